This is an optimization exercise on Yosys and OpenROAD, whose aim is small area, a short achievable clock period and few clock cycles per item, not a production implementation. The RTL was checked by simulation tests, not by an equivalence proof against the original design. The runs stand in the order in which they began. Some may have run side by side, so a run need not build on the results above it, and the first need not be the original design. Not every run is shown, and edits may drop behaviour that the tests do not exercise.

File: design/flow/run.sh
#!/bin/bash
# synth_recipe.tcl (not shown) runs the flow's synth.tcl, then flattens the netlist and writes it again
# the make line also repeats each setting of config.mk as NAME=value (left out here)
make -C /OpenROAD-flow-scripts/flow DESIGN_CONFIG=/design/flow/config.mk WORK_HOME=/design/flow/orfs CLKGATE_MAP_FILE= SYNTH_SCRIPT=/design/flow/synth_recipe.tcl finish
File: design/flow/config.mk
export PLATFORM = sky130hd
export DESIGN_NAME = sw_top
export DESIGN_NICKNAME = sw_top
export VERILOG_FILES = /design/flow/design.v
export SDC_FILE = /design/flow/constraint.sdc
export NUM_CORES = 4
export LEC_CHECK = 0
export CAP_MARGIN = 20
export CORE_MARGIN = 2
export CORE_UTILIZATION = 40
export SLEW_MARGIN = 20
File: design/flow/constraint.sdc
create_clock -name core_clock -period 7.5 [get_ports {clk}]
set_input_delay 1.5000 -clock core_clock [delete_from_list [all_inputs] [get_ports {clk}]]
set_output_delay 1.5000 -clock core_clock [all_outputs]
set_load 0.01 [all_outputs]
File: design/flow/design.v
package sw_pkg;
    typedef logic [1:0] base_t;
    typedef logic signed [8-1:0] score_t;
    localparam int RIDX_W = $clog2(16);
    localparam int QIDX_W = $clog2(24);
    typedef logic [RIDX_W-1:0] ref_idx_t;
    typedef logic [QIDX_W-1:0] query_idx_t;
    typedef enum logic [2:0] {
        IDLE,
        LOAD,
        DRAIN,
        SCAN,
        DONE
    } seq_state_t;
endpackage
`timescale 1ns/1ps
module sw_sequencer (
    input  logic                                   clk,
    input  logic                                   reset,
    input  logic                                   i_valid,
    input  sw_pkg::base_t                          i_ref_base,
    input  sw_pkg::base_t                          i_query_base,
    output logic                                   o_feed_valid,
    output sw_pkg::base_t                          o_feed_query,
    output sw_pkg::query_idx_t                     o_feed_idx,
    output logic [16-1:0][1:0]            o_ref_bases,
    output logic                                   o_clear,
    output logic                                   o_scan,
    output logic                                   o_finish
);
    localparam int CNT_W      = $clog2(((24) + 2 * (16) + 2) + 1);
    localparam int LOAD_LAST  = 24 - 1;
    localparam int DRAIN_LAST = 24 + 16 + 1;
    localparam int SCAN_LAST  = DRAIN_LAST + 16;
    sw_pkg::seq_state_t state;
    logic [CNT_W-1:0]   cnt;
    logic               start;
    logic               capture;
    logic               cap_valid;
    logic               feed_valid;
    logic               clear;
    sw_pkg::base_t      cap_query;
    sw_pkg::base_t      feed_query;
    sw_pkg::query_idx_t cap_idx;
    sw_pkg::query_idx_t feed_idx;
    logic [16-1:0][1:0] ref_bank;
    assign start   = i_valid && (state == sw_pkg::IDLE || state == sw_pkg::DONE);
    assign capture = start || (state == sw_pkg::LOAD);
    always_ff @(posedge clk or posedge reset) begin
        if (reset) begin
            state <= sw_pkg::IDLE;
            cnt   <= '0;
        end else begin
            case (state)
                sw_pkg::LOAD: begin
                    cnt <= cnt + 1'b1;
                    if (cnt == CNT_W'(LOAD_LAST)) begin
                        state <= sw_pkg::DRAIN;
                    end
                end
                sw_pkg::DRAIN: begin
                    cnt <= cnt + 1'b1;
                    if (cnt == CNT_W'(DRAIN_LAST)) begin
                        state <= sw_pkg::SCAN;
                    end
                end
                sw_pkg::SCAN: begin
                    cnt <= cnt + 1'b1;
                    if (cnt == CNT_W'(SCAN_LAST)) begin
                        state <= sw_pkg::DONE;
                    end
                end
                default: begin
                    if (start) begin
                        state <= sw_pkg::LOAD;
                        cnt   <= CNT_W'(1);
                    end else begin
                        state <= sw_pkg::IDLE;
                        cnt   <= '0;
                    end
                end
            endcase
        end
    end
    always_ff @(posedge clk or posedge reset) begin
        if (reset) begin
            cap_valid  <= 1'b0;
            feed_valid <= 1'b0;
            clear      <= 1'b0;
        end else begin
            cap_valid  <= capture;
            feed_valid <= cap_valid;
            clear      <= start;
        end
    end
    always_ff @(posedge clk) begin
        if (capture) begin
            cap_query <= i_query_base;
            cap_idx   <= start ? '0 : sw_pkg::query_idx_t'(cnt);
        end
        feed_query <= cap_query;
        feed_idx   <= cap_idx;
        if (start) begin
            ref_bank[0] <= i_ref_base;
        end else if (state == sw_pkg::LOAD && cnt < 16) begin
            ref_bank[sw_pkg::ref_idx_t'(cnt)] <= i_ref_base;
        end
    end
    assign o_feed_valid = feed_valid;
    assign o_feed_query = feed_query;
    assign o_feed_idx   = feed_idx;
    assign o_ref_bases  = ref_bank;
    assign o_clear  = clear;
    assign o_scan   = (state == sw_pkg::SCAN);
    assign o_finish = (state == sw_pkg::DONE);
endmodule
`timescale 1ns/1ps
module sw_pe (
    input  logic               clk,
    input  logic               reset,
    input  logic               i_clear,
    input  logic               i_valid,
    input  sw_pkg::base_t      i_query_base,
    input  sw_pkg::query_idx_t i_query_idx,
    input  sw_pkg::base_t      i_ref_base,
    input  sw_pkg::score_t     i_diag_align,
    input  sw_pkg::score_t     i_top_align,
    input  sw_pkg::score_t     i_top_insert,
    output logic               o_valid,
    output sw_pkg::base_t      o_query_base,
    output sw_pkg::query_idx_t o_query_idx,
    output sw_pkg::score_t     o_align,
    output sw_pkg::score_t     o_insert,
    output sw_pkg::score_t     o_align_prev
);
    localparam sw_pkg::score_t MATCH      = 2;
    localparam sw_pkg::score_t MISMATCH   = (-1);
    localparam sw_pkg::score_t GAP_OPEN   = 2;
    localparam sw_pkg::score_t GAP_EXTEND = 1;
    localparam sw_pkg::score_t BOUND_GAP  = -1;
    sw_pkg::score_t delete_q;
    sw_pkg::score_t subst;
    sw_pkg::score_t diag_sum;
    sw_pkg::score_t ins_open;
    sw_pkg::score_t ins_ext;
    sw_pkg::score_t del_open;
    sw_pkg::score_t del_ext;
    sw_pkg::score_t ins_nxt;
    sw_pkg::score_t del_nxt;
    sw_pkg::score_t align_nxt;
    always_comb begin
        subst    = (i_query_base == i_ref_base) ? MATCH : MISMATCH;
        diag_sum = i_diag_align + subst;
        ins_open = i_top_align - GAP_OPEN;
        ins_ext  = i_top_insert - GAP_EXTEND;
        del_open = o_align - GAP_OPEN;
        del_ext  = delete_q - GAP_EXTEND;
        ins_nxt  = (ins_open > ins_ext) ? ins_open : ins_ext;
        del_nxt  = (del_open > del_ext) ? del_open : del_ext;
        align_nxt = diag_sum;
        if (ins_nxt > align_nxt) begin
            align_nxt = ins_nxt;
        end
        if (del_nxt > align_nxt) begin
            align_nxt = del_nxt;
        end
        if (align_nxt < 0) begin
            align_nxt = '0;
        end
    end
    always_ff @(posedge clk or posedge reset) begin
        if (reset) begin
            o_valid      <= 1'b0;
            o_align      <= '0;
            o_insert     <= BOUND_GAP;
            delete_q     <= BOUND_GAP;
            o_align_prev <= '0;
        end else if (i_clear) begin
            o_valid      <= 1'b0;
            o_align      <= '0;
            o_insert     <= BOUND_GAP;
            delete_q     <= BOUND_GAP;
            o_align_prev <= '0;
        end else begin
            o_valid <= i_valid;
            if (i_valid) begin
                o_align      <= align_nxt;
                o_insert     <= ins_nxt;
                delete_q     <= del_nxt;
                o_align_prev <= o_align;
            end
        end
    end
    always_ff @(posedge clk) begin
        o_query_base <= i_query_base;
        o_query_idx  <= i_query_idx;
    end
endmodule
`timescale 1ns/1ps
module sw_pe_array (
    input  logic                                            clk,
    input  logic                                            reset,
    input  logic                                            i_feed_valid,
    input  sw_pkg::base_t                                   i_feed_query,
    input  sw_pkg::query_idx_t                              i_feed_idx,
    input  logic [16-1:0][1:0]                     i_ref_bases,
    input  logic                                            i_clear,
    output logic [16-1:0][8-1:0]         o_align,
    output logic [16-1:0]                          o_valid,
    output logic [16-1:0][sw_pkg::QIDX_W-1:0] o_query_idx
);
    localparam sw_pkg::score_t BOUND_ALIGN = '0;
    localparam sw_pkg::score_t BOUND_GAP   = -1;
    logic               valid_c  [16];
    sw_pkg::base_t      base_c   [16];
    sw_pkg::query_idx_t idx_c    [16];
    sw_pkg::score_t     align_c  [16];
    sw_pkg::score_t     insert_c [16];
    sw_pkg::score_t     prev_c   [16];
    for (genvar j = 0; j < 16; j++) begin : g_cell
        logic               in_valid;
        sw_pkg::base_t      in_base;
        sw_pkg::query_idx_t in_idx;
        sw_pkg::score_t     top_align;
        sw_pkg::score_t     top_insert;
        sw_pkg::score_t     diag_align;
        if (j == 0) begin : g_head
            assign in_valid   = i_feed_valid;
            assign in_base    = i_feed_query;
            assign in_idx     = i_feed_idx;
            assign top_align  = BOUND_ALIGN;
            assign top_insert = BOUND_GAP;
            assign diag_align = BOUND_ALIGN;
        end else begin : g_body
            assign in_valid   = valid_c[j-1];
            assign in_base    = base_c[j-1];
            assign in_idx     = idx_c[j-1];
            assign top_align  = align_c[j-1];
            assign top_insert = insert_c[j-1];
            assign diag_align = prev_c[j-1];
        end
        sw_pe u_pe (
            .clk          (clk),
            .reset        (reset),
            .i_clear      (i_clear),
            .i_valid      (in_valid),
            .i_query_base (in_base),
            .i_query_idx  (in_idx),
            .i_ref_base   (i_ref_bases[j]),
            .i_diag_align (diag_align),
            .i_top_align  (top_align),
            .i_top_insert (top_insert),
            .o_valid      (valid_c[j]),
            .o_query_base (base_c[j]),
            .o_query_idx  (idx_c[j]),
            .o_align      (align_c[j]),
            .o_insert     (insert_c[j]),
            .o_align_prev (prev_c[j])
        );
        assign o_align[j]     = align_c[j];
        assign o_valid[j]     = valid_c[j];
        assign o_query_idx[j] = idx_c[j];
    end
endmodule
`timescale 1ns/1ps
module sw_max_tracker (
    input  logic                                                   clk,
    input  logic                                                   reset,
    input  logic                                                   i_clear,
    input  logic                                                   i_scan,
    input  logic [16-1:0][8-1:0]                i_align,
    input  logic [16-1:0]                                 i_valid,
    input  logic [16-1:0][sw_pkg::QIDX_W-1:0] i_query_idx,
    output sw_pkg::score_t                                         o_max,
    output logic [sw_pkg::RIDX_W:0]                      o_pos_ref,
    output logic [sw_pkg::QIDX_W:0]                    o_pos_query
);
    localparam sw_pkg::ref_idx_t LAST_PE = sw_pkg::ref_idx_t'(16 - 1);
    logic [16-1:0][8-1:0]                col_best;
    logic [16-1:0][sw_pkg::QIDX_W-1:0] col_qidx;
    sw_pkg::ref_idx_t   ptr;
    sw_pkg::score_t     best_score;
    sw_pkg::ref_idx_t   best_ref;
    sw_pkg::query_idx_t best_qidx;
    sw_pkg::score_t     ptr_score;
    sw_pkg::score_t     nxt_score;
    sw_pkg::ref_idx_t   nxt_ref;
    sw_pkg::query_idx_t nxt_qidx;
    logic               take;
    always_ff @(posedge clk) begin
        for (int j = 0; j < 16; j++) begin
            if (i_clear) begin
                col_best[j] <= '0;
                col_qidx[j] <= '0;
            end else if (i_valid[j] && $signed(i_align[j]) > $signed(col_best[j])) begin
                col_best[j] <= i_align[j];
                col_qidx[j] <= i_query_idx[j];
            end
        end
    end
    assign ptr_score = col_best[ptr];
    assign take      = i_scan && (ptr_score > best_score);
    assign nxt_score = take ? ptr_score : best_score;
    assign nxt_ref   = take ? ptr : best_ref;
    assign nxt_qidx  = take ? col_qidx[ptr] : best_qidx;
    always_ff @(posedge clk) begin
        if (i_clear) begin
            best_score <= '0;
            best_ref   <= '0;
            best_qidx  <= '0;
        end else if (i_scan) begin
            best_score <= nxt_score;
            best_ref   <= nxt_ref;
            best_qidx  <= nxt_qidx;
        end
    end
    always_ff @(posedge clk or posedge reset) begin
        if (reset) begin
            ptr         <= '0;
            o_max       <= '0;
            o_pos_ref   <= '0;
            o_pos_query <= '0;
        end else begin
            ptr <= i_scan ? ptr + 1'b1 : '0;
            if (i_scan && ptr == LAST_PE) begin
                o_max       <= nxt_score;
                o_pos_ref   <= {1'b0, nxt_ref} + 1'b1;
                o_pos_query <= {1'b0, nxt_qidx} + 1'b1;
            end
        end
    end
endmodule
`timescale 1ns/1ps
module sw_top (
    input  logic                                clk,
    input  logic                                reset,
    input  logic                                i_valid,
    input  sw_pkg::base_t                       i_ref_base,
    input  sw_pkg::base_t                       i_query_base,
    output logic                                o_finish,
    output sw_pkg::score_t                      o_max,
    output logic [sw_pkg::RIDX_W:0]             o_pos_ref,
    output logic [sw_pkg::QIDX_W:0]             o_pos_query
);
    logic clear;
    logic scan;
    logic                                                   feed_valid;
    sw_pkg::base_t                                          feed_query;
    sw_pkg::query_idx_t                                     feed_idx;
    logic [16-1:0][1:0]                            ref_bases;
    logic [16-1:0][8-1:0]                align;
    logic [16-1:0]                                 valid;
    logic [16-1:0][sw_pkg::QIDX_W-1:0] query_idx;
    sw_sequencer u_sequencer (
        .clk          (clk),
        .reset        (reset),
        .i_valid      (i_valid),
        .i_ref_base   (i_ref_base),
        .i_query_base (i_query_base),
        .o_feed_valid (feed_valid),
        .o_feed_query (feed_query),
        .o_feed_idx   (feed_idx),
        .o_ref_bases  (ref_bases),
        .o_clear      (clear),
        .o_scan       (scan),
        .o_finish     (o_finish)
    );
    sw_pe_array u_pe_array (
        .clk          (clk),
        .reset        (reset),
        .i_feed_valid (feed_valid),
        .i_feed_query (feed_query),
        .i_feed_idx   (feed_idx),
        .i_ref_bases  (ref_bases),
        .i_clear      (clear),
        .o_align      (align),
        .o_valid      (valid),
        .o_query_idx  (query_idx)
    );
    sw_max_tracker u_max_tracker (
        .clk         (clk),
        .reset       (reset),
        .i_clear     (clear),
        .i_scan      (scan),
        .i_align     (align),
        .i_valid     (valid),
        .i_query_idx (query_idx),
        .o_max       (o_max),
        .o_pos_ref   (o_pos_ref),
        .o_pos_query (o_pos_query)
    );
endmodule
==> results.py, run 1 <==
metrics = {
    "logic_synthesis": {
        "yosysSeqAreaShare_pct": 34.4,
        "synth.area.top_cells": "ha_1 (15%), dfrtp_1 (11%), dfxtp_1 (11%)",
        "synth.avg_cell_area_um2": 9.28,
        "syn_inst": 6499,
        "synth_top_area_cell": "ha_1",
        "synthFlopType": "dfxtp_1",
        "synth_cell_types": 97,
        "ys_ff_latch": 874,
        "synth_top_area_share_pct": 15.3,
        "ys_async_sr_fraction_pct": 58.2,
        "yosys_warnings": 10,
        "synth-edff-count": 39,
        "syn_area_um2": 60300,
    },
    "clock_network": {
        "cts_tree": "done",
        "cts_sinks": 874,
        "cts-hold-fix-buffers": 0,
        "clock_latency_ps": 760,
        "cts_root_buf": "clkbuf_16",
        "cts_max_level": 3,
        "path_clk_slew_ps": 60,
        "numCtsBuffers": 101,
        "cts_buffer_depth": 3,
    },
    "global_route": {
        "grt_pass1_vias": 45500,
        "gr-usage-all-layers_pct": 20.2,
        "grt_max_degree": 166,
        "grt_pass1_wl_um": 252000,
        "antenna_found_initial": 0,
        "grt_overflow": 0,
    },
    "drt": {
        "wl_met2_um": 71900,
        "drtPass1Iterations": 6,
        "wl_met1_um": 76300,
        "drt_wl_total_um": 156000,
        "antenna_left": 0,
        "wire_per_inst_um": 18.2,
        "top_layer": "met4",
        "drc_errors": 0,
        "vias": 46400,
        "dr_wl_met3_um": 5220,
        "via_per_inst": 5.39,
        "drt-initial-drc-count": 2544,
    },
    "floorplan": {
        "dieArea_um2": 154000,
        "die_y_um": 392,
        "core-area_um2": 150000,
        "floorplan.initialDensity_pct": 40.3,
        "std_cell_rows": 142,
        "ios": 27,
        "die_w_um": 392,
    },
    "cells_and_area": {
        "area_growth_pct": 11.1,
        "fin_nets": 7251,
        "final_util_pct": 44.7,
        "nFillCells": 14200,
        "antenna-diode-count": 0,
        "drive_gt1_share_pct": 11.7,
    },
    "outcome": {
        "status": "timing/DRC/antenna clean",
    },
    "worst_hold_path": {
        "hold_class": "reg -> reg",
        "whs_path_depth": 0,
        "hold_start": "u_pe_array.g_cell[13].u_pe.o_query_idx[0]",
    },
    "worst_setup_path": {
        "r2r-start": "u_pe_array.g_cell[4].u_pe.o_align[1]",
        "slowest_stage": "maj3_2",
        "path_delay_family": "compound AO/OA/AOI/OAI gates",
        "cp.required_ps": 8160,
        "crit_buf_inv": 3,
        "worstPathMaxFanout": 15,
        "cp.arrival_ps": 7780,
        "startpoint_type": "flop",
        "ff2ff_path_depth": 33,
        "end_kind": "flop",
        "worstSetupStartpoint": "u_pe_array.g_cell[4].u_pe.o_align[1]",
        "crit_cells": 33,
        "path_class": "reg -> reg",
        "cp_slowest_stage_delay_ps": 400,
    },
    "sta": {
        "relSlewSlack_pct": 20.9,
        "final-hold-violation-count": 0,
        "tightest_slew_ps": 1180,
        "period_share_pct": 94.9,
        "fmax_mhz": 141,
        "fin_skew_ps": 45.8,
        "drv_slew": 0,
        "setup_tns_ps": 0,
        "setup_viol_count_final": 0,
        "fin_crit_ps": 7110,
    },
    "flow_run": {
        "max-cap-violations": 0,
    },
    "placement": {
        "portBuffers": 26,
        "place.gp.congestion": 0.885,
        "place_hpwl_um": 118000,
    },
}
==> synth_stat cells, types with 16 or more instances <==
master / count
a211oi_1: 22
a21o_1: 88
a21oi_1: 431
a22o_1: 16
a22oi_1: 24
a31oi_1: 16
a32o_1: 37
and2_1: 24
buf_1: 27
clkbuf_1: 182
dfrtp_1: 268
dfstp_2: 241
dfxtp_1: 326
edfxtp_1: 39
ha_1: 738
inv_1: 544
mux2_2: 70
mux2i_1: 485
mux4_2: 60
nand2_1: 371
nand2b_1: 86
nand3_1: 99
nand4_1: 72
nor2_1: 803
nor2b_1: 107
nor3_1: 98
nor4_1: 26
o211a_1: 18
o211ai_1: 47
o21a_1: 107
o21ai_0: 231
o22a_1: 98
o22ai_1: 23
or2_2: 31
or3_1: 25
xnor2_1: 230
xor2_1: 139
==> flip-flops by register name (all words and copies together) (netlist names), 4 cells and up <==
register / cells
u_sequencer.feed_idx: 5
u_pe_array.g_cell.u_pe.o_insert: 113
u_sequencer.cap_idx: 5
u_max_tracker.o_pos_ref: 5
u_pe_array.g_cell.u_pe.o_valid: 16
u_pe_array.g_cell.u_pe.o_align_prev: 105
u_pe_array.g_cell.u_pe.o_align: 112
u_max_tracker.best_ref: 4
u_pe_array.g_cell.u_pe.o_query_base: 30
u_sequencer.cnt: 6
u_pe_array.g_cell.u_pe.delete_q: 128
u_max_tracker.col_qidx: 80
u_max_tracker.best_qidx: 5
u_max_tracker.o_pos_query: 6
u_sequencer.ref_bank: 32
u_pe_array.g_cell.u_pe.o_query_idx: 80
u_max_tracker.col_best: 112
u_max_tracker.ptr: 4
u_max_tracker.best_score: 8
u_max_tracker.o_max: 8
==> logic make-up after synthesis <==
| kind of cell | count (synthesis) | synth area share [%] |
|---|---|---|
| buffers and inverters | 763 | 4.80 |
| XOR/XNOR | 371 | 5.41 |
| AND/OR/NAND/NOR | 1831 | 14.0 |
| multiplexers | 622 | 11.8 |
| adder cells (fa/ha/maj) | 753 | 15.6 |
| AO/OA/AOI/OAI | 1285 | 14.0 |
| flip-flops | 874 | 34.4 |
==> final cells by class <==
type	instances	area [µm²]	share of cell area, %
clock inverters	63	875	1.31
flip-flops and latches	874	20700	31.0
clock buffers	129	2810	4.19
inverters	545	2050	3.06
repair buffers	121	1040	1.55
multi-input cells	4863	37000	55.2
well taps	2016	2520	3.77
==> timing repair <==
| item | CTS | global route |
|---|---|---|
| setup endpoints to repair | 0 | 85 |
| resized for setup | 0 | 57 |
| setup buffers | 0 | 10 |
==> cells in the final DEF, fill, tap and decap left out, types with 60 or more instances in the layout <==
cell       count
clkbuf_16    105
nand2_1      371
inv_1        541
o21a_1       107
a21o_1        88
mux2_2        70
mux2i_1      476
xor2_1       136
dfstp_2      241
mux4_2        60
nor2_1       803
o22a_1        98
nand3_1       99
dfrtp_1      264
o21ai_0      227
xnor2_1      228
nor2b_1      107
nor3_1        98
nand4_1       72
a21oi_1      422
dfxtp_1      326
buf_4         90
nand2b_1      86
ha_1         738
==> routing by layer <==
layer / vias to the layer above / global-route usage, %
met5: - / 0
met4: 0 / 4.67
met3: 179 / 2.37
met2: 739 / 33.0
met1: 22500 / 28.5
li1: 23000 / -
==> per-stage QoR <==
step | worst slack (ps) | instance area (µm²) | hold slack (ps) | instances
3_3_place_gp | 210 | 63000 | 313 | 8408
4_1_cts | 2.00 | 66700 | 308 | 8600
5_1_grt | -10.4 | 67000 | 329 | 8611
6_report | 385 | 67000 | 313 | 8611
3_5_place_dp | 47.9 | 63000 | 314 | 8408
2_1_floorplan | -714 | 60300 | 310 | 6499
==> path summary, 6_finish.rpt <==
path	slack [ps]	endpoint
worst max-delay path	390	u_pe_array.g_cell[5].u_pe.o_align[1]
worst min-delay path	310	u_pe_array.g_cell[14].u_pe.o_query_idx[0]
worst max register to register	390	u_pe_array.g_cell[5].u_pe.o_align[1]
worst min register to register	310	u_pe_array.g_cell[14].u_pe.o_query_idx[0]
max in group asynchronous	4490	u_pe_array.g_cell[11].u_pe.delete_q[7]
min in group asynchronous	1370	u_sequencer.cnt[5]
Testbench counts, summed over its fixed seeds: cycles 18,560, runs 320.
Power of run 1 is left out: the tool's default activity adds up to more than one toggle a clock period on the data nets, which glitch-free logic cannot reach.
==> run 2: changes to the inputs <==
==> design/flow/design.v (replaced) <==
package sw_pkg;
    typedef logic [1:0] base_t;
    localparam int RIDX_W = $clog2(16);
    localparam int QIDX_W = $clog2(24);
    localparam int HW = $clog2(2 * 16 + 1);
endpackage
`timescale 1ns/1ps
module sw_sequencer (
    input  logic       clk,
    input  logic       reset,
    input  logic       i_valid,
    output logic       o_start,    
    output logic       o_load,     
    output logic [5:0] o_cnt,      
    output logic       o_finish
);
    localparam int LAST = 24 + 16;
    logic       busy;
    logic [5:0] cnt;
    logic       fin;
    assign o_start = i_valid && !busy;
    assign o_load  = o_start || (busy && cnt < 6'(24 - 1));
    assign o_cnt   = cnt;
    assign o_finish = fin;
    always_ff @(posedge clk or posedge reset) begin
        if (reset) begin
            busy <= 1'b0;
            cnt  <= '0;
            fin  <= 1'b0;
        end else begin
            fin <= busy && (cnt == 6'(LAST));
            if (o_start) begin
                busy <= 1'b1;
                cnt  <= '0;
            end else if (busy) begin
                cnt <= cnt + 1'b1;
                if (cnt == 6'(LAST)) begin
                    busy <= 1'b0;
                end
            end
        end
    end
endmodule
`timescale 1ns/1ps
module sw_pe #(
    parameter int J = 1
) (
    input  logic       clk,
    input  logic       i_first,     
    input  logic       i_cell,      
    input  logic [1:0] i_query,     
    input  logic [1:0] i_ref_pin,   
    input  logic [5:0] i_h_left,    
    input  logic [5:0] i_ins_left,  
    output logic [1:0] o_query,
    output logic [5:0] o_h,
    output logic [5:0] o_ins
);
    localparam int WH = $clog2(2 * J + 1);
    localparam int WG = (J == 1) ? 1 : $clog2(2 * J - 1);
    function automatic logic [WH-1:0] sat_sub(input logic [WH-1:0] a, input logic [WH-1:0] b);
        sat_sub = (a > b) ? a - b : {WH{1'b0}};
    endfunction
    function automatic logic [WH-1:0] max2(input logic [WH-1:0] a, input logic [WH-1:0] b);
        max2 = (a > b) ? a : b;
    endfunction
    localparam logic [WH-1:0] C_MATCH = 2;
    localparam logic [WH-1:0] C_MIS   = -((-1));
    localparam logic [WH-1:0] C_OPEN  = 2;
    localparam logic [WH-1:0] C_EXT   = 1;
    logic [1:0]    ref_q;
    logic [1:0]    query_q;
    logic [WH-1:0] dg_q;
    logic [WH-1:0] h_q;
    logic [WG-1:0] ins_q;
    logic [WG-1:0] del_q;
    logic [1:0]    ref_b;
    logic [WH-1:0] hd;
    logic [WH-1:0] dg_nxt;
    logic [WH-1:0] iv;
    logic [WH-1:0] dv;
    logic [WH-1:0] h_nxt;
    logic [WH-1:0] ins_nxt;
    logic [WH-1:0] del_nxt;
    assign ref_b = i_first ? i_ref_pin : ref_q;
    assign hd    = (J == 1) ? '0 : WH'(i_h_left);
    assign dg_nxt = (i_query == ref_b) ? hd + C_MATCH : sat_sub(hd, C_MIS);
    always_ff @(posedge clk) begin
        if (i_first) begin
            ref_q <= i_ref_pin;
        end
        query_q <= i_query;
        dg_q    <= dg_nxt;
    end
    assign iv = (J == 1) ? '0 : WH'(i_ins_left);
    assign dv = WH'(del_q);
    assign h_nxt   = max2(dg_q, max2(iv, dv));
    assign ins_nxt = max2(sat_sub(max2(dg_q, dv), C_OPEN), sat_sub(iv, C_EXT));
    assign del_nxt = max2(sat_sub(max2(dg_q, iv), C_OPEN), sat_sub(dv, C_EXT));
    always_ff @(posedge clk) begin
        h_q   <= i_cell ? h_nxt : '0;
        del_q <= i_cell ? WG'(del_nxt) : '0;
        ins_q <= WG'(ins_nxt);
    end
    assign o_query = query_q;
    assign o_h     = 6'(h_q);
    assign o_ins   = (J == 1) ? '0 : 6'(ins_q);
endmodule
`timescale 1ns/1ps
module sw_pe_array (
    input  logic                              clk,
    input  logic                              reset,
    input  logic                              i_start,
    input  logic                              i_load,
    input  logic [1:0]                        i_query_base,
    input  logic [1:0]                        i_ref_base,
    output logic [16-1:0][5:0]       o_h
);
    logic [16-1:0]      cell_q;    
    logic [16-1:0]      first_q;   
    logic [16-1:0][1:0] query_c;
    logic [16-1:0][5:0] h_c;
    logic [16-1:0][5:0] ins_c;
    for (genvar j = 0; j < 16; j++) begin : g_cell
        logic       diag_act;
        logic       first;
        logic [1:0] query;
        logic [5:0] h_left;
        logic [5:0] ins_left;
        if (j == 0) begin : g_head
            assign diag_act = i_load;
            assign first    = i_start;
            assign query    = i_query_base;
            assign h_left   = '0;
            assign ins_left = '0;
        end else begin : g_body
            assign diag_act = cell_q[j-1];
            assign first    = first_q[j-1];
            assign query    = query_c[j-1];
            assign h_left   = h_c[j-1];
            assign ins_left = ins_c[j-1];
        end
        always_ff @(posedge clk or posedge reset) begin
            if (reset) begin
                cell_q[j]  <= 1'b0;
                first_q[j] <= 1'b0;
            end else begin
                cell_q[j]  <= diag_act;
                first_q[j] <= first;
            end
        end
        sw_pe #(.J(j + 1)) u_pe (
            .clk        (clk),
            .i_first    (first),
            .i_cell     (cell_q[j]),
            .i_query    (query),
            .i_ref_pin  (i_ref_base),
            .i_h_left   (h_left),
            .i_ins_left (ins_left),
            .o_query    (query_c[j]),
            .o_h        (h_c[j]),
            .o_ins      (ins_c[j])
        );
    end
    assign o_h = h_c;
endmodule
`timescale 1ns/1ps
module sw_max_tracker (
    input  logic                          clk,
    input  logic                          i_clear,
    input  logic [5:0]                    i_cnt,
    input  logic [16-1:0][5:0]   i_h,
    output logic [5:0]                    o_max,
    output logic [4:0]                    o_pos_ref,
    output logic [4:0]                    o_pos_query
);
    typedef logic [10:0] cand_t;
    function automatic cand_t pick(input cand_t lo, input cand_t hi);
        pick = (hi[10:5] > lo[10:5]) ? hi : lo;
    endfunction
    cand_t l0 [16];
    cand_t l1 [8];
    cand_t l2 [4];
    cand_t l3 [2];
    cand_t l3_q [2];
    cand_t l4;
    cand_t best;
    logic  take;
    logic [4:0] row;
    for (genvar k = 0; k < 16; k++) begin : g_l0
        assign l0[k] = {i_h[k], 5'(k + 1)};
    end
    for (genvar k = 0; k < 8; k++) begin : g_l1
        assign l1[k] = pick(l0[2*k], l0[2*k+1]);
    end
    for (genvar k = 0; k < 4; k++) begin : g_l2
        assign l2[k] = pick(l1[2*k], l1[2*k+1]);
    end
    for (genvar k = 0; k < 2; k++) begin : g_l3
        assign l3[k] = pick(l2[2*k], l2[2*k+1]);
    end
    always_ff @(posedge clk) begin
        l3_q[0] <= l3[0];
        l3_q[1] <= l3[1];
    end
    assign l4   = pick(l3_q[0], l3_q[1]);
    assign row  = i_cnt[4:0] - l4[4:0];
    assign take = (l4[10:5] > best[10:5]) || ((l4[10:5] == best[10:5]) && (l4[4:0] < best[4:0]));
    logic [4:0] best_row;
    always_ff @(posedge clk) begin
        if (i_clear) begin
            best     <= {6'd0, 5'd1};
            best_row <= 5'd1;
        end else if (take) begin
            best     <= l4;
            best_row <= row;
        end
    end
    assign o_max       = best[10:5];
    assign o_pos_ref   = best[4:0];
    assign o_pos_query = best_row;
endmodule
`timescale 1ns/1ps
module sw_top (
    input  logic                                clk,
    input  logic                                reset,
    input  logic                                i_valid,
    input  sw_pkg::base_t                       i_ref_base,
    input  sw_pkg::base_t                       i_query_base,
    output logic                                o_finish,
    output logic [8-1:0]              o_max,
    output logic [sw_pkg::RIDX_W:0]             o_pos_ref,
    output logic [sw_pkg::QIDX_W:0]             o_pos_query
);
    logic                        start;
    logic                        load;
    logic [5:0]                  cnt;
    logic [16-1:0][5:0] h;
    logic [5:0]                  best_s;
    logic [4:0]                  best_j;
    logic [4:0]                  best_i;
    sw_sequencer u_sequencer (
        .clk      (clk),
        .reset    (reset),
        .i_valid  (i_valid),
        .o_start  (start),
        .o_load   (load),
        .o_cnt    (cnt),
        .o_finish (o_finish)
    );
    sw_pe_array u_pe_array (
        .clk          (clk),
        .reset        (reset),
        .i_start      (start),
        .i_load       (load),
        .i_query_base (i_query_base),
        .i_ref_base   (i_ref_base),
        .o_h          (h)
    );
    sw_max_tracker u_max_tracker (
        .clk         (clk),
        .i_clear     (start),
        .i_cnt       (cnt),
        .i_h         (h),
        .o_max       (best_s),
        .o_pos_ref   (best_j),
        .o_pos_query (best_i)
    );
    assign o_max       = 8'(best_s);
    assign o_pos_ref   = best_j;
    assign o_pos_query = {1'b0, best_i};
endmodule
==> results.py, run 2 <==
metrics = {
    "global_route": {
        "grt_pass1_wl_um": 127000,
        "antenna_found_initial": 4,
        "grt_max_degree": 40,
        "gr-usage-all-layers_pct": 17.6,
        "grt_overflow": 0,
        "grt_pass1_vias": 25900,
    },
    "logic_synthesis": {
        "synth_top_area_cell": "ha_1",
        "synth_top_area_share_pct": 22.2,
        "synthFlopType": "dfxtp_1",
        "syn_area_um2": 32800,
        "ys_ff_latch": 398,
        "synth.most_common_cell": "ha_1",
        "synth.area.top_cells": "ha_1 (22%), dfxtp_1 (22%), mux2i_1 (6.7%)",
        "synth_cell_types": 90,
        "syn_inst": 3867,
        "synth.avg_cell_area_um2": 8.49,
        "yosys_warnings": 24,
        "synth_commonest_cells": "ha_1 (583), dfxtp_1 (359), inv_1 (321)",
        "ys_async_sr_fraction_pct": 9.80,
        "yosysSeqAreaShare_pct": 24.9,
        "synth-edff-count": 0,
    },
    "worst_setup_path": {
        "end_kind": "flop",
        "ff2ff_path_depth": 21,
        "cp.arrival_ps": 6040,
        "cp.required_ps": 7970,
        "path_class": "reg -> reg",
        "rrSetupSlack_ps": 1930,
        "r2r-end": "u_max_tracker.l3_q[1][6]",
        "worstPathMaxFanout": 13,
        "startpoint_type": "flop",
        "r2r-start": "u_pe_array.g_cell[10].u_pe.h_q[2]",
    },
    "placement": {
        "place.gp.congestion": 0.863,
        "portBuffers": 23,
        "place_hpwl_um": 58000,
    },
    "worst_hold_path": {
        "hold_start": "u_pe_array.g_cell[7].u_pe.query_q[1]",
        "hold-path-endpoint": "u_pe_array.g_cell[8].u_pe.query_q[1]",
        "whs_path_depth": 0,
        "hold_class": "reg -> reg",
    },
    "cells_and_area": {
        "final_common_cell": "ha_1",
        "drive_gt1_share_pct": 6.36,
        "antenna-diode-count": 0,
        "final_cell_mix": "ha_1 (583), dfxtp_1 (359), inv_1 (320), nor2_1 (306), nand2_1 (244)",
        "area_growth_pct": 8.94,
        "fin_nets": 4468,
        "reg.largest.list": "u_pe_array.g_cell.u_pe.dg_q (69), u_pe_array.g_cell.u_pe.h_q (69), u_pe_array.g_cell.u_pe.del_q (64)",
    },
    "clock_network": {
        "cts_buffer_depth": 3,
        "cts_tree": "done",
        "cts-hold-fix-buffers": 0,
        "post-cts-setup-buffers": 0,
        "numCtsBuffers": 47,
        "cts_resized": 0,
        "cts_root_buf": "clkbuf_16",
        "cts_sinks": 398,
        "path_clk_slew_ps": 60,
        "cts_max_level": 2,
        "clock_latency_ps": 600,
    },
    "sta": {
        "relSlewSlack_pct": 43.0,
        "setup_viol_count_final": 0,
        "tightest_slew_ps": 849,
        "fmax_mhz": 179,
        "rsz0062_at_grt": "no",
        "final-hold-violation-count": 0,
        "setup_tns_ps": 0,
        "period_share_pct": 74.3,
        "fin_skew_ps": 39.8,
        "drv_slew": 0,
        "fin_crit_ps": 5570,
    },
    "floorplan": {
        "std_cell_rows": 105,
        "floorplan.initialDensity_pct": 40.2,
        "die_w_um": 291,
        "die_y_um": 291,
        "ios": 27,
        "core-area_um2": 81700,
        "dieArea_um2": 84400,
    },
    "drt": {
        "antenna_left": 0,
        "via_per_inst": 5.38,
        "drt_wl_total_um": 75700,
        "drt-initial-drc-count": 1173,
        "drc_errors": 0,
        "vias": 26800,
        "wire_per_inst_um": 15.2,
        "drtPass1Iterations": 6,
    },
    "flow_run": {
        "max-cap-violations": 0,
    },
    "outcome": {
        "status": "timing/DRC/antenna clean",
    },
}
==> run 2: layout make-up <==
class	instances	area, µm²
clock buffers	68	1350
clock inverters	20	278
repair buffers	24	238
fillers	8158	45900
multi-input cells	3083	23200
flip-flops and latches	398	8160
well taps	1070	1340
inverters	323	1210
==> run 2: cell families after synthesis <==
family                   synth area share, %
AO/OA/AOI/OAI                           20.0
XOR/XNOR                                2.21
adder cells (fa/ha/maj)                 22.3
buffers and inverters                   4.62
flip-flops                              24.9
multiplexers                            9.39
other                                 0.0229
AND/OR/NAND/NOR                         16.6
==> run 2: worst max-delay path by stage <==
stage	startpoint	to	slack [ps]	cells after the start
2_1_floorplan	u_pe_array.g_cell[10].u_pe.h_q[2]	u_max_tracker.l3_q[1][8]	2590	24
3_3_place_gp	u_pe_array.g_cell[14].u_pe.h_q[1]	u_max_tracker.l3_q[1][6]	1770	19
3_5_place_dp	u_pe_array.g_cell[14].u_pe.h_q[1]	u_max_tracker.l3_q[1][6]	1720	19
4_1_cts	u_pe_array.g_cell[14].u_pe.h_q[1]	u_max_tracker.l3_q[1][6]	1670	19
5_1_grt	u_pe_array.g_cell[10].u_pe.h_q[3]	u_max_tracker.l3_q[1][6]	1150	21
6_report	u_pe_array.g_cell[10].u_pe.h_q[2]	u_max_tracker.l3_q[1][6]	1930	21
==> run 2: worst max-delay path: stages, from the launching register on <==
cell and delay (ps):
dfxtp_1 410, inv_1 140, ha_1 290, nand3_1 70
o21ai_0 270, o21a_1 350, mux2i_1 310, inv_1 70
ha_1 310, nor2b_1 130, o21ai_0 140, nand2b_1 70
a221oi_1 380, a41o_1 420, mux2i_1 310, inv_1 70
ha_1 280, nor2b_1 130, o211ai_1 150, a21oi_1 100
nor2_1 640, mux2_2 410
==> run 2: layer usage <==
layer / global-route usage [%] / share of wire (%) / vias to the layer above
met3: 2.23 / 3.4 / 94
met2: 29.3 / 45 / 338
met5: 0 / 0.011 / -
li1: - / - / 14000
met4: 4.70 / 2.1 / 2
met1: 24.1 / 50 / 12400
==> run 2: through the flow <==
stage / hold slack, ps / instance area [µm²] / cells / util (%) / worst slack (ps)
after floorplan: 346 / 32900 / 3872 / - / 2590
after global placement: 351 / 34100 / 4898 / 41.8 / 1770
after detailed placement: 355 / 34100 / 4898 / 41.8 / 1720
after CTS: 335 / 35800 / 4986 / 43.8 / 1670
after global routing: 334 / 35800 / 4986 / 43.8 / 1150
final: 332 / 35800 / 4986 / 43.8 / 1930
Testbench counts for the RTL of run 2, summed over its fixed seeds: cycles 13,440, runs 320.
Power of run 2 is left out for the same reason.
==> run 3: changes to the inputs <==
--- a/design/flow/design.v
+++ b/design/flow/design.v
@@ -52,27 +52,30 @@
     input  logic [1:0] i_ref_pin,   
     input  logic [5:0] i_h_left,    
-    input  logic [5:0] i_ins_left,  
+    input  logic       i_eq_left,   
     output logic [1:0] o_query,
     output logic [5:0] o_h,
-    output logic [5:0] o_ins
+    output logic       o_eq
 );
     localparam int WH = $clog2(2 * J + 1);
-    localparam int WG = (J == 1) ? 1 : $clog2(2 * J - 1);
-    function automatic logic [WH-1:0] sat_sub(input logic [WH-1:0] a, input logic [WH-1:0] b);
-        sat_sub = (a > b) ? a - b : {WH{1'b0}};
-    endfunction
-    function automatic logic [WH-1:0] max2(input logic [WH-1:0] a, input logic [WH-1:0] b);
-        max2 = (a > b) ? a : b;
+    function automatic logic gt(input logic [WH-1:0] a, input logic [WH-1:0] b);
+        logic c;
+        c = 1'b0;
+        for (int k = 0; k < WH; k++) begin
+            c = (a[k] & ~b[k]) | ((a[k] | ~b[k]) & c);
+        end
+        gt = c;
+    endfunction
+    function automatic logic [WH-1:0] gap(input logic [WH-1:0] a, input logic e);
+        logic [WH:0] t;
+        t   = {1'b0, a} - (e ? 1 : 2);
+        gap = t[WH] ? '0 : t[WH-1:0];
     endfunction
     localparam logic [WH-1:0] C_MATCH = 2;
-    localparam logic [WH-1:0] C_MIS   = -((-1));
-    localparam logic [WH-1:0] C_OPEN  = 2;
-    localparam logic [WH-1:0] C_EXT   = 1;
     logic [1:0]    ref_q;
     logic [1:0]    query_q;
     logic [WH-1:0] dg_q;
     logic [WH-1:0] h_q;
-    logic [WG-1:0] ins_q;
-    logic [WG-1:0] del_q;
+    logic          eq_i_q;
+    logic          eq_d_q;
     logic [1:0]    ref_b;
     logic [WH-1:0] hd;
@@ -80,10 +83,11 @@
     logic [WH-1:0] iv;
     logic [WH-1:0] dv;
+    logic          dg_gt_i;
+    logic          dg_gt_d;
+    logic          i_gt_d;
     logic [WH-1:0] h_nxt;
-    logic [WH-1:0] ins_nxt;
-    logic [WH-1:0] del_nxt;
     assign ref_b = i_first ? i_ref_pin : ref_q;
     assign hd    = (J == 1) ? '0 : WH'(i_h_left);
-    assign dg_nxt = (i_query == ref_b) ? hd + C_MATCH : sat_sub(hd, C_MIS);
+    assign dg_nxt = (i_query == ref_b) ? hd + C_MATCH : ((hd == '0) ? '0 : hd - 1'b1);
     always_ff @(posedge clk) begin
         if (i_first) begin
@@ -93,17 +97,18 @@
         dg_q    <= dg_nxt;
     end
-    assign iv = (J == 1) ? '0 : WH'(i_ins_left);
-    assign dv = WH'(del_q);
-    assign h_nxt   = max2(dg_q, max2(iv, dv));
-    assign ins_nxt = max2(sat_sub(max2(dg_q, dv), C_OPEN), sat_sub(iv, C_EXT));
-    assign del_nxt = max2(sat_sub(max2(dg_q, iv), C_OPEN), sat_sub(dv, C_EXT));
+    assign iv = (J <= 2) ? '0 : gap(WH'(i_h_left), i_eq_left);
+    assign dv = (J == 1) ? '0 : gap(h_q, eq_d_q);
+    assign dg_gt_i = gt(dg_q, iv);
+    assign dg_gt_d = gt(dg_q, dv);
+    assign i_gt_d  = gt(iv, dv);
+    assign h_nxt   = (dg_gt_i && dg_gt_d) ? dg_q : (i_gt_d ? iv : dv);
     always_ff @(posedge clk) begin
-        h_q   <= i_cell ? h_nxt : '0;
-        del_q <= i_cell ? WG'(del_nxt) : '0;
-        ins_q <= WG'(ins_nxt);
+        h_q    <= i_cell ? h_nxt : '0;
+        eq_i_q <= !dg_gt_i && !gt(dv, iv);
+        eq_d_q <= !dg_gt_d && !i_gt_d;
     end
     assign o_query = query_q;
     assign o_h     = 6'(h_q);
-    assign o_ins   = (J == 1) ? '0 : 6'(ins_q);
+    assign o_eq    = eq_i_q;
 endmodule
 `timescale 1ns/1ps
@@ -121,5 +126,5 @@
     logic [16-1:0][1:0] query_c;
     logic [16-1:0][5:0] h_c;
-    logic [16-1:0][5:0] ins_c;
+    logic [16-1:0]      eq_c;
     for (genvar j = 0; j < 16; j++) begin : g_cell
         logic       diag_act;
@@ -127,5 +132,5 @@
         logic [1:0] query;
         logic [5:0] h_left;
-        logic [5:0] ins_left;
+        logic       eq_left;
         if (j == 0) begin : g_head
             assign diag_act = i_load;
@@ -133,5 +138,5 @@
             assign query    = i_query_base;
             assign h_left   = '0;
-            assign ins_left = '0;
+            assign eq_left  = 1'b0;
         end else begin : g_body
             assign diag_act = cell_q[j-1];
@@ -139,5 +144,5 @@
             assign query    = query_c[j-1];
             assign h_left   = h_c[j-1];
-            assign ins_left = ins_c[j-1];
+            assign eq_left  = eq_c[j-1];
         end
         always_ff @(posedge clk or posedge reset) begin
@@ -157,8 +162,8 @@
             .i_ref_pin  (i_ref_base),
             .i_h_left   (h_left),
-            .i_ins_left (ins_left),
+            .i_eq_left  (eq_left),
             .o_query    (query_c[j]),
             .o_h        (h_c[j]),
-            .o_ins      (ins_c[j])
+            .o_eq       (eq_c[j])
         );
     end
@@ -175,49 +180,70 @@
     output logic [4:0]                    o_pos_query
 );
-    typedef logic [10:0] cand_t;
-    function automatic cand_t pick(input cand_t lo, input cand_t hi);
-        pick = (hi[10:5] > lo[10:5]) ? hi : lo;
-    endfunction
-    cand_t l0 [16];
-    cand_t l1 [8];
-    cand_t l2 [4];
-    cand_t l3 [2];
-    cand_t l3_q [2];
-    cand_t l4;
-    cand_t best;
-    logic  take;
-    logic [4:0] row;
-    for (genvar k = 0; k < 16; k++) begin : g_l0
-        assign l0[k] = {i_h[k], 5'(k + 1)};
-    end
-    for (genvar k = 0; k < 8; k++) begin : g_l1
-        assign l1[k] = pick(l0[2*k], l0[2*k+1]);
-    end
-    for (genvar k = 0; k < 4; k++) begin : g_l2
-        assign l2[k] = pick(l1[2*k], l1[2*k+1]);
-    end
-    for (genvar k = 0; k < 2; k++) begin : g_l3
-        assign l3[k] = pick(l2[2*k], l2[2*k+1]);
-    end
-    always_ff @(posedge clk) begin
-        l3_q[0] <= l3[0];
-        l3_q[1] <= l3[1];
-    end
-    assign l4   = pick(l3_q[0], l3_q[1]);
-    assign row  = i_cnt[4:0] - l4[4:0];
-    assign take = (l4[10:5] > best[10:5]) || ((l4[10:5] == best[10:5]) && (l4[4:0] < best[4:0]));
-    logic [4:0] best_row;
+    localparam int N = 16;
+    function automatic logic gtc(input logic [5:0] a, input logic [5:0] b, input logic c);
+        logic r;
+        r = c;
+        for (int k = 0; k < 6; k++) begin
+            r = (a[k] & ~b[k]) | ((a[k] | ~b[k]) & r);
+        end
+        gtc = r;
+    endfunction
+    logic [5:0]   g_q;        
+    logic [4:0]   col_q;      
+    logic [5:0]   diag_q;     
+    logic [4:0]   row_q;      
+    logic [N-1:0] c2;
+    logic [N-1:0] c1;
+    logic [N-1:0] c0;
+    logic [N-1:0] below;      
+    logic [N-1:0] c0b;
+    logic         any2;
+    logic         any1;
+    logic         any0;
+    logic [4:0]   enc2;
+    logic [4:0]   enc1;
+    logic [4:0]   enc0;
+    logic [5:0]   cnt1;
+    function automatic logic [4:0] lowest(input logic [N-1:0] v);
+        lowest = '0;
+        for (int k = N - 1; k >= 0; k--) begin
+            if (v[k]) begin
+                lowest = 5'(k + 1);
+            end
+        end
+    endfunction
+    for (genvar k = 0; k < N; k++) begin : g_cls
+        logic       ge;
+        logic [1:0] d;
+        assign ge = gtc(i_h[k], g_q, 1'b1);
+        assign d  = i_h[k][1:0] - g_q[1:0];
+        assign c2[k] = ge && (d == 2'd2);
+        assign c1[k] = ge && (d == 2'd1);
+        assign c0[k] = ge && (d == 2'd0);
+        assign below[k] = (5'(k + 1) < col_q);
+    end
+    assign c0b  = c0 & below;
+    assign any2 = |c2;
+    assign any1 = |c1;
+    assign any0 = |c0b;
+    assign enc2 = lowest(c2);
+    assign enc1 = lowest(c1);
+    assign enc0 = lowest(c0b);
+    assign cnt1 = i_cnt + 1'b1;
     always_ff @(posedge clk) begin
         if (i_clear) begin
-            best     <= {6'd0, 5'd1};
-            best_row <= 5'd1;
-        end else if (take) begin
-            best     <= l4;
-            best_row <= row;
-        end
-    end
-    assign o_max       = best[10:5];
-    assign o_pos_ref   = best[4:0];
-    assign o_pos_query = best_row;
+            g_q    <= '0;
+            col_q  <= 5'd1;
+            diag_q <= 6'd2;
+        end else if (any2 || any1 || any0) begin
+            g_q    <= g_q + (any2 ? 6'd2 : (any1 ? 6'd1 : 6'd0));
+            col_q  <= any2 ? enc2 : (any1 ? enc1 : enc0);
+            diag_q <= cnt1;
+        end
+        row_q <= diag_q[4:0] - col_q;
+    end
+    assign o_max       = g_q;
+    assign o_pos_ref   = col_q;
+    assign o_pos_query = row_q;
 endmodule
 `timescale 1ns/1ps
==> results.py, run 3 <==
metrics = {
    "drt": {
        "drt-initial-drc-count": 928,
        "antenna_left": 0,
        "wire_per_inst_um": 16.5,
        "dr_wl_met3_um": 2270,
        "drc_errors": 0,
        "drt_wl_total_um": 53200,
        "drtPass1Iterations": 5,
        "vias": 18100,
        "wl_met1_um": 24500,
        "via_per_inst": 5.62,
        "top_layer": "met4",
        "wl_met2_um": 25300,
    },
    "clock_network": {
        "cts_resized": 0,
        "post-cts-setup-buffers": 0,
        "cts-hold-fix-buffers": 0,
        "cts_root_buf": "clkbuf_16",
        "clock_latency_ps": 550,
        "path_clk_slew_ps": 60,
        "cts_buffer_depth": 3,
        "cts_max_level": 2,
        "cts_sinks": 289,
        "cts_tree": "done",
        "numCtsBuffers": 35,
    },
    "placement": {
        "portBuffers": 23,
        "dp.cells": 3161,
        "place.gp.congestion": 0.892,
        "place_hpwl_um": 40000,
    },
    "logic_synthesis": {
        "synth_cell_types": 107,
        "synth_top_area_cell": "dfxtp_1",
        "ys_async_sr_fraction_pct": 13.5,
        "yosysSeqAreaShare_pct": 28.4,
        "synth-edff-count": 0,
        "synth.most_common_cell": "dfxtp_1",
        "synth.area.top_cells": "dfxtp_1 (24%), ha_1 (7.9%), dfrtp_1 (4.6%)",
        "syn_inst": 2515,
        "synth_top_area_share_pct": 23.8,
        "synth.avg_cell_area_um2": 8.36,
        "syn_area_um2": 21000,
        "synthFlopType": "dfxtp_1",
        "yosys_warnings": 19,
        "ys_ff_latch": 289,
        "synth_commonest_cells": "dfxtp_1 (250), nor2_1 (216), nand2_1 (209)",
    },
    "worst_setup_path": {
        "worstPathMaxFanout": 21,
        "end_kind": "flop",
        "rrSetupSlack_ps": 2790,
        "path_class": "reg -> reg",
        "r2r-end": "u_max_tracker.g_q[1]",
        "cp.required_ps": 7920,
        "worstSetupStartpoint": "u_max_tracker.g_q[0]",
        "r2r-start": "u_max_tracker.g_q[0]",
        "startpoint_type": "flop",
        "ff2ff_path_depth": 14,
        "cp.arrival_ps": 5130,
        "endpoint": "u_max_tracker.g_q[1]",
    },
    "global_route": {
        "grt_max_degree": 40,
        "grtUsageMet1_pct": 24.9,
        "antenna_found_initial": 1,
        "gr-usage-all-layers_pct": 19.5,
        "grt_overflow": 0,
        "grt_util_met2_pct": 33.6,
        "grt_pass1_vias": 17800,
        "grt_pass1_wl_um": 87900,
        "use_met3_pct": 2.91,
        "grt_busiest_layer": "met2",
    },
    "sta": {
        "drv_slew": 0,
        "setup_viol_count_final": 0,
        "setup_tns_ps": 0,
        "fin_skew_ps": 22.0,
        "relSlewSlack_pct": 28.3,
        "period_share_pct": 62.8,
        "final-hold-violation-count": 0,
        "rsz0062_at_grt": "no",
        "tightest_slew_ps": 1070,
        "fmax_mhz": 212,
        "fin_crit_ps": 4710,
    },
    "cells_and_area": {
        "area_growth_pct": 9.24,
        "stdcell_count": 3224,
        "final_common_cell": "dfxtp_1",
        "fin_nets": 2696,
        "antenna-diode-count": 0,
        "drive_gt1_share_pct": 7.18,
        "reg.largest.list": "u_pe_array.g_cell.u_pe.dg_q (69), u_pe_array.g_cell.u_pe.h_q (69), u_pe_array.g_cell.u_pe.ref_q (32)",
        "final_cell_mix": "dfxtp_1 (250), nor2_1 (216), nand2_1 (209), inv_1 (192), o21ai_0 (165)",
    },
    "floorplan": {
        "dieArea_um2": 54400,
        "ios": 27,
        "std_cell_rows": 84,
        "floorplan.initialDensity_pct": 40.3,
        "die_w_um": 233,
        "die_y_um": 233,
        "core-area_um2": 52200,
    },
    "outcome": {
        "status": "timing/DRC/antenna clean",
    },
    "flow_run": {
        "max-cap-violations": 0,
    },
    "worst_hold_path": {
        "hold_class": "reg -> reg",
    },
}
run 3: changes by cell type in the layout (fill, tap and decap cells not counted), sizes merged, moves of 92 or more:
cell and delta:
ha -450, mux2i -161, inv -130, dfxtp -109
a21oi -105, o21a -102, nor2 -92
run 3: cell families (layout without fill, tap and decap cells):
logic type | Yosys count | count (layout) | share of synthesized area, %
multiplexers | 124 | 124 | 6.29
AND/OR/NAND/NOR | 804 | 804 | 18.8
adder cells (fa/ha/maj) | 264 | 264 | 16.4
AO/OA/AOI/OAI | 701 | 701 | 22.2
flip-flops | 289 | 289 | 28.4
buffers and inverters | 269 | 288 | 5.24
other | 1 | 3 | 0.0178
XOR/XNOR | 63 | 63 | 2.62
run 3: critical path, cell delays in order (launching register included):
cell,delay [ps]
dfxtp_1,1030
ha_1,280
inv_1,50
fa_1,370
and2_1,180
or4_4,520
o2111ai_1,140
nand3_1,140
nand3b_1,240
or4b_1,660
nor2_1,160
ha_1,190
fa_1,420
mux2i_1,140
nor2_1,50
run 3: final cells by class:
cell class | instances | area (µm²)
clock inverter | 12 | 130
sequential | 289 | 5980
timing repair buffer | 29 | 275
multi-input combinational | 1959 | 14000
tap | 688 | 861
inverter | 196 | 736
clock buffer | 51 | 1040
fill | 5055 | 29300
run 3: per-stage QoR:
stage | setup slack (ps) | hold slack [ps] | utilization, % | cell area [µm²]
3_3_place_gp | 2950 | 355 | 41.8 | 21800
4_1_cts | 2820 | 364 | 44.0 | 23000
3_5_place_dp | 2840 | 355 | 41.8 | 21800
2_1_floorplan | 3330 | 346 | - | 21000
5_1_grt | 2510 | 367 | 44.0 | 23000
6_report | 2790 | 362 | 44.0 | 23000
run 3: how the worst min path moves through the flow:
stage | from | end | slack [ps] | cells after the start
finish | u_pe_array.g_cell[5].u_pe.query_q[1] | u_pe_array.g_cell[6].u_pe.query_q[1] | 360 | 0
global route | u_pe_array.g_cell[5].u_pe.query_q[1] | u_pe_array.g_cell[6].u_pe.query_q[1] | 370 | 0
CTS | u_pe_array.g_cell[5].u_pe.query_q[1] | u_pe_array.g_cell[6].u_pe.query_q[1] | 360 | 0
detailed placement | u_pe_array.g_cell[0].u_pe.query_q[1] | u_pe_array.g_cell[1].u_pe.query_q[1] | 350 | 0
global placement | u_pe_array.g_cell[5].u_pe.query_q[1] | u_pe_array.g_cell[6].u_pe.query_q[1] | 350 | 0
floorplan | u_pe_array.cell_q[0] | u_pe_array.cell_q[1] | 350 | 0
Testbench counts for the RTL of run 3, summed over its fixed seeds: cycles 13,440, runs 320.
Power of run 3 is left out for the same reason.
==> run 4: changes to the inputs <==
--- a/design/flow/config.mk
+++ b/design/flow/config.mk
@@ -9,3 +9,5 @@
 export CORE_MARGIN = 2
 export CORE_UTILIZATION = 40
+export SETUP_SLACK_MARGIN = 3.5
 export SLEW_MARGIN = 20
+export TNS_END_PERCENT = 100
==> results.py, run 4 <==
metrics = {
    "outcome": {
        "status": "timing/DRC/antenna clean",
    },
    "placement": {
        "place.gp.congestion": 0.890,
        "place_hpwl_um": 40200,
        "portBuffers": 23,
    },
    "floorplan": {
        "ios": 27,
        "floorplan.initialDensity_pct": 40.3,
        "die_w_um": 233,
        "die_y_um": 233,
        "dieArea_um2": 54400,
        "std_cell_rows": 84,
        "core-area_um2": 52200,
    },
    "flow_run": {
        "max-cap-violations": 0,
    },
    "logic_synthesis": {
        "syn_inst": 2515,
        "synth.most_common_cell": "dfxtp_1",
        "synthFlopType": "dfxtp_1",
        "synth_commonest_cells": "dfxtp_1 (250), nor2_1 (216), nand2_1 (209)",
        "ys_async_sr_fraction_pct": 13.5,
        "synth_top_area_share_pct": 23.8,
        "synth-edff-count": 0,
        "ys_ff_latch": 289,
        "yosys_warnings": 19,
        "syn_area_um2": 21000,
        "synth_cell_types": 107,
        "synth.avg_cell_area_um2": 8.36,
        "synth_top_area_cell": "dfxtp_1",
        "synth.area.top_cells": "dfxtp_1 (24%), ha_1 (7.9%), dfrtp_1 (4.6%)",
        "yosysSeqAreaShare_pct": 28.4,
    },
    "cells_and_area": {
        "reg.largest.list": "u_pe_array.g_cell.u_pe.dg_q (69), u_pe_array.g_cell.u_pe.h_q (69), u_pe_array.g_cell.u_pe.ref_q (32)",
        "nFillCells": 5086,
        "final_cell_mix": "dfxtp_1 (247), nor2_1 (215), nand2_1 (209), inv_1 (189), o21ai_0 (165)",
        "final_common_cell": "dfxtp_1",
        "area_growth_pct": 10.7,
        "drive_gt1_share_pct": 8.67,
        "antenna-diode-count": 0,
        "fin_nets": 2708,
    },
    "worst_setup_path": {
        "crit_top_cell": "inv_1",
        "startpoint_type": "flop",
        "path_class": "reg -> reg",
        "crit_chain": "inv_1 -> ha_1 -> inv_1 -> fa_2 -> a21boi_2 -> o22ai_1 -> nand4_2 -> nand2_2 -> or4_4 -> or4b_4 -> nor2_2 -> ha_2 -> fa_1 -> mux2i_1 -> nor2_1",
        "cp_slowest_stage_delay_ps": 580,
        "slowest_stage": "or4b_4",
        "end_kind": "flop",
        "cp.required_ps": 7900,
        "cp.arrival_ps": 4310,
        "worstPathMaxFanout": 7,
    },
    "sta": {
        "setup_tns_ps": 0,
        "relSlewSlack_pct": 30.1,
        "setup_viol_count_final": 0,
        "fin_crit_ps": 3910,
        "fmax_mhz": 256,
        "rsz0062_at_grt": "yes",
        "drv_slew": 0,
        "period_share_pct": 52.1,
        "tightest_slew_ps": 1040,
        "final-hold-violation-count": 0,
        "fin_skew_ps": 12.6,
    },
    "clock_network": {
        "cts_sinks": 289,
        "cts_buffer_depth": 3,
        "cts_max_level": 2,
        "clock_latency_ps": 540,
        "path_clk_slew_ps": 60,
        "cts_tree": "done",
        "cts_root_buf": "clkbuf_16",
        "cts-hold-fix-buffers": 0,
        "numCtsBuffers": 36,
    },
    "drt": {
        "antenna_left": 0,
        "via_per_inst": 5.67,
        "drt_wl_total_um": 53800,
        "wire_per_inst_um": 16.6,
        "drt-initial-drc-count": 1122,
        "drtPass1Iterations": 7,
        "vias": 18400,
        "drc_errors": 0,
    },
    "global_route": {
        "gr-usage-all-layers_pct": 19.5,
        "grt_overflow": 0,
        "grt_pass1_vias": 17600,
        "antenna_found_initial": 0,
        "grt_max_degree": 40,
        "grt_pass1_wl_um": 87700,
    },
    "worst_hold_path": {
        "hold_class": "reg -> reg",
    },
}
-- run 4: cell counts after synthesis --
Identical to the previous run, type by type.
-- run 4: final timing paths --
check,endpoint,depth (start not counted),start,slack (ps)
max,u_max_tracker.g_q[1],15,u_pe_array.g_cell[6].u_pe.h_q[0],3590
min,u_pe_array.g_cell[2].u_pe.query_q[0],0,u_pe_array.g_cell[1].u_pe.query_q[0],360
max reg2reg,u_max_tracker.g_q[1],15,u_pe_array.g_cell[6].u_pe.h_q[0],3590
min reg2reg,u_pe_array.g_cell[2].u_pe.query_q[0],0,u_pe_array.g_cell[1].u_pe.query_q[0],360
max in group asynchronous,u_pe_array.cell_q[11],3,reset,5530
min in group asynchronous,u_pe_array.cell_q[4],3,reset,1470
-- run 4: per-stage QoR --
stage               util [%]  hold WS (ps)  worst slack (ps)  cells  instance area [µm²]
floorplan                  -           346              3520   2517                21100
global placement        41.8           357              3040   3161                21800
detailed placement      41.8           357              2920   3161                21800
CTS                     44.4           366              3520   3231                23200
global route            44.6           370              3440   3238                23300
finish                  44.6           361              3590   3238                23300
-- run 4: logic make-up after synthesis --
family	Yosys count	synth area share (%)
other	1	0.0178
muxes	124	6.29
and+or+nand+nor	804	18.8
xor gates and xnor gates	63	2.62
AOI/OAI and AO/OA	701	22.2
adders and majority gates	264	16.4
buffers and inverters	269	5.24
DFF	289	28.4
-- run 4: worst max-delay path: cells and delay by family (launching register included) --
kind / cells / cell delay (ps)
compound gates: 2 / 270
fa+ha+maj: 4 / 1140
buf+inv: 2 / 280
flops: 1 / 380
mux: 1 / 140
simple gates: 6 / 1550
-- run 4: repair_timing --
| action | in CTS | in global routing |
|---|---|---|
| setup buffers | 4 | 6 |
| cloned | 0 | 1 |
| pin swaps | 0 | 4 |
| setup endpoints to repair | 15 | 17 |
| gates resized for setup | 2 | 12 |
-- run 4: area by class of cell --
type                            count  area, µm²  area share, %
Multi-Input combinational cell   1960      14100           60.4
Sequential cell                   289       5990           25.7
Tap cell                          688        861           3.70
Clock buffer                       45       1020           4.36
Inverter                          196        739           3.18
Timing Repair Buffer               39        370           1.59
Clock inverter                     21        254           1.09
-- run 4: per-layer routing --
metal | vias to the layer above | global-route usage [%] | routed length, µm
met5 | - | 0 | 0
met4 | 0 | 5.73 | 1090
met3 | 80 | 3.03 | 2340
met2 | 364 | 33.9 | 25700
met1 | 8828 | 24.8 | 24700
li1 | 9089 | - | -
Power of run 4 is left out for the same reason.
==> run 5: changes to the inputs <==
--- a/design/flow/config.mk
+++ b/design/flow/config.mk
@@ -9,5 +9,5 @@
 export CORE_MARGIN = 2
 export CORE_UTILIZATION = 40
-export SETUP_SLACK_MARGIN = 3.5
+export SETUP_SLACK_MARGIN = 5.0
 export SLEW_MARGIN = 20
 export TNS_END_PERCENT = 100
==> results.py, run 5 <==
metrics = {
    "worst_hold_path": {
        "whs_path_depth": 0,
        "hold_class": "reg -> reg",
    },
    "placement": {
        "place_hpwl_um": 40500,
        "place.gp.congestion": 0.880,
        "portBuffers": 23,
    },
    "logic_synthesis": {
        "synth_top_area_cell": "dfxtp_1",
        "synth.area.top_cells": "dfxtp_1 (24%), ha_1 (7.9%), dfrtp_1 (4.6%)",
        "synth_cell_types": 107,
        "ys_ff_latch": 289,
        "synth-edff-count": 0,
        "syn_inst": 2515,
        "yosysSeqAreaShare_pct": 28.4,
        "syn_area_um2": 21000,
        "ys_async_sr_fraction_pct": 13.5,
        "yosys_warnings": 19,
        "synth.avg_cell_area_um2": 8.36,
        "synthFlopType": "dfxtp_1",
        "synth_commonest_cells": "dfxtp_1 (250), nor2_1 (216), nand2_1 (209)",
        "synth.most_common_cell": "dfxtp_1",
        "synth_top_area_share_pct": 23.8,
    },
    "clock_network": {
        "cts_buffer_depth": 3,
        "cts_root_buf": "clkbuf_16",
        "cts_sinks": 289,
        "clock_latency_ps": 570,
        "numCtsBuffers": 35,
        "cts_tree": "done",
        "cts_max_level": 2,
        "path_clk_slew_ps": 60,
        "cts-hold-fix-buffers": 0,
    },
    "worst_setup_path": {
        "path_class": "reg -> reg",
        "crit_cells": 15,
        "path_delay_family": "simple AND/OR/NAND/NOR gates",
        "crit_chain": "buf_12 -> ha_4 -> inv_2 -> fa_2 -> and2_4 -> or4_4 -> o2111ai_4 -> nand3_2 -> nand3b_1 -> or4b_4 -> nor2_4 -> ha_4 -> fa_1 -> mux2i_1 -> nor2_1",
        "worstPathMaxFanout": 4,
        "end_kind": "flop",
        "startpoint_type": "flop",
        "cp.required_ps": 7930,
        "cp.arrival_ps": 4240,
        "crit_top_cell": "ha_4",
        "cp_slowest_stage_delay_ps": 590,
        "ff2ff_path_depth": 15,
        "slowest_stage": "or4b_4",
        "crit_buf_inv": 2,
    },
    "sta": {
        "drv_slew": 0,
        "tightest_slew_ps": 923,
        "relSlewSlack_pct": 38.3,
        "fin_crit_ps": 3820,
        "setup_tns_ps": 0,
        "fmax_mhz": 262,
        "setup_viol_count_final": 0,
        "rsz0062_at_grt": "yes",
        "final-hold-violation-count": 0,
        "period_share_pct": 50.9,
        "fin_skew_ps": 30.8,
    },
    "global_route": {
        "grt_pass1_wl_um": 97100,
        "grt_overflow": 0,
        "grt_max_degree": 40,
        "antenna_found_initial": 0,
        "gr-usage-all-layers_pct": 21.8,
        "grt_pass1_vias": 19100,
    },
    "floorplan": {
        "floorplan.initialDensity_pct": 40.3,
        "std_cell_rows": 84,
        "core-area_um2": 52200,
        "dieArea_um2": 54400,
        "die_y_um": 233,
        "die_w_um": 233,
        "ios": 27,
    },
    "cells_and_area": {
        "final_cell_mix": "nand2_1 (202), dfxtp_1 (194), nor2_1 (184), buf_4 (165), inv_1 (152)",
        "drive_gt1_share_pct": 31.3,
        "fin_nets": 2900,
        "final_common_cell": "nand2_1",
        "antenna-diode-count": 0,
        "reg.largest.list": "u_pe_array.g_cell.u_pe.dg_q (69), u_pe_array.g_cell.u_pe.h_q (69), u_pe_array.g_cell.u_pe.ref_q (32)",
        "area_growth_pct": 30.4,
    },
    "drt": {
        "drtPass1Iterations": 5,
        "via_per_inst": 5.71,
        "vias": 19600,
        "drt_wl_total_um": 60700,
        "drc_errors": 0,
        "wire_per_inst_um": 17.7,
        "drt-initial-drc-count": 1004,
        "antenna_left": 0,
    },
    "outcome": {
        "status": "timing/DRC/antenna clean",
    },
    "flow_run": {
        "max-cap-violations": 0,
    },
}
[run 5: repair_timing]
action                                 in CTS  in global routing
gates cloned                                6                  0
setup buffers                             152                 46
pin swaps                                 106                104
endpoints found under the hold margin       0                  0
resized for setup                         395                148
setup endpoints to repair                 208                114
[run 5: area by class of cell]
type                            count  area [µm²]
Clock buffer                       48        1050
Clock inverter                     15         201
Fill cell                        4623       24800
Inverter                          196         830
Multi-Input combinational cell   1961       16200
Sequential cell                   289        6140
Tap cell                          688         861
Timing Repair Buffer              231        2110
[run 5: final timing paths]
check	from	endpoint	slack, ps
worst min register to register	u_pe_array.g_cell[6].u_pe.query_q[0]	u_pe_array.g_cell[7].u_pe.query_q[0]	360
max in group asynchronous	reset	u_pe_array.cell_q[14]	5520
worst min-delay path	u_pe_array.g_cell[6].u_pe.query_q[0]	u_pe_array.g_cell[7].u_pe.query_q[0]	360
min in group asynchronous	reset	u_pe_array.cell_q[4]	1450
worst max register to register	u_max_tracker.g_q[0]	u_max_tracker.g_q[1]	3680
worst max-delay path	u_max_tracker.g_q[0]	u_max_tracker.g_q[1]	3680
[run 5: cell families (layout without fill, tap and decap cells)]
family	count (synthesis)	count (layout)	synth area share [%]
and+or+nand+nor	804	806	18.8
AOI/OAI and AO/OA	701	701	22.2
DFF	289	289	28.4
buffers and inverters	269	490	5.24
adders and majority gates	264	264	16.4
muxes	124	124	6.29
xor gates and xnor gates	63	63	2.62
other	1	3	0.0178
[run 5: through the flow]
| stage | hold slack, ps | util, % | setup slack [ps] | std cells | cell area [µm²] |
|---|---|---|---|---|---|
| finish | 356 | 52.5 | 3680 | 3428 | 27400 |
| global route | 362 | 52.5 | 3570 | 3428 | 27400 |
| CTS | 359 | 50.7 | 3840 | 3382 | 26500 |
| detailed placement | 357 | 43.6 | 2960 | 3161 | 22800 |
| global placement | 356 | 43.6 | 3060 | 3161 | 22800 |
| floorplan | 346 | - | 3580 | 2517 | 22100 |
[run 5: per-layer routing]
layer	global-route usage [%]	share of wire [%]	up-vias
met5	0	0	-
met4	8.32	3.2	0
met3	3.19	4.0	153
met2	38.1	50	436
met1	26.9	43	9514
li1	-	-	9478
Power of run 5 is left out for the same reason.
==> run 6: changes to the inputs <==
--- a/design/flow/config.mk
+++ b/design/flow/config.mk
@@ -9,5 +9,5 @@
 export CORE_MARGIN = 2
 export CORE_UTILIZATION = 40
-export SETUP_SLACK_MARGIN = 5.0
+export SETUP_SLACK_MARGIN = 4.3
 export SLEW_MARGIN = 20
 export TNS_END_PERCENT = 100
==> results.py, run 6 <==
metrics = {
    "worst_setup_path": {
        "crit_chain": "clkinvlp_4 -> buf_12 -> fa_2 -> and2_4 -> or4_4 -> o2111ai_4 -> nand3_2 -> buf_4 -> buf_6 -> buf_4 -> buf_6 -> buf_6 -> buf_4 -> buf_4 -> buf_4 -> buf_4 -> o21bai_4 -> a31oi_1 -> o21bai_1 -> a31o_1",
        "r2r-start": "u_max_tracker.g_q[1]",
        "r2r-end": "u_max_tracker.col_q[1]",
        "cp.required_ps": 7960,
        "cp_slowest_stage_delay_ps": 500,
        "end_kind": "flop",
        "cp.arrival_ps": 4240,
        "ff2ff_path_depth": 20,
        "path_class": "reg -> reg",
        "crit_top_cell": "buf_4",
        "startpoint_type": "flop",
        "slowest_stage": "or4_4",
        "rrSetupSlack_ps": 3720,
        "worstPathMaxFanout": 7,
    },
    "clock_network": {
        "cts_root_buf": "clkbuf_16",
        "path_clk_slew_ps": 60,
        "cts_max_level": 2,
        "numCtsBuffers": 35,
        "cts_tree": "done",
        "clock_latency_ps": 560,
        "cts_buffer_depth": 3,
        "cts-hold-fix-buffers": 0,
        "cts_sinks": 289,
    },
    "logic_synthesis": {
        "syn_inst": 2515,
        "synth.area.top_cells": "dfxtp_1 (24%), ha_1 (7.9%), dfrtp_1 (4.6%)",
        "synth_cell_types": 107,
        "synthFlopType": "dfxtp_1",
        "synth_commonest_cells": "dfxtp_1 (250), nor2_1 (216), nand2_1 (209)",
        "syn_area_um2": 21000,
        "synth_top_area_share_pct": 23.8,
        "synth_top_area_cell": "dfxtp_1",
        "synth.avg_cell_area_um2": 8.36,
        "synth-edff-count": 0,
        "ys_async_sr_fraction_pct": 13.5,
        "yosys_warnings": 19,
        "yosysSeqAreaShare_pct": 28.4,
        "synth.most_common_cell": "dfxtp_1",
        "ys_ff_latch": 289,
    },
    "sta": {
        "fin_skew_ps": 37.9,
        "drv_slew": 0,
        "setup_viol_count_final": 0,
        "setup_tns_ps": 0,
        "fin_crit_ps": 3780,
        "final-hold-violation-count": 0,
        "relSlewSlack_pct": 37.5,
        "period_share_pct": 50.4,
        "tightest_slew_ps": 934,
        "fmax_mhz": 264,
        "rsz0062_at_grt": "yes",
    },
    "global_route": {
        "grt_pass1_vias": 18600,
        "gr-usage-all-layers_pct": 20.6,
        "grt_max_degree": 40,
        "antenna_found_initial": 0,
        "grt_pass1_wl_um": 92300,
        "grt_overflow": 0,
    },
    "worst_hold_path": {
        "whs_path_depth": 0,
        "hold-path-endpoint": "u_pe_array.g_cell[3].u_pe.query_q[0]",
        "hold_start": "u_pe_array.g_cell[2].u_pe.query_q[0]",
        "hold_class": "reg -> reg",
    },
    "placement": {
        "place.gp.congestion": 0.884,
        "place_hpwl_um": 40300,
        "portBuffers": 23,
    },
    "drt": {
        "drt-initial-drc-count": 1018,
        "wire_per_inst_um": 17.2,
        "via_per_inst": 5.69,
        "antenna_left": 0,
        "drtPass1Iterations": 6,
        "drc_errors": 0,
        "vias": 19200,
        "drt_wl_total_um": 57800,
    },
    "floorplan": {
        "dieArea_um2": 54400,
        "std_cell_rows": 84,
        "floorplan.initialDensity_pct": 40.3,
        "ios": 27,
        "die_w_um": 233,
        "core-area_um2": 52200,
        "die_y_um": 233,
    },
    "cells_and_area": {
        "final_cell_mix": "dfxtp_1 (216), nor2_1 (206), nand2_1 (203), inv_1 (169), o21ai_0 (154)",
        "final_common_cell": "dfxtp_1",
        "reg.largest.list": "u_pe_array.g_cell.u_pe.dg_q (69), u_pe_array.g_cell.u_pe.h_q (69), u_pe_array.g_cell.u_pe.ref_q (32)",
        "area_growth_pct": 19.9,
        "drive_gt1_share_pct": 20.3,
        "antenna-diode-count": 0,
        "fin_nets": 2840,
    },
    "outcome": {
        "status": "timing/DRC/antenna clean",
    },
    "flow_run": {
        "max-cap-violations": 0,
    },
}
[run 6: cell counts after synthesis]
Identical to the previous run, type by type.
[run 6: logic make-up (layout without fill, tap and decap cells)]
group,count (synthesis),count (layout),synth area share [%]
AOI/OAI and AO/OA,701,701,22.2
xor gates and xnor gates,63,63,2.62
buffers and inverters,269,429,5.24
other,1,3,0.0178
muxes,124,124,6.29
adders and majority gates,264,264,16.4
DFF,289,289,28.4
and+or+nand+nor,804,807,18.8
[run 6: through the flow]
stage	instances	util, %	setup slack [ps]	cell area (µm²)	hold slack, ps
floorplan	2517	-	3580	21100	346
global placement	3160	41.9	3060	21900	352
detailed placement	3160	41.9	3010	21900	355
CTS	3304	46.3	3840	24200	359
global route	3368	48.3	3640	25200	363
finish	3368	48.3	3720	25200	357
[run 6: worst max path at each step]
stage	from	end	slack, ps	cells after the start
floorplan	u_max_tracker.g_q[1]	u_max_tracker.g_q[1]	3580	14
global placement	u_max_tracker.g_q[1]	u_max_tracker.g_q[1]	3060	12
detailed placement	u_max_tracker.g_q[1]	u_max_tracker.g_q[1]	3010	12
CTS	u_max_tracker.g_q[0]	u_max_tracker.g_q[1]	3840	15
global route	u_max_tracker.g_q[0]	u_max_tracker.g_q[1]	3640	16
finish	u_max_tracker.g_q[1]	u_max_tracker.col_q[1]	3720	20
[run 6: layer usage]
layer	track usage, %	share of wire, %	vias to the layer above
met2	36.4	49	413
met5	0	0	-
li1	-	-	9364
met4	6.23	2.1	0
met3	3.20	4.6	96
met1	25.6	44	9285
[run 6: layout make-up]
class / instances / area [µm²]
tap: 688 / 861
sequential: 289 / 6060
inverter: 196 / 773
timing repair buffer: 170 / 1490
fill: 4936 / 27000
clock buffer: 49 / 970
multi-input combinational: 1962 / 14900
clock inverter: 14 / 169
[run 6: repair_timing]
item,in CTS,in global routing
gates resized for setup,178,147
setup buffers,78,64
cloned,3,0
setup endpoints to repair,137,70
pin swaps,68,81
[run 6: worst max-delay path, delay by kind of cell, from the launching register on]
kind	cells	cell delay, ps
AND/OR/NAND/NOR	3	810
AO/OA/AOI/OAI	5	780
flip-flops	1	360
buffers and inverters	11	1360
adder cells (fa/ha/maj)	1	380
Power of run 6 is left out for the same reason.
==> run 7: changes to the inputs <==
--- a/design/flow/design.v
+++ b/design/flow/design.v
@@ -13,7 +13,8 @@
     output logic       o_load,     
     output logic [5:0] o_cnt,      
+    output logic       o_last,     
     output logic       o_finish
 );
-    localparam int LAST = 24 + 16;
+    localparam int LAST = 24 + 16 - 1;
     logic       busy;
     logic [5:0] cnt;
@@ -22,4 +23,5 @@
     assign o_load  = o_start || (busy && cnt < 6'(24 - 1));
     assign o_cnt   = cnt;
+    assign o_last  = (cnt == 6'(LAST));
     assign o_finish = fin;
     always_ff @(posedge clk or posedge reset) begin
@@ -123,5 +125,4 @@
 );
     logic [16-1:0]      cell_q;    
-    logic [16-1:0]      first_q;   
     logic [16-1:0][1:0] query_c;
     logic [16-1:0][5:0] h_c;
@@ -141,5 +142,5 @@
         end else begin : g_body
             assign diag_act = cell_q[j-1];
-            assign first    = first_q[j-1];
+            assign first    = cell_q[j-1] && !cell_q[j];
             assign query    = query_c[j-1];
             assign h_left   = h_c[j-1];
@@ -149,8 +150,6 @@
             if (reset) begin
                 cell_q[j]  <= 1'b0;
-                first_q[j] <= 1'b0;
             end else begin
                 cell_q[j]  <= diag_act;
-                first_q[j] <= first;
             end
         end
@@ -175,4 +174,5 @@
     input  logic                          i_clear,
     input  logic [5:0]                    i_cnt,
+    input  logic                          i_last,    
     input  logic [16-1:0][5:0]   i_h,
     output logic [5:0]                    o_max,
@@ -205,4 +205,7 @@
     logic [4:0]   enc0;
     logic [5:0]   cnt1;
+    logic [5:0]   g_p1;
+    logic [5:0]   g_p2;
+    logic         take;
     function automatic logic [4:0] lowest(input logic [N-1:0] v);
         lowest = '0;
@@ -231,4 +234,7 @@
     assign enc0 = lowest(c0b);
     assign cnt1 = i_cnt + 1'b1;
+    assign g_p1 = g_q + 6'd1;
+    assign g_p2 = g_q + 6'd2;
+    assign take = any2 || any1 || any0;
     always_ff @(posedge clk) begin
         if (i_clear) begin
@@ -236,10 +242,14 @@
             col_q  <= 5'd1;
             diag_q <= 6'd2;
-        end else if (any2 || any1 || any0) begin
-            g_q    <= g_q + (any2 ? 6'd2 : (any1 ? 6'd1 : 6'd0));
+        end else if (take) begin
+            g_q    <= any2 ? g_p2 : (any1 ? g_p1 : g_q);
             col_q  <= any2 ? enc2 : (any1 ? enc1 : enc0);
             diag_q <= cnt1;
         end
-        row_q <= diag_q[4:0] - col_q;
+        if (i_last && take) begin
+            row_q <= 5'(24);
+        end else begin
+            row_q <= diag_q[4:0] - col_q;
+        end
     end
     assign o_max       = g_q;
@@ -262,4 +272,5 @@
     logic                        load;
     logic [5:0]                  cnt;
+    logic                        last;
     logic [16-1:0][5:0] h;
     logic [5:0]                  best_s;
@@ -273,4 +284,5 @@
         .o_load   (load),
         .o_cnt    (cnt),
+        .o_last   (last),
         .o_finish (o_finish)
     );
@@ -288,4 +300,5 @@
         .i_clear     (start),
         .i_cnt       (cnt),
+        .i_last      (last),
         .i_h         (h),
         .o_max       (best_s),
--- a/design/flow/config.mk
+++ b/design/flow/config.mk
@@ -9,5 +9,5 @@
 export CORE_MARGIN = 2
 export CORE_UTILIZATION = 40
-export SETUP_SLACK_MARGIN = 4.3
+export SETUP_SLACK_MARGIN = 4.0
 export SLEW_MARGIN = 20
 export TNS_END_PERCENT = 100
==> results.py, run 7 <==
metrics = {
    "global_route": {
        "grt_pass1_vias": 17800,
        "use_met3_pct": 2.63,
        "grt_overflow": 0,
        "grt_busiest_layer": "met2",
        "antenna_found_initial": 0,
        "grtUsageMet1_pct": 25.5,
        "gr-usage-all-layers_pct": 19.8,
        "grt_pass1_wl_um": 88900,
        "grt_util_met2_pct": 35.1,
        "grt_max_degree": 28,
    },
    "cells_and_area": {
        "reg.largest.list": "u_pe_array.g_cell.u_pe.dg_q (69), u_pe_array.g_cell.u_pe.h_q (69), u_pe_array.g_cell.u_pe.ref_q (32)",
        "area_growth_pct": 15.3,
        "final_util_pct": 46.4,
        "drive_gt1_share_pct": 14.8,
        "final_cell_mix": "dfxtp_1 (226), nor2_1 (224), nand2_1 (213), inv_1 (164), o21ai_0 (159)",
        "final_common_cell": "dfxtp_1",
        "fin_nets": 2742,
        "antenna-diode-count": 0,
    },
    "clock_network": {
        "cts_max_level": 1,
        "cts_sinks": 274,
        "cts_buffer_depth": 3,
        "clock_latency_ps": 580,
        "cts_root_buf": "clkbuf_16",
        "cts_tree": "done",
        "path_clk_slew_ps": 60,
        "cts-hold-fix-buffers": 0,
        "numCtsBuffers": 31,
    },
    "logic_synthesis": {
        "ys_ff_latch": 274,
        "yosysSeqAreaShare_pct": 27.3,
        "synth.most_common_cell": "dfxtp_1",
        "synth_top_area_cell": "dfxtp_1",
        "ys_async_sr_fraction_pct": 8.76,
        "syn_inst": 2501,
        "synth_top_area_share_pct": 24.4,
        "yosys_warnings": 19,
        "synth.avg_cell_area_um2": 8.22,
        "synth-edff-count": 0,
        "synth_commonest_cells": "dfxtp_1 (250), nor2_1 (233), nand2_1 (218)",
        "syn_area_um2": 20500,
        "synthFlopType": "dfxtp_1",
        "synth_cell_types": 94,
        "synth.area.top_cells": "dfxtp_1 (24%), ha_1 (8.0%), fa_1 (4.4%)",
    },
    "worst_setup_path": {
        "path_delay_family": "simple AND/OR/NAND/NOR gates",
        "cp.required_ps": 8000,
        "cp.arrival_ps": 4240,
        "cp_slowest_stage_delay_ps": 620,
        "end_kind": "flop",
        "slowest_stage": "or4b_4",
        "worstPathMaxFanout": 8,
        "path_class": "reg -> reg",
        "crit_chain": "clkinvlp_4 -> buf_8 -> fa_2 -> a21bo_1 -> a311oi_4 -> o22a_1 -> nand2_2 -> or4_4 -> or2_4 -> or4b_4 -> a211oi_2",
        "startpoint_type": "flop",
        "crit_buf_inv": 2,
    },
    "floorplan": {
        "std_cell_rows": 83,
        "die_w_um": 231,
        "floorplan.initialDensity_pct": 40.2,
        "die_y_um": 231,
        "core-area_um2": 51100,
        "dieArea_um2": 53200,
        "ios": 27,
    },
    "drt": {
        "drt_wl_total_um": 55100,
        "antenna_left": 0,
        "vias": 18600,
        "wire_per_inst_um": 16.9,
        "drc_errors": 0,
        "via_per_inst": 5.70,
        "drt-initial-drc-count": 1240,
        "drtPass1Iterations": 5,
    },
    "sta": {
        "period_share_pct": 49.9,
        "setup_tns_ps": 0,
        "drv_slew": 0,
        "tightest_slew_ps": 971,
        "fmax_mhz": 267,
        "fin_crit_ps": 3740,
        "setup_viol_count_final": 0,
        "rsz0062_at_grt": "yes",
        "relSlewSlack_pct": 34.4,
        "fin_skew_ps": 11.3,
        "final-hold-violation-count": 0,
    },
    "flow_run": {
        "max-cap-violations": 0,
    },
    "placement": {
        "portBuffers": 23,
        "place.gp.congestion": 0.908,
        "place_hpwl_um": 40100,
    },
    "worst_hold_path": {
        "hold_class": "reg -> reg",
    },
    "outcome": {
        "status": "timing/DRC/antenna clean",
    },
}
-- run 7: metal layers --
metal  wire length (µm)  vias up
met5                  0        -
met1              25100     8921
met2              26500      410
met3               2430       98
met4               1130        0
li1                   -     9160
-- run 7: path summary, 6_finish.rpt --
check	slack, ps	cells past startpoint	to	start
setup reg to reg	3760	11	u_max_tracker.diag_q[3]	u_max_tracker.g_q[1]
hold reg to reg	370	0	u_pe_array.g_cell[7].u_pe.query_q[0]	u_pe_array.g_cell[6].u_pe.query_q[0]
hold / removal	370	0	u_pe_array.g_cell[7].u_pe.query_q[0]	u_pe_array.g_cell[6].u_pe.query_q[0]
max in group asynchronous	5870	3	u_pe_array.cell_q[9]	reset
setup / recovery	3760	11	u_max_tracker.diag_q[3]	u_max_tracker.g_q[1]
min in group asynchronous	1320	3	u_pe_array.cell_q[3]	reset
-- run 7: logic make-up after synthesis --
kind of cell / synth area share [%]
buffers and inverters: 4.77
multiplexers: 5.95
XOR/XNOR: 2.73
adder cells (fa/ha/maj): 16.8
flip-flops: 27.3
AO/OA/AOI/OAI: 23.4
AND/OR/NAND/NOR: 19.1
other: 0.0182
-- run 7: per-stage QoR --
stage / instances / hold slack (ps) / worst slack (ps) / instance area (µm²)
after floorplan: 2503 / 349 / 3490 / 20600
after detailed placement: 3140 / 356 / 2750 / 21400
after global placement: 3140 / 359 / 2900 / 21400
final: 3261 / 368 / 3760 / 23700
after global routing: 3261 / 374 / 3660 / 23700
after CTS: 3238 / 369 / 3840 / 23000
-- run 7: area by class of cell --
| class | count | area, µm² |
|---|---|---|
| clock buffer | 47 | 876 |
| clock inverter | 9 | 108 |
| fill | 4920 | 27400 |
| inverter | 181 | 692 |
| multi-input combinational | 1979 | 14700 |
| sequential | 274 | 5650 |
| tap | 680 | 851 |
| timing repair buffer | 91 | 805 |
-- run 7: what timing repair did --
item	4_1_cts	5_1_grt
pin swaps	24	56
gates cloned	3	0
setup endpoints to repair	55	63
gates resized for setup	89	122
setup buffers	39	23
Testbench counts for the RTL of run 7, summed over its fixed seeds: cycles 13,120, runs 320.
Power of run 7 is left out for the same reason.
==> run 8: changes to the inputs <==
--- a/design/flow/design.v
+++ b/design/flow/design.v
@@ -59,37 +59,43 @@
     output logic       o_eq
 );
-    localparam int WH = $clog2(2 * J + 1);
-    function automatic logic gt(input logic [WH-1:0] a, input logic [WH-1:0] b);
-        logic c;
-        c = 1'b0;
-        for (int k = 0; k < WH; k++) begin
-            c = (a[k] & ~b[k]) | ((a[k] | ~b[k]) & c);
+    localparam int WH = $clog2(2 * J + 1);       
+    localparam int WA = $clog2(2 * J + 2);       
+    localparam int WS = WA + 1;                  
+    function automatic logic gtc(input logic [WS-1:0] a, input logic [WS-1:0] b, input logic c);
+        logic r;
+        r = c;
+        for (int k = 0; k < WS; k++) begin
+            r = (a[k] & ~b[k]) | ((a[k] | ~b[k]) & r);
         end
-        gt = c;
-    endfunction
-    function automatic logic [WH-1:0] gap(input logic [WH-1:0] a, input logic e);
-        logic [WH:0] t;
-        t   = {1'b0, a} - (e ? 1 : 2);
-        gap = t[WH] ? '0 : t[WH-1:0];
+        gtc = r;
     endfunction
-    localparam logic [WH-1:0] C_MATCH = 2;
     logic [1:0]    ref_q;
     logic [1:0]    query_q;
-    logic [WH-1:0] dg_q;
+    logic [WA-1:0] a_q;
     logic [WH-1:0] h_q;
     logic          eq_i_q;
     logic          eq_d_q;
     logic [1:0]    ref_b;
-    logic [WH-1:0] hd;
-    logic [WH-1:0] dg_nxt;
-    logic [WH-1:0] iv;
-    logic [WH-1:0] dv;
-    logic          dg_gt_i;
-    logic          dg_gt_d;
-    logic          i_gt_d;
-    logic [WH-1:0] h_nxt;
+    logic [WA-1:0] hd;
+    logic [WA-1:0] a_nxt;
+    logic [WS-1:0] hl;
+    logic [WS-1:0] hu;
+    logic [WS-1:0] av;
+    logic          el;
+    logic [WS-1:0] ival;
+    logic [WS-1:0] dval;
+    logic [WS-1:0] ival_b;
+    logic [WS-1:0] dval_b;
+    logic [WS-1:0] dg;
+    logic          i_ge_g;
+    logic          d_ge_g;
+    logic          i_ge_d;
+    logic          d_ge_i;
+    logic          eq_i;
+    logic          eq_d;
+    logic [WS-1:0] h_nxt;
     assign ref_b = i_first ? i_ref_pin : ref_q;
-    assign hd    = (J == 1) ? '0 : WH'(i_h_left);
-    assign dg_nxt = (i_query == ref_b) ? hd + C_MATCH : ((hd == '0) ? '0 : hd - 1'b1);
+    assign hd    = (J == 1) ? '0 : WA'(i_h_left);
+    assign a_nxt = (i_query == ref_b) ? hd + 2'd3 : ((hd == '0) ? WA'(1) : hd);
     always_ff @(posedge clk) begin
         if (i_first) begin
@@ -97,16 +103,26 @@
         end
         query_q <= i_query;
-        dg_q    <= dg_nxt;
+        a_q     <= a_nxt;
     end
-    assign iv = (J <= 2) ? '0 : gap(WH'(i_h_left), i_eq_left);
-    assign dv = (J == 1) ? '0 : gap(h_q, eq_d_q);
-    assign dg_gt_i = gt(dg_q, iv);
-    assign dg_gt_d = gt(dg_q, dv);
-    assign i_gt_d  = gt(iv, dv);
-    assign h_nxt   = (dg_gt_i && dg_gt_d) ? dg_q : (i_gt_d ? iv : dv);
+    assign hl = (J == 1) ? '0 : WS'(i_h_left);
+    assign el = (J == 1) ? 1'b0 : i_eq_left;
+    assign hu = WS'(h_q);
+    assign av = WS'(a_q);
+    assign i_ge_g = gtc(hl, av, el);               
+    assign d_ge_g = gtc(hu, av, eq_d_q);
+    assign ival   = hl - WS'(2) + WS'(el);
+    assign dval   = hu - WS'(2) + WS'(eq_d_q);
+    assign ival_b = {~ival[WS-1], ival[WS-2:0]};
+    assign dval_b = {~dval[WS-1], dval[WS-2:0]};
+    assign i_ge_d = gtc(ival_b, dval_b, 1'b1);
+    assign d_ge_i = gtc(dval_b, ival_b, 1'b1);
+    assign eq_i   = i_ge_g && i_ge_d;
+    assign eq_d   = d_ge_g && d_ge_i;
+    assign dg     = av - 1'b1;
+    assign h_nxt  = (!i_ge_g && !d_ge_g) ? dg : (eq_i ? ival : dval);
     always_ff @(posedge clk) begin
-        h_q    <= i_cell ? h_nxt : '0;
-        eq_i_q <= !dg_gt_i && !gt(dv, iv);
-        eq_d_q <= !dg_gt_d && !i_gt_d;
+        h_q    <= i_cell ? WH'(h_nxt) : '0;
+        eq_i_q <= eq_i;
+        eq_d_q <= eq_d;
     end
     assign o_query = query_q;
@@ -216,12 +232,14 @@
         end
     endfunction
+    logic [3:0] g_oh;
+    assign g_oh = 4'b0001 << g_q[1:0];
     for (genvar k = 0; k < N; k++) begin : g_cls
         logic       ge;
-        logic [1:0] d;
-        assign ge = gtc(i_h[k], g_q, 1'b1);
-        assign d  = i_h[k][1:0] - g_q[1:0];
-        assign c2[k] = ge && (d == 2'd2);
-        assign c1[k] = ge && (d == 2'd1);
-        assign c0[k] = ge && (d == 2'd0);
+        logic [3:0] h_oh;
+        assign ge    = gtc(i_h[k], g_q, 1'b1);
+        assign h_oh  = 4'b0001 << i_h[k][1:0];
+        assign c0[k] = ge && |(h_oh & g_oh);
+        assign c1[k] = ge && |(h_oh & {g_oh[2:0], g_oh[3]});
+        assign c2[k] = ge && |(h_oh & {g_oh[1:0], g_oh[3:2]});
         assign below[k] = (5'(k + 1) < col_q);
     end
==> results.py, run 8 <==
metrics = {
    "clock_network": {
        "numCtsBuffers": 35,
        "cts_root_buf": "clkbuf_16",
        "cts_sinks": 276,
        "cts_buffer_depth": 3,
        "cts_max_level": 2,
        "cts_tree": "done",
        "path_clk_slew_ps": 60,
        "clock_latency_ps": 580,
    },
    "worst_setup_path": {
        "ff2ff_path_depth": 15,
        "cp.required_ps": 7940,
        "cp_slowest_stage_delay_ps": 570,
        "r2r-start": "u_max_tracker.g_q[1]",
        "crit_chain": "buf_12 -> clkinvlp_4 -> buf_12 -> ha_4 -> buf_12 -> a22oi_1 -> a21oi_2 -> nand3b_1 -> or3_4 -> or4b_4 -> nor4_4 -> buf_6 -> buf_6 -> mux2i_1 -> nor2_1",
        "path_delay_family": "simple AND/OR/NAND/NOR gates",
        "slowest_stage": "or4b_4",
        "crit_buf_inv": 6,
        "rrSetupSlack_ps": 4010,
        "worstPathMaxFanout": 8,
        "path_class": "reg -> reg",
        "r2r-end": "u_max_tracker.diag_q[3]",
        "startpoint_type": "flop",
        "crit_top_cell": "buf_12",
        "cp.arrival_ps": 3940,
        "end_kind": "flop",
    },
    "placement": {
        "place_hpwl_um": 43900,
        "portBuffers": 23,
        "place.gp.congestion": 0.895,
        "place_ws_ps": 2620,
        "dp.cells": 3223,
    },
    "worst_hold_path": {
        "hold-path-endpoint": "u_pe_array.g_cell[2].u_pe.query_q[0]",
        "whs_path_depth": 0,
        "hold_start": "u_pe_array.g_cell[1].u_pe.query_q[0]",
        "hold_class": "reg -> reg",
    },
    "floorplan": {
        "floorplan.initialDensity_pct": 40.3,
        "core-area_um2": 53500,
        "ios": 27,
        "die_y_um": 236,
        "dieArea_um2": 55800,
        "std_cell_rows": 85,
        "die_w_um": 236,
    },
    "cells_and_area": {
        "stdcell_count": 3394,
        "area_growth_pct": 16.8,
        "reg.largest.list": "u_pe_array.g_cell.u_pe.h_q (70), u_pe_array.g_cell.u_pe.a_q (69), u_pe_array.g_cell.u_pe.ref_q (32)",
        "antenna-diode-count": 0,
        "largest_reg_flops": 70,
        "regMostFlops": "u_pe_array.g_cell.u_pe.h_q",
        "final_cell_mix": "nand2_1 (221), dfxtp_1 (217), ha_1 (195), nor2_1 (183), inv_1 (149)",
        "fin_nets": 2882,
        "drive_gt1_share_pct": 13.3,
        "final_common_cell": "nand2_1",
    },
    "logic_synthesis": {
        "synth_commonest_cells": "dfxtp_1 (252), nand2_1 (224), ha_1 (203)",
        "synth_top_area_cell": "dfxtp_1",
        "ys_async_sr_fraction_pct": 8.70,
        "synth.avg_cell_area_um2": 8.31,
        "synth.area.top_cells": "dfxtp_1 (23%), ha_1 (12%), maj3_1 (6.8%)",
        "syn_inst": 2593,
        "yosys_warnings": 19,
        "ys_ff_latch": 276,
        "synth_top_area_share_pct": 23.4,
        "synth-edff-count": 0,
        "synthFlopType": "dfxtp_1",
        "synth.most_common_cell": "dfxtp_1",
        "synth_cell_types": 85,
        "yosysSeqAreaShare_pct": 26.2,
        "syn_area_um2": 21600,
    },
    "global_route": {
        "grt_overflow": 0,
        "gr-usage-all-layers_pct": 22.2,
        "antenna_found_initial": 0,
        "grt_max_degree": 26,
        "grt_pass1_wl_um": 101000,
        "grt_pass1_vias": 19100,
    },
    "sta": {
        "relSlewSlack_pct": 28.5,
        "setup_tns_ps": 0,
        "whs_ps": 367,
        "drv_slew": 0,
        "fin_skew_ps": 27.5,
        "rsz0062_at_grt": "yes",
        "final-hold-violation-count": 0,
        "fmax_mhz": 286,
        "fin_crit_ps": 3490,
        "tightest_slew_ps": 1070,
        "worst_slack_ps": 4010,
        "setup_viol_count_final": 0,
        "period_share_pct": 46.5,
    },
    "drt": {
        "wire_per_inst_um": 18.8,
        "antenna_left": 0,
        "drc_errors": 0,
        "drtPass1Iterations": 6,
        "drt-initial-drc-count": 1236,
        "via_per_inst": 5.71,
        "drt_wl_total_um": 63800,
        "vias": 19400,
    },
    "outcome": {
        "status": "timing/DRC/antenna clean",
    },
    "flow_run": {
        "max-cap-violations": 0,
    },
}
run 8: cell types whose count changed after synthesis, moves of 25 or more:
cell      delta
mux2_2      -26
nor2b_1     +25
ha_1        +71
xnor2_1    +102
nor2_1      -48
nand2b_1    +30
maj3_1      +58
a22oi_1     +75
o21ai_0     -60
xor2_1      +43
a21oi_1     -25
fa_1        -44
run 8: logic make-up (layout without fill, tap and decap cells):
| kind of cell | count (synthesis) | in the layout | synth area share, % |
|---|---|---|---|
| adders and majority gates | 353 | 353 | 18.8 |
| buffers and inverters | 273 | 376 | 4.93 |
| muxes | 74 | 74 | 3.72 |
| xor gates and xnor gates | 209 | 209 | 8.49 |
| AOI/OAI and AO/OA | 611 | 611 | 19.5 |
| other | 1 | 3 | 0.0174 |
| and+or+nand+nor | 796 | 796 | 18.3 |
| DFF | 276 | 276 | 26.2 |
run 8: cell type report:
cell class                      instances  area (µm²)
Clock buffer                           44         950
Inverter                              176         708
Fill cell                            5152       28300
Timing Repair Buffer                  136        1330
Sequential cell                       276        5710
Clock inverter                         20         304
Tap cell                              696         871
Multi-Input combinational cell       2046       15300
run 8: worst max path at each step:
stage | slack (ps) | to | startpoint | cells after the start
after detailed placement | 2620 | u_max_tracker.row_q[3] | u_max_tracker.g_q[1] | 11
after global routing | 3880 | u_max_tracker.diag_q[4] | u_max_tracker.g_q[1] | 16
after global placement | 2750 | u_max_tracker.row_q[3] | u_max_tracker.g_q[1] | 11
after floorplan | 3990 | u_max_tracker.diag_q[1] | u_max_tracker.g_q[0] | 14
final | 4010 | u_max_tracker.diag_q[3] | u_max_tracker.g_q[1] | 15
after CTS | 3980 | u_pe_array.g_cell[9].u_pe.h_q[1] | u_pe_array.g_cell[8].u_pe.h_q[0] | 11
run 8: metal layers:
layer / global-route usage [%] / routed length, µm / up-vias
met5: 0 / 0 / -
met3: 3.04 / 3160 / 148
met1: 29.3 / 29100 / 9276
met4: 7.60 / 1920 / 0
li1: - / - / 9414
met2: 37.2 / 29700 / 530
run 8: per-stage QoR:
| stage | instance area, µm² | utilization [%] |
|---|---|---|
| global route | 25200 | 47.0 |
| detailed placement | 22300 | 41.7 |
| CTS | 24500 | 45.9 |
| finish | 25200 | 47.0 |
| global placement | 22300 | 41.7 |
| floorplan | 21600 | - |
run 8: timing repair:
item                                    CTS  global route
hold buffers                              0             0
resized for setup                        73            84
gates cloned                              2             0
pin swaps                                14            22
endpoints found under the setup margin   50            54
setup buffers                            71            34
Testbench counts for the RTL of run 8, summed over its fixed seeds: cycles 13,120, runs 320.
Power of run 8 is not shown: the default activity estimate is doubtful for this run.
==> run 9: changes to the inputs <==
--- a/design/flow/config.mk
+++ b/design/flow/config.mk
@@ -9,5 +9,5 @@
 export CORE_MARGIN = 2
 export CORE_UTILIZATION = 40
-export SETUP_SLACK_MARGIN = 4.0
+export SETUP_SLACK_MARGIN = 4.8
 export SLEW_MARGIN = 20
 export TNS_END_PERCENT = 100
==> results.py, run 9 <==
metrics = {
    "outcome": {
        "status": "timing/DRC/antenna clean",
    },
    "worst_setup_path": {
        "cp.required_ps": 8010,
        "cp.arrival_ps": 3880,
        "end_kind": "flop",
        "path_class": "reg -> reg",
        "crit_buf_inv": 7,
        "slowest_stage": "dfxtp_4",
        "cp_slowest_stage_delay_ps": 450,
        "worstPathMaxFanout": 10,
        "crit_top_cell": "buf_4",
        "startpoint_type": "flop",
        "path_delay_family": "buffers and inverters",
        "crit_chain": "buf_12 -> inv_8 -> ha_4 -> buf_6 -> buf_12 -> a22o_1 -> a221oi_2 -> o22ai_2 -> nor4b_4 -> nand4b_1 -> buf_4 -> buf_4 -> nor3_4 -> buf_4 -> a22o_1 -> a221o_1",
        "rrSetupSlack_ps": 4130,
    },
    "global_route": {
        "gr-usage-all-layers_pct": 23.1,
        "antenna_found_initial": 2,
        "grt_max_degree": 28,
        "grt_pass1_vias": 19900,
        "grt_overflow": 0,
        "grt_pass1_wl_um": 106000,
    },
    "clock_network": {
        "clock_latency_ps": 570,
        "cts_tree": "done",
        "numCtsBuffers": 36,
        "path_clk_slew_ps": 60,
        "cts_sinks": 276,
        "cts_buffer_depth": 3,
        "cts_root_buf": "clkbuf_16",
        "cts_max_level": 2,
    },
    "cells_and_area": {
        "largest_reg_flops": 70,
        "fin_nets": 2978,
        "drive_gt1_share_pct": 26.3,
        "regMostFlops": "u_pe_array.g_cell.u_pe.h_q",
        "final_common_cell": "nand2_1",
        "area_growth_pct": 28.3,
        "nFillCells": 4840,
        "final_cell_mix": "nand2_1 (215), dfxtp_1 (189), nor2_1 (159), ha_1 (144), buf_4 (139)",
        "stdcell_count": 3491,
        "reg.largest.list": "u_pe_array.g_cell.u_pe.h_q (70), u_pe_array.g_cell.u_pe.a_q (69), u_pe_array.g_cell.u_pe.ref_q (32)",
    },
    "logic_synthesis": {
        "synth_cell_types": 85,
        "ys_async_sr_fraction_pct": 8.70,
        "yosys_warnings": 19,
        "syn_area_um2": 21600,
        "synth-edff-count": 0,
        "synth.most_common_cell": "dfxtp_1",
        "synth.avg_cell_area_um2": 8.31,
        "yosysSeqAreaShare_pct": 26.2,
        "synth_commonest_cells": "dfxtp_1 (252), nand2_1 (224), ha_1 (203)",
        "synth_top_area_share_pct": 23.4,
        "ys_ff_latch": 276,
        "synth.area.top_cells": "dfxtp_1 (23%), ha_1 (12%), maj3_1 (6.8%)",
        "synth_top_area_cell": "dfxtp_1",
        "synthFlopType": "dfxtp_1",
        "syn_inst": 2593,
    },
    "placement": {
        "dp.cells": 3223,
        "place_hpwl_um": 44100,
        "place.gp.congestion": 0.916,
        "portBuffers": 23,
    },
    "sta": {
        "tightest_slew_ps": 765,
        "period_share_pct": 44.9,
        "fin_skew_ps": 28.0,
        "fmax_mhz": 297,
        "rsz0062_at_grt": "yes",
        "final-hold-violation-count": 0,
        "relSlewSlack_pct": 49.0,
        "setup_viol_count_final": 0,
        "setup_tns_ps": 0,
        "drv_slew": 0,
        "fin_crit_ps": 3370,
    },
    "floorplan": {
        "die_w_um": 236,
        "die_y_um": 236,
        "ios": 27,
        "core-area_um2": 53500,
        "std_cell_rows": 85,
        "dieArea_um2": 55800,
        "floorplan.initialDensity_pct": 40.3,
    },
    "drt": {
        "vias": 20100,
        "drtPass1Iterations": 5,
        "antenna_left": 0,
        "drc_errors": 0,
        "drt-initial-drc-count": 1467,
        "wire_per_inst_um": 19.1,
        "via_per_inst": 5.76,
        "drt_wl_total_um": 66600,
    },
    "flow_run": {
        "max-cap-violations": 0,
    },
    "worst_hold_path": {
        "hold_class": "reg -> reg",
    },
}
==> run 9: cell counts after synthesis <==
Identical to the previous run, type by type.
==> run 9: what timing repair did <==
item                                    CTS  global route
pin swaps                                98            76
setup buffers                           162            37
cloned                                    3             0
endpoints found under the setup margin  183            99
hold buffers                              0             0
resized for setup                       356           164
==> run 9: cell families (layout without fill, tap and decap cells) <==
family,Yosys count,in the layout,synth area share (%)
XOR/XNOR,209,209,8.49
multiplexers,74,74,3.72
AND/OR/NAND/NOR,796,796,18.3
flip-flops,276,276,26.2
adder cells (fa/ha/maj),353,353,18.8
AO/OA/AOI/OAI,611,611,19.5
buffers and inverters,273,472,4.93
other,1,4,0.0174
==> run 9: routing by layer <==
layer,wire [µm],vias to the layer above,track usage [%]
li1,-,9617,-
met1,29200,9752,29.6
met2,32000,602,39.7
met3,3670,146,3.34
met4,1740,0,7.47
met5,0,-,0
==> run 9: worst paths after layout <==
kind                            cells after the start                              endpoint                                 start
worst min-delay path                                0  u_pe_array.g_cell[2].u_pe.query_q[1]  u_pe_array.g_cell[1].u_pe.query_q[1]
worst max-delay path                               16                u_max_tracker.col_q[1]                  u_max_tracker.g_q[0]
min in group asynchronous                           3                  u_pe_array.cell_q[2]                                 reset
worst min register to register                      0  u_pe_array.g_cell[2].u_pe.query_q[1]  u_pe_array.g_cell[1].u_pe.query_q[1]
worst max register to register                     16                u_max_tracker.col_q[1]                  u_max_tracker.g_q[0]
max in group asynchronous                           3                 u_pe_array.cell_q[15]                                 reset
==> run 9: area by class of cell <==
cell class,instances,area [µm²],area share [%]
Sequential cell,276,5850,21.1
Antenna cell,1,2.50,0.00905
Inverter,176,764,2.76
Tap cell,696,871,3.15
Clock inverter,16,174,0.629
Clock buffer,49,1000,3.61
Timing Repair Buffer,231,2280,8.26
Multi-Input combinational cell,2046,16700,60.4
==> run 9: worst reg2reg max path: cells and delay by family, from the launching register on <==
family,cells,cell delay (ps)
compound gates,5,900
simple gates,3,840
fa+ha+maj,1,190
flops,1,450
buf+inv,7,960
==> run 9: stage by stage <==
stage	hold WS (ps)	worst slack, ps	utilization, %	area [µm²]
detailed placement	356	2950	42.9	23000
global route	367	3980	51.7	27700
finish	355	4130	51.7	27700
floorplan	349	4330	-	22400
global placement	354	3030	42.9	23000
CTS	358	4140	50.0	26700
Power of run 9 is not shown: the default activity estimate is doubtful for this run.
==> run 10: changes to the inputs <==
--- a/design/flow/config.mk
+++ b/design/flow/config.mk
@@ -9,5 +9,5 @@
 export CORE_MARGIN = 2
 export CORE_UTILIZATION = 40
-export SETUP_SLACK_MARGIN = 4.8
+export SETUP_SLACK_MARGIN = 4.4
 export SLEW_MARGIN = 20
 export TNS_END_PERCENT = 100
==> results.py, run 10 <==
metrics = {
    "outcome": {
        "status": "timing/DRC/antenna clean",
    },
    "logic_synthesis": {
        "synthFlopType": "dfxtp_1",
        "syn_area_um2": 21600,
        "synth_cell_types": 85,
        "ys_async_sr_fraction_pct": 8.70,
        "syn_inst": 2593,
        "synth.avg_cell_area_um2": 8.31,
        "synth.area.top_cells": "dfxtp_1 (23%), ha_1 (12%), maj3_1 (6.8%)",
        "synth-edff-count": 0,
        "yosys_warnings": 19,
        "synth_commonest_cells": "dfxtp_1 (252), nand2_1 (224), ha_1 (203)",
        "yosysSeqAreaShare_pct": 26.2,
        "synth_top_area_share_pct": 23.4,
        "ys_ff_latch": 276,
        "synth_top_area_cell": "dfxtp_1",
        "synth.most_common_cell": "dfxtp_1",
    },
    "drt": {
        "wl_met2_um": 29800,
        "top_layer": "met5",
        "drt_wl_total_um": 65700,
        "drc_errors": 0,
        "via_per_inst": 5.73,
        "wire_per_inst_um": 18.9,
        "vias": 19800,
        "drt-initial-drc-count": 1396,
        "dr_wl_met3_um": 4450,
        "antenna_left": 0,
        "drtPass1Iterations": 6,
        "wl_met1_um": 29600,
    },
    "floorplan": {
        "core-area_um2": 53500,
        "die_w_um": 236,
        "ios": 27,
        "std_cell_rows": 85,
        "die_y_um": 236,
        "floorplan.initialDensity_pct": 40.3,
        "dieArea_um2": 55800,
    },
    "worst_setup_path": {
        "r2r-end": "u_max_tracker.row_q[3]",
        "crit_buf_inv": 5,
        "path_delay_family": "simple AND/OR/NAND/NOR gates",
        "crit_cells": 14,
        "crit_chain": "buf_12 -> buf_6 -> ha_4 -> buf_12 -> a22oi_2 -> nand2_1 -> and3_4 -> or4_4 -> or4b_4 -> nor4_4 -> buf_6 -> buf_4 -> nor2b_2 -> or2_1",
        "cp.arrival_ps": 3850,
        "cp_slowest_stage_delay_ps": 620,
        "end_kind": "flop",
        "startpoint_type": "flop",
        "worstSetupStartpoint": "u_max_tracker.g_q[0]",
        "slowest_stage": "or4b_4",
        "endpoint": "u_max_tracker.row_q[3]",
        "path_class": "reg -> reg",
        "rrSetupSlack_ps": 4100,
        "ff2ff_path_depth": 14,
        "r2r-start": "u_max_tracker.g_q[0]",
        "worstPathMaxFanout": 7,
        "cp.required_ps": 7940,
    },
    "worst_hold_path": {
        "hold_class": "reg -> reg",
    },
    "clock_network": {
        "cts_max_level": 2,
        "cts_root_buf": "clkbuf_16",
        "path_clk_slew_ps": 60,
        "cts_tree": "done",
        "numCtsBuffers": 35,
        "cts_buffer_depth": 3,
        "clock_latency_ps": 560,
        "cts_sinks": 276,
    },
    "sta": {
        "fin_skew_ps": 31.2,
        "setup_viol_count_final": 0,
        "period_share_pct": 45.4,
        "fmax_mhz": 294,
        "tightest_slew_ps": 719,
        "setup_tns_ps": 0,
        "fin_crit_ps": 3400,
        "whs_ps": 360,
        "final-hold-violation-count": 0,
        "rsz0062_at_grt": "yes",
        "relSlewSlack_pct": 52.0,
        "drv_slew": 0,
    },
    "cells_and_area": {
        "reg.largest.list": "u_pe_array.g_cell.u_pe.h_q (70), u_pe_array.g_cell.u_pe.a_q (69), u_pe_array.g_cell.u_pe.ref_q (32)",
        "multi_input_area_um2": 15800,
        "seq_area_um2": 5800,
        "fin_nets": 2954,
        "largest_reg_flops": 70,
        "drive_gt1_share_pct": 19.6,
        "nFillCells": 4933,
        "area_growth_pct": 22.1,
        "antenna-diode-count": 0,
        "final_common_cell": "nand2_1",
        "regMostFlops": "u_pe_array.g_cell.u_pe.h_q",
        "final_cell_mix": "nand2_1 (216), dfxtp_1 (196), ha_1 (182), nor2_1 (181), buf_4 (141)",
    },
    "placement": {
        "place.gp.congestion": 0.899,
        "place_hpwl_um": 44000,
        "portBuffers": 23,
    },
    "global_route": {
        "grt_pass1_wl_um": 103000,
        "gr-usage-all-layers_pct": 22.6,
        "grt_max_degree": 26,
        "antenna_found_initial": 0,
        "grt_pass1_vias": 19200,
        "grt_overflow": 0,
    },
    "flow_run": {
        "max-cap-violations": 0,
    },
}
[run 10: routing by layer]
| metal | vias up | GRT usage, % |
|---|---|---|
| li1 | 9539 | - |
| met1 | 9471 | 30.4 |
| met2 | 686 | 36.9 |
| met3 | 148 | 3.41 |
| met4 | 2 | 7.37 |
| met5 | - | 0 |
[run 10: layout make-up]
type	instances	share of cell area, %
Multi-Input combinational cell	2046	60.0
Clock inverter	18	0.756
Sequential cell	276	22.0
Tap cell	696	3.31
Clock buffer	46	3.84
Inverter	176	2.77
Timing Repair Buffer	208	7.26
[run 10: metrics by stage]
step	util [%]	std cells	setup slack (ps)	instance area, µm²
floorplan	-	2595	4330	21800
global placement	42.0	3220	2940	22500
detailed placement	42.0	3220	2770	22500
CTS	47.2	3406	4210	25200
global route	49.2	3466	4000	26300
finish	49.2	3466	4100	26300
[run 10: timing repair]
item / in CTS / in global routing
resized for setup: 163 / 133
setup buffers: 122 / 60
gates cloned: 0 / 0
endpoints found under the setup margin: 142 / 69
hold buffers: 0 / 0
pin swaps: 27 / 49
[run 10: cells by family (layout without fill, tap and decap cells)]
family / count (synthesis) / after routing / share of synthesized area [%]
and+or+nand+nor: 796 / 796 / 18.3
AOI/OAI and AO/OA: 611 / 611 / 19.5
adders and majority gates: 353 / 353 / 18.8
DFF: 276 / 276 / 26.2
buffers and inverters: 273 / 448 / 4.93
xor gates and xnor gates: 209 / 209 / 8.49
muxes: 74 / 74 / 3.72
other: 1 / 3 / 0.0174
[run 10: worst min-delay path by stage]
stage | start | to | cells past startpoint
2_1_floorplan | u_pe_array.g_cell[9].u_pe.query_q[0] | u_pe_array.g_cell[10].u_pe.query_q[0] | 0
3_3_place_gp | u_pe_array.g_cell[1].u_pe.query_q[1] | u_pe_array.g_cell[2].u_pe.query_q[1] | 0
3_5_place_dp | u_pe_array.g_cell[7].u_pe.query_q[0] | u_pe_array.g_cell[8].u_pe.query_q[0] | 0
4_1_cts | u_pe_array.g_cell[5].u_pe.query_q[0] | u_pe_array.g_cell[6].u_pe.query_q[0] | 0
5_1_grt | u_pe_array.g_cell[0].u_pe.query_q[1] | u_pe_array.g_cell[1].u_pe.query_q[1] | 0
6_report | u_pe_array.g_cell[5].u_pe.query_q[0] | u_pe_array.g_cell[6].u_pe.query_q[0] | 0
Power of run 10 is not shown: the default activity estimate is doubtful for this run.
==> run 11: changes to the inputs <==
--- a/design/flow/design.v
+++ b/design/flow/design.v
@@ -55,4 +55,6 @@
     input  logic [5:0] i_h_left,    
     input  logic       i_eq_left,   
+    input  logic [5:0] i_best,      
+    output logic [1:0] o_cand,      
     output logic [1:0] o_query,
     output logic [5:0] o_h,
@@ -70,4 +72,13 @@
         gtc = r;
     endfunction
+    function automatic logic [WS-1:0] gapv(input logic [WS-1:0] h, input logic e);
+        logic c;
+        gapv[0] = h[0] ^ e;
+        c = h[0] & e;
+        for (int k = 1; k < WS; k++) begin
+            gapv[k] = ~(h[k] ^ c);
+            c = h[k] | c;
+        end
+    endfunction
     logic [1:0]    ref_q;
     logic [1:0]    query_q;
@@ -76,4 +87,5 @@
     logic          eq_i_q;
     logic          eq_d_q;
+    logic [1:0]    cand_q;
     logic [1:0]    ref_b;
     logic [WA-1:0] hd;
@@ -95,4 +107,10 @@
     logic          eq_d;
     logic [WS-1:0] h_nxt;
+    logic [6:0]    a7;
+    logic [6:0]    g7;
+    logic          a_gt_g;
+    logic [3:0]    a_oh;
+    logic [3:0]    g_oh;
+    logic [1:0]    cand;
     assign ref_b = i_first ? i_ref_pin : ref_q;
     assign hd    = (J == 1) ? '0 : WA'(i_h_left);
@@ -111,6 +129,6 @@
     assign i_ge_g = gtc(hl, av, el);               
     assign d_ge_g = gtc(hu, av, eq_d_q);
-    assign ival   = hl - WS'(2) + WS'(el);
-    assign dval   = hu - WS'(2) + WS'(eq_d_q);
+    assign ival   = gapv(hl, el);
+    assign dval   = gapv(hu, eq_d_q);
     assign ival_b = {~ival[WS-1], ival[WS-2:0]};
     assign dval_b = {~dval[WS-1], dval[WS-2:0]};
@@ -121,5 +139,27 @@
     assign dg     = av - 1'b1;
     assign h_nxt  = (!i_ge_g && !d_ge_g) ? dg : (eq_i ? ival : dval);
+    function automatic logic gt7(input logic [6:0] a, input logic [6:0] b);
+        logic r;
+        r = 1'b0;
+        for (int k = 0; k < 7; k++) begin
+            r = (a[k] & ~b[k]) | ((a[k] | ~b[k]) & r);
+        end
+        gt7 = r;
+    endfunction
+    assign a7     = 7'(a_q);
+    assign g7     = {1'b0, i_best};
+    assign a_gt_g = gt7(a7, g7);                   
+    assign a_oh   = 4'b0001 << a_q[1:0];
+    assign g_oh   = 4'b0001 << i_best[1:0];
+    always_comb begin
+        cand = 2'd0;
+        if (i_cell && a_gt_g) begin
+            if (|(a_oh & {g_oh[2:0], g_oh[3]}))      cand = 2'd1;
+            else if (|(a_oh & {g_oh[1:0], g_oh[3:2]})) cand = 2'd2;
+            else                                       cand = 2'd3;
+        end
+    end
     always_ff @(posedge clk) begin
+        cand_q <= cand;
         h_q    <= i_cell ? WH'(h_nxt) : '0;
         eq_i_q <= eq_i;
@@ -129,4 +169,5 @@
     assign o_h     = 6'(h_q);
     assign o_eq    = eq_i_q;
+    assign o_cand  = cand_q;
 endmodule
 `timescale 1ns/1ps
@@ -138,5 +179,7 @@
     input  logic [1:0]                        i_query_base,
     input  logic [1:0]                        i_ref_base,
-    output logic [16-1:0][5:0]       o_h
+    input  logic [5:0]                        i_best,
+    output logic [16-1:0][5:0]       o_h,
+    output logic [16-1:0][1:0]       o_cand
 );
     logic [16-1:0]      cell_q;    
@@ -178,4 +221,6 @@
             .i_h_left   (h_left),
             .i_eq_left  (eq_left),
+            .i_best     (i_best),
+            .o_cand     (o_cand[j]),
             .o_query    (query_c[j]),
             .o_h        (h_c[j]),
@@ -191,5 +236,5 @@
     input  logic [5:0]                    i_cnt,
     input  logic                          i_last,    
-    input  logic [16-1:0][5:0]   i_h,
+    input  logic [16-1:0][1:0]   i_cand,
     output logic [5:0]                    o_max,
     output logic [4:0]                    o_pos_ref,
@@ -197,13 +242,6 @@
 );
     localparam int N = 16;
-    function automatic logic gtc(input logic [5:0] a, input logic [5:0] b, input logic c);
-        logic r;
-        r = c;
-        for (int k = 0; k < 6; k++) begin
-            r = (a[k] & ~b[k]) | ((a[k] | ~b[k]) & r);
-        end
-        gtc = r;
-    endfunction
     logic [5:0]   g_q;        
+    logic [2:0]   step_q;     
     logic [4:0]   col_q;      
     logic [5:0]   diag_q;     
@@ -232,14 +270,14 @@
         end
     endfunction
-    logic [3:0] g_oh;
-    assign g_oh = 4'b0001 << g_q[1:0];
     for (genvar k = 0; k < N; k++) begin : g_cls
-        logic       ge;
-        logic [3:0] h_oh;
-        assign ge    = gtc(i_h[k], g_q, 1'b1);
-        assign h_oh  = 4'b0001 << i_h[k][1:0];
-        assign c0[k] = ge && |(h_oh & g_oh);
-        assign c1[k] = ge && |(h_oh & {g_oh[2:0], g_oh[3]});
-        assign c2[k] = ge && |(h_oh & {g_oh[1:0], g_oh[3:2]});
+        logic p2;
+        logic p1;
+        logic p0;
+        assign p2 = i_cand[k] == 2'd3;
+        assign p1 = i_cand[k] == 2'd2;
+        assign p0 = i_cand[k] == 2'd1;
+        assign c2[k] = p2 & step_q[0];
+        assign c1[k] = (p2 & step_q[1]) | (p1 & step_q[0]);
+        assign c0[k] = (p2 & step_q[2]) | (p1 & step_q[1]) | (p0 & step_q[0]);
         assign below[k] = (5'(k + 1) < col_q);
     end
@@ -258,10 +296,14 @@
         if (i_clear) begin
             g_q    <= '0;
+            step_q <= 3'b001;
             col_q  <= 5'd1;
             diag_q <= 6'd2;
-        end else if (take) begin
-            g_q    <= any2 ? g_p2 : (any1 ? g_p1 : g_q);
-            col_q  <= any2 ? enc2 : (any1 ? enc1 : enc0);
-            diag_q <= cnt1;
+        end else begin
+            step_q <= any2 ? 3'b100 : (any1 ? 3'b010 : 3'b001);
+            if (take) begin
+                g_q    <= any2 ? g_p2 : (any1 ? g_p1 : g_q);
+                col_q  <= any2 ? enc2 : (any1 ? enc1 : enc0);
+                diag_q <= cnt1;
+            end
         end
         if (i_last && take) begin
@@ -292,4 +334,5 @@
     logic                        last;
     logic [16-1:0][5:0] h;
+    logic [16-1:0][1:0] cand;
     logic [5:0]                  best_s;
     logic [4:0]                  best_j;
@@ -312,5 +355,7 @@
         .i_query_base (i_query_base),
         .i_ref_base   (i_ref_base),
-        .o_h          (h)
+        .i_best       (best_s),
+        .o_h          (h),
+        .o_cand       (cand)
     );
     sw_max_tracker u_max_tracker (
@@ -319,5 +364,5 @@
         .i_cnt       (cnt),
         .i_last      (last),
-        .i_h         (h),
+        .i_cand      (cand),
         .o_max       (best_s),
         .o_pos_ref   (best_j),
--- a/design/flow/config.mk
+++ b/design/flow/config.mk
@@ -9,5 +9,5 @@
 export CORE_MARGIN = 2
 export CORE_UTILIZATION = 40
-export SETUP_SLACK_MARGIN = 4.4
+export SETUP_SLACK_MARGIN = 4.3
 export SLEW_MARGIN = 20
 export TNS_END_PERCENT = 100
==> results.py, run 11 <==
metrics = {
    "outcome": {
        "status": "timing/DRC/antenna clean",
    },
    "logic_synthesis": {
        "synth.avg_cell_area_um2": 8.75,
        "syn_area_um2": 21000,
        "ys_ff_latch": 303,
        "synth_commonest_cells": "dfxtp_1 (279), ha_1 (230), inv_1 (216)",
        "synthFlopType": "dfxtp_1",
        "synth_top_area_cell": "dfxtp_1",
        "yosysSeqAreaShare_pct": 29.5,
        "ys_async_sr_fraction_pct": 7.92,
        "syn_inst": 2396,
        "synth-edff-count": 0,
        "synth.most_common_cell": "dfxtp_1",
        "synth_cell_types": 84,
        "synth.area.top_cells": "dfxtp_1 (27%), ha_1 (14%), maj3_1 (5.5%)",
        "synth_top_area_share_pct": 26.6,
        "yosys_warnings": 19,
    },
    "worst_setup_path": {
        "cp_slowest_stage_delay_ps": 580,
        "end_kind": "output pin",
        "slowest_stage": "clkdlybuf4s50_1",
        "worstSetupStartpoint": "u_max_tracker.g_q[0]",
        "ff2ff_path_depth": 12,
        "startpoint_type": "flop",
        "cp.arrival_ps": 1830,
        "path_class": "reg -> out",
        "cp.required_ps": 6000,
        "r2r-start": "u_pe_array.g_cell[13].u_pe.h_q[0]",
        "crit_chain": "buf_6 -> clkdlybuf4s50_1",
        "worstPathMaxFanout": 13,
        "rrSetupSlack_ps": 4470,
    },
    "sta": {
        "worst_slack_ps": 4170,
        "final-hold-violation-count": 0,
        "period_share_pct": 44.5,
        "drv_slew": 0,
        "fin_crit_ps": 3330,
        "rsz0062_at_grt": "yes",
        "setup_tns_ps": 0,
        "tightest_slew_ps": 861,
        "setup_viol_count_final": 0,
        "fin_skew_ps": 13.8,
        "fmax_mhz": 300,
        "relSlewSlack_pct": 42.1,
    },
    "placement": {
        "portBuffers": 23,
        "place_hpwl_um": 38100,
        "place_ws_ps": 3390,
        "place.gp.congestion": 0.834,
    },
    "global_route": {
        "grt_overflow": 0,
        "grt_pass1_vias": 16900,
        "grt_pass1_wl_um": 85400,
        "grt_busiest_layer": "met2",
        "gr-usage-all-layers_pct": 19.1,
        "antenna_found_initial": 0,
        "use_met3_pct": 2.27,
        "grt_max_degree": 53,
        "grtUsageMet1_pct": 25.5,
        "grt_util_met2_pct": 32.7,
    },
    "flow_run": {
        "max-cap-violations": 0,
    },
    "cells_and_area": {
        "largest_reg_flops": 69,
        "reg.largest.list": "u_pe_array.g_cell.u_pe.a_q (69), u_pe_array.g_cell.u_pe.h_q (64)",
        "final_common_cell": "dfxtp_1",
        "regMostFlops": "u_pe_array.g_cell.u_pe.a_q",
        "antenna-diode-count": 0,
        "fin_nets": 2634,
        "drive_gt1_share_pct": 8.67,
        "nFillCells": 4882,
        "area_growth_pct": 10.1,
        "final_util_pct": 44.7,
        "final_cell_mix": "dfxtp_1 (264), ha_1 (229), inv_1 (216), nand2_1 (174), nor2_1 (161)",
    },
    "clock_network": {
        "cts_sinks": 303,
        "cts_buffer_depth": 3,
        "numCtsBuffers": 35,
        "clock_latency_ps": 550,
        "cts-hold-fix-buffers": 0,
        "cts_max_level": 2,
        "cts_tree": "done",
        "path_clk_slew_ps": 60,
        "cts_root_buf": "clkbuf_16",
    },
    "worst_hold_path": {
        "hold_class": "reg -> reg",
        "whs_path_depth": 0,
        "hold_start": "u_pe_array.g_cell[11].u_pe.query_q[0]",
    },
    "drt": {
        "via_per_inst": 5.53,
        "drt_wl_total_um": 52600,
        "antenna_left": 0,
        "vias": 17100,
        "drt-initial-drc-count": 1233,
        "wire_per_inst_um": 17.0,
        "drtPass1Iterations": 6,
        "drc_errors": 0,
    },
    "floorplan": {
        "die_w_um": 233,
        "dieArea_um2": 54300,
        "floorplan.initialDensity_pct": 40.6,
        "ios": 27,
        "core-area_um2": 51600,
        "std_cell_rows": 83,
        "die_y_um": 233,
    },
}
run 11: repair_timing:
item / CTS / global route
endpoints found under the setup margin: 43 / 42
setup buffers: 3 / 2
pin swaps: 1 / 3
gates resized for setup: 17 / 19
run 11: worst max-delay path: cells and delay by family, from the launching register on:
| kind | cells | cell delay, ps |
|---|---|---|
| buffers and inverters | 2 | 820 |
| flip-flops | 1 | 460 |
run 11: logic make-up (layout without fill, tap and decap cells):
logic type | Yosys count | in the layout | share of synthesized area, %
and+or+nand+nor | 638 | 638 | 15.0
muxes | 134 | 134 | 6.83
adders and majority gates | 369 | 369 | 20.5
buffers and inverters | 307 | 331 | 5.64
xor gates and xnor gates | 111 | 111 | 4.64
AOI/OAI and AO/OA | 533 | 533 | 17.9
other | 1 | 3 | 0.0179
DFF | 303 | 303 | 29.5
run 11: worst paths after layout:
path | to
max | o_max[0]
min | u_pe_array.g_cell[12].u_pe.query_q[0]
max reg2reg | u_pe_array.g_cell[14].u_pe.h_q[3]
min reg2reg | u_pe_array.g_cell[12].u_pe.query_q[0]
max in group asynchronous | u_sequencer.fin
min in group asynchronous | u_pe_array.cell_q[15]
run 11: per-stage QoR:
step           instances  hold WS, ps  instance area [µm²]
2_1_floorplan       2398          349                21000
3_3_place_gp        3034          357                21800
3_5_place_dp        3034          358                21800
4_1_cts             3100          369                23000
5_1_grt             3102          370                23100
6_report            3102          368                23100
run 11: per-layer routing:
| metal | up-vias | share of wire (%) |
|---|---|---|
| met5 | - | 0 |
| met3 | 52 | 3.7 |
| met4 | 0 | 1.5 |
| li1 | 8513 | - |
| met1 | 8256 | 48 |
| met2 | 321 | 47 |
run 11: final cells by class:
class / count / area [µm²] / share of cell area (%)
multi-input cells: 1788 / 13700 / 59.1
flip-flops and latches: 303 / 6220 / 26.9
clock buffers: 45 / 943 / 4.09
inverters: 228 / 856 / 3.71
well taps: 680 / 851 / 3.68
repair buffers: 40 / 355 / 1.54
clock inverters: 18 / 213 / 0.921
Testbench counts for the RTL of run 11, summed over its fixed seeds: cycles 13,120, runs 320.
Power of run 11 is not shown: the default activity estimate is doubtful for this run.
==> run 12: changes to the inputs <==
--- a/design/flow/design.v
+++ b/design/flow/design.v
@@ -55,6 +55,4 @@
     input  logic [5:0] i_h_left,    
     input  logic       i_eq_left,   
-    input  logic [5:0] i_best,      
-    output logic [1:0] o_cand,      
     output logic [1:0] o_query,
     output logic [5:0] o_h,
@@ -87,5 +85,4 @@
     logic          eq_i_q;
     logic          eq_d_q;
-    logic [1:0]    cand_q;
     logic [1:0]    ref_b;
     logic [WA-1:0] hd;
@@ -107,10 +104,4 @@
     logic          eq_d;
     logic [WS-1:0] h_nxt;
-    logic [6:0]    a7;
-    logic [6:0]    g7;
-    logic          a_gt_g;
-    logic [3:0]    a_oh;
-    logic [3:0]    g_oh;
-    logic [1:0]    cand;
     assign ref_b = i_first ? i_ref_pin : ref_q;
     assign hd    = (J == 1) ? '0 : WA'(i_h_left);
@@ -139,27 +130,5 @@
     assign dg     = av - 1'b1;
     assign h_nxt  = (!i_ge_g && !d_ge_g) ? dg : (eq_i ? ival : dval);
-    function automatic logic gt7(input logic [6:0] a, input logic [6:0] b);
-        logic r;
-        r = 1'b0;
-        for (int k = 0; k < 7; k++) begin
-            r = (a[k] & ~b[k]) | ((a[k] | ~b[k]) & r);
-        end
-        gt7 = r;
-    endfunction
-    assign a7     = 7'(a_q);
-    assign g7     = {1'b0, i_best};
-    assign a_gt_g = gt7(a7, g7);                   
-    assign a_oh   = 4'b0001 << a_q[1:0];
-    assign g_oh   = 4'b0001 << i_best[1:0];
-    always_comb begin
-        cand = 2'd0;
-        if (i_cell && a_gt_g) begin
-            if (|(a_oh & {g_oh[2:0], g_oh[3]}))      cand = 2'd1;
-            else if (|(a_oh & {g_oh[1:0], g_oh[3:2]})) cand = 2'd2;
-            else                                       cand = 2'd3;
-        end
-    end
     always_ff @(posedge clk) begin
-        cand_q <= cand;
         h_q    <= i_cell ? WH'(h_nxt) : '0;
         eq_i_q <= eq_i;
@@ -169,5 +138,4 @@
     assign o_h     = 6'(h_q);
     assign o_eq    = eq_i_q;
-    assign o_cand  = cand_q;
 endmodule
 `timescale 1ns/1ps
@@ -179,7 +147,5 @@
     input  logic [1:0]                        i_query_base,
     input  logic [1:0]                        i_ref_base,
-    input  logic [5:0]                        i_best,
-    output logic [16-1:0][5:0]       o_h,
-    output logic [16-1:0][1:0]       o_cand
+    output logic [16-1:0][5:0]       o_h
 );
     logic [16-1:0]      cell_q;    
@@ -221,6 +187,4 @@
             .i_h_left   (h_left),
             .i_eq_left  (eq_left),
-            .i_best     (i_best),
-            .o_cand     (o_cand[j]),
             .o_query    (query_c[j]),
             .o_h        (h_c[j]),
@@ -236,5 +200,5 @@
     input  logic [5:0]                    i_cnt,
     input  logic                          i_last,    
-    input  logic [16-1:0][1:0]   i_cand,
+    input  logic [16-1:0][5:0]   i_h,
     output logic [5:0]                    o_max,
     output logic [4:0]                    o_pos_ref,
@@ -242,6 +206,13 @@
 );
     localparam int N = 16;
+    function automatic logic gtc(input logic [5:0] a, input logic [5:0] b, input logic c);
+        logic r;
+        r = c;
+        for (int k = 0; k < 6; k++) begin
+            r = (a[k] & ~b[k]) | ((a[k] | ~b[k]) & r);
+        end
+        gtc = r;
+    endfunction
     logic [5:0]   g_q;        
-    logic [2:0]   step_q;     
     logic [4:0]   col_q;      
     logic [5:0]   diag_q;     
@@ -270,14 +241,14 @@
         end
     endfunction
+    logic [3:0] g_oh;
+    assign g_oh = 4'b0001 << g_q[1:0];
     for (genvar k = 0; k < N; k++) begin : g_cls
-        logic p2;
-        logic p1;
-        logic p0;
-        assign p2 = i_cand[k] == 2'd3;
-        assign p1 = i_cand[k] == 2'd2;
-        assign p0 = i_cand[k] == 2'd1;
-        assign c2[k] = p2 & step_q[0];
-        assign c1[k] = (p2 & step_q[1]) | (p1 & step_q[0]);
-        assign c0[k] = (p2 & step_q[2]) | (p1 & step_q[1]) | (p0 & step_q[0]);
+        logic       ge;
+        logic [3:0] h_oh;
+        assign ge    = gtc(i_h[k], g_q, 1'b1);
+        assign h_oh  = 4'b0001 << i_h[k][1:0];
+        assign c0[k] = ge && |(h_oh & g_oh);
+        assign c1[k] = ge && |(h_oh & {g_oh[2:0], g_oh[3]});
+        assign c2[k] = ge && |(h_oh & {g_oh[1:0], g_oh[3:2]});
         assign below[k] = (5'(k + 1) < col_q);
     end
@@ -296,14 +267,10 @@
         if (i_clear) begin
             g_q    <= '0;
-            step_q <= 3'b001;
             col_q  <= 5'd1;
             diag_q <= 6'd2;
-        end else begin
-            step_q <= any2 ? 3'b100 : (any1 ? 3'b010 : 3'b001);
-            if (take) begin
-                g_q    <= any2 ? g_p2 : (any1 ? g_p1 : g_q);
-                col_q  <= any2 ? enc2 : (any1 ? enc1 : enc0);
-                diag_q <= cnt1;
-            end
+        end else if (take) begin
+            g_q    <= any2 ? g_p2 : (any1 ? g_p1 : g_q);
+            col_q  <= any2 ? enc2 : (any1 ? enc1 : enc0);
+            diag_q <= cnt1;
         end
         if (i_last && take) begin
@@ -334,5 +301,4 @@
     logic                        last;
     logic [16-1:0][5:0] h;
-    logic [16-1:0][1:0] cand;
     logic [5:0]                  best_s;
     logic [4:0]                  best_j;
@@ -355,7 +321,5 @@
         .i_query_base (i_query_base),
         .i_ref_base   (i_ref_base),
-        .i_best       (best_s),
-        .o_h          (h),
-        .o_cand       (cand)
+        .o_h          (h)
     );
     sw_max_tracker u_max_tracker (
@@ -364,5 +328,5 @@
         .i_cnt       (cnt),
         .i_last      (last),
-        .i_cand      (cand),
+        .i_h         (h),
         .o_max       (best_s),
         .o_pos_ref   (best_j),
==> results.py, run 12 <==
metrics = {
    "outcome": {
        "status": "timing/DRC/antenna clean",
    },
    "global_route": {
        "grt_pass1_vias": 17100,
        "grt_pass1_wl_um": 87700,
        "grt_max_degree": 50,
        "grt_overflow": 0,
        "gr-usage-all-layers_pct": 20.1,
        "antenna_found_initial": 0,
    },
    "logic_synthesis": {
        "synth_commonest_cells": "dfxtp_1 (252), ha_1 (232), inv_1 (226)",
        "synth-edff-count": 0,
        "yosys_warnings": 19,
        "synth.most_common_cell": "dfxtp_1",
        "synth_top_area_cell": "dfxtp_1",
        "ys_async_sr_fraction_pct": 8.70,
        "synth.avg_cell_area_um2": 8.74,
        "synth.area.top_cells": "dfxtp_1 (25%), ha_1 (14%), maj3_1 (5.4%)",
        "syn_area_um2": 20200,
        "synth_top_area_share_pct": 24.9,
        "yosysSeqAreaShare_pct": 27.9,
        "syn_inst": 2315,
        "ys_ff_latch": 276,
        "synthFlopType": "dfxtp_1",
        "synth_cell_types": 89,
    },
    "cells_and_area": {
        "largest_reg_flops": 70,
        "seq_area_um2": 5750,
        "antenna-diode-count": 0,
        "area_growth_pct": 16.7,
        "reg.largest.list": "u_pe_array.g_cell.u_pe.h_q (70), u_pe_array.g_cell.u_pe.a_q (69), u_pe_array.g_cell.u_pe.ref_q (32)",
        "multi_input_area_um2": 13900,
        "nFillCells": 4839,
        "regMostFlops": "u_pe_array.g_cell.u_pe.h_q",
        "drive_gt1_share_pct": 14.9,
        "final_common_cell": "ha_1",
        "fin_nets": 2630,
        "final_cell_mix": "ha_1 (218), dfxtp_1 (211), inv_1 (208), nand2_1 (134), a21oi_1 (126)",
    },
    "clock_network": {
        "cts_root_buf": "clkbuf_16",
        "cts_buffer_depth": 3,
        "cts_tree": "done",
        "cts_sinks": 276,
        "cts_max_level": 2,
        "numCtsBuffers": 34,
        "path_clk_slew_ps": 60,
        "clock_latency_ps": 540,
    },
    "sta": {
        "fmax_mhz": 312,
        "period_share_pct": 42.7,
        "drv_slew": 0,
        "rsz0062_at_grt": "yes",
        "setup_viol_count_final": 0,
        "fin_crit_ps": 3200,
        "fin_skew_ps": 18.0,
        "setup_tns_ps": 0,
        "tightest_slew_ps": 724,
        "relSlewSlack_pct": 51.1,
        "final-hold-violation-count": 0,
    },
    "placement": {
        "place.gp.congestion": 0.886,
        "portBuffers": 23,
        "place_hpwl_um": 39100,
    },
    "drt": {
        "wire_per_inst_um": 18.1,
        "drt_wl_total_um": 55900,
        "drt-initial-drc-count": 1114,
        "antenna_left": 0,
        "vias": 17600,
        "via_per_inst": 5.70,
        "drc_errors": 0,
        "drtPass1Iterations": 7,
    },
    "worst_setup_path": {
        "r2r-end": "u_max_tracker.col_q[4]",
        "worstPathMaxFanout": 24,
        "slowest_stage": "dfxtp_4",
        "end_kind": "flop",
        "cp.arrival_ps": 3650,
        "crit_chain": "clkinvlp_4 -> buf_4 -> ha_4 -> buf_12 -> a22o_1 -> a221oi_1 -> inv_1 -> o2bb2ai_2 -> nor4_4 -> o211ai_4 -> buf_6 -> nor4b_4 -> nand3_1 -> a21oi_1",
        "cp_slowest_stage_delay_ps": 380,
        "r2r-start": "u_max_tracker.g_q[1]",
        "ff2ff_path_depth": 14,
        "path_class": "reg -> reg",
        "rrSetupSlack_ps": 4300,
        "cp.required_ps": 7950,
        "startpoint_type": "flop",
    },
    "floorplan": {
        "std_cell_rows": 82,
        "dieArea_um2": 52400,
        "ios": 27,
        "core-area_um2": 50100,
        "die_w_um": 229,
        "floorplan.initialDensity_pct": 40.4,
        "die_y_um": 229,
    },
    "worst_hold_path": {
        "hold-path-endpoint": "u_pe_array.g_cell[8].u_pe.query_q[0]",
        "whs_path_depth": 0,
        "hold_class": "reg -> reg",
        "hold_start": "u_pe_array.g_cell[7].u_pe.query_q[0]",
    },
    "flow_run": {
        "max-cap-violations": 0,
    },
}
-- run 12: changes by cell type after synthesis, sizes merged, moves of 22 or more --
cell / change
nand2: -39
o22ai: +36
nor2: -35
dfxtp: -27
clkbuf: -26
a221oi: +24
maj3: -24
mux2i: -23
o2bb2ai: +22
-- run 12: worst max path at each step --
stage,startpoint,endpoint,cells after the start
floorplan,u_max_tracker.g_q[1],u_max_tracker.diag_q[1],14
global placement,u_max_tracker.g_q[1],u_max_tracker.diag_q[4],12
detailed placement,u_max_tracker.g_q[1],u_max_tracker.diag_q[4],12
CTS,u_max_tracker.g_q[0],u_max_tracker.diag_q[4],13
global route,u_max_tracker.g_q[1],u_max_tracker.col_q[3],11
finish,u_max_tracker.g_q[1],u_max_tracker.col_q[4],14
-- run 12: cells by family after synthesis --
logic type / Yosys count / synth area share (%)
buffers and inverters: 303 / 5.87
adders and majority gates: 347 / 20.1
muxes: 101 / 5.32
other: 1 / 0.0185
DFF: 276 / 27.9
xor gates and xnor gates: 114 / 4.94
AOI/OAI and AO/OA: 636 / 22.3
and+or+nand+nor: 537 / 13.5
-- run 12: stage by stage --
step	instance area (µm²)	hold slack (ps)	worst slack (ps)	instances	util (%)
final	23600	348	4300	3088	47.2
after detailed placement	21100	361	2740	2954	42.1
after global routing	23600	360	4130	3088	47.2
after CTS	22700	351	4290	3051	45.4
after global placement	21100	362	2860	2954	42.1
after floorplan	20300	349	4300	2317	-
-- run 12: critical path: cells and delay by family (launching register included) --
family          cells  cell delay, ps
compound gates      5             960
fa+ha+maj           1             200
buf+inv             5             710
flops               1             380
simple gates        3             850
-- run 12: layout make-up --
cell class                 instances  area share, %
inverter                         238           3.97
multi-input combinational       1738           59.0
tap                              672           3.56
timing repair buffer             102           4.22
sequential                       276           24.4
clock buffer                      54           4.45
clock inverter                     8          0.440
-- run 12: layer usage --
| layer | global-route usage, % | vias to the layer above | wire [µm] |
|---|---|---|---|
| met5 | 0 | - | 0 |
| met4 | 6.11 | 0 | 1580 |
| met3 | 3.12 | 101 | 2530 |
| met2 | 34.7 | 465 | 26700 |
| met1 | 25.8 | 8475 | 25100 |
| li1 | - | 8576 | - |
-- run 12: repair_timing --
item / 4_1_cts / 5_1_grt
gates resized for setup: 92 / 135
cloned: 0 / 3
endpoints found under the setup margin: 109 / 75
hold buffers: 0 / 0
pin swaps: 15 / 26
setup buffers: 35 / 34
Testbench counts for the RTL of run 12, summed over its fixed seeds: cycles 13,120, runs 320.
Power of run 12 is left out: the tool's default activity adds up to more than one toggle a clock period on the data nets, which glitch-free logic cannot reach.
==> run 13: changes to the inputs <==
--- a/design/flow/design.v
+++ b/design/flow/design.v
@@ -55,4 +55,6 @@
     input  logic [5:0] i_h_left,    
     input  logic       i_eq_left,   
+    input  logic [5:0] i_best,      
+    output logic [1:0] o_cand,      
     output logic [1:0] o_query,
     output logic [5:0] o_h,
@@ -60,51 +62,50 @@
 );
     localparam int WH = $clog2(2 * J + 1);       
-    localparam int WA = $clog2(2 * J + 2);       
-    localparam int WS = WA + 1;                  
-    function automatic logic gtc(input logic [WS-1:0] a, input logic [WS-1:0] b, input logic c);
-        logic r;
-        r = c;
+    localparam int WS = WH + 1;                  
+    function automatic logic [1:0] cmp(input logic [WS-1:0] a, input logic [WS-1:0] b);
+        logic g;
+        logic p;
+        g = 1'b0;
+        p = 1'b1;
         for (int k = 0; k < WS; k++) begin
-            r = (a[k] & ~b[k]) | ((a[k] | ~b[k]) & r);
+            g = (a[k] & ~b[k]) | ((a[k] | ~b[k]) & g);
+            p = p & (a[k] | ~b[k]);
         end
-        gtc = r;
+        cmp = {g, g | p};
     endfunction
     function automatic logic [WS-1:0] gapv(input logic [WS-1:0] h, input logic e);
-        logic c;
         gapv[0] = h[0] ^ e;
-        c = h[0] & e;
         for (int k = 1; k < WS; k++) begin
-            gapv[k] = ~(h[k] ^ c);
-            c = h[k] | c;
+            gapv[k] = ~(h[k] ^ ((|(h & ((WS'(1) << k) - WS'(2)))) | (h[0] & e)));
         end
     endfunction
     logic [1:0]    ref_q;
     logic [1:0]    query_q;
-    logic [WA-1:0] a_q;
+    logic [WH-1:0] dg_q;
     logic [WH-1:0] h_q;
     logic          eq_i_q;
     logic          eq_d_q;
+    logic [1:0]    cand_q;
     logic [1:0]    ref_b;
-    logic [WA-1:0] hd;
-    logic [WA-1:0] a_nxt;
-    logic [WS-1:0] hl;
-    logic [WS-1:0] hu;
-    logic [WS-1:0] av;
-    logic          el;
+    logic [WH-1:0] hd;
+    logic [WH-1:0] dg_nxt;
+    logic [WH-1:0] dg_p2;
+    logic [WH-1:0] dg_m1;
     logic [WS-1:0] ival;
     logic [WS-1:0] dval;
     logic [WS-1:0] ival_b;
     logic [WS-1:0] dval_b;
-    logic [WS-1:0] dg;
-    logic          i_ge_g;
-    logic          d_ge_g;
-    logic          i_ge_d;
-    logic          d_ge_i;
+    logic [WS-1:0] dg_b;
+    logic [1:0]    c_ig;
+    logic [1:0]    c_dg;
+    logic [1:0]    c_id;
     logic          eq_i;
     logic          eq_d;
     logic [WS-1:0] h_nxt;
-    assign ref_b = i_first ? i_ref_pin : ref_q;
-    assign hd    = (J == 1) ? '0 : WA'(i_h_left);
-    assign a_nxt = (i_query == ref_b) ? hd + 2'd3 : ((hd == '0) ? WA'(1) : hd);
+    assign ref_b  = i_first ? i_ref_pin : ref_q;
+    assign hd     = (J == 1) ? '0 : WH'(i_h_left);
+    assign dg_p2  = hd + 2'd2;
+    assign dg_m1  = (hd == '0) ? '0 : hd - 1'b1;
+    assign dg_nxt = (i_query == ref_b) ? dg_p2 : dg_m1;
     always_ff @(posedge clk) begin
         if (i_first) begin
@@ -112,22 +113,17 @@
         end
         query_q <= i_query;
-        a_q     <= a_nxt;
+        dg_q    <= dg_nxt;
     end
-    assign hl = (J == 1) ? '0 : WS'(i_h_left);
-    assign el = (J == 1) ? 1'b0 : i_eq_left;
-    assign hu = WS'(h_q);
-    assign av = WS'(a_q);
-    assign i_ge_g = gtc(hl, av, el);               
-    assign d_ge_g = gtc(hu, av, eq_d_q);
-    assign ival   = gapv(hl, el);
-    assign dval   = gapv(hu, eq_d_q);
+    assign ival   = gapv((J == 1) ? '0 : WS'(i_h_left), (J == 1) ? 1'b0 : i_eq_left);
+    assign dval   = gapv(WS'(h_q), eq_d_q);
     assign ival_b = {~ival[WS-1], ival[WS-2:0]};
     assign dval_b = {~dval[WS-1], dval[WS-2:0]};
-    assign i_ge_d = gtc(ival_b, dval_b, 1'b1);
-    assign d_ge_i = gtc(dval_b, ival_b, 1'b1);
-    assign eq_i   = i_ge_g && i_ge_d;
-    assign eq_d   = d_ge_g && d_ge_i;
-    assign dg     = av - 1'b1;
-    assign h_nxt  = (!i_ge_g && !d_ge_g) ? dg : (eq_i ? ival : dval);
+    assign dg_b   = {1'b1, dg_q};
+    assign c_ig   = cmp(ival_b, dg_b);
+    assign c_dg   = cmp(dval_b, dg_b);
+    assign c_id   = cmp(ival_b, dval_b);
+    assign eq_i   = c_ig[0] && c_id[0];
+    assign eq_d   = c_dg[0] && !c_id[1];
+    assign h_nxt  = (!c_ig[0] && !c_dg[0]) ? WS'(dg_q) : (c_id[0] ? ival : dval);
     always_ff @(posedge clk) begin
         h_q    <= i_cell ? WH'(h_nxt) : '0;
@@ -135,7 +131,34 @@
         eq_d_q <= eq_d;
     end
+    function automatic logic ge6(input logic [5:0] a, input logic [5:0] b);
+        logic r;
+        r = 1'b1;
+        for (int k = 0; k < 6; k++) begin
+            r = (a[k] & ~b[k]) | ((a[k] | ~b[k]) & r);
+        end
+        ge6 = r;
+    endfunction
+    logic       dg_ge_g;
+    logic [3:0] d_oh;
+    logic [3:0] g_oh;
+    logic [1:0] cand;
+    assign dg_ge_g = ge6(6'(dg_q), i_best);
+    assign d_oh    = 4'b0001 << dg_q[1:0];
+    assign g_oh    = 4'b0001 << i_best[1:0];
+    always_comb begin
+        cand = 2'd0;
+        if (i_cell && dg_ge_g) begin
+            if (|(d_oh & g_oh))                          cand = 2'd1;
+            else if (|(d_oh & {g_oh[2:0], g_oh[3]}))     cand = 2'd2;
+            else                                         cand = 2'd3;
+        end
+    end
+    always_ff @(posedge clk) begin
+        cand_q <= cand;
+    end
     assign o_query = query_q;
     assign o_h     = 6'(h_q);
     assign o_eq    = eq_i_q;
+    assign o_cand  = cand_q;
 endmodule
 `timescale 1ns/1ps
@@ -147,5 +170,7 @@
     input  logic [1:0]                        i_query_base,
     input  logic [1:0]                        i_ref_base,
-    output logic [16-1:0][5:0]       o_h
+    input  logic [5:0]                        i_best,
+    output logic [16-1:0][5:0]       o_h,
+    output logic [16-1:0][1:0]       o_cand
 );
     logic [16-1:0]      cell_q;    
@@ -187,4 +212,6 @@
             .i_h_left   (h_left),
             .i_eq_left  (eq_left),
+            .i_best     (i_best),
+            .o_cand     (o_cand[j]),
             .o_query    (query_c[j]),
             .o_h        (h_c[j]),
@@ -200,5 +227,6 @@
     input  logic [5:0]                    i_cnt,
     input  logic                          i_last,    
-    input  logic [16-1:0][5:0]   i_h,
+    input  logic [16-1:0][1:0]   i_cand,
+    output logic [5:0]                    o_best,    
     output logic [5:0]                    o_max,
     output logic [4:0]                    o_pos_ref,
@@ -206,16 +234,13 @@
 );
     localparam int N = 16;
-    function automatic logic gtc(input logic [5:0] a, input logic [5:0] b, input logic c);
-        logic r;
-        r = c;
-        for (int k = 0; k < 6; k++) begin
-            r = (a[k] & ~b[k]) | ((a[k] | ~b[k]) & r);
-        end
-        gtc = r;
-    endfunction
     logic [5:0]   g_q;        
+    logic [2:0]   step_q;     
     logic [4:0]   col_q;      
     logic [5:0]   diag_q;     
     logic [4:0]   row_q;      
+    logic [5:0]   max_q;      
+    logic [4:0]   ref_q;
+    logic [5:0]   g_nxt;
+    logic [4:0]   col_nxt;
     logic [N-1:0] c2;
     logic [N-1:0] c1;
@@ -241,14 +266,14 @@
         end
     endfunction
-    logic [3:0] g_oh;
-    assign g_oh = 4'b0001 << g_q[1:0];
     for (genvar k = 0; k < N; k++) begin : g_cls
-        logic       ge;
-        logic [3:0] h_oh;
-        assign ge    = gtc(i_h[k], g_q, 1'b1);
-        assign h_oh  = 4'b0001 << i_h[k][1:0];
-        assign c0[k] = ge && |(h_oh & g_oh);
-        assign c1[k] = ge && |(h_oh & {g_oh[2:0], g_oh[3]});
-        assign c2[k] = ge && |(h_oh & {g_oh[1:0], g_oh[3:2]});
+        logic p2;
+        logic p1;
+        logic p0;
+        assign p2 = i_cand[k] == 2'd3;
+        assign p1 = i_cand[k] == 2'd2;
+        assign p0 = i_cand[k] == 2'd1;
+        assign c2[k] = p2 & step_q[0];
+        assign c1[k] = (p2 & step_q[1]) | (p1 & step_q[0]);
+        assign c0[k] = (p2 & step_q[2]) | (p1 & step_q[1]) | (p0 & step_q[0]);
         assign below[k] = (5'(k + 1) < col_q);
     end
@@ -264,13 +289,23 @@
     assign g_p2 = g_q + 6'd2;
     assign take = any2 || any1 || any0;
+    assign g_nxt   = any2 ? g_p2 : (any1 ? g_p1 : g_q);
+    assign col_nxt = any2 ? enc2 : (any1 ? enc1 : enc0);
     always_ff @(posedge clk) begin
         if (i_clear) begin
             g_q    <= '0;
+            step_q <= 3'b001;
             col_q  <= 5'd1;
             diag_q <= 6'd2;
-        end else if (take) begin
-            g_q    <= any2 ? g_p2 : (any1 ? g_p1 : g_q);
-            col_q  <= any2 ? enc2 : (any1 ? enc1 : enc0);
-            diag_q <= cnt1;
+        end else begin
+            step_q <= any2 ? 3'b100 : (any1 ? 3'b010 : 3'b001);
+            if (take) begin
+                g_q    <= g_nxt;
+                col_q  <= col_nxt;
+                diag_q <= cnt1;
+            end
+        end
+        if (i_last) begin
+            max_q <= g_nxt;
+            ref_q <= take ? col_nxt : col_q;
         end
         if (i_last && take) begin
@@ -280,6 +315,7 @@
         end
     end
-    assign o_max       = g_q;
-    assign o_pos_ref   = col_q;
+    assign o_best      = g_q;
+    assign o_max       = max_q;
+    assign o_pos_ref   = ref_q;
     assign o_pos_query = row_q;
 endmodule
@@ -301,5 +337,7 @@
     logic                        last;
     logic [16-1:0][5:0] h;
+    logic [16-1:0][1:0] cand;
     logic [5:0]                  best_s;
+    logic [5:0]                  best_g;
     logic [4:0]                  best_j;
     logic [4:0]                  best_i;
@@ -321,5 +359,7 @@
         .i_query_base (i_query_base),
         .i_ref_base   (i_ref_base),
-        .o_h          (h)
+        .i_best       (best_g),
+        .o_h          (h),
+        .o_cand       (cand)
     );
     sw_max_tracker u_max_tracker (
@@ -328,5 +368,6 @@
         .i_cnt       (cnt),
         .i_last      (last),
-        .i_h         (h),
+        .i_cand      (cand),
+        .o_best      (best_g),
         .o_max       (best_s),
         .o_pos_ref   (best_j),
--- a/design/flow/config.mk
+++ b/design/flow/config.mk
@@ -9,5 +9,5 @@
 export CORE_MARGIN = 2
 export CORE_UTILIZATION = 40
-export SETUP_SLACK_MARGIN = 4.3
+export SETUP_SLACK_MARGIN = 4.5
 export SLEW_MARGIN = 20
 export TNS_END_PERCENT = 100
==> results.py, run 13 <==
metrics = {
    "drt": {
        "drt_wl_total_um": 54200,
        "via_per_inst": 5.61,
        "drc_errors": 0,
        "drtPass1Iterations": 5,
        "vias": 17600,
        "wire_per_inst_um": 17.3,
        "drt-initial-drc-count": 1191,
        "antenna_left": 0,
    },
    "logic_synthesis": {
        "synth-edff-count": 11,
        "yosys_warnings": 19,
        "syn_inst": 2433,
        "yosysSeqAreaShare_pct": 31.3,
        "synth.area.top_cells": "dfxtp_1 (27%), ha_1 (6.5%), maj3_1 (6.0%)",
        "synth.most_common_cell": "dfxtp_1",
        "synthFlopType": "dfxtp_1",
        "synth_top_area_cell": "dfxtp_1",
        "synth_top_area_share_pct": 26.8,
        "ys_async_sr_fraction_pct": 7.64,
        "synth_cell_types": 100,
        "synth.avg_cell_area_um2": 8.56,
        "syn_area_um2": 20800,
        "synth_commonest_cells": "dfxtp_1 (279), nand2_1 (235), nor2_1 (184)",
        "ys_ff_latch": 314,
    },
    "worst_hold_path": {
        "hold_class": "reg -> reg",
        "whs_path_depth": 0,
        "hold_start": "u_pe_array.g_cell[1].u_pe.query_q[0]",
        "hold-path-endpoint": "u_pe_array.g_cell[2].u_pe.query_q[0]",
    },
    "worst_setup_path": {
        "end_kind": "output pin",
        "cp.arrival_ps": 1440,
        "r2r-start": "u_max_tracker.g_q[1]",
        "path_class": "reg -> out",
        "rrSetupSlack_ps": 4580,
        "path_delay_family": "buffers and inverters",
        "r2r-end": "u_pe_array.g_cell[15].u_pe.cand_q[1]",
        "startpoint_type": "flop",
        "cp.required_ps": 6000,
        "crit_chain": "clkdlybuf4s50_1",
        "crit_buf_inv": 1,
        "worstSetupStartpoint": "u_max_tracker.max_q[1]",
        "slowest_stage": "clkdlybuf4s50_1",
        "worstPathMaxFanout": 1,
        "ff2ff_path_depth": 8,
        "cp_slowest_stage_delay_ps": 540,
    },
    "cells_and_area": {
        "seq_area_um2": 6540,
        "final_cell_mix": "dfxtp_1 (266), nand2_1 (232), nor2_1 (180), inv_1 (147), o21ai_0 (129)",
        "regMostFlops": "u_pe_array.g_cell.u_pe.dg_q",
        "nFillCells": 4957,
        "fin_nets": 2540,
        "reg.largest.list": "u_pe_array.g_cell.u_pe.dg_q (69), u_pe_array.g_cell.u_pe.h_q (64)",
        "stdcell_count": 3132,
        "drive_gt1_share_pct": 11.5,
        "final_area_um2": 23100,
        "area_growth_pct": 10.7,
        "largest_reg_flops": 69,
        "final_common_cell": "dfxtp_1",
        "multi_input_area_um2": 13500,
    },
    "clock_network": {
        "cts_max_level": 2,
        "cts-hold-fix-buffers": 0,
        "cts_buffer_depth": 3,
        "clock_latency_ps": 560,
        "cts_root_buf": "clkbuf_16",
        "cts_tree": "done",
        "path_clk_slew_ps": 60,
        "cts_sinks": 314,
        "numCtsBuffers": 37,
    },
    "sta": {
        "setup_viol_count_final": 0,
        "relSlewSlack_pct": 48.5,
        "final-hold-violation-count": 0,
        "setup_tns_ps": 0,
        "fin_crit_ps": 2940,
        "fin_skew_ps": 28.1,
        "period_share_pct": 39.2,
        "tightest_slew_ps": 772,
        "fmax_mhz": 340,
        "rsz0062_at_grt": "yes",
        "worst_slack_ps": 4560,
        "drv_slew": 0,
    },
    "floorplan": {
        "ios": 27,
        "floorplan.initialDensity_pct": 40.5,
        "die_w_um": 232,
        "std_cell_rows": 83,
        "dieArea_um2": 53900,
        "core-area_um2": 51400,
        "die_y_um": 232,
    },
    "global_route": {
        "gr-usage-all-layers_pct": 19.9,
        "grt_pass1_wl_um": 87800,
        "grt_overflow": 0,
        "antenna_found_initial": 1,
        "grt_max_degree": 50,
        "grt_pass1_vias": 17000,
    },
    "flow_run": {
        "max-cap-violations": 0,
    },
    "outcome": {
        "status": "timing/DRC/antenna clean",
    },
    "placement": {
        "place.gp.congestion": 0.827,
        "dp.cells": 3045,
        "portBuffers": 23,
        "place_ws_ps": 3310,
        "placed_cell_area_um2": 21600,
        "place_hpwl_um": 39200,
    },
}
[run 13: changes by cell type in the layout (fill, tap and decap cells not counted), sizes merged, moves of 22 or more]
cell / previous run / this run
dfxtp: 252 / 279
nand2: 135 / 235
a221oi: 40 / 9
o21ai: 81 / 137
ha: 232 / 109
a22oi: 76 / 12
nor2: 126 / 186
buf: 75 / 29
inv: 224 / 154
nand3: 27 / 59
nor2b: 66 / 101
mux4: 0 / 28
nor3: 44 / 22
[run 13: cell families after synthesis]
kind of cell | count (synthesis) | synth area share (%)
and+or+nand+nor | 792 | 18.8
AOI/OAI and AO/OA | 555 | 17.6
DFF | 314 | 31.3
buffers and inverters | 260 | 4.92
adders and majority gates | 234 | 12.6
muxes | 155 | 9.54
xor gates and xnor gates | 122 | 5.17
other | 1 | 0.0180
[run 13: routing by layer]
layer  routed length [µm]  up-vias  global-route usage, %
li1                     -     8675                      -
met1                25500     8449                   26.8
met2                25300      359                   32.8
met3                 1990       94                   2.14
met4                 1400        0                   6.97
met5                    0        -                      0
[run 13: metrics by stage]
step	utilization, %	hold WS [ps]
2_1_floorplan	-	349
3_3_place_gp	42.0	360
3_5_place_dp	42.0	358
4_1_cts	44.3	367
5_1_grt	44.9	380
6_report	44.9	367
[run 13: worst max path at each step]
stage | cells past startpoint | slack [ps] | to
after floorplan | 7 | 4600 | u_pe_array.g_cell[15].u_pe.dg_q[4]
after global placement | 7 | 3390 | u_pe_array.g_cell[15].u_pe.dg_q[4]
after detailed placement | 7 | 3310 | u_pe_array.g_cell[15].u_pe.dg_q[4]
after CTS | 11 | 4500 | u_pe_array.g_cell[11].u_pe.h_q[3]
after global routing | 10 | 4460 | u_pe_array.g_cell[8].u_pe.h_q[2]
final | 1 | 4560 | o_max[1]
[run 13: area by class of cell]
cell class | instances | area share [%]
Clock buffer | 48 | 4.28
Clock inverter | 19 | 0.624
Sequential cell | 314 | 28.3
Inverter | 156 | 2.54
Antenna cell | 1 | 0.0108
Timing Repair Buffer | 52 | 1.96
Multi-Input combinational cell | 1862 | 58.6
Tap cell | 680 | 3.69
[run 13: what timing repair did]
| action | CTS | global route |
|---|---|---|
| gates resized for setup | 22 | 53 |
| setup buffers | 4 | 14 |
| pin swaps | 2 | 9 |
| gates cloned | 0 | 1 |
| setup endpoints to repair | 107 | 73 |
| endpoints found under the hold margin | 0 | 0 |
Testbench counts for the RTL of run 13, summed over its fixed seeds: cycles 13,120, runs 320.
Power of run 13 is not shown: the default activity estimate is doubtful for this run.
==> run 14: changes to the inputs <==
--- a/design/flow/design.v
+++ b/design/flow/design.v
@@ -75,7 +75,10 @@
     endfunction
     function automatic logic [WS-1:0] gapv(input logic [WS-1:0] h, input logic e);
+        logic c;
         gapv[0] = h[0] ^ e;
+        c = h[0] & e;
         for (int k = 1; k < WS; k++) begin
-            gapv[k] = ~(h[k] ^ ((|(h & ((WS'(1) << k) - WS'(2)))) | (h[0] & e)));
+            gapv[k] = ~(h[k] ^ c);
+            c = h[k] | c;
         end
     endfunction
@@ -90,6 +93,4 @@
     logic [WH-1:0] hd;
     logic [WH-1:0] dg_nxt;
-    logic [WH-1:0] dg_p2;
-    logic [WH-1:0] dg_m1;
     logic [WS-1:0] ival;
     logic [WS-1:0] dval;
@@ -105,7 +106,5 @@
     assign ref_b  = i_first ? i_ref_pin : ref_q;
     assign hd     = (J == 1) ? '0 : WH'(i_h_left);
-    assign dg_p2  = hd + 2'd2;
-    assign dg_m1  = (hd == '0) ? '0 : hd - 1'b1;
-    assign dg_nxt = (i_query == ref_b) ? dg_p2 : dg_m1;
+    assign dg_nxt = (i_query == ref_b) ? hd + 2'd2 : ((hd == '0) ? '0 : hd - 1'b1);
     always_ff @(posedge clk) begin
         if (i_first) begin
@@ -125,5 +124,5 @@
     assign eq_i   = c_ig[0] && c_id[0];
     assign eq_d   = c_dg[0] && !c_id[1];
-    assign h_nxt  = (!c_ig[0] && !c_dg[0]) ? WS'(dg_q) : (c_id[0] ? ival : dval);
+    assign h_nxt  = (!c_ig[0] && !c_dg[0]) ? WS'(dg_q) : (eq_i ? ival : dval);
     always_ff @(posedge clk) begin
         h_q    <= i_cell ? WH'(h_nxt) : '0;
@@ -228,5 +227,4 @@
     input  logic                          i_last,    
     input  logic [16-1:0][1:0]   i_cand,
-    output logic [5:0]                    o_best,    
     output logic [5:0]                    o_max,
     output logic [4:0]                    o_pos_ref,
@@ -239,8 +237,4 @@
     logic [5:0]   diag_q;     
     logic [4:0]   row_q;      
-    logic [5:0]   max_q;      
-    logic [4:0]   ref_q;
-    logic [5:0]   g_nxt;
-    logic [4:0]   col_nxt;
     logic [N-1:0] c2;
     logic [N-1:0] c1;
@@ -289,6 +283,4 @@
     assign g_p2 = g_q + 6'd2;
     assign take = any2 || any1 || any0;
-    assign g_nxt   = any2 ? g_p2 : (any1 ? g_p1 : g_q);
-    assign col_nxt = any2 ? enc2 : (any1 ? enc1 : enc0);
     always_ff @(posedge clk) begin
         if (i_clear) begin
@@ -300,13 +292,9 @@
             step_q <= any2 ? 3'b100 : (any1 ? 3'b010 : 3'b001);
             if (take) begin
-                g_q    <= g_nxt;
-                col_q  <= col_nxt;
+                g_q    <= any2 ? g_p2 : (any1 ? g_p1 : g_q);
+                col_q  <= any2 ? enc2 : (any1 ? enc1 : enc0);
                 diag_q <= cnt1;
             end
         end
-        if (i_last) begin
-            max_q <= g_nxt;
-            ref_q <= take ? col_nxt : col_q;
-        end
         if (i_last && take) begin
             row_q <= 5'(24);
@@ -315,7 +303,6 @@
         end
     end
-    assign o_best      = g_q;
-    assign o_max       = max_q;
-    assign o_pos_ref   = ref_q;
+    assign o_max       = g_q;
+    assign o_pos_ref   = col_q;
     assign o_pos_query = row_q;
 endmodule
@@ -339,5 +326,4 @@
     logic [16-1:0][1:0] cand;
     logic [5:0]                  best_s;
-    logic [5:0]                  best_g;
     logic [4:0]                  best_j;
     logic [4:0]                  best_i;
@@ -359,5 +345,5 @@
         .i_query_base (i_query_base),
         .i_ref_base   (i_ref_base),
-        .i_best       (best_g),
+        .i_best       (best_s),
         .o_h          (h),
         .o_cand       (cand)
@@ -369,5 +355,4 @@
         .i_last      (last),
         .i_cand      (cand),
-        .o_best      (best_g),
         .o_max       (best_s),
         .o_pos_ref   (best_j),
==> results.py, run 14 <==
metrics = {
    "logic_synthesis": {
        "synth.most_common_cell": "dfxtp_1",
        "synth_cell_types": 83,
        "ys_ff_latch": 303,
        "synth_commonest_cells": "dfxtp_1 (279), nand2_1 (211), inv_1 (199)",
        "synth.area.top_cells": "dfxtp_1 (29%), ha_1 (12%), maj3_1 (4.9%)",
        "yosysSeqAreaShare_pct": 31.9,
        "synth_top_area_cell": "dfxtp_1",
        "synthSimpleGateAreaFrac_pct": 16.0,
        "synthFlopType": "dfxtp_1",
        "synth-xor-area-share_pct": 2.48,
        "synthMuxAreaShare_pct": 9.50,
        "synth.avg_cell_area_um2": 8.68,
        "syn_area_um2": 19400,
        "synthAdderAreaFrac_pct": 16.6,
        "yosys_warnings": 19,
        "syn_inst": 2234,
        "synth_compound_area_share_pct": 18.0,
        "synth_comb_area_leader": "compound AO/OA/AOI/OAI gates",
        "synth_top_area_share_pct": 28.8,
        "ys_async_sr_fraction_pct": 7.92,
        "synth-edff-count": 0,
    },
    "cells_and_area": {
        "final_common_cell": "dfxtp_1",
        "drive_gt1_share_pct": 14.6,
        "antenna-diode-count": 0,
        "multi_input_area_um2": 12600,
        "regMostFlops": "u_pe_array.g_cell.u_pe.dg_q",
        "area_growth_pct": 15.1,
        "nFillCells": 4498,
        "final_cell_mix": "dfxtp_1 (246), nand2_1 (208), inv_1 (192), nor2_1 (183), ha_1 (164)",
        "fin_nets": 2458,
        "largest_reg_flops": 69,
        "reg.largest.list": "u_pe_array.g_cell.u_pe.dg_q (69), u_pe_array.g_cell.u_pe.h_q (64)",
        "seq_area_um2": 6260,
    },
    "drt": {
        "via_per_inst": 5.63,
        "wire_per_inst_um": 17.2,
        "wl_met1_um": 23500,
        "drt_wl_total_um": 50100,
        "drc_errors": 0,
        "drt-initial-drc-count": 1289,
        "wl_met2_um": 23100,
        "dr_wl_met3_um": 2570,
        "antenna_left": 0,
        "vias": 16400,
        "drtPass1Iterations": 6,
        "top_layer": "met4",
    },
    "worst_setup_path": {
        "endpoint": "u_max_tracker.diag_q[1]",
        "path_class": "reg -> reg",
        "crit_chain": "buf_12 -> mux2_4 -> a22oi_4 -> nand3_2 -> or4_4 -> nor4b_4 -> nor3b_4 -> buf_12 -> mux2i_1 -> nand2_1",
        "r2r-end": "u_max_tracker.diag_q[1]",
        "crit_top_cell": "buf_12",
        "cp_slowest_stage_delay_ps": 570,
        "end_kind": "flop",
        "slowest_stage": "or4_4",
        "startpoint_type": "flop",
        "path_delay_family": "simple AND/OR/NAND/NOR gates",
        "r2r-start": "u_max_tracker.step_q[1]",
        "crit_buf_inv": 2,
        "cp.arrival_ps": 3330,
        "worstPathMaxFanout": 41,
        "ff2ff_path_depth": 10,
        "crit_cells": 10,
        "rrSetupSlack_ps": 4560,
        "cp.required_ps": 7890,
        "worstSetupStartpoint": "u_max_tracker.step_q[1]",
    },
    "worst_hold_path": {
        "hold_start": "u_pe_array.g_cell[12].u_pe.query_q[1]",
        "hold_class": "reg -> reg",
    },
    "floorplan": {
        "ios": 27,
        "core-area_um2": 47800,
        "die_y_um": 224,
        "std_cell_rows": 80,
        "dieArea_um2": 50300,
        "die_w_um": 224,
        "floorplan.initialDensity_pct": 40.5,
    },
    "sta": {
        "setup_viol_count_final": 0,
        "fmax_mhz": 340,
        "drv_slew": 0,
        "tightest_slew_ps": 870,
        "setup_tns_ps": 0,
        "final-hold-violation-count": 0,
        "period_share_pct": 39.3,
        "rsz0062_at_grt": "yes",
        "fin_crit_ps": 2940,
        "fin_skew_ps": 18.8,
        "relSlewSlack_pct": 42.0,
    },
    "clock_network": {
        "cts_sinks": 303,
        "cts-hold-fix-buffers": 0,
        "cts_buffer_depth": 3,
        "numCtsBuffers": 36,
        "path_clk_slew_ps": 60,
        "cts_max_level": 2,
        "cts_tree": "done",
        "cts_root_buf": "clkbuf_16",
        "clock_latency_ps": 530,
    },
    "global_route": {
        "grt_overflow": 0,
        "antenna_found_initial": 0,
        "grt_pass1_vias": 15700,
        "grt_max_degree": 51,
        "gr-usage-all-layers_pct": 19.3,
        "grt_pass1_wl_um": 80500,
    },
    "placement": {
        "place.gp.congestion": 0.869,
        "place_hpwl_um": 35200,
        "portBuffers": 23,
    },
    "flow_run": {
        "max-cap-violations": 0,
    },
    "outcome": {
        "status": "timing/DRC/antenna clean",
    },
}
[run 14: how the worst min path moves through the flow]
stage | to | slack, ps | depth (start not counted)
detailed placement | u_pe_array.g_cell[4].u_pe.query_q[1] | 360 | 0
CTS | u_pe_array.g_cell[13].u_pe.query_q[1] | 370 | 0
finish | u_pe_array.g_cell[13].u_pe.query_q[1] | 370 | 0
global route | u_pe_array.g_cell[3].u_pe.query_q[1] | 370 | 0
floorplan | u_pe_array.g_cell[10].u_pe.query_q[0] | 350 | 0
global placement | u_pe_array.g_cell[13].u_pe.query_q[1] | 360 | 0
[run 14: what timing repair did]
item	in CTS	in global routing
gates cloned	0	3
endpoints found under the setup margin	131	82
gates resized for setup	68	114
setup buffers	10	20
pin swaps	7	23
[run 14: cells by family after synthesis]
group	after synthesis
AOI/OAI and AO/OA	528
xor gates and xnor gates	55
adders and majority gates	276
buffers and inverters	274
DFF	303
muxes	140
other	1
and+or+nand+nor	657
[run 14: per-layer routing]
layer  track usage (%)  vias to the layer above
met3              2.74                       82
met5                 0                        -
met4              4.72                        0
li1                  -                     8086
met1              26.3                     7771
met2              32.3                      454
[run 14: area by class of cell]
| type | count | area share, % |
|---|---|---|
| clock buffers | 51 | 4.79 |
| repair buffers | 66 | 2.88 |
| well taps | 615 | 3.45 |
| flip-flops and latches | 303 | 28.1 |
| clock inverters | 15 | 0.953 |
| inverters | 203 | 3.42 |
| multi-input cells | 1659 | 56.5 |
[run 14: per-stage QoR]
stage	cell area, µm²	cells	utilization (%)	hold slack, ps	setup WS (ps)
2_1_floorplan	19400	2236	-	349	4530
3_3_place_gp	20200	2813	42.2	362	3400
3_5_place_dp	20200	2813	42.2	357	3390
4_1_cts	21700	2889	45.4	371	4510
5_1_grt	22300	2912	46.7	373	4410
6_report	22300	2912	46.7	367	4560
Testbench counts for the RTL of run 14, summed over its fixed seeds: cycles 13,120, runs 320.
Power of run 14 is not shown: default switching activity piles up to over one toggle a cycle in this logic, so the estimate is an artifact.
==> run 15: changes to the inputs <==
--- a/design/flow/design.v
+++ b/design/flow/design.v
@@ -13,8 +13,9 @@
     output logic       o_load,     
     output logic [5:0] o_cnt,      
+    output logic       o_busy,     
     output logic       o_last,     
     output logic       o_finish
 );
-    localparam int LAST = 24 + 16 - 1;
+    localparam int LAST = 24 + 16 - 2;
     logic       busy;
     logic [5:0] cnt;
@@ -24,4 +25,5 @@
     assign o_cnt   = cnt;
     assign o_last  = (cnt == 6'(LAST));
+    assign o_busy  = busy;
     assign o_finish = fin;
     always_ff @(posedge clk or posedge reset) begin
@@ -49,4 +51,5 @@
 ) (
     input  logic       clk,
+    input  logic       i_diag,      
     input  logic       i_first,     
     input  logic       i_cell,      
@@ -56,4 +59,5 @@
     input  logic       i_eq_left,   
     input  logic [5:0] i_best,      
+    input  logic [5:0] i_best_m2,   
     output logic [1:0] o_cand,      
     output logic [1:0] o_query,
@@ -75,10 +79,7 @@
     endfunction
     function automatic logic [WS-1:0] gapv(input logic [WS-1:0] h, input logic e);
-        logic c;
         gapv[0] = h[0] ^ e;
-        c = h[0] & e;
         for (int k = 1; k < WS; k++) begin
-            gapv[k] = ~(h[k] ^ c);
-            c = h[k] | c;
+            gapv[k] = ~(h[k] ^ ((|(h & ((WS'(1) << k) - WS'(2)))) | (h[0] & e)));
         end
     endfunction
@@ -93,4 +94,6 @@
     logic [WH-1:0] hd;
     logic [WH-1:0] dg_nxt;
+    logic [WH-1:0] dg_p2;
+    logic [WH-1:0] dg_m1;
     logic [WS-1:0] ival;
     logic [WS-1:0] dval;
@@ -106,5 +109,32 @@
     assign ref_b  = i_first ? i_ref_pin : ref_q;
     assign hd     = (J == 1) ? '0 : WH'(i_h_left);
-    assign dg_nxt = (i_query == ref_b) ? hd + 2'd2 : ((hd == '0) ? '0 : hd - 1'b1);
+    assign dg_p2  = hd + 2'd2;
+    assign dg_m1  = (hd == '0) ? '0 : hd - 1'b1;
+    assign dg_nxt = match ? dg_p2 : dg_m1;
+    function automatic logic ge6(input logic [5:0] a, input logic [5:0] b);
+        logic r;
+        r = 1'b1;
+        for (int k = 0; k < 6; k++) begin
+            r = (a[k] & ~b[k]) | ((a[k] | ~b[k]) & r);
+        end
+        ge6 = r;
+    endfunction
+    logic       match;
+    logic       hd_ge;
+    logic [3:0] d_oh;
+    logic [3:0] g_oh;
+    logic [1:0] cand;
+    assign match = (i_query == ref_b);
+    assign hd_ge = ge6(6'(hd), i_best_m2);           
+    assign d_oh  = 4'b0001 << hd[1:0];
+    assign g_oh  = 4'b0001 << (i_best[1:0] ^ 2'b10);  
+    always_comb begin
+        cand = 2'd0;
+        if (i_diag && match && hd_ge) begin
+            if (|(d_oh & g_oh))                          cand = 2'd1;
+            else if (|(d_oh & {g_oh[2:0], g_oh[3]}))     cand = 2'd2;
+            else                                         cand = 2'd3;
+        end
+    end
     always_ff @(posedge clk) begin
         if (i_first) begin
@@ -113,4 +143,5 @@
         query_q <= i_query;
         dg_q    <= dg_nxt;
+        cand_q  <= cand;
     end
     assign ival   = gapv((J == 1) ? '0 : WS'(i_h_left), (J == 1) ? 1'b0 : i_eq_left);
@@ -124,5 +155,5 @@
     assign eq_i   = c_ig[0] && c_id[0];
     assign eq_d   = c_dg[0] && !c_id[1];
-    assign h_nxt  = (!c_ig[0] && !c_dg[0]) ? WS'(dg_q) : (eq_i ? ival : dval);
+    assign h_nxt  = (!c_ig[0] && !c_dg[0]) ? WS'(dg_q) : (c_id[0] ? ival : dval);
     always_ff @(posedge clk) begin
         h_q    <= i_cell ? WH'(h_nxt) : '0;
@@ -130,30 +161,4 @@
         eq_d_q <= eq_d;
     end
-    function automatic logic ge6(input logic [5:0] a, input logic [5:0] b);
-        logic r;
-        r = 1'b1;
-        for (int k = 0; k < 6; k++) begin
-            r = (a[k] & ~b[k]) | ((a[k] | ~b[k]) & r);
-        end
-        ge6 = r;
-    endfunction
-    logic       dg_ge_g;
-    logic [3:0] d_oh;
-    logic [3:0] g_oh;
-    logic [1:0] cand;
-    assign dg_ge_g = ge6(6'(dg_q), i_best);
-    assign d_oh    = 4'b0001 << dg_q[1:0];
-    assign g_oh    = 4'b0001 << i_best[1:0];
-    always_comb begin
-        cand = 2'd0;
-        if (i_cell && dg_ge_g) begin
-            if (|(d_oh & g_oh))                          cand = 2'd1;
-            else if (|(d_oh & {g_oh[2:0], g_oh[3]}))     cand = 2'd2;
-            else                                         cand = 2'd3;
-        end
-    end
-    always_ff @(posedge clk) begin
-        cand_q <= cand;
-    end
     assign o_query = query_q;
     assign o_h     = 6'(h_q);
@@ -170,5 +175,5 @@
     input  logic [1:0]                        i_ref_base,
     input  logic [5:0]                        i_best,
-    output logic [16-1:0][5:0]       o_h,
+    input  logic [5:0]                        i_best_m2,
     output logic [16-1:0][1:0]       o_cand
 );
@@ -205,4 +210,5 @@
         sw_pe #(.J(j + 1)) u_pe (
             .clk        (clk),
+            .i_diag     (diag_act),
             .i_first    (first),
             .i_cell     (cell_q[j]),
@@ -212,4 +218,5 @@
             .i_eq_left  (eq_left),
             .i_best     (i_best),
+            .i_best_m2  (i_best_m2),
             .o_cand     (o_cand[j]),
             .o_query    (query_c[j]),
@@ -218,13 +225,14 @@
         );
     end
-    assign o_h = h_c;
 endmodule
 `timescale 1ns/1ps
 module sw_max_tracker (
     input  logic                          clk,
-    input  logic                          i_clear,
+    input  logic                          i_run,     
     input  logic [5:0]                    i_cnt,
     input  logic                          i_last,    
     input  logic [16-1:0][1:0]   i_cand,
+    output logic [5:0]                    o_best,    
+    output logic [5:0]                    o_best_m2,
     output logic [5:0]                    o_max,
     output logic [4:0]                    o_pos_ref,
@@ -236,5 +244,7 @@
     logic [4:0]   col_q;      
     logic [5:0]   diag_q;     
-    logic [4:0]   row_q;      
+    logic [5:0]   max_q;      
+    logic [4:0]   ref_q;
+    logic [4:0]   row_q;
     logic [N-1:0] c2;
     logic [N-1:0] c1;
@@ -248,8 +258,10 @@
     logic [4:0]   enc1;
     logic [4:0]   enc0;
-    logic [5:0]   cnt1;
+    logic [5:0]   cnt2;
     logic [5:0]   g_p1;
     logic [5:0]   g_p2;
     logic         take;
+    logic [5:0]   g_nxt;
+    logic [4:0]   col_nxt;
     function automatic logic [4:0] lowest(input logic [N-1:0] v);
         lowest = '0;
@@ -272,17 +284,19 @@
         assign below[k] = (5'(k + 1) < col_q);
     end
-    assign c0b  = c0 & below;
-    assign any2 = |c2;
-    assign any1 = |c1;
-    assign any0 = |c0b;
-    assign enc2 = lowest(c2);
-    assign enc1 = lowest(c1);
-    assign enc0 = lowest(c0b);
-    assign cnt1 = i_cnt + 1'b1;
-    assign g_p1 = g_q + 6'd1;
-    assign g_p2 = g_q + 6'd2;
-    assign take = any2 || any1 || any0;
+    assign c0b     = c0 & below;
+    assign any2    = |c2;
+    assign any1    = |c1;
+    assign any0    = |c0b;
+    assign enc2    = lowest(c2);
+    assign enc1    = lowest(c1);
+    assign enc0    = lowest(c0b);
+    assign cnt2    = i_cnt + 6'd2;
+    assign g_p1    = g_q + 6'd1;
+    assign g_p2    = g_q + 6'd2;
+    assign take    = any2 || any1 || any0;
+    assign g_nxt   = any2 ? g_p2 : (any1 ? g_p1 : g_q);
+    assign col_nxt = any2 ? enc2 : (any1 ? enc1 : enc0);
     always_ff @(posedge clk) begin
-        if (i_clear) begin
+        if (!i_run || i_last) begin
             g_q    <= '0;
             step_q <= 3'b001;
@@ -292,17 +306,19 @@
             step_q <= any2 ? 3'b100 : (any1 ? 3'b010 : 3'b001);
             if (take) begin
-                g_q    <= any2 ? g_p2 : (any1 ? g_p1 : g_q);
-                col_q  <= any2 ? enc2 : (any1 ? enc1 : enc0);
-                diag_q <= cnt1;
+                g_q    <= g_nxt;
+                col_q  <= col_nxt;
+                diag_q <= cnt2;
             end
         end
-        if (i_last && take) begin
-            row_q <= 5'(24);
-        end else begin
-            row_q <= diag_q[4:0] - col_q;
+        if (i_last) begin
+            max_q <= g_nxt;
+            ref_q <= take ? col_nxt : col_q;
+            row_q <= take ? 5'(24) : diag_q[4:0] - col_q;
         end
     end
-    assign o_max       = g_q;
-    assign o_pos_ref   = col_q;
+    assign o_best      = g_q;
+    assign o_best_m2   = (g_q > 6'd2) ? g_q - 6'd2 : 6'd0;
+    assign o_max       = max_q;
+    assign o_pos_ref   = ref_q;
     assign o_pos_query = row_q;
 endmodule
@@ -323,7 +339,9 @@
     logic [5:0]                  cnt;
     logic                        last;
-    logic [16-1:0][5:0] h;
+    logic                        busy;
+    logic [5:0]                  best_m2;
     logic [16-1:0][1:0] cand;
     logic [5:0]                  best_s;
+    logic [5:0]                  best_g;
     logic [4:0]                  best_j;
     logic [4:0]                  best_i;
@@ -335,4 +353,5 @@
         .o_load   (load),
         .o_cnt    (cnt),
+        .o_busy   (busy),
         .o_last   (last),
         .o_finish (o_finish)
@@ -345,14 +364,16 @@
         .i_query_base (i_query_base),
         .i_ref_base   (i_ref_base),
-        .i_best       (best_s),
-        .o_h          (h),
+        .i_best       (best_g),
+        .i_best_m2    (best_m2),
         .o_cand       (cand)
     );
     sw_max_tracker u_max_tracker (
         .clk         (clk),
-        .i_clear     (start),
+        .i_run       (busy),
         .i_cnt       (cnt),
         .i_last      (last),
         .i_cand      (cand),
+        .o_best      (best_g),
+        .o_best_m2   (best_m2),
         .o_max       (best_s),
         .o_pos_ref   (best_j),
--- a/design/flow/config.mk
+++ b/design/flow/config.mk
@@ -9,5 +9,5 @@
 export CORE_MARGIN = 2
 export CORE_UTILIZATION = 40
-export SETUP_SLACK_MARGIN = 4.5
+export SETUP_SLACK_MARGIN = 4.7
 export SLEW_MARGIN = 20
 export TNS_END_PERCENT = 100
==> results.py, run 15 <==
metrics = {
    "logic_synthesis": {
        "synth-edff-count": 16,
        "ys_ff_latch": 308,
        "synthFlopType": "dfxtp_1",
        "synth_top_area_cell": "dfxtp_1",
        "synth_commonest_cells": "dfxtp_1 (268), nand2_1 (243), nor2_1 (177)",
        "synth.avg_cell_area_um2": 8.48,
        "synth.most_common_cell": "dfxtp_1",
        "yosysSeqAreaShare_pct": 30.4,
        "synth_cell_types": 98,
        "synth_top_area_share_pct": 25.3,
        "synth.area.top_cells": "dfxtp_1 (25%), ha_1 (8.1%), maj3_1 (5.7%)",
        "ys_async_sr_fraction_pct": 7.79,
        "syn_inst": 2501,
        "yosys_warnings": 19,
        "syn_area_um2": 21200,
    },
    "outcome": {
        "status": "timing/DRC/antenna clean",
    },
    "clock_network": {
        "post-cts-setup-buffers": 33,
        "path_clk_slew_ps": 60,
        "cts_tree": "done",
        "cts_max_level": 2,
        "cts_resized": 157,
        "cts_buffer_depth": 3,
        "cts_sinks": 308,
        "cts_root_buf": "clkbuf_16",
        "numCtsBuffers": 36,
        "clock_latency_ps": 550,
        "cts-hold-fix-buffers": 0,
    },
    "cells_and_area": {
        "fin_nets": 2694,
        "reg.largest.list": "u_pe_array.g_cell.u_pe.h_q (64), u_pe_array.g_cell.u_pe.dg_q (63)",
        "final_common_cell": "nand2_1",
        "largest_reg_flops": 64,
        "drive_gt1_share_pct": 18.9,
        "regMostFlops": "u_pe_array.g_cell.u_pe.h_q",
        "antenna-diode-count": 0,
        "final_cell_mix": "nand2_1 (237), dfxtp_1 (214), nor2_1 (163), o21ai_0 (133)",
        "area_growth_pct": 17.5,
    },
    "global_route": {
        "grt_pass1_wl_um": 91100,
        "grt_pass1_vias": 17900,
        "gr-usage-all-layers_pct": 20.2,
        "grt_max_degree": 49,
        "grt_overflow": 0,
        "antenna_found_initial": 0,
    },
    "worst_hold_path": {
        "whs_path_depth": 0,
        "hold-path-endpoint": "u_pe_array.g_cell[13].u_pe.query_q[1]",
        "hold_class": "reg -> reg",
        "hold_start": "u_pe_array.g_cell[12].u_pe.query_q[1]",
    },
    "floorplan": {
        "die_y_um": 234,
        "floorplan.initialDensity_pct": 40.4,
        "dieArea_um2": 54900,
        "die_w_um": 234,
        "core-area_um2": 52400,
        "std_cell_rows": 84,
        "ios": 27,
    },
    "sta": {
        "period_share_pct": 37.4,
        "tightest_slew_ps": 927,
        "whs_ps": 364,
        "drv_slew": 0,
        "relSlewSlack_pct": 38.1,
        "fin_crit_ps": 2800,
        "rsz0062_at_grt": "yes",
        "setup_tns_ps": 0,
        "setup_viol_count_final": 0,
        "fmax_mhz": 357,
        "final-hold-violation-count": 0,
        "fin_skew_ps": 18.0,
        "worst_slack_ps": 4700,
    },
    "drt": {
        "antenna_left": 0,
        "drtPass1Iterations": 6,
        "vias": 18600,
        "via_per_inst": 5.69,
        "drt-initial-drc-count": 1416,
        "drt_wl_total_um": 57100,
        "wire_per_inst_um": 17.5,
        "drc_errors": 0,
    },
    "worst_setup_path": {
        "cp.arrival_ps": 3180,
        "cp.required_ps": 7880,
        "r2r-start": "u_max_tracker.step_q[1]",
        "startpoint_type": "flop",
        "ff2ff_path_depth": 9,
        "rrSetupSlack_ps": 4700,
        "end_kind": "flop",
        "worstPathMaxFanout": 19,
        "r2r-end": "u_max_tracker.ref_q[0]",
        "path_class": "reg -> reg",
    },
    "placement": {
        "place.gp.congestion": 0.890,
        "place_hpwl_um": 38500,
        "portBuffers": 23,
        "place_ws_ps": 3410,
    },
    "flow_run": {
        "max-cap-violations": 0,
    },
}
## run 15: changes by cell type after synthesis, moves of 19 or more
cell | before | now
a21oi_1 | 111 | 134
nor2b_1 | 61 | 108
nor3b_1 | 4 | 23
inv_1 | 199 | 139
xor2_1 | 36 | 57
a221oi_1 | 37 | 8
ha_1 | 181 | 138
mux4_2 | 29 | 10
a22oi_1 | 9 | 38
maj3_1 | 94 | 121
xnor2_1 | 19 | 78
clkbuf_1 | 58 | 77
nand2_1 | 211 | 243
## run 15: kinds of logic (layout without fill, tap and decap cells)
logic type                 count (synthesis)  in the layout  share of synthesized area (%)
AOI/OAI and AO/OA                        605            605                           18.6
xor gates and xnor gates                 135            135                           5.58
adders and majority gates                260            260                           14.0
buffers and inverters                    248            320                           4.80
DFF                                      308            308                           30.4
muxes                                    144            144                           7.81
other                                      1              3                         0.0177
and+or+nand+nor                          800            801                           18.8
## run 15: worst max-delay path: stages, from the launching register on
cell	delay, ps
dfxtp_4	370
buf_12	160
mux2i_1	130
mux2i_1	130
o21bai_4	190
a21oi_2	170
or3b_4	440
or4_4	590
or2_1	270
nand4_1	160
## run 15: area by class of cell
type / count / area (µm²)
inverters: 143 / 561
multi-input cells: 1948 / 14700
clock inverters: 18 / 204
clock buffers: 48 / 1020
fillers: 4850 / 27500
repair buffers: 111 / 997
flip-flops and latches: 308 / 6580
well taps: 688 / 861
## run 15: how the worst max path moves through the flow
stage                                           startpoint                              endpoint  slack [ps]  cells after the start
after global placement                       i_ref_base[1]     u_pe_array.g_cell[9].u_pe.dg_q[3]        3430                      8
after floorplan                       u_max_tracker.g_q[0]  u_pe_array.g_cell[14].u_pe.cand_q[0]        4700                     12
final                              u_max_tracker.step_q[1]                u_max_tracker.ref_q[0]        4700                      9
after detailed placement                     i_ref_base[1]     u_pe_array.g_cell[9].u_pe.dg_q[3]        3410                      8
after CTS                 u_pe_array.g_cell[9].u_pe.h_q[0]      u_pe_array.g_cell[9].u_pe.h_q[4]        4680                     10
after global routing                u_max_tracker.col_q[4]                u_max_tracker.ref_q[0]        4630                      8
## run 15: stage by stage
stage / instances / util [%] / area (µm²)
after floorplan: 2503 / - / 21300
after global placement: 3122 / 41.9 / 22000
after detailed placement: 3122 / 41.9 / 22000
after CTS: 3223 / 45.6 / 23900
after global routing: 3264 / 47.5 / 24900
final: 3264 / 47.5 / 24900
## run 15: per-layer routing
layer	global-route usage, %	vias up	wire [µm]
met1	26.3	8965	25700
met4	6.69	0	1380
li1	-	9040	-
met3	2.85	98	2850
met5	0	-	0
met2	34.4	472	27200
Testbench counts for the RTL of run 15, summed over its fixed seeds: cycles 12,800, runs 320.
Power of run 15 is left out for the same reason.
==> run 16: changes to the inputs <==
--- a/design/flow/config.mk
+++ b/design/flow/config.mk
@@ -9,5 +9,5 @@
 export CORE_MARGIN = 2
 export CORE_UTILIZATION = 40
-export SETUP_SLACK_MARGIN = 4.7
+export SETUP_SLACK_MARGIN = 4.9
 export SLEW_MARGIN = 20
 export TNS_END_PERCENT = 100
==> results.py, run 16 <==
metrics = {
    "worst_setup_path": {
        "r2r-start": "u_max_tracker.step_q[1]",
        "startpoint_type": "flop",
        "rrSetupSlack_ps": 4770,
        "cp.required_ps": 7790,
        "cp.arrival_ps": 3020,
        "ff2ff_path_depth": 10,
        "worstPathMaxFanout": 19,
        "end_kind": "flop",
        "r2r-end": "u_max_tracker.ref_q[2]",
        "path_class": "reg -> reg",
    },
    "sta": {
        "final-hold-violation-count": 0,
        "fin_skew_ps": 11.1,
        "relSlewSlack_pct": 42.6,
        "setup_viol_count_final": 0,
        "fmax_mhz": 366,
        "period_share_pct": 36.4,
        "drv_slew": 0,
        "fin_crit_ps": 2730,
        "tightest_slew_ps": 860,
        "whs_ps": 369,
        "rsz0062_at_grt": "yes",
        "setup_tns_ps": 0,
        "worst_slack_ps": 4770,
    },
    "global_route": {
        "grt_overflow": 0,
        "gr-usage-all-layers_pct": 20.8,
        "antenna_found_initial": 2,
        "grt_max_degree": 49,
        "grt_pass1_wl_um": 93600,
        "grt_pass1_vias": 18500,
    },
    "clock_network": {
        "clock_latency_ps": 550,
        "cts_root_buf": "clkbuf_16",
        "cts-hold-fix-buffers": 0,
        "cts_sinks": 308,
        "numCtsBuffers": 36,
        "cts_max_level": 2,
        "path_clk_slew_ps": 60,
        "cts_tree": "done",
        "cts_buffer_depth": 3,
    },
    "floorplan": {
        "die_w_um": 234,
        "die_y_um": 234,
        "core-area_um2": 52400,
        "std_cell_rows": 84,
        "floorplan.initialDensity_pct": 40.4,
        "dieArea_um2": 54900,
        "ios": 27,
    },
    "cells_and_area": {
        "antenna-diode-count": 0,
        "reg.largest.list": "u_pe_array.g_cell.u_pe.h_q (64), u_pe_array.g_cell.u_pe.dg_q (63)",
        "nFillCells": 4715,
        "regMostFlops": "u_pe_array.g_cell.u_pe.h_q",
        "area_growth_pct": 24.8,
        "multi_input_area_um2": 15800,
        "drive_gt1_share_pct": 28.4,
        "final_common_cell": "nand2_1",
        "seq_area_um2": 6630,
        "fin_nets": 2749,
        "largest_reg_flops": 64,
        "final_cell_mix": "nand2_1 (232), dfxtp_1 (191), nor2_1 (144), o21ai_0 (126), buf_4 (122)",
    },
    "placement": {
        "portBuffers": 23,
        "place_hpwl_um": 39600,
        "place_ws_ps": 3470,
        "place.gp.congestion": 0.877,
    },
    "logic_synthesis": {
        "synth.area.top_cells": "dfxtp_1 (25%), ha_1 (8.1%), maj3_1 (5.7%)",
        "ys_ff_latch": 308,
        "synth_top_area_share_pct": 25.3,
        "synthFlopType": "dfxtp_1",
        "synth.most_common_cell": "dfxtp_1",
        "syn_inst": 2501,
        "syn_area_um2": 21200,
        "synthSimpleGateAreaFrac_pct": 18.8,
        "synth_cell_types": 98,
        "ys_async_sr_fraction_pct": 7.79,
        "synth-xor-area-share_pct": 5.58,
        "yosys_warnings": 19,
        "synthAdderAreaFrac_pct": 14.0,
        "synthMuxAreaShare_pct": 7.81,
        "synth-edff-count": 16,
        "synth_commonest_cells": "dfxtp_1 (268), nand2_1 (243), nor2_1 (177)",
        "synth_compound_area_share_pct": 18.6,
        "synth_comb_area_leader": "simple AND/OR/NAND/NOR gates",
        "synth.avg_cell_area_um2": 8.48,
        "yosysSeqAreaShare_pct": 30.4,
        "synth_top_area_cell": "dfxtp_1",
    },
    "drt": {
        "wire_per_inst_um": 17.9,
        "drt-initial-drc-count": 1415,
        "antenna_left": 0,
        "drtPass1Iterations": 8,
        "wl_met1_um": 27000,
        "top_layer": "met5",
        "wl_met2_um": 28200,
        "vias": 18800,
        "dr_wl_met3_um": 2490,
        "drt_wl_total_um": 59300,
        "via_per_inst": 5.67,
        "drc_errors": 0,
    },
    "flow_run": {
        "max-cap-violations": 0,
    },
    "worst_hold_path": {
        "whs_path_depth": 0,
        "hold_class": "reg -> reg",
        "hold-path-endpoint": "u_pe_array.g_cell[1].u_pe.query_q[1]",
        "hold_start": "u_pe_array.g_cell[0].u_pe.query_q[1]",
    },
    "outcome": {
        "status": "timing/DRC/antenna clean",
    },
}
[run 16: cell types whose count changed in the layout (fill, tap and decap cells not counted), moves of 23 or more]
cell and delta:
buf_4 +46, maj3_1 -27, maj3_2 +27, ha_4 +24
dfxtp_1 -23, ha_1 -23
[run 16: stage by stage]
stage / util (%) / cell area (µm²) / cells
3_5_place_dp: 42.5 / 22300 / 3121
2_1_floorplan: - / 21600 / 2503
6_report: 50.5 / 26500 / 3319
4_1_cts: 47.6 / 25000 / 3264
5_1_grt: 50.5 / 26500 / 3319
3_3_place_gp: 42.5 / 22300 / 3121
[run 16: logic make-up (layout without fill, tap and decap cells)]
| logic type | count (synthesis) | count (layout) |
|---|---|---|
| fa+ha+maj | 260 | 260 |
| simple gates | 800 | 800 |
| xor+xnor | 135 | 135 |
| buf+inv | 248 | 376 |
| flops | 308 | 308 |
| mux | 144 | 144 |
| other cells | 1 | 3 |
| compound gates | 605 | 605 |
[run 16: worst max-delay path by stage]
stage / slack [ps] / to / start
2_1_floorplan: 4780 / u_pe_array.g_cell[3].u_pe.dg_q[0] / i_ref_base[0]
3_3_place_gp: 3560 / u_pe_array.g_cell[9].u_pe.dg_q[3] / i_ref_base[0]
3_5_place_dp: 3470 / u_pe_array.g_cell[9].u_pe.dg_q[3] / i_ref_base[0]
4_1_cts: 4780 / u_max_tracker.ref_q[0] / u_max_tracker.step_q[1]
5_1_grt: 4720 / u_max_tracker.ref_q[2] / u_max_tracker.step_q[0]
6_report: 4770 / u_max_tracker.ref_q[2] / u_max_tracker.step_q[1]
[run 16: layer usage]
metal / track usage, % / vias up
met5: 0 / -
met1: 27.4 / 9082
li1: - / 9145
met3: 2.57 / 127
met2: 35.3 / 456
met4: 6.78 / 2
[run 16: timing repair]
action	in CTS	in global routing
endpoints found under the setup margin	207	114
pin swaps	49	83
endpoints found under the hold margin	0	0
setup buffers	75	53
cloned	2	2
gates resized for setup	307	262
[run 16: final cells by class]
class	instances	share of cell area, %
Timing Repair Buffer	167	5.21
Clock buffer	52	4.09
Inverter	143	2.23
Sequential cell	308	25.0
Tap cell	688	3.25
Multi-Input combinational cell	1947	59.5
Clock inverter	14	0.634
[run 16: worst max-delay path: stages, from the launching register on]
cell and delay [ps]:
dfxtp_2 340, buf_12 160, mux2i_1 130, mux2_4 190
o21ai_1 70, o21a_1 210, or3b_4 400, or4_4 610
buf_4 180, nor2_4 120, a21oi_4 50
Power of run 16 is left out for the same reason.
==> run 17: changes to the inputs <==
--- a/design/flow/design.v
+++ b/design/flow/design.v
@@ -79,7 +79,10 @@
     endfunction
     function automatic logic [WS-1:0] gapv(input logic [WS-1:0] h, input logic e);
+        logic c;
         gapv[0] = h[0] ^ e;
+        c = h[0] & e;
         for (int k = 1; k < WS; k++) begin
-            gapv[k] = ~(h[k] ^ ((|(h & ((WS'(1) << k) - WS'(2)))) | (h[0] & e)));
+            gapv[k] = ~(h[k] ^ c);
+            c = h[k] | c;
         end
     endfunction
@@ -155,5 +158,5 @@
     assign eq_i   = c_ig[0] && c_id[0];
     assign eq_d   = c_dg[0] && !c_id[1];
-    assign h_nxt  = (!c_ig[0] && !c_dg[0]) ? WS'(dg_q) : (c_id[0] ? ival : dval);
+    assign h_nxt  = (!c_ig[0] && !c_dg[0]) ? WS'(dg_q) : (eq_i ? ival : dval);
     always_ff @(posedge clk) begin
         h_q    <= i_cell ? WH'(h_nxt) : '0;
--- a/design/flow/config.mk
+++ b/design/flow/config.mk
@@ -9,5 +9,5 @@
 export CORE_MARGIN = 2
 export CORE_UTILIZATION = 40
-export SETUP_SLACK_MARGIN = 4.9
+export SETUP_SLACK_MARGIN = 4.5
 export SLEW_MARGIN = 20
 export TNS_END_PERCENT = 100
==> results.py, run 17 <==
metrics = {
    "worst_hold_path": {
        "hold-path-endpoint": "u_pe_array.g_cell[5].u_pe.query_q[0]",
        "whs_path_depth": 0,
        "hold_class": "reg -> reg",
        "hold_start": "u_pe_array.g_cell[4].u_pe.query_q[0]",
    },
    "logic_synthesis": {
        "synth.most_common_cell": "dfxtp_1",
        "synth_top_area_share_pct": 26.6,
        "synth-edff-count": 16,
        "synth_cell_types": 87,
        "ys_ff_latch": 308,
        "synth.area.top_cells": "dfxtp_1 (27%), ha_1 (13%), mux2i_1 (4.0%)",
        "synth_commonest_cells": "dfxtp_1 (268), ha_1 (209), nand2_1 (190)",
        "synthMuxAreaShare_pct": 8.16,
        "synth_top_area_cell": "dfxtp_1",
        "synth-xor-area-share_pct": 2.44,
        "synthSimpleGateAreaFrac_pct": 15.9,
        "yosysSeqAreaShare_pct": 32.0,
        "yosys_warnings": 19,
        "synth_compound_area_share_pct": 19.8,
        "syn_inst": 2282,
        "ys_async_sr_fraction_pct": 7.79,
        "syn_area_um2": 20100,
        "synth.avg_cell_area_um2": 8.83,
        "synth_comb_area_leader": "compound AO/OA/AOI/OAI gates",
        "synthFlopType": "dfxtp_1",
        "synthAdderAreaFrac_pct": 16.7,
    },
    "global_route": {
        "gr-usage-all-layers_pct": 20.1,
        "antenna_found_initial": 1,
        "grt_max_degree": 46,
        "use_met3_pct": 2.51,
        "grt_util_met2_pct": 33.7,
        "grt_pass1_vias": 16700,
        "grt_pass1_wl_um": 87400,
        "grt_busiest_layer": "met2",
        "grt_overflow": 0,
        "grtUsageMet1_pct": 27.0,
    },
    "sta": {
        "drv_slew": 0,
        "period_share_pct": 39.1,
        "fin_skew_ps": 29.1,
        "tightest_slew_ps": 1000,
        "final-hold-violation-count": 0,
        "rsz0062_at_grt": "yes",
        "relSlewSlack_pct": 32.8,
        "fmax_mhz": 341,
        "fin_crit_ps": 2930,
        "setup_tns_ps": 0,
        "setup_viol_count_final": 0,
    },
    "flow_run": {
        "max-cap-violations": 0,
    },
    "drt": {
        "drt_wl_total_um": 54400,
        "drtPass1Iterations": 6,
        "wire_per_inst_um": 17.8,
        "drt-initial-drc-count": 1173,
        "vias": 17200,
        "drc_errors": 0,
        "antenna_left": 0,
        "via_per_inst": 5.63,
    },
    "clock_network": {
        "numCtsBuffers": 36,
        "path_clk_slew_ps": 60,
        "cts_sinks": 308,
        "cts_tree": "done",
        "cts_max_level": 2,
        "cts_root_buf": "clkbuf_16",
        "cts-hold-fix-buffers": 0,
        "clock_latency_ps": 540,
        "cts_buffer_depth": 3,
    },
    "floorplan": {
        "std_cell_rows": 82,
        "dieArea_um2": 52200,
        "ios": 27,
        "core-area_um2": 50000,
        "die_y_um": 228,
        "floorplan.initialDensity_pct": 40.3,
        "die_w_um": 228,
    },
    "placement": {
        "place_hpwl_um": 37300,
        "portBuffers": 23,
        "place.gp.congestion": 0.849,
    },
    "worst_setup_path": {
        "crit_top_cell": "maj3_2",
        "r2r-end": "u_pe_array.g_cell[10].u_pe.h_q[1]",
        "path_class": "reg -> reg",
        "crit_chain": "ha_1 -> inv_1 -> ha_4 -> ha_1 -> maj3_2 -> maj3_2 -> maj3_2 -> nor3_4 -> buf_4 -> mux2_2 -> o22ai_1",
        "cp.required_ps": 7930,
        "startpoint_type": "flop",
        "path_delay_family": "adder cells",
        "cp.arrival_ps": 3360,
        "end_kind": "flop",
        "cp_slowest_stage_delay_ps": 350,
        "slowest_stage": "dfxtp_4",
        "crit_buf_inv": 2,
        "ff2ff_path_depth": 11,
        "r2r-start": "u_pe_array.g_cell[9].u_pe.h_q[0]",
        "rrSetupSlack_ps": 4570,
        "worstPathMaxFanout": 3,
    },
    "cells_and_area": {
        "fin_nets": 2577,
        "reg.largest.list": "u_pe_array.g_cell.u_pe.h_q (64), u_pe_array.g_cell.u_pe.dg_q (63)",
        "final_common_cell": "dfxtp_1",
        "largest_reg_flops": 64,
        "final_cell_mix": "dfxtp_1 (232), nand2_1 (187), ha_1 (186), nor2_1 (180), inv_1 (173)",
        "area_growth_pct": 16.9,
        "drive_gt1_share_pct": 16.2,
        "regMostFlops": "u_pe_array.g_cell.u_pe.h_q",
        "final_util_pct": 47.1,
    },
    "outcome": {
        "status": "timing/DRC/antenna clean",
    },
}
run 17: layer usage:
layer	vias up	share of wire (%)
met5	-	0
met4	0	2.4
met3	81	4.6
met2	414	47
met1	8276	46
li1	8456	-
run 17: stage by stage:
step                setup WS [ps]  instances  cell area (µm²)  hold slack (ps)
detailed placement           3330       2925            21100              357
CTS                          4490       3030            22900              366
global placement             3410       2925            21100              364
finish                       4570       3061            23500              367
floorplan                    4410       2284            20200              349
global route                 4410       3060            23500              372
run 17: area by class of cell:
type / instances / area, µm²
Fill cell: 4642 / 26400
Multi-Input combinational cell: 1719 / 13300
Sequential cell: 308 / 6540
Clock buffer: 51 / 1040
Timing Repair Buffer: 105 / 880
Tap cell: 672 / 841
Inverter: 190 / 741
Clock inverter: 15 / 233
Antenna cell: 1 / 2.50
run 17: kinds of logic (layout without fill, tap and decap cells):
family,Yosys count,after routing
xor+xnor,56,56
compound gates,581,581
simple gates,649,651
flops,308,308
other cells,1,4
mux,145,145
fa+ha+maj,283,283
buf+inv,259,361
run 17: timing repair:
action,4_1_cts,5_1_grt
gates cloned,1,1
setup buffers,38,29
setup endpoints to repair,172,98
pin swaps,15,27
hold endpoints to repair,0,0
resized for setup,77,125
run 17: worst max path at each step:
stage,start,endpoint,slack [ps],cells past startpoint
3_3_place_gp,i_ref_base[1],u_pe_array.g_cell[14].u_pe.cand_q[1],3410,7
5_1_grt,u_pe_array.g_cell[9].u_pe.h_q[0],u_pe_array.g_cell[10].u_pe.h_q[1],4410,15
3_5_place_dp,i_ref_base[1],u_pe_array.g_cell[13].u_pe.dg_q[3],3330,7
2_1_floorplan,u_pe_array.g_cell[11].u_pe.h_q[0],u_pe_array.g_cell[12].u_pe.h_q[1],4410,10
6_report,u_pe_array.g_cell[9].u_pe.h_q[0],u_pe_array.g_cell[10].u_pe.h_q[1],4570,11
4_1_cts,i_ref_base[1],u_pe_array.g_cell[10].u_pe.dg_q[3],4490,7
Testbench counts for the RTL of run 17, summed over its fixed seeds: cycles 12,800, runs 320.
Power of run 17 is left out for the same reason.
==> run 18: changes to the inputs <==
--- a/design/flow/config.mk
+++ b/design/flow/config.mk
@@ -9,5 +9,5 @@
 export CORE_MARGIN = 2
 export CORE_UTILIZATION = 40
-export SETUP_SLACK_MARGIN = 4.5
+export SETUP_SLACK_MARGIN = 4.6
 export SLEW_MARGIN = 20
 export TNS_END_PERCENT = 100
==> results.py, run 18 <==
metrics = {
    "outcome": {
        "status": "timing/DRC/antenna clean",
    },
    "floorplan": {
        "ios": 27,
        "die_y_um": 228,
        "std_cell_rows": 82,
        "dieArea_um2": 52200,
        "die_w_um": 228,
        "floorplan.initialDensity_pct": 40.3,
        "core-area_um2": 50000,
    },
    "cells_and_area": {
        "final_util_pct": 48.0,
        "fin_nets": 2591,
        "area_growth_pct": 19.1,
        "stdcell_count": 3075,
        "final_cell_mix": "dfxtp_1 (225), nand2_1 (185), nor2_1 (178), ha_1 (170), inv_1 (168)",
        "final_common_cell": "dfxtp_1",
        "regMostFlops": "u_pe_array.g_cell.u_pe.h_q",
        "final_area_um2": 24000,
        "largest_reg_flops": 64,
        "drive_gt1_share_pct": 18.7,
        "reg.largest.list": "u_pe_array.g_cell.u_pe.h_q (64), u_pe_array.g_cell.u_pe.dg_q (63)",
    },
    "drt": {
        "drtPass1Iterations": 5,
        "vias": 17500,
        "drt-initial-drc-count": 1088,
        "via_per_inst": 5.69,
        "drt_wl_total_um": 55400,
        "antenna_left": 0,
        "wire_per_inst_um": 18.0,
        "drc_errors": 0,
    },
    "worst_setup_path": {
        "slowest_stage": "dfxtp_4",
        "startpoint_type": "flop",
        "r2r-start": "u_pe_array.g_cell[10].u_pe.h_q[0]",
        "ff2ff_path_depth": 12,
        "end_kind": "flop",
        "cp.required_ps": 7920,
        "crit_buf_inv": 3,
        "path_delay_family": "adder cells",
        "worstPathMaxFanout": 3,
        "crit_chain": "ha_4 -> inv_2 -> ha_4 -> maj3_2 -> maj3_2 -> maj3_2 -> maj3_2 -> nor3_4 -> buf_6 -> buf_4 -> mux2i_1 -> o22ai_2",
        "path_class": "reg -> reg",
        "rrSetupSlack_ps": 4600,
        "r2r-end": "u_pe_array.g_cell[11].u_pe.h_q[2]",
        "cp_slowest_stage_delay_ps": 360,
        "cp.arrival_ps": 3320,
        "crit_top_cell": "maj3_2",
    },
    "sta": {
        "drv_slew": 0,
        "rsz0062_at_grt": "yes",
        "relSlewSlack_pct": 28.7,
        "period_share_pct": 38.7,
        "fin_skew_ps": 28.1,
        "final-hold-violation-count": 0,
        "tightest_slew_ps": 1070,
        "setup_tns_ps": 0,
        "setup_viol_count_final": 0,
        "fin_crit_ps": 2900,
        "fmax_mhz": 344,
    },
    "clock_network": {
        "cts_max_level": 2,
        "cts_root_buf": "clkbuf_16",
        "path_clk_slew_ps": 60,
        "clock_latency_ps": 550,
        "cts_buffer_depth": 3,
        "cts_sinks": 308,
        "cts-hold-fix-buffers": 0,
        "cts_tree": "done",
        "numCtsBuffers": 36,
    },
    "worst_hold_path": {
        "whs_path_depth": 0,
        "hold-path-endpoint": "u_pe_array.g_cell[14].u_pe.query_q[0]",
        "hold_start": "u_pe_array.g_cell[13].u_pe.query_q[0]",
        "hold_class": "reg -> reg",
    },
    "logic_synthesis": {
        "synth_commonest_cells": "dfxtp_1 (268), ha_1 (209), nand2_1 (190)",
        "syn_inst": 2282,
        "ys_ff_latch": 308,
        "synth.avg_cell_area_um2": 8.83,
        "ys_async_sr_fraction_pct": 7.79,
        "yosysSeqAreaShare_pct": 32.0,
        "synth_top_area_share_pct": 26.6,
        "synth_top_area_cell": "dfxtp_1",
        "synth.most_common_cell": "dfxtp_1",
        "synth_cell_types": 87,
        "yosys_warnings": 19,
        "syn_area_um2": 20100,
        "synthFlopType": "dfxtp_1",
        "synth.area.top_cells": "dfxtp_1 (27%), ha_1 (13%), mux2i_1 (4.0%)",
        "synth-edff-count": 16,
    },
    "placement": {
        "place.gp.congestion": 0.846,
        "portBuffers": 23,
        "place_hpwl_um": 37400,
        "placed_cell_area_um2": 21200,
        "dp.cells": 2924,
    },
    "global_route": {
        "grt_max_degree": 46,
        "grt_pass1_wl_um": 88400,
        "grt_overflow": 0,
        "gr-usage-all-layers_pct": 20.5,
        "antenna_found_initial": 0,
        "grt_pass1_vias": 16800,
    },
    "flow_run": {
        "max-cap-violations": 0,
    },
}
run 18: kinds of logic after synthesis:
logic type | count (synthesis) | share of synthesized area (%)
compound gates | 581 | 19.8
xor+xnor | 56 | 2.44
fa+ha+maj | 283 | 16.7
buf+inv | 259 | 5.00
flops | 308 | 32.0
mux | 145 | 8.16
other cells | 1 | 0.0186
simple gates | 649 | 15.9
run 18: metal layers:
layer  wire length (µm)  GRT usage [%]  part of all wire [%]
met1              25400           27.2                    46
met2              25800           34.1                    47
met3               2880           3.12                   5.2
met4               1370           6.54                   2.5
met5                  0              0                     0
run 18: cell type report:
type                    count  area, µm²
clock buffers              52       1040
inverters                 190        747
repair buffers            119       1010
multi-input cells        1719      13600
clock inverters            14        160
flip-flops and latches    308       6560
well taps                 672        841
diodes                      1       2.50
fillers                  4703      26000
run 18: metrics by stage:
step,setup slack [ps],hold WS [ps]
5_1_grt,4500,376
3_3_place_gp,3400,362
4_1_cts,4600,371
2_1_floorplan,4580,349
3_5_place_dp,3300,361
6_report,4600,368
run 18: worst max path at each step:
stage,depth (start not counted),slack [ps],from,endpoint
2_1_floorplan,10,4580,u_pe_array.g_cell[11].u_pe.h_q[0],u_pe_array.g_cell[12].u_pe.h_q[1]
3_3_place_gp,7,3400,i_ref_base[1],u_pe_array.g_cell[14].u_pe.dg_q[3]
3_5_place_dp,7,3300,i_ref_base[1],u_pe_array.g_cell[14].u_pe.cand_q[1]
4_1_cts,10,4600,u_max_tracker.step_q[0],u_max_tracker.ref_q[0]
5_1_grt,15,4500,u_pe_array.g_cell[12].u_pe.eq_d_q,u_pe_array.g_cell[12].u_pe.h_q[1]
6_report,12,4600,u_pe_array.g_cell[10].u_pe.h_q[0],u_pe_array.g_cell[11].u_pe.h_q[2]
run 18: what timing repair did:
action,CTS,global route
setup endpoints to repair,185,97
gates cloned,1,2
pin swaps,22,41
resized for setup,119,150
setup buffers,49,32
Power of run 18 is left out for the same reason.
==> run 19: changes to the inputs <==
--- a/design/flow/design.v
+++ b/design/flow/design.v
@@ -17,5 +17,5 @@
     output logic       o_finish
 );
-    localparam int LAST = 24 + 16 - 2;
+    localparam int LAST = 24 + 16 - 3;
     logic       busy;
     logic [5:0] cnt;
@@ -61,4 +61,5 @@
     input  logic [5:0] i_best_m2,   
     output logic [1:0] o_cand,      
+    output logic       o_row1,      
     output logic [1:0] o_query,
     output logic [5:0] o_h,
@@ -124,9 +125,14 @@
     endfunction
     logic       match;
+    logic       match_q;        
+    logic       cand_ok;
+    logic       row1_q;
     logic       hd_ge;
     logic [3:0] d_oh;
     logic [3:0] g_oh;
     logic [1:0] cand;
-    assign match = (i_query == ref_b);
+    assign match   = (i_query == ref_b);
+    assign match_q = (i_query == ref_q);
+    assign cand_ok = (J == 16) ? (!i_first && match_q) : match;
     assign hd_ge = ge6(6'(hd), i_best_m2);           
     assign d_oh  = 4'b0001 << hd[1:0];
@@ -134,5 +140,5 @@
     always_comb begin
         cand = 2'd0;
-        if (i_diag && match && hd_ge) begin
+        if (i_diag && cand_ok && hd_ge) begin
             if (|(d_oh & g_oh))                          cand = 2'd1;
             else if (|(d_oh & {g_oh[2:0], g_oh[3]}))     cand = 2'd2;
@@ -147,4 +153,5 @@
         dg_q    <= dg_nxt;
         cand_q  <= cand;
+        row1_q  <= i_diag && i_first && match;
     end
     assign ival   = gapv((J == 1) ? '0 : WS'(i_h_left), (J == 1) ? 1'b0 : i_eq_left);
@@ -167,5 +174,6 @@
     assign o_h     = 6'(h_q);
     assign o_eq    = eq_i_q;
-    assign o_cand  = cand_q;
+    assign o_cand  = (J == 16) ? cand : cand_q;
+    assign o_row1  = row1_q;
 endmodule
 `timescale 1ns/1ps
@@ -179,6 +187,9 @@
     input  logic [5:0]                        i_best,
     input  logic [5:0]                        i_best_m2,
-    output logic [16-1:0][1:0]       o_cand
+    output logic [16-1:0][1:0]       o_cand,
+    output logic                              o_row1      
 );
+    logic [16-1:0]      row1_c;
+    assign o_row1 = row1_c[16-1];
     logic [16-1:0]      cell_q;    
     logic [16-1:0][1:0] query_c;
@@ -223,4 +234,5 @@
             .i_best_m2  (i_best_m2),
             .o_cand     (o_cand[j]),
+            .o_row1     (row1_c[j]),
             .o_query    (query_c[j]),
             .o_h        (h_c[j]),
@@ -236,4 +248,5 @@
     input  logic                          i_last,    
     input  logic [16-1:0][1:0]   i_cand,
+    input  logic                          i_row1,    
     output logic [5:0]                    o_best,    
     output logic [5:0]                    o_best_m2,
@@ -262,4 +275,5 @@
     logic [4:0]   enc0;
     logic [5:0]   cnt2;
+    logic [5:0]   cnt3;
     logic [5:0]   g_p1;
     logic [5:0]   g_p2;
@@ -275,5 +289,5 @@
         end
     endfunction
-    for (genvar k = 0; k < N; k++) begin : g_cls
+    for (genvar k = 0; k < N - 1; k++) begin : g_cls
         logic p2;
         logic p1;
@@ -287,4 +301,12 @@
         assign below[k] = (5'(k + 1) < col_q);
     end
+    logic x2;
+    logic x1;
+    assign x2         = i_row1 && (g_q == 6'd0);
+    assign x1         = i_row1 && (g_q == 6'd1);
+    assign c2[N-1]    = (i_cand[N-1] == 2'd3) || x2;
+    assign c1[N-1]    = (i_cand[N-1] == 2'd2) || x1;
+    assign c0[N-1]    = 1'b0;
+    assign below[N-1] = 1'b0;
     assign c0b     = c0 & below;
     assign any2    = |c2;
@@ -295,4 +317,5 @@
     assign enc0    = lowest(c0b);
     assign cnt2    = i_cnt + 6'd2;
+    assign cnt3    = i_cnt + 6'd3;
     assign g_p1    = g_q + 6'd1;
     assign g_p2    = g_q + 6'd2;
@@ -311,5 +334,9 @@
                 g_q    <= g_nxt;
                 col_q  <= col_nxt;
-                diag_q <= cnt2;
+                if (col_nxt == 5'(N)) begin
+                    diag_q <= (any2 ? x2 : x1) ? 6'(N + 1) : cnt3;
+                end else begin
+                    diag_q <= cnt2;
+                end
             end
         end
@@ -345,4 +372,5 @@
     logic [5:0]                  best_m2;
     logic [16-1:0][1:0] cand;
+    logic                        row1;
     logic [5:0]                  best_s;
     logic [5:0]                  best_g;
@@ -369,5 +397,6 @@
         .i_best       (best_g),
         .i_best_m2    (best_m2),
-        .o_cand       (cand)
+        .o_cand       (cand),
+        .o_row1       (row1)
     );
     sw_max_tracker u_max_tracker (
@@ -377,4 +406,5 @@
         .i_last      (last),
         .i_cand      (cand),
+        .i_row1      (row1),
         .o_best      (best_g),
         .o_best_m2   (best_m2),
--- a/design/flow/config.mk
+++ b/design/flow/config.mk
@@ -9,5 +9,5 @@
 export CORE_MARGIN = 2
 export CORE_UTILIZATION = 40
-export SETUP_SLACK_MARGIN = 4.6
+export SETUP_SLACK_MARGIN = 4.5
 export SLEW_MARGIN = 20
 export TNS_END_PERCENT = 100
==> results.py, run 19 <==
metrics = {
    "sta": {
        "tightest_slew_ps": 1110,
        "setup_tns_ps": 0,
        "fin_skew_ps": 18.2,
        "setup_viol_count_final": 0,
        "final-hold-violation-count": 0,
        "drv_slew": 0,
        "relSlewSlack_pct": 25.6,
        "period_share_pct": 46.0,
        "fmax_mhz": 290,
        "fin_crit_ps": 3450,
        "rsz0062_at_grt": "yes",
    },
    "worst_setup_path": {
        "ff2ff_path_depth": 13,
        "end_kind": "flop",
        "cp.required_ps": 8010,
        "path_class": "reg -> reg",
        "crit_chain": "inv_4 -> ha_4 -> buf_12 -> mux4_2 -> or4_4 -> or4b_4 -> a211oi_4 -> buf_4 -> buf_6 -> buf_6 -> nand4_1 -> a221oi_2 -> a31o_2",
        "slowest_stage": "or4b_4",
        "crit_cells": 13,
        "cp_slowest_stage_delay_ps": 540,
        "cp.arrival_ps": 3960,
        "crit_top_cell": "buf_6",
        "crit_buf_inv": 5,
        "startpoint_type": "flop",
        "worstPathMaxFanout": 5,
        "path_delay_family": "simple AND/OR/NAND/NOR gates",
    },
    "drt": {
        "wire_per_inst_um": 18.0,
        "antenna_left": 0,
        "drtPass1Iterations": 6,
        "drt_wl_total_um": 55400,
        "drt-initial-drc-count": 1351,
        "vias": 17600,
        "via_per_inst": 5.73,
        "drc_errors": 0,
    },
    "clock_network": {
        "cts-hold-fix-buffers": 0,
        "clock_latency_ps": 560,
        "cts_tree": "done",
        "cts_root_buf": "clkbuf_16",
        "numCtsBuffers": 37,
        "cts_buffer_depth": 3,
        "cts_max_level": 2,
        "cts_resized": 145,
        "path_clk_slew_ps": 60,
        "post-cts-setup-buffers": 54,
        "cts_sinks": 307,
    },
    "cells_and_area": {
        "antenna-diode-count": 0,
        "fin_nets": 2592,
        "largest_reg_flops": 64,
        "final_common_cell": "dfxtp_1",
        "seq_area_um2": 6520,
        "reg.largest.list": "u_pe_array.g_cell.u_pe.h_q (64), u_pe_array.g_cell.u_pe.dg_q (63), u_pe_array.g_cell.u_pe.ref_q (32)",
        "area_growth_pct": 19.0,
        "multi_input_area_um2": 13700,
        "regMostFlops": "u_pe_array.g_cell.u_pe.h_q",
        "nFillCells": 4583,
        "final_cell_mix": "dfxtp_1 (237), ha_1 (183), nand2_1 (178), inv_1 (174), nor2_1 (166)",
        "drive_gt1_share_pct": 17.5,
    },
    "floorplan": {
        "dieArea_um2": 52300,
        "die_y_um": 229,
        "core-area_um2": 50000,
        "std_cell_rows": 82,
        "ios": 27,
        "floorplan.initialDensity_pct": 40.4,
        "die_w_um": 229,
    },
    "global_route": {
        "grt_max_degree": 41,
        "grt_pass1_wl_um": 88400,
        "antenna_found_initial": 0,
        "gr-usage-all-layers_pct": 20.5,
        "grt_overflow": 0,
        "grt_pass1_vias": 16900,
    },
    "logic_synthesis": {
        "ys_async_sr_fraction_pct": 7.82,
        "yosysSeqAreaShare_pct": 31.8,
        "synthFlopType": "dfxtp_1",
        "synth.most_common_cell": "dfxtp_1",
        "synth.avg_cell_area_um2": 8.82,
        "syn_area_um2": 20200,
        "synth_cell_types": 90,
        "yosys_warnings": 19,
        "ys_ff_latch": 307,
        "synth-edff-count": 16,
        "synth.area.top_cells": "dfxtp_1 (26%), ha_1 (13%), mux2i_1 (4.0%)",
        "synth_commonest_cells": "dfxtp_1 (267), ha_1 (211), inv_1 (189)",
        "synth_top_area_cell": "dfxtp_1",
        "syn_inst": 2290,
        "synth_top_area_share_pct": 26.5,
    },
    "flow_run": {
        "max-cap-violations": 0,
    },
    "outcome": {
        "status": "timing/DRC/antenna clean",
    },
    "worst_hold_path": {
        "hold_class": "reg -> reg",
        "whs_path_depth": 0,
    },
    "placement": {
        "portBuffers": 23,
        "place_hpwl_um": 37600,
        "place.gp.congestion": 0.870,
    },
}
run 19: cell count changes after synthesis, moves of 8 or more:
| cell | previous run | this run |
|---|---|---|
| maj3_1 | 73 | 65 |
| nor2_1 | 185 | 176 |
| a31oi_1 | 27 | 19 |
| o2bb2ai_1 | 5 | 14 |
| o21ai_0 | 105 | 125 |
| a221oi_1 | 20 | 32 |
| nand3_1 | 20 | 39 |
run 19: layout make-up:
| type | count | share of cell area [%] |
|---|---|---|
| Clock buffer | 56 | 4.67 |
| Clock inverter | 12 | 0.500 |
| Inverter | 189 | 3.04 |
| Multi-Input combinational cell | 1725 | 57.0 |
| Sequential cell | 307 | 27.1 |
| Tap cell | 672 | 3.50 |
| Timing Repair Buffer | 113 | 4.11 |
run 19: metal layers:
metal / track usage (%) / up-vias / share of wire, %
li1: - / 8535 / -
met1: 27.5 / 8453 / 46
met2: 33.0 / 518 / 45
met3: 3.29 / 117 / 5.5
met4: 8.17 / 0 / 3.0
met5: 0 / - / 0
run 19: stage by stage:
stage	hold WS [ps]	instances	instance area, µm²	setup WS (ps)	utilization, %
2_1_floorplan	349	2292	20300	3950	-
3_3_place_gp	356	2916	21100	3170	42.2
3_5_place_dp	358	2916	21100	3090	42.2
4_1_cts	358	3043	23300	4110	46.7
5_1_grt	364	3074	24000	3990	48.1
6_report	361	3074	24000	4050	48.1
run 19: worst paths after layout:
| check | startpoint | to | slack, ps |
|---|---|---|---|
| min | u_pe_array.g_cell[11].u_pe.query_q[0] | u_pe_array.g_cell[12].u_pe.query_q[0] | 360 |
| max reg2reg | u_max_tracker.g_q[0] | u_max_tracker.diag_q[3] | 4050 |
| min in group asynchronous | reset | u_pe_array.cell_q[10] | 1360 |
| max | u_max_tracker.g_q[0] | u_max_tracker.diag_q[3] | 4050 |
| max in group asynchronous | reset | u_sequencer.cnt[3] | 5780 |
| min reg2reg | u_pe_array.g_cell[11].u_pe.query_q[0] | u_pe_array.g_cell[12].u_pe.query_q[0] | 360 |
run 19: kinds of logic (layout without fill, tap and decap cells):
| logic type | count (synthesis) | after routing | share of synthesized area (%) |
|---|---|---|---|
| AND/OR/NAND/NOR | 629 | 631 | 15.2 |
| AO/OA/AOI/OAI | 606 | 610 | 20.5 |
| flip-flops | 307 | 307 | 31.8 |
| adder cells (fa/ha/maj) | 277 | 277 | 16.4 |
| buffers and inverters | 266 | 370 | 5.18 |
| multiplexers | 148 | 148 | 8.43 |
| XOR/XNOR | 56 | 56 | 2.43 |
| other | 1 | 3 | 0.0186 |
Testbench counts for the RTL of run 19, summed over its fixed seeds: cycles 12,480, runs 320.
Power of run 19 is left out for the same reason.
==> run 20: changes to the inputs <==
--- a/design/flow/design.v
+++ b/design/flow/design.v
@@ -140,5 +140,7 @@
     always_comb begin
         cand = 2'd0;
-        if (i_diag && cand_ok && hd_ge) begin
+        if (J == 1 && i_first) begin
+            cand = match ? 2'd3 : 2'd0;
+        end else if (i_diag && cand_ok && hd_ge) begin
             if (|(d_oh & g_oh))                          cand = 2'd1;
             else if (|(d_oh & {g_oh[2:0], g_oh[3]}))     cand = 2'd2;
@@ -244,5 +246,5 @@
 module sw_max_tracker (
     input  logic                          clk,
-    input  logic                          i_run,     
+    input  logic                          i_clear,   
     input  logic [5:0]                    i_cnt,
     input  logic                          i_last,    
@@ -260,7 +262,5 @@
     logic [4:0]   col_q;      
     logic [5:0]   diag_q;     
-    logic [5:0]   max_q;      
-    logic [4:0]   ref_q;
-    logic [4:0]   row_q;
+    logic [4:0]   row_q;      
     logic [N-1:0] c2;
     logic [N-1:0] c1;
@@ -324,5 +324,5 @@
     assign col_nxt = any2 ? enc2 : (any1 ? enc1 : enc0);
     always_ff @(posedge clk) begin
-        if (!i_run || i_last) begin
+        if (i_clear) begin
             g_q    <= '0;
             step_q <= 3'b001;
@@ -341,14 +341,14 @@
             end
         end
-        if (i_last) begin
-            max_q <= g_nxt;
-            ref_q <= take ? col_nxt : col_q;
-            row_q <= take ? 5'(24) : diag_q[4:0] - col_q;
+        if (i_last && take) begin
+            row_q <= 5'(24);
+        end else begin
+            row_q <= diag_q[4:0] - col_q;
         end
     end
     assign o_best      = g_q;
     assign o_best_m2   = (g_q > 6'd2) ? g_q - 6'd2 : 6'd0;
-    assign o_max       = max_q;
-    assign o_pos_ref   = ref_q;
+    assign o_max       = g_q;
+    assign o_pos_ref   = col_q;
     assign o_pos_query = row_q;
 endmodule
@@ -402,5 +402,5 @@
     sw_max_tracker u_max_tracker (
         .clk         (clk),
-        .i_run       (busy),
+        .i_clear     (start),
         .i_cnt       (cnt),
         .i_last      (last),
==> results.py, run 20 <==
metrics = {
    "logic_synthesis": {
        "synth_cell_types": 98,
        "syn_inst": 2209,
        "synth_top_area_cell": "dfxtp_1",
        "synth_commonest_cells": "dfxtp_1 (272), ha_1 (211), nor2_1 (187)",
        "synth.most_common_cell": "dfxtp_1",
        "synthFlopType": "dfxtp_1",
        "ys_ff_latch": 296,
        "synth.avg_cell_area_um2": 8.86,
        "yosys_warnings": 19,
        "synth.area.top_cells": "dfxtp_1 (28%), ha_1 (13%), maj3_1 (4.4%)",
        "syn_area_um2": 19600,
        "synth-edff-count": 0,
        "ys_async_sr_fraction_pct": 8.11,
        "yosysSeqAreaShare_pct": 30.9,
        "synth_top_area_share_pct": 27.8,
    },
    "worst_setup_path": {
        "r2r-start": "u_max_tracker.g_q[0]",
        "end_kind": "flop",
        "worstPathMaxFanout": 5,
        "cp.arrival_ps": 3390,
        "cp.required_ps": 7910,
        "ff2ff_path_depth": 14,
        "path_class": "reg -> reg",
        "rrSetupSlack_ps": 4520,
        "r2r-end": "u_max_tracker.diag_q[0]",
        "startpoint_type": "flop",
    },
    "sta": {
        "relSlewSlack_pct": 41.6,
        "rsz0062_at_grt": "yes",
        "fmax_mhz": 336,
        "period_share_pct": 39.7,
        "tightest_slew_ps": 876,
        "fin_skew_ps": 22.9,
        "final-hold-violation-count": 0,
        "setup_viol_count_final": 0,
        "fin_crit_ps": 2980,
        "drv_slew": 0,
        "setup_tns_ps": 0,
    },
    "clock_network": {
        "numCtsBuffers": 35,
        "cts_sinks": 296,
        "cts_max_level": 2,
        "cts_tree": "done",
        "path_clk_slew_ps": 60,
        "cts-hold-fix-buffers": 0,
        "cts_root_buf": "clkbuf_16",
        "clock_latency_ps": 520,
        "cts_buffer_depth": 3,
    },
    "global_route": {
        "grt_util_met2_pct": 32.8,
        "antenna_found_initial": 0,
        "grt_busiest_layer": "met2",
        "grtUsageMet1_pct": 25.8,
        "grt_max_degree": 39,
        "gr-usage-all-layers_pct": 19.6,
        "use_met3_pct": 2.83,
        "grt_overflow": 0,
        "grt_pass1_vias": 16000,
        "grt_pass1_wl_um": 81900,
    },
    "cells_and_area": {
        "fin_nets": 2526,
        "final_cell_mix": "dfxtp_1 (233), ha_1 (188), inv_1 (167), nor2_1 (162), nand2_1 (161)",
        "final_util_pct": 48.6,
        "regMostFlops": "u_pe_array.g_cell.u_pe.h_q",
        "area_growth_pct": 20.7,
        "drive_gt1_share_pct": 19.8,
        "largest_reg_flops": 64,
        "nFillCells": 4415,
        "reg.largest.list": "u_pe_array.g_cell.u_pe.h_q (64), u_pe_array.g_cell.u_pe.dg_q (63), u_pe_array.g_cell.u_pe.ref_q (32)",
        "final_common_cell": "dfxtp_1",
        "antenna-diode-count": 0,
    },
    "drt": {
        "wl_met2_um": 23900,
        "drtPass1Iterations": 6,
        "drt_wl_total_um": 51200,
        "drc_errors": 0,
        "wl_met1_um": 23600,
        "via_per_inst": 5.63,
        "vias": 16600,
        "dr_wl_met3_um": 2020,
        "top_layer": "met4",
        "antenna_left": 0,
        "wire_per_inst_um": 17.3,
        "drt-initial-drc-count": 1223,
    },
    "placement": {
        "portBuffers": 23,
        "place.gp.congestion": 0.894,
        "place_hpwl_um": 35500,
    },
    "worst_hold_path": {
        "whs_path_depth": 0,
        "hold_start": "u_pe_array.g_cell[6].u_pe.query_q[0]",
        "hold-path-endpoint": "u_pe_array.g_cell[7].u_pe.query_q[0]",
        "hold_class": "reg -> reg",
    },
    "floorplan": {
        "core-area_um2": 48600,
        "die_w_um": 225,
        "std_cell_rows": 81,
        "dieArea_um2": 50700,
        "floorplan.initialDensity_pct": 40.2,
        "die_y_um": 225,
        "ios": 27,
    },
    "flow_run": {
        "max-cap-violations": 0,
    },
    "outcome": {
        "status": "timing/DRC/antenna clean",
    },
}
==> run 20: cell types whose count changed in the layout (fill, tap and decap cells not counted), sizes merged, moves of 11 or more <==
| cell | previous run | this run |
|---|---|---|
| buf | 91 | 102 |
| edfxtp | 16 | 0 |
| maj3 | 65 | 87 |
| nand2 | 183 | 165 |
| nand3 | 39 | 20 |
| nor2 | 176 | 187 |
| nor2b | 67 | 79 |
==> run 20: cell families after synthesis <==
| kind of cell | synth area share [%] |
|---|---|
| other cells | 0.0192 |
| simple gates | 15.0 |
| xor+xnor | 2.55 |
| buf+inv | 5.09 |
| fa+ha+maj | 18.0 |
| mux | 8.95 |
| flops | 30.9 |
| compound gates | 19.5 |
==> run 20: what timing repair did <==
action | CTS | global route
gates resized for setup | 138 | 158
pin swaps | 21 | 40
endpoints found under the setup margin | 124 | 112
gates cloned | 1 | 0
setup buffers | 36 | 52
==> run 20: worst max-delay path by stage <==
stage	from	end	slack, ps	depth (start not counted)
floorplan	u_max_tracker.g_q[0]	u_max_tracker.diag_q[0]	4500	12
CTS	u_pe_array.g_cell[5].u_pe.h_q[0]	u_pe_array.g_cell[6].u_pe.h_q[1]	4500	12
detailed placement	u_max_tracker.g_q[0]	u_max_tracker.diag_q[4]	3480	12
global placement	u_max_tracker.g_q[0]	u_max_tracker.diag_q[4]	3660	12
global route	u_max_tracker.g_q[0]	u_max_tracker.diag_q[0]	4380	14
finish	u_max_tracker.g_q[0]	u_max_tracker.diag_q[0]	4520	14
==> run 20: layout make-up <==
cell class	count	area [µm²]	share of cell area (%)
multi-input combinational	1663	13600	57.7
sequential	296	6160	26.1
timing repair buffer	126	1130	4.78
clock buffer	48	1030	4.35
tap	622	778	3.29
inverter	185	721	3.05
clock inverter	14	181	0.768
==> run 20: worst max-delay path, cell delays in order, from the launching register on <==
cell and delay, ps:
dfxtp_4 390, inv_6 50, ha_4 160, buf_12 120, nand2b_4 160, buf_12 140
a211o_1 270, and4_4 190, o211ai_4 150, nand4_4 130, or3_4 430, nor3_4 250
buf_6 150, mux2i_2 200, nor2_1 60
==> run 20: stage by stage <==
stage	setup slack [ps]	hold slack [ps]	instance area, µm²	std cells
floorplan	4500	349	19700	2211
global placement	3660	362	20500	2803
detailed placement	3480	357	20500	2803
CTS	4500	370	22500	2902
global route	4380	381	23600	2954
finish	4520	369	23600	2954
Testbench counts for the RTL of run 20, summed over its fixed seeds: cycles 12,480, runs 320.
Power of run 20 is left out for the same reason.
==> run 21: changes to the inputs <==
--- a/design/flow/config.mk
+++ b/design/flow/config.mk
@@ -8,5 +8,6 @@
 export CAP_MARGIN = 20
 export CORE_MARGIN = 2
-export CORE_UTILIZATION = 40
+export CORE_UTILIZATION = 60
+export PLACE_DENSITY = 0.7
 export SETUP_SLACK_MARGIN = 4.5
 export SLEW_MARGIN = 20
==> results.py, run 21 <==
metrics = {
    "placement": {
        "place_hpwl_um": 34600,
        "place.gp.congestion": 0.918,
        "portBuffers": 23,
        "dp.cells": 2620,
    },
    "logic_synthesis": {
        "syn_inst": 2209,
        "syn_area_um2": 19600,
        "synth_commonest_cells": "dfxtp_1 (272), ha_1 (211), nor2_1 (187)",
        "synth_cell_types": 98,
        "synth.most_common_cell": "dfxtp_1",
        "synth.avg_cell_area_um2": 8.86,
        "ys_async_sr_fraction_pct": 8.11,
        "yosys_warnings": 19,
        "synth-edff-count": 0,
        "ys_ff_latch": 296,
        "synth_top_area_share_pct": 27.8,
        "yosysSeqAreaShare_pct": 30.9,
        "synth.area.top_cells": "dfxtp_1 (28%), ha_1 (13%), maj3_1 (4.4%)",
        "synthFlopType": "dfxtp_1",
        "synth_top_area_cell": "dfxtp_1",
    },
    "cells_and_area": {
        "largest_reg_flops": 64,
        "area_growth_pct": 18.6,
        "final_common_cell": "dfxtp_1",
        "drive_gt1_share_pct": 19.5,
        "final_cell_mix": "dfxtp_1 (233), ha_1 (185), nor2_1 (169), inv_1 (164), nand2_1 (159)",
        "regMostFlops": "u_pe_array.g_cell.u_pe.h_q",
        "stdcell_count": 2767,
        "reg.largest.list": "u_pe_array.g_cell.u_pe.h_q (64), u_pe_array.g_cell.u_pe.dg_q (63), u_pe_array.g_cell.u_pe.ref_q (32)",
        "fin_nets": 2517,
    },
    "worst_setup_path": {
        "ff2ff_path_depth": 15,
        "startpoint_type": "flop",
        "cp.arrival_ps": 3570,
        "worstSetupStartpoint": "u_max_tracker.g_q[0]",
        "path_class": "reg -> reg",
        "r2r-start": "u_max_tracker.g_q[0]",
        "end_kind": "flop",
        "rrSetupSlack_ps": 4330,
        "cp.required_ps": 7900,
        "r2r-end": "u_max_tracker.diag_q[3]",
        "worstPathMaxFanout": 5,
        "endpoint": "u_max_tracker.diag_q[3]",
    },
    "sta": {
        "period_share_pct": 42.3,
        "final-hold-violation-count": 0,
        "rsz0062_at_grt": "yes",
        "relSlewSlack_pct": 26.4,
        "fin_crit_ps": 3170,
        "tightest_slew_ps": 1100,
        "setup_viol_count_final": 0,
        "fmax_mhz": 315,
        "drv_slew": 0,
        "fin_skew_ps": 15.9,
        "setup_tns_ps": 0,
    },
    "outcome": {
        "status": "timing/DRC/antenna clean",
    },
    "clock_network": {
        "cts-hold-fix-buffers": 0,
        "cts_max_level": 2,
        "path_clk_slew_ps": 60,
        "cts_buffer_depth": 3,
        "numCtsBuffers": 34,
        "clock_latency_ps": 510,
        "cts_tree": "done",
        "cts_sinks": 296,
        "cts_root_buf": "clkbuf_16",
    },
    "floorplan": {
        "ios": 27,
        "std_cell_rows": 66,
        "core-area_um2": 32400,
        "die_w_um": 185,
        "floorplan.initialDensity_pct": 60.5,
        "die_y_um": 185,
        "dieArea_um2": 34100,
    },
    "drt": {
        "drc_errors": 0,
        "wire_per_inst_um": 19.2,
        "vias": 17200,
        "drt-initial-drc-count": 1285,
        "via_per_inst": 6.22,
        "drt_wl_total_um": 53000,
        "drtPass1Iterations": 6,
        "antenna_left": 0,
    },
    "global_route": {
        "grt_overflow": 0,
        "grt_pass1_vias": 16200,
        "grt_max_degree": 39,
        "antenna_found_initial": 0,
        "grt_pass1_wl_um": 81900,
        "gr-usage-all-layers_pct": 29.3,
    },
    "flow_run": {
        "max-cap-violations": 0,
    },
    "worst_hold_path": {
        "hold_class": "reg -> reg",
        "hold_start": "u_pe_array.g_cell[10].u_pe.query_q[1]",
    },
}
-- run 21: per-layer routing --
metal	share of wire, %	vias to the layer above	track usage (%)	wire length [µm]
li1	-	8169	-	-
met4	3.1	0	9.11	1630
met5	0	-	0	0
met3	6.1	140	3.73	3240
met1	44	8317	39.1	23200
met2	47	578	49.5	25000
-- run 21: cell families (layout without fill, tap and decap cells) --
group                      Yosys count  after routing  synth area share [%]
xor gates and xnor gates            57             57                  2.55
other                                1              4                0.0192
adders and majority gates          299            299                  18.0
and+or+nand+nor                    601            601                  15.0
muxes                              152            152                  8.95
buffers and inverters              252            365                  5.09
DFF                                296            296                  30.9
AOI/OAI and AO/OA                  551            551                  19.5
-- run 21: worst min path at each step --
stage                                            end  slack, ps  cells past startpoint
4_1_cts        u_pe_array.g_cell[11].u_pe.query_q[1]        360                      0
5_1_grt        u_pe_array.g_cell[11].u_pe.query_q[0]        380                      0
2_1_floorplan  u_pe_array.g_cell[10].u_pe.query_q[0]        350                      0
3_3_place_gp    u_pe_array.g_cell[1].u_pe.query_q[1]        360                      0
6_report       u_pe_array.g_cell[11].u_pe.query_q[1]        370                      0
3_5_place_dp    u_pe_array.g_cell[5].u_pe.query_q[1]        350                      0
-- run 21: area by class of cell --
type                       instances  area (µm²)
clock buffer                      52        1060
multi-input combinational       1663       13500
tap                              442         553
clock inverter                    10         154
inverter                         185         716
fill                            2432        9150
timing repair buffer             118        1090
antenna                            1        2.50
sequential                       296        6150
-- run 21: timing repair --
| item | 4_1_cts | 5_1_grt |
|---|---|---|
| setup buffers | 43 | 38 |
| setup endpoints to repair | 179 | 85 |
| endpoints found under the hold margin | 0 | 0 |
| pin swaps | 25 | 55 |
| resized for setup | 139 | 141 |
| cloned | 1 | 2 |
-- run 21: per-stage QoR --
step	setup slack (ps)	util, %	cell area (µm²)	hold slack, ps
6_report	4330	71.7	23200	365
5_1_grt	4250	71.7	23200	377
4_1_cts	4430	68.8	22300	359
3_5_place_dp	3230	62.5	20200	353
3_3_place_gp	3320	62.5	20200	357
2_1_floorplan	4500	-	19700	349
-- run 21: worst max-delay path: stages (launching register included) --
cell and delay (ps):
dfxtp_4 400, inv_4 60, ha_4 170, buf_12 120, nand2b_4 160, buf_12 140
a21oi_4 210, o21ai_2 110, o211ai_4 330, nand4_4 160, or3_4 440, nor3_4 310
buf_6 170, buf_16 110, nand3_2 80, o41ai_2 70
Power of run 21 is left out for the same reason.
==> run 22: changes to the inputs <==
--- a/design/flow/config.mk
+++ b/design/flow/config.mk
@@ -8,7 +8,6 @@
 export CAP_MARGIN = 20
 export CORE_MARGIN = 2
-export CORE_UTILIZATION = 60
-export PLACE_DENSITY = 0.7
+export CORE_UTILIZATION = 40
 export SETUP_SLACK_MARGIN = 4.5
 export SLEW_MARGIN = 20
-export TNS_END_PERCENT = 100
+export TNS_END_PERCENT = 10
==> results.py, run 22 <==
metrics = {
    "worst_setup_path": {
        "cp.arrival_ps": 1660,
        "slowest_stage": "clkdlybuf4s50_1",
        "path_delay_family": "buffers and inverters",
        "r2r-start": "u_pe_array.g_cell[13].u_pe.h_q[0]",
        "startpoint_type": "flop",
        "crit_chain": "clkdlybuf4s50_1",
        "path_class": "reg -> out",
        "worstPathMaxFanout": 14,
        "worstSetupStartpoint": "u_max_tracker.col_q[1]",
        "cp_slowest_stage_delay_ps": 610,
        "end_kind": "output pin",
        "crit_buf_inv": 1,
        "cp.required_ps": 6000,
    },
    "logic_synthesis": {
        "synth_top_area_cell": "dfxtp_1",
        "yosys_warnings": 19,
        "ys_ff_latch": 296,
        "ys_async_sr_fraction_pct": 8.11,
        "syn_area_um2": 19600,
        "synth-edff-count": 0,
        "synth.most_common_cell": "dfxtp_1",
        "synth.area.top_cells": "dfxtp_1 (28%), ha_1 (13%), maj3_1 (4.4%)",
        "yosysSeqAreaShare_pct": 30.9,
        "synth_cell_types": 98,
        "synth.avg_cell_area_um2": 8.86,
        "syn_inst": 2209,
        "synth_top_area_share_pct": 27.8,
        "synthFlopType": "dfxtp_1",
        "synth_commonest_cells": "dfxtp_1 (272), ha_1 (211), nor2_1 (187)",
    },
    "drt": {
        "wl_met1_um": 23500,
        "drt-initial-drc-count": 1088,
        "dr_wl_met3_um": 2390,
        "antenna_left": 0,
        "drc_errors": 0,
        "wire_per_inst_um": 17.7,
        "top_layer": "met4",
        "via_per_inst": 5.68,
        "wl_met2_um": 24600,
        "vias": 16600,
        "drt_wl_total_um": 51800,
        "drtPass1Iterations": 5,
    },
    "floorplan": {
        "die_y_um": 225,
        "die_w_um": 225,
        "core-area_um2": 48600,
        "std_cell_rows": 81,
        "ios": 27,
        "floorplan.initialDensity_pct": 40.2,
        "dieArea_um2": 50700,
    },
    "clock_network": {
        "cts_max_level": 2,
        "cts_root_buf": "clkbuf_16",
        "cts_tree": "done",
        "numCtsBuffers": 34,
        "path_clk_slew_ps": 60,
        "cts_sinks": 296,
        "clock_latency_ps": 520,
        "cts_buffer_depth": 3,
    },
    "cells_and_area": {
        "antenna-diode-count": 0,
        "final_util_pct": 46.5,
        "reg.largest.list": "u_pe_array.g_cell.u_pe.h_q (64), u_pe_array.g_cell.u_pe.dg_q (63), u_pe_array.g_cell.u_pe.ref_q (32)",
        "largest_reg_flops": 64,
        "fin_nets": 2491,
        "area_growth_pct": 15.7,
        "final_common_cell": "dfxtp_1",
        "regMostFlops": "u_pe_array.g_cell.u_pe.h_q",
        "stdcell_count": 2919,
        "final_cell_mix": "dfxtp_1 (240), ha_1 (198), nor2_1 (173), inv_1 (170), nand2_1 (164)",
        "drive_gt1_share_pct": 15.3,
    },
    "sta": {
        "rsz0062_at_grt": "yes",
        "final-hold-violation-count": 0,
        "fin_skew_ps": 19.2,
        "drv_slew": 0,
        "setup_tns_ps": 0,
        "tightest_slew_ps": 970,
        "relSlewSlack_pct": 35.4,
        "fmax_mhz": 317,
        "setup_viol_count_final": 0,
        "fin_crit_ps": 3160,
        "period_share_pct": 42.1,
    },
    "placement": {
        "place.gp.congestion": 0.894,
        "portBuffers": 23,
        "place_hpwl_um": 35900,
        "dp.cells": 2800,
    },
    "worst_hold_path": {
        "hold_class": "reg -> reg",
        "hold_start": "u_pe_array.g_cell[2].u_pe.query_q[1]",
    },
    "global_route": {
        "grt_max_degree": 39,
        "antenna_found_initial": 0,
        "grt_overflow": 0,
        "grtUsageMet1_pct": 26.1,
        "use_met3_pct": 2.36,
        "gr-usage-all-layers_pct": 19.9,
        "grt_pass1_vias": 16000,
        "grt_busiest_layer": "met2",
        "grt_pass1_wl_um": 82900,
        "grt_util_met2_pct": 34.2,
    },
    "flow_run": {
        "max-cap-violations": 0,
    },
    "outcome": {
        "status": "timing/DRC/antenna clean",
    },
}
[run 22: cell count changes in the layout (fill, tap and decap cells not counted), sizes merged]
cell / before / now
buf: 94 / 67
bufbuf: 0 / 2
bufinv: 4 / 1
clkbuf: 55 / 54
clkdlybuf4s50: 13 / 21
clkinv: 4 / 5
clkinvlp: 2 / 3
diode: 1 / 0
dlygate4sd2: 7 / 1
inv: 185 / 183
[run 22: worst reg2reg max path, delay by kind of cell (launching register included)]
| kind | cells | cell delay, ps |
|---|---|---|
| buffers and inverters | 1 | 80 |
| adders and majority gates | 6 | 1770 |
| DFF | 1 | 350 |
| and+or+nand+nor | 1 | 110 |
| AOI/OAI and AO/OA | 2 | 370 |
| muxes | 1 | 340 |
[run 22: what timing repair did]
action	4_1_cts	5_1_grt
hold buffers	0	0
hold endpoints to repair	0	0
gates cloned	2	0
gates resized for setup	53	100
setup buffers	29	27
endpoints found under the setup margin	125	151
pin swaps	16	24
[run 22: stage by stage]
| step | area, µm² | hold slack, ps | worst slack [ps] |
|---|---|---|---|
| after floorplan | 19700 | 349 | 4470 |
| after global placement | 20500 | 359 | 3870 |
| after detailed placement | 20500 | 357 | 3700 |
| after CTS | 22100 | 369 | 4280 |
| after global routing | 22600 | 382 | 4270 |
| final | 22600 | 368 | 4340 |
[run 22: final timing paths]
kind	end	slack, ps	cells past startpoint
max	o_pos_ref[1]	4340	1
min	u_pe_array.g_cell[3].u_pe.query_q[1]	370	0
max reg2reg	u_pe_array.g_cell[14].u_pe.h_q[3]	4400	11
min reg2reg	u_pe_array.g_cell[3].u_pe.query_q[1]	370	0
max in group asynchronous	u_sequencer.cnt[1]	5770	3
min in group asynchronous	u_pe_array.cell_q[8]	1390	3
[run 22: area by class of cell]
class | instances | area (µm²)
clock buffers | 54 | 1040
clock inverters | 7 | 63.8
fillers | 4588 | 26000
inverters | 185 | 713
multi-input cells | 1663 | 13100
flip-flops and latches | 296 | 6130
well taps | 622 | 778
repair buffers | 92 | 852
[run 22: cells by family after synthesis]
logic type / count (synthesis) / synth area share (%)
XOR/XNOR: 57 / 2.55
AND/OR/NAND/NOR: 601 / 15.0
adder cells (fa/ha/maj): 299 / 18.0
other: 1 / 0.0192
buffers and inverters: 252 / 5.09
AO/OA/AOI/OAI: 551 / 19.5
multiplexers: 152 / 8.95
flip-flops: 296 / 30.9
Power of run 22 is left out for the same reason.
==> run 23: changes to the inputs <==
--- a/design/flow/design.v
+++ b/design/flow/design.v
@@ -259,4 +259,8 @@
     localparam int N = 16;
     logic [5:0]   g_q;        
+    logic [5:0]   gm2_q;      
+    logic [5:0]   g_m1;
+    logic [5:0]   g_m2;
+    logic [5:0]   gm2_nxt;
     logic [2:0]   step_q;     
     logic [4:0]   col_q;      
@@ -322,8 +326,12 @@
     assign take    = any2 || any1 || any0;
     assign g_nxt   = any2 ? g_p2 : (any1 ? g_p1 : g_q);
+    assign g_m1    = (g_q > 6'd1) ? g_q - 6'd1 : 6'd0;
+    assign g_m2    = (g_q > 6'd2) ? g_q - 6'd2 : 6'd0;
+    assign gm2_nxt = any2 ? g_q : (any1 ? g_m1 : g_m2);
     assign col_nxt = any2 ? enc2 : (any1 ? enc1 : enc0);
     always_ff @(posedge clk) begin
         if (i_clear) begin
             g_q    <= '0;
+            gm2_q  <= '0;
             step_q <= 3'b001;
             col_q  <= 5'd1;
@@ -333,4 +341,5 @@
             if (take) begin
                 g_q    <= g_nxt;
+                gm2_q  <= gm2_nxt;
                 col_q  <= col_nxt;
                 if (col_nxt == 5'(N)) begin
@@ -348,5 +357,5 @@
     end
     assign o_best      = g_q;
-    assign o_best_m2   = (g_q > 6'd2) ? g_q - 6'd2 : 6'd0;
+    assign o_best_m2   = gm2_q;
     assign o_max       = g_q;
     assign o_pos_ref   = col_q;
--- a/design/flow/config.mk
+++ b/design/flow/config.mk
@@ -11,3 +11,3 @@
 export SETUP_SLACK_MARGIN = 4.5
 export SLEW_MARGIN = 20
-export TNS_END_PERCENT = 10
+export TNS_END_PERCENT = 100
==> results.py, run 23 <==
metrics = {
    "outcome": {
        "status": "timing/DRC/antenna clean",
    },
    "cells_and_area": {
        "final_cell_mix": "dfxtp_1 (235), nor2_1 (204), ha_1 (196), nand2_1 (171), inv_1 (159)",
        "fin_nets": 2628,
        "nFillCells": 4588,
        "final_common_cell": "dfxtp_1",
        "largest_reg_flops": 64,
        "antenna-diode-count": 0,
        "drive_gt1_share_pct": 16.9,
        "area_growth_pct": 18.0,
        "reg.largest.list": "u_pe_array.g_cell.u_pe.h_q (64), u_pe_array.g_cell.u_pe.dg_q (63), u_pe_array.g_cell.u_pe.ref_q (32)",
        "regMostFlops": "u_pe_array.g_cell.u_pe.h_q",
        "stdcell_count": 3100,
    },
    "logic_synthesis": {
        "synthFlopType": "dfxtp_1",
        "synth.most_common_cell": "dfxtp_1",
        "synth.area.top_cells": "dfxtp_1 (28%), ha_1 (13%), a21oi_1 (3.9%)",
        "ys_async_sr_fraction_pct": 7.95,
        "synth_top_area_share_pct": 27.9,
        "syn_inst": 2322,
        "yosysSeqAreaShare_pct": 30.9,
        "ys_ff_latch": 302,
        "synth-edff-count": 0,
        "synth.avg_cell_area_um2": 8.59,
        "yosys_warnings": 19,
        "synth_cell_types": 93,
        "synth_top_area_cell": "dfxtp_1",
        "synth_commonest_cells": "dfxtp_1 (278), ha_1 (212), nor2_1 (209)",
        "syn_area_um2": 20000,
    },
    "drt": {
        "wire_per_inst_um": 17.4,
        "via_per_inst": 5.68,
        "drt-initial-drc-count": 1227,
        "drt_wl_total_um": 54000,
        "vias": 17600,
        "drtPass1Iterations": 8,
        "antenna_left": 0,
        "drc_errors": 0,
    },
    "floorplan": {
        "die_y_um": 227,
        "die_w_um": 227,
        "dieArea_um2": 51700,
        "ios": 27,
        "core-area_um2": 49100,
        "std_cell_rows": 81,
        "floorplan.initialDensity_pct": 40.7,
    },
    "sta": {
        "relSlewSlack_pct": 37.9,
        "setup_viol_count_final": 0,
        "fin_skew_ps": 24.0,
        "fin_crit_ps": 3140,
        "rsz0062_at_grt": "yes",
        "final-hold-violation-count": 0,
        "drv_slew": 0,
        "period_share_pct": 41.8,
        "setup_tns_ps": 0,
        "tightest_slew_ps": 930,
        "fmax_mhz": 319,
    },
    "worst_hold_path": {
        "hold-path-endpoint": "u_pe_array.g_cell[7].u_pe.query_q[1]",
        "hold_start": "u_pe_array.g_cell[6].u_pe.query_q[1]",
        "hold_class": "reg -> reg",
        "whs_path_depth": 0,
    },
    "placement": {
        "place_hpwl_um": 36500,
        "portBuffers": 23,
        "place.gp.congestion": 0.862,
        "dp.cells": 2943,
    },
    "clock_network": {
        "cts_sinks": 302,
        "cts_buffer_depth": 3,
        "numCtsBuffers": 36,
        "cts-hold-fix-buffers": 0,
        "cts_max_level": 2,
        "clock_latency_ps": 540,
        "cts_root_buf": "clkbuf_16",
        "path_clk_slew_ps": 60,
        "cts_tree": "done",
    },
    "worst_setup_path": {
        "path_class": "reg -> reg",
        "rrSetupSlack_ps": 4360,
        "end_kind": "flop",
        "cp.required_ps": 7900,
        "worstPathMaxFanout": 7,
        "r2r-end": "u_max_tracker.diag_q[1]",
        "r2r-start": "u_max_tracker.g_q[1]",
        "ff2ff_path_depth": 13,
        "cp.arrival_ps": 3540,
        "startpoint_type": "flop",
    },
    "global_route": {
        "grt_overflow": 0,
        "grt_max_degree": 39,
        "grt_pass1_vias": 16900,
        "grt_pass1_wl_um": 87000,
        "antenna_found_initial": 0,
        "gr-usage-all-layers_pct": 20.5,
    },
    "flow_run": {
        "max-cap-violations": 0,
    },
}
run 23: changes by cell type after synthesis, moves of 12 or more:
cell      before  now
o22ai_1       45   62
o21ai_0      115  135
clkbuf_1      52   66
a21oi_1      105  157
a221oi_1      26   14
maj3_1        86   74
mux2i_1       85   47
nor2_1       187  209
run 23: how the worst max path moves through the flow:
stage | to | slack, ps | startpoint
after floorplan | u_pe_array.g_cell[12].u_pe.h_q[0] | 4500 | u_pe_array.g_cell[11].u_pe.h_q[0]
after detailed placement | u_pe_array.g_cell[8].u_pe.dg_q[3] | 3140 | i_ref_base[0]
after global routing | u_max_tracker.gm2_q[2] | 4290 | u_max_tracker.g_q[1]
final | u_max_tracker.diag_q[1] | 4360 | u_max_tracker.g_q[1]
after CTS | u_max_tracker.diag_q[4] | 4430 | u_max_tracker.g_q[0]
after global placement | u_pe_array.g_cell[13].u_pe.dg_q[3] | 3290 | i_ref_base[1]
run 23: per-stage QoR:
stage,worst slack [ps],hold slack [ps],instance area (µm²),utilization (%)
2_1_floorplan,4500,349,20100,-
3_3_place_gp,3290,362,20900,42.6
3_5_place_dp,3140,358,20900,42.6
4_1_cts,4430,366,22900,46.7
5_1_grt,4290,377,23600,48.0
6_report,4360,367,23600,48.0
run 23: what timing repair did:
item | 4_1_cts | 5_1_grt
cloned | 3 | 1
setup endpoints to repair | 188 | 87
pin swaps | 28 | 31
resized for setup | 127 | 87
setup buffers | 50 | 37
run 23: cells by family after synthesis:
group	count (synthesis)	synth area share, %
and+or+nand+nor	649	16.0
other	1	0.0188
buffers and inverters	259	5.02
xor gates and xnor gates	58	2.55
DFF	302	30.9
muxes	114	6.65
AOI/OAI and AO/OA	643	21.3
adders and majority gates	296	17.6
run 23: worst max-delay path, stage by stage, from the launching register on:
cell      delay [ps]
dfxtp_4          370
buf_6            120
ha_4             160
mux4_2           440
or4_4            460
or3_4            370
o211ai_4         200
buf_6            160
nor4b_4           60
buf_4            150
nand2b_4         140
buf_12           150
o221a_4          160
o21ai_1           60
run 23: final cells by class:
type / instances / area [µm²] / area share, %
clock buffer: 52 / 1060 / 4.52
clock inverter: 14 / 161 / 0.685
inverter: 181 / 713 / 3.03
multi-input combinational: 1765 / 13400 / 57.0
sequential: 302 / 6300 / 26.8
tap: 664 / 831 / 3.53
timing repair buffer: 122 / 1070 / 4.53
run 23: routing by layer:
metal | track usage (%) | share of wire (%)
met3 | 2.77 | 4.4
met4 | 4.79 | 2.1
met2 | 36.1 | 48
met5 | 0 | 0
met1 | 26.6 | 45
Testbench counts for the RTL of run 23, summed over its fixed seeds: cycles 12,480, runs 320.
Power of run 23 is left out for the same reason.
==> run 24: changes to the inputs <==
--- a/design/flow/design.v
+++ b/design/flow/design.v
@@ -259,8 +259,4 @@
     localparam int N = 16;
     logic [5:0]   g_q;        
-    logic [5:0]   gm2_q;      
-    logic [5:0]   g_m1;
-    logic [5:0]   g_m2;
-    logic [5:0]   gm2_nxt;
     logic [2:0]   step_q;     
     logic [4:0]   col_q;      
@@ -326,12 +322,8 @@
     assign take    = any2 || any1 || any0;
     assign g_nxt   = any2 ? g_p2 : (any1 ? g_p1 : g_q);
-    assign g_m1    = (g_q > 6'd1) ? g_q - 6'd1 : 6'd0;
-    assign g_m2    = (g_q > 6'd2) ? g_q - 6'd2 : 6'd0;
-    assign gm2_nxt = any2 ? g_q : (any1 ? g_m1 : g_m2);
     assign col_nxt = any2 ? enc2 : (any1 ? enc1 : enc0);
     always_ff @(posedge clk) begin
         if (i_clear) begin
             g_q    <= '0;
-            gm2_q  <= '0;
             step_q <= 3'b001;
             col_q  <= 5'd1;
@@ -341,5 +333,4 @@
             if (take) begin
                 g_q    <= g_nxt;
-                gm2_q  <= gm2_nxt;
                 col_q  <= col_nxt;
                 if (col_nxt == 5'(N)) begin
@@ -357,5 +348,5 @@
     end
     assign o_best      = g_q;
-    assign o_best_m2   = gm2_q;
+    assign o_best_m2   = (g_q > 6'd2) ? g_q - 6'd2 : 6'd0;
     assign o_max       = g_q;
     assign o_pos_ref   = col_q;
--- a/design/flow/config.mk
+++ b/design/flow/config.mk
@@ -9,4 +9,6 @@
 export CORE_MARGIN = 2
 export CORE_UTILIZATION = 40
+export CTS_CLUSTER_DIAMETER = 80
+export CTS_CLUSTER_SIZE = 60
 export SETUP_SLACK_MARGIN = 4.5
 export SLEW_MARGIN = 20
==> results.py, run 24 <==
metrics = {
    "sta": {
        "relSlewSlack_pct": 42.9,
        "setup_tns_ps": 0,
        "drv_slew": 0,
        "final-hold-violation-count": 0,
        "fin_skew_ps": 34.3,
        "rsz0062_at_grt": "yes",
        "period_share_pct": 39.7,
        "setup_viol_count_final": 0,
        "tightest_slew_ps": 856,
        "fmax_mhz": 335,
        "whs_ps": 377,
        "fin_crit_ps": 2980,
    },
    "logic_synthesis": {
        "synthFlopType": "dfxtp_1",
        "synth.avg_cell_area_um2": 8.86,
        "synth_top_area_cell": "dfxtp_1",
        "synth.area.top_cells": "dfxtp_1 (28%), ha_1 (13%), maj3_1 (4.4%)",
        "yosysSeqAreaShare_pct": 30.9,
        "syn_area_um2": 19600,
        "synth.most_common_cell": "dfxtp_1",
        "synth_cell_types": 98,
        "yosys_warnings": 19,
        "ys_async_sr_fraction_pct": 8.11,
        "ys_ff_latch": 296,
        "synth_top_area_share_pct": 27.8,
        "synth_commonest_cells": "dfxtp_1 (272), ha_1 (211), nor2_1 (187)",
        "synth-edff-count": 0,
        "syn_inst": 2209,
    },
    "clock_network": {
        "cts_max_level": 1,
        "cts-hold-fix-buffers": 0,
        "clock_latency_ps": 550,
        "cts_tree": "done",
        "cts_buffer_depth": 3,
        "numCtsBuffers": 18,
        "path_clk_slew_ps": 110,
        "cts_sinks": 296,
        "cts_root_buf": "clkbuf_16",
    },
    "floorplan": {
        "std_cell_rows": 81,
        "die_w_um": 225,
        "core-area_um2": 48600,
        "floorplan.initialDensity_pct": 40.2,
        "die_y_um": 225,
        "dieArea_um2": 50700,
        "ios": 27,
    },
    "global_route": {
        "grt_busiest_layer": "met2",
        "grt_overflow": 0,
        "grt_util_met2_pct": 32.8,
        "use_met3_pct": 2.05,
        "antenna_found_initial": 0,
        "grt_max_degree": 39,
        "gr-usage-all-layers_pct": 19.3,
        "grt_pass1_vias": 15800,
        "grt_pass1_wl_um": 81000,
        "grtUsageMet1_pct": 25.8,
    },
    "worst_setup_path": {
        "path_class": "reg -> out",
        "rrSetupSlack_ps": 4550,
        "startpoint_type": "flop",
        "crit_chain": "clkdlybuf4s15_1",
        "r2r-end": "u_pe_array.g_cell[8].u_pe.h_q[0]",
        "path_delay_family": "flip-flops",
        "ff2ff_path_depth": 12,
        "cp.arrival_ps": 1480,
        "crit_buf_inv": 1,
        "cp.required_ps": 6000,
        "cp_slowest_stage_delay_ps": 490,
        "r2r-start": "u_pe_array.g_cell[7].u_pe.h_q[0]",
        "slowest_stage": "dfxtp_2",
        "end_kind": "output pin",
        "worstPathMaxFanout": 10,
    },
    "drt": {
        "via_per_inst": 5.66,
        "drt_wl_total_um": 51200,
        "wire_per_inst_um": 17.4,
        "drtPass1Iterations": 5,
        "antenna_left": 0,
        "vias": 16600,
        "drt-initial-drc-count": 1288,
        "drc_errors": 0,
    },
    "worst_hold_path": {
        "hold_start": "u_pe_array.g_cell[3].u_pe.query_q[0]",
        "hold-path-endpoint": "u_pe_array.g_cell[4].u_pe.query_q[0]",
        "whs_path_depth": 0,
        "hold_class": "reg -> reg",
    },
    "cells_and_area": {
        "reg.largest.list": "u_pe_array.g_cell.u_pe.h_q (64), u_pe_array.g_cell.u_pe.dg_q (63), u_pe_array.g_cell.u_pe.ref_q (32)",
        "regMostFlops": "u_pe_array.g_cell.u_pe.h_q",
        "fin_nets": 2521,
        "area_growth_pct": 18.2,
        "drive_gt1_share_pct": 19.7,
        "largest_reg_flops": 64,
        "final_common_cell": "dfxtp_1",
        "nFillCells": 4478,
        "antenna-diode-count": 0,
        "final_cell_mix": "dfxtp_1 (230), ha_1 (184), inv_1 (166), nor2_1 (164), nand2_1 (162)",
    },
    "placement": {
        "place_hpwl_um": 35500,
        "portBuffers": 23,
        "place.gp.congestion": 0.894,
    },
    "flow_run": {
        "max-cap-violations": 0,
    },
    "outcome": {
        "status": "timing/DRC/antenna clean",
    },
}
run 24: logic make-up after synthesis:
logic type | Yosys count | share of synthesized area, %
simple gates | 601 | 15.0
compound gates | 551 | 19.5
other cells | 1 | 0.0192
mux | 152 | 8.95
xor+xnor | 57 | 2.55
fa+ha+maj | 299 | 18.0
buf+inv | 252 | 5.09
flops | 296 | 30.9
run 24: metal layers:
metal / part of all wire [%] / up-vias
met2: 47 / 384
met1: 46 / 8000
met5: 0 / -
met4: 2.8 / 0
li1: - / 8154
met3: 3.9 / 80
run 24: final cells by class:
cell class,count,area (µm²),area share (%)
Timing Repair Buffer,138,1200,5.19
Clock inverter,14,199,0.860
Inverter,185,731,3.16
Multi-Input combinational cell,1663,13600,58.8
Sequential cell,296,6180,26.7
Tap cell,622,778,3.36
Clock buffer,18,450,1.95
run 24: per-stage QoR:
stage	worst slack, ps	instances	area (µm²)	util [%]
floorplan	4500	2211	19700	-
global placement	3660	2803	20500	42.1
detailed placement	3480	2803	20500	42.1
CTS	4410	2886	22000	45.2
global route	4430	2936	23100	47.6
finish	4520	2936	23100	47.6
run 24: worst max-delay path by stage:
stage                                              startpoint  slack [ps]                               end  depth (start not counted)
after detailed placement                 u_max_tracker.g_q[0]        3480           u_max_tracker.diag_q[4]                         12
after floorplan                          u_max_tracker.g_q[0]        4500           u_max_tracker.diag_q[0]                         12
after CTS                 u_pe_array.g_cell[7].u_pe.cand_q[1]        4410           u_max_tracker.diag_q[0]                         10
final                                    u_max_tracker.g_q[3]        4520                          o_max[3]                          1
after global placement                   u_max_tracker.g_q[0]        3660           u_max_tracker.diag_q[4]                         12
after global routing         u_pe_array.g_cell[6].u_pe.h_q[0]        4430  u_pe_array.g_cell[6].u_pe.h_q[1]                         16
run 24: timing repair:
item                       4_1_cts  5_1_grt
hold endpoints to repair         0        0
setup endpoints to repair      118      105
gates cloned                     0        1
gates resized for setup        139      149
pin swaps                       17       36
setup buffers                   51       49
Testbench counts for the RTL of run 24, summed over its fixed seeds: cycles 12,480, runs 320.
Power of run 24 is left out for the same reason.
==> run 25: changes to the inputs <==
--- a/design/flow/config.mk
+++ b/design/flow/config.mk
@@ -9,7 +9,7 @@
 export CORE_MARGIN = 2
 export CORE_UTILIZATION = 40
-export CTS_CLUSTER_DIAMETER = 80
-export CTS_CLUSTER_SIZE = 60
-export SETUP_SLACK_MARGIN = 4.5
+export CTS_CLUSTER_DIAMETER = 60
+export CTS_CLUSTER_SIZE = 40
+export SETUP_SLACK_MARGIN = 4.6
 export SLEW_MARGIN = 20
 export TNS_END_PERCENT = 100
==> results.py, run 25 <==
metrics = {
    "outcome": {
        "status": "timing/DRC/antenna clean",
    },
    "placement": {
        "place_hpwl_um": 37400,
        "dp.cells": 2799,
        "place.gp.congestion": 0.912,
        "portBuffers": 23,
    },
    "logic_synthesis": {
        "synth_cell_types": 98,
        "synth_compound_area_share_pct": 19.5,
        "syn_inst": 2209,
        "ys_async_sr_fraction_pct": 8.11,
        "synth_top_area_share_pct": 27.8,
        "synth.area.top_cells": "dfxtp_1 (28%), ha_1 (13%), maj3_1 (4.4%)",
        "synthSimpleGateAreaFrac_pct": 15.0,
        "synthAdderAreaFrac_pct": 18.0,
        "synth_comb_area_leader": "compound AO/OA/AOI/OAI gates",
        "syn_area_um2": 19600,
        "synthMuxAreaShare_pct": 8.95,
        "synth-edff-count": 0,
        "yosysSeqAreaShare_pct": 30.9,
        "synth.most_common_cell": "dfxtp_1",
        "synth_top_area_cell": "dfxtp_1",
        "synth-xor-area-share_pct": 2.55,
        "ys_ff_latch": 296,
        "synthFlopType": "dfxtp_1",
        "synth_commonest_cells": "dfxtp_1 (272), ha_1 (211), nor2_1 (187)",
        "yosys_warnings": 19,
        "synth.avg_cell_area_um2": 8.86,
    },
    "worst_setup_path": {
        "startpoint_type": "flop",
        "crit_chain": "inv_6 -> ha_4 -> buf_12 -> mux4_2 -> nor4_4 -> and4_4 -> o211ai_4 -> buf_12 -> o21ai_4 -> mux2_4 -> nand4_1 -> xor2_1 -> nor2_1",
        "path_delay_family": "multiplexers",
        "cp.arrival_ps": 3460,
        "path_class": "reg -> reg",
        "worstPathMaxFanout": 5,
        "cp.required_ps": 7990,
        "cp_slowest_stage_delay_ps": 500,
        "crit_top_cell": "buf_12",
        "end_kind": "flop",
        "crit_buf_inv": 3,
        "slowest_stage": "mux4_2",
    },
    "sta": {
        "fin_skew_ps": 27.4,
        "rsz0062_at_grt": "yes",
        "fin_crit_ps": 2980,
        "setup_viol_count_final": 0,
        "drv_slew": 0,
        "period_share_pct": 39.7,
        "setup_tns_ps": 0,
        "final-hold-violation-count": 0,
        "relSlewSlack_pct": 36.1,
        "tightest_slew_ps": 958,
        "fmax_mhz": 336,
    },
    "clock_network": {
        "numCtsBuffers": 29,
        "clock_latency_ps": 600,
        "cts-hold-fix-buffers": 0,
        "cts_sinks": 296,
        "path_clk_slew_ps": 80,
        "cts_tree": "done",
        "cts_root_buf": "clkbuf_16",
        "cts_buffer_depth": 3,
        "cts_max_level": 1,
    },
    "drt": {
        "vias": 16900,
        "drt-initial-drc-count": 1087,
        "wire_per_inst_um": 18.6,
        "drt_wl_total_um": 55300,
        "antenna_left": 0,
        "drc_errors": 0,
        "via_per_inst": 5.70,
        "drtPass1Iterations": 6,
    },
    "cells_and_area": {
        "drive_gt1_share_pct": 22.8,
        "reg.largest.list": "u_pe_array.g_cell.u_pe.h_q (64), u_pe_array.g_cell.u_pe.dg_q (63), u_pe_array.g_cell.u_pe.ref_q (32)",
        "nFillCells": 4488,
        "stdcell_count": 2974,
        "regMostFlops": "u_pe_array.g_cell.u_pe.h_q",
        "largest_reg_flops": 64,
        "area_growth_pct": 21.5,
        "fin_nets": 2548,
        "final_common_cell": "dfxtp_1",
        "final_cell_mix": "dfxtp_1 (227), ha_1 (177), nor2_1 (166), inv_1 (162), nand2_1 (159)",
        "antenna-diode-count": 0,
    },
    "floorplan": {
        "dieArea_um2": 50700,
        "die_w_um": 225,
        "std_cell_rows": 81,
        "die_y_um": 225,
        "ios": 27,
        "floorplan.initialDensity_pct": 40.2,
        "core-area_um2": 48600,
    },
    "flow_run": {
        "max-cap-violations": 0,
    },
    "global_route": {
        "grt_pass1_wl_um": 87300,
        "antenna_found_initial": 0,
        "grt_overflow": 0,
        "grt_pass1_vias": 16500,
        "grt_max_degree": 32,
        "gr-usage-all-layers_pct": 21.1,
    },
    "worst_hold_path": {
        "hold_class": "reg -> reg",
    },
}
run 25: cell counts after synthesis:
Identical to the previous run, type by type.
run 25: stage by stage:
stage	hold WS [ps]	area (µm²)	util (%)	setup slack (ps)
floorplan	349	19800	-	4600
finish	366	23800	48.9	4520
detailed placement	359	20600	42.3	3290
CTS	368	22900	47.1	4570
global placement	353	20600	42.3	3390
global route	377	23800	48.9	4420
run 25: cell families after synthesis:
kind of cell / Yosys count
AND/OR/NAND/NOR: 601
buffers and inverters: 252
multiplexers: 152
adder cells (fa/ha/maj): 299
flip-flops: 296
XOR/XNOR: 57
other: 1
AO/OA/AOI/OAI: 551
run 25: worst reg2reg max path, cell delays in order, from the launching register on:
cell,delay (ps)
dfxtp_4,410
inv_6,60
ha_4,170
buf_12,110
mux4_2,500
nor4_4,150
and4_4,270
o211ai_4,120
buf_12,180
o21ai_4,260
mux2_4,330
nand4_1,90
xor2_1,160
nor2_1,60
run 25: final cells by class:
| cell class | count | area (µm²) | area share (%) |
|---|---|---|---|
| well taps | 622 | 778 | 3.27 |
| flip-flops and latches | 296 | 6190 | 26.0 |
| inverters | 185 | 729 | 3.07 |
| clock inverters | 24 | 298 | 1.25 |
| multi-input cells | 1663 | 13700 | 57.5 |
| clock buffers | 30 | 729 | 3.07 |
| repair buffers | 154 | 1400 | 5.86 |
run 25: repair_timing:
item | CTS | global route
resized for setup | 219 | 148
cloned | 3 | 1
pin swaps | 47 | 63
hold endpoints to repair | 0 | 0
endpoints found under the setup margin | 189 | 97
setup buffers | 80 | 37
run 25: path summary, 6_finish.rpt:
path | depth (start not counted) | slack (ps) | end | start
max in group asynchronous | 3 | 5840 | u_sequencer.cnt[2] | reset
worst max register to register | 13 | 4520 | u_max_tracker.g_q[4] | u_max_tracker.g_q[1]
min in group asynchronous | 3 | 1320 | u_pe_array.cell_q[13] | reset
worst max-delay path | 13 | 4520 | u_max_tracker.g_q[4] | u_max_tracker.g_q[1]
worst min register to register | 0 | 370 | u_pe_array.g_cell[1].u_pe.query_q[0] | u_pe_array.g_cell[0].u_pe.query_q[0]
worst min-delay path | 0 | 370 | u_pe_array.g_cell[1].u_pe.query_q[0] | u_pe_array.g_cell[0].u_pe.query_q[0]
run 25: metal layers:
layer  vias up  GRT usage [%]  share of wire [%]
li1       8222              -                  -
met1      8160           28.3                 45
met2       457           34.8                 46
met3        99           2.93                5.5
met4         0           7.39                3.3
met5         -              0                  0
Power of run 25 is left out for the same reason.
==> run 26: changes to the inputs <==
==> design/flow/config.mk (replaced) <==
export PLATFORM = sky130hd
export DESIGN_NAME = sw_top
export DESIGN_NICKNAME = sw_top
export VERILOG_FILES = /design/flow/design.v
export SDC_FILE = /design/flow/constraint.sdc
export NUM_CORES = 4
export LEC_CHECK = 0
export ABC_AREA = 1
export CAP_MARGIN = 20
export CORE_MARGIN = 2
export CORE_UTILIZATION = 40
export CTS_CLUSTER_DIAMETER = 80
export CTS_CLUSTER_SIZE = 60
export SETUP_SLACK_MARGIN = 4.5
export SLEW_MARGIN = 20
export TNS_END_PERCENT = 100
==> results.py, run 26 <==
metrics = {
    "outcome": {
        "status": "timing/DRC/antenna clean",
    },
    "placement": {
        "placed_cell_area_um2": 20700,
        "place.gp.congestion": 0.897,
        "portBuffers": 23,
        "place_ws_ps": 3100,
        "place_hpwl_um": 37200,
    },
    "cells_and_area": {
        "regMostFlops": "u_pe_array.g_cell.u_pe.h_q",
        "nFillCells": 4865,
        "reg.largest.list": "u_pe_array.g_cell.u_pe.h_q (64), u_pe_array.g_cell.u_pe.dg_q (63), u_pe_array.g_cell.u_pe.ref_q (32)",
        "antenna-diode-count": 0,
        "fin_nets": 3070,
        "multi_input_area_um2": 11900,
        "area_growth_pct": 11.4,
        "final_cell_mix": "nand2_1 (587), inv_1 (455), dfxtp_1 (239), o21ai_0 (234), ha_1 (209)",
        "final_common_cell": "nand2_1",
        "seq_area_um2": 6130,
        "drive_gt1_share_pct": 7.23,
        "largest_reg_flops": 64,
        "final_area_um2": 22100,
    },
    "sta": {
        "setup_tns_ps": 0,
        "fin_skew_ps": 26.8,
        "worst_slack_ps": 4550,
        "period_share_pct": 39.3,
        "relSlewSlack_pct": 40.3,
        "tightest_slew_ps": 895,
        "setup_viol_count_final": 0,
        "rsz0062_at_grt": "yes",
        "fmax_mhz": 339,
        "drv_slew": 0,
        "final-hold-violation-count": 0,
        "fin_crit_ps": 2950,
    },
    "logic_synthesis": {
        "synth_top_area_share_pct": 27.4,
        "synth.most_common_cell": "nand2_1",
        "ys_async_sr_fraction_pct": 8.11,
        "syn_inst": 2821,
        "yosysSeqAreaShare_pct": 30.5,
        "synthAdderAreaFrac_pct": 13.8,
        "yosys_warnings": 19,
        "synth.area.top_cells": "dfxtp_1 (27%), ha_1 (13%), nand2_1 (11%)",
        "ys_ff_latch": 296,
        "synth-edff-count": 0,
        "synth_cell_types": 58,
        "synthMuxAreaShare_pct": 0.0567,
        "synth.avg_cell_area_um2": 7.04,
        "synth_top_area_cell": "dfxtp_1",
        "synthFlopType": "dfxtp_1",
        "synth_comb_area_leader": "simple AND/OR/NAND/NOR gates",
        "synth_compound_area_share_pct": 20.4,
        "synthSimpleGateAreaFrac_pct": 21.2,
        "synth-xor-area-share_pct": 3.57,
        "synth_commonest_cells": "nand2_1 (604), inv_1 (467), dfxtp_1 (272)",
        "syn_area_um2": 19900,
    },
    "floorplan": {
        "core-area_um2": 49000,
        "std_cell_rows": 81,
        "die_w_um": 227,
        "floorplan.initialDensity_pct": 40.6,
        "dieArea_um2": 51400,
        "die_y_um": 227,
        "ios": 27,
    },
    "worst_setup_path": {
        "crit_chain": "clkdlybuf4s50_1 -> clkinvlp_4 -> buf_4 -> o21ai_0 -> xnor2_1 -> nand2_1 -> inv_1 -> nor2_1 -> inv_1 -> o22ai_1",
        "cp_slowest_stage_delay_ps": 550,
        "cp.arrival_ps": 3410,
        "end_kind": "flop",
        "path_delay_family": "buffers and inverters",
        "worstPathMaxFanout": 10,
        "startpoint_type": "input port",
        "slowest_stage": "clkdlybuf4s50_1",
        "crit_buf_inv": 5,
        "cp.required_ps": 7960,
        "path_class": "in -> reg",
        "crit_top_cell": "inv_1",
    },
    "global_route": {
        "grt_overflow": 0,
        "grt_pass1_wl_um": 84500,
        "antenna_found_initial": 0,
        "grt_max_degree": 32,
        "grt_pass1_vias": 17000,
        "gr-usage-all-layers_pct": 20.0,
    },
    "drt": {
        "wire_per_inst_um": 14.9,
        "drc_errors": 0,
        "drt_wl_total_um": 52400,
        "vias": 18400,
        "antenna_left": 0,
        "drtPass1Iterations": 6,
        "drt-initial-drc-count": 1492,
        "via_per_inst": 5.22,
    },
    "clock_network": {
        "cts_buffer_depth": 3,
        "cts_tree": "done",
        "cts_max_level": 1,
        "cts_sinks": 296,
        "clock_latency_ps": 550,
        "numCtsBuffers": 20,
        "cts_root_buf": "clkbuf_16",
        "path_clk_slew_ps": 100,
    },
    "flow_run": {
        "max-cap-violations": 0,
    },
    "worst_hold_path": {
        "hold_class": "reg -> reg",
    },
}
## run 26: metrics by stage
step                hold slack (ps)  std cells  util (%)
floorplan                       350       2823         -
global placement                358       3447      42.3
finish                          370       3529      45.2
detailed placement              356       3447      42.3
CTS                             369       3500      44.4
global route                    376       3529      45.2
## run 26: per-layer routing
layer	vias up	global-route usage, %	part of all wire, %
met5	-	0	0
met4	0	5.37	2.1
met3	70	2.71	5.1
met2	439	33.1	45
met1	8468	27.3	47
li1	9459	-	-
## run 26: path summary, 6_finish.rpt
path	start	end	slack, ps	cells past startpoint
min in group asynchronous	reset	u_pe_array.cell_q[8]	1360	3
worst min register to register	u_pe_array.g_cell[11].u_pe.query_q[0]	u_pe_array.g_cell[12].u_pe.query_q[0]	370	0
worst max register to register	u_pe_array.g_cell[8].u_pe.h_q[1]	u_pe_array.g_cell[8].u_pe.h_q[4]	4630	17
worst min-delay path	u_pe_array.g_cell[11].u_pe.query_q[0]	u_pe_array.g_cell[12].u_pe.query_q[0]	370	0
max in group asynchronous	reset	u_pe_array.cell_q[15]	5820	3
worst max-delay path	i_ref_base[1]	u_pe_array.g_cell[8].u_pe.dg_q[1]	4550	10
## run 26: final cells by class
cell class	count	area share [%]
Clock buffer	23	2.50
Timing Repair Buffer	74	2.98
Clock inverter	13	0.939
Timing Repair inverter	1	0.0226
Tap cell	664	3.76
Multi-Input combinational cell	1981	53.8
Inverter	477	8.26
Sequential cell	296	27.7
## run 26: cell families (layout without fill, tap and decap cells)
logic type | after synthesis | in the layout
other | 1 | 3
multiplexers | 1 | 1
AND/OR/NAND/NOR | 1005 | 1007
flip-flops | 296 | 296
adder cells (fa/ha/maj) | 220 | 220
buffers and inverters | 548 | 588
AO/OA/AOI/OAI | 669 | 669
XOR/XNOR | 81 | 81
## run 26: what timing repair did
| item | 4_1_cts | 5_1_grt |
|---|---|---|
| gates resized for setup | 57 | 83 |
| hold buffers | 0 | 0 |
| pin swaps | 3 | 11 |
| setup buffers | 16 | 27 |
| hold endpoints to repair | 0 | 0 |
| setup endpoints to repair | 109 | 130 |
| cloned | 1 | 2 |
Power of run 26 is not shown: the default activity estimate is doubtful for this run.
==> run 27: changes to the inputs <==
--- a/design/flow/config.mk
+++ b/design/flow/config.mk
@@ -12,5 +12,5 @@
 export CTS_CLUSTER_DIAMETER = 80
 export CTS_CLUSTER_SIZE = 60
-export SETUP_SLACK_MARGIN = 4.5
+export SETUP_SLACK_MARGIN = 4.6
 export SLEW_MARGIN = 20
 export TNS_END_PERCENT = 100
==> results.py, run 27 <==
metrics = {
    "outcome": {
        "status": "timing/DRC/antenna clean",
    },
    "logic_synthesis": {
        "synth_top_area_share_pct": 27.4,
        "synthSimpleGateAreaFrac_pct": 21.2,
        "synthAdderAreaFrac_pct": 13.8,
        "ys_ff_latch": 296,
        "synthFlopType": "dfxtp_1",
        "yosysSeqAreaShare_pct": 30.5,
        "synth.area.top_cells": "dfxtp_1 (27%), ha_1 (13%), nand2_1 (11%)",
        "synth_top_area_cell": "dfxtp_1",
        "synth_cell_types": 58,
        "syn_area_um2": 19900,
        "synth.most_common_cell": "nand2_1",
        "synthMuxAreaShare_pct": 0.0567,
        "ys_async_sr_fraction_pct": 8.11,
        "synth_compound_area_share_pct": 20.4,
        "synth-xor-area-share_pct": 3.57,
        "synth.avg_cell_area_um2": 7.04,
        "syn_inst": 2821,
        "synth_comb_area_leader": "simple AND/OR/NAND/NOR gates",
        "synth-edff-count": 0,
        "yosys_warnings": 19,
        "synth_commonest_cells": "nand2_1 (604), inv_1 (467), dfxtp_1 (272)",
    },
    "sta": {
        "fin_crit_ps": 2860,
        "fin_skew_ps": 18.7,
        "rsz0062_at_grt": "yes",
        "relSlewSlack_pct": 43.4,
        "final-hold-violation-count": 0,
        "fmax_mhz": 349,
        "period_share_pct": 38.2,
        "tightest_slew_ps": 849,
        "setup_tns_ps": 0,
        "setup_viol_count_final": 0,
        "drv_slew": 0,
    },
    "worst_setup_path": {
        "startpoint_type": "flop",
        "end_kind": "output pin",
        "cp.required_ps": 6000,
        "path_class": "reg -> out",
        "worstPathMaxFanout": 5,
        "cp.arrival_ps": 1360,
        "ff2ff_path_depth": 18,
    },
    "floorplan": {
        "die_y_um": 227,
        "std_cell_rows": 81,
        "core-area_um2": 49000,
        "dieArea_um2": 51400,
        "die_w_um": 227,
        "floorplan.initialDensity_pct": 40.6,
        "ios": 27,
    },
    "clock_network": {
        "clock_latency_ps": 560,
        "cts-hold-fix-buffers": 0,
        "numCtsBuffers": 22,
        "cts_tree": "done",
        "cts_max_level": 1,
        "cts_buffer_depth": 3,
        "cts_root_buf": "clkbuf_16",
        "cts_sinks": 296,
        "path_clk_slew_ps": 100,
    },
    "worst_hold_path": {
        "whs_path_depth": 0,
        "hold_class": "reg -> reg",
    },
    "cells_and_area": {
        "final_common_cell": "nand2_1",
        "area_growth_pct": 12.5,
        "regMostFlops": "u_pe_array.g_cell.u_pe.h_q",
        "reg.largest.list": "u_pe_array.g_cell.u_pe.h_q (64), u_pe_array.g_cell.u_pe.dg_q (63), u_pe_array.g_cell.u_pe.ref_q (32)",
        "largest_reg_flops": 64,
        "fin_nets": 3076,
        "antenna-diode-count": 0,
        "drive_gt1_share_pct": 8.18,
        "nFillCells": 4842,
        "final_cell_mix": "nand2_1 (586), inv_1 (450), dfxtp_1 (238), o21ai_0 (234), ha_1 (205)",
    },
    "global_route": {
        "use_met3_pct": 2.27,
        "grt_util_met2_pct": 34.4,
        "grt_max_degree": 32,
        "grt_busiest_layer": "met2",
        "grt_overflow": 0,
        "grtUsageMet1_pct": 28.3,
        "grt_pass1_wl_um": 86800,
        "gr-usage-all-layers_pct": 20.6,
        "grt_pass1_vias": 17300,
        "antenna_found_initial": 0,
    },
    "drt": {
        "drt-initial-drc-count": 1279,
        "via_per_inst": 5.24,
        "antenna_left": 0,
        "drc_errors": 0,
        "wire_per_inst_um": 15.1,
        "drt_wl_total_um": 53500,
        "vias": 18600,
        "drtPass1Iterations": 5,
    },
    "placement": {
        "place_hpwl_um": 38100,
        "place.gp.congestion": 0.897,
        "portBuffers": 23,
    },
    "flow_run": {
        "max-cap-violations": 0,
    },
}
-- run 27: cell counts after synthesis --
Identical to the previous run, type by type.
-- run 27: worst paths after layout --
| kind | start | to | slack, ps |
|---|---|---|---|
| setup / recovery | u_max_tracker.g_q[0] | o_max[0] | 4640 |
| hold / removal | u_pe_array.g_cell[7].u_pe.query_q[1] | u_pe_array.g_cell[8].u_pe.query_q[1] | 350 |
| setup reg to reg | u_max_tracker.g_q[0] | u_max_tracker.row_q[3] | 4680 |
| hold reg to reg | u_pe_array.g_cell[7].u_pe.query_q[1] | u_pe_array.g_cell[8].u_pe.query_q[1] | 350 |
| max in group asynchronous | reset | u_sequencer.fin | 5830 |
| min in group asynchronous | reset | u_pe_array.cell_q[5] | 1340 |
-- run 27: final cells by class --
| class | instances | area, µm² | area share [%] |
|---|---|---|---|
| Sequential cell | 296 | 6150 | 27.5 |
| Timing Repair Buffer | 76 | 662 | 2.96 |
| Tap cell | 664 | 831 | 3.72 |
| Timing Repair inverter | 1 | 5.00 | 0.0224 |
| Multi-Input combinational cell | 1983 | 12000 | 53.8 |
| Clock buffer | 24 | 589 | 2.64 |
| Clock inverter | 16 | 238 | 1.06 |
| Inverter | 477 | 1840 | 8.24 |
-- run 27: critical path, stage by stage, from the launching register on --
cell and delay (ps):
dfxtp_4 380, buf_4 110, dlygate4sd2_1 330
-- run 27: cell families after synthesis --
kind of cell,after synthesis
buffers and inverters,548
adders and majority gates,220
xor gates and xnor gates,81
other,1
and+or+nand+nor,1005
DFF,296
muxes,1
AOI/OAI and AO/OA,669
-- run 27: metal layers --
layer,wire length [µm],vias up
li1,-,9493
met3,2580,67
met1,25500,8554
met5,0,-
met4,1030,0
met2,24400,436
-- run 27: repair_timing --
action / 4_1_cts / 5_1_grt
setup buffers: 19 / 26
pin swaps: 4 / 14
setup endpoints to repair: 150 / 130
cloned: 1 / 4
gates resized for setup: 89 / 96
-- run 27: through the flow --
| stage | worst slack, ps | util [%] | hold WS (ps) | cell area (µm²) | std cells |
|---|---|---|---|---|---|
| floorplan | 4660 | - | 350 | 19900 | 2823 |
| global placement | 3530 | 42.3 | 361 | 20700 | 3447 |
| detailed placement | 3420 | 42.3 | 356 | 20700 | 3447 |
| CTS | 4550 | 44.6 | 361 | 21800 | 3507 |
| global route | 4540 | 45.6 | 372 | 22300 | 3537 |
| finish | 4640 | 45.6 | 355 | 22300 | 3537 |
Power of run 27 is not shown: the default activity estimate is doubtful for this run.
==> run 28: changes to the inputs <==
--- a/design/flow/design.v
+++ b/design/flow/design.v
@@ -60,4 +60,5 @@
     input  logic [5:0] i_best,      
     input  logic [5:0] i_best_m2,   
+    input  logic [3:0] i_best_oh,   
     output logic [1:0] o_cand,      
     output logic       o_row1,      
@@ -137,5 +138,5 @@
     assign hd_ge = ge6(6'(hd), i_best_m2);           
     assign d_oh  = 4'b0001 << hd[1:0];
-    assign g_oh  = 4'b0001 << (i_best[1:0] ^ 2'b10);  
+    assign g_oh  = i_best_oh;
     always_comb begin
         cand = 2'd0;
@@ -189,4 +190,5 @@
     input  logic [5:0]                        i_best,
     input  logic [5:0]                        i_best_m2,
+    input  logic [3:0]                        i_best_oh,
     output logic [16-1:0][1:0]       o_cand,
     output logic                              o_row1      
@@ -235,4 +237,5 @@
             .i_best     (i_best),
             .i_best_m2  (i_best_m2),
+            .i_best_oh  (i_best_oh),
             .o_cand     (o_cand[j]),
             .o_row1     (row1_c[j]),
@@ -253,4 +256,5 @@
     output logic [5:0]                    o_best,    
     output logic [5:0]                    o_best_m2,
+    output logic [3:0]                    o_best_oh,  
     output logic [5:0]                    o_max,
     output logic [4:0]                    o_pos_ref,
@@ -259,4 +263,10 @@
     localparam int N = 16;
     logic [5:0]   g_q;        
+    logic [5:0]   gm2_q;      
+    logic [5:0]   g_m1;
+    logic [5:0]   g_m2;
+    logic [5:0]   gm2_nxt;
+    logic [3:0]   goh_q;      
+    logic         w16;        
     logic [2:0]   step_q;     
     logic [4:0]   col_q;      
@@ -322,8 +332,14 @@
     assign take    = any2 || any1 || any0;
     assign g_nxt   = any2 ? g_p2 : (any1 ? g_p1 : g_q);
+    assign g_m1    = (g_q > 6'd1) ? g_q - 6'd1 : 6'd0;
+    assign g_m2    = (g_q > 6'd2) ? g_q - 6'd2 : 6'd0;
+    assign gm2_nxt = any2 ? g_q : (any1 ? g_m1 : g_m2);
+    assign w16     = any2 ? !(|c2[N-2:0]) : (any1 && !(|c1[N-2:0]));
     assign col_nxt = any2 ? enc2 : (any1 ? enc1 : enc0);
     always_ff @(posedge clk) begin
         if (i_clear) begin
             g_q    <= '0;
+            gm2_q  <= '0;
+            goh_q  <= 4'b0100;
             step_q <= 3'b001;
             col_q  <= 5'd1;
@@ -333,6 +349,8 @@
             if (take) begin
                 g_q    <= g_nxt;
+                gm2_q  <= gm2_nxt;
+                goh_q  <= any2 ? {goh_q[1:0], goh_q[3:2]} : (any1 ? {goh_q[2:0], goh_q[3]} : goh_q);
                 col_q  <= col_nxt;
-                if (col_nxt == 5'(N)) begin
+                if (w16) begin
                     diag_q <= (any2 ? x2 : x1) ? 6'(N + 1) : cnt3;
                 end else begin
@@ -348,5 +366,6 @@
     end
     assign o_best      = g_q;
-    assign o_best_m2   = (g_q > 6'd2) ? g_q - 6'd2 : 6'd0;
+    assign o_best_m2   = gm2_q;
+    assign o_best_oh   = goh_q;
     assign o_max       = g_q;
     assign o_pos_ref   = col_q;
@@ -371,4 +390,5 @@
     logic                        busy;
     logic [5:0]                  best_m2;
+    logic [3:0]                  best_oh;
     logic [16-1:0][1:0] cand;
     logic                        row1;
@@ -397,4 +417,5 @@
         .i_best       (best_g),
         .i_best_m2    (best_m2),
+        .i_best_oh    (best_oh),
         .o_cand       (cand),
         .o_row1       (row1)
@@ -409,4 +430,5 @@
         .o_best      (best_g),
         .o_best_m2   (best_m2),
+        .o_best_oh   (best_oh),
         .o_max       (best_s),
         .o_pos_ref   (best_j),
--- a/design/flow/config.mk
+++ b/design/flow/config.mk
@@ -12,5 +12,5 @@
 export CTS_CLUSTER_DIAMETER = 80
 export CTS_CLUSTER_SIZE = 60
-export SETUP_SLACK_MARGIN = 4.6
+export SETUP_SLACK_MARGIN = 4.5
 export SLEW_MARGIN = 20
 export TNS_END_PERCENT = 100
==> results.py, run 28 <==
metrics = {
    "sta": {
        "relSlewSlack_pct": 54.7,
        "rsz0062_at_grt": "yes",
        "tightest_slew_ps": 679,
        "fin_skew_ps": 52.8,
        "period_share_pct": 39.2,
        "setup_viol_count_final": 0,
        "setup_tns_ps": 0,
        "final-hold-violation-count": 0,
        "fin_crit_ps": 2940,
        "drv_slew": 0,
        "fmax_mhz": 340,
    },
    "logic_synthesis": {
        "syn_area_um2": 20300,
        "syn_inst": 2856,
        "synthFlopType": "dfxtp_1",
        "synth_compound_area_share_pct": 21.2,
        "synth-edff-count": 0,
        "ys_async_sr_fraction_pct": 7.84,
        "synthAdderAreaFrac_pct": 13.3,
        "ys_ff_latch": 306,
        "synth_cell_types": 64,
        "synth-xor-area-share_pct": 3.71,
        "synthMuxAreaShare_pct": 0,
        "yosys_warnings": 19,
        "synth.most_common_cell": "nand2_1",
        "synth_comb_area_leader": "compound AO/OA/AOI/OAI gates",
        "synth.area.top_cells": "dfxtp_1 (28%), ha_1 (13%), nand2_1 (11%)",
        "synth_top_area_share_pct": 27.8,
        "synth.avg_cell_area_um2": 7.11,
        "synth_top_area_cell": "dfxtp_1",
        "yosysSeqAreaShare_pct": 30.8,
        "synthSimpleGateAreaFrac_pct": 20.5,
        "synth_commonest_cells": "nand2_1 (601), inv_1 (468), dfxtp_1 (282)",
    },
    "floorplan": {
        "dieArea_um2": 52600,
        "floorplan.initialDensity_pct": 40.5,
        "core-area_um2": 50200,
        "die_w_um": 229,
        "std_cell_rows": 82,
        "ios": 27,
        "die_y_um": 229,
    },
    "drt": {
        "drt-initial-drc-count": 1256,
        "vias": 19100,
        "drc_errors": 0,
        "wire_per_inst_um": 15.5,
        "drtPass1Iterations": 6,
        "drt_wl_total_um": 55700,
        "via_per_inst": 5.34,
        "antenna_left": 0,
    },
    "cells_and_area": {
        "antenna-diode-count": 0,
        "final_cell_mix": "nand2_1 (595), inv_1 (455), dfxtp_1 (248), o21ai_0 (233), ha_1 (211)",
        "drive_gt1_share_pct": 7.11,
        "stdcell_count": 3582,
        "largest_reg_flops": 64,
        "final_util_pct": 45.1,
        "regMostFlops": "u_pe_array.g_cell.u_pe.h_q",
        "nFillCells": 5001,
        "reg.largest.list": "u_pe_array.g_cell.u_pe.h_q (64), u_pe_array.g_cell.u_pe.dg_q (63), u_pe_array.g_cell.u_pe.ref_q (32)",
        "fin_nets": 3113,
        "final_common_cell": "nand2_1",
        "area_growth_pct": 11.4,
        "final_area_um2": 22600,
    },
    "clock_network": {
        "cts_tree": "done",
        "cts_max_level": 1,
        "cts_sinks": 306,
        "numCtsBuffers": 22,
        "path_clk_slew_ps": 120,
        "cts_buffer_depth": 3,
        "clock_latency_ps": 590,
        "cts_root_buf": "clkbuf_16",
    },
    "global_route": {
        "gr-usage-all-layers_pct": 20.6,
        "grt_overflow": 0,
        "grt_pass1_wl_um": 90100,
        "grt_pass1_vias": 17900,
        "grt_max_degree": 35,
        "antenna_found_initial": 1,
    },
    "worst_setup_path": {
        "cp.required_ps": 6000,
        "cp_slowest_stage_delay_ps": 520,
        "cp.arrival_ps": 1440,
        "slowest_stage": "clkdlybuf4s50_1",
        "path_delay_family": "buffers and inverters",
        "worstPathMaxFanout": 1,
        "startpoint_type": "flop",
        "end_kind": "output pin",
        "crit_chain": "clkdlybuf4s50_1",
        "crit_buf_inv": 1,
        "path_class": "reg -> out",
    },
    "flow_run": {
        "max-cap-violations": 0,
    },
    "placement": {
        "placed_cell_area_um2": 21200,
        "dp.cells": 3498,
        "portBuffers": 23,
        "place.gp.congestion": 0.915,
        "place_hpwl_um": 40000,
    },
    "outcome": {
        "status": "timing/DRC/antenna clean",
    },
    "worst_hold_path": {
        "hold_class": "reg -> reg",
    },
}
## run 28: cell count changes after synthesis, moves of 7 or more
cell      before  now
o211ai_1      82   92
nor2_1       169  178
nand4_1       15   23
o21ai_1        7   21
a31oi_1       17   30
nand3_1      151  119
o21ai_0      257  246
nor2_2         0    7
clkbuf_1      60   46
dfxtp_1      272  282
## run 28: repair_timing
item	CTS	global route
pin swaps	0	7
hold buffers	0	0
setup endpoints to repair	108	115
gates cloned	1	1
setup buffers	8	34
gates resized for setup	43	67
## run 28: metrics by stage
stage	hold WS, ps	setup slack [ps]
after floorplan	349	4700
after global placement	362	3800
after detailed placement	359	3740
after CTS	352	4360
after global routing	343	4400
final	357	4560
## run 28: layout make-up
| cell class | instances | area [µm²] | share of cell area (%) |
|---|---|---|---|
| Timing Repair inverter | 1 | 5.00 | 0.0221 |
| Sequential cell | 306 | 6340 | 28.0 |
| Multi-Input combinational cell | 2005 | 12000 | 53.0 |
| Timing Repair Buffer | 78 | 672 | 2.97 |
| Tap cell | 672 | 841 | 3.72 |
| Clock inverter | 17 | 365 | 1.62 |
| Clock buffer | 23 | 564 | 2.50 |
| Inverter | 480 | 1850 | 8.18 |
## run 28: path summary, 6_finish.rpt
path,start,end,slack (ps),cells after the start
max in group asynchronous,reset,u_pe_array.cell_q[3],5820,3
max reg2reg,u_pe_array.g_cell[9].u_pe.h_q[1],u_pe_array.g_cell[10].u_pe.h_q[4],4670,16
min in group asynchronous,reset,u_pe_array.cell_q[7],1320,3
min,u_pe_array.g_cell[6].u_pe.query_q[1],u_pe_array.g_cell[7].u_pe.query_q[1],360,0
min reg2reg,u_pe_array.g_cell[6].u_pe.query_q[1],u_pe_array.g_cell[7].u_pe.query_q[1],360,0
max,u_sequencer.fin,o_finish,4560,1
## run 28: layer usage
layer | GRT usage [%] | vias to the layer above | wire [µm]
li1 | - | 9623 | -
met1 | 28.7 | 8929 | 26800
met2 | 34.0 | 486 | 24900
met3 | 1.93 | 85 | 2720
met4 | 5.54 | 0 | 1250
met5 | 0 | - | 0
## run 28: kinds of logic (layout without fill, tap and decap cells)
group | count (synthesis) | after routing
adder cells (fa/ha/maj) | 216 | 216
buffers and inverters | 548 | 599
other | 1 | 3
AO/OA/AOI/OAI | 705 | 705
flip-flops | 306 | 306
AND/OR/NAND/NOR | 994 | 995
XOR/XNOR | 86 | 86
Testbench counts for the RTL of run 28, summed over its fixed seeds: cycles 12,480, runs 320.
Power of run 28 is not shown: the default activity estimate is doubtful for this run.
==> run 29: changes to the inputs <==
==> design/flow/design.v: back to that of run 20 <==
--- a/design/flow/config.mk
+++ b/design/flow/config.mk
@@ -12,5 +12,5 @@
 export CTS_CLUSTER_DIAMETER = 80
 export CTS_CLUSTER_SIZE = 60
-export SETUP_SLACK_MARGIN = 4.5
+export SETUP_SLACK_MARGIN = 4.9
 export SLEW_MARGIN = 20
 export TNS_END_PERCENT = 100
==> results.py, run 29 <==
metrics = {
    "worst_setup_path": {
        "cp.arrival_ps": 1180,
        "path_class": "reg -> out",
        "worstPathMaxFanout": 4,
        "cp_slowest_stage_delay_ps": 380,
        "crit_chain": "buf_6 -> buf_6",
        "path_delay_family": "flip-flops",
        "cp.required_ps": 6000,
        "slowest_stage": "dfxtp_4",
        "startpoint_type": "flop",
        "crit_buf_inv": 2,
        "end_kind": "output pin",
        "worstSetupStartpoint": "u_max_tracker.g_q[0]",
        "crit_top_cell": "buf_6",
        "r2r-start": "u_max_tracker.g_q[2]",
    },
    "floorplan": {
        "dieArea_um2": 51400,
        "die_y_um": 227,
        "core-area_um2": 49000,
        "die_w_um": 227,
        "ios": 27,
        "floorplan.initialDensity_pct": 40.6,
        "std_cell_rows": 81,
    },
    "logic_synthesis": {
        "synth-xor-area-share_pct": 3.57,
        "synth_top_area_share_pct": 27.4,
        "syn_inst": 2821,
        "synth_commonest_cells": "nand2_1 (604), inv_1 (467), dfxtp_1 (272)",
        "synth.most_common_cell": "nand2_1",
        "synthFlopType": "dfxtp_1",
        "ys_async_sr_fraction_pct": 8.11,
        "synth_compound_area_share_pct": 20.4,
        "synth.area.top_cells": "dfxtp_1 (27%), ha_1 (13%), nand2_1 (11%)",
        "synthSimpleGateAreaFrac_pct": 21.2,
        "yosysSeqAreaShare_pct": 30.5,
        "synth-edff-count": 0,
        "yosys_warnings": 19,
        "synthMuxAreaShare_pct": 0.0567,
        "synth_cell_types": 58,
        "ys_ff_latch": 296,
        "synth_top_area_cell": "dfxtp_1",
        "synth.avg_cell_area_um2": 7.04,
        "syn_area_um2": 19900,
        "synth_comb_area_leader": "simple AND/OR/NAND/NOR gates",
        "synthAdderAreaFrac_pct": 13.8,
    },
    "sta": {
        "fin_crit_ps": 2680,
        "tightest_slew_ps": 818,
        "setup_tns_ps": 0,
        "final-hold-violation-count": 0,
        "drv_slew": 0,
        "relSlewSlack_pct": 45.4,
        "period_share_pct": 35.7,
        "setup_viol_count_final": 0,
        "fin_skew_ps": 36.2,
        "rsz0062_at_grt": "yes",
        "fmax_mhz": 373,
    },
    "global_route": {
        "grt_overflow": 0,
        "grt_max_degree": 30,
        "gr-usage-all-layers_pct": 20.7,
        "grt_pass1_wl_um": 87100,
        "grt_pass1_vias": 17500,
        "antenna_found_initial": 1,
    },
    "worst_hold_path": {
        "hold_class": "reg -> reg",
        "hold_start": "u_pe_array.g_cell[7].u_pe.query_q[1]",
    },
    "clock_network": {
        "cts_max_level": 1,
        "cts_sinks": 296,
        "path_clk_slew_ps": 100,
        "cts_root_buf": "clkbuf_16",
        "cts_buffer_depth": 3,
        "clock_latency_ps": 570,
        "cts_tree": "done",
        "numCtsBuffers": 23,
    },
    "placement": {
        "place_hpwl_um": 38400,
        "portBuffers": 23,
        "placed_cell_area_um2": 20700,
        "place.gp.congestion": 0.883,
    },
    "drt": {
        "antenna_left": 0,
        "drt-initial-drc-count": 1430,
        "drt_wl_total_um": 56900,
        "drtPass1Iterations": 6,
        "via_per_inst": 5.34,
        "wire_per_inst_um": 15.7,
        "vias": 19300,
        "drc_errors": 0,
    },
    "cells_and_area": {
        "final_cell_mix": "nand2_1 (553), inv_1 (422), dfxtp_1 (226), o21ai_0 (206), nor2_1 (165)",
        "final_area_um2": 24300,
        "largest_reg_flops": 64,
        "multi_input_area_um2": 13200,
        "regMostFlops": "u_pe_array.g_cell.u_pe.h_q",
        "antenna-diode-count": 0,
        "area_growth_pct": 22.3,
        "seq_area_um2": 6190,
        "drive_gt1_share_pct": 17.5,
        "fin_nets": 3158,
        "nFillCells": 4722,
        "reg.largest.list": "u_pe_array.g_cell.u_pe.h_q (64), u_pe_array.g_cell.u_pe.dg_q (63), u_pe_array.g_cell.u_pe.ref_q (32)",
        "final_common_cell": "nand2_1",
    },
    "flow_run": {
        "max-cap-violations": 0,
    },
    "outcome": {
        "status": "timing/DRC/antenna clean",
    },
}
[run 29: cell types whose count changed in the layout (fill, tap and decap cells not counted), moves of 15 or more]
cell / change
o21ai_0: -27
o21ai_2: +18
buf_4: +59
inv_1: -33
ha_2: +18
nand2_2: +42
dfxtp_1: -22
buf_6: +15
nand3_1: +19
ha_1: -68
inv_2: +17
nand2_1: -42
ha_4: +50
dfxtp_4: +17
[run 29: layer usage]
layer  track usage [%]  vias up  share of wire, %
li1                  -     9653                 -
met1              28.1     9018                45
met2              34.8      561                47
met3              2.70       84               5.5
met4              4.99        0               2.1
met5                 0        -                 0
[run 29: timing repair]
action | CTS | global route
pin swaps | 24 | 95
hold buffers | 0 | 0
setup buffers | 58 | 60
resized for setup | 243 | 296
cloned | 5 | 8
endpoints found under the setup margin | 185 | 119
[run 29: area by class of cell]
class / count / share of cell area (%)
flip-flops and latches: 296 / 25.5
repair buffers: 150 / 5.14
well taps: 664 / 3.42
clock buffers: 24 / 2.47
multi-input cells: 1989 / 54.2
clock inverters: 17 / 1.31
repair inverters: 2 / 0.0567
inverters: 477 / 7.93
[run 29: per-stage QoR]
step,setup WS (ps),instances,utilization [%],hold slack [ps]
final,4820,3619,49.6,359
after global routing,4780,3619,49.6,357
after CTS,4840,3551,46.1,354
after detailed placement,3720,3447,42.4,361
after global placement,3740,3447,42.4,358
after floorplan,4850,2823,-,350
[run 29: final timing paths]
check	to	slack (ps)	cells after the start
worst max register to register	u_max_tracker.row_q[3]	4900	14
worst min register to register	u_pe_array.g_cell[8].u_pe.query_q[1]	360	0
worst min-delay path	u_pe_array.g_cell[8].u_pe.query_q[1]	360	0
worst max-delay path	o_max[0]	4820	2
max in group asynchronous	u_sequencer.fin	5770	3
min in group asynchronous	u_pe_array.cell_q[9]	1350	3
[run 29: worst register-to-register path, cell delays in order (launching register included)]
cell	delay, ps
dfxtp_4	400
clkinvlp_4	200
ha_4	240
xor2_4	190
nand2_8	120
buf_6	150
a22oi_2	190
nand2_4	90
nand3_4	110
nand3_4	140
nor2_8	220
nand2_8	100
nand2_4	90
inv_2	40
or2_1	190
[run 29: cells by family (layout without fill, tap and decap cells)]
kind of cell	count (synthesis)	count (layout)
simple gates	1005	1015
compound gates	669	669
fa+ha+maj	220	220
xor+xnor	81	81
mux	1	1
buf+inv	548	670
other cells	1	3
flops	296	296
Testbench counts for the RTL of run 29, summed over its fixed seeds: cycles 12,480, runs 320.
Power of run 29 is not shown: the default activity estimate is doubtful for this run.
==> run 30: changes to the inputs <==
--- a/design/flow/config.mk
+++ b/design/flow/config.mk
@@ -12,5 +12,5 @@
 export CTS_CLUSTER_DIAMETER = 80
 export CTS_CLUSTER_SIZE = 60
-export SETUP_SLACK_MARGIN = 4.9
+export SETUP_SLACK_MARGIN = 4.75
 export SLEW_MARGIN = 20
 export TNS_END_PERCENT = 100
==> results.py, run 30 <==
metrics = {
    "sta": {
        "relSlewSlack_pct": 43.3,
        "fin_crit_ps": 2720,
        "fmax_mhz": 368,
        "period_share_pct": 36.3,
        "whs_ps": 360,
        "rsz0062_at_grt": "yes",
        "drv_slew": 0,
        "final-hold-violation-count": 0,
        "fin_skew_ps": 29.6,
        "tightest_slew_ps": 850,
        "setup_tns_ps": 0,
        "setup_viol_count_final": 0,
    },
    "logic_synthesis": {
        "yosysSeqAreaShare_pct": 30.5,
        "ys_ff_latch": 296,
        "ys_async_sr_fraction_pct": 8.11,
        "synth.avg_cell_area_um2": 7.04,
        "syn_area_um2": 19900,
        "synth.most_common_cell": "nand2_1",
        "synth-edff-count": 0,
        "synth_commonest_cells": "nand2_1 (604), inv_1 (467), dfxtp_1 (272)",
        "synth_top_area_cell": "dfxtp_1",
        "synth.area.top_cells": "dfxtp_1 (27%), ha_1 (13%), nand2_1 (11%)",
        "synth-xor-area-share_pct": 3.57,
        "synth_compound_area_share_pct": 20.4,
        "synthSimpleGateAreaFrac_pct": 21.2,
        "synthFlopType": "dfxtp_1",
        "synthAdderAreaFrac_pct": 13.8,
        "synth_comb_area_leader": "simple AND/OR/NAND/NOR gates",
        "yosys_warnings": 19,
        "synth_cell_types": 58,
        "synthMuxAreaShare_pct": 0.0567,
        "syn_inst": 2821,
        "synth_top_area_share_pct": 27.4,
    },
    "clock_network": {
        "cts-hold-fix-buffers": 0,
        "clock_latency_ps": 580,
        "path_clk_slew_ps": 100,
        "cts_buffer_depth": 3,
        "numCtsBuffers": 22,
        "cts_root_buf": "clkbuf_16",
        "cts_tree": "done",
        "cts_max_level": 1,
        "cts_sinks": 296,
    },
    "worst_setup_path": {
        "cp_slowest_stage_delay_ps": 420,
        "startpoint_type": "flop",
        "slowest_stage": "dfxtp_4",
        "end_kind": "flop",
        "path_class": "reg -> reg",
        "path_delay_family": "simple AND/OR/NAND/NOR gates",
        "cp.arrival_ps": 3190,
        "crit_buf_inv": 6,
        "cp.required_ps": 7970,
        "worstPathMaxFanout": 8,
        "crit_chain": "clkinvlp_4 -> ha_4 -> o21ai_4 -> buf_6 -> nand2_8 -> inv_12 -> nand2_1 -> o21ai_1 -> inv_2 -> nand2_1 -> nand2_2 -> nand3_4 -> nand3_4 -> nor2_8 -> buf_6 -> nand2_8 -> nand2_4 -> inv_2 -> or2_1",
    },
    "placement": {
        "place.gp.congestion": 0.906,
        "place_hpwl_um": 37900,
        "portBuffers": 23,
        "dp.cells": 3446,
    },
    "outcome": {
        "status": "timing/DRC/antenna clean",
    },
    "cells_and_area": {
        "final_common_cell": "nand2_1",
        "final_util_pct": 47.6,
        "drive_gt1_share_pct": 12.3,
        "largest_reg_flops": 64,
        "regMostFlops": "u_pe_array.g_cell.u_pe.h_q",
        "final_cell_mix": "nand2_1 (582), inv_1 (442), o21ai_0 (232), dfxtp_1 (232), ha_1 (185)",
        "reg.largest.list": "u_pe_array.g_cell.u_pe.h_q (64), u_pe_array.g_cell.u_pe.dg_q (63), u_pe_array.g_cell.u_pe.ref_q (32)",
        "fin_nets": 3151,
        "stdcell_count": 3613,
        "nFillCells": 4760,
        "area_growth_pct": 17.4,
    },
    "global_route": {
        "grt_pass1_vias": 17200,
        "grt_max_degree": 30,
        "gr-usage-all-layers_pct": 20.6,
        "grt_overflow": 0,
        "grt_pass1_wl_um": 86600,
        "antenna_found_initial": 1,
    },
    "drt": {
        "antenna_left": 0,
        "wire_per_inst_um": 15.2,
        "drt_wl_total_um": 55100,
        "via_per_inst": 5.25,
        "vias": 19000,
        "drc_errors": 0,
        "drt-initial-drc-count": 1365,
        "drtPass1Iterations": 6,
    },
    "floorplan": {
        "dieArea_um2": 51400,
        "floorplan.initialDensity_pct": 40.6,
        "std_cell_rows": 81,
        "die_y_um": 227,
        "die_w_um": 227,
        "ios": 27,
        "core-area_um2": 49000,
    },
    "worst_hold_path": {
        "hold_class": "reg -> reg",
    },
    "flow_run": {
        "max-cap-violations": 0,
    },
}
## run 30: final cells by class
class	count	area, µm²	area share [%]
multi-input cells	1986	12400	53.1
inverters	477	1870	8.00
flip-flops and latches	296	6180	26.5
clock inverters	18	267	1.14
repair inverters	3	21.3	0.0912
repair buffers	146	1210	5.20
clock buffers	22	551	2.36
well taps	664	831	3.56
diodes	1	2.50	0.0107
## run 30: cell families (layout without fill, tap and decap cells)
kind of cell	count (synthesis)	after routing
buf+inv	548	666
xor+xnor	81	81
mux	1	1
other cells	1	4
compound gates	669	669
flops	296	296
simple gates	1005	1012
fa+ha+maj	220	220
## run 30: metrics by stage
step / area (µm²) / setup WS (ps)
floorplan: 19900 / 4750
global placement: 20700 / 3680
detailed placement: 20700 / 3630
CTS: 22000 / 4720
global route: 23300 / 4640
finish: 23300 / 4780
## run 30: repair_timing
action,4_1_cts,5_1_grt
hold endpoints to repair,0,0
gates cloned,3,7
pin swaps,11,45
resized for setup,128,158
setup buffers,35,81
endpoints found under the setup margin,180,108
## run 30: routing by layer
| layer | track usage (%) | part of all wire [%] | vias to the layer above |
|---|---|---|---|
| met3 | 2.53 | 5.7 | 55 |
| met1 | 28.4 | 47 | 8766 |
| met2 | 34.3 | 46 | 492 |
| met4 | 4.20 | 1.6 | 0 |
| met5 | 0 | 0 | - |
| li1 | - | - | 9644 |
## run 30: final timing paths
kind                       slack [ps]  cells after the start                                 start                                   end
min in group asynchronous        1330                      3                                 reset                 u_pe_array.cell_q[13]
hold / removal                    360                      0  u_pe_array.g_cell[4].u_pe.query_q[1]  u_pe_array.g_cell[5].u_pe.query_q[1]
setup reg to reg                 4780                     19                  u_max_tracker.g_q[0]                u_max_tracker.row_q[3]
setup / recovery                 4780                     19                  u_max_tracker.g_q[0]                u_max_tracker.row_q[3]
hold reg to reg                   360                      0  u_pe_array.g_cell[4].u_pe.query_q[1]  u_pe_array.g_cell[5].u_pe.query_q[1]
max in group asynchronous        5820                      3                                 reset                  u_pe_array.cell_q[1]
## run 30: worst register-to-register path: stages, from the launching register on
cell,delay [ps]
dfxtp_4,420
clkinvlp_4,140
ha_4,200
o21ai_4,200
buf_6,150
nand2_8,90
inv_12,120
nand2_1,70
o21ai_1,90
inv_2,40
nand2_1,70
nand2_2,80
nand3_4,110
nand3_4,140
nor2_8,160
buf_6,140
nand2_8,80
nand2_4,90
inv_2,40
or2_1,190
Power of run 30 is not shown: the default activity estimate is doubtful for this run.
==> run 31: changes to the inputs <==
--- a/design/flow/config.mk
+++ b/design/flow/config.mk
@@ -12,5 +12,6 @@
 export CTS_CLUSTER_DIAMETER = 80
 export CTS_CLUSTER_SIZE = 60
-export SETUP_SLACK_MARGIN = 4.75
+export PLACE_DENSITY = 0.5
+export SETUP_SLACK_MARGIN = 4.6
 export SLEW_MARGIN = 20
 export TNS_END_PERCENT = 100
==> results.py, run 31 <==
metrics = {
    "worst_hold_path": {
        "hold_start": "u_pe_array.g_cell[11].u_pe.query_q[0]",
        "hold-path-endpoint": "u_pe_array.g_cell[12].u_pe.query_q[0]",
        "whs_path_depth": 0,
        "hold_class": "reg -> reg",
    },
    "clock_network": {
        "path_clk_slew_ps": 90,
        "cts_buffer_depth": 3,
        "cts_root_buf": "clkbuf_16",
        "numCtsBuffers": 23,
        "cts_sinks": 296,
        "clock_latency_ps": 570,
        "cts_tree": "done",
        "cts_max_level": 1,
    },
    "worst_setup_path": {
        "ff2ff_path_depth": 18,
        "cp.arrival_ps": 1350,
        "rrSetupSlack_ps": 4750,
        "slowest_stage": "dfxtp_1",
        "startpoint_type": "flop",
        "crit_buf_inv": 1,
        "end_kind": "output pin",
        "crit_chain": "clkdlybuf4s15_2",
        "path_class": "reg -> out",
        "r2r-start": "u_max_tracker.g_q[0]",
        "worstPathMaxFanout": 7,
        "crit_cells": 1,
        "cp.required_ps": 6000,
        "cp_slowest_stage_delay_ps": 490,
        "path_delay_family": "flip-flops",
        "r2r-end": "u_max_tracker.row_q[3]",
    },
    "global_route": {
        "grt_max_degree": 30,
        "gr-usage-all-layers_pct": 21.1,
        "grt_pass1_wl_um": 88400,
        "grt_overflow": 0,
        "antenna_found_initial": 0,
        "grt_pass1_vias": 16900,
    },
    "sta": {
        "setup_tns_ps": 0,
        "rsz0062_at_grt": "yes",
        "whs_ps": 365,
        "drv_slew": 0,
        "relSlewSlack_pct": 39.2,
        "tightest_slew_ps": 910,
        "final-hold-violation-count": 0,
        "setup_viol_count_final": 0,
        "fin_skew_ps": 27.4,
        "fmax_mhz": 350,
        "fin_crit_ps": 2850,
        "period_share_pct": 38.0,
    },
    "logic_synthesis": {
        "ys_async_sr_fraction_pct": 8.11,
        "synth.avg_cell_area_um2": 7.04,
        "synth_top_area_share_pct": 27.4,
        "syn_area_um2": 19900,
        "synth_top_area_cell": "dfxtp_1",
        "synth_cell_types": 58,
        "synth-edff-count": 0,
        "yosys_warnings": 19,
        "synthFlopType": "dfxtp_1",
        "yosysSeqAreaShare_pct": 30.5,
        "synth.most_common_cell": "nand2_1",
        "ys_ff_latch": 296,
        "synth.area.top_cells": "dfxtp_1 (27%), ha_1 (13%), nand2_1 (11%)",
        "synth_commonest_cells": "nand2_1 (604), inv_1 (467), dfxtp_1 (272)",
        "syn_inst": 2821,
    },
    "placement": {
        "placed_cell_area_um2": 20700,
        "place_hpwl_um": 39400,
        "portBuffers": 23,
        "place.gp.congestion": 0.861,
    },
    "floorplan": {
        "dieArea_um2": 51400,
        "core-area_um2": 49000,
        "ios": 27,
        "floorplan.initialDensity_pct": 40.6,
        "std_cell_rows": 81,
        "die_w_um": 227,
        "die_y_um": 227,
    },
    "cells_and_area": {
        "nFillCells": 4962,
        "area_growth_pct": 13.0,
        "largest_reg_flops": 64,
        "fin_nets": 3087,
        "drive_gt1_share_pct": 8.56,
        "final_area_um2": 22400,
        "regMostFlops": "u_pe_array.g_cell.u_pe.h_q",
        "final_common_cell": "nand2_1",
        "antenna-diode-count": 0,
        "reg.largest.list": "u_pe_array.g_cell.u_pe.h_q (64), u_pe_array.g_cell.u_pe.dg_q (63), u_pe_array.g_cell.u_pe.ref_q (32)",
        "final_cell_mix": "nand2_1 (586), inv_1 (448), dfxtp_1 (240), o21ai_0 (235), ha_1 (204)",
    },
    "drt": {
        "drtPass1Iterations": 6,
        "wire_per_inst_um": 15.5,
        "wl_met1_um": 27900,
        "via_per_inst": 5.19,
        "drt-initial-drc-count": 1349,
        "dr_wl_met3_um": 2320,
        "antenna_left": 0,
        "drt_wl_total_um": 55100,
        "vias": 18400,
        "drc_errors": 0,
        "top_layer": "met4",
        "wl_met2_um": 24000,
    },
    "flow_run": {
        "max-cap-violations": 0,
    },
    "outcome": {
        "status": "timing/DRC/antenna clean",
    },
}
==> run 31: changes by cell type in the layout (fill, tap and decap cells not counted), sizes merged <==
| cell | change |
|---|---|
| buf | -62 |
| dlygate4sd2 | +7 |
| clkinvlp | -5 |
| clkdlybuf4s15 | -4 |
| nand2 | -4 |
| inv | +2 |
| bufinv | +1 |
| diode | -1 |
| dlymetal6s2s | +1 |
==> run 31: how the worst max path moves through the flow <==
stage                                       from                                   to  slack (ps)
2_1_floorplan                            i_valid  u_pe_array.g_cell[0].u_pe.cand_q[1]        4660
3_3_place_gp                             i_valid  u_pe_array.g_cell[0].u_pe.cand_q[1]        3500
3_5_place_dp                             i_valid  u_pe_array.g_cell[0].u_pe.cand_q[0]        3420
4_1_cts                     u_max_tracker.g_q[0]               u_max_tracker.row_q[3]        4520
5_1_grt        u_pe_array.g_cell[11].u_pe.h_q[0]    u_pe_array.g_cell[11].u_pe.h_q[3]        4560
6_report                  u_max_tracker.col_q[3]                         o_pos_ref[3]        4650
==> run 31: logic make-up after synthesis <==
family,synth area share (%)
buffers and inverters,10.5
flip-flops,30.5
XOR/XNOR,3.57
multiplexers,0.0567
AO/OA/AOI/OAI,20.4
AND/OR/NAND/NOR,21.2
adder cells (fa/ha/maj),13.8
other,0.0189
==> run 31: repair_timing <==
| action | in CTS | in global routing |
|---|---|---|
| endpoints found under the setup margin | 161 | 130 |
| pin swaps | 3 | 21 |
| hold buffers | 0 | 0 |
| setup buffers | 15 | 39 |
| cloned | 1 | 4 |
| resized for setup | 81 | 105 |
==> run 31: layout make-up <==
cell class / instances / area, µm² / area share (%)
Timing Repair inverter: 2 / 12.5 / 0.0558
Multi-Input combinational cell: 1982 / 12000 / 53.5
Tap cell: 664 / 831 / 3.70
Timing Repair Buffer: 86 / 764 / 3.41
Inverter: 477 / 1840 / 8.21
Sequential cell: 296 / 6140 / 27.4
Clock inverter: 17 / 270 / 1.20
Clock buffer: 24 / 579 / 2.58
==> run 31: stage by stage <==
| stage | util, % | std cells | setup slack, ps |
|---|---|---|---|
| 6_report | 45.8 | 3548 | 4650 |
| 3_5_place_dp | 42.3 | 3448 | 3420 |
| 3_3_place_gp | 42.3 | 3448 | 3500 |
| 2_1_floorplan | - | 2823 | 4660 |
| 4_1_cts | 44.6 | 3505 | 4520 |
| 5_1_grt | 45.8 | 3548 | 4560 |
==> run 31: per-layer routing <==
layer | global-route usage, % | up-vias
met5 | 0 | -
met4 | 4.07 | 0
met3 | 2.31 | 59
met2 | 33.4 | 404
met1 | 31.0 | 8474
li1 | - | 9490
Power of run 31 is not shown: the default activity estimate is doubtful for this run.
==> run 32: changes to the inputs <==
--- a/design/flow/config.mk
+++ b/design/flow/config.mk
@@ -9,8 +9,8 @@
 export CAP_MARGIN = 20
 export CORE_MARGIN = 2
-export CORE_UTILIZATION = 40
+export CORE_UTILIZATION = 50
 export CTS_CLUSTER_DIAMETER = 80
 export CTS_CLUSTER_SIZE = 60
-export PLACE_DENSITY = 0.5
+export PLACE_DENSITY = 0.65
 export SETUP_SLACK_MARGIN = 4.6
 export SLEW_MARGIN = 20
==> results.py, run 32 <==
metrics = {
    "outcome": {
        "status": "timing/DRC/antenna clean",
    },
    "logic_synthesis": {
        "synth_commonest_cells": "nand2_1 (604), inv_1 (467), dfxtp_1 (272)",
        "syn_area_um2": 19900,
        "yosys_warnings": 19,
        "synth_top_area_cell": "dfxtp_1",
        "yosysSeqAreaShare_pct": 30.5,
        "ys_async_sr_fraction_pct": 8.11,
        "synth.avg_cell_area_um2": 7.04,
        "synth-edff-count": 0,
        "synthFlopType": "dfxtp_1",
        "synth.area.top_cells": "dfxtp_1 (27%), ha_1 (13%), nand2_1 (11%)",
        "syn_inst": 2821,
        "synth_top_area_share_pct": 27.4,
        "synth_cell_types": 58,
        "ys_ff_latch": 296,
        "synth.most_common_cell": "nand2_1",
    },
    "worst_setup_path": {
        "cp_slowest_stage_delay_ps": 390,
        "startpoint_type": "flop",
        "crit_buf_inv": 2,
        "worstPathMaxFanout": 4,
        "worstSetupStartpoint": "u_max_tracker.g_q[0]",
        "crit_chain": "buf_4 -> dlygate4sd2_1",
        "path_class": "reg -> out",
        "r2r-end": "u_max_tracker.g_q[3]",
        "path_delay_family": "buffers and inverters",
        "slowest_stage": "dfxtp_4",
        "rrSetupSlack_ps": 4660,
        "end_kind": "output pin",
        "ff2ff_path_depth": 16,
        "cp.arrival_ps": 1420,
        "r2r-start": "u_max_tracker.g_q[0]",
        "cp.required_ps": 6000,
    },
    "clock_network": {
        "cts_sinks": 296,
        "cts_max_level": 1,
        "cts_tree": "done",
        "cts-hold-fix-buffers": 0,
        "clock_latency_ps": 530,
        "cts_buffer_depth": 3,
        "cts_root_buf": "clkbuf_16",
        "numCtsBuffers": 18,
        "path_clk_slew_ps": 110,
    },
    "sta": {
        "period_share_pct": 39.0,
        "setup_viol_count_final": 0,
        "fin_skew_ps": 21.5,
        "final-hold-violation-count": 0,
        "rsz0062_at_grt": "yes",
        "whs_ps": 373,
        "relSlewSlack_pct": 42.3,
        "fmax_mhz": 342,
        "fin_crit_ps": 2920,
        "drv_slew": 0,
        "tightest_slew_ps": 865,
        "setup_tns_ps": 0,
    },
    "floorplan": {
        "std_cell_rows": 72,
        "core-area_um2": 38900,
        "die_y_um": 203,
        "die_w_um": 203,
        "ios": 27,
        "dieArea_um2": 41300,
        "floorplan.initialDensity_pct": 51.0,
    },
    "cells_and_area": {
        "regMostFlops": "u_pe_array.g_cell.u_pe.h_q",
        "area_growth_pct": 11.6,
        "reg.largest.list": "u_pe_array.g_cell.u_pe.h_q (64), u_pe_array.g_cell.u_pe.dg_q (63), u_pe_array.g_cell.u_pe.ref_q (32)",
        "nFillCells": 3661,
        "drive_gt1_share_pct": 8.42,
        "final_cell_mix": "nand2_1 (590), inv_1 (448), o21ai_0 (239), dfxtp_1 (238), ha_1 (205)",
        "largest_reg_flops": 64,
        "antenna-diode-count": 0,
        "final_util_pct": 56.9,
        "final_common_cell": "nand2_1",
        "fin_nets": 3094,
    },
    "global_route": {
        "grt_overflow": 0,
        "gr-usage-all-layers_pct": 24.6,
        "antenna_found_initial": 0,
        "grt_max_degree": 32,
        "grt_pass1_vias": 17200,
        "grt_pass1_wl_um": 84600,
    },
    "worst_hold_path": {
        "hold_start": "u_pe_array.g_cell[8].u_pe.query_q[1]",
        "hold_class": "reg -> reg",
        "whs_path_depth": 0,
        "hold-path-endpoint": "u_pe_array.g_cell[9].u_pe.query_q[1]",
    },
    "drt": {
        "wire_per_inst_um": 15.3,
        "top_layer": "met4",
        "vias": 18800,
        "via_per_inst": 5.51,
        "wl_met1_um": 24600,
        "dr_wl_met3_um": 2850,
        "drt_wl_total_um": 51900,
        "drtPass1Iterations": 7,
        "antenna_left": 0,
        "drc_errors": 0,
        "drt-initial-drc-count": 1456,
        "wl_met2_um": 23500,
    },
    "placement": {
        "place.gp.congestion": 0.876,
        "portBuffers": 23,
        "place_hpwl_um": 37100,
    },
    "flow_run": {
        "max-cap-violations": 0,
    },
}
## run 32: cell types whose count changed in the layout (fill, tap and decap cells not counted), sizes merged, moves of 2 or more
cell           before  now
buf                63   75
clkbuf             24   20
clkinv              7    3
inv               476  472
clkinvlp           12   15
dlymetal6s2s        2    5
clkdlybuf4s15       2    0
## run 32: per-stage QoR
step | cells | instance area [µm²] | setup WS (ps)
2_1_floorplan | 2823 | 19900 | 4660
3_3_place_gp | 3301 | 20500 | 3530
3_5_place_dp | 3301 | 20500 | 3410
4_1_cts | 3353 | 21500 | 4590
5_1_grt | 3405 | 22200 | 4530
6_report | 3405 | 22200 | 4580
## run 32: how the worst max path moves through the flow
| stage | endpoint | cells after the start | slack (ps) |
|---|---|---|---|
| final | o_max[0] | 2 | 4580 |
| after global routing | u_pe_array.g_cell[8].u_pe.h_q[3] | 17 | 4530 |
| after CTS | u_pe_array.g_cell[0].u_pe.cand_q[0] | 10 | 4590 |
| after detailed placement | u_pe_array.g_cell[0].u_pe.cand_q[0] | 10 | 3410 |
| after global placement | u_pe_array.g_cell[0].u_pe.cand_q[1] | 10 | 3530 |
| after floorplan | u_pe_array.g_cell[0].u_pe.cand_q[1] | 9 | 4660 |
## run 32: logic make-up (layout without fill, tap and decap cells)
| kind of cell | Yosys count | after routing | share of synthesized area (%) |
|---|---|---|---|
| buf+inv | 548 | 608 | 10.5 |
| simple gates | 1005 | 1009 | 21.2 |
| mux | 1 | 1 | 0.0567 |
| compound gates | 669 | 669 | 20.4 |
| flops | 296 | 296 | 30.5 |
| other cells | 1 | 3 | 0.0189 |
| fa+ha+maj | 220 | 220 | 13.8 |
| xor+xnor | 81 | 81 | 3.57 |
## run 32: area by class of cell
type / instances / area [µm²] / area share [%]
multi-input cells: 1983 / 12000 / 54.0
flip-flops and latches: 296 / 6160 / 27.8
well taps: 518 / 648 / 2.93
repair inverters: 1 / 5.00 / 0.0226
inverters: 477 / 1860 / 8.40
clock buffers: 20 / 479 / 2.16
repair buffers: 98 / 848 / 3.83
clock inverters: 12 / 183 / 0.825
## run 32: timing repair
item | 4_1_cts | 5_1_grt
pin swaps | 5 | 22
endpoints found under the setup margin | 149 | 92
gates cloned | 1 | 4
gates resized for setup | 72 | 105
setup buffers | 19 | 48
## run 32: metal layers
layer / global-route usage (%) / up-vias
met2: 40.4 / 504
met4: 5.29 / 0
met1: 35.1 / 8690
met5: 0 / -
li1: - / 9502
met3: 2.32 / 82
Power of run 32 is not shown: the default activity estimate is doubtful for this run.
==> run 33: changes to the inputs <==
--- a/design/flow/config.mk
+++ b/design/flow/config.mk
@@ -7,11 +7,10 @@
 export LEC_CHECK = 0
 export ABC_AREA = 1
-export CAP_MARGIN = 20
+export CAP_MARGIN = 5
 export CORE_MARGIN = 2
-export CORE_UTILIZATION = 50
+export CORE_UTILIZATION = 40
 export CTS_CLUSTER_DIAMETER = 80
 export CTS_CLUSTER_SIZE = 60
-export PLACE_DENSITY = 0.65
 export SETUP_SLACK_MARGIN = 4.6
-export SLEW_MARGIN = 20
+export SLEW_MARGIN = 5
 export TNS_END_PERCENT = 100
==> results.py, run 33 <==
metrics = {
    "global_route": {
        "grt_overflow": 0,
        "antenna_found_initial": 0,
        "grt_pass1_wl_um": 86800,
        "grt_max_degree": 32,
        "gr-usage-all-layers_pct": 20.6,
        "grt_pass1_vias": 17300,
    },
    "worst_setup_path": {
        "end_kind": "output pin",
        "cp.required_ps": 6000,
        "worstPathMaxFanout": 5,
        "rrSetupSlack_ps": 4680,
        "slowest_stage": "dfxtp_4",
        "crit_chain": "buf_4 -> dlygate4sd2_1",
        "startpoint_type": "flop",
        "cp.arrival_ps": 1360,
        "r2r-end": "u_max_tracker.row_q[3]",
        "ff2ff_path_depth": 18,
        "cp_slowest_stage_delay_ps": 380,
        "r2r-start": "u_max_tracker.g_q[0]",
        "path_class": "reg -> out",
        "path_delay_family": "buffers and inverters",
        "crit_buf_inv": 2,
    },
    "sta": {
        "tightest_slew_ps": 849,
        "fmax_mhz": 349,
        "setup_viol_count_final": 0,
        "rsz0062_at_grt": "yes",
        "relSlewSlack_pct": 43.4,
        "final-hold-violation-count": 0,
        "worst_slack_ps": 4640,
        "setup_tns_ps": 0,
        "fin_skew_ps": 18.7,
        "fin_crit_ps": 2860,
        "period_share_pct": 38.2,
        "drv_slew": 0,
    },
    "placement": {
        "place_hpwl_um": 38100,
        "dp.cells": 3447,
        "place_ws_ps": 3420,
        "portBuffers": 23,
        "place.gp.congestion": 0.897,
    },
    "logic_synthesis": {
        "synth.avg_cell_area_um2": 7.04,
        "synth_top_area_cell": "dfxtp_1",
        "synth_commonest_cells": "nand2_1 (604), inv_1 (467), dfxtp_1 (272)",
        "synth-edff-count": 0,
        "syn_inst": 2821,
        "synth_top_area_share_pct": 27.4,
        "synthFlopType": "dfxtp_1",
        "yosys_warnings": 19,
        "synth_cell_types": 58,
        "yosysSeqAreaShare_pct": 30.5,
        "synth.area.top_cells": "dfxtp_1 (27%), ha_1 (13%), nand2_1 (11%)",
        "synth.most_common_cell": "nand2_1",
        "ys_async_sr_fraction_pct": 8.11,
        "ys_ff_latch": 296,
        "syn_area_um2": 19900,
    },
    "floorplan": {
        "ios": 27,
        "dieArea_um2": 51400,
        "floorplan.initialDensity_pct": 40.6,
        "die_y_um": 227,
        "std_cell_rows": 81,
        "die_w_um": 227,
        "core-area_um2": 49000,
    },
    "clock_network": {
        "cts_sinks": 296,
        "cts-hold-fix-buffers": 0,
        "cts_buffer_depth": 3,
        "path_clk_slew_ps": 100,
        "clock_latency_ps": 560,
        "numCtsBuffers": 22,
        "cts_tree": "done",
        "cts_max_level": 1,
        "cts_root_buf": "clkbuf_16",
    },
    "cells_and_area": {
        "final_util_pct": 45.6,
        "reg.largest.list": "u_pe_array.g_cell.u_pe.h_q (64), u_pe_array.g_cell.u_pe.dg_q (63), u_pe_array.g_cell.u_pe.ref_q (32)",
        "nFillCells": 4842,
        "fin_nets": 3076,
        "drive_gt1_share_pct": 8.18,
        "multi_input_area_um2": 12000,
        "final_common_cell": "nand2_1",
        "antenna-diode-count": 0,
        "seq_area_um2": 6150,
        "largest_reg_flops": 64,
        "regMostFlops": "u_pe_array.g_cell.u_pe.h_q",
        "final_cell_mix": "nand2_1 (586), inv_1 (450), dfxtp_1 (238), o21ai_0 (234), ha_1 (205)",
        "stdcell_count": 3537,
        "area_growth_pct": 12.5,
    },
    "outcome": {
        "status": "timing/DRC/antenna clean",
    },
    "drt": {
        "drt-initial-drc-count": 1279,
        "drtPass1Iterations": 5,
        "drt_wl_total_um": 53500,
        "via_per_inst": 5.24,
        "wire_per_inst_um": 15.1,
        "vias": 18600,
        "drc_errors": 0,
        "antenna_left": 0,
    },
    "flow_run": {
        "max-cap-violations": 0,
    },
    "worst_hold_path": {
        "whs_path_depth": 0,
        "hold-path-endpoint": "u_pe_array.g_cell[8].u_pe.query_q[1]",
        "hold_class": "reg -> reg",
        "hold_start": "u_pe_array.g_cell[7].u_pe.query_q[1]",
    },
}
[run 33: repair_timing]
action	CTS	global route
setup buffers	19	26
setup endpoints to repair	150	130
pin swaps	4	14
cloned	1	4
gates resized for setup	89	96
[run 33: how the worst max path moves through the flow]
stage	startpoint	cells after the start	slack, ps	end
3_5_place_dp	i_valid	10	3420	u_pe_array.g_cell[0].u_pe.cand_q[1]
3_3_place_gp	i_valid	10	3530	u_pe_array.g_cell[0].u_pe.cand_q[0]
2_1_floorplan	i_valid	9	4660	u_pe_array.g_cell[0].u_pe.cand_q[1]
5_1_grt	u_pe_array.g_cell[8].u_pe.h_q[1]	14	4540	u_pe_array.g_cell[9].u_pe.h_q[3]
6_report	u_max_tracker.g_q[0]	2	4640	o_max[0]
4_1_cts	u_max_tracker.g_q[0]	18	4550	u_max_tracker.row_q[3]
[run 33: routing by layer]
metal	vias up	wire length (µm)	GRT usage, %
met5	-	0	0
met4	0	1030	4.94
met3	67	2580	2.27
met2	436	24400	34.4
met1	8554	25500	28.3
li1	9493	-	-
[run 33: stage by stage]
step / area (µm²) / hold slack, ps
detailed placement: 20700 / 356
CTS: 21800 / 361
finish: 22300 / 355
global placement: 20700 / 361
floorplan: 19900 / 350
global route: 22300 / 372
[run 33: logic make-up after synthesis]
family          Yosys count  share of synthesized area [%]
flops                   296                           30.5
buf+inv                 548                           10.5
other cells               1                         0.0189
xor+xnor                 81                           3.57
fa+ha+maj               220                           13.8
compound gates          669                           20.4
simple gates           1005                           21.2
mux                       1                         0.0567
[run 33: layout make-up]
type	count	area share, %
timing repair inverter	1	0.0224
timing repair buffer	76	2.96
multi-input combinational	1983	53.8
inverter	477	8.24
tap	664	3.72
sequential	296	27.5
clock buffer	24	2.64
clock inverter	16	1.06
Power of run 33 is not shown: the default activity estimate is doubtful for this run.
==> run 34: changes to the inputs <==
--- a/design/flow/config.mk
+++ b/design/flow/config.mk
@@ -7,10 +7,10 @@
 export LEC_CHECK = 0
 export ABC_AREA = 1
-export CAP_MARGIN = 5
+export CAP_MARGIN = 20
 export CORE_MARGIN = 2
 export CORE_UTILIZATION = 40
 export CTS_CLUSTER_DIAMETER = 80
 export CTS_CLUSTER_SIZE = 60
-export SETUP_SLACK_MARGIN = 4.6
-export SLEW_MARGIN = 5
+export SETUP_SLACK_MARGIN = 4.65
+export SLEW_MARGIN = 20
 export TNS_END_PERCENT = 100
==> results.py, run 34 <==
metrics = {
    "clock_network": {
        "cts_max_level": 1,
        "numCtsBuffers": 22,
        "clock_latency_ps": 560,
        "cts-hold-fix-buffers": 0,
        "cts_root_buf": "clkbuf_16",
        "cts_tree": "done",
        "cts_buffer_depth": 3,
        "path_clk_slew_ps": 100,
        "cts_sinks": 296,
    },
    "logic_synthesis": {
        "ys_async_sr_fraction_pct": 8.11,
        "synth.most_common_cell": "nand2_1",
        "yosys_warnings": 19,
        "synth_top_area_share_pct": 27.4,
        "synth_top_area_cell": "dfxtp_1",
        "synth_cell_types": 58,
        "yosysSeqAreaShare_pct": 30.5,
        "syn_inst": 2821,
        "synthFlopType": "dfxtp_1",
        "syn_area_um2": 19900,
        "synth.avg_cell_area_um2": 7.04,
        "synth_commonest_cells": "nand2_1 (604), inv_1 (467), dfxtp_1 (272)",
        "synth-edff-count": 0,
        "synth.area.top_cells": "dfxtp_1 (27%), ha_1 (13%), nand2_1 (11%)",
        "ys_ff_latch": 296,
    },
    "cells_and_area": {
        "drive_gt1_share_pct": 9.24,
        "final_common_cell": "nand2_1",
        "area_growth_pct": 13.7,
        "final_cell_mix": "nand2_1 (581), inv_1 (450), dfxtp_1 (236), o21ai_0 (232), ha_1 (198)",
        "final_area_um2": 22600,
        "regMostFlops": "u_pe_array.g_cell.u_pe.h_q",
        "fin_nets": 3093,
        "reg.largest.list": "u_pe_array.g_cell.u_pe.h_q (64), u_pe_array.g_cell.u_pe.dg_q (63), u_pe_array.g_cell.u_pe.ref_q (32)",
        "antenna-diode-count": 0,
        "largest_reg_flops": 64,
    },
    "sta": {
        "worst_slack_ps": 4700,
        "fin_skew_ps": 19.0,
        "setup_tns_ps": 0,
        "whs_ps": 360,
        "setup_viol_count_final": 0,
        "relSlewSlack_pct": 43.3,
        "tightest_slew_ps": 849,
        "fmax_mhz": 357,
        "final-hold-violation-count": 0,
        "drv_slew": 0,
        "period_share_pct": 37.4,
        "rsz0062_at_grt": "yes",
        "fin_crit_ps": 2800,
    },
    "global_route": {
        "grt_pass1_vias": 17300,
        "antenna_found_initial": 0,
        "grt_util_met2_pct": 34.5,
        "gr-usage-all-layers_pct": 20.6,
        "grt_overflow": 0,
        "grtUsageMet1_pct": 28.2,
        "grt_busiest_layer": "met2",
        "grt_pass1_wl_um": 86800,
        "grt_max_degree": 32,
        "use_met3_pct": 2.27,
    },
    "drt": {
        "drt-initial-drc-count": 1250,
        "drt_wl_total_um": 54400,
        "drtPass1Iterations": 5,
        "drc_errors": 0,
        "via_per_inst": 5.24,
        "vias": 18600,
        "wire_per_inst_um": 15.3,
        "antenna_left": 0,
    },
    "floorplan": {
        "ios": 27,
        "core-area_um2": 49000,
        "die_w_um": 227,
        "die_y_um": 227,
        "std_cell_rows": 81,
        "floorplan.initialDensity_pct": 40.6,
        "dieArea_um2": 51400,
    },
    "placement": {
        "portBuffers": 23,
        "place.gp.congestion": 0.897,
        "place_ws_ps": 3420,
        "place_hpwl_um": 38100,
        "placed_cell_area_um2": 20700,
    },
    "worst_setup_path": {
        "path_class": "in -> reg",
        "cp.required_ps": 7980,
        "slowest_stage": "clkdlybuf4s50_1",
        "worstPathMaxFanout": 6,
        "end_kind": "flop",
        "crit_chain": "clkdlybuf4s50_1 -> inv_1 -> nor2_4 -> clkinvlp_4 -> o21ai_1 -> xnor2_1 -> nand2_1 -> nor3_1 -> nand4_1 -> o31ai_1",
        "cp.arrival_ps": 3280,
        "cp_slowest_stage_delay_ps": 460,
        "startpoint_type": "input port",
    },
    "worst_hold_path": {
        "hold_class": "reg -> reg",
    },
    "flow_run": {
        "max-cap-violations": 0,
    },
    "outcome": {
        "status": "timing/DRC/antenna clean",
    },
}
==> run 34: path summary, 6_finish.rpt <==
check / from / end / slack, ps / cells after the start
max in group asynchronous: reset / u_pe_array.cell_q[1] / 5810 / 3
min in group asynchronous: reset / u_pe_array.cell_q[5] / 1340 / 3
min reg2reg: u_pe_array.g_cell[7].u_pe.query_q[1] / u_pe_array.g_cell[8].u_pe.query_q[1] / 360 / 0
max: i_valid / u_pe_array.g_cell[0].u_pe.cand_q[1] / 4700 / 10
max reg2reg: u_pe_array.g_cell[8].u_pe.h_q[1] / u_pe_array.g_cell[8].u_pe.h_q[3] / 4770 / 16
min: u_pe_array.g_cell[7].u_pe.query_q[1] / u_pe_array.g_cell[8].u_pe.query_q[1] / 360 / 0
==> run 34: kinds of logic after synthesis <==
| group | synth area share (%) |
|---|---|
| fa+ha+maj | 13.8 |
| buf+inv | 10.5 |
| simple gates | 21.2 |
| flops | 30.5 |
| mux | 0.0567 |
| other cells | 0.0189 |
| xor+xnor | 3.57 |
| compound gates | 20.4 |
==> run 34: area by class of cell <==
type,count,area [µm²]
Timing Repair inverter,1,5.00
Multi-Input combinational cell,1982,12100
Inverter,477,1840
Tap cell,664,831
Clock buffer,24,589
Clock inverter,16,238
Timing Repair Buffer,94,817
Sequential cell,296,6160
Fill cell,4819,26400
==> run 34: metal layers <==
metal	share of wire (%)	vias to the layer above
met5	0	-
met3	4.6	67
met1	48	8602
met4	1.9	0
li1	-	9533
met2	46	407
==> run 34: per-stage QoR <==
| step | util [%] | instances |
|---|---|---|
| after global placement | 42.3 | 3447 |
| after detailed placement | 42.3 | 3447 |
| after CTS | 44.7 | 3510 |
| after global routing | 46.1 | 3554 |
| final | 46.1 | 3554 |
| after floorplan | - | 2823 |
==> run 34: critical path, delay by kind of cell <==
family                    cells  cell delay (ps)
xor gates and xnor gates      1              150
and+or+nand+nor               4              510
buffers and inverters         3              700
AOI/OAI and AO/OA             2              410
==> run 34: timing repair <==
item | in CTS | in global routing
setup endpoints to repair | 165 | 126
setup buffers | 22 | 40
pin swaps | 6 | 23
gates resized for setup | 101 | 110
cloned | 1 | 4
Power of run 34 is not shown: the default activity estimate is doubtful for this run.
==> run 35: changes to the inputs <==
--- a/design/flow/config.mk
+++ b/design/flow/config.mk
@@ -12,5 +12,5 @@
 export CTS_CLUSTER_DIAMETER = 80
 export CTS_CLUSTER_SIZE = 60
-export SETUP_SLACK_MARGIN = 4.65
+export SETUP_SLACK_MARGIN = 4.55
 export SLEW_MARGIN = 20
 export TNS_END_PERCENT = 100
==> results.py, run 35 <==
metrics = {
    "flow_run": {
        "max-cap-violations": 0,
    },
    "sta": {
        "period_share_pct": 38.9,
        "fin_crit_ps": 2920,
        "final-hold-violation-count": 0,
        "setup_viol_count_final": 0,
        "drv_slew": 0,
        "fin_skew_ps": 18.2,
        "tightest_slew_ps": 851,
        "rsz0062_at_grt": "yes",
        "relSlewSlack_pct": 43.2,
        "setup_tns_ps": 0,
        "whs_ps": 355,
        "fmax_mhz": 343,
    },
    "global_route": {
        "grt_pass1_vias": 17300,
        "grt_pass1_wl_um": 86700,
        "grt_overflow": 0,
        "antenna_found_initial": 0,
        "grt_max_degree": 32,
        "gr-usage-all-layers_pct": 20.6,
    },
    "drt": {
        "drt-initial-drc-count": 1362,
        "drtPass1Iterations": 5,
        "vias": 18500,
        "antenna_left": 0,
        "drt_wl_total_um": 53400,
        "via_per_inst": 5.25,
        "wire_per_inst_um": 15.1,
        "drc_errors": 0,
    },
    "worst_setup_path": {
        "slowest_stage": "dfxtp_4",
        "cp_slowest_stage_delay_ps": 410,
        "startpoint_type": "flop",
        "cp.arrival_ps": 1420,
        "cp.required_ps": 6000,
        "crit_chain": "buf_4 -> dlygate4sd2_1",
        "path_class": "reg -> out",
        "worstPathMaxFanout": 5,
        "end_kind": "output pin",
    },
    "cells_and_area": {
        "stdcell_count": 3530,
        "largest_reg_flops": 64,
        "drive_gt1_share_pct": 7.71,
        "fin_nets": 3069,
        "final_cell_mix": "nand2_1 (585), inv_1 (450), dfxtp_1 (239), o21ai_0 (224), ha_1 (208)",
        "final_common_cell": "nand2_1",
        "antenna-diode-count": 0,
        "regMostFlops": "u_pe_array.g_cell.u_pe.h_q",
        "reg.largest.list": "u_pe_array.g_cell.u_pe.h_q (64), u_pe_array.g_cell.u_pe.dg_q (63), u_pe_array.g_cell.u_pe.ref_q (32)",
        "area_growth_pct": 11.9,
        "final_area_um2": 22200,
        "nFillCells": 4845,
    },
    "logic_synthesis": {
        "syn_area_um2": 19900,
        "synth_top_area_cell": "dfxtp_1",
        "synth.most_common_cell": "nand2_1",
        "syn_inst": 2821,
        "yosys_warnings": 19,
        "synth.avg_cell_area_um2": 7.04,
        "synth_top_area_share_pct": 27.4,
        "synth_commonest_cells": "nand2_1 (604), inv_1 (467), dfxtp_1 (272)",
        "synth-edff-count": 0,
        "ys_ff_latch": 296,
        "synth.area.top_cells": "dfxtp_1 (27%), ha_1 (13%), nand2_1 (11%)",
        "synth_cell_types": 58,
        "yosysSeqAreaShare_pct": 30.5,
        "synthFlopType": "dfxtp_1",
        "ys_async_sr_fraction_pct": 8.11,
    },
    "floorplan": {
        "floorplan.initialDensity_pct": 40.6,
        "std_cell_rows": 81,
        "die_y_um": 227,
        "dieArea_um2": 51400,
        "core-area_um2": 49000,
        "ios": 27,
        "die_w_um": 227,
    },
    "clock_network": {
        "numCtsBuffers": 22,
        "cts_tree": "done",
        "cts_sinks": 296,
        "cts_max_level": 1,
        "path_clk_slew_ps": 100,
        "cts_buffer_depth": 3,
        "cts-hold-fix-buffers": 0,
        "clock_latency_ps": 560,
        "cts_root_buf": "clkbuf_16",
    },
    "placement": {
        "placed_cell_area_um2": 20700,
        "portBuffers": 23,
        "dp.cells": 3447,
        "place.gp.congestion": 0.897,
        "place_hpwl_um": 38100,
    },
    "worst_hold_path": {
        "hold_class": "reg -> reg",
    },
    "outcome": {
        "status": "timing/DRC/antenna clean",
    },
}
==> run 35: cell types whose count changed in the layout (fill, tap and decap cells not counted), moves of 3 or more <==
cell,previous run,this run
ha_4,9,3
dlygate4sd2_1,17,13
nand2_1,581,585
dfxtp_2,7,12
buf_4,65,42
dfxtp_1,236,239
ha_2,4,0
o21ai_1,22,32
dlymetal6s2s_1,1,4
inv_2,14,17
ha_1,198,208
o21ai_0,232,224
dfxtp_4,29,21
==> run 35: metrics by stage <==
stage          utilization, %  worst slack [ps]
2_1_floorplan               -              4660
3_3_place_gp             42.3              3530
3_5_place_dp             42.3              3420
4_1_cts                  44.5              4520
5_1_grt                  45.4              4510
6_report                 45.4              4580
==> run 35: cells by family after synthesis <==
family	after synthesis	share of synthesized area, %
flops	296	30.5
mux	1	0.0567
other cells	1	0.0189
xor+xnor	81	3.57
buf+inv	548	10.5
simple gates	1005	21.2
fa+ha+maj	220	13.8
compound gates	669	20.4
==> run 35: final timing paths <==
kind                       cells past startpoint                                   end                                 start  slack, ps
setup / recovery                               2                              o_max[0]                  u_max_tracker.g_q[0]       4580
hold / removal                                 0  u_pe_array.g_cell[8].u_pe.query_q[1]  u_pe_array.g_cell[7].u_pe.query_q[1]        360
setup reg to reg                              18                u_max_tracker.row_q[3]                  u_max_tracker.g_q[0]       4660
hold reg to reg                                0  u_pe_array.g_cell[8].u_pe.query_q[1]  u_pe_array.g_cell[7].u_pe.query_q[1]        360
max in group asynchronous                      3                  u_pe_array.cell_q[1]                                 reset       5820
min in group asynchronous                      3                  u_pe_array.cell_q[5]                                 reset       1350
==> run 35: repair_timing <==
action                     CTS  global route
cloned                       1             3
pin swaps                    3            11
hold endpoints to repair     0             0
setup buffers               19            20
setup endpoints to repair  122           132
gates resized for setup     67           111
==> run 35: metal layers <==
metal / global-route usage [%] / part of all wire [%] / vias to the layer above
met1: 28.3 / 48 / 8566
met4: 4.94 / 2.0 / 0
met5: 0 / 0 / -
met3: 2.28 / 4.6 / 71
met2: 34.3 / 45 / 410
li1: - / - / 9478
==> run 35: cell type report <==
type | count | area (µm²) | share of cell area, %
multi-input combinational | 1982 | 12000 | 53.8
sequential | 296 | 6140 | 27.6
tap | 664 | 831 | 3.74
clock buffer | 24 | 589 | 2.65
timing repair buffer | 70 | 626 | 2.82
clock inverter | 16 | 238 | 1.07
inverter | 477 | 1840 | 8.26
timing repair inverter | 1 | 5.00 | 0.0225
==> run 35: critical path: cells and delay by family (launching register included) <==
family / cells / cell delay (ps)
flip-flops: 1 / 410
buffers and inverters: 2 / 460
Power of run 35 is not shown: the default activity estimate is doubtful for this run.
==> run 36: changes to the inputs <==
--- a/design/flow/config.mk
+++ b/design/flow/config.mk
@@ -12,5 +12,6 @@
 export CTS_CLUSTER_DIAMETER = 80
 export CTS_CLUSTER_SIZE = 60
-export SETUP_SLACK_MARGIN = 4.55
+export GPL_ROUTABILITY_DRIVEN = 0
+export SETUP_SLACK_MARGIN = 4.6
 export SLEW_MARGIN = 20
 export TNS_END_PERCENT = 100
==> results.py, run 36 <==
metrics = {
    "sta": {
        "fmax_mhz": 350,
        "relSlewSlack_pct": 46.2,
        "fin_crit_ps": 2860,
        "drv_slew": 0,
        "rsz0062_at_grt": "yes",
        "final-hold-violation-count": 0,
        "fin_skew_ps": 29.4,
        "setup_tns_ps": 0,
        "setup_viol_count_final": 0,
        "period_share_pct": 38.1,
        "whs_ps": 359,
        "tightest_slew_ps": 807,
    },
    "clock_network": {
        "cts_root_buf": "clkbuf_16",
        "numCtsBuffers": 20,
        "cts_sinks": 296,
        "cts_tree": "done",
        "cts-hold-fix-buffers": 0,
        "cts_buffer_depth": 3,
        "path_clk_slew_ps": 100,
        "clock_latency_ps": 550,
        "cts_max_level": 1,
    },
    "global_route": {
        "grt_pass1_wl_um": 85800,
        "use_met3_pct": 2.79,
        "grt_pass1_vias": 17100,
        "grt_max_degree": 32,
        "grt_overflow": 0,
        "grt_util_met2_pct": 34.3,
        "gr-usage-all-layers_pct": 20.3,
        "grtUsageMet1_pct": 27.3,
        "grt_busiest_layer": "met2",
        "antenna_found_initial": 1,
    },
    "worst_setup_path": {
        "r2r-start": "u_max_tracker.g_q[1]",
        "path_delay_family": "flip-flops",
        "cp_slowest_stage_delay_ps": 440,
        "worstPathMaxFanout": 9,
        "end_kind": "output pin",
        "path_class": "reg -> out",
        "worstSetupStartpoint": "u_max_tracker.g_q[1]",
        "cp.required_ps": 6000,
        "r2r-end": "u_max_tracker.row_q[3]",
        "ff2ff_path_depth": 17,
        "rrSetupSlack_ps": 4760,
        "crit_cells": 1,
        "cp.arrival_ps": 1360,
        "slowest_stage": "dfxtp_4",
        "crit_buf_inv": 1,
        "startpoint_type": "flop",
        "crit_chain": "dlygate4sd2_1",
        "endpoint": "o_max[1]",
    },
    "cells_and_area": {
        "regMostFlops": "u_pe_array.g_cell.u_pe.h_q",
        "largest_reg_flops": 64,
        "area_growth_pct": 13.4,
        "stdcell_count": 3554,
        "nFillCells": 4819,
        "reg.largest.list": "u_pe_array.g_cell.u_pe.h_q (64), u_pe_array.g_cell.u_pe.dg_q (63), u_pe_array.g_cell.u_pe.ref_q (32)",
        "final_common_cell": "nand2_1",
        "drive_gt1_share_pct": 9.13,
        "fin_nets": 3095,
        "antenna-diode-count": 0,
        "final_cell_mix": "nand2_1 (588), inv_1 (447), o21ai_0 (237), dfxtp_1 (237), ha_1 (198)",
    },
    "floorplan": {
        "floorplan.initialDensity_pct": 40.6,
        "core-area_um2": 49000,
        "std_cell_rows": 81,
        "dieArea_um2": 51400,
        "ios": 27,
        "die_w_um": 227,
        "die_y_um": 227,
    },
    "drt": {
        "vias": 18600,
        "via_per_inst": 5.25,
        "antenna_left": 0,
        "drtPass1Iterations": 5,
        "drc_errors": 0,
        "drt_wl_total_um": 53300,
        "drt-initial-drc-count": 1335,
        "wire_per_inst_um": 15.0,
    },
    "logic_synthesis": {
        "synth.avg_cell_area_um2": 7.04,
        "synth.area.top_cells": "dfxtp_1 (27%), ha_1 (13%), nand2_1 (11%)",
        "synthFlopType": "dfxtp_1",
        "syn_area_um2": 19900,
        "yosys_warnings": 19,
        "synth_commonest_cells": "nand2_1 (604), inv_1 (467), dfxtp_1 (272)",
        "synth_cell_types": 58,
        "synth.most_common_cell": "nand2_1",
        "yosysSeqAreaShare_pct": 30.5,
        "synth_top_area_cell": "dfxtp_1",
        "synth-edff-count": 0,
        "synth_top_area_share_pct": 27.4,
        "syn_inst": 2821,
        "ys_ff_latch": 296,
        "ys_async_sr_fraction_pct": 8.11,
    },
    "flow_run": {
        "max-cap-violations": 0,
    },
    "outcome": {
        "status": "timing/DRC/antenna clean",
    },
    "placement": {
        "dp.cells": 3444,
        "place_hpwl_um": 37300,
        "portBuffers": 23,
    },
    "worst_hold_path": {
        "hold_class": "reg -> reg",
    },
}
-- run 36: cell counts after synthesis --
No cell type changed its count.
-- run 36: worst min path at each step --
stage	slack [ps]	depth (start not counted)	end	from
after floorplan	350	0	u_pe_array.g_cell[10].u_pe.query_q[0]	u_pe_array.g_cell[9].u_pe.query_q[0]
after global placement	360	0	u_pe_array.g_cell[14].u_pe.query_q[1]	u_pe_array.g_cell[13].u_pe.query_q[1]
after detailed placement	360	0	u_pe_array.g_cell[1].u_pe.query_q[1]	u_pe_array.g_cell[0].u_pe.query_q[1]
after CTS	370	0	u_pe_array.g_cell[1].u_pe.query_q[1]	u_pe_array.g_cell[0].u_pe.query_q[1]
after global routing	370	0	u_pe_array.g_cell[1].u_pe.query_q[1]	u_pe_array.g_cell[0].u_pe.query_q[1]
final	360	0	u_pe_array.g_cell[9].u_pe.query_q[0]	u_pe_array.g_cell[8].u_pe.query_q[0]
-- run 36: cell type report --
cell class,count,area (µm²),area share [%]
clock buffer,21,514,2.28
clock inverter,15,240,1.07
inverter,477,1860,8.24
multi-input combinational,1984,12100,53.7
sequential,296,6150,27.3
tap,664,831,3.69
timing repair buffer,96,827,3.67
timing repair inverter,1,5.00,0.0222
-- run 36: repair_timing --
action                     in CTS  in global routing
setup endpoints to repair     139                130
setup buffers                  15                 53
cloned                          1                  5
pin swaps                       3                 20
resized for setup              84                105
-- run 36: through the flow --
stage          instance area [µm²]  setup slack, ps  utilization (%)
6_report                     22500             4640             46.0
5_1_grt                      22500             4540             46.0
4_1_cts                      21700             4550             44.4
3_5_place_dp                 20700             3430             42.2
3_3_place_gp                 20700             3520             42.2
2_1_floorplan                19900             4660                -
-- run 36: cell families (layout without fill, tap and decap cells) --
| logic type | after synthesis | after routing | share of synthesized area (%) |
|---|---|---|---|
| AO/OA/AOI/OAI | 669 | 669 | 20.4 |
| XOR/XNOR | 81 | 81 | 3.57 |
| adder cells (fa/ha/maj) | 220 | 220 | 13.8 |
| buffers and inverters | 548 | 610 | 10.5 |
| flip-flops | 296 | 296 | 30.5 |
| multiplexers | 1 | 1 | 0.0567 |
| other | 1 | 3 | 0.0189 |
| AND/OR/NAND/NOR | 1005 | 1010 | 21.2 |
-- run 36: per-layer routing --
metal	part of all wire, %	wire length (µm)
met5	0	0
met4	2.4	1270
met3	5.1	2740
met2	46	24600
met1	46	24700
Power of run 36 is not shown: the default activity estimate is doubtful for this run.
==> run 37: changes to the inputs <==
--- a/design/flow/design.v
+++ b/design/flow/design.v
@@ -263,4 +263,6 @@
     logic [5:0]   diag_q;     
     logic [4:0]   row_q;      
+    logic [5:0]   max_q;      
+    logic [4:0]   ref_q;
     logic [N-1:0] c2;
     logic [N-1:0] c1;
@@ -341,4 +343,8 @@
             end
         end
+        if (i_last) begin
+            max_q <= g_nxt;
+            ref_q <= take ? col_nxt : col_q;
+        end
         if (i_last && take) begin
             row_q <= 5'(24);
@@ -349,6 +355,6 @@
     assign o_best      = g_q;
     assign o_best_m2   = (g_q > 6'd2) ? g_q - 6'd2 : 6'd0;
-    assign o_max       = g_q;
-    assign o_pos_ref   = col_q;
+    assign o_max       = max_q;
+    assign o_pos_ref   = ref_q;
     assign o_pos_query = row_q;
 endmodule
--- a/design/flow/config.mk
+++ b/design/flow/config.mk
@@ -12,6 +12,5 @@
 export CTS_CLUSTER_DIAMETER = 80
 export CTS_CLUSTER_SIZE = 60
-export GPL_ROUTABILITY_DRIVEN = 0
-export SETUP_SLACK_MARGIN = 4.6
+export SETUP_SLACK_MARGIN = 4.75
 export SLEW_MARGIN = 20
 export TNS_END_PERCENT = 100
==> results.py, run 37 <==
metrics = {
    "clock_network": {
        "cts_max_level": 1,
        "cts_buffer_depth": 3,
        "numCtsBuffers": 22,
        "clock_latency_ps": 560,
        "cts_tree": "done",
        "cts-hold-fix-buffers": 0,
        "path_clk_slew_ps": 110,
        "cts_root_buf": "clkbuf_16",
        "cts_sinks": 307,
    },
    "cells_and_area": {
        "area_growth_pct": 17.0,
        "stdcell_count": 3592,
        "final_common_cell": "nand2_1",
        "final_cell_mix": "nand2_1 (575), inv_1 (414), dfxtp_1 (237), o21ai_0 (232), ha_1 (187)",
        "regMostFlops": "u_pe_array.g_cell.u_pe.h_q",
        "fin_nets": 3124,
        "largest_reg_flops": 64,
        "antenna-diode-count": 0,
        "reg.largest.list": "u_pe_array.g_cell.u_pe.h_q (64), u_pe_array.g_cell.u_pe.dg_q (63), u_pe_array.g_cell.u_pe.ref_q (32)",
        "drive_gt1_share_pct": 12.5,
        "final_util_pct": 47.2,
    },
    "drt": {
        "wire_per_inst_um": 16.2,
        "vias": 19300,
        "drt-initial-drc-count": 1672,
        "drc_errors": 0,
        "via_per_inst": 5.38,
        "drt_wl_total_um": 58100,
        "antenna_left": 0,
        "drtPass1Iterations": 9,
    },
    "placement": {
        "dp.cells": 3459,
        "place_hpwl_um": 39600,
        "place.gp.congestion": 0.939,
        "portBuffers": 23,
        "place_ws_ps": 3430,
    },
    "global_route": {
        "grt_overflow": 0,
        "antenna_found_initial": 0,
        "grt_pass1_wl_um": 91100,
        "grt_pass1_vias": 17600,
        "grt_max_degree": 32,
        "gr-usage-all-layers_pct": 21.1,
    },
    "worst_setup_path": {
        "crit_chain": "clkdlybuf4s15_1",
        "cp.arrival_ps": 1230,
        "cp.required_ps": 6000,
        "worstPathMaxFanout": 1,
        "path_delay_family": "flip-flops",
        "end_kind": "output pin",
        "path_class": "reg -> out",
        "crit_buf_inv": 1,
        "cp_slowest_stage_delay_ps": 430,
        "startpoint_type": "flop",
        "slowest_stage": "edfxtp_1",
    },
    "sta": {
        "fmax_mhz": 367,
        "period_share_pct": 36.3,
        "relSlewSlack_pct": 57.0,
        "setup_tns_ps": 0,
        "tightest_slew_ps": 644,
        "drv_slew": 0,
        "worst_slack_ps": 4770,
        "fin_skew_ps": 25.6,
        "rsz0062_at_grt": "yes",
        "final-hold-violation-count": 0,
        "fin_crit_ps": 2730,
        "setup_viol_count_final": 0,
    },
    "floorplan": {
        "dieArea_um2": 52200,
        "floorplan.initialDensity_pct": 40.3,
        "std_cell_rows": 82,
        "die_y_um": 228,
        "die_w_um": 228,
        "ios": 27,
        "core-area_um2": 50000,
    },
    "logic_synthesis": {
        "synth_cell_types": 63,
        "yosysSeqAreaShare_pct": 31.7,
        "synth.avg_cell_area_um2": 7.16,
        "synth-edff-count": 11,
        "syn_area_um2": 20100,
        "synthFlopType": "dfxtp_1",
        "synth_commonest_cells": "nand2_1 (603), inv_1 (447), o21ai_0 (273)",
        "ys_ff_latch": 307,
        "syn_inst": 2813,
        "synth_top_area_cell": "dfxtp_1",
        "yosys_warnings": 19,
        "synth.area.top_cells": "dfxtp_1 (27%), ha_1 (13%), nand2_1 (11%)",
        "synth_top_area_share_pct": 27.0,
        "ys_async_sr_fraction_pct": 7.82,
        "synth.most_common_cell": "nand2_1",
    },
    "flow_run": {
        "max-cap-violations": 0,
    },
    "worst_hold_path": {
        "hold_class": "reg -> reg",
    },
    "outcome": {
        "status": "timing/DRC/antenna clean",
    },
}
==> run 37: layer usage <==
layer | routed length (µm) | vias to the layer above | GRT usage [%]
li1 | - | 9610 | -
met1 | 26600 | 8955 | 29.3
met2 | 25800 | 639 | 34.4
met3 | 3620 | 129 | 2.15
met4 | 2100 | 0 | 6.82
met5 | 0 | - | 0
==> run 37: final cells by class <==
class / count / area, µm²
Sequential cell: 307 / 6480
Clock buffer: 23 / 576
Timing Repair Buffer: 118 / 1110
Multi-Input combinational cell: 1998 / 12500
Clock inverter: 16 / 224
Tap cell: 672 / 841
Inverter: 458 / 1800
Fill cell: 4926 / 26400
==> run 37: logic make-up (layout without fill, tap and decap cells) <==
group | count (synthesis) | count (layout) | share of synthesized area [%]
DFF | 307 | 307 | 31.7
other | 1 | 3 | 0.0186
adders and majority gates | 220 | 220 | 13.6
muxes | 1 | 1 | 0.0559
and+or+nand+nor | 1006 | 1012 | 20.8
AOI/OAI and AO/OA | 679 | 680 | 20.3
xor gates and xnor gates | 82 | 82 | 3.57
buffers and inverters | 517 | 615 | 9.92
==> run 37: stage by stage <==
step	cell area [µm²]	hold WS (ps)
after floorplan	20100	350
final	23600	351
after detailed placement	21000	360
after CTS	22400	357
after global routing	23600	362
after global placement	21000	360
==> run 37: worst paths after layout <==
kind                       cells past startpoint  slack [ps]                                 start                                   end
setup / recovery                               1        4770                u_max_tracker.ref_q[3]                          o_pos_ref[3]
hold / removal                                 0         350  u_pe_array.g_cell[3].u_pe.query_q[0]  u_pe_array.g_cell[4].u_pe.query_q[0]
setup reg to reg                              20        4840                  u_max_tracker.g_q[0]               u_max_tracker.diag_q[2]
hold reg to reg                                0         350  u_pe_array.g_cell[3].u_pe.query_q[0]  u_pe_array.g_cell[4].u_pe.query_q[0]
max in group asynchronous                      3        5750                                 reset                       u_sequencer.fin
min in group asynchronous                      3        1370                                 reset                  u_pe_array.cell_q[5]
==> run 37: what timing repair did <==
item / 4_1_cts / 5_1_grt
gates resized for setup: 123 / 214
pin swaps: 10 / 52
cloned: 4 / 5
endpoints found under the setup margin: 201 / 125
setup buffers: 35 / 50
hold endpoints to repair: 0 / 0
Testbench counts for the RTL of run 37, summed over its fixed seeds: cycles 12,480, runs 320.
Power of run 37 is left out: the tool's default activity adds up to more than one toggle a clock period on the data nets, which glitch-free logic cannot reach.
==> run 38: changes to the inputs <==
--- a/design/flow/config.mk
+++ b/design/flow/config.mk
@@ -12,5 +12,5 @@
 export CTS_CLUSTER_DIAMETER = 80
 export CTS_CLUSTER_SIZE = 60
-export SETUP_SLACK_MARGIN = 4.75
+export SETUP_SLACK_MARGIN = 4.6
 export SLEW_MARGIN = 20
 export TNS_END_PERCENT = 100
==> results.py, run 38 <==
metrics = {
    "logic_synthesis": {
        "synthAdderAreaFrac_pct": 13.6,
        "synth_top_area_share_pct": 27.0,
        "synthFlopType": "dfxtp_1",
        "synth-edff-count": 11,
        "ys_async_sr_fraction_pct": 7.82,
        "synth-xor-area-share_pct": 3.57,
        "syn_area_um2": 20100,
        "synth_compound_area_share_pct": 20.3,
        "synth_commonest_cells": "nand2_1 (603), inv_1 (447), o21ai_0 (273)",
        "synth.most_common_cell": "nand2_1",
        "yosysSeqAreaShare_pct": 31.7,
        "synth.avg_cell_area_um2": 7.16,
        "ys_ff_latch": 307,
        "synth_top_area_cell": "dfxtp_1",
        "synthMuxAreaShare_pct": 0.0559,
        "yosys_warnings": 19,
        "synthSimpleGateAreaFrac_pct": 20.8,
        "synth_cell_types": 63,
        "synth.area.top_cells": "dfxtp_1 (27%), ha_1 (13%), nand2_1 (11%)",
        "synth_comb_area_leader": "simple AND/OR/NAND/NOR gates",
        "syn_inst": 2813,
    },
    "floorplan": {
        "ios": 27,
        "die_y_um": 228,
        "floorplan.initialDensity_pct": 40.3,
        "std_cell_rows": 82,
        "die_w_um": 228,
        "dieArea_um2": 52200,
        "core-area_um2": 50000,
    },
    "worst_setup_path": {
        "slowest_stage": "clkdlybuf4s50_1",
        "startpoint_type": "input port",
        "worstPathMaxFanout": 15,
        "end_kind": "flop",
        "r2r-start": "u_max_tracker.g_q[0]",
        "worstSetupStartpoint": "i_ref_base[1]",
        "path_class": "in -> reg",
        "crit_chain": "clkdlybuf4s50_1 -> clkinvlp_4 -> buf_12 -> o21ai_0 -> xnor2_1 -> nand2_1 -> nor3_1 -> o211ai_1 -> nor2_1",
        "cp.arrival_ps": 3330,
        "cp.required_ps": 8000,
        "cp_slowest_stage_delay_ps": 500,
    },
    "drt": {
        "via_per_inst": 5.32,
        "antenna_left": 0,
        "vias": 19000,
        "drt_wl_total_um": 57900,
        "drc_errors": 0,
        "drt-initial-drc-count": 1598,
        "wire_per_inst_um": 16.2,
        "drtPass1Iterations": 6,
    },
    "sta": {
        "relSlewSlack_pct": 59.1,
        "final-hold-violation-count": 0,
        "setup_tns_ps": 0,
        "setup_viol_count_final": 0,
        "rsz0062_at_grt": "yes",
        "drv_slew": 0,
        "period_share_pct": 37.8,
        "fin_skew_ps": 34.1,
        "tightest_slew_ps": 606,
        "fin_crit_ps": 2830,
        "fmax_mhz": 353,
    },
    "clock_network": {
        "cts_root_buf": "clkbuf_16",
        "cts_max_level": 1,
        "cts_tree": "done",
        "numCtsBuffers": 22,
        "clock_latency_ps": 580,
        "path_clk_slew_ps": 100,
        "cts_buffer_depth": 3,
        "cts_sinks": 307,
    },
    "outcome": {
        "status": "timing/DRC/antenna clean",
    },
    "cells_and_area": {
        "final_util_pct": 46.1,
        "final_cell_mix": "nand2_1 (587), inv_1 (426), o21ai_0 (245), dfxtp_1 (241), ha_1 (202)",
        "multi_input_area_um2": 12100,
        "drive_gt1_share_pct": 9.64,
        "nFillCells": 5016,
        "final_common_cell": "nand2_1",
        "reg.largest.list": "u_pe_array.g_cell.u_pe.h_q (64), u_pe_array.g_cell.u_pe.dg_q (63), u_pe_array.g_cell.u_pe.ref_q (32)",
        "seq_area_um2": 6470,
        "regMostFlops": "u_pe_array.g_cell.u_pe.h_q",
        "area_growth_pct": 14.4,
        "largest_reg_flops": 64,
        "antenna-diode-count": 0,
        "fin_nets": 3108,
    },
    "global_route": {
        "grt_pass1_wl_um": 91100,
        "grt_max_degree": 32,
        "antenna_found_initial": 1,
        "grt_pass1_vias": 17500,
        "grt_overflow": 0,
        "gr-usage-all-layers_pct": 21.1,
    },
    "worst_hold_path": {
        "hold_start": "u_pe_array.g_cell[7].u_pe.query_q[1]",
        "hold_class": "reg -> reg",
    },
    "placement": {
        "place_hpwl_um": 40500,
        "portBuffers": 23,
        "place.gp.congestion": 0.907,
    },
    "flow_run": {
        "max-cap-violations": 0,
    },
}
run 38: cell counts after synthesis:
No cell type changed its count.
run 38: worst max-delay path: cells and delay by family:
family	cells	cell delay, ps
simple gates	3	480
compound gates	2	420
buf+inv	3	770
xor+xnor	1	160
run 38: area by class of cell:
type / count / area share, %
Multi-Input combinational cell: 1997 / 52.7
Clock buffer: 24 / 2.56
Tap cell: 672 / 3.65
Inverter: 458 / 7.80
Timing Repair Buffer: 103 / 3.98
Sequential cell: 307 / 28.1
Clock inverter: 16 / 1.22
run 38: kinds of logic after synthesis:
group	count (synthesis)
xor+xnor	82
flops	307
other cells	1
mux	1
buf+inv	517
simple gates	1006
fa+ha+maj	220
compound gates	679
run 38: path summary, 6_finish.rpt:
path / end / cells past startpoint / slack [ps]
worst max-delay path: u_pe_array.g_cell[4].u_pe.cand_q[1] / 9 / 4670
worst min-delay path: u_pe_array.g_cell[8].u_pe.query_q[1] / 0 / 370
worst max register to register: u_max_tracker.row_q[3] / 20 / 4720
worst min register to register: u_pe_array.g_cell[8].u_pe.query_q[1] / 0 / 370
max in group asynchronous: u_sequencer.fin / 3 / 5780
min in group asynchronous: u_pe_array.cell_q[1] / 3 / 1350
run 38: per-stage QoR:
stage	area (µm²)	setup slack (ps)	cells	hold WS, ps
floorplan	20100	4680	2815	350
global placement	21000	3630	3461	355
detailed placement	21000	3600	3461	360
CTS	22200	4600	3517	371
global route	23000	4550	3577	375
finish	23000	4670	3577	370
run 38: routing by layer:
layer / wire [µm] / global-route usage, %
met5: 12 / 0
met1: 26800 / 29.5
met3: 3290 / 1.93
met4: 1640 / 6.31
met2: 26100 / 34.7
run 38: timing repair:
action	in CTS	in global routing
hold buffers	0	0
resized for setup	72	140
setup buffers	16	53
pin swaps	1	19
gates cloned	0	7
endpoints found under the setup margin	179	133
Power of run 38 is left out for the same reason.
==> run 39: changes to the inputs <==
--- a/design/flow/config.mk
+++ b/design/flow/config.mk
@@ -12,5 +12,5 @@
 export CTS_CLUSTER_DIAMETER = 80
 export CTS_CLUSTER_SIZE = 60
-export SETUP_SLACK_MARGIN = 4.6
+export SETUP_SLACK_MARGIN = 4.9
 export SLEW_MARGIN = 20
 export TNS_END_PERCENT = 100
==> results.py, run 39 <==
metrics = {
    "outcome": {
        "status": "timing/DRC/antenna clean",
    },
    "clock_network": {
        "cts_tree": "done",
        "path_clk_slew_ps": 80,
        "cts_root_buf": "clkbuf_16",
        "cts_max_level": 1,
        "numCtsBuffers": 23,
        "cts_buffer_depth": 3,
        "cts-hold-fix-buffers": 0,
        "cts_sinks": 307,
        "clock_latency_ps": 560,
    },
    "worst_setup_path": {
        "end_kind": "output pin",
        "worstPathMaxFanout": 1,
        "rrSetupSlack_ps": 4930,
        "crit_chain": "buf_2",
        "r2r-start": "u_max_tracker.g_q[0]",
        "slowest_stage": "edfxtp_1",
        "r2r-end": "u_max_tracker.row_q[3]",
        "path_delay_family": "flip-flops",
        "ff2ff_path_depth": 19,
        "crit_buf_inv": 1,
        "cp.required_ps": 6000,
        "cp_slowest_stage_delay_ps": 380,
        "startpoint_type": "flop",
        "cp.arrival_ps": 1090,
        "path_class": "reg -> out",
    },
    "drt": {
        "wl_met2_um": 27400,
        "wire_per_inst_um": 16.6,
        "dr_wl_met3_um": 4060,
        "top_layer": "met4",
        "wl_met1_um": 26900,
        "via_per_inst": 5.39,
        "drc_errors": 0,
        "vias": 19600,
        "drtPass1Iterations": 6,
        "antenna_left": 0,
        "drt_wl_total_um": 60400,
        "drt-initial-drc-count": 1465,
    },
    "cells_and_area": {
        "final_cell_mix": "nand2_1 (549), inv_1 (398), dfxtp_1 (224), o21ai_0 (208), nor2_1 (164)",
        "final_common_cell": "nand2_1",
        "regMostFlops": "u_pe_array.g_cell.u_pe.h_q",
        "reg.largest.list": "u_pe_array.g_cell.u_pe.h_q (64), u_pe_array.g_cell.u_pe.dg_q (63), u_pe_array.g_cell.u_pe.ref_q (32)",
        "stdcell_count": 3636,
        "fin_nets": 3167,
        "area_growth_pct": 22.3,
        "largest_reg_flops": 64,
        "drive_gt1_share_pct": 19.1,
        "antenna-diode-count": 0,
    },
    "global_route": {
        "grt_pass1_vias": 18200,
        "grt_max_degree": 32,
        "antenna_found_initial": 0,
        "grt_overflow": 0,
        "gr-usage-all-layers_pct": 22.0,
        "grt_pass1_wl_um": 94400,
    },
    "flow_run": {
        "max-cap-violations": 0,
    },
    "logic_synthesis": {
        "synth-edff-count": 11,
        "yosys_warnings": 19,
        "synth.most_common_cell": "nand2_1",
        "synth_top_area_cell": "dfxtp_1",
        "synth_cell_types": 63,
        "yosysSeqAreaShare_pct": 31.7,
        "synth.avg_cell_area_um2": 7.16,
        "synth.area.top_cells": "dfxtp_1 (27%), ha_1 (13%), nand2_1 (11%)",
        "ys_ff_latch": 307,
        "ys_async_sr_fraction_pct": 7.82,
        "synth_top_area_share_pct": 27.0,
        "syn_inst": 2813,
        "synth_commonest_cells": "nand2_1 (603), inv_1 (447), o21ai_0 (273)",
        "syn_area_um2": 20100,
        "synthFlopType": "dfxtp_1",
    },
    "floorplan": {
        "dieArea_um2": 52200,
        "die_w_um": 228,
        "die_y_um": 228,
        "ios": 27,
        "core-area_um2": 50000,
        "floorplan.initialDensity_pct": 40.3,
        "std_cell_rows": 82,
    },
    "placement": {
        "portBuffers": 23,
        "place.gp.congestion": 0.950,
        "place_hpwl_um": 41000,
        "dp.cells": 3463,
    },
    "worst_hold_path": {
        "hold-path-endpoint": "u_pe_array.g_cell[6].u_pe.query_q[0]",
        "whs_path_depth": 0,
        "hold_start": "u_pe_array.g_cell[5].u_pe.query_q[0]",
        "hold_class": "reg -> reg",
    },
    "sta": {
        "relSlewSlack_pct": 58.2,
        "drv_slew": 0,
        "rsz0062_at_grt": "yes",
        "final-hold-violation-count": 0,
        "fin_crit_ps": 2590,
        "setup_tns_ps": 0,
        "fmax_mhz": 386,
        "tightest_slew_ps": 611,
        "setup_viol_count_final": 0,
        "fin_skew_ps": 22.8,
        "period_share_pct": 34.5,
    },
}
==> run 39: logic make-up after synthesis <==
kind of cell               Yosys count  share of synthesized area [%]
xor gates and xnor gates            82                           3.57
adders and majority gates          220                           13.6
AOI/OAI and AO/OA                  679                           20.3
buffers and inverters              517                           9.92
muxes                                1                         0.0559
DFF                                307                           31.7
and+or+nand+nor                   1006                           20.8
other                                1                         0.0186
==> run 39: worst max-delay path by stage <==
stage                                                     end  slack [ps]  cells past startpoint                        startpoint
after CTS                              u_max_tracker.ref_q[3]        4890                     20              u_max_tracker.g_q[0]
after global routing         u_pe_array.g_cell[9].u_pe.h_q[3]        4780                     16  u_pe_array.g_cell[9].u_pe.h_q[0]
after global placement    u_pe_array.g_cell[3].u_pe.cand_q[1]        3660                      8                     i_ref_base[1]
after floorplan           u_pe_array.g_cell[5].u_pe.cand_q[0]        4860                      8                     i_ref_base[0]
final                                            o_pos_ref[3]        4910                      1            u_max_tracker.ref_q[3]
after detailed placement  u_pe_array.g_cell[3].u_pe.cand_q[0]        3660                      8                     i_ref_base[1]
==> run 39: final cells by class <==
| type | count | area (µm²) |
|---|---|---|
| Tap cell | 672 | 841 |
| Fill cell | 4879 | 25300 |
| Clock buffer | 27 | 611 |
| Multi-Input combinational cell | 1999 | 13300 |
| Inverter | 458 | 1820 |
| Sequential cell | 307 | 6510 |
| Timing Repair Buffer | 159 | 1360 |
| Clock inverter | 14 | 214 |
==> run 39: through the flow <==
stage | area (µm²) | worst slack [ps] | hold slack, ps | util (%)
floorplan | 20200 | 4860 | 350 | -
global placement | 21100 | 3660 | 365 | 42.1
detailed placement | 21100 | 3660 | 363 | 42.1
CTS | 23200 | 4890 | 369 | 46.5
global route | 24600 | 4780 | 375 | 49.3
finish | 24600 | 4910 | 368 | 49.3
==> run 39: routing by layer <==
| layer | GRT usage [%] | up-vias |
|---|---|---|
| met4 | 6.72 | 0 |
| met1 | 29.9 | 9149 |
| met2 | 36.2 | 640 |
| met3 | 2.79 | 136 |
| met5 | 0 | - |
| li1 | - | 9690 |
==> run 39: repair_timing <==
item,4_1_cts,5_1_grt
setup endpoints to repair,210,155
setup buffers,70,53
pin swaps,38,102
gates cloned,9,0
resized for setup,313,274
Power of run 39 is left out for the same reason.
==> run 40: changes to the inputs <==
--- a/design/flow/design.v
+++ b/design/flow/design.v
@@ -263,6 +263,4 @@
     logic [5:0]   diag_q;     
     logic [4:0]   row_q;      
-    logic [5:0]   max_q;      
-    logic [4:0]   ref_q;
     logic [N-1:0] c2;
     logic [N-1:0] c1;
@@ -343,8 +341,4 @@
             end
         end
-        if (i_last) begin
-            max_q <= g_nxt;
-            ref_q <= take ? col_nxt : col_q;
-        end
         if (i_last && take) begin
             row_q <= 5'(24);
@@ -355,6 +349,6 @@
     assign o_best      = g_q;
     assign o_best_m2   = (g_q > 6'd2) ? g_q - 6'd2 : 6'd0;
-    assign o_max       = max_q;
-    assign o_pos_ref   = ref_q;
+    assign o_max       = g_q;
+    assign o_pos_ref   = col_q;
     assign o_pos_query = row_q;
 endmodule
--- a/design/flow/config.mk
+++ b/design/flow/config.mk
@@ -11,6 +11,6 @@
 export CORE_UTILIZATION = 40
 export CTS_CLUSTER_DIAMETER = 80
-export CTS_CLUSTER_SIZE = 60
-export SETUP_SLACK_MARGIN = 4.9
+export CTS_CLUSTER_SIZE = 40
+export SETUP_SLACK_MARGIN = 4.6
 export SLEW_MARGIN = 20
 export TNS_END_PERCENT = 100
==> results.py, run 40 <==
metrics = {
    "outcome": {
        "status": "timing/DRC/antenna clean",
    },
    "worst_hold_path": {
        "hold_start": "u_pe_array.g_cell[7].u_pe.query_q[1]",
        "hold_class": "reg -> reg",
        "whs_path_depth": 0,
        "hold-path-endpoint": "u_pe_array.g_cell[8].u_pe.query_q[1]",
    },
    "drt": {
        "wire_per_inst_um": 15.1,
        "drt-initial-drc-count": 1279,
        "drtPass1Iterations": 5,
        "vias": 18600,
        "drc_errors": 0,
        "via_per_inst": 5.24,
        "drt_wl_total_um": 53500,
        "antenna_left": 0,
    },
    "worst_setup_path": {
        "cp.arrival_ps": 1360,
        "path_class": "reg -> out",
        "r2r-start": "u_max_tracker.g_q[0]",
        "startpoint_type": "flop",
        "r2r-end": "u_max_tracker.row_q[3]",
        "ff2ff_path_depth": 18,
        "end_kind": "output pin",
        "worstPathMaxFanout": 5,
        "cp.required_ps": 6000,
        "rrSetupSlack_ps": 4680,
    },
    "floorplan": {
        "die_w_um": 227,
        "dieArea_um2": 51400,
        "std_cell_rows": 81,
        "die_y_um": 227,
        "ios": 27,
        "core-area_um2": 49000,
        "floorplan.initialDensity_pct": 40.6,
    },
    "logic_synthesis": {
        "syn_inst": 2821,
        "ys_async_sr_fraction_pct": 8.11,
        "synth.area.top_cells": "dfxtp_1 (27%), ha_1 (13%), nand2_1 (11%)",
        "syn_area_um2": 19900,
        "synth_commonest_cells": "nand2_1 (604), inv_1 (467), dfxtp_1 (272)",
        "ys_ff_latch": 296,
        "synth-edff-count": 0,
        "yosys_warnings": 19,
        "synth.most_common_cell": "nand2_1",
        "yosysSeqAreaShare_pct": 30.5,
        "synthFlopType": "dfxtp_1",
        "synth_top_area_share_pct": 27.4,
        "synth.avg_cell_area_um2": 7.04,
        "synth_top_area_cell": "dfxtp_1",
        "synth_cell_types": 58,
    },
    "global_route": {
        "gr-usage-all-layers_pct": 20.6,
        "antenna_found_initial": 0,
        "grt_pass1_vias": 17300,
        "grt_overflow": 0,
        "grt_pass1_wl_um": 86800,
        "grt_max_degree": 32,
    },
    "clock_network": {
        "path_clk_slew_ps": 100,
        "cts_buffer_depth": 3,
        "numCtsBuffers": 22,
        "cts-hold-fix-buffers": 0,
        "cts_tree": "done",
        "clock_latency_ps": 560,
        "cts_root_buf": "clkbuf_16",
        "cts_max_level": 1,
        "cts_sinks": 296,
    },
    "sta": {
        "tightest_slew_ps": 849,
        "fin_skew_ps": 18.7,
        "setup_viol_count_final": 0,
        "fin_crit_ps": 2860,
        "relSlewSlack_pct": 43.4,
        "period_share_pct": 38.2,
        "rsz0062_at_grt": "yes",
        "drv_slew": 0,
        "setup_tns_ps": 0,
        "final-hold-violation-count": 0,
        "fmax_mhz": 349,
    },
    "cells_and_area": {
        "reg.largest.list": "u_pe_array.g_cell.u_pe.h_q (64), u_pe_array.g_cell.u_pe.dg_q (63), u_pe_array.g_cell.u_pe.ref_q (32)",
        "antenna-diode-count": 0,
        "fin_nets": 3076,
        "area_growth_pct": 12.5,
        "final_common_cell": "nand2_1",
        "regMostFlops": "u_pe_array.g_cell.u_pe.h_q",
        "largest_reg_flops": 64,
        "final_cell_mix": "nand2_1 (586), inv_1 (450), dfxtp_1 (238), o21ai_0 (234), ha_1 (205)",
        "drive_gt1_share_pct": 8.18,
    },
    "flow_run": {
        "max-cap-violations": 0,
    },
    "placement": {
        "place_hpwl_um": 38100,
        "portBuffers": 23,
        "place.gp.congestion": 0.897,
    },
}
==> run 40: per-stage QoR <==
step	cell area (µm²)	worst slack, ps	hold slack [ps]	utilization, %	instances
2_1_floorplan	19900	4660	350	-	2823
3_3_place_gp	20700	3530	361	42.3	3447
3_5_place_dp	20700	3420	356	42.3	3447
4_1_cts	21800	4550	361	44.6	3507
5_1_grt	22300	4540	372	45.6	3537
6_report	22300	4640	355	45.6	3537
==> run 40: layer usage <==
layer	vias up	wire (µm)	part of all wire [%]	global-route usage, %
met5	-	0	0	0
met4	0	1030	1.9	4.94
met3	67	2580	4.8	2.27
met2	436	24400	46	34.4
met1	8554	25500	48	28.3
li1	9493	-	-	-
==> run 40: timing repair <==
action | CTS | global route
setup buffers | 19 | 26
setup endpoints to repair | 150 | 130
gates cloned | 1 | 4
pin swaps | 4 | 14
gates resized for setup | 89 | 96
==> run 40: final cells by class <==
class	count	area (µm²)
fill	4842	26600
timing repair inverter	1	5.00
multi-input combinational	1983	12000
clock inverter	16	238
clock buffer	24	589
tap	664	831
timing repair buffer	76	662
inverter	477	1840
sequential	296	6150
==> run 40: worst max-delay path by stage <==
stage                                                      to  cells after the start  slack (ps)                        startpoint
after global placement    u_pe_array.g_cell[0].u_pe.cand_q[0]                     10        3530                           i_valid
after detailed placement  u_pe_array.g_cell[0].u_pe.cand_q[1]                     10        3420                           i_valid
final                                                o_max[0]                      2        4640              u_max_tracker.g_q[0]
after floorplan           u_pe_array.g_cell[0].u_pe.cand_q[1]                      9        4660                           i_valid
after CTS                              u_max_tracker.row_q[3]                     18        4550              u_max_tracker.g_q[0]
after global routing         u_pe_array.g_cell[9].u_pe.h_q[3]                     14        4540  u_pe_array.g_cell[8].u_pe.h_q[1]
==> run 40: worst max-delay path, cell delays in order, from the launching register on <==
cell	delay (ps)
dfxtp_4	380
buf_4	110
dlygate4sd2_1	330
==> run 40: cell families after synthesis <==
logic type	share of synthesized area, %
buf+inv	10.5
mux	0.0567
simple gates	21.2
compound gates	20.4
flops	30.5
other cells	0.0189
fa+ha+maj	13.8
xor+xnor	3.57
Testbench counts for the RTL of run 40, summed over its fixed seeds: cycles 12,480, runs 320.
Power of run 40 is not shown: the default activity estimate is doubtful for this run.
==> run 41: changes to the inputs <==
--- a/design/flow/config.mk
+++ b/design/flow/config.mk
@@ -10,6 +10,4 @@
 export CORE_MARGIN = 2
 export CORE_UTILIZATION = 40
-export CTS_CLUSTER_DIAMETER = 80
-export CTS_CLUSTER_SIZE = 40
 export SETUP_SLACK_MARGIN = 4.6
 export SLEW_MARGIN = 20
==> results.py, run 41 <==
metrics = {
    "floorplan": {
        "dieArea_um2": 51400,
        "die_w_um": 227,
        "die_y_um": 227,
        "floorplan.initialDensity_pct": 40.6,
        "std_cell_rows": 81,
        "core-area_um2": 49000,
        "ios": 27,
    },
    "drt": {
        "wire_per_inst_um": 15.2,
        "drt-initial-drc-count": 1424,
        "antenna_left": 0,
        "drtPass1Iterations": 7,
        "drc_errors": 0,
        "drt_wl_total_um": 54100,
        "via_per_inst": 5.24,
        "vias": 18600,
    },
    "clock_network": {
        "cts-hold-fix-buffers": 0,
        "path_clk_slew_ps": 60,
        "cts_max_level": 2,
        "numCtsBuffers": 36,
        "clock_latency_ps": 560,
        "cts_sinks": 296,
        "cts_root_buf": "clkbuf_16",
        "cts_buffer_depth": 3,
        "cts_tree": "done",
    },
    "worst_setup_path": {
        "path_class": "reg -> out",
        "crit_chain": "dlygate4sd2_1",
        "startpoint_type": "flop",
        "crit_buf_inv": 1,
        "cp_slowest_stage_delay_ps": 460,
        "worstPathMaxFanout": 9,
        "end_kind": "output pin",
        "cp.required_ps": 6000,
        "path_delay_family": "flip-flops",
        "cp.arrival_ps": 1370,
        "slowest_stage": "dfxtp_2",
    },
    "sta": {
        "worst_slack_ps": 4630,
        "setup_viol_count_final": 0,
        "relSlewSlack_pct": 43.5,
        "final-hold-violation-count": 0,
        "fin_crit_ps": 2870,
        "fmax_mhz": 348,
        "tightest_slew_ps": 847,
        "period_share_pct": 38.3,
        "drv_slew": 0,
        "fin_skew_ps": 20.0,
        "rsz0062_at_grt": "yes",
        "setup_tns_ps": 0,
    },
    "outcome": {
        "status": "timing/DRC/antenna clean",
    },
    "cells_and_area": {
        "area_growth_pct": 14.3,
        "regMostFlops": "u_pe_array.g_cell.u_pe.h_q",
        "final_common_cell": "nand2_1",
        "final_util_pct": 46.3,
        "final_cell_mix": "nand2_1 (582), inv_1 (450), dfxtp_1 (238), o21ai_0 (234), ha_1 (208)",
        "nFillCells": 4811,
        "drive_gt1_share_pct": 8.71,
        "largest_reg_flops": 64,
        "reg.largest.list": "u_pe_array.g_cell.u_pe.h_q (64), u_pe_array.g_cell.u_pe.dg_q (63), u_pe_array.g_cell.u_pe.ref_q (32)",
        "fin_nets": 3083,
        "antenna-diode-count": 0,
    },
    "placement": {
        "place.gp.congestion": 0.897,
        "place_ws_ps": 3420,
        "place_hpwl_um": 38100,
        "portBuffers": 23,
    },
    "logic_synthesis": {
        "synth.area.top_cells": "dfxtp_1 (27%), ha_1 (13%), nand2_1 (11%)",
        "synth_top_area_share_pct": 27.4,
        "synth_top_area_cell": "dfxtp_1",
        "syn_inst": 2821,
        "yosys_warnings": 19,
        "synth_commonest_cells": "nand2_1 (604), inv_1 (467), dfxtp_1 (272)",
        "yosysSeqAreaShare_pct": 30.5,
        "syn_area_um2": 19900,
        "synth-edff-count": 0,
        "synth_cell_types": 58,
        "ys_async_sr_fraction_pct": 8.11,
        "synth.most_common_cell": "nand2_1",
        "synthFlopType": "dfxtp_1",
        "synth.avg_cell_area_um2": 7.04,
        "ys_ff_latch": 296,
    },
    "worst_hold_path": {
        "hold_class": "reg -> reg",
    },
    "global_route": {
        "gr-usage-all-layers_pct": 20.9,
        "antenna_found_initial": 0,
        "grt_pass1_wl_um": 87700,
        "grt_max_degree": 32,
        "grt_pass1_vias": 17500,
        "grt_overflow": 0,
    },
    "flow_run": {
        "max-cap-violations": 0,
    },
}
[run 41: cell counts after synthesis]
Identical to the previous run, type by type.
[run 41: path summary, 6_finish.rpt]
kind	slack, ps	depth (start not counted)	to	startpoint
min in group asynchronous	1350	3	u_pe_array.cell_q[3]	reset
worst max register to register	4700	18	u_max_tracker.row_q[3]	u_max_tracker.g_q[0]
worst max-delay path	4630	1	o_max[1]	u_max_tracker.g_q[1]
worst min-delay path	360	0	u_pe_array.g_cell[1].u_pe.query_q[0]	u_pe_array.g_cell[0].u_pe.query_q[0]
max in group asynchronous	5820	3	u_pe_array.cell_q[15]	reset
worst min register to register	360	0	u_pe_array.g_cell[1].u_pe.query_q[0]	u_pe_array.g_cell[0].u_pe.query_q[0]
[run 41: stage by stage]
| step | hold slack, ps | cell area (µm²) | instances |
|---|---|---|---|
| 2_1_floorplan | 350 | 19900 | 2823 |
| 3_3_place_gp | 361 | 20700 | 3447 |
| 3_5_place_dp | 356 | 20700 | 3447 |
| 4_1_cts | 363 | 22300 | 3534 |
| 5_1_grt | 367 | 22700 | 3556 |
| 6_report | 361 | 22700 | 3556 |
[run 41: routing by layer]
metal / global-route usage (%) / vias up / part of all wire, %
met5: 0 / - / 0
met3: 3.34 / 81 / 5.2
met2: 34.5 / 489 / 45
met4: 5.90 / 0 / 2.2
li1: - / 9513 / -
met1: 28.2 / 8566 / 47
[run 41: final cells by class]
class | instances | area [µm²] | share of cell area (%)
clock buffers | 47 | 1020 | 4.51
clock inverters | 19 | 267 | 1.17
inverters | 477 | 1830 | 8.07
multi-input cells | 1982 | 12000 | 52.8
flip-flops and latches | 296 | 6140 | 27.1
well taps | 664 | 831 | 3.66
repair buffers | 70 | 612 | 2.70
repair inverters | 1 | 5.00 | 0.0221
[run 41: logic make-up after synthesis]
group	count (synthesis)	share of synthesized area, %
multiplexers	1	0.0567
other	1	0.0189
XOR/XNOR	81	3.57
buffers and inverters	548	10.5
AND/OR/NAND/NOR	1005	21.2
AO/OA/AOI/OAI	669	20.4
adder cells (fa/ha/maj)	220	13.8
flip-flops	296	30.5
[run 41: repair_timing]
| item | 4_1_cts | 5_1_grt |
|---|---|---|
| gates cloned | 1 | 4 |
| gates resized for setup | 84 | 94 |
| pin swaps | 6 | 17 |
| setup endpoints to repair | 150 | 133 |
| setup buffers | 20 | 18 |
Power of run 41 is not shown: the default activity estimate is doubtful for this run.
==> run 42: changes to the inputs <==
--- a/design/flow/config.mk
+++ b/design/flow/config.mk
@@ -10,4 +10,6 @@
 export CORE_MARGIN = 2
 export CORE_UTILIZATION = 40
+export CTS_CLUSTER_DIAMETER = 90
+export CTS_CLUSTER_SIZE = 60
 export SETUP_SLACK_MARGIN = 4.6
 export SLEW_MARGIN = 20
==> results.py, run 42 <==
metrics = {
    "outcome": {
        "status": "timing/DRC/antenna clean",
    },
    "flow_run": {
        "max-cap-violations": 0,
    },
    "global_route": {
        "grt_busiest_layer": "met2",
        "grt_pass1_wl_um": 86700,
        "grt_util_met2_pct": 34.2,
        "grt_max_degree": 35,
        "gr-usage-all-layers_pct": 20.5,
        "grt_pass1_vias": 17300,
        "antenna_found_initial": 0,
        "use_met3_pct": 2.38,
        "grtUsageMet1_pct": 28.2,
        "grt_overflow": 0,
    },
    "logic_synthesis": {
        "synth.avg_cell_area_um2": 7.04,
        "syn_area_um2": 19900,
        "synth_top_area_share_pct": 27.4,
        "yosys_warnings": 19,
        "ys_ff_latch": 296,
        "synth.most_common_cell": "nand2_1",
        "ys_async_sr_fraction_pct": 8.11,
        "synth_cell_types": 58,
        "synth_commonest_cells": "nand2_1 (604), inv_1 (467), dfxtp_1 (272)",
        "synth-edff-count": 0,
        "synth_top_area_cell": "dfxtp_1",
        "synthFlopType": "dfxtp_1",
        "synth.area.top_cells": "dfxtp_1 (27%), ha_1 (13%), nand2_1 (11%)",
        "syn_inst": 2821,
        "yosysSeqAreaShare_pct": 30.5,
    },
    "cells_and_area": {
        "final_area_um2": 22400,
        "area_growth_pct": 13.0,
        "final_cell_mix": "nand2_1 (584), inv_1 (451), dfxtp_1 (238), o21ai_0 (234), ha_1 (197)",
        "antenna-diode-count": 0,
        "seq_area_um2": 6150,
        "largest_reg_flops": 64,
        "nFillCells": 4842,
        "multi_input_area_um2": 12100,
        "regMostFlops": "u_pe_array.g_cell.u_pe.h_q",
        "fin_nets": 3097,
        "stdcell_count": 3552,
        "drive_gt1_share_pct": 9.14,
        "reg.largest.list": "u_pe_array.g_cell.u_pe.h_q (64), u_pe_array.g_cell.u_pe.dg_q (63), u_pe_array.g_cell.u_pe.ref_q (32)",
        "final_common_cell": "nand2_1",
    },
    "worst_hold_path": {
        "whs_path_depth": 0,
        "hold_class": "reg -> reg",
    },
    "sta": {
        "fin_skew_ps": 23.5,
        "whs_ps": 372,
        "relSlewSlack_pct": 42.1,
        "tightest_slew_ps": 868,
        "period_share_pct": 37.9,
        "final-hold-violation-count": 0,
        "drv_slew": 0,
        "rsz0062_at_grt": "yes",
        "fin_crit_ps": 2840,
        "setup_tns_ps": 0,
        "setup_viol_count_final": 0,
        "fmax_mhz": 352,
    },
    "floorplan": {
        "std_cell_rows": 81,
        "floorplan.initialDensity_pct": 40.6,
        "core-area_um2": 49000,
        "die_w_um": 227,
        "dieArea_um2": 51400,
        "die_y_um": 227,
        "ios": 27,
    },
    "clock_network": {
        "cts-hold-fix-buffers": 0,
        "numCtsBuffers": 16,
        "cts_buffer_depth": 3,
        "cts_sinks": 296,
        "cts_max_level": 1,
        "clock_latency_ps": 530,
        "path_clk_slew_ps": 110,
        "cts_root_buf": "clkbuf_16",
        "cts_tree": "done",
    },
    "drt": {
        "drtPass1Iterations": 5,
        "wire_per_inst_um": 15.2,
        "antenna_left": 0,
        "drt_wl_total_um": 54100,
        "drc_errors": 0,
        "via_per_inst": 5.25,
        "drt-initial-drc-count": 1322,
        "vias": 18700,
    },
    "placement": {
        "place_hpwl_um": 38100,
        "dp.cells": 3447,
        "place.gp.congestion": 0.897,
        "portBuffers": 23,
        "placed_cell_area_um2": 20700,
    },
    "worst_setup_path": {
        "crit_buf_inv": 1,
        "cp_slowest_stage_delay_ps": 470,
        "path_delay_family": "flip-flops",
        "path_class": "reg -> out",
        "slowest_stage": "dfxtp_2",
        "end_kind": "output pin",
        "cp.required_ps": 6000,
        "cp.arrival_ps": 1340,
        "crit_chain": "dlygate4sd2_1",
        "worstPathMaxFanout": 9,
        "ff2ff_path_depth": 18,
        "startpoint_type": "flop",
        "crit_cells": 1,
    },
}
run 42: cell count changes in the layout (fill, tap and decap cells not counted), sizes merged, moves of 2 or more:
cell / before / now
buf: 47 / 79
bufinv: 6 / 0
clkbuf: 47 / 17
clkinvlp: 11 / 13
dlygate4sd2: 18 / 16
dlymetal6s2s: 0 / 3
inv: 472 / 469
run 42: final cells by class:
class,count,area share [%]
clock inverters,11,0.770
inverters,477,8.26
multi-input cells,1983,53.9
repair buffers,102,3.94
flip-flops and latches,296,27.4
clock buffers,17,1.90
repair inverters,2,0.0558
well taps,664,3.70
run 42: logic make-up after synthesis:
kind of cell	count (synthesis)	share of synthesized area, %
muxes	1	0.0567
and+or+nand+nor	1005	21.2
buffers and inverters	548	10.5
DFF	296	30.5
xor gates and xnor gates	81	3.57
adders and majority gates	220	13.8
AOI/OAI and AO/OA	669	20.4
other	1	0.0189
run 42: path summary, 6_finish.rpt:
path | startpoint | endpoint | slack (ps)
max | u_max_tracker.g_q[1] | o_max[1] | 4660
max in group asynchronous | reset | u_pe_array.cell_q[2] | 5790
min in group asynchronous | reset | u_pe_array.cell_q[8] | 1360
max reg2reg | u_max_tracker.g_q[0] | u_max_tracker.row_q[3] | 4710
min | u_pe_array.g_cell[0].u_pe.query_q[0] | u_pe_array.g_cell[1].u_pe.query_q[0] | 370
min reg2reg | u_pe_array.g_cell[0].u_pe.query_q[0] | u_pe_array.g_cell[1].u_pe.query_q[0] | 370
run 42: layer usage:
| layer | part of all wire, % | routed length, µm |
|---|---|---|
| met5 | 0 | 0 |
| met1 | 48 | 25800 |
| met4 | 1.9 | 1020 |
| met2 | 46 | 24800 |
| met3 | 4.6 | 2510 |
run 42: metrics by stage:
step | worst slack, ps | utilization [%]
finish | 4660 | 45.8
detailed placement | 3420 | 42.3
global route | 4540 | 45.8
floorplan | 4660 | -
CTS | 4600 | 44.2
global placement | 3530 | 42.3
run 42: what timing repair did:
action / CTS / global route
pin swaps: 4 / 21
gates cloned: 1 / 5
setup endpoints to repair: 153 / 136
setup buffers: 22 / 49
gates resized for setup: 86 / 116
Power of run 42 is not shown: the default activity estimate is doubtful for this run.
==> run 43: changes to the inputs <==
--- a/design/flow/config.mk
+++ b/design/flow/config.mk
@@ -10,5 +10,5 @@
 export CORE_MARGIN = 2
 export CORE_UTILIZATION = 40
-export CTS_CLUSTER_DIAMETER = 90
+export CTS_CLUSTER_DIAMETER = 60
 export CTS_CLUSTER_SIZE = 60
 export SETUP_SLACK_MARGIN = 4.6
==> results.py, run 43 <==
metrics = {
    "floorplan": {
        "ios": 27,
        "floorplan.initialDensity_pct": 40.6,
        "dieArea_um2": 51400,
        "core-area_um2": 49000,
        "std_cell_rows": 81,
        "die_y_um": 227,
        "die_w_um": 227,
    },
    "sta": {
        "tightest_slew_ps": 882,
        "setup_tns_ps": 0,
        "worst_slack_ps": 4640,
        "fin_skew_ps": 14.2,
        "final-hold-violation-count": 0,
        "drv_slew": 0,
        "fmax_mhz": 350,
        "whs_ps": 369,
        "rsz0062_at_grt": "yes",
        "fin_crit_ps": 2860,
        "setup_viol_count_final": 0,
        "period_share_pct": 38.1,
        "relSlewSlack_pct": 41.1,
    },
    "clock_network": {
        "clock_latency_ps": 590,
        "cts_root_buf": "clkbuf_16",
        "numCtsBuffers": 30,
        "cts_sinks": 296,
        "path_clk_slew_ps": 90,
        "cts_max_level": 1,
        "cts_tree": "done",
        "cts_buffer_depth": 3,
        "cts-hold-fix-buffers": 0,
    },
    "drt": {
        "wl_met2_um": 24700,
        "drc_errors": 0,
        "drtPass1Iterations": 5,
        "wire_per_inst_um": 15.3,
        "top_layer": "met4",
        "drt-initial-drc-count": 1481,
        "dr_wl_met3_um": 2590,
        "antenna_left": 0,
        "via_per_inst": 5.23,
        "drt_wl_total_um": 54200,
        "vias": 18600,
        "wl_met1_um": 25800,
    },
    "logic_synthesis": {
        "synth_top_area_share_pct": 27.4,
        "synth.most_common_cell": "nand2_1",
        "yosysSeqAreaShare_pct": 30.5,
        "synth_commonest_cells": "nand2_1 (604), inv_1 (467), dfxtp_1 (272)",
        "synth_cell_types": 58,
        "syn_inst": 2821,
        "synth.area.top_cells": "dfxtp_1 (27%), ha_1 (13%), nand2_1 (11%)",
        "synth_top_area_cell": "dfxtp_1",
        "synth-edff-count": 0,
        "yosys_warnings": 19,
        "syn_area_um2": 19900,
        "ys_async_sr_fraction_pct": 8.11,
        "synth.avg_cell_area_um2": 7.04,
        "synthFlopType": "dfxtp_1",
        "ys_ff_latch": 296,
    },
    "worst_setup_path": {
        "rrSetupSlack_ps": 4720,
        "end_kind": "flop",
        "path_class": "in -> reg",
        "startpoint_type": "input port",
        "cp.arrival_ps": 3400,
        "worstPathMaxFanout": 9,
        "cp.required_ps": 8040,
    },
    "flow_run": {
        "max-cap-violations": 0,
    },
    "cells_and_area": {
        "drive_gt1_share_pct": 8.59,
        "largest_reg_flops": 64,
        "reg.largest.list": "u_pe_array.g_cell.u_pe.h_q (64), u_pe_array.g_cell.u_pe.dg_q (63), u_pe_array.g_cell.u_pe.ref_q (32)",
        "seq_area_um2": 6140,
        "area_growth_pct": 13.7,
        "regMostFlops": "u_pe_array.g_cell.u_pe.h_q",
        "nFillCells": 4803,
        "final_cell_mix": "nand2_1 (582), inv_1 (450), dfxtp_1 (238), o21ai_0 (228), ha_1 (207)",
        "fin_nets": 3082,
        "final_common_cell": "nand2_1",
        "multi_input_area_um2": 12000,
        "final_area_um2": 22600,
        "antenna-diode-count": 0,
    },
    "global_route": {
        "grt_pass1_wl_um": 87200,
        "antenna_found_initial": 0,
        "grt_pass1_vias": 17400,
        "grt_max_degree": 32,
        "gr-usage-all-layers_pct": 20.7,
        "grt_overflow": 0,
    },
    "placement": {
        "place_hpwl_um": 38100,
        "place_ws_ps": 3420,
        "place.gp.congestion": 0.897,
        "portBuffers": 23,
        "placed_cell_area_um2": 20700,
    },
    "worst_hold_path": {
        "hold_class": "reg -> reg",
    },
    "outcome": {
        "status": "timing/DRC/antenna clean",
    },
}
run 43: changes by cell type in the layout (fill, tap and decap cells not counted), sizes merged, moves of 2 or more:
cell and delta:
buf -28, inv +17, clkbuf +15, dlymetal6s2s -2, clkinvlp -5
run 43: worst paths after layout:
kind / cells past startpoint / to / from
max reg2reg: 18 / u_max_tracker.row_q[3] / u_max_tracker.g_q[0]
min: 0 / u_pe_array.g_cell[8].u_pe.query_q[1] / u_pe_array.g_cell[7].u_pe.query_q[1]
min in group asynchronous: 3 / u_pe_array.cell_q[7] / reset
max: 9 / u_pe_array.g_cell[5].u_pe.cand_q[0] / i_ref_base[1]
max in group asynchronous: 3 / u_pe_array.cell_q[14] / reset
min reg2reg: 0 / u_pe_array.g_cell[8].u_pe.query_q[1] / u_pe_array.g_cell[7].u_pe.query_q[1]
run 43: final cells by class:
type / count / share of cell area, %
inverter: 477 / 8.13
timing repair inverter: 1 / 0.0222
clock buffer: 31 / 3.44
multi-input combinational: 1982 / 53.0
sequential: 296 / 27.2
timing repair buffer: 75 / 2.99
tap: 664 / 3.68
clock inverter: 25 / 1.55
run 43: logic make-up after synthesis:
group	after synthesis	share of synthesized area, %
compound gates	669	20.4
xor+xnor	81	3.57
fa+ha+maj	220	13.8
buf+inv	548	10.5
flops	296	30.5
mux	1	0.0567
other cells	1	0.0189
simple gates	1005	21.2
run 43: per-layer routing:
layer	up-vias	GRT usage (%)
met3	66	2.53
li1	9503	-
met4	0	5.43
met2	400	34.4
met1	8594	28.2
met5	-	0
run 43: stage by stage:
| step | instances | util, % |
|---|---|---|
| final | 3551 | 46.1 |
| after global routing | 3551 | 46.1 |
| after global placement | 3447 | 42.3 |
| after CTS | 3525 | 45.2 |
| after floorplan | 2823 | - |
| after detailed placement | 3447 | 42.3 |
run 43: worst max-delay path, stage by stage:
cell and delay (ps):
clkdlybuf4s50_1 560, clkinvlp_4 110, buf_4 190, o21ai_0 290, xnor2_1 180, nand2_2 150, nor3_1 160, o211ai_1 130
nor2_1 110
run 43: repair_timing:
| item | in CTS | in global routing |
|---|---|---|
| gates cloned | 1 | 4 |
| pin swaps | 5 | 15 |
| resized for setup | 91 | 91 |
| endpoints found under the setup margin | 135 | 130 |
| setup buffers | 21 | 22 |
Power of run 43 is not shown: the default activity estimate is doubtful for this run.
==> run 44: changes to the inputs <==
==> design/flow/design.v: back to that of run 28 <==
--- a/design/flow/config.mk
+++ b/design/flow/config.mk
@@ -10,7 +10,7 @@
 export CORE_MARGIN = 2
 export CORE_UTILIZATION = 40
-export CTS_CLUSTER_DIAMETER = 60
+export CTS_CLUSTER_DIAMETER = 80
 export CTS_CLUSTER_SIZE = 60
-export SETUP_SLACK_MARGIN = 4.6
+export SETUP_SLACK_MARGIN = 4.75
 export SLEW_MARGIN = 20
 export TNS_END_PERCENT = 100
==> results.py, run 44 <==
metrics = {
    "worst_hold_path": {
        "hold_class": "reg -> reg",
    },
    "sta": {
        "fin_skew_ps": 28.5,
        "fmax_mhz": 370,
        "setup_viol_count_final": 0,
        "rsz0062_at_grt": "yes",
        "period_share_pct": 36.1,
        "tightest_slew_ps": 738,
        "final-hold-violation-count": 0,
        "relSlewSlack_pct": 50.6,
        "drv_slew": 0,
        "fin_crit_ps": 2700,
        "setup_tns_ps": 0,
    },
    "cells_and_area": {
        "drive_gt1_share_pct": 11.3,
        "multi_input_area_um2": 12400,
        "fin_nets": 3163,
        "seq_area_um2": 6380,
        "largest_reg_flops": 64,
        "reg.largest.list": "u_pe_array.g_cell.u_pe.h_q (64), u_pe_array.g_cell.u_pe.dg_q (63), u_pe_array.g_cell.u_pe.ref_q (32)",
        "area_growth_pct": 14.9,
        "final_common_cell": "nand2_1",
        "final_cell_mix": "nand2_1 (585), inv_1 (439), dfxtp_1 (239), o21ai_0 (218), ha_1 (190)",
        "antenna-diode-count": 0,
        "nFillCells": 4953,
        "regMostFlops": "u_pe_array.g_cell.u_pe.h_q",
    },
    "drt": {
        "wl_met1_um": 26600,
        "antenna_left": 0,
        "drc_errors": 0,
        "via_per_inst": 5.33,
        "drtPass1Iterations": 6,
        "wl_met2_um": 25700,
        "top_layer": "met4",
        "dr_wl_met3_um": 2710,
        "wire_per_inst_um": 15.5,
        "vias": 19400,
        "drt_wl_total_um": 56400,
        "drt-initial-drc-count": 1519,
    },
    "logic_synthesis": {
        "synth-xor-area-share_pct": 3.71,
        "synth_cell_types": 64,
        "yosysSeqAreaShare_pct": 30.8,
        "synth_commonest_cells": "nand2_1 (601), inv_1 (468), dfxtp_1 (282)",
        "yosys_warnings": 19,
        "synth.most_common_cell": "nand2_1",
        "synth_comb_area_leader": "compound AO/OA/AOI/OAI gates",
        "synthAdderAreaFrac_pct": 13.3,
        "synthFlopType": "dfxtp_1",
        "synth_top_area_cell": "dfxtp_1",
        "synthMuxAreaShare_pct": 0,
        "ys_async_sr_fraction_pct": 7.84,
        "synthSimpleGateAreaFrac_pct": 20.5,
        "synth.avg_cell_area_um2": 7.11,
        "syn_area_um2": 20300,
        "syn_inst": 2856,
        "ys_ff_latch": 306,
        "synth_compound_area_share_pct": 21.2,
        "synth-edff-count": 0,
        "synth.area.top_cells": "dfxtp_1 (28%), ha_1 (13%), nand2_1 (11%)",
        "synth_top_area_share_pct": 27.8,
    },
    "clock_network": {
        "numCtsBuffers": 22,
        "path_clk_slew_ps": 100,
        "cts_buffer_depth": 3,
        "cts_sinks": 306,
        "cts_root_buf": "clkbuf_16",
        "cts-hold-fix-buffers": 0,
        "cts_tree": "done",
        "cts_max_level": 1,
        "clock_latency_ps": 570,
    },
    "outcome": {
        "status": "timing/DRC/antenna clean",
    },
    "worst_setup_path": {
        "crit_chain": "clkdlybuf4s15_2",
        "crit_buf_inv": 1,
        "end_kind": "output pin",
        "slowest_stage": "dfxtp_4",
        "path_class": "reg -> out",
        "cp.required_ps": 6000,
        "cp.arrival_ps": 1200,
        "cp_slowest_stage_delay_ps": 410,
        "path_delay_family": "flip-flops",
        "worstPathMaxFanout": 9,
        "startpoint_type": "flop",
    },
    "floorplan": {
        "core-area_um2": 50200,
        "dieArea_um2": 52600,
        "die_y_um": 229,
        "floorplan.initialDensity_pct": 40.5,
        "ios": 27,
        "std_cell_rows": 82,
        "die_w_um": 229,
    },
    "global_route": {
        "grt_pass1_wl_um": 90700,
        "gr-usage-all-layers_pct": 20.7,
        "grt_pass1_vias": 18000,
        "antenna_found_initial": 0,
        "grt_overflow": 0,
        "grt_max_degree": 29,
    },
    "placement": {
        "place_hpwl_um": 39200,
        "portBuffers": 23,
        "place.gp.congestion": 0.891,
    },
    "flow_run": {
        "max-cap-violations": 0,
    },
}
## run 44: changes by cell type in the layout (fill, tap and decap cells not counted), sizes merged, moves of 6 or more
cell | before | now
inv | 486 | 474
nand4 | 15 | 24
a31oi | 17 | 30
clkbuf | 32 | 25
buf | 51 | 100
dfxtp | 272 | 282
o211ai | 82 | 94
a22oi | 4 | 10
nor2 | 172 | 187
clkinvlp | 8 | 16
nand3 | 155 | 122
## run 44: timing repair
action | in CTS | in global routing
pin swaps | 7 | 27
setup endpoints to repair | 203 | 138
gates resized for setup | 113 | 137
gates cloned | 3 | 4
setup buffers | 25 | 61
## run 44: through the flow
step	std cells	hold WS (ps)	utilization, %	worst slack [ps]	instance area (µm²)
5_1_grt	3632	361	46.5	4630	23300
2_1_floorplan	2858	349	-	4830	20300
3_5_place_dp	3499	359	42.2	3180	21200
6_report	3632	360	46.5	4800	23300
3_3_place_gp	3499	363	42.2	3260	21200
4_1_cts	3567	365	44.6	4750	22400
## run 44: metal layers
layer | up-vias | global-route usage [%]
met3 | 83 | 2.35
met2 | 550 | 34.2
met5 | - | 0
met4 | 0 | 5.32
li1 | 9743 | -
met1 | 8975 | 28.5
## run 44: cells by family after synthesis
group           count (synthesis)
simple gates                  994
compound gates                705
buf+inv                       548
flops                         306
fa+ha+maj                     216
xor+xnor                       86
other cells                     1
## run 44: area by class of cell
cell class	instances	share of cell area (%)
clock buffer	24	2.53
clock inverter	16	1.01
inverter	480	8.06
multi-input combinational	2009	53.0
sequential	306	27.4
tap	672	3.61
timing repair buffer	123	4.34
timing repair inverter	2	0.0644
## run 44: path summary, 6_finish.rpt
| path | endpoint | startpoint | slack (ps) | cells after the start |
|---|---|---|---|---|
| worst max-delay path | o_max[2] | u_max_tracker.g_q[2] | 4800 | 1 |
| worst min-delay path | u_pe_array.g_cell[9].u_pe.query_q[0] | u_pe_array.g_cell[8].u_pe.query_q[0] | 360 | 0 |
| worst max register to register | u_pe_array.g_cell[12].u_pe.h_q[4] | u_pe_array.g_cell[12].u_pe.h_q[1] | 4820 | 15 |
| worst min register to register | u_pe_array.g_cell[9].u_pe.query_q[0] | u_pe_array.g_cell[8].u_pe.query_q[0] | 360 | 0 |
| max in group asynchronous | u_sequencer.cnt[4] | reset | 5830 | 3 |
| min in group asynchronous | u_pe_array.cell_q[0] | reset | 1330 | 3 |
Testbench counts for the RTL of run 44, summed over its fixed seeds: cycles 12,480, runs 320.
Power of run 44 is not shown: the default activity estimate is doubtful for this run.
==> run 45: changes to the inputs <==
--- a/design/flow/config.mk
+++ b/design/flow/config.mk
@@ -12,5 +12,5 @@
 export CTS_CLUSTER_DIAMETER = 80
 export CTS_CLUSTER_SIZE = 60
-export SETUP_SLACK_MARGIN = 4.75
+export SETUP_SLACK_MARGIN = 4.6
 export SLEW_MARGIN = 20
 export TNS_END_PERCENT = 100
==> results.py, run 45 <==
metrics = {
    "floorplan": {
        "core-area_um2": 50200,
        "std_cell_rows": 82,
        "die_w_um": 229,
        "ios": 27,
        "dieArea_um2": 52600,
        "floorplan.initialDensity_pct": 40.5,
        "die_y_um": 229,
    },
    "clock_network": {
        "path_clk_slew_ps": 110,
        "cts_root_buf": "clkbuf_16",
        "cts_tree": "done",
        "cts_sinks": 306,
        "numCtsBuffers": 22,
        "cts_max_level": 1,
        "clock_latency_ps": 590,
        "cts_buffer_depth": 3,
        "cts-hold-fix-buffers": 0,
    },
    "logic_synthesis": {
        "synth_top_area_share_pct": 27.8,
        "synth.area.top_cells": "dfxtp_1 (28%), ha_1 (13%), nand2_1 (11%)",
        "synthAdderAreaFrac_pct": 13.3,
        "ys_ff_latch": 306,
        "synth-xor-area-share_pct": 3.71,
        "synth.most_common_cell": "nand2_1",
        "synth_cell_types": 64,
        "syn_inst": 2856,
        "syn_area_um2": 20300,
        "synthMuxAreaShare_pct": 0,
        "synthSimpleGateAreaFrac_pct": 20.5,
        "ys_async_sr_fraction_pct": 7.84,
        "synth.avg_cell_area_um2": 7.11,
        "synthFlopType": "dfxtp_1",
        "synth_compound_area_share_pct": 21.2,
        "synth_top_area_cell": "dfxtp_1",
        "synth-edff-count": 0,
        "synth_comb_area_leader": "compound AO/OA/AOI/OAI gates",
        "synth_commonest_cells": "nand2_1 (601), inv_1 (468), dfxtp_1 (282)",
        "yosysSeqAreaShare_pct": 30.8,
        "yosys_warnings": 19,
    },
    "drt": {
        "drt_wl_total_um": 56100,
        "antenna_left": 0,
        "wire_per_inst_um": 15.5,
        "drtPass1Iterations": 5,
        "drt-initial-drc-count": 1212,
        "drc_errors": 0,
        "via_per_inst": 5.35,
        "vias": 19300,
    },
    "cells_and_area": {
        "largest_reg_flops": 64,
        "fin_nets": 3141,
        "antenna-diode-count": 0,
        "nFillCells": 5003,
        "drive_gt1_share_pct": 8.92,
        "final_cell_mix": "nand2_1 (590), inv_1 (450), dfxtp_1 (243), o21ai_0 (224), ha_1 (205)",
        "reg.largest.list": "u_pe_array.g_cell.u_pe.h_q (64), u_pe_array.g_cell.u_pe.dg_q (63), u_pe_array.g_cell.u_pe.ref_q (32)",
        "final_common_cell": "nand2_1",
        "regMostFlops": "u_pe_array.g_cell.u_pe.h_q",
        "area_growth_pct": 13.2,
    },
    "sta": {
        "drv_slew": 0,
        "relSlewSlack_pct": 53.4,
        "setup_viol_count_final": 0,
        "rsz0062_at_grt": "yes",
        "fin_skew_ps": 55.2,
        "fmax_mhz": 353,
        "period_share_pct": 37.7,
        "final-hold-violation-count": 0,
        "tightest_slew_ps": 697,
        "setup_tns_ps": 0,
        "fin_crit_ps": 2830,
    },
    "placement": {
        "place_hpwl_um": 40000,
        "place.gp.congestion": 0.915,
        "portBuffers": 23,
    },
    "global_route": {
        "gr-usage-all-layers_pct": 20.6,
        "grt_pass1_vias": 17900,
        "grt_overflow": 0,
        "grt_max_degree": 35,
        "grt_pass1_wl_um": 90200,
        "antenna_found_initial": 1,
    },
    "worst_setup_path": {
        "cp.required_ps": 7990,
        "cp.arrival_ps": 3320,
        "startpoint_type": "input port",
        "end_kind": "flop",
        "worstPathMaxFanout": 13,
        "path_class": "in -> reg",
    },
    "worst_hold_path": {
        "hold_class": "reg -> reg",
    },
    "flow_run": {
        "max-cap-violations": 0,
    },
    "outcome": {
        "status": "timing/DRC/antenna clean",
    },
}
-- run 45: cells by family after synthesis --
group                    count (synthesis)
buffers and inverters                  548
AND/OR/NAND/NOR                        994
adder cells (fa/ha/maj)                216
AO/OA/AOI/OAI                          705
other                                    1
flip-flops                             306
XOR/XNOR                                86
-- run 45: timing repair --
item	in CTS	in global routing
endpoints found under the setup margin	164	141
resized for setup	67	105
setup buffers	11	56
pin swaps	1	14
cloned	1	4
-- run 45: worst max-delay path, cell delays in order --
cell	delay, ps
clkdlybuf4s50_1	550
clkinvlp_4	130
buf_12	160
o21ai_0	270
xnor2_1	160
nand2_1	160
inv_1	140
nand4_1	120
nor2_1	130
-- run 45: per-stage QoR --
step                      instance area [µm²]  util [%]  std cells  hold slack [ps]  setup WS [ps]
after floorplan                         20300         -       2858              349           4700
after global placement                  21200      42.2       3498              362           3800
after detailed placement                21200      42.2       3498              359           3740
after CTS                               22300      44.4       3550              352           4470
after global routing                    23000      45.8       3610              342           4540
final                                   23000      45.8       3610              354           4670
-- run 45: layout make-up --
class | instances | area, µm² | share of cell area, %
multi-input combinational | 2008 | 12100 | 52.8
timing repair buffer | 103 | 845 | 3.67
timing repair inverter | 1 | 5.00 | 0.0218
clock inverter | 17 | 365 | 1.59
clock buffer | 23 | 564 | 2.46
sequential | 306 | 6370 | 27.7
tap | 672 | 841 | 3.66
inverter | 480 | 1870 | 8.13
-- run 45: path summary, 6_finish.rpt --
check	startpoint	endpoint	slack, ps	cells after the start
setup / recovery	i_ref_base[1]	u_pe_array.g_cell[5].u_pe.cand_q[0]	4670	9
hold / removal	u_pe_array.g_cell[6].u_pe.query_q[0]	u_pe_array.g_cell[7].u_pe.query_q[0]	350	0
setup reg to reg	u_pe_array.g_cell[11].u_pe.h_q[1]	u_pe_array.g_cell[12].u_pe.h_q[3]	4760	15
hold reg to reg	u_pe_array.g_cell[6].u_pe.query_q[0]	u_pe_array.g_cell[7].u_pe.query_q[0]	350	0
max in group asynchronous	reset	u_pe_array.cell_q[3]	5830	3
min in group asynchronous	reset	u_pe_array.cell_q[7]	1310	3
-- run 45: layer usage --
layer  global-route usage [%]  wire, µm  vias to the layer above
met1                     28.7     26700                     8978
met5                        0         0                        -
met2                     34.0     25100                      541
li1                         -         -                     9690
met4                     5.58      1310                        0
met3                     1.94      2910                       90
Power of run 45 is not shown: the default activity estimate is doubtful for this run.
==> run 46: changes to the inputs <==
--- a/design/flow/config.mk
+++ b/design/flow/config.mk
@@ -12,5 +12,5 @@
 export CTS_CLUSTER_DIAMETER = 80
 export CTS_CLUSTER_SIZE = 60
-export SETUP_SLACK_MARGIN = 4.6
+export SETUP_SLACK_MARGIN = 4.85
 export SLEW_MARGIN = 20
 export TNS_END_PERCENT = 100
==> results.py, run 46 <==
metrics = {
    "outcome": {
        "status": "timing/DRC/antenna clean",
    },
    "worst_setup_path": {
        "startpoint_type": "flop",
        "path_class": "reg -> out",
        "crit_cells": 1,
        "end_kind": "output pin",
        "slowest_stage": "dfxtp_4",
        "crit_chain": "clkdlybuf4s15_2",
        "cp.required_ps": 6000,
        "crit_buf_inv": 1,
        "cp_slowest_stage_delay_ps": 340,
        "ff2ff_path_depth": 15,
        "cp.arrival_ps": 1100,
        "path_delay_family": "flip-flops",
        "worstPathMaxFanout": 2,
    },
    "logic_synthesis": {
        "syn_inst": 2856,
        "synth_top_area_share_pct": 27.8,
        "synth_top_area_cell": "dfxtp_1",
        "ys_ff_latch": 306,
        "synth.avg_cell_area_um2": 7.11,
        "ys_async_sr_fraction_pct": 7.84,
        "synth.area.top_cells": "dfxtp_1 (28%), ha_1 (13%), nand2_1 (11%)",
        "synth-edff-count": 0,
        "synth_cell_types": 64,
        "synthFlopType": "dfxtp_1",
        "syn_area_um2": 20300,
        "synth.most_common_cell": "nand2_1",
        "yosysSeqAreaShare_pct": 30.8,
        "yosys_warnings": 19,
        "synth_commonest_cells": "nand2_1 (601), inv_1 (468), dfxtp_1 (282)",
    },
    "sta": {
        "final-hold-violation-count": 0,
        "fmax_mhz": 384,
        "period_share_pct": 34.7,
        "relSlewSlack_pct": 54.3,
        "tightest_slew_ps": 685,
        "fin_skew_ps": 26.0,
        "fin_crit_ps": 2600,
        "setup_tns_ps": 0,
        "drv_slew": 0,
        "setup_viol_count_final": 0,
        "rsz0062_at_grt": "yes",
        "worst_slack_ps": 4900,
    },
    "placement": {
        "placed_cell_area_um2": 21200,
        "portBuffers": 23,
        "place.gp.congestion": 0.931,
        "place_hpwl_um": 39600,
        "place_ws_ps": 3480,
    },
    "floorplan": {
        "die_w_um": 229,
        "ios": 27,
        "std_cell_rows": 82,
        "core-area_um2": 50200,
        "floorplan.initialDensity_pct": 40.5,
        "dieArea_um2": 52600,
        "die_y_um": 229,
    },
    "drt": {
        "wire_per_inst_um": 15.7,
        "vias": 19500,
        "drt_wl_total_um": 57000,
        "via_per_inst": 5.36,
        "antenna_left": 0,
        "drc_errors": 0,
        "drt-initial-drc-count": 1636,
        "drtPass1Iterations": 6,
    },
    "cells_and_area": {
        "final_util_pct": 47.1,
        "largest_reg_flops": 64,
        "drive_gt1_share_pct": 14.1,
        "final_common_cell": "nand2_1",
        "antenna-diode-count": 0,
        "area_growth_pct": 16.4,
        "final_area_um2": 23600,
        "fin_nets": 3164,
        "final_cell_mix": "nand2_1 (570), inv_1 (429), dfxtp_1 (236), o21ai_0 (199), nor2_1 (173)",
        "reg.largest.list": "u_pe_array.g_cell.u_pe.h_q (64), u_pe_array.g_cell.u_pe.dg_q (63), u_pe_array.g_cell.u_pe.ref_q (32)",
        "regMostFlops": "u_pe_array.g_cell.u_pe.h_q",
    },
    "clock_network": {
        "path_clk_slew_ps": 100,
        "cts_root_buf": "clkbuf_16",
        "cts_tree": "done",
        "cts_sinks": 306,
        "cts_max_level": 1,
        "cts-hold-fix-buffers": 0,
        "clock_latency_ps": 570,
        "numCtsBuffers": 21,
        "cts_buffer_depth": 3,
    },
    "global_route": {
        "grt_max_degree": 36,
        "grt_pass1_wl_um": 92000,
        "grt_overflow": 0,
        "gr-usage-all-layers_pct": 20.9,
        "antenna_found_initial": 0,
        "grt_pass1_vias": 18200,
    },
    "worst_hold_path": {
        "hold_class": "reg -> reg",
        "whs_path_depth": 0,
    },
    "flow_run": {
        "max-cap-violations": 0,
    },
}
## run 46: cell counts after synthesis
No cell type changed its count.
## run 46: cell families after synthesis
kind of cell             share of synthesized area, %
AO/OA/AOI/OAI                                    21.2
XOR/XNOR                                         3.71
adder cells (fa/ha/maj)                          13.3
buffers and inverters                            10.5
flip-flops                                       30.8
other                                          0.0185
AND/OR/NAND/NOR                                  20.5
## run 46: path summary, 6_finish.rpt
kind                                                               to  slack [ps]                                 start
worst max-delay path                                         o_max[3]        4900                  u_max_tracker.g_q[3]
worst min-delay path            u_pe_array.g_cell[10].u_pe.query_q[0]         370  u_pe_array.g_cell[9].u_pe.query_q[0]
worst max register to register       u_pe_array.g_cell[8].u_pe.h_q[4]        4950      u_pe_array.g_cell[8].u_pe.h_q[1]
worst min register to register  u_pe_array.g_cell[10].u_pe.query_q[0]         370  u_pe_array.g_cell[9].u_pe.query_q[0]
max in group asynchronous                       u_pe_array.cell_q[14]        5780                                 reset
min in group asynchronous                        u_pe_array.cell_q[4]        1350                                 reset
## run 46: final cells by class
class	count	area (µm²)
Fill cell	4920	26500
Multi-Input combinational cell	2009	12700
Sequential cell	306	6400
Inverter	480	1900
Timing Repair Buffer	124	951
Tap cell	672	841
Clock buffer	21	526
Clock inverter	17	284
Timing Repair inverter	3	22.5
## run 46: stage by stage
step	cells	hold slack [ps]
2_1_floorplan	2858	349
3_3_place_gp	3497	356
3_5_place_dp	3497	358
4_1_cts	3577	360
5_1_grt	3632	361
6_report	3632	366
## run 46: per-layer routing
metal / GRT usage [%] / wire length, µm / vias to the layer above
met1: 29.0 / 26700 / 9118
met3: 1.74 / 2810 / 87
li1: - / - / 9743
met5: 0 / 0 / -
met2: 34.6 / 26200 / 525
met4: 5.52 / 1310 / 0
## run 46: repair_timing
action | CTS | global route
gates cloned | 4 | 4
resized for setup | 206 | 184
setup buffers | 38 | 51
pin swaps | 11 | 48
setup endpoints to repair | 208 | 117
hold endpoints to repair | 0 | 0
Power of run 46 is not shown: the default activity estimate is doubtful for this run.
==> run 47: changes to the inputs <==
--- a/design/flow/config.mk
+++ b/design/flow/config.mk
@@ -12,5 +12,5 @@
 export CTS_CLUSTER_DIAMETER = 80
 export CTS_CLUSTER_SIZE = 60
-export SETUP_SLACK_MARGIN = 4.85
+export SETUP_SLACK_MARGIN = 4.95
 export SLEW_MARGIN = 20
 export TNS_END_PERCENT = 100
==> results.py, run 47 <==
metrics = {
    "outcome": {
        "status": "timing/DRC/antenna clean",
    },
    "logic_synthesis": {
        "synthMuxAreaShare_pct": 0,
        "synth_top_area_share_pct": 27.8,
        "synth_top_area_cell": "dfxtp_1",
        "ys_async_sr_fraction_pct": 7.84,
        "synth.area.top_cells": "dfxtp_1 (28%), ha_1 (13%), nand2_1 (11%)",
        "synth.most_common_cell": "nand2_1",
        "syn_area_um2": 20300,
        "synth_compound_area_share_pct": 21.2,
        "yosysSeqAreaShare_pct": 30.8,
        "yosys_warnings": 19,
        "synth_comb_area_leader": "compound AO/OA/AOI/OAI gates",
        "synthFlopType": "dfxtp_1",
        "synth_cell_types": 64,
        "synth.avg_cell_area_um2": 7.11,
        "synthSimpleGateAreaFrac_pct": 20.5,
        "ys_ff_latch": 306,
        "synth-edff-count": 0,
        "syn_inst": 2856,
        "synth-xor-area-share_pct": 3.71,
        "synth_commonest_cells": "nand2_1 (601), inv_1 (468), dfxtp_1 (282)",
        "synthAdderAreaFrac_pct": 13.3,
    },
    "global_route": {
        "antenna_found_initial": 0,
        "grt_max_degree": 31,
        "gr-usage-all-layers_pct": 20.9,
        "grt_pass1_vias": 18200,
        "grt_pass1_wl_um": 91900,
        "grt_overflow": 0,
    },
    "worst_setup_path": {
        "cp.arrival_ps": 3070,
        "worstPathMaxFanout": 5,
        "cp.required_ps": 8000,
        "crit_buf_inv": 4,
        "startpoint_type": "flop",
        "crit_top_cell": "ha_4",
        "path_delay_family": "adder cells",
        "end_kind": "flop",
        "crit_chain": "ha_4 -> inv_2 -> ha_4 -> ha_4 -> ha_4 -> ha_4 -> inv_4 -> o22ai_4 -> o211ai_1 -> nand2_1 -> nand2_1 -> nand2_2 -> clkinvlp_4 -> o211ai_1 -> o211ai_1 -> inv_1",
        "path_class": "reg -> reg",
        "cp_slowest_stage_delay_ps": 390,
        "slowest_stage": "dfxtp_4",
    },
    "placement": {
        "place_ws_ps": 3520,
        "place.gp.congestion": 0.901,
        "dp.cells": 3496,
        "portBuffers": 23,
        "place_hpwl_um": 39300,
    },
    "sta": {
        "drv_slew": 0,
        "setup_viol_count_final": 0,
        "tightest_slew_ps": 691,
        "fin_skew_ps": 29.3,
        "rsz0062_at_grt": "yes",
        "period_share_pct": 34.3,
        "relSlewSlack_pct": 53.8,
        "fin_crit_ps": 2570,
        "final-hold-violation-count": 0,
        "fmax_mhz": 389,
        "setup_tns_ps": 0,
        "worst_slack_ps": 4930,
    },
    "clock_network": {
        "cts_max_level": 1,
        "cts-hold-fix-buffers": 0,
        "path_clk_slew_ps": 100,
        "clock_latency_ps": 560,
        "cts_root_buf": "clkbuf_16",
        "cts_tree": "done",
        "cts_buffer_depth": 3,
        "cts_sinks": 306,
        "numCtsBuffers": 20,
    },
    "cells_and_area": {
        "final_util_pct": 48.9,
        "stdcell_count": 3671,
        "regMostFlops": "u_pe_array.g_cell.u_pe.h_q",
        "final_cell_mix": "nand2_1 (567), inv_1 (422), dfxtp_1 (230), o21ai_0 (194), nor2_1 (173)",
        "largest_reg_flops": 64,
        "area_growth_pct": 20.8,
        "fin_nets": 3204,
        "reg.largest.list": "u_pe_array.g_cell.u_pe.h_q (64), u_pe_array.g_cell.u_pe.dg_q (63), u_pe_array.g_cell.u_pe.ref_q (32)",
        "final_common_cell": "nand2_1",
        "antenna-diode-count": 0,
        "drive_gt1_share_pct": 17.1,
    },
    "drt": {
        "antenna_left": 0,
        "top_layer": "met4",
        "drt-initial-drc-count": 1533,
        "wire_per_inst_um": 15.9,
        "vias": 19600,
        "drt_wl_total_um": 58200,
        "drtPass1Iterations": 5,
        "wl_met1_um": 26800,
        "dr_wl_met3_um": 3280,
        "drc_errors": 0,
        "wl_met2_um": 27000,
        "via_per_inst": 5.35,
    },
    "floorplan": {
        "die_y_um": 229,
        "ios": 27,
        "die_w_um": 229,
        "core-area_um2": 50200,
        "floorplan.initialDensity_pct": 40.5,
        "std_cell_rows": 82,
        "dieArea_um2": 52600,
    },
    "worst_hold_path": {
        "hold_class": "reg -> reg",
    },
    "flow_run": {
        "max-cap-violations": 0,
    },
}
## run 47: cell counts after synthesis
No cell type changed its count.
## run 47: per-stage QoR
stage	hold WS [ps]	instance area (µm²)
6_report	367	24500
5_1_grt	375	24500
4_1_cts	373	23100
3_5_place_dp	360	21100
3_3_place_gp	361	21100
2_1_floorplan	349	20300
## run 47: logic make-up (layout without fill, tap and decap cells)
family | Yosys count | count (layout)
simple gates | 994 | 1001
compound gates | 705 | 705
buf+inv | 548 | 682
flops | 306 | 306
fa+ha+maj | 216 | 216
xor+xnor | 86 | 86
other cells | 1 | 3
## run 47: final cells by class
class	count	area, µm²
Fill cell	4782	25600
Multi-Input combinational cell	2011	13200
Sequential cell	306	6400
Inverter	480	1930
Timing Repair Buffer	162	1350
Tap cell	672	841
Clock buffer	22	529
Clock inverter	14	249
Timing Repair inverter	4	31.3
## run 47: final timing paths
path | to | startpoint | slack [ps] | cells after the start
max | u_pe_array.g_cell[9].u_pe.h_q[4] | u_pe_array.g_cell[8].u_pe.h_q[0] | 4930 | 16
min | u_pe_array.g_cell[10].u_pe.query_q[0] | u_pe_array.g_cell[9].u_pe.query_q[0] | 370 | 0
max reg2reg | u_pe_array.g_cell[9].u_pe.h_q[4] | u_pe_array.g_cell[8].u_pe.h_q[0] | 4930 | 16
min reg2reg | u_pe_array.g_cell[10].u_pe.query_q[0] | u_pe_array.g_cell[9].u_pe.query_q[0] | 370 | 0
max in group asynchronous | u_pe_array.cell_q[14] | reset | 5780 | 3
min in group asynchronous | u_pe_array.cell_q[5] | reset | 1360 | 3
## run 47: per-layer routing
layer | up-vias | global-route usage, %
li1 | 9826 | -
met1 | 9210 | 29.0
met2 | 511 | 34.9
met3 | 84 | 1.94
met4 | 0 | 5.54
met5 | - | 0
## run 47: what timing repair did
item                                    in CTS  in global routing
endpoints found under the setup margin     217                153
setup buffers                               78                 50
gates cloned                                 7                  4
hold endpoints to repair                     0                  0
resized for setup                          265                247
pin swaps                                   23                 80
Power of run 47 is not shown: the default activity estimate is doubtful for this run.
==> run 48: changes to the inputs <==
--- a/design/flow/config.mk
+++ b/design/flow/config.mk
@@ -10,7 +10,7 @@
 export CORE_MARGIN = 2
 export CORE_UTILIZATION = 40
-export CTS_CLUSTER_DIAMETER = 80
+export CTS_CLUSTER_DIAMETER = 70
 export CTS_CLUSTER_SIZE = 60
-export SETUP_SLACK_MARGIN = 4.95
+export SETUP_SLACK_MARGIN = 4.85
 export SLEW_MARGIN = 20
 export TNS_END_PERCENT = 100
==> results.py, run 48 <==
metrics = {
    "cells_and_area": {
        "drive_gt1_share_pct": 13.6,
        "largest_reg_flops": 64,
        "final_common_cell": "nand2_1",
        "regMostFlops": "u_pe_array.g_cell.u_pe.h_q",
        "antenna-diode-count": 0,
        "reg.largest.list": "u_pe_array.g_cell.u_pe.h_q (64), u_pe_array.g_cell.u_pe.dg_q (63), u_pe_array.g_cell.u_pe.ref_q (32)",
        "nFillCells": 4938,
        "fin_nets": 3160,
        "final_cell_mix": "nand2_1 (565), inv_1 (432), dfxtp_1 (237), o21ai_0 (201), ha_1 (175)",
        "area_growth_pct": 16.0,
    },
    "worst_setup_path": {
        "cp_slowest_stage_delay_ps": 360,
        "path_delay_family": "flip-flops",
        "ff2ff_path_depth": 15,
        "startpoint_type": "flop",
        "slowest_stage": "dfxtp_4",
        "crit_buf_inv": 1,
        "cp.arrival_ps": 1120,
        "end_kind": "output pin",
        "worstPathMaxFanout": 2,
        "cp.required_ps": 6000,
        "crit_cells": 1,
        "crit_chain": "clkdlybuf4s15_2",
        "path_class": "reg -> out",
    },
    "sta": {
        "fmax_mhz": 381,
        "fin_crit_ps": 2620,
        "setup_viol_count_final": 0,
        "tightest_slew_ps": 706,
        "final-hold-violation-count": 0,
        "period_share_pct": 35.0,
        "drv_slew": 0,
        "fin_skew_ps": 31.8,
        "setup_tns_ps": 0,
        "relSlewSlack_pct": 52.9,
        "rsz0062_at_grt": "yes",
    },
    "logic_synthesis": {
        "syn_area_um2": 20300,
        "ys_ff_latch": 306,
        "yosys_warnings": 19,
        "synth.avg_cell_area_um2": 7.11,
        "synth.most_common_cell": "nand2_1",
        "syn_inst": 2856,
        "synth.area.top_cells": "dfxtp_1 (28%), ha_1 (13%), nand2_1 (11%)",
        "synth_top_area_cell": "dfxtp_1",
        "synthFlopType": "dfxtp_1",
        "synth_top_area_share_pct": 27.8,
        "synth_cell_types": 64,
        "synth-edff-count": 0,
        "synth_commonest_cells": "nand2_1 (601), inv_1 (468), dfxtp_1 (282)",
        "yosysSeqAreaShare_pct": 30.8,
        "ys_async_sr_fraction_pct": 7.84,
    },
    "clock_network": {
        "cts_tree": "done",
        "cts_root_buf": "clkbuf_16",
        "cts-hold-fix-buffers": 0,
        "path_clk_slew_ps": 90,
        "cts_max_level": 1,
        "cts_buffer_depth": 3,
        "clock_latency_ps": 550,
        "numCtsBuffers": 23,
        "cts_sinks": 306,
    },
    "flow_run": {
        "max-cap-violations": 0,
    },
    "outcome": {
        "status": "timing/DRC/antenna clean",
    },
    "placement": {
        "portBuffers": 23,
        "place.gp.congestion": 0.931,
        "place_hpwl_um": 39600,
    },
    "floorplan": {
        "die_w_um": 229,
        "dieArea_um2": 52600,
        "floorplan.initialDensity_pct": 40.5,
        "die_y_um": 229,
        "core-area_um2": 50200,
        "ios": 27,
        "std_cell_rows": 82,
    },
    "drt": {
        "drt_wl_total_um": 57100,
        "vias": 19500,
        "wire_per_inst_um": 15.7,
        "antenna_left": 0,
        "via_per_inst": 5.36,
        "drt-initial-drc-count": 1665,
        "drc_errors": 0,
        "drtPass1Iterations": 8,
    },
    "global_route": {
        "grt_pass1_wl_um": 91700,
        "gr-usage-all-layers_pct": 20.8,
        "antenna_found_initial": 0,
        "grt_pass1_vias": 18300,
        "grt_overflow": 0,
        "grt_max_degree": 29,
    },
    "worst_hold_path": {
        "hold_class": "reg -> reg",
        "whs_path_depth": 0,
    },
}
run 48: worst paths after layout:
check / startpoint / end / slack [ps]
setup / recovery: u_max_tracker.g_q[1] / o_max[1] / 4880
hold / removal: u_pe_array.g_cell[7].u_pe.query_q[1] / u_pe_array.g_cell[8].u_pe.query_q[1] / 350
setup reg to reg: u_pe_array.g_cell[10].u_pe.h_q[1] / u_pe_array.g_cell[11].u_pe.h_q[4] / 4920
hold reg to reg: u_pe_array.g_cell[7].u_pe.query_q[1] / u_pe_array.g_cell[8].u_pe.query_q[1] / 350
max in group asynchronous: reset / u_sequencer.cnt[0] / 5780
min in group asynchronous: reset / u_pe_array.cell_q[9] / 1360
run 48: routing by layer:
metal	global-route usage [%]	share of wire [%]	up-vias
met5	0	0	-
met2	34.7	46	547
met3	1.71	5.1	78
met4	5.46	2.2	0
li1	-	-	9749
met1	28.9	47	9087
run 48: metrics by stage:
stage	area (µm²)	hold WS (ps)	instances	utilization (%)	worst slack [ps]
6_report	23500	350	3628	46.9	4880
5_1_grt	23500	359	3628	46.9	4780
4_1_cts	22500	349	3576	44.9	4770
3_5_place_dp	21200	358	3497	42.2	3480
3_3_place_gp	21200	356	3497	42.2	3620
2_1_floorplan	20300	349	2858	-	4850
run 48: what timing repair did:
action                     in CTS  in global routing
setup buffers                  35                 48
gates resized for setup       173                198
cloned                          4                  4
setup endpoints to repair     209                166
pin swaps                      10                 47
run 48: logic make-up after synthesis:
| family | count (synthesis) | synth area share, % |
|---|---|---|
| xor+xnor | 86 | 3.71 |
| buf+inv | 548 | 10.5 |
| other cells | 1 | 0.0185 |
| compound gates | 705 | 21.2 |
| simple gates | 994 | 20.5 |
| flops | 306 | 30.8 |
| fa+ha+maj | 216 | 13.3 |
run 48: layout make-up:
cell class                 instances  area [µm²]  area share [%]
sequential                       306        6390            27.2
timing repair buffer             118         927            3.94
timing repair inverter             3        22.5          0.0957
inverter                         480        1880            8.00
multi-input combinational       2009       12700            53.8
tap                              672         841            3.57
clock inverter                    13         198           0.840
clock buffer                      27         601            2.55
Power of run 48 is not shown: the default activity estimate is doubtful for this run.
==> run 49: changes to the inputs <==
--- a/design/flow/config.mk
+++ b/design/flow/config.mk
@@ -10,5 +10,5 @@
 export CORE_MARGIN = 2
 export CORE_UTILIZATION = 40
-export CTS_CLUSTER_DIAMETER = 70
+export CTS_CLUSTER_DIAMETER = 60
 export CTS_CLUSTER_SIZE = 60
 export SETUP_SLACK_MARGIN = 4.85
==> results.py, run 49 <==
metrics = {
    "logic_synthesis": {
        "syn_area_um2": 20300,
        "synth_commonest_cells": "nand2_1 (601), inv_1 (468), dfxtp_1 (282)",
        "ys_ff_latch": 306,
        "synth.avg_cell_area_um2": 7.11,
        "yosys_warnings": 19,
        "synth.area.top_cells": "dfxtp_1 (28%), ha_1 (13%), nand2_1 (11%)",
        "synth_top_area_cell": "dfxtp_1",
        "yosysSeqAreaShare_pct": 30.8,
        "synthFlopType": "dfxtp_1",
        "synth-edff-count": 0,
        "syn_inst": 2856,
        "ys_async_sr_fraction_pct": 7.84,
        "synth.most_common_cell": "nand2_1",
        "synth_cell_types": 64,
        "synth_top_area_share_pct": 27.8,
    },
    "worst_setup_path": {
        "crit_cells": 1,
        "ff2ff_path_depth": 16,
        "cp.required_ps": 6000,
        "worstPathMaxFanout": 1,
        "crit_buf_inv": 1,
        "path_delay_family": "flip-flops",
        "slowest_stage": "dfxtp_1",
        "cp.arrival_ps": 1110,
        "cp_slowest_stage_delay_ps": 320,
        "crit_chain": "clkdlybuf4s15_2",
        "startpoint_type": "flop",
        "path_class": "reg -> out",
        "end_kind": "output pin",
    },
    "placement": {
        "placed_cell_area_um2": 21200,
        "portBuffers": 23,
        "place.gp.congestion": 0.931,
        "place_hpwl_um": 39600,
    },
    "global_route": {
        "grt_pass1_vias": 18300,
        "grtUsageMet1_pct": 28.9,
        "grt_util_met2_pct": 34.3,
        "grt_busiest_layer": "met2",
        "antenna_found_initial": 0,
        "grt_pass1_wl_um": 91800,
        "gr-usage-all-layers_pct": 20.8,
        "use_met3_pct": 1.93,
        "grt_max_degree": 29,
        "grt_overflow": 0,
    },
    "clock_network": {
        "cts_buffer_depth": 3,
        "clock_latency_ps": 570,
        "path_clk_slew_ps": 90,
        "cts_max_level": 1,
        "numCtsBuffers": 29,
        "cts_root_buf": "clkbuf_16",
        "cts_sinks": 306,
        "cts_tree": "done",
    },
    "floorplan": {
        "core-area_um2": 50200,
        "floorplan.initialDensity_pct": 40.5,
        "die_y_um": 229,
        "std_cell_rows": 82,
        "dieArea_um2": 52600,
        "die_w_um": 229,
        "ios": 27,
    },
    "sta": {
        "setup_tns_ps": 0,
        "drv_slew": 0,
        "period_share_pct": 34.7,
        "tightest_slew_ps": 677,
        "relSlewSlack_pct": 54.8,
        "fmax_mhz": 384,
        "fin_skew_ps": 14.8,
        "rsz0062_at_grt": "yes",
        "final-hold-violation-count": 0,
        "setup_viol_count_final": 0,
        "fin_crit_ps": 2610,
    },
    "cells_and_area": {
        "final_area_um2": 23700,
        "final_cell_mix": "nand2_1 (568), inv_1 (431), dfxtp_1 (234), o21ai_0 (201), ha_1 (174)",
        "multi_input_area_um2": 12700,
        "fin_nets": 3153,
        "reg.largest.list": "u_pe_array.g_cell.u_pe.h_q (64), u_pe_array.g_cell.u_pe.dg_q (63), u_pe_array.g_cell.u_pe.ref_q (32)",
        "regMostFlops": "u_pe_array.g_cell.u_pe.h_q",
        "largest_reg_flops": 64,
        "area_growth_pct": 16.7,
        "nFillCells": 4914,
        "final_common_cell": "nand2_1",
        "drive_gt1_share_pct": 13.7,
        "seq_area_um2": 6390,
        "antenna-diode-count": 0,
    },
    "drt": {
        "drtPass1Iterations": 5,
        "antenna_left": 0,
        "vias": 19500,
        "drc_errors": 0,
        "drt-initial-drc-count": 1548,
        "drt_wl_total_um": 56900,
        "wire_per_inst_um": 15.7,
        "via_per_inst": 5.38,
    },
    "outcome": {
        "status": "timing/DRC/antenna clean",
    },
    "worst_hold_path": {
        "hold_class": "reg -> reg",
        "whs_path_depth": 0,
    },
    "flow_run": {
        "max-cap-violations": 0,
    },
}
[run 49: cell count changes in the layout (fill, tap and decap cells not counted), sizes merged]
cell           previous run  this run
clkdlybuf4s15             6         2
bufinv                    1         2
inv                     468       479
clkinv                   11         9
nand2                   607       606
buf                     100        98
clkbuf                   33        34
clkinvlp                 16        12
[run 49: routing by layer]
layer	share of wire [%]	routed length, µm
met1	47	26500
met2	46	26000
met3	5.3	3000
met4	2.5	1390
met5	0	0
[run 49: repair_timing]
item	4_1_cts	5_1_grt
endpoints found under the setup margin	208	108
setup buffers	32	39
gates cloned	4	3
hold buffers	0	0
resized for setup	220	163
pin swaps	10	45
[run 49: final cells by class]
| class | count | share of cell area, % |
|---|---|---|
| multi-input cells | 2008 | 53.4 |
| flip-flops and latches | 306 | 27.0 |
| inverters | 480 | 7.88 |
| well taps | 672 | 3.55 |
| repair buffers | 106 | 3.47 |
| clock buffers | 34 | 3.36 |
| clock inverters | 19 | 1.24 |
| repair inverters | 3 | 0.0951 |
[run 49: logic make-up (layout without fill, tap and decap cells)]
group	count (synthesis)	in the layout	share of synthesized area, %
AOI/OAI and AO/OA	705	705	21.2
buffers and inverters	548	642	10.5
other	1	3	0.0185
xor gates and xnor gates	86	86	3.71
adders and majority gates	216	216	13.3
and+or+nand+nor	994	998	20.5
DFF	306	306	30.8
[run 49: final timing paths]
path / from / to / slack (ps)
max reg2reg: u_pe_array.g_cell[8].u_pe.h_q[1] / u_pe_array.g_cell[8].u_pe.h_q[4] / 4940
min in group asynchronous: reset / u_pe_array.cell_q[7] / 1330
min: u_pe_array.g_cell[0].u_pe.query_q[0] / u_pe_array.g_cell[1].u_pe.query_q[0] / 360
min reg2reg: u_pe_array.g_cell[0].u_pe.query_q[0] / u_pe_array.g_cell[1].u_pe.query_q[0] / 360
max in group asynchronous: reset / u_sequencer.cnt[4] / 5830
max: u_max_tracker.row_q[2] / o_pos_query[2] / 4890
[run 49: through the flow]
stage                     worst slack [ps]  cells  hold WS (ps)  util (%)
after floorplan                       4850   2858           349         -
after global placement                3620   3497           356      42.2
after detailed placement              3480   3497           358      42.2
after CTS                             4790   3586           365      45.3
after global routing                  4800   3628           366      47.2
final                                 4890   3628           364      47.2
Power of run 49 is not shown: the default activity estimate is doubtful for this run.
==> run 50: changes to the inputs <==
==> design/flow/design.v: back to that of run 20 <==
--- a/design/flow/config.mk
+++ b/design/flow/config.mk
@@ -10,7 +10,7 @@
 export CORE_MARGIN = 2
 export CORE_UTILIZATION = 40
-export CTS_CLUSTER_DIAMETER = 60
+export CTS_CLUSTER_DIAMETER = 70
 export CTS_CLUSTER_SIZE = 60
-export SETUP_SLACK_MARGIN = 4.85
+export SETUP_SLACK_MARGIN = 4.8
 export SLEW_MARGIN = 20
 export TNS_END_PERCENT = 100
==> results.py, run 50 <==
metrics = {
    "outcome": {
        "status": "timing/DRC/antenna clean",
    },
    "sta": {
        "tightest_slew_ps": 846,
        "setup_tns_ps": 0,
        "relSlewSlack_pct": 43.6,
        "drv_slew": 0,
        "rsz0062_at_grt": "yes",
        "fin_skew_ps": 28.9,
        "final-hold-violation-count": 0,
        "setup_viol_count_final": 0,
        "fin_crit_ps": 2720,
        "fmax_mhz": 368,
        "period_share_pct": 36.2,
    },
    "floorplan": {
        "ios": 27,
        "std_cell_rows": 81,
        "die_y_um": 227,
        "floorplan.initialDensity_pct": 40.6,
        "core-area_um2": 49000,
        "dieArea_um2": 51400,
        "die_w_um": 227,
    },
    "worst_setup_path": {
        "path_class": "reg -> out",
        "startpoint_type": "flop",
        "worstPathMaxFanout": 2,
        "cp.arrival_ps": 1220,
        "cp.required_ps": 6000,
        "end_kind": "output pin",
    },
    "clock_network": {
        "cts_max_level": 1,
        "cts-hold-fix-buffers": 0,
        "cts_buffer_depth": 3,
        "cts_sinks": 296,
        "cts_root_buf": "clkbuf_16",
        "path_clk_slew_ps": 90,
        "numCtsBuffers": 27,
        "clock_latency_ps": 600,
        "cts_tree": "done",
    },
    "logic_synthesis": {
        "synth.most_common_cell": "nand2_1",
        "synth.area.top_cells": "dfxtp_1 (27%), ha_1 (13%), nand2_1 (11%)",
        "synth_cell_types": 58,
        "ys_async_sr_fraction_pct": 8.11,
        "syn_inst": 2821,
        "syn_area_um2": 19900,
        "ys_ff_latch": 296,
        "yosysSeqAreaShare_pct": 30.5,
        "yosys_warnings": 19,
        "synth_top_area_cell": "dfxtp_1",
        "synth.avg_cell_area_um2": 7.04,
        "synth-edff-count": 0,
        "synth_commonest_cells": "nand2_1 (604), inv_1 (467), dfxtp_1 (272)",
        "synth_top_area_share_pct": 27.4,
        "synthFlopType": "dfxtp_1",
    },
    "global_route": {
        "grt_pass1_vias": 17100,
        "grt_pass1_wl_um": 86500,
        "grt_max_degree": 32,
        "antenna_found_initial": 2,
        "gr-usage-all-layers_pct": 20.6,
        "grt_overflow": 0,
    },
    "drt": {
        "via_per_inst": 5.29,
        "drt-initial-drc-count": 1562,
        "antenna_left": 0,
        "drc_errors": 0,
        "drt_wl_total_um": 55900,
        "wire_per_inst_um": 15.6,
        "vias": 19000,
        "drtPass1Iterations": 7,
    },
    "placement": {
        "place_hpwl_um": 37800,
        "portBuffers": 23,
        "place.gp.congestion": 0.892,
    },
    "cells_and_area": {
        "regMostFlops": "u_pe_array.g_cell.u_pe.h_q",
        "drive_gt1_share_pct": 13.0,
        "area_growth_pct": 17.6,
        "nFillCells": 4752,
        "final_common_cell": "nand2_1",
        "final_cell_mix": "nand2_1 (578), inv_1 (434), dfxtp_1 (230), o21ai_0 (222), ha_1 (177)",
        "fin_nets": 3124,
        "largest_reg_flops": 64,
        "reg.largest.list": "u_pe_array.g_cell.u_pe.h_q (64), u_pe_array.g_cell.u_pe.dg_q (63), u_pe_array.g_cell.u_pe.ref_q (32)",
    },
    "worst_hold_path": {
        "hold_class": "reg -> reg",
    },
    "flow_run": {
        "max-cap-violations": 0,
    },
}
==> run 50: final cells by class <==
cell class / count / area [µm²] / share of cell area (%)
inverter: 477 / 1850 / 7.93
timing repair buffer: 115 / 972 / 4.16
multi-input combinational: 1986 / 12500 / 53.4
tap: 664 / 831 / 3.56
antenna: 1 / 2.50 / 0.0107
sequential: 296 / 6180 / 26.5
clock buffer: 28 / 689 / 2.95
clock inverter: 22 / 333 / 1.43
timing repair inverter: 2 / 12.5 / 0.0536
==> run 50: worst paths after layout <==
| path | start | endpoint | slack [ps] | depth (start not counted) |
|---|---|---|---|---|
| worst max-delay path | u_max_tracker.g_q[1] | o_max[1] | 4780 | 2 |
| worst min-delay path | u_pe_array.g_cell[10].u_pe.query_q[0] | u_pe_array.g_cell[11].u_pe.query_q[0] | 360 | 0 |
| worst max register to register | u_max_tracker.g_q[1] | u_max_tracker.col_q[2] | 4780 | 17 |
| worst min register to register | u_pe_array.g_cell[10].u_pe.query_q[0] | u_pe_array.g_cell[11].u_pe.query_q[0] | 360 | 0 |
| min in group asynchronous | reset | u_pe_array.cell_q[12] | 1290 | 3 |
| max in group asynchronous | reset | u_pe_array.cell_q[11] | 5890 | 3 |
==> run 50: timing repair <==
| item | CTS | global route |
|---|---|---|
| setup endpoints to repair | 188 | 136 |
| resized for setup | 174 | 175 |
| setup buffers | 40 | 45 |
| pin swaps | 16 | 45 |
| cloned | 4 | 7 |
==> run 50: critical path: stages, from the launching register on <==
cell     delay, ps
dfxtp_4        350
buf_4          140
buf_2          140
==> run 50: through the flow <==
stage	instance area [µm²]	utilization [%]	instances	setup slack [ps]	hold slack, ps
floorplan	19900	-	2823	4810	350
global placement	20700	42.2	3444	3790	362
detailed placement	20700	42.2	3444	3640	358
CTS	22300	45.5	3538	4740	352
global route	23300	47.7	3591	4710	367
finish	23300	47.7	3591	4780	356
==> run 50: cells by family after synthesis <==
group / count (synthesis) / synth area share, %
AOI/OAI and AO/OA: 669 / 20.4
xor gates and xnor gates: 81 / 3.57
adders and majority gates: 220 / 13.8
buffers and inverters: 548 / 10.5
DFF: 296 / 30.5
muxes: 1 / 0.0567
other: 1 / 0.0189
and+or+nand+nor: 1005 / 21.2
==> run 50: metal layers <==
layer	vias to the layer above	wire (µm)	track usage, %
li1	9599	-	-
met1	8760	25700	28.3
met2	539	25300	33.9
met3	104	3270	2.55
met4	2	1550	5.65
met5	-	18	0
Testbench counts for the RTL of run 50, summed over its fixed seeds: cycles 12,480, runs 320.
Power of run 50 is not shown: the default activity estimate is doubtful for this run.
==> run 51: changes to the inputs <==
==> design/flow/design.v: back to that of run 28 <==
--- a/design/flow/config.mk
+++ b/design/flow/config.mk
@@ -12,5 +12,5 @@
 export CTS_CLUSTER_DIAMETER = 70
 export CTS_CLUSTER_SIZE = 60
-export SETUP_SLACK_MARGIN = 4.8
+export SETUP_SLACK_MARGIN = 4.92
 export SLEW_MARGIN = 20
 export TNS_END_PERCENT = 100
==> results.py, run 51 <==
metrics = {
    "drt": {
        "drc_errors": 0,
        "drt_wl_total_um": 58000,
        "via_per_inst": 5.35,
        "antenna_left": 0,
        "drt-initial-drc-count": 1470,
        "wire_per_inst_um": 15.9,
        "drtPass1Iterations": 6,
        "vias": 19600,
    },
    "logic_synthesis": {
        "synth_top_area_cell": "dfxtp_1",
        "synth_cell_types": 64,
        "ys_ff_latch": 306,
        "synth-edff-count": 0,
        "yosysSeqAreaShare_pct": 30.8,
        "synth.avg_cell_area_um2": 7.11,
        "syn_inst": 2856,
        "synth.most_common_cell": "nand2_1",
        "ys_async_sr_fraction_pct": 7.84,
        "synthFlopType": "dfxtp_1",
        "synth.area.top_cells": "dfxtp_1 (28%), ha_1 (13%), nand2_1 (11%)",
        "synth_top_area_share_pct": 27.8,
        "syn_area_um2": 20300,
        "synth_commonest_cells": "nand2_1 (601), inv_1 (468), dfxtp_1 (282)",
        "yosys_warnings": 19,
    },
    "worst_setup_path": {
        "rrSetupSlack_ps": 4890,
        "r2r-end": "u_pe_array.g_cell[8].u_pe.h_q[3]",
        "worstPathMaxFanout": 7,
        "cp.required_ps": 8030,
        "r2r-start": "u_pe_array.g_cell[8].u_pe.h_q[0]",
        "crit_chain": "buf_6 -> ha_4 -> inv_2 -> ha_4 -> ha_4 -> ha_4 -> ha_4 -> o21ai_4 -> o211ai_1 -> nand2_1 -> o31ai_2 -> nand2_2 -> buf_12 -> o211ai_1 -> o211ai_1 -> inv_1",
        "end_kind": "flop",
        "crit_top_cell": "ha_4",
        "ff2ff_path_depth": 16,
        "slowest_stage": "dfxtp_4",
        "path_class": "reg -> reg",
        "cp.arrival_ps": 3140,
        "cp_slowest_stage_delay_ps": 380,
        "startpoint_type": "flop",
    },
    "floorplan": {
        "std_cell_rows": 82,
        "ios": 27,
        "floorplan.initialDensity_pct": 40.5,
        "dieArea_um2": 52600,
        "die_w_um": 229,
        "core-area_um2": 50200,
        "die_y_um": 229,
    },
    "worst_hold_path": {
        "hold_class": "reg -> reg",
        "hold_start": "u_pe_array.g_cell[6].u_pe.query_q[1]",
        "hold-path-endpoint": "u_pe_array.g_cell[7].u_pe.query_q[1]",
        "whs_path_depth": 0,
    },
    "clock_network": {
        "cts_buffer_depth": 3,
        "cts_max_level": 1,
        "cts_sinks": 306,
        "cts_tree": "done",
        "numCtsBuffers": 25,
        "cts-hold-fix-buffers": 0,
        "clock_latency_ps": 580,
        "cts_root_buf": "clkbuf_16",
        "path_clk_slew_ps": 90,
    },
    "global_route": {
        "gr-usage-all-layers_pct": 21.0,
        "antenna_found_initial": 0,
        "grt_pass1_wl_um": 93100,
        "grt_overflow": 0,
        "grt_max_degree": 29,
        "grt_pass1_vias": 18600,
    },
    "sta": {
        "final-hold-violation-count": 0,
        "rsz0062_at_grt": "yes",
        "period_share_pct": 34.8,
        "relSlewSlack_pct": 59.8,
        "setup_viol_count_final": 0,
        "fmax_mhz": 383,
        "tightest_slew_ps": 601,
        "fin_skew_ps": 39.9,
        "fin_crit_ps": 2610,
        "setup_tns_ps": 0,
        "drv_slew": 0,
    },
    "cells_and_area": {
        "multi_input_area_um2": 13200,
        "final_area_um2": 24400,
        "nFillCells": 4789,
        "final_cell_mix": "nand2_1 (557), inv_1 (418), dfxtp_1 (229), o21ai_0 (201), nor2_1 (175)",
        "seq_area_um2": 6410,
        "drive_gt1_share_pct": 17.4,
        "regMostFlops": "u_pe_array.g_cell.u_pe.h_q",
        "final_common_cell": "nand2_1",
        "reg.largest.list": "u_pe_array.g_cell.u_pe.h_q (64), u_pe_array.g_cell.u_pe.dg_q (63), u_pe_array.g_cell.u_pe.ref_q (32)",
        "fin_nets": 3185,
        "largest_reg_flops": 64,
        "antenna-diode-count": 0,
        "area_growth_pct": 20.2,
    },
    "placement": {
        "placed_cell_area_um2": 21200,
        "place_hpwl_um": 39600,
        "portBuffers": 23,
        "place.gp.congestion": 0.933,
    },
    "outcome": {
        "status": "timing/DRC/antenna clean",
    },
    "flow_run": {
        "max-cap-violations": 0,
    },
}
[run 51: worst max-delay path by stage]
| stage | cells after the start | slack, ps | from | to |
|---|---|---|---|---|
| finish | 16 | 4890 | u_pe_array.g_cell[8].u_pe.h_q[0] | u_pe_array.g_cell[8].u_pe.h_q[3] |
| floorplan | 9 | 4910 | i_valid | u_pe_array.g_cell[0].u_pe.cand_q[0] |
| global placement | 10 | 3600 | i_valid | u_pe_array.g_cell[0].u_pe.cand_q[0] |
| detailed placement | 10 | 3460 | i_valid | u_pe_array.g_cell[0].u_pe.cand_q[0] |
| global route | 16 | 4760 | u_pe_array.g_cell[8].u_pe.h_q[0] | u_pe_array.g_cell[9].u_pe.h_q[1] |
| CTS | 14 | 4880 | u_max_tracker.step_q[0] | u_max_tracker.row_q[3] |
[run 51: cell type report]
type / instances / area share (%)
clock buffers: 28 / 2.65
clock inverters: 18 / 1.09
inverters: 480 / 7.76
multi-input cells: 2008 / 53.9
flip-flops and latches: 306 / 26.3
well taps: 672 / 3.45
repair buffers: 142 / 4.77
repair inverters: 3 / 0.0923
[run 51: metal layers]
layer	up-vias	global-route usage, %	share of wire [%]	wire [µm]
met2	579	34.7	46	26600
met5	-	0	0	0
met3	114	1.87	5.2	2990
met4	0	6.68	2.9	1660
li1	9815	-	-	-
met1	9074	28.9	46	26800
[run 51: per-stage QoR]
step	util (%)	std cells	setup slack [ps]	hold slack [ps]
2_1_floorplan	-	2858	4910	349
3_3_place_gp	42.2	3498	3600	361
3_5_place_dp	42.2	3498	3460	359
4_1_cts	45.5	3594	4880	358
5_1_grt	48.6	3657	4760	364
6_report	48.6	3657	4890	353
[run 51: cells by family after synthesis]
group | share of synthesized area (%)
compound gates | 21.2
xor+xnor | 3.71
fa+ha+maj | 13.3
buf+inv | 10.5
flops | 30.8
other cells | 0.0185
simple gates | 20.5
[run 51: what timing repair did]
action | CTS | global route
endpoints found under the setup margin | 215 | 156
gates cloned | 5 | 4
resized for setup | 249 | 270
pin swaps | 15 | 85
setup buffers | 45 | 59
[run 51: critical path: cells and delay by family, from the launching register on]
family | cells | cell delay (ps)
buf+inv | 4 | 380
fa+ha+maj | 5 | 860
flops | 1 | 380
simple gates | 2 | 250
compound gates | 5 | 690
Testbench counts for the RTL of run 51, summed over its fixed seeds: cycles 12,480, runs 320.
Power of run 51 is not shown: the default activity estimate is doubtful for this run.

-- separate check: timing with driven ports --
The flow's constraints put no driver on any port. The routed layouts listed below were extracted and timed again, unchanged, in two steps.
Step 1 sets driving cells, clkbuf_16 on the clock port and buf_2 on the other inputs (assumed; they add their load-dependent delay and slew).
Step 2 moves the port delays by t, midway between the first and last clock arrival at a register: inputs arrive t later, outputs are due t later. That takes back most of the time a late clock gives input paths.
Slacks: ideal ports / drivers / drivers and shift; pairs: ideal ports / drivers.
| run | t (ns) | setup WS [ns] | worst setup path after step 2 | clock arrival spread, ns | pins driven straight from the clock port |
|---|---|---|---|---|---|
| run 1 | 0.810 | 0.385 / 0.385 / 0.385 | register to register | 0.051 / 0.051 | 1 |
| run 2 | 0.646 | 1.929 / 1.929 / 1.929 | register to register | 0.039 / 0.040 | 1 |
| run 3 | 0.593 | 2.788 / 2.788 / 2.788 | register to register | 0.023 / 0.023 | 1 |
| run 4 | 0.591 | 3.594 / 3.594 / 3.232 | input to register | 0.016 / 0.017 | 1 |
| run 5 | 0.612 | 3.685 / 3.685 / 3.685 | register to register | 0.033 / 0.034 | 1 |
| run 6 | 0.599 | 3.718 / 3.718 / 3.718 | register to register | 0.040 / 0.040 | 1 |
| run 7 | 0.631 | 3.760 / 3.760 / 3.629 | input to register | 0.012 / 0.011 | 1 |
| run 8 | 0.619 | 4.009 / 3.990 / 3.701 | input to register | 0.028 / 0.028 | 1 |
| run 9 | 0.615 | 4.133 / 4.133 / 4.133 | register to register | 0.029 / 0.029 | 1 |
| run 10 | 0.610 | 4.096 / 4.096 / 3.991 | input to register | 0.032 / 0.032 | 1 |
| run 11 | 0.591 | 4.165 / 4.113 / 3.882 | input to register | 0.015 / 0.015 | 1 |
| run 12 | 0.580 | 4.297 / 4.283 / 4.095 | input to register | 0.022 / 0.022 | 1 |
| run 13 | 0.606 | 4.557 / 4.498 / 4.055 | input to register | 0.029 / 0.030 | 1 |
| run 14 | 0.574 | 4.556 / 4.553 / 4.167 | input to register | 0.022 / 0.022 | 1 |
| run 15 | 0.595 | 4.698 / 4.698 / 4.219 | input to register | 0.019 / 0.019 | 1 |
| run 16 | 0.605 | 4.769 / 4.769 / 4.393 | input to register | 0.015 / 0.015 | 1 |
| run 17 | 0.583 | 4.569 / 4.527 / 4.082 | input to register | 0.030 / 0.030 | 1 |
| run 18 | 0.593 | 4.597 / 4.597 / 4.188 | input to register | 0.029 / 0.028 | 1 |
| run 19 | 0.610 | 4.050 / 4.050 / 4.043 | input to register | 0.019 / 0.018 | 1 |
| run 20 | 0.569 | 4.522 / 4.522 / 4.008 | input to register | 0.024 / 0.024 | 1 |
| run 21 | 0.552 | 4.328 / 4.328 / 4.055 | input to register | 0.017 / 0.017 | 1 |
| run 22 | 0.572 | 4.343 / 4.287 / 3.828 | input to register | 0.019 / 0.019 | 1 |
| run 23 | 0.579 | 4.364 / 4.362 / 4.047 | input to register | 0.025 / 0.025 | 1 |
| run 24 | 0.590 | 4.519 / 4.467 / 3.989 | input to register | 0.038 / 0.038 | 1 |
| run 25 | 0.641 | 4.525 / 4.525 / 4.061 | input to register | 0.032 / 0.032 | 1 |
| run 26 | 0.591 | 4.553 / 4.507 / 3.953 | input to register | 0.027 / 0.027 | 1 |
| run 27 | 0.601 | 4.635 / 4.581 / 4.123 | input to register | 0.022 / 0.023 | 1 |
| run 28 | 0.616 | 4.562 / 4.507 / 3.997 | input to register | 0.057 / 0.058 | 1 |
| run 29 | 0.605 | 4.821 / 4.763 / 4.390 | input to register | 0.038 / 0.039 | 1 |
| run 30 | 0.615 | 4.780 / 4.730 / 4.162 | input to register | 0.040 / 0.040 | 1 |
| run 31 | 0.607 | 4.647 / 4.591 / 4.149 | input to register | 0.039 / 0.039 | 1 |
| run 32 | 0.579 | 4.579 / 4.521 / 4.191 | input to register | 0.025 / 0.025 | 1 |
| run 33 | 0.601 | 4.635 / 4.581 / 4.123 | input to register | 0.022 / 0.023 | 1 |
| run 34 | 0.602 | 4.697 / 4.674 / 4.116 | input to register | 0.024 / 0.024 | 1 |
| run 35 | 0.601 | 4.581 / 4.526 / 4.028 | input to register | 0.022 / 0.022 | 1 |
| run 36 | 0.597 | 4.644 / 4.593 / 4.079 | input to register | 0.048 / 0.049 | 1 |
| run 37 | 0.603 | 4.774 / 4.716 / 4.310 | input to register | 0.026 / 0.027 | 1 |
| run 38 | 0.617 | 4.666 / 4.679 / 4.078 | input to register | 0.042 / 0.041 | 1 |
| run 39 | 0.607 | 4.913 / 4.854 / 4.403 | input to register | 0.027 / 0.027 | 1 |
| run 40 | 0.601 | 4.635 / 4.581 / 4.123 | input to register | 0.022 / 0.023 | 1 |
| run 41 | 0.608 | 4.626 / 4.570 / 4.032 | input to register | 0.020 / 0.020 | 1 |
| run 42 | 0.579 | 4.657 / 4.600 / 4.145 | input to register | 0.026 / 0.026 | 1 |
| run 43 | 0.641 | 4.639 / 4.589 / 3.997 | input to register | 0.022 / 0.022 | 1 |
| run 44 | 0.612 | 4.795 / 4.741 / 4.279 | input to register | 0.034 / 0.034 | 1 |
| run 45 | 0.619 | 4.670 / 4.654 / 4.084 | input to register | 0.057 / 0.057 | 1 |
| run 46 | 0.608 | 4.895 / 4.836 / 4.328 | input to register | 0.036 / 0.036 | 1 |
| run 47 | 0.607 | 4.930 / 4.880 / 4.436 | input to register | 0.034 / 0.034 | 1 |
| run 48 | 0.599 | 4.876 / 4.813 / 4.363 | input to register | 0.037 / 0.037 | 1 |
| run 49 | 0.627 | 4.894 / 4.836 / 4.352 | input to register | 0.019 / 0.019 | 1 |
| run 50 | 0.640 | 4.782 / 4.724 / 4.243 | input to register | 0.032 / 0.032 | 1 |
| run 51 | 0.615 | 4.889 / 4.870 / 4.420 | input to register | 0.040 / 0.040 | 1 |
After both steps every run listed still meets setup and hold. For run 43, which loses most, drivers alone change the setup slack by -0.050 ns; drivers and shift together by -0.642 ns.
